This is an optimization exercise on Yosys and OpenROAD, whose aim is small area and a short achievable clock period, not a production implementation. The RTL was checked by simulation tests, not by an equivalence proof against the original design. Runs are listed by start time; runs that overlapped did not see each other's results, and the first one shown may already differ from the original design. Some runs may be left out. An edit can pass the tests and still lose a function that they never use.

$ cat flow/design.v
package alu_pkg;
  typedef union packed {
    logic [32-1:0] word;
    struct packed {
      logic [32-5-1:0] unused;
      logic [5-1:0]           shamt;
    } sh;
  } op2_u;
endpackage
`timescale 1ns/1ps
module alu_req_mux (
  input  logic                   alu_req,
  input  logic                   alu_add,
  input  logic                   alu_sub,
  input  logic                   alu_xor,
  input  logic                   alu_sll,
  input  logic                   alu_srl,
  input  logic                   alu_sra,
  input  logic                   alu_or,
  input  logic                   alu_and,
  input  logic                   alu_slt,
  input  logic                   alu_sltu,
  input  logic                   alu_lui,
  input  logic                   alu_dot,
  input  logic [32-1:0]   alu_op1,
  input  logic [32-1:0]   alu_op2,
  input  logic                   bjp_req,
  input  logic [32-1:0]   bjp_op1,
  input  logic [32-1:0]   bjp_op2,
  input  logic                   bjp_add,
  input  logic                   bjp_cmp_eq,
  input  logic                   bjp_cmp_ne,
  input  logic                   bjp_cmp_lt,
  input  logic                   bjp_cmp_gt,
  input  logic                   bjp_cmp_ltu,
  input  logic                   bjp_cmp_gtu,
  input  logic                   agu_req,
  input  logic [32-1:0]   agu_op1,
  input  logic [32-1:0]   agu_op2,
  input  logic                   agu_swap,
  input  logic                   agu_add,
  input  logic                   agu_and,
  input  logic                   agu_or,
  input  logic                   agu_xor,
  input  logic                   agu_max,
  input  logic                   agu_min,
  input  logic                   agu_maxu,
  input  logic                   agu_minu,
  output logic [32-1:0]   mux_op1,
  output alu_pkg::op2_u          mux_op2,
  output logic [25-1:0] op_flags
);
  logic [25-1:0] alu_flags;
  logic [25-1:0] bjp_flags;
  logic [25-1:0] agu_flags;
  always_comb begin
    alu_flags = '0;
    alu_flags[0]   = alu_add;
    alu_flags[1]   = alu_sub;
    alu_flags[3]   = alu_xor;
    alu_flags[5]   = alu_sll;
    alu_flags[6]   = alu_srl;
    alu_flags[7]   = alu_sra;
    alu_flags[2]    = alu_or;
    alu_flags[4]   = alu_and;
    alu_flags[8]   = alu_slt;
    alu_flags[9]  = alu_sltu;
    alu_flags[10] = alu_lui;
    alu_flags[15]   = alu_dot;
  end
  always_comb begin
    bjp_flags = '0;
    bjp_flags[0]     = bjp_add;
    bjp_flags[16]  = bjp_cmp_eq;
    bjp_flags[17]  = bjp_cmp_ne;
    bjp_flags[18]  = bjp_cmp_lt;
    bjp_flags[19]  = bjp_cmp_gt;
    bjp_flags[20] = bjp_cmp_ltu;
    bjp_flags[21] = bjp_cmp_gtu;
  end
  always_comb begin
    agu_flags = '0;
    agu_flags[10] = agu_swap;
    agu_flags[0]   = agu_add;
    agu_flags[4]   = agu_and;
    agu_flags[2]    = agu_or;
    agu_flags[3]   = agu_xor;
    agu_flags[11]   = agu_max;
    agu_flags[12]   = agu_min;
    agu_flags[13]  = agu_maxu;
    agu_flags[14]  = agu_minu;
  end
  assign mux_op1 = ({32{alu_req}} & alu_op1)
                 | ({32{bjp_req}} & bjp_op1)
                 | ({32{agu_req}} & agu_op1);
  assign mux_op2.word = ({32{alu_req}} & alu_op2)
                      | ({32{bjp_req}} & bjp_op2)
                      | ({32{agu_req}} & agu_op2);
  assign op_flags = ({25{alu_req}} & alu_flags)
                  | ({25{bjp_req}} & bjp_flags)
                  | ({25{agu_req}} & agu_flags);
endmodule
`timescale 1ns/1ps
module alu_shifter (
  input  logic [32-1:0]   mux_op1,
  input  alu_pkg::op2_u          mux_op2,
  input  logic [25-1:0] op_flags,
  output logic [32-1:0]   shift_res
);
  logic                    op_sll;
  logic                    op_srl;
  logic                    op_sra;
  logic                    op_right;
  logic                    op_shift;
  logic [32-1:0]    op1_gated;
  logic [32-1:0]    op1_rev;
  logic [32-1:0]    shifter_in1;
  logic [5-1:0] shifter_in2;
  logic [32-1:0]    shifter_out;
  logic [32-1:0]    srl_res;
  logic [32-1:0]    sra_res;
  logic [32-1:0]    eff_mask;
  assign op_sll   = op_flags[5];
  assign op_srl   = op_flags[6];
  assign op_sra   = op_flags[7];
  assign op_right = op_srl | op_sra;
  assign op_shift = op_sll | op_right;
  assign op1_gated   = {32{op_shift}} & mux_op1;
  assign shifter_in2 = {5{op_shift}} & mux_op2.sh.shamt;
  for (genvar i = 0; i < 32; i++) begin : g_rev
    assign op1_rev[i] = op1_gated[32-1-i];
    assign srl_res[i] = shifter_out[32-1-i];
  end
  assign shifter_in1 = op_right ? op1_rev : op1_gated;
  assign shifter_out = shifter_in1 << shifter_in2;
  assign eff_mask = {32{1'b1}} >> shifter_in2;
  assign sra_res  = (srl_res & eff_mask)
                  | ({32{op1_gated[32-1]}} & ~eff_mask);
  assign shift_res = ({32{op_sll}} & shifter_out)
                   | ({32{op_srl}} & srl_res)
                   | ({32{op_sra}} & sra_res);
endmodule
`timescale 1ns/1ps
module alu_adder (
  input  logic [32-1:0]    mux_op1,
  input  alu_pkg::op2_u           mux_op2,
  input  logic [25-1:0]  op_flags,
  output logic [33-1:0] adder_res
);
  localparam int EXT_W = 33 - 32;
  logic                    op_unsigned;
  logic                    adder_sub;
  logic                    adder_on;
  logic [33-1:0] adder_op1;
  logic [33-1:0] adder_op2;
  logic [33-1:0] adder_in1;
  logic [33-1:0] adder_in2;
  assign op_unsigned = op_flags[9] | op_flags[20]
                     | op_flags[21] | op_flags[13]
                     | op_flags[14];
  assign adder_sub = op_flags[1]
                   | op_flags[18] | op_flags[19]
                   | op_flags[20] | op_flags[21]
                   | op_flags[11] | op_flags[12]
                   | op_flags[13] | op_flags[14]
                   | op_flags[8] | op_flags[9];
  assign adder_on = op_flags[0] | adder_sub;
  assign adder_op1 = {{EXT_W{~op_unsigned & mux_op1[32-1]}}, mux_op1};
  assign adder_op2 = {{EXT_W{~op_unsigned & mux_op2.word[32-1]}}, mux_op2.word};
  assign adder_in1 = {33{adder_on}} & adder_op1;
  assign adder_in2 = {33{adder_on}} & (adder_sub ? ~adder_op2 : adder_op2);
  assign adder_res = adder_in1 + adder_in2 + {{(33-1){1'b0}}, adder_sub};
endmodule
`timescale 1ns/1ps
module alu_dot_unit (
  input  logic [32-1:0]   dot_a0,
  input  logic [32-1:0]   dot_a1,
  input  logic [32-1:0]   dot_a2,
  input  logic [32-1:0]   dot_a3,
  input  logic [32-1:0]   dot_a4,
  input  logic [32-1:0]   dot_a5,
  input  logic [32-1:0]   dot_a6,
  input  logic [32-1:0]   dot_a7,
  output logic [32-1:0]   dot_res
);
  wire m0_one0 = dot_a4[0] ^ 1'b0;
  wire m0_two0 = (dot_a4[1] & ~dot_a4[0] & ~1'b0) | (~dot_a4[1] & dot_a4[0] & 1'b0);
  wire m0_neg0 = dot_a4[1];
  wire m0_p0_0 = (m0_one0 & dot_a0[0]) ^ m0_neg0;
  wire m0_p0_1 = ((m0_one0 & dot_a0[1]) | (m0_two0 & dot_a0[0])) ^ m0_neg0;
  wire m0_p0_2 = ((m0_one0 & dot_a0[2]) | (m0_two0 & dot_a0[1])) ^ m0_neg0;
  wire m0_p0_3 = ((m0_one0 & dot_a0[3]) | (m0_two0 & dot_a0[2])) ^ m0_neg0;
  wire m0_p0_4 = ((m0_one0 & dot_a0[4]) | (m0_two0 & dot_a0[3])) ^ m0_neg0;
  wire m0_p0_5 = ((m0_one0 & dot_a0[5]) | (m0_two0 & dot_a0[4])) ^ m0_neg0;
  wire m0_p0_6 = ((m0_one0 & dot_a0[6]) | (m0_two0 & dot_a0[5])) ^ m0_neg0;
  wire m0_p0_7 = ((m0_one0 & dot_a0[7]) | (m0_two0 & dot_a0[6])) ^ m0_neg0;
  wire m0_p0_8 = ((m0_one0 & dot_a0[8]) | (m0_two0 & dot_a0[7])) ^ m0_neg0;
  wire m0_p0_9 = ((m0_one0 & dot_a0[9]) | (m0_two0 & dot_a0[8])) ^ m0_neg0;
  wire m0_p0_10 = ((m0_one0 & dot_a0[10]) | (m0_two0 & dot_a0[9])) ^ m0_neg0;
  wire m0_p0_11 = ((m0_one0 & dot_a0[11]) | (m0_two0 & dot_a0[10])) ^ m0_neg0;
  wire m0_p0_12 = ((m0_one0 & dot_a0[12]) | (m0_two0 & dot_a0[11])) ^ m0_neg0;
  wire m0_p0_13 = ((m0_one0 & dot_a0[13]) | (m0_two0 & dot_a0[12])) ^ m0_neg0;
  wire m0_p0_14 = ((m0_one0 & dot_a0[14]) | (m0_two0 & dot_a0[13])) ^ m0_neg0;
  wire m0_p0_15 = ((m0_one0 & dot_a0[15]) | (m0_two0 & dot_a0[14])) ^ m0_neg0;
  wire m0_p0_16 = ((m0_one0 & dot_a0[16]) | (m0_two0 & dot_a0[15])) ^ m0_neg0;
  wire m0_p0_17 = ((m0_one0 & dot_a0[17]) | (m0_two0 & dot_a0[16])) ^ m0_neg0;
  wire m0_p0_18 = ((m0_one0 & dot_a0[18]) | (m0_two0 & dot_a0[17])) ^ m0_neg0;
  wire m0_p0_19 = ((m0_one0 & dot_a0[19]) | (m0_two0 & dot_a0[18])) ^ m0_neg0;
  wire m0_p0_20 = ((m0_one0 & dot_a0[20]) | (m0_two0 & dot_a0[19])) ^ m0_neg0;
  wire m0_p0_21 = ((m0_one0 & dot_a0[21]) | (m0_two0 & dot_a0[20])) ^ m0_neg0;
  wire m0_p0_22 = ((m0_one0 & dot_a0[22]) | (m0_two0 & dot_a0[21])) ^ m0_neg0;
  wire m0_p0_23 = ((m0_one0 & dot_a0[23]) | (m0_two0 & dot_a0[22])) ^ m0_neg0;
  wire m0_p0_24 = ((m0_one0 & dot_a0[24]) | (m0_two0 & dot_a0[23])) ^ m0_neg0;
  wire m0_p0_25 = ((m0_one0 & dot_a0[25]) | (m0_two0 & dot_a0[24])) ^ m0_neg0;
  wire m0_p0_26 = ((m0_one0 & dot_a0[26]) | (m0_two0 & dot_a0[25])) ^ m0_neg0;
  wire m0_p0_27 = ((m0_one0 & dot_a0[27]) | (m0_two0 & dot_a0[26])) ^ m0_neg0;
  wire m0_p0_28 = ((m0_one0 & dot_a0[28]) | (m0_two0 & dot_a0[27])) ^ m0_neg0;
  wire m0_p0_29 = ((m0_one0 & dot_a0[29]) | (m0_two0 & dot_a0[28])) ^ m0_neg0;
  wire m0_p0_30 = ((m0_one0 & dot_a0[30]) | (m0_two0 & dot_a0[29])) ^ m0_neg0;
  wire m0_p0_31 = ((m0_one0 & dot_a0[31]) | (m0_two0 & dot_a0[30])) ^ m0_neg0;
  wire m0_one1 = dot_a4[2] ^ dot_a4[1];
  wire m0_two1 = (dot_a4[3] & ~dot_a4[2] & ~dot_a4[1]) | (~dot_a4[3] & dot_a4[2] & dot_a4[1]);
  wire m0_neg1 = dot_a4[3];
  wire m0_p1_0 = (m0_one1 & dot_a0[0]) ^ m0_neg1;
  wire m0_p1_1 = ((m0_one1 & dot_a0[1]) | (m0_two1 & dot_a0[0])) ^ m0_neg1;
  wire m0_p1_2 = ((m0_one1 & dot_a0[2]) | (m0_two1 & dot_a0[1])) ^ m0_neg1;
  wire m0_p1_3 = ((m0_one1 & dot_a0[3]) | (m0_two1 & dot_a0[2])) ^ m0_neg1;
  wire m0_p1_4 = ((m0_one1 & dot_a0[4]) | (m0_two1 & dot_a0[3])) ^ m0_neg1;
  wire m0_p1_5 = ((m0_one1 & dot_a0[5]) | (m0_two1 & dot_a0[4])) ^ m0_neg1;
  wire m0_p1_6 = ((m0_one1 & dot_a0[6]) | (m0_two1 & dot_a0[5])) ^ m0_neg1;
  wire m0_p1_7 = ((m0_one1 & dot_a0[7]) | (m0_two1 & dot_a0[6])) ^ m0_neg1;
  wire m0_p1_8 = ((m0_one1 & dot_a0[8]) | (m0_two1 & dot_a0[7])) ^ m0_neg1;
  wire m0_p1_9 = ((m0_one1 & dot_a0[9]) | (m0_two1 & dot_a0[8])) ^ m0_neg1;
  wire m0_p1_10 = ((m0_one1 & dot_a0[10]) | (m0_two1 & dot_a0[9])) ^ m0_neg1;
  wire m0_p1_11 = ((m0_one1 & dot_a0[11]) | (m0_two1 & dot_a0[10])) ^ m0_neg1;
  wire m0_p1_12 = ((m0_one1 & dot_a0[12]) | (m0_two1 & dot_a0[11])) ^ m0_neg1;
  wire m0_p1_13 = ((m0_one1 & dot_a0[13]) | (m0_two1 & dot_a0[12])) ^ m0_neg1;
  wire m0_p1_14 = ((m0_one1 & dot_a0[14]) | (m0_two1 & dot_a0[13])) ^ m0_neg1;
  wire m0_p1_15 = ((m0_one1 & dot_a0[15]) | (m0_two1 & dot_a0[14])) ^ m0_neg1;
  wire m0_p1_16 = ((m0_one1 & dot_a0[16]) | (m0_two1 & dot_a0[15])) ^ m0_neg1;
  wire m0_p1_17 = ((m0_one1 & dot_a0[17]) | (m0_two1 & dot_a0[16])) ^ m0_neg1;
  wire m0_p1_18 = ((m0_one1 & dot_a0[18]) | (m0_two1 & dot_a0[17])) ^ m0_neg1;
  wire m0_p1_19 = ((m0_one1 & dot_a0[19]) | (m0_two1 & dot_a0[18])) ^ m0_neg1;
  wire m0_p1_20 = ((m0_one1 & dot_a0[20]) | (m0_two1 & dot_a0[19])) ^ m0_neg1;
  wire m0_p1_21 = ((m0_one1 & dot_a0[21]) | (m0_two1 & dot_a0[20])) ^ m0_neg1;
  wire m0_p1_22 = ((m0_one1 & dot_a0[22]) | (m0_two1 & dot_a0[21])) ^ m0_neg1;
  wire m0_p1_23 = ((m0_one1 & dot_a0[23]) | (m0_two1 & dot_a0[22])) ^ m0_neg1;
  wire m0_p1_24 = ((m0_one1 & dot_a0[24]) | (m0_two1 & dot_a0[23])) ^ m0_neg1;
  wire m0_p1_25 = ((m0_one1 & dot_a0[25]) | (m0_two1 & dot_a0[24])) ^ m0_neg1;
  wire m0_p1_26 = ((m0_one1 & dot_a0[26]) | (m0_two1 & dot_a0[25])) ^ m0_neg1;
  wire m0_p1_27 = ((m0_one1 & dot_a0[27]) | (m0_two1 & dot_a0[26])) ^ m0_neg1;
  wire m0_p1_28 = ((m0_one1 & dot_a0[28]) | (m0_two1 & dot_a0[27])) ^ m0_neg1;
  wire m0_p1_29 = ((m0_one1 & dot_a0[29]) | (m0_two1 & dot_a0[28])) ^ m0_neg1;
  wire m0_one2 = dot_a4[4] ^ dot_a4[3];
  wire m0_two2 = (dot_a4[5] & ~dot_a4[4] & ~dot_a4[3]) | (~dot_a4[5] & dot_a4[4] & dot_a4[3]);
  wire m0_neg2 = dot_a4[5];
  wire m0_p2_0 = (m0_one2 & dot_a0[0]) ^ m0_neg2;
  wire m0_p2_1 = ((m0_one2 & dot_a0[1]) | (m0_two2 & dot_a0[0])) ^ m0_neg2;
  wire m0_p2_2 = ((m0_one2 & dot_a0[2]) | (m0_two2 & dot_a0[1])) ^ m0_neg2;
  wire m0_p2_3 = ((m0_one2 & dot_a0[3]) | (m0_two2 & dot_a0[2])) ^ m0_neg2;
  wire m0_p2_4 = ((m0_one2 & dot_a0[4]) | (m0_two2 & dot_a0[3])) ^ m0_neg2;
  wire m0_p2_5 = ((m0_one2 & dot_a0[5]) | (m0_two2 & dot_a0[4])) ^ m0_neg2;
  wire m0_p2_6 = ((m0_one2 & dot_a0[6]) | (m0_two2 & dot_a0[5])) ^ m0_neg2;
  wire m0_p2_7 = ((m0_one2 & dot_a0[7]) | (m0_two2 & dot_a0[6])) ^ m0_neg2;
  wire m0_p2_8 = ((m0_one2 & dot_a0[8]) | (m0_two2 & dot_a0[7])) ^ m0_neg2;
  wire m0_p2_9 = ((m0_one2 & dot_a0[9]) | (m0_two2 & dot_a0[8])) ^ m0_neg2;
  wire m0_p2_10 = ((m0_one2 & dot_a0[10]) | (m0_two2 & dot_a0[9])) ^ m0_neg2;
  wire m0_p2_11 = ((m0_one2 & dot_a0[11]) | (m0_two2 & dot_a0[10])) ^ m0_neg2;
  wire m0_p2_12 = ((m0_one2 & dot_a0[12]) | (m0_two2 & dot_a0[11])) ^ m0_neg2;
  wire m0_p2_13 = ((m0_one2 & dot_a0[13]) | (m0_two2 & dot_a0[12])) ^ m0_neg2;
  wire m0_p2_14 = ((m0_one2 & dot_a0[14]) | (m0_two2 & dot_a0[13])) ^ m0_neg2;
  wire m0_p2_15 = ((m0_one2 & dot_a0[15]) | (m0_two2 & dot_a0[14])) ^ m0_neg2;
  wire m0_p2_16 = ((m0_one2 & dot_a0[16]) | (m0_two2 & dot_a0[15])) ^ m0_neg2;
  wire m0_p2_17 = ((m0_one2 & dot_a0[17]) | (m0_two2 & dot_a0[16])) ^ m0_neg2;
  wire m0_p2_18 = ((m0_one2 & dot_a0[18]) | (m0_two2 & dot_a0[17])) ^ m0_neg2;
  wire m0_p2_19 = ((m0_one2 & dot_a0[19]) | (m0_two2 & dot_a0[18])) ^ m0_neg2;
  wire m0_p2_20 = ((m0_one2 & dot_a0[20]) | (m0_two2 & dot_a0[19])) ^ m0_neg2;
  wire m0_p2_21 = ((m0_one2 & dot_a0[21]) | (m0_two2 & dot_a0[20])) ^ m0_neg2;
  wire m0_p2_22 = ((m0_one2 & dot_a0[22]) | (m0_two2 & dot_a0[21])) ^ m0_neg2;
  wire m0_p2_23 = ((m0_one2 & dot_a0[23]) | (m0_two2 & dot_a0[22])) ^ m0_neg2;
  wire m0_p2_24 = ((m0_one2 & dot_a0[24]) | (m0_two2 & dot_a0[23])) ^ m0_neg2;
  wire m0_p2_25 = ((m0_one2 & dot_a0[25]) | (m0_two2 & dot_a0[24])) ^ m0_neg2;
  wire m0_p2_26 = ((m0_one2 & dot_a0[26]) | (m0_two2 & dot_a0[25])) ^ m0_neg2;
  wire m0_p2_27 = ((m0_one2 & dot_a0[27]) | (m0_two2 & dot_a0[26])) ^ m0_neg2;
  wire m0_one3 = dot_a4[6] ^ dot_a4[5];
  wire m0_two3 = (dot_a4[7] & ~dot_a4[6] & ~dot_a4[5]) | (~dot_a4[7] & dot_a4[6] & dot_a4[5]);
  wire m0_neg3 = dot_a4[7];
  wire m0_p3_0 = (m0_one3 & dot_a0[0]) ^ m0_neg3;
  wire m0_p3_1 = ((m0_one3 & dot_a0[1]) | (m0_two3 & dot_a0[0])) ^ m0_neg3;
  wire m0_p3_2 = ((m0_one3 & dot_a0[2]) | (m0_two3 & dot_a0[1])) ^ m0_neg3;
  wire m0_p3_3 = ((m0_one3 & dot_a0[3]) | (m0_two3 & dot_a0[2])) ^ m0_neg3;
  wire m0_p3_4 = ((m0_one3 & dot_a0[4]) | (m0_two3 & dot_a0[3])) ^ m0_neg3;
  wire m0_p3_5 = ((m0_one3 & dot_a0[5]) | (m0_two3 & dot_a0[4])) ^ m0_neg3;
  wire m0_p3_6 = ((m0_one3 & dot_a0[6]) | (m0_two3 & dot_a0[5])) ^ m0_neg3;
  wire m0_p3_7 = ((m0_one3 & dot_a0[7]) | (m0_two3 & dot_a0[6])) ^ m0_neg3;
  wire m0_p3_8 = ((m0_one3 & dot_a0[8]) | (m0_two3 & dot_a0[7])) ^ m0_neg3;
  wire m0_p3_9 = ((m0_one3 & dot_a0[9]) | (m0_two3 & dot_a0[8])) ^ m0_neg3;
  wire m0_p3_10 = ((m0_one3 & dot_a0[10]) | (m0_two3 & dot_a0[9])) ^ m0_neg3;
  wire m0_p3_11 = ((m0_one3 & dot_a0[11]) | (m0_two3 & dot_a0[10])) ^ m0_neg3;
  wire m0_p3_12 = ((m0_one3 & dot_a0[12]) | (m0_two3 & dot_a0[11])) ^ m0_neg3;
  wire m0_p3_13 = ((m0_one3 & dot_a0[13]) | (m0_two3 & dot_a0[12])) ^ m0_neg3;
  wire m0_p3_14 = ((m0_one3 & dot_a0[14]) | (m0_two3 & dot_a0[13])) ^ m0_neg3;
  wire m0_p3_15 = ((m0_one3 & dot_a0[15]) | (m0_two3 & dot_a0[14])) ^ m0_neg3;
  wire m0_p3_16 = ((m0_one3 & dot_a0[16]) | (m0_two3 & dot_a0[15])) ^ m0_neg3;
  wire m0_p3_17 = ((m0_one3 & dot_a0[17]) | (m0_two3 & dot_a0[16])) ^ m0_neg3;
  wire m0_p3_18 = ((m0_one3 & dot_a0[18]) | (m0_two3 & dot_a0[17])) ^ m0_neg3;
  wire m0_p3_19 = ((m0_one3 & dot_a0[19]) | (m0_two3 & dot_a0[18])) ^ m0_neg3;
  wire m0_p3_20 = ((m0_one3 & dot_a0[20]) | (m0_two3 & dot_a0[19])) ^ m0_neg3;
  wire m0_p3_21 = ((m0_one3 & dot_a0[21]) | (m0_two3 & dot_a0[20])) ^ m0_neg3;
  wire m0_p3_22 = ((m0_one3 & dot_a0[22]) | (m0_two3 & dot_a0[21])) ^ m0_neg3;
  wire m0_p3_23 = ((m0_one3 & dot_a0[23]) | (m0_two3 & dot_a0[22])) ^ m0_neg3;
  wire m0_p3_24 = ((m0_one3 & dot_a0[24]) | (m0_two3 & dot_a0[23])) ^ m0_neg3;
  wire m0_p3_25 = ((m0_one3 & dot_a0[25]) | (m0_two3 & dot_a0[24])) ^ m0_neg3;
  wire m0_one4 = dot_a4[8] ^ dot_a4[7];
  wire m0_two4 = (dot_a4[9] & ~dot_a4[8] & ~dot_a4[7]) | (~dot_a4[9] & dot_a4[8] & dot_a4[7]);
  wire m0_neg4 = dot_a4[9];
  wire m0_p4_0 = (m0_one4 & dot_a0[0]) ^ m0_neg4;
  wire m0_p4_1 = ((m0_one4 & dot_a0[1]) | (m0_two4 & dot_a0[0])) ^ m0_neg4;
  wire m0_p4_2 = ((m0_one4 & dot_a0[2]) | (m0_two4 & dot_a0[1])) ^ m0_neg4;
  wire m0_p4_3 = ((m0_one4 & dot_a0[3]) | (m0_two4 & dot_a0[2])) ^ m0_neg4;
  wire m0_p4_4 = ((m0_one4 & dot_a0[4]) | (m0_two4 & dot_a0[3])) ^ m0_neg4;
  wire m0_p4_5 = ((m0_one4 & dot_a0[5]) | (m0_two4 & dot_a0[4])) ^ m0_neg4;
  wire m0_p4_6 = ((m0_one4 & dot_a0[6]) | (m0_two4 & dot_a0[5])) ^ m0_neg4;
  wire m0_p4_7 = ((m0_one4 & dot_a0[7]) | (m0_two4 & dot_a0[6])) ^ m0_neg4;
  wire m0_p4_8 = ((m0_one4 & dot_a0[8]) | (m0_two4 & dot_a0[7])) ^ m0_neg4;
  wire m0_p4_9 = ((m0_one4 & dot_a0[9]) | (m0_two4 & dot_a0[8])) ^ m0_neg4;
  wire m0_p4_10 = ((m0_one4 & dot_a0[10]) | (m0_two4 & dot_a0[9])) ^ m0_neg4;
  wire m0_p4_11 = ((m0_one4 & dot_a0[11]) | (m0_two4 & dot_a0[10])) ^ m0_neg4;
  wire m0_p4_12 = ((m0_one4 & dot_a0[12]) | (m0_two4 & dot_a0[11])) ^ m0_neg4;
  wire m0_p4_13 = ((m0_one4 & dot_a0[13]) | (m0_two4 & dot_a0[12])) ^ m0_neg4;
  wire m0_p4_14 = ((m0_one4 & dot_a0[14]) | (m0_two4 & dot_a0[13])) ^ m0_neg4;
  wire m0_p4_15 = ((m0_one4 & dot_a0[15]) | (m0_two4 & dot_a0[14])) ^ m0_neg4;
  wire m0_p4_16 = ((m0_one4 & dot_a0[16]) | (m0_two4 & dot_a0[15])) ^ m0_neg4;
  wire m0_p4_17 = ((m0_one4 & dot_a0[17]) | (m0_two4 & dot_a0[16])) ^ m0_neg4;
  wire m0_p4_18 = ((m0_one4 & dot_a0[18]) | (m0_two4 & dot_a0[17])) ^ m0_neg4;
  wire m0_p4_19 = ((m0_one4 & dot_a0[19]) | (m0_two4 & dot_a0[18])) ^ m0_neg4;
  wire m0_p4_20 = ((m0_one4 & dot_a0[20]) | (m0_two4 & dot_a0[19])) ^ m0_neg4;
  wire m0_p4_21 = ((m0_one4 & dot_a0[21]) | (m0_two4 & dot_a0[20])) ^ m0_neg4;
  wire m0_p4_22 = ((m0_one4 & dot_a0[22]) | (m0_two4 & dot_a0[21])) ^ m0_neg4;
  wire m0_p4_23 = ((m0_one4 & dot_a0[23]) | (m0_two4 & dot_a0[22])) ^ m0_neg4;
  wire m0_one5 = dot_a4[10] ^ dot_a4[9];
  wire m0_two5 = (dot_a4[11] & ~dot_a4[10] & ~dot_a4[9]) | (~dot_a4[11] & dot_a4[10] & dot_a4[9]);
  wire m0_neg5 = dot_a4[11];
  wire m0_p5_0 = (m0_one5 & dot_a0[0]) ^ m0_neg5;
  wire m0_p5_1 = ((m0_one5 & dot_a0[1]) | (m0_two5 & dot_a0[0])) ^ m0_neg5;
  wire m0_p5_2 = ((m0_one5 & dot_a0[2]) | (m0_two5 & dot_a0[1])) ^ m0_neg5;
  wire m0_p5_3 = ((m0_one5 & dot_a0[3]) | (m0_two5 & dot_a0[2])) ^ m0_neg5;
  wire m0_p5_4 = ((m0_one5 & dot_a0[4]) | (m0_two5 & dot_a0[3])) ^ m0_neg5;
  wire m0_p5_5 = ((m0_one5 & dot_a0[5]) | (m0_two5 & dot_a0[4])) ^ m0_neg5;
  wire m0_p5_6 = ((m0_one5 & dot_a0[6]) | (m0_two5 & dot_a0[5])) ^ m0_neg5;
  wire m0_p5_7 = ((m0_one5 & dot_a0[7]) | (m0_two5 & dot_a0[6])) ^ m0_neg5;
  wire m0_p5_8 = ((m0_one5 & dot_a0[8]) | (m0_two5 & dot_a0[7])) ^ m0_neg5;
  wire m0_p5_9 = ((m0_one5 & dot_a0[9]) | (m0_two5 & dot_a0[8])) ^ m0_neg5;
  wire m0_p5_10 = ((m0_one5 & dot_a0[10]) | (m0_two5 & dot_a0[9])) ^ m0_neg5;
  wire m0_p5_11 = ((m0_one5 & dot_a0[11]) | (m0_two5 & dot_a0[10])) ^ m0_neg5;
  wire m0_p5_12 = ((m0_one5 & dot_a0[12]) | (m0_two5 & dot_a0[11])) ^ m0_neg5;
  wire m0_p5_13 = ((m0_one5 & dot_a0[13]) | (m0_two5 & dot_a0[12])) ^ m0_neg5;
  wire m0_p5_14 = ((m0_one5 & dot_a0[14]) | (m0_two5 & dot_a0[13])) ^ m0_neg5;
  wire m0_p5_15 = ((m0_one5 & dot_a0[15]) | (m0_two5 & dot_a0[14])) ^ m0_neg5;
  wire m0_p5_16 = ((m0_one5 & dot_a0[16]) | (m0_two5 & dot_a0[15])) ^ m0_neg5;
  wire m0_p5_17 = ((m0_one5 & dot_a0[17]) | (m0_two5 & dot_a0[16])) ^ m0_neg5;
  wire m0_p5_18 = ((m0_one5 & dot_a0[18]) | (m0_two5 & dot_a0[17])) ^ m0_neg5;
  wire m0_p5_19 = ((m0_one5 & dot_a0[19]) | (m0_two5 & dot_a0[18])) ^ m0_neg5;
  wire m0_p5_20 = ((m0_one5 & dot_a0[20]) | (m0_two5 & dot_a0[19])) ^ m0_neg5;
  wire m0_p5_21 = ((m0_one5 & dot_a0[21]) | (m0_two5 & dot_a0[20])) ^ m0_neg5;
  wire m0_one6 = dot_a4[12] ^ dot_a4[11];
  wire m0_two6 = (dot_a4[13] & ~dot_a4[12] & ~dot_a4[11]) | (~dot_a4[13] & dot_a4[12] & dot_a4[11]);
  wire m0_neg6 = dot_a4[13];
  wire m0_p6_0 = (m0_one6 & dot_a0[0]) ^ m0_neg6;
  wire m0_p6_1 = ((m0_one6 & dot_a0[1]) | (m0_two6 & dot_a0[0])) ^ m0_neg6;
  wire m0_p6_2 = ((m0_one6 & dot_a0[2]) | (m0_two6 & dot_a0[1])) ^ m0_neg6;
  wire m0_p6_3 = ((m0_one6 & dot_a0[3]) | (m0_two6 & dot_a0[2])) ^ m0_neg6;
  wire m0_p6_4 = ((m0_one6 & dot_a0[4]) | (m0_two6 & dot_a0[3])) ^ m0_neg6;
  wire m0_p6_5 = ((m0_one6 & dot_a0[5]) | (m0_two6 & dot_a0[4])) ^ m0_neg6;
  wire m0_p6_6 = ((m0_one6 & dot_a0[6]) | (m0_two6 & dot_a0[5])) ^ m0_neg6;
  wire m0_p6_7 = ((m0_one6 & dot_a0[7]) | (m0_two6 & dot_a0[6])) ^ m0_neg6;
  wire m0_p6_8 = ((m0_one6 & dot_a0[8]) | (m0_two6 & dot_a0[7])) ^ m0_neg6;
  wire m0_p6_9 = ((m0_one6 & dot_a0[9]) | (m0_two6 & dot_a0[8])) ^ m0_neg6;
  wire m0_p6_10 = ((m0_one6 & dot_a0[10]) | (m0_two6 & dot_a0[9])) ^ m0_neg6;
  wire m0_p6_11 = ((m0_one6 & dot_a0[11]) | (m0_two6 & dot_a0[10])) ^ m0_neg6;
  wire m0_p6_12 = ((m0_one6 & dot_a0[12]) | (m0_two6 & dot_a0[11])) ^ m0_neg6;
  wire m0_p6_13 = ((m0_one6 & dot_a0[13]) | (m0_two6 & dot_a0[12])) ^ m0_neg6;
  wire m0_p6_14 = ((m0_one6 & dot_a0[14]) | (m0_two6 & dot_a0[13])) ^ m0_neg6;
  wire m0_p6_15 = ((m0_one6 & dot_a0[15]) | (m0_two6 & dot_a0[14])) ^ m0_neg6;
  wire m0_p6_16 = ((m0_one6 & dot_a0[16]) | (m0_two6 & dot_a0[15])) ^ m0_neg6;
  wire m0_p6_17 = ((m0_one6 & dot_a0[17]) | (m0_two6 & dot_a0[16])) ^ m0_neg6;
  wire m0_p6_18 = ((m0_one6 & dot_a0[18]) | (m0_two6 & dot_a0[17])) ^ m0_neg6;
  wire m0_p6_19 = ((m0_one6 & dot_a0[19]) | (m0_two6 & dot_a0[18])) ^ m0_neg6;
  wire m0_one7 = dot_a4[14] ^ dot_a4[13];
  wire m0_two7 = (dot_a4[15] & ~dot_a4[14] & ~dot_a4[13]) | (~dot_a4[15] & dot_a4[14] & dot_a4[13]);
  wire m0_neg7 = dot_a4[15];
  wire m0_p7_0 = (m0_one7 & dot_a0[0]) ^ m0_neg7;
  wire m0_p7_1 = ((m0_one7 & dot_a0[1]) | (m0_two7 & dot_a0[0])) ^ m0_neg7;
  wire m0_p7_2 = ((m0_one7 & dot_a0[2]) | (m0_two7 & dot_a0[1])) ^ m0_neg7;
  wire m0_p7_3 = ((m0_one7 & dot_a0[3]) | (m0_two7 & dot_a0[2])) ^ m0_neg7;
  wire m0_p7_4 = ((m0_one7 & dot_a0[4]) | (m0_two7 & dot_a0[3])) ^ m0_neg7;
  wire m0_p7_5 = ((m0_one7 & dot_a0[5]) | (m0_two7 & dot_a0[4])) ^ m0_neg7;
  wire m0_p7_6 = ((m0_one7 & dot_a0[6]) | (m0_two7 & dot_a0[5])) ^ m0_neg7;
  wire m0_p7_7 = ((m0_one7 & dot_a0[7]) | (m0_two7 & dot_a0[6])) ^ m0_neg7;
  wire m0_p7_8 = ((m0_one7 & dot_a0[8]) | (m0_two7 & dot_a0[7])) ^ m0_neg7;
  wire m0_p7_9 = ((m0_one7 & dot_a0[9]) | (m0_two7 & dot_a0[8])) ^ m0_neg7;
  wire m0_p7_10 = ((m0_one7 & dot_a0[10]) | (m0_two7 & dot_a0[9])) ^ m0_neg7;
  wire m0_p7_11 = ((m0_one7 & dot_a0[11]) | (m0_two7 & dot_a0[10])) ^ m0_neg7;
  wire m0_p7_12 = ((m0_one7 & dot_a0[12]) | (m0_two7 & dot_a0[11])) ^ m0_neg7;
  wire m0_p7_13 = ((m0_one7 & dot_a0[13]) | (m0_two7 & dot_a0[12])) ^ m0_neg7;
  wire m0_p7_14 = ((m0_one7 & dot_a0[14]) | (m0_two7 & dot_a0[13])) ^ m0_neg7;
  wire m0_p7_15 = ((m0_one7 & dot_a0[15]) | (m0_two7 & dot_a0[14])) ^ m0_neg7;
  wire m0_p7_16 = ((m0_one7 & dot_a0[16]) | (m0_two7 & dot_a0[15])) ^ m0_neg7;
  wire m0_p7_17 = ((m0_one7 & dot_a0[17]) | (m0_two7 & dot_a0[16])) ^ m0_neg7;
  wire m0_one8 = dot_a4[16] ^ dot_a4[15];
  wire m0_two8 = (dot_a4[17] & ~dot_a4[16] & ~dot_a4[15]) | (~dot_a4[17] & dot_a4[16] & dot_a4[15]);
  wire m0_neg8 = dot_a4[17];
  wire m0_p8_0 = (m0_one8 & dot_a0[0]) ^ m0_neg8;
  wire m0_p8_1 = ((m0_one8 & dot_a0[1]) | (m0_two8 & dot_a0[0])) ^ m0_neg8;
  wire m0_p8_2 = ((m0_one8 & dot_a0[2]) | (m0_two8 & dot_a0[1])) ^ m0_neg8;
  wire m0_p8_3 = ((m0_one8 & dot_a0[3]) | (m0_two8 & dot_a0[2])) ^ m0_neg8;
  wire m0_p8_4 = ((m0_one8 & dot_a0[4]) | (m0_two8 & dot_a0[3])) ^ m0_neg8;
  wire m0_p8_5 = ((m0_one8 & dot_a0[5]) | (m0_two8 & dot_a0[4])) ^ m0_neg8;
  wire m0_p8_6 = ((m0_one8 & dot_a0[6]) | (m0_two8 & dot_a0[5])) ^ m0_neg8;
  wire m0_p8_7 = ((m0_one8 & dot_a0[7]) | (m0_two8 & dot_a0[6])) ^ m0_neg8;
  wire m0_p8_8 = ((m0_one8 & dot_a0[8]) | (m0_two8 & dot_a0[7])) ^ m0_neg8;
  wire m0_p8_9 = ((m0_one8 & dot_a0[9]) | (m0_two8 & dot_a0[8])) ^ m0_neg8;
  wire m0_p8_10 = ((m0_one8 & dot_a0[10]) | (m0_two8 & dot_a0[9])) ^ m0_neg8;
  wire m0_p8_11 = ((m0_one8 & dot_a0[11]) | (m0_two8 & dot_a0[10])) ^ m0_neg8;
  wire m0_p8_12 = ((m0_one8 & dot_a0[12]) | (m0_two8 & dot_a0[11])) ^ m0_neg8;
  wire m0_p8_13 = ((m0_one8 & dot_a0[13]) | (m0_two8 & dot_a0[12])) ^ m0_neg8;
  wire m0_p8_14 = ((m0_one8 & dot_a0[14]) | (m0_two8 & dot_a0[13])) ^ m0_neg8;
  wire m0_p8_15 = ((m0_one8 & dot_a0[15]) | (m0_two8 & dot_a0[14])) ^ m0_neg8;
  wire m0_one9 = dot_a4[18] ^ dot_a4[17];
  wire m0_two9 = (dot_a4[19] & ~dot_a4[18] & ~dot_a4[17]) | (~dot_a4[19] & dot_a4[18] & dot_a4[17]);
  wire m0_neg9 = dot_a4[19];
  wire m0_p9_0 = (m0_one9 & dot_a0[0]) ^ m0_neg9;
  wire m0_p9_1 = ((m0_one9 & dot_a0[1]) | (m0_two9 & dot_a0[0])) ^ m0_neg9;
  wire m0_p9_2 = ((m0_one9 & dot_a0[2]) | (m0_two9 & dot_a0[1])) ^ m0_neg9;
  wire m0_p9_3 = ((m0_one9 & dot_a0[3]) | (m0_two9 & dot_a0[2])) ^ m0_neg9;
  wire m0_p9_4 = ((m0_one9 & dot_a0[4]) | (m0_two9 & dot_a0[3])) ^ m0_neg9;
  wire m0_p9_5 = ((m0_one9 & dot_a0[5]) | (m0_two9 & dot_a0[4])) ^ m0_neg9;
  wire m0_p9_6 = ((m0_one9 & dot_a0[6]) | (m0_two9 & dot_a0[5])) ^ m0_neg9;
  wire m0_p9_7 = ((m0_one9 & dot_a0[7]) | (m0_two9 & dot_a0[6])) ^ m0_neg9;
  wire m0_p9_8 = ((m0_one9 & dot_a0[8]) | (m0_two9 & dot_a0[7])) ^ m0_neg9;
  wire m0_p9_9 = ((m0_one9 & dot_a0[9]) | (m0_two9 & dot_a0[8])) ^ m0_neg9;
  wire m0_p9_10 = ((m0_one9 & dot_a0[10]) | (m0_two9 & dot_a0[9])) ^ m0_neg9;
  wire m0_p9_11 = ((m0_one9 & dot_a0[11]) | (m0_two9 & dot_a0[10])) ^ m0_neg9;
  wire m0_p9_12 = ((m0_one9 & dot_a0[12]) | (m0_two9 & dot_a0[11])) ^ m0_neg9;
  wire m0_p9_13 = ((m0_one9 & dot_a0[13]) | (m0_two9 & dot_a0[12])) ^ m0_neg9;
  wire m0_one10 = dot_a4[20] ^ dot_a4[19];
  wire m0_two10 = (dot_a4[21] & ~dot_a4[20] & ~dot_a4[19]) | (~dot_a4[21] & dot_a4[20] & dot_a4[19]);
  wire m0_neg10 = dot_a4[21];
  wire m0_p10_0 = (m0_one10 & dot_a0[0]) ^ m0_neg10;
  wire m0_p10_1 = ((m0_one10 & dot_a0[1]) | (m0_two10 & dot_a0[0])) ^ m0_neg10;
  wire m0_p10_2 = ((m0_one10 & dot_a0[2]) | (m0_two10 & dot_a0[1])) ^ m0_neg10;
  wire m0_p10_3 = ((m0_one10 & dot_a0[3]) | (m0_two10 & dot_a0[2])) ^ m0_neg10;
  wire m0_p10_4 = ((m0_one10 & dot_a0[4]) | (m0_two10 & dot_a0[3])) ^ m0_neg10;
  wire m0_p10_5 = ((m0_one10 & dot_a0[5]) | (m0_two10 & dot_a0[4])) ^ m0_neg10;
  wire m0_p10_6 = ((m0_one10 & dot_a0[6]) | (m0_two10 & dot_a0[5])) ^ m0_neg10;
  wire m0_p10_7 = ((m0_one10 & dot_a0[7]) | (m0_two10 & dot_a0[6])) ^ m0_neg10;
  wire m0_p10_8 = ((m0_one10 & dot_a0[8]) | (m0_two10 & dot_a0[7])) ^ m0_neg10;
  wire m0_p10_9 = ((m0_one10 & dot_a0[9]) | (m0_two10 & dot_a0[8])) ^ m0_neg10;
  wire m0_p10_10 = ((m0_one10 & dot_a0[10]) | (m0_two10 & dot_a0[9])) ^ m0_neg10;
  wire m0_p10_11 = ((m0_one10 & dot_a0[11]) | (m0_two10 & dot_a0[10])) ^ m0_neg10;
  wire m0_one11 = dot_a4[22] ^ dot_a4[21];
  wire m0_two11 = (dot_a4[23] & ~dot_a4[22] & ~dot_a4[21]) | (~dot_a4[23] & dot_a4[22] & dot_a4[21]);
  wire m0_neg11 = dot_a4[23];
  wire m0_p11_0 = (m0_one11 & dot_a0[0]) ^ m0_neg11;
  wire m0_p11_1 = ((m0_one11 & dot_a0[1]) | (m0_two11 & dot_a0[0])) ^ m0_neg11;
  wire m0_p11_2 = ((m0_one11 & dot_a0[2]) | (m0_two11 & dot_a0[1])) ^ m0_neg11;
  wire m0_p11_3 = ((m0_one11 & dot_a0[3]) | (m0_two11 & dot_a0[2])) ^ m0_neg11;
  wire m0_p11_4 = ((m0_one11 & dot_a0[4]) | (m0_two11 & dot_a0[3])) ^ m0_neg11;
  wire m0_p11_5 = ((m0_one11 & dot_a0[5]) | (m0_two11 & dot_a0[4])) ^ m0_neg11;
  wire m0_p11_6 = ((m0_one11 & dot_a0[6]) | (m0_two11 & dot_a0[5])) ^ m0_neg11;
  wire m0_p11_7 = ((m0_one11 & dot_a0[7]) | (m0_two11 & dot_a0[6])) ^ m0_neg11;
  wire m0_p11_8 = ((m0_one11 & dot_a0[8]) | (m0_two11 & dot_a0[7])) ^ m0_neg11;
  wire m0_p11_9 = ((m0_one11 & dot_a0[9]) | (m0_two11 & dot_a0[8])) ^ m0_neg11;
  wire m0_one12 = dot_a4[24] ^ dot_a4[23];
  wire m0_two12 = (dot_a4[25] & ~dot_a4[24] & ~dot_a4[23]) | (~dot_a4[25] & dot_a4[24] & dot_a4[23]);
  wire m0_neg12 = dot_a4[25];
  wire m0_p12_0 = (m0_one12 & dot_a0[0]) ^ m0_neg12;
  wire m0_p12_1 = ((m0_one12 & dot_a0[1]) | (m0_two12 & dot_a0[0])) ^ m0_neg12;
  wire m0_p12_2 = ((m0_one12 & dot_a0[2]) | (m0_two12 & dot_a0[1])) ^ m0_neg12;
  wire m0_p12_3 = ((m0_one12 & dot_a0[3]) | (m0_two12 & dot_a0[2])) ^ m0_neg12;
  wire m0_p12_4 = ((m0_one12 & dot_a0[4]) | (m0_two12 & dot_a0[3])) ^ m0_neg12;
  wire m0_p12_5 = ((m0_one12 & dot_a0[5]) | (m0_two12 & dot_a0[4])) ^ m0_neg12;
  wire m0_p12_6 = ((m0_one12 & dot_a0[6]) | (m0_two12 & dot_a0[5])) ^ m0_neg12;
  wire m0_p12_7 = ((m0_one12 & dot_a0[7]) | (m0_two12 & dot_a0[6])) ^ m0_neg12;
  wire m0_one13 = dot_a4[26] ^ dot_a4[25];
  wire m0_two13 = (dot_a4[27] & ~dot_a4[26] & ~dot_a4[25]) | (~dot_a4[27] & dot_a4[26] & dot_a4[25]);
  wire m0_neg13 = dot_a4[27];
  wire m0_p13_0 = (m0_one13 & dot_a0[0]) ^ m0_neg13;
  wire m0_p13_1 = ((m0_one13 & dot_a0[1]) | (m0_two13 & dot_a0[0])) ^ m0_neg13;
  wire m0_p13_2 = ((m0_one13 & dot_a0[2]) | (m0_two13 & dot_a0[1])) ^ m0_neg13;
  wire m0_p13_3 = ((m0_one13 & dot_a0[3]) | (m0_two13 & dot_a0[2])) ^ m0_neg13;
  wire m0_p13_4 = ((m0_one13 & dot_a0[4]) | (m0_two13 & dot_a0[3])) ^ m0_neg13;
  wire m0_p13_5 = ((m0_one13 & dot_a0[5]) | (m0_two13 & dot_a0[4])) ^ m0_neg13;
  wire m0_one14 = dot_a4[28] ^ dot_a4[27];
  wire m0_two14 = (dot_a4[29] & ~dot_a4[28] & ~dot_a4[27]) | (~dot_a4[29] & dot_a4[28] & dot_a4[27]);
  wire m0_neg14 = dot_a4[29];
  wire m0_p14_0 = (m0_one14 & dot_a0[0]) ^ m0_neg14;
  wire m0_p14_1 = ((m0_one14 & dot_a0[1]) | (m0_two14 & dot_a0[0])) ^ m0_neg14;
  wire m0_p14_2 = ((m0_one14 & dot_a0[2]) | (m0_two14 & dot_a0[1])) ^ m0_neg14;
  wire m0_p14_3 = ((m0_one14 & dot_a0[3]) | (m0_two14 & dot_a0[2])) ^ m0_neg14;
  wire m0_one15 = dot_a4[30] ^ dot_a4[29];
  wire m0_two15 = (dot_a4[31] & ~dot_a4[30] & ~dot_a4[29]) | (~dot_a4[31] & dot_a4[30] & dot_a4[29]);
  wire m0_neg15 = dot_a4[31];
  wire m0_p15_0 = (m0_one15 & dot_a0[0]) ^ m0_neg15;
  wire m0_p15_1 = ((m0_one15 & dot_a0[1]) | (m0_two15 & dot_a0[0])) ^ m0_neg15;
  wire m1_one0 = dot_a5[0] ^ 1'b0;
  wire m1_two0 = (dot_a5[1] & ~dot_a5[0] & ~1'b0) | (~dot_a5[1] & dot_a5[0] & 1'b0);
  wire m1_neg0 = dot_a5[1];
  wire m1_p0_0 = (m1_one0 & dot_a1[0]) ^ m1_neg0;
  wire m1_p0_1 = ((m1_one0 & dot_a1[1]) | (m1_two0 & dot_a1[0])) ^ m1_neg0;
  wire m1_p0_2 = ((m1_one0 & dot_a1[2]) | (m1_two0 & dot_a1[1])) ^ m1_neg0;
  wire m1_p0_3 = ((m1_one0 & dot_a1[3]) | (m1_two0 & dot_a1[2])) ^ m1_neg0;
  wire m1_p0_4 = ((m1_one0 & dot_a1[4]) | (m1_two0 & dot_a1[3])) ^ m1_neg0;
  wire m1_p0_5 = ((m1_one0 & dot_a1[5]) | (m1_two0 & dot_a1[4])) ^ m1_neg0;
  wire m1_p0_6 = ((m1_one0 & dot_a1[6]) | (m1_two0 & dot_a1[5])) ^ m1_neg0;
  wire m1_p0_7 = ((m1_one0 & dot_a1[7]) | (m1_two0 & dot_a1[6])) ^ m1_neg0;
  wire m1_p0_8 = ((m1_one0 & dot_a1[8]) | (m1_two0 & dot_a1[7])) ^ m1_neg0;
  wire m1_p0_9 = ((m1_one0 & dot_a1[9]) | (m1_two0 & dot_a1[8])) ^ m1_neg0;
  wire m1_p0_10 = ((m1_one0 & dot_a1[10]) | (m1_two0 & dot_a1[9])) ^ m1_neg0;
  wire m1_p0_11 = ((m1_one0 & dot_a1[11]) | (m1_two0 & dot_a1[10])) ^ m1_neg0;
  wire m1_p0_12 = ((m1_one0 & dot_a1[12]) | (m1_two0 & dot_a1[11])) ^ m1_neg0;
  wire m1_p0_13 = ((m1_one0 & dot_a1[13]) | (m1_two0 & dot_a1[12])) ^ m1_neg0;
  wire m1_p0_14 = ((m1_one0 & dot_a1[14]) | (m1_two0 & dot_a1[13])) ^ m1_neg0;
  wire m1_p0_15 = ((m1_one0 & dot_a1[15]) | (m1_two0 & dot_a1[14])) ^ m1_neg0;
  wire m1_p0_16 = ((m1_one0 & dot_a1[16]) | (m1_two0 & dot_a1[15])) ^ m1_neg0;
  wire m1_p0_17 = ((m1_one0 & dot_a1[17]) | (m1_two0 & dot_a1[16])) ^ m1_neg0;
  wire m1_p0_18 = ((m1_one0 & dot_a1[18]) | (m1_two0 & dot_a1[17])) ^ m1_neg0;
  wire m1_p0_19 = ((m1_one0 & dot_a1[19]) | (m1_two0 & dot_a1[18])) ^ m1_neg0;
  wire m1_p0_20 = ((m1_one0 & dot_a1[20]) | (m1_two0 & dot_a1[19])) ^ m1_neg0;
  wire m1_p0_21 = ((m1_one0 & dot_a1[21]) | (m1_two0 & dot_a1[20])) ^ m1_neg0;
  wire m1_p0_22 = ((m1_one0 & dot_a1[22]) | (m1_two0 & dot_a1[21])) ^ m1_neg0;
  wire m1_p0_23 = ((m1_one0 & dot_a1[23]) | (m1_two0 & dot_a1[22])) ^ m1_neg0;
  wire m1_p0_24 = ((m1_one0 & dot_a1[24]) | (m1_two0 & dot_a1[23])) ^ m1_neg0;
  wire m1_p0_25 = ((m1_one0 & dot_a1[25]) | (m1_two0 & dot_a1[24])) ^ m1_neg0;
  wire m1_p0_26 = ((m1_one0 & dot_a1[26]) | (m1_two0 & dot_a1[25])) ^ m1_neg0;
  wire m1_p0_27 = ((m1_one0 & dot_a1[27]) | (m1_two0 & dot_a1[26])) ^ m1_neg0;
  wire m1_p0_28 = ((m1_one0 & dot_a1[28]) | (m1_two0 & dot_a1[27])) ^ m1_neg0;
  wire m1_p0_29 = ((m1_one0 & dot_a1[29]) | (m1_two0 & dot_a1[28])) ^ m1_neg0;
  wire m1_p0_30 = ((m1_one0 & dot_a1[30]) | (m1_two0 & dot_a1[29])) ^ m1_neg0;
  wire m1_p0_31 = ((m1_one0 & dot_a1[31]) | (m1_two0 & dot_a1[30])) ^ m1_neg0;
  wire m1_one1 = dot_a5[2] ^ dot_a5[1];
  wire m1_two1 = (dot_a5[3] & ~dot_a5[2] & ~dot_a5[1]) | (~dot_a5[3] & dot_a5[2] & dot_a5[1]);
  wire m1_neg1 = dot_a5[3];
  wire m1_p1_0 = (m1_one1 & dot_a1[0]) ^ m1_neg1;
  wire m1_p1_1 = ((m1_one1 & dot_a1[1]) | (m1_two1 & dot_a1[0])) ^ m1_neg1;
  wire m1_p1_2 = ((m1_one1 & dot_a1[2]) | (m1_two1 & dot_a1[1])) ^ m1_neg1;
  wire m1_p1_3 = ((m1_one1 & dot_a1[3]) | (m1_two1 & dot_a1[2])) ^ m1_neg1;
  wire m1_p1_4 = ((m1_one1 & dot_a1[4]) | (m1_two1 & dot_a1[3])) ^ m1_neg1;
  wire m1_p1_5 = ((m1_one1 & dot_a1[5]) | (m1_two1 & dot_a1[4])) ^ m1_neg1;
  wire m1_p1_6 = ((m1_one1 & dot_a1[6]) | (m1_two1 & dot_a1[5])) ^ m1_neg1;
  wire m1_p1_7 = ((m1_one1 & dot_a1[7]) | (m1_two1 & dot_a1[6])) ^ m1_neg1;
  wire m1_p1_8 = ((m1_one1 & dot_a1[8]) | (m1_two1 & dot_a1[7])) ^ m1_neg1;
  wire m1_p1_9 = ((m1_one1 & dot_a1[9]) | (m1_two1 & dot_a1[8])) ^ m1_neg1;
  wire m1_p1_10 = ((m1_one1 & dot_a1[10]) | (m1_two1 & dot_a1[9])) ^ m1_neg1;
  wire m1_p1_11 = ((m1_one1 & dot_a1[11]) | (m1_two1 & dot_a1[10])) ^ m1_neg1;
  wire m1_p1_12 = ((m1_one1 & dot_a1[12]) | (m1_two1 & dot_a1[11])) ^ m1_neg1;
  wire m1_p1_13 = ((m1_one1 & dot_a1[13]) | (m1_two1 & dot_a1[12])) ^ m1_neg1;
  wire m1_p1_14 = ((m1_one1 & dot_a1[14]) | (m1_two1 & dot_a1[13])) ^ m1_neg1;
  wire m1_p1_15 = ((m1_one1 & dot_a1[15]) | (m1_two1 & dot_a1[14])) ^ m1_neg1;
  wire m1_p1_16 = ((m1_one1 & dot_a1[16]) | (m1_two1 & dot_a1[15])) ^ m1_neg1;
  wire m1_p1_17 = ((m1_one1 & dot_a1[17]) | (m1_two1 & dot_a1[16])) ^ m1_neg1;
  wire m1_p1_18 = ((m1_one1 & dot_a1[18]) | (m1_two1 & dot_a1[17])) ^ m1_neg1;
  wire m1_p1_19 = ((m1_one1 & dot_a1[19]) | (m1_two1 & dot_a1[18])) ^ m1_neg1;
  wire m1_p1_20 = ((m1_one1 & dot_a1[20]) | (m1_two1 & dot_a1[19])) ^ m1_neg1;
  wire m1_p1_21 = ((m1_one1 & dot_a1[21]) | (m1_two1 & dot_a1[20])) ^ m1_neg1;
  wire m1_p1_22 = ((m1_one1 & dot_a1[22]) | (m1_two1 & dot_a1[21])) ^ m1_neg1;
  wire m1_p1_23 = ((m1_one1 & dot_a1[23]) | (m1_two1 & dot_a1[22])) ^ m1_neg1;
  wire m1_p1_24 = ((m1_one1 & dot_a1[24]) | (m1_two1 & dot_a1[23])) ^ m1_neg1;
  wire m1_p1_25 = ((m1_one1 & dot_a1[25]) | (m1_two1 & dot_a1[24])) ^ m1_neg1;
  wire m1_p1_26 = ((m1_one1 & dot_a1[26]) | (m1_two1 & dot_a1[25])) ^ m1_neg1;
  wire m1_p1_27 = ((m1_one1 & dot_a1[27]) | (m1_two1 & dot_a1[26])) ^ m1_neg1;
  wire m1_p1_28 = ((m1_one1 & dot_a1[28]) | (m1_two1 & dot_a1[27])) ^ m1_neg1;
  wire m1_p1_29 = ((m1_one1 & dot_a1[29]) | (m1_two1 & dot_a1[28])) ^ m1_neg1;
  wire m1_one2 = dot_a5[4] ^ dot_a5[3];
  wire m1_two2 = (dot_a5[5] & ~dot_a5[4] & ~dot_a5[3]) | (~dot_a5[5] & dot_a5[4] & dot_a5[3]);
  wire m1_neg2 = dot_a5[5];
  wire m1_p2_0 = (m1_one2 & dot_a1[0]) ^ m1_neg2;
  wire m1_p2_1 = ((m1_one2 & dot_a1[1]) | (m1_two2 & dot_a1[0])) ^ m1_neg2;
  wire m1_p2_2 = ((m1_one2 & dot_a1[2]) | (m1_two2 & dot_a1[1])) ^ m1_neg2;
  wire m1_p2_3 = ((m1_one2 & dot_a1[3]) | (m1_two2 & dot_a1[2])) ^ m1_neg2;
  wire m1_p2_4 = ((m1_one2 & dot_a1[4]) | (m1_two2 & dot_a1[3])) ^ m1_neg2;
  wire m1_p2_5 = ((m1_one2 & dot_a1[5]) | (m1_two2 & dot_a1[4])) ^ m1_neg2;
  wire m1_p2_6 = ((m1_one2 & dot_a1[6]) | (m1_two2 & dot_a1[5])) ^ m1_neg2;
  wire m1_p2_7 = ((m1_one2 & dot_a1[7]) | (m1_two2 & dot_a1[6])) ^ m1_neg2;
  wire m1_p2_8 = ((m1_one2 & dot_a1[8]) | (m1_two2 & dot_a1[7])) ^ m1_neg2;
  wire m1_p2_9 = ((m1_one2 & dot_a1[9]) | (m1_two2 & dot_a1[8])) ^ m1_neg2;
  wire m1_p2_10 = ((m1_one2 & dot_a1[10]) | (m1_two2 & dot_a1[9])) ^ m1_neg2;
  wire m1_p2_11 = ((m1_one2 & dot_a1[11]) | (m1_two2 & dot_a1[10])) ^ m1_neg2;
  wire m1_p2_12 = ((m1_one2 & dot_a1[12]) | (m1_two2 & dot_a1[11])) ^ m1_neg2;
  wire m1_p2_13 = ((m1_one2 & dot_a1[13]) | (m1_two2 & dot_a1[12])) ^ m1_neg2;
  wire m1_p2_14 = ((m1_one2 & dot_a1[14]) | (m1_two2 & dot_a1[13])) ^ m1_neg2;
  wire m1_p2_15 = ((m1_one2 & dot_a1[15]) | (m1_two2 & dot_a1[14])) ^ m1_neg2;
  wire m1_p2_16 = ((m1_one2 & dot_a1[16]) | (m1_two2 & dot_a1[15])) ^ m1_neg2;
  wire m1_p2_17 = ((m1_one2 & dot_a1[17]) | (m1_two2 & dot_a1[16])) ^ m1_neg2;
  wire m1_p2_18 = ((m1_one2 & dot_a1[18]) | (m1_two2 & dot_a1[17])) ^ m1_neg2;
  wire m1_p2_19 = ((m1_one2 & dot_a1[19]) | (m1_two2 & dot_a1[18])) ^ m1_neg2;
  wire m1_p2_20 = ((m1_one2 & dot_a1[20]) | (m1_two2 & dot_a1[19])) ^ m1_neg2;
  wire m1_p2_21 = ((m1_one2 & dot_a1[21]) | (m1_two2 & dot_a1[20])) ^ m1_neg2;
  wire m1_p2_22 = ((m1_one2 & dot_a1[22]) | (m1_two2 & dot_a1[21])) ^ m1_neg2;
  wire m1_p2_23 = ((m1_one2 & dot_a1[23]) | (m1_two2 & dot_a1[22])) ^ m1_neg2;
  wire m1_p2_24 = ((m1_one2 & dot_a1[24]) | (m1_two2 & dot_a1[23])) ^ m1_neg2;
  wire m1_p2_25 = ((m1_one2 & dot_a1[25]) | (m1_two2 & dot_a1[24])) ^ m1_neg2;
  wire m1_p2_26 = ((m1_one2 & dot_a1[26]) | (m1_two2 & dot_a1[25])) ^ m1_neg2;
  wire m1_p2_27 = ((m1_one2 & dot_a1[27]) | (m1_two2 & dot_a1[26])) ^ m1_neg2;
  wire m1_one3 = dot_a5[6] ^ dot_a5[5];
  wire m1_two3 = (dot_a5[7] & ~dot_a5[6] & ~dot_a5[5]) | (~dot_a5[7] & dot_a5[6] & dot_a5[5]);
  wire m1_neg3 = dot_a5[7];
  wire m1_p3_0 = (m1_one3 & dot_a1[0]) ^ m1_neg3;
  wire m1_p3_1 = ((m1_one3 & dot_a1[1]) | (m1_two3 & dot_a1[0])) ^ m1_neg3;
  wire m1_p3_2 = ((m1_one3 & dot_a1[2]) | (m1_two3 & dot_a1[1])) ^ m1_neg3;
  wire m1_p3_3 = ((m1_one3 & dot_a1[3]) | (m1_two3 & dot_a1[2])) ^ m1_neg3;
  wire m1_p3_4 = ((m1_one3 & dot_a1[4]) | (m1_two3 & dot_a1[3])) ^ m1_neg3;
  wire m1_p3_5 = ((m1_one3 & dot_a1[5]) | (m1_two3 & dot_a1[4])) ^ m1_neg3;
  wire m1_p3_6 = ((m1_one3 & dot_a1[6]) | (m1_two3 & dot_a1[5])) ^ m1_neg3;
  wire m1_p3_7 = ((m1_one3 & dot_a1[7]) | (m1_two3 & dot_a1[6])) ^ m1_neg3;
  wire m1_p3_8 = ((m1_one3 & dot_a1[8]) | (m1_two3 & dot_a1[7])) ^ m1_neg3;
  wire m1_p3_9 = ((m1_one3 & dot_a1[9]) | (m1_two3 & dot_a1[8])) ^ m1_neg3;
  wire m1_p3_10 = ((m1_one3 & dot_a1[10]) | (m1_two3 & dot_a1[9])) ^ m1_neg3;
  wire m1_p3_11 = ((m1_one3 & dot_a1[11]) | (m1_two3 & dot_a1[10])) ^ m1_neg3;
  wire m1_p3_12 = ((m1_one3 & dot_a1[12]) | (m1_two3 & dot_a1[11])) ^ m1_neg3;
  wire m1_p3_13 = ((m1_one3 & dot_a1[13]) | (m1_two3 & dot_a1[12])) ^ m1_neg3;
  wire m1_p3_14 = ((m1_one3 & dot_a1[14]) | (m1_two3 & dot_a1[13])) ^ m1_neg3;
  wire m1_p3_15 = ((m1_one3 & dot_a1[15]) | (m1_two3 & dot_a1[14])) ^ m1_neg3;
  wire m1_p3_16 = ((m1_one3 & dot_a1[16]) | (m1_two3 & dot_a1[15])) ^ m1_neg3;
  wire m1_p3_17 = ((m1_one3 & dot_a1[17]) | (m1_two3 & dot_a1[16])) ^ m1_neg3;
  wire m1_p3_18 = ((m1_one3 & dot_a1[18]) | (m1_two3 & dot_a1[17])) ^ m1_neg3;
  wire m1_p3_19 = ((m1_one3 & dot_a1[19]) | (m1_two3 & dot_a1[18])) ^ m1_neg3;
  wire m1_p3_20 = ((m1_one3 & dot_a1[20]) | (m1_two3 & dot_a1[19])) ^ m1_neg3;
  wire m1_p3_21 = ((m1_one3 & dot_a1[21]) | (m1_two3 & dot_a1[20])) ^ m1_neg3;
  wire m1_p3_22 = ((m1_one3 & dot_a1[22]) | (m1_two3 & dot_a1[21])) ^ m1_neg3;
  wire m1_p3_23 = ((m1_one3 & dot_a1[23]) | (m1_two3 & dot_a1[22])) ^ m1_neg3;
  wire m1_p3_24 = ((m1_one3 & dot_a1[24]) | (m1_two3 & dot_a1[23])) ^ m1_neg3;
  wire m1_p3_25 = ((m1_one3 & dot_a1[25]) | (m1_two3 & dot_a1[24])) ^ m1_neg3;
  wire m1_one4 = dot_a5[8] ^ dot_a5[7];
  wire m1_two4 = (dot_a5[9] & ~dot_a5[8] & ~dot_a5[7]) | (~dot_a5[9] & dot_a5[8] & dot_a5[7]);
  wire m1_neg4 = dot_a5[9];
  wire m1_p4_0 = (m1_one4 & dot_a1[0]) ^ m1_neg4;
  wire m1_p4_1 = ((m1_one4 & dot_a1[1]) | (m1_two4 & dot_a1[0])) ^ m1_neg4;
  wire m1_p4_2 = ((m1_one4 & dot_a1[2]) | (m1_two4 & dot_a1[1])) ^ m1_neg4;
  wire m1_p4_3 = ((m1_one4 & dot_a1[3]) | (m1_two4 & dot_a1[2])) ^ m1_neg4;
  wire m1_p4_4 = ((m1_one4 & dot_a1[4]) | (m1_two4 & dot_a1[3])) ^ m1_neg4;
  wire m1_p4_5 = ((m1_one4 & dot_a1[5]) | (m1_two4 & dot_a1[4])) ^ m1_neg4;
  wire m1_p4_6 = ((m1_one4 & dot_a1[6]) | (m1_two4 & dot_a1[5])) ^ m1_neg4;
  wire m1_p4_7 = ((m1_one4 & dot_a1[7]) | (m1_two4 & dot_a1[6])) ^ m1_neg4;
  wire m1_p4_8 = ((m1_one4 & dot_a1[8]) | (m1_two4 & dot_a1[7])) ^ m1_neg4;
  wire m1_p4_9 = ((m1_one4 & dot_a1[9]) | (m1_two4 & dot_a1[8])) ^ m1_neg4;
  wire m1_p4_10 = ((m1_one4 & dot_a1[10]) | (m1_two4 & dot_a1[9])) ^ m1_neg4;
  wire m1_p4_11 = ((m1_one4 & dot_a1[11]) | (m1_two4 & dot_a1[10])) ^ m1_neg4;
  wire m1_p4_12 = ((m1_one4 & dot_a1[12]) | (m1_two4 & dot_a1[11])) ^ m1_neg4;
  wire m1_p4_13 = ((m1_one4 & dot_a1[13]) | (m1_two4 & dot_a1[12])) ^ m1_neg4;
  wire m1_p4_14 = ((m1_one4 & dot_a1[14]) | (m1_two4 & dot_a1[13])) ^ m1_neg4;
  wire m1_p4_15 = ((m1_one4 & dot_a1[15]) | (m1_two4 & dot_a1[14])) ^ m1_neg4;
  wire m1_p4_16 = ((m1_one4 & dot_a1[16]) | (m1_two4 & dot_a1[15])) ^ m1_neg4;
  wire m1_p4_17 = ((m1_one4 & dot_a1[17]) | (m1_two4 & dot_a1[16])) ^ m1_neg4;
  wire m1_p4_18 = ((m1_one4 & dot_a1[18]) | (m1_two4 & dot_a1[17])) ^ m1_neg4;
  wire m1_p4_19 = ((m1_one4 & dot_a1[19]) | (m1_two4 & dot_a1[18])) ^ m1_neg4;
  wire m1_p4_20 = ((m1_one4 & dot_a1[20]) | (m1_two4 & dot_a1[19])) ^ m1_neg4;
  wire m1_p4_21 = ((m1_one4 & dot_a1[21]) | (m1_two4 & dot_a1[20])) ^ m1_neg4;
  wire m1_p4_22 = ((m1_one4 & dot_a1[22]) | (m1_two4 & dot_a1[21])) ^ m1_neg4;
  wire m1_p4_23 = ((m1_one4 & dot_a1[23]) | (m1_two4 & dot_a1[22])) ^ m1_neg4;
  wire m1_one5 = dot_a5[10] ^ dot_a5[9];
  wire m1_two5 = (dot_a5[11] & ~dot_a5[10] & ~dot_a5[9]) | (~dot_a5[11] & dot_a5[10] & dot_a5[9]);
  wire m1_neg5 = dot_a5[11];
  wire m1_p5_0 = (m1_one5 & dot_a1[0]) ^ m1_neg5;
  wire m1_p5_1 = ((m1_one5 & dot_a1[1]) | (m1_two5 & dot_a1[0])) ^ m1_neg5;
  wire m1_p5_2 = ((m1_one5 & dot_a1[2]) | (m1_two5 & dot_a1[1])) ^ m1_neg5;
  wire m1_p5_3 = ((m1_one5 & dot_a1[3]) | (m1_two5 & dot_a1[2])) ^ m1_neg5;
  wire m1_p5_4 = ((m1_one5 & dot_a1[4]) | (m1_two5 & dot_a1[3])) ^ m1_neg5;
  wire m1_p5_5 = ((m1_one5 & dot_a1[5]) | (m1_two5 & dot_a1[4])) ^ m1_neg5;
  wire m1_p5_6 = ((m1_one5 & dot_a1[6]) | (m1_two5 & dot_a1[5])) ^ m1_neg5;
  wire m1_p5_7 = ((m1_one5 & dot_a1[7]) | (m1_two5 & dot_a1[6])) ^ m1_neg5;
  wire m1_p5_8 = ((m1_one5 & dot_a1[8]) | (m1_two5 & dot_a1[7])) ^ m1_neg5;
  wire m1_p5_9 = ((m1_one5 & dot_a1[9]) | (m1_two5 & dot_a1[8])) ^ m1_neg5;
  wire m1_p5_10 = ((m1_one5 & dot_a1[10]) | (m1_two5 & dot_a1[9])) ^ m1_neg5;
  wire m1_p5_11 = ((m1_one5 & dot_a1[11]) | (m1_two5 & dot_a1[10])) ^ m1_neg5;
  wire m1_p5_12 = ((m1_one5 & dot_a1[12]) | (m1_two5 & dot_a1[11])) ^ m1_neg5;
  wire m1_p5_13 = ((m1_one5 & dot_a1[13]) | (m1_two5 & dot_a1[12])) ^ m1_neg5;
  wire m1_p5_14 = ((m1_one5 & dot_a1[14]) | (m1_two5 & dot_a1[13])) ^ m1_neg5;
  wire m1_p5_15 = ((m1_one5 & dot_a1[15]) | (m1_two5 & dot_a1[14])) ^ m1_neg5;
  wire m1_p5_16 = ((m1_one5 & dot_a1[16]) | (m1_two5 & dot_a1[15])) ^ m1_neg5;
  wire m1_p5_17 = ((m1_one5 & dot_a1[17]) | (m1_two5 & dot_a1[16])) ^ m1_neg5;
  wire m1_p5_18 = ((m1_one5 & dot_a1[18]) | (m1_two5 & dot_a1[17])) ^ m1_neg5;
  wire m1_p5_19 = ((m1_one5 & dot_a1[19]) | (m1_two5 & dot_a1[18])) ^ m1_neg5;
  wire m1_p5_20 = ((m1_one5 & dot_a1[20]) | (m1_two5 & dot_a1[19])) ^ m1_neg5;
  wire m1_p5_21 = ((m1_one5 & dot_a1[21]) | (m1_two5 & dot_a1[20])) ^ m1_neg5;
  wire m1_one6 = dot_a5[12] ^ dot_a5[11];
  wire m1_two6 = (dot_a5[13] & ~dot_a5[12] & ~dot_a5[11]) | (~dot_a5[13] & dot_a5[12] & dot_a5[11]);
  wire m1_neg6 = dot_a5[13];
  wire m1_p6_0 = (m1_one6 & dot_a1[0]) ^ m1_neg6;
  wire m1_p6_1 = ((m1_one6 & dot_a1[1]) | (m1_two6 & dot_a1[0])) ^ m1_neg6;
  wire m1_p6_2 = ((m1_one6 & dot_a1[2]) | (m1_two6 & dot_a1[1])) ^ m1_neg6;
  wire m1_p6_3 = ((m1_one6 & dot_a1[3]) | (m1_two6 & dot_a1[2])) ^ m1_neg6;
  wire m1_p6_4 = ((m1_one6 & dot_a1[4]) | (m1_two6 & dot_a1[3])) ^ m1_neg6;
  wire m1_p6_5 = ((m1_one6 & dot_a1[5]) | (m1_two6 & dot_a1[4])) ^ m1_neg6;
  wire m1_p6_6 = ((m1_one6 & dot_a1[6]) | (m1_two6 & dot_a1[5])) ^ m1_neg6;
  wire m1_p6_7 = ((m1_one6 & dot_a1[7]) | (m1_two6 & dot_a1[6])) ^ m1_neg6;
  wire m1_p6_8 = ((m1_one6 & dot_a1[8]) | (m1_two6 & dot_a1[7])) ^ m1_neg6;
  wire m1_p6_9 = ((m1_one6 & dot_a1[9]) | (m1_two6 & dot_a1[8])) ^ m1_neg6;
  wire m1_p6_10 = ((m1_one6 & dot_a1[10]) | (m1_two6 & dot_a1[9])) ^ m1_neg6;
  wire m1_p6_11 = ((m1_one6 & dot_a1[11]) | (m1_two6 & dot_a1[10])) ^ m1_neg6;
  wire m1_p6_12 = ((m1_one6 & dot_a1[12]) | (m1_two6 & dot_a1[11])) ^ m1_neg6;
  wire m1_p6_13 = ((m1_one6 & dot_a1[13]) | (m1_two6 & dot_a1[12])) ^ m1_neg6;
  wire m1_p6_14 = ((m1_one6 & dot_a1[14]) | (m1_two6 & dot_a1[13])) ^ m1_neg6;
  wire m1_p6_15 = ((m1_one6 & dot_a1[15]) | (m1_two6 & dot_a1[14])) ^ m1_neg6;
  wire m1_p6_16 = ((m1_one6 & dot_a1[16]) | (m1_two6 & dot_a1[15])) ^ m1_neg6;
  wire m1_p6_17 = ((m1_one6 & dot_a1[17]) | (m1_two6 & dot_a1[16])) ^ m1_neg6;
  wire m1_p6_18 = ((m1_one6 & dot_a1[18]) | (m1_two6 & dot_a1[17])) ^ m1_neg6;
  wire m1_p6_19 = ((m1_one6 & dot_a1[19]) | (m1_two6 & dot_a1[18])) ^ m1_neg6;
  wire m1_one7 = dot_a5[14] ^ dot_a5[13];
  wire m1_two7 = (dot_a5[15] & ~dot_a5[14] & ~dot_a5[13]) | (~dot_a5[15] & dot_a5[14] & dot_a5[13]);
  wire m1_neg7 = dot_a5[15];
  wire m1_p7_0 = (m1_one7 & dot_a1[0]) ^ m1_neg7;
  wire m1_p7_1 = ((m1_one7 & dot_a1[1]) | (m1_two7 & dot_a1[0])) ^ m1_neg7;
  wire m1_p7_2 = ((m1_one7 & dot_a1[2]) | (m1_two7 & dot_a1[1])) ^ m1_neg7;
  wire m1_p7_3 = ((m1_one7 & dot_a1[3]) | (m1_two7 & dot_a1[2])) ^ m1_neg7;
  wire m1_p7_4 = ((m1_one7 & dot_a1[4]) | (m1_two7 & dot_a1[3])) ^ m1_neg7;
  wire m1_p7_5 = ((m1_one7 & dot_a1[5]) | (m1_two7 & dot_a1[4])) ^ m1_neg7;
  wire m1_p7_6 = ((m1_one7 & dot_a1[6]) | (m1_two7 & dot_a1[5])) ^ m1_neg7;
  wire m1_p7_7 = ((m1_one7 & dot_a1[7]) | (m1_two7 & dot_a1[6])) ^ m1_neg7;
  wire m1_p7_8 = ((m1_one7 & dot_a1[8]) | (m1_two7 & dot_a1[7])) ^ m1_neg7;
  wire m1_p7_9 = ((m1_one7 & dot_a1[9]) | (m1_two7 & dot_a1[8])) ^ m1_neg7;
  wire m1_p7_10 = ((m1_one7 & dot_a1[10]) | (m1_two7 & dot_a1[9])) ^ m1_neg7;
  wire m1_p7_11 = ((m1_one7 & dot_a1[11]) | (m1_two7 & dot_a1[10])) ^ m1_neg7;
  wire m1_p7_12 = ((m1_one7 & dot_a1[12]) | (m1_two7 & dot_a1[11])) ^ m1_neg7;
  wire m1_p7_13 = ((m1_one7 & dot_a1[13]) | (m1_two7 & dot_a1[12])) ^ m1_neg7;
  wire m1_p7_14 = ((m1_one7 & dot_a1[14]) | (m1_two7 & dot_a1[13])) ^ m1_neg7;
  wire m1_p7_15 = ((m1_one7 & dot_a1[15]) | (m1_two7 & dot_a1[14])) ^ m1_neg7;
  wire m1_p7_16 = ((m1_one7 & dot_a1[16]) | (m1_two7 & dot_a1[15])) ^ m1_neg7;
  wire m1_p7_17 = ((m1_one7 & dot_a1[17]) | (m1_two7 & dot_a1[16])) ^ m1_neg7;
  wire m1_one8 = dot_a5[16] ^ dot_a5[15];
  wire m1_two8 = (dot_a5[17] & ~dot_a5[16] & ~dot_a5[15]) | (~dot_a5[17] & dot_a5[16] & dot_a5[15]);
  wire m1_neg8 = dot_a5[17];
  wire m1_p8_0 = (m1_one8 & dot_a1[0]) ^ m1_neg8;
  wire m1_p8_1 = ((m1_one8 & dot_a1[1]) | (m1_two8 & dot_a1[0])) ^ m1_neg8;
  wire m1_p8_2 = ((m1_one8 & dot_a1[2]) | (m1_two8 & dot_a1[1])) ^ m1_neg8;
  wire m1_p8_3 = ((m1_one8 & dot_a1[3]) | (m1_two8 & dot_a1[2])) ^ m1_neg8;
  wire m1_p8_4 = ((m1_one8 & dot_a1[4]) | (m1_two8 & dot_a1[3])) ^ m1_neg8;
  wire m1_p8_5 = ((m1_one8 & dot_a1[5]) | (m1_two8 & dot_a1[4])) ^ m1_neg8;
  wire m1_p8_6 = ((m1_one8 & dot_a1[6]) | (m1_two8 & dot_a1[5])) ^ m1_neg8;
  wire m1_p8_7 = ((m1_one8 & dot_a1[7]) | (m1_two8 & dot_a1[6])) ^ m1_neg8;
  wire m1_p8_8 = ((m1_one8 & dot_a1[8]) | (m1_two8 & dot_a1[7])) ^ m1_neg8;
  wire m1_p8_9 = ((m1_one8 & dot_a1[9]) | (m1_two8 & dot_a1[8])) ^ m1_neg8;
  wire m1_p8_10 = ((m1_one8 & dot_a1[10]) | (m1_two8 & dot_a1[9])) ^ m1_neg8;
  wire m1_p8_11 = ((m1_one8 & dot_a1[11]) | (m1_two8 & dot_a1[10])) ^ m1_neg8;
  wire m1_p8_12 = ((m1_one8 & dot_a1[12]) | (m1_two8 & dot_a1[11])) ^ m1_neg8;
  wire m1_p8_13 = ((m1_one8 & dot_a1[13]) | (m1_two8 & dot_a1[12])) ^ m1_neg8;
  wire m1_p8_14 = ((m1_one8 & dot_a1[14]) | (m1_two8 & dot_a1[13])) ^ m1_neg8;
  wire m1_p8_15 = ((m1_one8 & dot_a1[15]) | (m1_two8 & dot_a1[14])) ^ m1_neg8;
  wire m1_one9 = dot_a5[18] ^ dot_a5[17];
  wire m1_two9 = (dot_a5[19] & ~dot_a5[18] & ~dot_a5[17]) | (~dot_a5[19] & dot_a5[18] & dot_a5[17]);
  wire m1_neg9 = dot_a5[19];
  wire m1_p9_0 = (m1_one9 & dot_a1[0]) ^ m1_neg9;
  wire m1_p9_1 = ((m1_one9 & dot_a1[1]) | (m1_two9 & dot_a1[0])) ^ m1_neg9;
  wire m1_p9_2 = ((m1_one9 & dot_a1[2]) | (m1_two9 & dot_a1[1])) ^ m1_neg9;
  wire m1_p9_3 = ((m1_one9 & dot_a1[3]) | (m1_two9 & dot_a1[2])) ^ m1_neg9;
  wire m1_p9_4 = ((m1_one9 & dot_a1[4]) | (m1_two9 & dot_a1[3])) ^ m1_neg9;
  wire m1_p9_5 = ((m1_one9 & dot_a1[5]) | (m1_two9 & dot_a1[4])) ^ m1_neg9;
  wire m1_p9_6 = ((m1_one9 & dot_a1[6]) | (m1_two9 & dot_a1[5])) ^ m1_neg9;
  wire m1_p9_7 = ((m1_one9 & dot_a1[7]) | (m1_two9 & dot_a1[6])) ^ m1_neg9;
  wire m1_p9_8 = ((m1_one9 & dot_a1[8]) | (m1_two9 & dot_a1[7])) ^ m1_neg9;
  wire m1_p9_9 = ((m1_one9 & dot_a1[9]) | (m1_two9 & dot_a1[8])) ^ m1_neg9;
  wire m1_p9_10 = ((m1_one9 & dot_a1[10]) | (m1_two9 & dot_a1[9])) ^ m1_neg9;
  wire m1_p9_11 = ((m1_one9 & dot_a1[11]) | (m1_two9 & dot_a1[10])) ^ m1_neg9;
  wire m1_p9_12 = ((m1_one9 & dot_a1[12]) | (m1_two9 & dot_a1[11])) ^ m1_neg9;
  wire m1_p9_13 = ((m1_one9 & dot_a1[13]) | (m1_two9 & dot_a1[12])) ^ m1_neg9;
  wire m1_one10 = dot_a5[20] ^ dot_a5[19];
  wire m1_two10 = (dot_a5[21] & ~dot_a5[20] & ~dot_a5[19]) | (~dot_a5[21] & dot_a5[20] & dot_a5[19]);
  wire m1_neg10 = dot_a5[21];
  wire m1_p10_0 = (m1_one10 & dot_a1[0]) ^ m1_neg10;
  wire m1_p10_1 = ((m1_one10 & dot_a1[1]) | (m1_two10 & dot_a1[0])) ^ m1_neg10;
  wire m1_p10_2 = ((m1_one10 & dot_a1[2]) | (m1_two10 & dot_a1[1])) ^ m1_neg10;
  wire m1_p10_3 = ((m1_one10 & dot_a1[3]) | (m1_two10 & dot_a1[2])) ^ m1_neg10;
  wire m1_p10_4 = ((m1_one10 & dot_a1[4]) | (m1_two10 & dot_a1[3])) ^ m1_neg10;
  wire m1_p10_5 = ((m1_one10 & dot_a1[5]) | (m1_two10 & dot_a1[4])) ^ m1_neg10;
  wire m1_p10_6 = ((m1_one10 & dot_a1[6]) | (m1_two10 & dot_a1[5])) ^ m1_neg10;
  wire m1_p10_7 = ((m1_one10 & dot_a1[7]) | (m1_two10 & dot_a1[6])) ^ m1_neg10;
  wire m1_p10_8 = ((m1_one10 & dot_a1[8]) | (m1_two10 & dot_a1[7])) ^ m1_neg10;
  wire m1_p10_9 = ((m1_one10 & dot_a1[9]) | (m1_two10 & dot_a1[8])) ^ m1_neg10;
  wire m1_p10_10 = ((m1_one10 & dot_a1[10]) | (m1_two10 & dot_a1[9])) ^ m1_neg10;
  wire m1_p10_11 = ((m1_one10 & dot_a1[11]) | (m1_two10 & dot_a1[10])) ^ m1_neg10;
  wire m1_one11 = dot_a5[22] ^ dot_a5[21];
  wire m1_two11 = (dot_a5[23] & ~dot_a5[22] & ~dot_a5[21]) | (~dot_a5[23] & dot_a5[22] & dot_a5[21]);
  wire m1_neg11 = dot_a5[23];
  wire m1_p11_0 = (m1_one11 & dot_a1[0]) ^ m1_neg11;
  wire m1_p11_1 = ((m1_one11 & dot_a1[1]) | (m1_two11 & dot_a1[0])) ^ m1_neg11;
  wire m1_p11_2 = ((m1_one11 & dot_a1[2]) | (m1_two11 & dot_a1[1])) ^ m1_neg11;
  wire m1_p11_3 = ((m1_one11 & dot_a1[3]) | (m1_two11 & dot_a1[2])) ^ m1_neg11;
  wire m1_p11_4 = ((m1_one11 & dot_a1[4]) | (m1_two11 & dot_a1[3])) ^ m1_neg11;
  wire m1_p11_5 = ((m1_one11 & dot_a1[5]) | (m1_two11 & dot_a1[4])) ^ m1_neg11;
  wire m1_p11_6 = ((m1_one11 & dot_a1[6]) | (m1_two11 & dot_a1[5])) ^ m1_neg11;
  wire m1_p11_7 = ((m1_one11 & dot_a1[7]) | (m1_two11 & dot_a1[6])) ^ m1_neg11;
  wire m1_p11_8 = ((m1_one11 & dot_a1[8]) | (m1_two11 & dot_a1[7])) ^ m1_neg11;
  wire m1_p11_9 = ((m1_one11 & dot_a1[9]) | (m1_two11 & dot_a1[8])) ^ m1_neg11;
  wire m1_one12 = dot_a5[24] ^ dot_a5[23];
  wire m1_two12 = (dot_a5[25] & ~dot_a5[24] & ~dot_a5[23]) | (~dot_a5[25] & dot_a5[24] & dot_a5[23]);
  wire m1_neg12 = dot_a5[25];
  wire m1_p12_0 = (m1_one12 & dot_a1[0]) ^ m1_neg12;
  wire m1_p12_1 = ((m1_one12 & dot_a1[1]) | (m1_two12 & dot_a1[0])) ^ m1_neg12;
  wire m1_p12_2 = ((m1_one12 & dot_a1[2]) | (m1_two12 & dot_a1[1])) ^ m1_neg12;
  wire m1_p12_3 = ((m1_one12 & dot_a1[3]) | (m1_two12 & dot_a1[2])) ^ m1_neg12;
  wire m1_p12_4 = ((m1_one12 & dot_a1[4]) | (m1_two12 & dot_a1[3])) ^ m1_neg12;
  wire m1_p12_5 = ((m1_one12 & dot_a1[5]) | (m1_two12 & dot_a1[4])) ^ m1_neg12;
  wire m1_p12_6 = ((m1_one12 & dot_a1[6]) | (m1_two12 & dot_a1[5])) ^ m1_neg12;
  wire m1_p12_7 = ((m1_one12 & dot_a1[7]) | (m1_two12 & dot_a1[6])) ^ m1_neg12;
  wire m1_one13 = dot_a5[26] ^ dot_a5[25];
  wire m1_two13 = (dot_a5[27] & ~dot_a5[26] & ~dot_a5[25]) | (~dot_a5[27] & dot_a5[26] & dot_a5[25]);
  wire m1_neg13 = dot_a5[27];
  wire m1_p13_0 = (m1_one13 & dot_a1[0]) ^ m1_neg13;
  wire m1_p13_1 = ((m1_one13 & dot_a1[1]) | (m1_two13 & dot_a1[0])) ^ m1_neg13;
  wire m1_p13_2 = ((m1_one13 & dot_a1[2]) | (m1_two13 & dot_a1[1])) ^ m1_neg13;
  wire m1_p13_3 = ((m1_one13 & dot_a1[3]) | (m1_two13 & dot_a1[2])) ^ m1_neg13;
  wire m1_p13_4 = ((m1_one13 & dot_a1[4]) | (m1_two13 & dot_a1[3])) ^ m1_neg13;
  wire m1_p13_5 = ((m1_one13 & dot_a1[5]) | (m1_two13 & dot_a1[4])) ^ m1_neg13;
  wire m1_one14 = dot_a5[28] ^ dot_a5[27];
  wire m1_two14 = (dot_a5[29] & ~dot_a5[28] & ~dot_a5[27]) | (~dot_a5[29] & dot_a5[28] & dot_a5[27]);
  wire m1_neg14 = dot_a5[29];
  wire m1_p14_0 = (m1_one14 & dot_a1[0]) ^ m1_neg14;
  wire m1_p14_1 = ((m1_one14 & dot_a1[1]) | (m1_two14 & dot_a1[0])) ^ m1_neg14;
  wire m1_p14_2 = ((m1_one14 & dot_a1[2]) | (m1_two14 & dot_a1[1])) ^ m1_neg14;
  wire m1_p14_3 = ((m1_one14 & dot_a1[3]) | (m1_two14 & dot_a1[2])) ^ m1_neg14;
  wire m1_one15 = dot_a5[30] ^ dot_a5[29];
  wire m1_two15 = (dot_a5[31] & ~dot_a5[30] & ~dot_a5[29]) | (~dot_a5[31] & dot_a5[30] & dot_a5[29]);
  wire m1_neg15 = dot_a5[31];
  wire m1_p15_0 = (m1_one15 & dot_a1[0]) ^ m1_neg15;
  wire m1_p15_1 = ((m1_one15 & dot_a1[1]) | (m1_two15 & dot_a1[0])) ^ m1_neg15;
  wire m2_one0 = dot_a6[0] ^ 1'b0;
  wire m2_two0 = (dot_a6[1] & ~dot_a6[0] & ~1'b0) | (~dot_a6[1] & dot_a6[0] & 1'b0);
  wire m2_neg0 = dot_a6[1];
  wire m2_p0_0 = (m2_one0 & dot_a2[0]) ^ m2_neg0;
  wire m2_p0_1 = ((m2_one0 & dot_a2[1]) | (m2_two0 & dot_a2[0])) ^ m2_neg0;
  wire m2_p0_2 = ((m2_one0 & dot_a2[2]) | (m2_two0 & dot_a2[1])) ^ m2_neg0;
  wire m2_p0_3 = ((m2_one0 & dot_a2[3]) | (m2_two0 & dot_a2[2])) ^ m2_neg0;
  wire m2_p0_4 = ((m2_one0 & dot_a2[4]) | (m2_two0 & dot_a2[3])) ^ m2_neg0;
  wire m2_p0_5 = ((m2_one0 & dot_a2[5]) | (m2_two0 & dot_a2[4])) ^ m2_neg0;
  wire m2_p0_6 = ((m2_one0 & dot_a2[6]) | (m2_two0 & dot_a2[5])) ^ m2_neg0;
  wire m2_p0_7 = ((m2_one0 & dot_a2[7]) | (m2_two0 & dot_a2[6])) ^ m2_neg0;
  wire m2_p0_8 = ((m2_one0 & dot_a2[8]) | (m2_two0 & dot_a2[7])) ^ m2_neg0;
  wire m2_p0_9 = ((m2_one0 & dot_a2[9]) | (m2_two0 & dot_a2[8])) ^ m2_neg0;
  wire m2_p0_10 = ((m2_one0 & dot_a2[10]) | (m2_two0 & dot_a2[9])) ^ m2_neg0;
  wire m2_p0_11 = ((m2_one0 & dot_a2[11]) | (m2_two0 & dot_a2[10])) ^ m2_neg0;
  wire m2_p0_12 = ((m2_one0 & dot_a2[12]) | (m2_two0 & dot_a2[11])) ^ m2_neg0;
  wire m2_p0_13 = ((m2_one0 & dot_a2[13]) | (m2_two0 & dot_a2[12])) ^ m2_neg0;
  wire m2_p0_14 = ((m2_one0 & dot_a2[14]) | (m2_two0 & dot_a2[13])) ^ m2_neg0;
  wire m2_p0_15 = ((m2_one0 & dot_a2[15]) | (m2_two0 & dot_a2[14])) ^ m2_neg0;
  wire m2_p0_16 = ((m2_one0 & dot_a2[16]) | (m2_two0 & dot_a2[15])) ^ m2_neg0;
  wire m2_p0_17 = ((m2_one0 & dot_a2[17]) | (m2_two0 & dot_a2[16])) ^ m2_neg0;
  wire m2_p0_18 = ((m2_one0 & dot_a2[18]) | (m2_two0 & dot_a2[17])) ^ m2_neg0;
  wire m2_p0_19 = ((m2_one0 & dot_a2[19]) | (m2_two0 & dot_a2[18])) ^ m2_neg0;
  wire m2_p0_20 = ((m2_one0 & dot_a2[20]) | (m2_two0 & dot_a2[19])) ^ m2_neg0;
  wire m2_p0_21 = ((m2_one0 & dot_a2[21]) | (m2_two0 & dot_a2[20])) ^ m2_neg0;
  wire m2_p0_22 = ((m2_one0 & dot_a2[22]) | (m2_two0 & dot_a2[21])) ^ m2_neg0;
  wire m2_p0_23 = ((m2_one0 & dot_a2[23]) | (m2_two0 & dot_a2[22])) ^ m2_neg0;
  wire m2_p0_24 = ((m2_one0 & dot_a2[24]) | (m2_two0 & dot_a2[23])) ^ m2_neg0;
  wire m2_p0_25 = ((m2_one0 & dot_a2[25]) | (m2_two0 & dot_a2[24])) ^ m2_neg0;
  wire m2_p0_26 = ((m2_one0 & dot_a2[26]) | (m2_two0 & dot_a2[25])) ^ m2_neg0;
  wire m2_p0_27 = ((m2_one0 & dot_a2[27]) | (m2_two0 & dot_a2[26])) ^ m2_neg0;
  wire m2_p0_28 = ((m2_one0 & dot_a2[28]) | (m2_two0 & dot_a2[27])) ^ m2_neg0;
  wire m2_p0_29 = ((m2_one0 & dot_a2[29]) | (m2_two0 & dot_a2[28])) ^ m2_neg0;
  wire m2_p0_30 = ((m2_one0 & dot_a2[30]) | (m2_two0 & dot_a2[29])) ^ m2_neg0;
  wire m2_p0_31 = ((m2_one0 & dot_a2[31]) | (m2_two0 & dot_a2[30])) ^ m2_neg0;
  wire m2_one1 = dot_a6[2] ^ dot_a6[1];
  wire m2_two1 = (dot_a6[3] & ~dot_a6[2] & ~dot_a6[1]) | (~dot_a6[3] & dot_a6[2] & dot_a6[1]);
  wire m2_neg1 = dot_a6[3];
  wire m2_p1_0 = (m2_one1 & dot_a2[0]) ^ m2_neg1;
  wire m2_p1_1 = ((m2_one1 & dot_a2[1]) | (m2_two1 & dot_a2[0])) ^ m2_neg1;
  wire m2_p1_2 = ((m2_one1 & dot_a2[2]) | (m2_two1 & dot_a2[1])) ^ m2_neg1;
  wire m2_p1_3 = ((m2_one1 & dot_a2[3]) | (m2_two1 & dot_a2[2])) ^ m2_neg1;
  wire m2_p1_4 = ((m2_one1 & dot_a2[4]) | (m2_two1 & dot_a2[3])) ^ m2_neg1;
  wire m2_p1_5 = ((m2_one1 & dot_a2[5]) | (m2_two1 & dot_a2[4])) ^ m2_neg1;
  wire m2_p1_6 = ((m2_one1 & dot_a2[6]) | (m2_two1 & dot_a2[5])) ^ m2_neg1;
  wire m2_p1_7 = ((m2_one1 & dot_a2[7]) | (m2_two1 & dot_a2[6])) ^ m2_neg1;
  wire m2_p1_8 = ((m2_one1 & dot_a2[8]) | (m2_two1 & dot_a2[7])) ^ m2_neg1;
  wire m2_p1_9 = ((m2_one1 & dot_a2[9]) | (m2_two1 & dot_a2[8])) ^ m2_neg1;
  wire m2_p1_10 = ((m2_one1 & dot_a2[10]) | (m2_two1 & dot_a2[9])) ^ m2_neg1;
  wire m2_p1_11 = ((m2_one1 & dot_a2[11]) | (m2_two1 & dot_a2[10])) ^ m2_neg1;
  wire m2_p1_12 = ((m2_one1 & dot_a2[12]) | (m2_two1 & dot_a2[11])) ^ m2_neg1;
  wire m2_p1_13 = ((m2_one1 & dot_a2[13]) | (m2_two1 & dot_a2[12])) ^ m2_neg1;
  wire m2_p1_14 = ((m2_one1 & dot_a2[14]) | (m2_two1 & dot_a2[13])) ^ m2_neg1;
  wire m2_p1_15 = ((m2_one1 & dot_a2[15]) | (m2_two1 & dot_a2[14])) ^ m2_neg1;
  wire m2_p1_16 = ((m2_one1 & dot_a2[16]) | (m2_two1 & dot_a2[15])) ^ m2_neg1;
  wire m2_p1_17 = ((m2_one1 & dot_a2[17]) | (m2_two1 & dot_a2[16])) ^ m2_neg1;
  wire m2_p1_18 = ((m2_one1 & dot_a2[18]) | (m2_two1 & dot_a2[17])) ^ m2_neg1;
  wire m2_p1_19 = ((m2_one1 & dot_a2[19]) | (m2_two1 & dot_a2[18])) ^ m2_neg1;
  wire m2_p1_20 = ((m2_one1 & dot_a2[20]) | (m2_two1 & dot_a2[19])) ^ m2_neg1;
  wire m2_p1_21 = ((m2_one1 & dot_a2[21]) | (m2_two1 & dot_a2[20])) ^ m2_neg1;
  wire m2_p1_22 = ((m2_one1 & dot_a2[22]) | (m2_two1 & dot_a2[21])) ^ m2_neg1;
  wire m2_p1_23 = ((m2_one1 & dot_a2[23]) | (m2_two1 & dot_a2[22])) ^ m2_neg1;
  wire m2_p1_24 = ((m2_one1 & dot_a2[24]) | (m2_two1 & dot_a2[23])) ^ m2_neg1;
  wire m2_p1_25 = ((m2_one1 & dot_a2[25]) | (m2_two1 & dot_a2[24])) ^ m2_neg1;
  wire m2_p1_26 = ((m2_one1 & dot_a2[26]) | (m2_two1 & dot_a2[25])) ^ m2_neg1;
  wire m2_p1_27 = ((m2_one1 & dot_a2[27]) | (m2_two1 & dot_a2[26])) ^ m2_neg1;
  wire m2_p1_28 = ((m2_one1 & dot_a2[28]) | (m2_two1 & dot_a2[27])) ^ m2_neg1;
  wire m2_p1_29 = ((m2_one1 & dot_a2[29]) | (m2_two1 & dot_a2[28])) ^ m2_neg1;
  wire m2_one2 = dot_a6[4] ^ dot_a6[3];
  wire m2_two2 = (dot_a6[5] & ~dot_a6[4] & ~dot_a6[3]) | (~dot_a6[5] & dot_a6[4] & dot_a6[3]);
  wire m2_neg2 = dot_a6[5];
  wire m2_p2_0 = (m2_one2 & dot_a2[0]) ^ m2_neg2;
  wire m2_p2_1 = ((m2_one2 & dot_a2[1]) | (m2_two2 & dot_a2[0])) ^ m2_neg2;
  wire m2_p2_2 = ((m2_one2 & dot_a2[2]) | (m2_two2 & dot_a2[1])) ^ m2_neg2;
  wire m2_p2_3 = ((m2_one2 & dot_a2[3]) | (m2_two2 & dot_a2[2])) ^ m2_neg2;
  wire m2_p2_4 = ((m2_one2 & dot_a2[4]) | (m2_two2 & dot_a2[3])) ^ m2_neg2;
  wire m2_p2_5 = ((m2_one2 & dot_a2[5]) | (m2_two2 & dot_a2[4])) ^ m2_neg2;
  wire m2_p2_6 = ((m2_one2 & dot_a2[6]) | (m2_two2 & dot_a2[5])) ^ m2_neg2;
  wire m2_p2_7 = ((m2_one2 & dot_a2[7]) | (m2_two2 & dot_a2[6])) ^ m2_neg2;
  wire m2_p2_8 = ((m2_one2 & dot_a2[8]) | (m2_two2 & dot_a2[7])) ^ m2_neg2;
  wire m2_p2_9 = ((m2_one2 & dot_a2[9]) | (m2_two2 & dot_a2[8])) ^ m2_neg2;
  wire m2_p2_10 = ((m2_one2 & dot_a2[10]) | (m2_two2 & dot_a2[9])) ^ m2_neg2;
  wire m2_p2_11 = ((m2_one2 & dot_a2[11]) | (m2_two2 & dot_a2[10])) ^ m2_neg2;
  wire m2_p2_12 = ((m2_one2 & dot_a2[12]) | (m2_two2 & dot_a2[11])) ^ m2_neg2;
  wire m2_p2_13 = ((m2_one2 & dot_a2[13]) | (m2_two2 & dot_a2[12])) ^ m2_neg2;
  wire m2_p2_14 = ((m2_one2 & dot_a2[14]) | (m2_two2 & dot_a2[13])) ^ m2_neg2;
  wire m2_p2_15 = ((m2_one2 & dot_a2[15]) | (m2_two2 & dot_a2[14])) ^ m2_neg2;
  wire m2_p2_16 = ((m2_one2 & dot_a2[16]) | (m2_two2 & dot_a2[15])) ^ m2_neg2;
  wire m2_p2_17 = ((m2_one2 & dot_a2[17]) | (m2_two2 & dot_a2[16])) ^ m2_neg2;
  wire m2_p2_18 = ((m2_one2 & dot_a2[18]) | (m2_two2 & dot_a2[17])) ^ m2_neg2;
  wire m2_p2_19 = ((m2_one2 & dot_a2[19]) | (m2_two2 & dot_a2[18])) ^ m2_neg2;
  wire m2_p2_20 = ((m2_one2 & dot_a2[20]) | (m2_two2 & dot_a2[19])) ^ m2_neg2;
  wire m2_p2_21 = ((m2_one2 & dot_a2[21]) | (m2_two2 & dot_a2[20])) ^ m2_neg2;
  wire m2_p2_22 = ((m2_one2 & dot_a2[22]) | (m2_two2 & dot_a2[21])) ^ m2_neg2;
  wire m2_p2_23 = ((m2_one2 & dot_a2[23]) | (m2_two2 & dot_a2[22])) ^ m2_neg2;
  wire m2_p2_24 = ((m2_one2 & dot_a2[24]) | (m2_two2 & dot_a2[23])) ^ m2_neg2;
  wire m2_p2_25 = ((m2_one2 & dot_a2[25]) | (m2_two2 & dot_a2[24])) ^ m2_neg2;
  wire m2_p2_26 = ((m2_one2 & dot_a2[26]) | (m2_two2 & dot_a2[25])) ^ m2_neg2;
  wire m2_p2_27 = ((m2_one2 & dot_a2[27]) | (m2_two2 & dot_a2[26])) ^ m2_neg2;
  wire m2_one3 = dot_a6[6] ^ dot_a6[5];
  wire m2_two3 = (dot_a6[7] & ~dot_a6[6] & ~dot_a6[5]) | (~dot_a6[7] & dot_a6[6] & dot_a6[5]);
  wire m2_neg3 = dot_a6[7];
  wire m2_p3_0 = (m2_one3 & dot_a2[0]) ^ m2_neg3;
  wire m2_p3_1 = ((m2_one3 & dot_a2[1]) | (m2_two3 & dot_a2[0])) ^ m2_neg3;
  wire m2_p3_2 = ((m2_one3 & dot_a2[2]) | (m2_two3 & dot_a2[1])) ^ m2_neg3;
  wire m2_p3_3 = ((m2_one3 & dot_a2[3]) | (m2_two3 & dot_a2[2])) ^ m2_neg3;
  wire m2_p3_4 = ((m2_one3 & dot_a2[4]) | (m2_two3 & dot_a2[3])) ^ m2_neg3;
  wire m2_p3_5 = ((m2_one3 & dot_a2[5]) | (m2_two3 & dot_a2[4])) ^ m2_neg3;
  wire m2_p3_6 = ((m2_one3 & dot_a2[6]) | (m2_two3 & dot_a2[5])) ^ m2_neg3;
  wire m2_p3_7 = ((m2_one3 & dot_a2[7]) | (m2_two3 & dot_a2[6])) ^ m2_neg3;
  wire m2_p3_8 = ((m2_one3 & dot_a2[8]) | (m2_two3 & dot_a2[7])) ^ m2_neg3;
  wire m2_p3_9 = ((m2_one3 & dot_a2[9]) | (m2_two3 & dot_a2[8])) ^ m2_neg3;
  wire m2_p3_10 = ((m2_one3 & dot_a2[10]) | (m2_two3 & dot_a2[9])) ^ m2_neg3;
  wire m2_p3_11 = ((m2_one3 & dot_a2[11]) | (m2_two3 & dot_a2[10])) ^ m2_neg3;
  wire m2_p3_12 = ((m2_one3 & dot_a2[12]) | (m2_two3 & dot_a2[11])) ^ m2_neg3;
  wire m2_p3_13 = ((m2_one3 & dot_a2[13]) | (m2_two3 & dot_a2[12])) ^ m2_neg3;
  wire m2_p3_14 = ((m2_one3 & dot_a2[14]) | (m2_two3 & dot_a2[13])) ^ m2_neg3;
  wire m2_p3_15 = ((m2_one3 & dot_a2[15]) | (m2_two3 & dot_a2[14])) ^ m2_neg3;
  wire m2_p3_16 = ((m2_one3 & dot_a2[16]) | (m2_two3 & dot_a2[15])) ^ m2_neg3;
  wire m2_p3_17 = ((m2_one3 & dot_a2[17]) | (m2_two3 & dot_a2[16])) ^ m2_neg3;
  wire m2_p3_18 = ((m2_one3 & dot_a2[18]) | (m2_two3 & dot_a2[17])) ^ m2_neg3;
  wire m2_p3_19 = ((m2_one3 & dot_a2[19]) | (m2_two3 & dot_a2[18])) ^ m2_neg3;
  wire m2_p3_20 = ((m2_one3 & dot_a2[20]) | (m2_two3 & dot_a2[19])) ^ m2_neg3;
  wire m2_p3_21 = ((m2_one3 & dot_a2[21]) | (m2_two3 & dot_a2[20])) ^ m2_neg3;
  wire m2_p3_22 = ((m2_one3 & dot_a2[22]) | (m2_two3 & dot_a2[21])) ^ m2_neg3;
  wire m2_p3_23 = ((m2_one3 & dot_a2[23]) | (m2_two3 & dot_a2[22])) ^ m2_neg3;
  wire m2_p3_24 = ((m2_one3 & dot_a2[24]) | (m2_two3 & dot_a2[23])) ^ m2_neg3;
  wire m2_p3_25 = ((m2_one3 & dot_a2[25]) | (m2_two3 & dot_a2[24])) ^ m2_neg3;
  wire m2_one4 = dot_a6[8] ^ dot_a6[7];
  wire m2_two4 = (dot_a6[9] & ~dot_a6[8] & ~dot_a6[7]) | (~dot_a6[9] & dot_a6[8] & dot_a6[7]);
  wire m2_neg4 = dot_a6[9];
  wire m2_p4_0 = (m2_one4 & dot_a2[0]) ^ m2_neg4;
  wire m2_p4_1 = ((m2_one4 & dot_a2[1]) | (m2_two4 & dot_a2[0])) ^ m2_neg4;
  wire m2_p4_2 = ((m2_one4 & dot_a2[2]) | (m2_two4 & dot_a2[1])) ^ m2_neg4;
  wire m2_p4_3 = ((m2_one4 & dot_a2[3]) | (m2_two4 & dot_a2[2])) ^ m2_neg4;
  wire m2_p4_4 = ((m2_one4 & dot_a2[4]) | (m2_two4 & dot_a2[3])) ^ m2_neg4;
  wire m2_p4_5 = ((m2_one4 & dot_a2[5]) | (m2_two4 & dot_a2[4])) ^ m2_neg4;
  wire m2_p4_6 = ((m2_one4 & dot_a2[6]) | (m2_two4 & dot_a2[5])) ^ m2_neg4;
  wire m2_p4_7 = ((m2_one4 & dot_a2[7]) | (m2_two4 & dot_a2[6])) ^ m2_neg4;
  wire m2_p4_8 = ((m2_one4 & dot_a2[8]) | (m2_two4 & dot_a2[7])) ^ m2_neg4;
  wire m2_p4_9 = ((m2_one4 & dot_a2[9]) | (m2_two4 & dot_a2[8])) ^ m2_neg4;
  wire m2_p4_10 = ((m2_one4 & dot_a2[10]) | (m2_two4 & dot_a2[9])) ^ m2_neg4;
  wire m2_p4_11 = ((m2_one4 & dot_a2[11]) | (m2_two4 & dot_a2[10])) ^ m2_neg4;
  wire m2_p4_12 = ((m2_one4 & dot_a2[12]) | (m2_two4 & dot_a2[11])) ^ m2_neg4;
  wire m2_p4_13 = ((m2_one4 & dot_a2[13]) | (m2_two4 & dot_a2[12])) ^ m2_neg4;
  wire m2_p4_14 = ((m2_one4 & dot_a2[14]) | (m2_two4 & dot_a2[13])) ^ m2_neg4;
  wire m2_p4_15 = ((m2_one4 & dot_a2[15]) | (m2_two4 & dot_a2[14])) ^ m2_neg4;
  wire m2_p4_16 = ((m2_one4 & dot_a2[16]) | (m2_two4 & dot_a2[15])) ^ m2_neg4;
  wire m2_p4_17 = ((m2_one4 & dot_a2[17]) | (m2_two4 & dot_a2[16])) ^ m2_neg4;
  wire m2_p4_18 = ((m2_one4 & dot_a2[18]) | (m2_two4 & dot_a2[17])) ^ m2_neg4;
  wire m2_p4_19 = ((m2_one4 & dot_a2[19]) | (m2_two4 & dot_a2[18])) ^ m2_neg4;
  wire m2_p4_20 = ((m2_one4 & dot_a2[20]) | (m2_two4 & dot_a2[19])) ^ m2_neg4;
  wire m2_p4_21 = ((m2_one4 & dot_a2[21]) | (m2_two4 & dot_a2[20])) ^ m2_neg4;
  wire m2_p4_22 = ((m2_one4 & dot_a2[22]) | (m2_two4 & dot_a2[21])) ^ m2_neg4;
  wire m2_p4_23 = ((m2_one4 & dot_a2[23]) | (m2_two4 & dot_a2[22])) ^ m2_neg4;
  wire m2_one5 = dot_a6[10] ^ dot_a6[9];
  wire m2_two5 = (dot_a6[11] & ~dot_a6[10] & ~dot_a6[9]) | (~dot_a6[11] & dot_a6[10] & dot_a6[9]);
  wire m2_neg5 = dot_a6[11];
  wire m2_p5_0 = (m2_one5 & dot_a2[0]) ^ m2_neg5;
  wire m2_p5_1 = ((m2_one5 & dot_a2[1]) | (m2_two5 & dot_a2[0])) ^ m2_neg5;
  wire m2_p5_2 = ((m2_one5 & dot_a2[2]) | (m2_two5 & dot_a2[1])) ^ m2_neg5;
  wire m2_p5_3 = ((m2_one5 & dot_a2[3]) | (m2_two5 & dot_a2[2])) ^ m2_neg5;
  wire m2_p5_4 = ((m2_one5 & dot_a2[4]) | (m2_two5 & dot_a2[3])) ^ m2_neg5;
  wire m2_p5_5 = ((m2_one5 & dot_a2[5]) | (m2_two5 & dot_a2[4])) ^ m2_neg5;
  wire m2_p5_6 = ((m2_one5 & dot_a2[6]) | (m2_two5 & dot_a2[5])) ^ m2_neg5;
  wire m2_p5_7 = ((m2_one5 & dot_a2[7]) | (m2_two5 & dot_a2[6])) ^ m2_neg5;
  wire m2_p5_8 = ((m2_one5 & dot_a2[8]) | (m2_two5 & dot_a2[7])) ^ m2_neg5;
  wire m2_p5_9 = ((m2_one5 & dot_a2[9]) | (m2_two5 & dot_a2[8])) ^ m2_neg5;
  wire m2_p5_10 = ((m2_one5 & dot_a2[10]) | (m2_two5 & dot_a2[9])) ^ m2_neg5;
  wire m2_p5_11 = ((m2_one5 & dot_a2[11]) | (m2_two5 & dot_a2[10])) ^ m2_neg5;
  wire m2_p5_12 = ((m2_one5 & dot_a2[12]) | (m2_two5 & dot_a2[11])) ^ m2_neg5;
  wire m2_p5_13 = ((m2_one5 & dot_a2[13]) | (m2_two5 & dot_a2[12])) ^ m2_neg5;
  wire m2_p5_14 = ((m2_one5 & dot_a2[14]) | (m2_two5 & dot_a2[13])) ^ m2_neg5;
  wire m2_p5_15 = ((m2_one5 & dot_a2[15]) | (m2_two5 & dot_a2[14])) ^ m2_neg5;
  wire m2_p5_16 = ((m2_one5 & dot_a2[16]) | (m2_two5 & dot_a2[15])) ^ m2_neg5;
  wire m2_p5_17 = ((m2_one5 & dot_a2[17]) | (m2_two5 & dot_a2[16])) ^ m2_neg5;
  wire m2_p5_18 = ((m2_one5 & dot_a2[18]) | (m2_two5 & dot_a2[17])) ^ m2_neg5;
  wire m2_p5_19 = ((m2_one5 & dot_a2[19]) | (m2_two5 & dot_a2[18])) ^ m2_neg5;
  wire m2_p5_20 = ((m2_one5 & dot_a2[20]) | (m2_two5 & dot_a2[19])) ^ m2_neg5;
  wire m2_p5_21 = ((m2_one5 & dot_a2[21]) | (m2_two5 & dot_a2[20])) ^ m2_neg5;
  wire m2_one6 = dot_a6[12] ^ dot_a6[11];
  wire m2_two6 = (dot_a6[13] & ~dot_a6[12] & ~dot_a6[11]) | (~dot_a6[13] & dot_a6[12] & dot_a6[11]);
  wire m2_neg6 = dot_a6[13];
  wire m2_p6_0 = (m2_one6 & dot_a2[0]) ^ m2_neg6;
  wire m2_p6_1 = ((m2_one6 & dot_a2[1]) | (m2_two6 & dot_a2[0])) ^ m2_neg6;
  wire m2_p6_2 = ((m2_one6 & dot_a2[2]) | (m2_two6 & dot_a2[1])) ^ m2_neg6;
  wire m2_p6_3 = ((m2_one6 & dot_a2[3]) | (m2_two6 & dot_a2[2])) ^ m2_neg6;
  wire m2_p6_4 = ((m2_one6 & dot_a2[4]) | (m2_two6 & dot_a2[3])) ^ m2_neg6;
  wire m2_p6_5 = ((m2_one6 & dot_a2[5]) | (m2_two6 & dot_a2[4])) ^ m2_neg6;
  wire m2_p6_6 = ((m2_one6 & dot_a2[6]) | (m2_two6 & dot_a2[5])) ^ m2_neg6;
  wire m2_p6_7 = ((m2_one6 & dot_a2[7]) | (m2_two6 & dot_a2[6])) ^ m2_neg6;
  wire m2_p6_8 = ((m2_one6 & dot_a2[8]) | (m2_two6 & dot_a2[7])) ^ m2_neg6;
  wire m2_p6_9 = ((m2_one6 & dot_a2[9]) | (m2_two6 & dot_a2[8])) ^ m2_neg6;
  wire m2_p6_10 = ((m2_one6 & dot_a2[10]) | (m2_two6 & dot_a2[9])) ^ m2_neg6;
  wire m2_p6_11 = ((m2_one6 & dot_a2[11]) | (m2_two6 & dot_a2[10])) ^ m2_neg6;
  wire m2_p6_12 = ((m2_one6 & dot_a2[12]) | (m2_two6 & dot_a2[11])) ^ m2_neg6;
  wire m2_p6_13 = ((m2_one6 & dot_a2[13]) | (m2_two6 & dot_a2[12])) ^ m2_neg6;
  wire m2_p6_14 = ((m2_one6 & dot_a2[14]) | (m2_two6 & dot_a2[13])) ^ m2_neg6;
  wire m2_p6_15 = ((m2_one6 & dot_a2[15]) | (m2_two6 & dot_a2[14])) ^ m2_neg6;
  wire m2_p6_16 = ((m2_one6 & dot_a2[16]) | (m2_two6 & dot_a2[15])) ^ m2_neg6;
  wire m2_p6_17 = ((m2_one6 & dot_a2[17]) | (m2_two6 & dot_a2[16])) ^ m2_neg6;
  wire m2_p6_18 = ((m2_one6 & dot_a2[18]) | (m2_two6 & dot_a2[17])) ^ m2_neg6;
  wire m2_p6_19 = ((m2_one6 & dot_a2[19]) | (m2_two6 & dot_a2[18])) ^ m2_neg6;
  wire m2_one7 = dot_a6[14] ^ dot_a6[13];
  wire m2_two7 = (dot_a6[15] & ~dot_a6[14] & ~dot_a6[13]) | (~dot_a6[15] & dot_a6[14] & dot_a6[13]);
  wire m2_neg7 = dot_a6[15];
  wire m2_p7_0 = (m2_one7 & dot_a2[0]) ^ m2_neg7;
  wire m2_p7_1 = ((m2_one7 & dot_a2[1]) | (m2_two7 & dot_a2[0])) ^ m2_neg7;
  wire m2_p7_2 = ((m2_one7 & dot_a2[2]) | (m2_two7 & dot_a2[1])) ^ m2_neg7;
  wire m2_p7_3 = ((m2_one7 & dot_a2[3]) | (m2_two7 & dot_a2[2])) ^ m2_neg7;
  wire m2_p7_4 = ((m2_one7 & dot_a2[4]) | (m2_two7 & dot_a2[3])) ^ m2_neg7;
  wire m2_p7_5 = ((m2_one7 & dot_a2[5]) | (m2_two7 & dot_a2[4])) ^ m2_neg7;
  wire m2_p7_6 = ((m2_one7 & dot_a2[6]) | (m2_two7 & dot_a2[5])) ^ m2_neg7;
  wire m2_p7_7 = ((m2_one7 & dot_a2[7]) | (m2_two7 & dot_a2[6])) ^ m2_neg7;
  wire m2_p7_8 = ((m2_one7 & dot_a2[8]) | (m2_two7 & dot_a2[7])) ^ m2_neg7;
  wire m2_p7_9 = ((m2_one7 & dot_a2[9]) | (m2_two7 & dot_a2[8])) ^ m2_neg7;
  wire m2_p7_10 = ((m2_one7 & dot_a2[10]) | (m2_two7 & dot_a2[9])) ^ m2_neg7;
  wire m2_p7_11 = ((m2_one7 & dot_a2[11]) | (m2_two7 & dot_a2[10])) ^ m2_neg7;
  wire m2_p7_12 = ((m2_one7 & dot_a2[12]) | (m2_two7 & dot_a2[11])) ^ m2_neg7;
  wire m2_p7_13 = ((m2_one7 & dot_a2[13]) | (m2_two7 & dot_a2[12])) ^ m2_neg7;
  wire m2_p7_14 = ((m2_one7 & dot_a2[14]) | (m2_two7 & dot_a2[13])) ^ m2_neg7;
  wire m2_p7_15 = ((m2_one7 & dot_a2[15]) | (m2_two7 & dot_a2[14])) ^ m2_neg7;
  wire m2_p7_16 = ((m2_one7 & dot_a2[16]) | (m2_two7 & dot_a2[15])) ^ m2_neg7;
  wire m2_p7_17 = ((m2_one7 & dot_a2[17]) | (m2_two7 & dot_a2[16])) ^ m2_neg7;
  wire m2_one8 = dot_a6[16] ^ dot_a6[15];
  wire m2_two8 = (dot_a6[17] & ~dot_a6[16] & ~dot_a6[15]) | (~dot_a6[17] & dot_a6[16] & dot_a6[15]);
  wire m2_neg8 = dot_a6[17];
  wire m2_p8_0 = (m2_one8 & dot_a2[0]) ^ m2_neg8;
  wire m2_p8_1 = ((m2_one8 & dot_a2[1]) | (m2_two8 & dot_a2[0])) ^ m2_neg8;
  wire m2_p8_2 = ((m2_one8 & dot_a2[2]) | (m2_two8 & dot_a2[1])) ^ m2_neg8;
  wire m2_p8_3 = ((m2_one8 & dot_a2[3]) | (m2_two8 & dot_a2[2])) ^ m2_neg8;
  wire m2_p8_4 = ((m2_one8 & dot_a2[4]) | (m2_two8 & dot_a2[3])) ^ m2_neg8;
  wire m2_p8_5 = ((m2_one8 & dot_a2[5]) | (m2_two8 & dot_a2[4])) ^ m2_neg8;
  wire m2_p8_6 = ((m2_one8 & dot_a2[6]) | (m2_two8 & dot_a2[5])) ^ m2_neg8;
  wire m2_p8_7 = ((m2_one8 & dot_a2[7]) | (m2_two8 & dot_a2[6])) ^ m2_neg8;
  wire m2_p8_8 = ((m2_one8 & dot_a2[8]) | (m2_two8 & dot_a2[7])) ^ m2_neg8;
  wire m2_p8_9 = ((m2_one8 & dot_a2[9]) | (m2_two8 & dot_a2[8])) ^ m2_neg8;
  wire m2_p8_10 = ((m2_one8 & dot_a2[10]) | (m2_two8 & dot_a2[9])) ^ m2_neg8;
  wire m2_p8_11 = ((m2_one8 & dot_a2[11]) | (m2_two8 & dot_a2[10])) ^ m2_neg8;
  wire m2_p8_12 = ((m2_one8 & dot_a2[12]) | (m2_two8 & dot_a2[11])) ^ m2_neg8;
  wire m2_p8_13 = ((m2_one8 & dot_a2[13]) | (m2_two8 & dot_a2[12])) ^ m2_neg8;
  wire m2_p8_14 = ((m2_one8 & dot_a2[14]) | (m2_two8 & dot_a2[13])) ^ m2_neg8;
  wire m2_p8_15 = ((m2_one8 & dot_a2[15]) | (m2_two8 & dot_a2[14])) ^ m2_neg8;
  wire m2_one9 = dot_a6[18] ^ dot_a6[17];
  wire m2_two9 = (dot_a6[19] & ~dot_a6[18] & ~dot_a6[17]) | (~dot_a6[19] & dot_a6[18] & dot_a6[17]);
  wire m2_neg9 = dot_a6[19];
  wire m2_p9_0 = (m2_one9 & dot_a2[0]) ^ m2_neg9;
  wire m2_p9_1 = ((m2_one9 & dot_a2[1]) | (m2_two9 & dot_a2[0])) ^ m2_neg9;
  wire m2_p9_2 = ((m2_one9 & dot_a2[2]) | (m2_two9 & dot_a2[1])) ^ m2_neg9;
  wire m2_p9_3 = ((m2_one9 & dot_a2[3]) | (m2_two9 & dot_a2[2])) ^ m2_neg9;
  wire m2_p9_4 = ((m2_one9 & dot_a2[4]) | (m2_two9 & dot_a2[3])) ^ m2_neg9;
  wire m2_p9_5 = ((m2_one9 & dot_a2[5]) | (m2_two9 & dot_a2[4])) ^ m2_neg9;
  wire m2_p9_6 = ((m2_one9 & dot_a2[6]) | (m2_two9 & dot_a2[5])) ^ m2_neg9;
  wire m2_p9_7 = ((m2_one9 & dot_a2[7]) | (m2_two9 & dot_a2[6])) ^ m2_neg9;
  wire m2_p9_8 = ((m2_one9 & dot_a2[8]) | (m2_two9 & dot_a2[7])) ^ m2_neg9;
  wire m2_p9_9 = ((m2_one9 & dot_a2[9]) | (m2_two9 & dot_a2[8])) ^ m2_neg9;
  wire m2_p9_10 = ((m2_one9 & dot_a2[10]) | (m2_two9 & dot_a2[9])) ^ m2_neg9;
  wire m2_p9_11 = ((m2_one9 & dot_a2[11]) | (m2_two9 & dot_a2[10])) ^ m2_neg9;
  wire m2_p9_12 = ((m2_one9 & dot_a2[12]) | (m2_two9 & dot_a2[11])) ^ m2_neg9;
  wire m2_p9_13 = ((m2_one9 & dot_a2[13]) | (m2_two9 & dot_a2[12])) ^ m2_neg9;
  wire m2_one10 = dot_a6[20] ^ dot_a6[19];
  wire m2_two10 = (dot_a6[21] & ~dot_a6[20] & ~dot_a6[19]) | (~dot_a6[21] & dot_a6[20] & dot_a6[19]);
  wire m2_neg10 = dot_a6[21];
  wire m2_p10_0 = (m2_one10 & dot_a2[0]) ^ m2_neg10;
  wire m2_p10_1 = ((m2_one10 & dot_a2[1]) | (m2_two10 & dot_a2[0])) ^ m2_neg10;
  wire m2_p10_2 = ((m2_one10 & dot_a2[2]) | (m2_two10 & dot_a2[1])) ^ m2_neg10;
  wire m2_p10_3 = ((m2_one10 & dot_a2[3]) | (m2_two10 & dot_a2[2])) ^ m2_neg10;
  wire m2_p10_4 = ((m2_one10 & dot_a2[4]) | (m2_two10 & dot_a2[3])) ^ m2_neg10;
  wire m2_p10_5 = ((m2_one10 & dot_a2[5]) | (m2_two10 & dot_a2[4])) ^ m2_neg10;
  wire m2_p10_6 = ((m2_one10 & dot_a2[6]) | (m2_two10 & dot_a2[5])) ^ m2_neg10;
  wire m2_p10_7 = ((m2_one10 & dot_a2[7]) | (m2_two10 & dot_a2[6])) ^ m2_neg10;
  wire m2_p10_8 = ((m2_one10 & dot_a2[8]) | (m2_two10 & dot_a2[7])) ^ m2_neg10;
  wire m2_p10_9 = ((m2_one10 & dot_a2[9]) | (m2_two10 & dot_a2[8])) ^ m2_neg10;
  wire m2_p10_10 = ((m2_one10 & dot_a2[10]) | (m2_two10 & dot_a2[9])) ^ m2_neg10;
  wire m2_p10_11 = ((m2_one10 & dot_a2[11]) | (m2_two10 & dot_a2[10])) ^ m2_neg10;
  wire m2_one11 = dot_a6[22] ^ dot_a6[21];
  wire m2_two11 = (dot_a6[23] & ~dot_a6[22] & ~dot_a6[21]) | (~dot_a6[23] & dot_a6[22] & dot_a6[21]);
  wire m2_neg11 = dot_a6[23];
  wire m2_p11_0 = (m2_one11 & dot_a2[0]) ^ m2_neg11;
  wire m2_p11_1 = ((m2_one11 & dot_a2[1]) | (m2_two11 & dot_a2[0])) ^ m2_neg11;
  wire m2_p11_2 = ((m2_one11 & dot_a2[2]) | (m2_two11 & dot_a2[1])) ^ m2_neg11;
  wire m2_p11_3 = ((m2_one11 & dot_a2[3]) | (m2_two11 & dot_a2[2])) ^ m2_neg11;
  wire m2_p11_4 = ((m2_one11 & dot_a2[4]) | (m2_two11 & dot_a2[3])) ^ m2_neg11;
  wire m2_p11_5 = ((m2_one11 & dot_a2[5]) | (m2_two11 & dot_a2[4])) ^ m2_neg11;
  wire m2_p11_6 = ((m2_one11 & dot_a2[6]) | (m2_two11 & dot_a2[5])) ^ m2_neg11;
  wire m2_p11_7 = ((m2_one11 & dot_a2[7]) | (m2_two11 & dot_a2[6])) ^ m2_neg11;
  wire m2_p11_8 = ((m2_one11 & dot_a2[8]) | (m2_two11 & dot_a2[7])) ^ m2_neg11;
  wire m2_p11_9 = ((m2_one11 & dot_a2[9]) | (m2_two11 & dot_a2[8])) ^ m2_neg11;
  wire m2_one12 = dot_a6[24] ^ dot_a6[23];
  wire m2_two12 = (dot_a6[25] & ~dot_a6[24] & ~dot_a6[23]) | (~dot_a6[25] & dot_a6[24] & dot_a6[23]);
  wire m2_neg12 = dot_a6[25];
  wire m2_p12_0 = (m2_one12 & dot_a2[0]) ^ m2_neg12;
  wire m2_p12_1 = ((m2_one12 & dot_a2[1]) | (m2_two12 & dot_a2[0])) ^ m2_neg12;
  wire m2_p12_2 = ((m2_one12 & dot_a2[2]) | (m2_two12 & dot_a2[1])) ^ m2_neg12;
  wire m2_p12_3 = ((m2_one12 & dot_a2[3]) | (m2_two12 & dot_a2[2])) ^ m2_neg12;
  wire m2_p12_4 = ((m2_one12 & dot_a2[4]) | (m2_two12 & dot_a2[3])) ^ m2_neg12;
  wire m2_p12_5 = ((m2_one12 & dot_a2[5]) | (m2_two12 & dot_a2[4])) ^ m2_neg12;
  wire m2_p12_6 = ((m2_one12 & dot_a2[6]) | (m2_two12 & dot_a2[5])) ^ m2_neg12;
  wire m2_p12_7 = ((m2_one12 & dot_a2[7]) | (m2_two12 & dot_a2[6])) ^ m2_neg12;
  wire m2_one13 = dot_a6[26] ^ dot_a6[25];
  wire m2_two13 = (dot_a6[27] & ~dot_a6[26] & ~dot_a6[25]) | (~dot_a6[27] & dot_a6[26] & dot_a6[25]);
  wire m2_neg13 = dot_a6[27];
  wire m2_p13_0 = (m2_one13 & dot_a2[0]) ^ m2_neg13;
  wire m2_p13_1 = ((m2_one13 & dot_a2[1]) | (m2_two13 & dot_a2[0])) ^ m2_neg13;
  wire m2_p13_2 = ((m2_one13 & dot_a2[2]) | (m2_two13 & dot_a2[1])) ^ m2_neg13;
  wire m2_p13_3 = ((m2_one13 & dot_a2[3]) | (m2_two13 & dot_a2[2])) ^ m2_neg13;
  wire m2_p13_4 = ((m2_one13 & dot_a2[4]) | (m2_two13 & dot_a2[3])) ^ m2_neg13;
  wire m2_p13_5 = ((m2_one13 & dot_a2[5]) | (m2_two13 & dot_a2[4])) ^ m2_neg13;
  wire m2_one14 = dot_a6[28] ^ dot_a6[27];
  wire m2_two14 = (dot_a6[29] & ~dot_a6[28] & ~dot_a6[27]) | (~dot_a6[29] & dot_a6[28] & dot_a6[27]);
  wire m2_neg14 = dot_a6[29];
  wire m2_p14_0 = (m2_one14 & dot_a2[0]) ^ m2_neg14;
  wire m2_p14_1 = ((m2_one14 & dot_a2[1]) | (m2_two14 & dot_a2[0])) ^ m2_neg14;
  wire m2_p14_2 = ((m2_one14 & dot_a2[2]) | (m2_two14 & dot_a2[1])) ^ m2_neg14;
  wire m2_p14_3 = ((m2_one14 & dot_a2[3]) | (m2_two14 & dot_a2[2])) ^ m2_neg14;
  wire m2_one15 = dot_a6[30] ^ dot_a6[29];
  wire m2_two15 = (dot_a6[31] & ~dot_a6[30] & ~dot_a6[29]) | (~dot_a6[31] & dot_a6[30] & dot_a6[29]);
  wire m2_neg15 = dot_a6[31];
  wire m2_p15_0 = (m2_one15 & dot_a2[0]) ^ m2_neg15;
  wire m2_p15_1 = ((m2_one15 & dot_a2[1]) | (m2_two15 & dot_a2[0])) ^ m2_neg15;
  wire m3_one0 = dot_a7[0] ^ 1'b0;
  wire m3_two0 = (dot_a7[1] & ~dot_a7[0] & ~1'b0) | (~dot_a7[1] & dot_a7[0] & 1'b0);
  wire m3_neg0 = dot_a7[1];
  wire m3_p0_0 = (m3_one0 & dot_a3[0]) ^ m3_neg0;
  wire m3_p0_1 = ((m3_one0 & dot_a3[1]) | (m3_two0 & dot_a3[0])) ^ m3_neg0;
  wire m3_p0_2 = ((m3_one0 & dot_a3[2]) | (m3_two0 & dot_a3[1])) ^ m3_neg0;
  wire m3_p0_3 = ((m3_one0 & dot_a3[3]) | (m3_two0 & dot_a3[2])) ^ m3_neg0;
  wire m3_p0_4 = ((m3_one0 & dot_a3[4]) | (m3_two0 & dot_a3[3])) ^ m3_neg0;
  wire m3_p0_5 = ((m3_one0 & dot_a3[5]) | (m3_two0 & dot_a3[4])) ^ m3_neg0;
  wire m3_p0_6 = ((m3_one0 & dot_a3[6]) | (m3_two0 & dot_a3[5])) ^ m3_neg0;
  wire m3_p0_7 = ((m3_one0 & dot_a3[7]) | (m3_two0 & dot_a3[6])) ^ m3_neg0;
  wire m3_p0_8 = ((m3_one0 & dot_a3[8]) | (m3_two0 & dot_a3[7])) ^ m3_neg0;
  wire m3_p0_9 = ((m3_one0 & dot_a3[9]) | (m3_two0 & dot_a3[8])) ^ m3_neg0;
  wire m3_p0_10 = ((m3_one0 & dot_a3[10]) | (m3_two0 & dot_a3[9])) ^ m3_neg0;
  wire m3_p0_11 = ((m3_one0 & dot_a3[11]) | (m3_two0 & dot_a3[10])) ^ m3_neg0;
  wire m3_p0_12 = ((m3_one0 & dot_a3[12]) | (m3_two0 & dot_a3[11])) ^ m3_neg0;
  wire m3_p0_13 = ((m3_one0 & dot_a3[13]) | (m3_two0 & dot_a3[12])) ^ m3_neg0;
  wire m3_p0_14 = ((m3_one0 & dot_a3[14]) | (m3_two0 & dot_a3[13])) ^ m3_neg0;
  wire m3_p0_15 = ((m3_one0 & dot_a3[15]) | (m3_two0 & dot_a3[14])) ^ m3_neg0;
  wire m3_p0_16 = ((m3_one0 & dot_a3[16]) | (m3_two0 & dot_a3[15])) ^ m3_neg0;
  wire m3_p0_17 = ((m3_one0 & dot_a3[17]) | (m3_two0 & dot_a3[16])) ^ m3_neg0;
  wire m3_p0_18 = ((m3_one0 & dot_a3[18]) | (m3_two0 & dot_a3[17])) ^ m3_neg0;
  wire m3_p0_19 = ((m3_one0 & dot_a3[19]) | (m3_two0 & dot_a3[18])) ^ m3_neg0;
  wire m3_p0_20 = ((m3_one0 & dot_a3[20]) | (m3_two0 & dot_a3[19])) ^ m3_neg0;
  wire m3_p0_21 = ((m3_one0 & dot_a3[21]) | (m3_two0 & dot_a3[20])) ^ m3_neg0;
  wire m3_p0_22 = ((m3_one0 & dot_a3[22]) | (m3_two0 & dot_a3[21])) ^ m3_neg0;
  wire m3_p0_23 = ((m3_one0 & dot_a3[23]) | (m3_two0 & dot_a3[22])) ^ m3_neg0;
  wire m3_p0_24 = ((m3_one0 & dot_a3[24]) | (m3_two0 & dot_a3[23])) ^ m3_neg0;
  wire m3_p0_25 = ((m3_one0 & dot_a3[25]) | (m3_two0 & dot_a3[24])) ^ m3_neg0;
  wire m3_p0_26 = ((m3_one0 & dot_a3[26]) | (m3_two0 & dot_a3[25])) ^ m3_neg0;
  wire m3_p0_27 = ((m3_one0 & dot_a3[27]) | (m3_two0 & dot_a3[26])) ^ m3_neg0;
  wire m3_p0_28 = ((m3_one0 & dot_a3[28]) | (m3_two0 & dot_a3[27])) ^ m3_neg0;
  wire m3_p0_29 = ((m3_one0 & dot_a3[29]) | (m3_two0 & dot_a3[28])) ^ m3_neg0;
  wire m3_p0_30 = ((m3_one0 & dot_a3[30]) | (m3_two0 & dot_a3[29])) ^ m3_neg0;
  wire m3_p0_31 = ((m3_one0 & dot_a3[31]) | (m3_two0 & dot_a3[30])) ^ m3_neg0;
  wire m3_one1 = dot_a7[2] ^ dot_a7[1];
  wire m3_two1 = (dot_a7[3] & ~dot_a7[2] & ~dot_a7[1]) | (~dot_a7[3] & dot_a7[2] & dot_a7[1]);
  wire m3_neg1 = dot_a7[3];
  wire m3_p1_0 = (m3_one1 & dot_a3[0]) ^ m3_neg1;
  wire m3_p1_1 = ((m3_one1 & dot_a3[1]) | (m3_two1 & dot_a3[0])) ^ m3_neg1;
  wire m3_p1_2 = ((m3_one1 & dot_a3[2]) | (m3_two1 & dot_a3[1])) ^ m3_neg1;
  wire m3_p1_3 = ((m3_one1 & dot_a3[3]) | (m3_two1 & dot_a3[2])) ^ m3_neg1;
  wire m3_p1_4 = ((m3_one1 & dot_a3[4]) | (m3_two1 & dot_a3[3])) ^ m3_neg1;
  wire m3_p1_5 = ((m3_one1 & dot_a3[5]) | (m3_two1 & dot_a3[4])) ^ m3_neg1;
  wire m3_p1_6 = ((m3_one1 & dot_a3[6]) | (m3_two1 & dot_a3[5])) ^ m3_neg1;
  wire m3_p1_7 = ((m3_one1 & dot_a3[7]) | (m3_two1 & dot_a3[6])) ^ m3_neg1;
  wire m3_p1_8 = ((m3_one1 & dot_a3[8]) | (m3_two1 & dot_a3[7])) ^ m3_neg1;
  wire m3_p1_9 = ((m3_one1 & dot_a3[9]) | (m3_two1 & dot_a3[8])) ^ m3_neg1;
  wire m3_p1_10 = ((m3_one1 & dot_a3[10]) | (m3_two1 & dot_a3[9])) ^ m3_neg1;
  wire m3_p1_11 = ((m3_one1 & dot_a3[11]) | (m3_two1 & dot_a3[10])) ^ m3_neg1;
  wire m3_p1_12 = ((m3_one1 & dot_a3[12]) | (m3_two1 & dot_a3[11])) ^ m3_neg1;
  wire m3_p1_13 = ((m3_one1 & dot_a3[13]) | (m3_two1 & dot_a3[12])) ^ m3_neg1;
  wire m3_p1_14 = ((m3_one1 & dot_a3[14]) | (m3_two1 & dot_a3[13])) ^ m3_neg1;
  wire m3_p1_15 = ((m3_one1 & dot_a3[15]) | (m3_two1 & dot_a3[14])) ^ m3_neg1;
  wire m3_p1_16 = ((m3_one1 & dot_a3[16]) | (m3_two1 & dot_a3[15])) ^ m3_neg1;
  wire m3_p1_17 = ((m3_one1 & dot_a3[17]) | (m3_two1 & dot_a3[16])) ^ m3_neg1;
  wire m3_p1_18 = ((m3_one1 & dot_a3[18]) | (m3_two1 & dot_a3[17])) ^ m3_neg1;
  wire m3_p1_19 = ((m3_one1 & dot_a3[19]) | (m3_two1 & dot_a3[18])) ^ m3_neg1;
  wire m3_p1_20 = ((m3_one1 & dot_a3[20]) | (m3_two1 & dot_a3[19])) ^ m3_neg1;
  wire m3_p1_21 = ((m3_one1 & dot_a3[21]) | (m3_two1 & dot_a3[20])) ^ m3_neg1;
  wire m3_p1_22 = ((m3_one1 & dot_a3[22]) | (m3_two1 & dot_a3[21])) ^ m3_neg1;
  wire m3_p1_23 = ((m3_one1 & dot_a3[23]) | (m3_two1 & dot_a3[22])) ^ m3_neg1;
  wire m3_p1_24 = ((m3_one1 & dot_a3[24]) | (m3_two1 & dot_a3[23])) ^ m3_neg1;
  wire m3_p1_25 = ((m3_one1 & dot_a3[25]) | (m3_two1 & dot_a3[24])) ^ m3_neg1;
  wire m3_p1_26 = ((m3_one1 & dot_a3[26]) | (m3_two1 & dot_a3[25])) ^ m3_neg1;
  wire m3_p1_27 = ((m3_one1 & dot_a3[27]) | (m3_two1 & dot_a3[26])) ^ m3_neg1;
  wire m3_p1_28 = ((m3_one1 & dot_a3[28]) | (m3_two1 & dot_a3[27])) ^ m3_neg1;
  wire m3_p1_29 = ((m3_one1 & dot_a3[29]) | (m3_two1 & dot_a3[28])) ^ m3_neg1;
  wire m3_one2 = dot_a7[4] ^ dot_a7[3];
  wire m3_two2 = (dot_a7[5] & ~dot_a7[4] & ~dot_a7[3]) | (~dot_a7[5] & dot_a7[4] & dot_a7[3]);
  wire m3_neg2 = dot_a7[5];
  wire m3_p2_0 = (m3_one2 & dot_a3[0]) ^ m3_neg2;
  wire m3_p2_1 = ((m3_one2 & dot_a3[1]) | (m3_two2 & dot_a3[0])) ^ m3_neg2;
  wire m3_p2_2 = ((m3_one2 & dot_a3[2]) | (m3_two2 & dot_a3[1])) ^ m3_neg2;
  wire m3_p2_3 = ((m3_one2 & dot_a3[3]) | (m3_two2 & dot_a3[2])) ^ m3_neg2;
  wire m3_p2_4 = ((m3_one2 & dot_a3[4]) | (m3_two2 & dot_a3[3])) ^ m3_neg2;
  wire m3_p2_5 = ((m3_one2 & dot_a3[5]) | (m3_two2 & dot_a3[4])) ^ m3_neg2;
  wire m3_p2_6 = ((m3_one2 & dot_a3[6]) | (m3_two2 & dot_a3[5])) ^ m3_neg2;
  wire m3_p2_7 = ((m3_one2 & dot_a3[7]) | (m3_two2 & dot_a3[6])) ^ m3_neg2;
  wire m3_p2_8 = ((m3_one2 & dot_a3[8]) | (m3_two2 & dot_a3[7])) ^ m3_neg2;
  wire m3_p2_9 = ((m3_one2 & dot_a3[9]) | (m3_two2 & dot_a3[8])) ^ m3_neg2;
  wire m3_p2_10 = ((m3_one2 & dot_a3[10]) | (m3_two2 & dot_a3[9])) ^ m3_neg2;
  wire m3_p2_11 = ((m3_one2 & dot_a3[11]) | (m3_two2 & dot_a3[10])) ^ m3_neg2;
  wire m3_p2_12 = ((m3_one2 & dot_a3[12]) | (m3_two2 & dot_a3[11])) ^ m3_neg2;
  wire m3_p2_13 = ((m3_one2 & dot_a3[13]) | (m3_two2 & dot_a3[12])) ^ m3_neg2;
  wire m3_p2_14 = ((m3_one2 & dot_a3[14]) | (m3_two2 & dot_a3[13])) ^ m3_neg2;
  wire m3_p2_15 = ((m3_one2 & dot_a3[15]) | (m3_two2 & dot_a3[14])) ^ m3_neg2;
  wire m3_p2_16 = ((m3_one2 & dot_a3[16]) | (m3_two2 & dot_a3[15])) ^ m3_neg2;
  wire m3_p2_17 = ((m3_one2 & dot_a3[17]) | (m3_two2 & dot_a3[16])) ^ m3_neg2;
  wire m3_p2_18 = ((m3_one2 & dot_a3[18]) | (m3_two2 & dot_a3[17])) ^ m3_neg2;
  wire m3_p2_19 = ((m3_one2 & dot_a3[19]) | (m3_two2 & dot_a3[18])) ^ m3_neg2;
  wire m3_p2_20 = ((m3_one2 & dot_a3[20]) | (m3_two2 & dot_a3[19])) ^ m3_neg2;
  wire m3_p2_21 = ((m3_one2 & dot_a3[21]) | (m3_two2 & dot_a3[20])) ^ m3_neg2;
  wire m3_p2_22 = ((m3_one2 & dot_a3[22]) | (m3_two2 & dot_a3[21])) ^ m3_neg2;
  wire m3_p2_23 = ((m3_one2 & dot_a3[23]) | (m3_two2 & dot_a3[22])) ^ m3_neg2;
  wire m3_p2_24 = ((m3_one2 & dot_a3[24]) | (m3_two2 & dot_a3[23])) ^ m3_neg2;
  wire m3_p2_25 = ((m3_one2 & dot_a3[25]) | (m3_two2 & dot_a3[24])) ^ m3_neg2;
  wire m3_p2_26 = ((m3_one2 & dot_a3[26]) | (m3_two2 & dot_a3[25])) ^ m3_neg2;
  wire m3_p2_27 = ((m3_one2 & dot_a3[27]) | (m3_two2 & dot_a3[26])) ^ m3_neg2;
  wire m3_one3 = dot_a7[6] ^ dot_a7[5];
  wire m3_two3 = (dot_a7[7] & ~dot_a7[6] & ~dot_a7[5]) | (~dot_a7[7] & dot_a7[6] & dot_a7[5]);
  wire m3_neg3 = dot_a7[7];
  wire m3_p3_0 = (m3_one3 & dot_a3[0]) ^ m3_neg3;
  wire m3_p3_1 = ((m3_one3 & dot_a3[1]) | (m3_two3 & dot_a3[0])) ^ m3_neg3;
  wire m3_p3_2 = ((m3_one3 & dot_a3[2]) | (m3_two3 & dot_a3[1])) ^ m3_neg3;
  wire m3_p3_3 = ((m3_one3 & dot_a3[3]) | (m3_two3 & dot_a3[2])) ^ m3_neg3;
  wire m3_p3_4 = ((m3_one3 & dot_a3[4]) | (m3_two3 & dot_a3[3])) ^ m3_neg3;
  wire m3_p3_5 = ((m3_one3 & dot_a3[5]) | (m3_two3 & dot_a3[4])) ^ m3_neg3;
  wire m3_p3_6 = ((m3_one3 & dot_a3[6]) | (m3_two3 & dot_a3[5])) ^ m3_neg3;
  wire m3_p3_7 = ((m3_one3 & dot_a3[7]) | (m3_two3 & dot_a3[6])) ^ m3_neg3;
  wire m3_p3_8 = ((m3_one3 & dot_a3[8]) | (m3_two3 & dot_a3[7])) ^ m3_neg3;
  wire m3_p3_9 = ((m3_one3 & dot_a3[9]) | (m3_two3 & dot_a3[8])) ^ m3_neg3;
  wire m3_p3_10 = ((m3_one3 & dot_a3[10]) | (m3_two3 & dot_a3[9])) ^ m3_neg3;
  wire m3_p3_11 = ((m3_one3 & dot_a3[11]) | (m3_two3 & dot_a3[10])) ^ m3_neg3;
  wire m3_p3_12 = ((m3_one3 & dot_a3[12]) | (m3_two3 & dot_a3[11])) ^ m3_neg3;
  wire m3_p3_13 = ((m3_one3 & dot_a3[13]) | (m3_two3 & dot_a3[12])) ^ m3_neg3;
  wire m3_p3_14 = ((m3_one3 & dot_a3[14]) | (m3_two3 & dot_a3[13])) ^ m3_neg3;
  wire m3_p3_15 = ((m3_one3 & dot_a3[15]) | (m3_two3 & dot_a3[14])) ^ m3_neg3;
  wire m3_p3_16 = ((m3_one3 & dot_a3[16]) | (m3_two3 & dot_a3[15])) ^ m3_neg3;
  wire m3_p3_17 = ((m3_one3 & dot_a3[17]) | (m3_two3 & dot_a3[16])) ^ m3_neg3;
  wire m3_p3_18 = ((m3_one3 & dot_a3[18]) | (m3_two3 & dot_a3[17])) ^ m3_neg3;
  wire m3_p3_19 = ((m3_one3 & dot_a3[19]) | (m3_two3 & dot_a3[18])) ^ m3_neg3;
  wire m3_p3_20 = ((m3_one3 & dot_a3[20]) | (m3_two3 & dot_a3[19])) ^ m3_neg3;
  wire m3_p3_21 = ((m3_one3 & dot_a3[21]) | (m3_two3 & dot_a3[20])) ^ m3_neg3;
  wire m3_p3_22 = ((m3_one3 & dot_a3[22]) | (m3_two3 & dot_a3[21])) ^ m3_neg3;
  wire m3_p3_23 = ((m3_one3 & dot_a3[23]) | (m3_two3 & dot_a3[22])) ^ m3_neg3;
  wire m3_p3_24 = ((m3_one3 & dot_a3[24]) | (m3_two3 & dot_a3[23])) ^ m3_neg3;
  wire m3_p3_25 = ((m3_one3 & dot_a3[25]) | (m3_two3 & dot_a3[24])) ^ m3_neg3;
  wire m3_one4 = dot_a7[8] ^ dot_a7[7];
  wire m3_two4 = (dot_a7[9] & ~dot_a7[8] & ~dot_a7[7]) | (~dot_a7[9] & dot_a7[8] & dot_a7[7]);
  wire m3_neg4 = dot_a7[9];
  wire m3_p4_0 = (m3_one4 & dot_a3[0]) ^ m3_neg4;
  wire m3_p4_1 = ((m3_one4 & dot_a3[1]) | (m3_two4 & dot_a3[0])) ^ m3_neg4;
  wire m3_p4_2 = ((m3_one4 & dot_a3[2]) | (m3_two4 & dot_a3[1])) ^ m3_neg4;
  wire m3_p4_3 = ((m3_one4 & dot_a3[3]) | (m3_two4 & dot_a3[2])) ^ m3_neg4;
  wire m3_p4_4 = ((m3_one4 & dot_a3[4]) | (m3_two4 & dot_a3[3])) ^ m3_neg4;
  wire m3_p4_5 = ((m3_one4 & dot_a3[5]) | (m3_two4 & dot_a3[4])) ^ m3_neg4;
  wire m3_p4_6 = ((m3_one4 & dot_a3[6]) | (m3_two4 & dot_a3[5])) ^ m3_neg4;
  wire m3_p4_7 = ((m3_one4 & dot_a3[7]) | (m3_two4 & dot_a3[6])) ^ m3_neg4;
  wire m3_p4_8 = ((m3_one4 & dot_a3[8]) | (m3_two4 & dot_a3[7])) ^ m3_neg4;
  wire m3_p4_9 = ((m3_one4 & dot_a3[9]) | (m3_two4 & dot_a3[8])) ^ m3_neg4;
  wire m3_p4_10 = ((m3_one4 & dot_a3[10]) | (m3_two4 & dot_a3[9])) ^ m3_neg4;
  wire m3_p4_11 = ((m3_one4 & dot_a3[11]) | (m3_two4 & dot_a3[10])) ^ m3_neg4;
  wire m3_p4_12 = ((m3_one4 & dot_a3[12]) | (m3_two4 & dot_a3[11])) ^ m3_neg4;
  wire m3_p4_13 = ((m3_one4 & dot_a3[13]) | (m3_two4 & dot_a3[12])) ^ m3_neg4;
  wire m3_p4_14 = ((m3_one4 & dot_a3[14]) | (m3_two4 & dot_a3[13])) ^ m3_neg4;
  wire m3_p4_15 = ((m3_one4 & dot_a3[15]) | (m3_two4 & dot_a3[14])) ^ m3_neg4;
  wire m3_p4_16 = ((m3_one4 & dot_a3[16]) | (m3_two4 & dot_a3[15])) ^ m3_neg4;
  wire m3_p4_17 = ((m3_one4 & dot_a3[17]) | (m3_two4 & dot_a3[16])) ^ m3_neg4;
  wire m3_p4_18 = ((m3_one4 & dot_a3[18]) | (m3_two4 & dot_a3[17])) ^ m3_neg4;
  wire m3_p4_19 = ((m3_one4 & dot_a3[19]) | (m3_two4 & dot_a3[18])) ^ m3_neg4;
  wire m3_p4_20 = ((m3_one4 & dot_a3[20]) | (m3_two4 & dot_a3[19])) ^ m3_neg4;
  wire m3_p4_21 = ((m3_one4 & dot_a3[21]) | (m3_two4 & dot_a3[20])) ^ m3_neg4;
  wire m3_p4_22 = ((m3_one4 & dot_a3[22]) | (m3_two4 & dot_a3[21])) ^ m3_neg4;
  wire m3_p4_23 = ((m3_one4 & dot_a3[23]) | (m3_two4 & dot_a3[22])) ^ m3_neg4;
  wire m3_one5 = dot_a7[10] ^ dot_a7[9];
  wire m3_two5 = (dot_a7[11] & ~dot_a7[10] & ~dot_a7[9]) | (~dot_a7[11] & dot_a7[10] & dot_a7[9]);
  wire m3_neg5 = dot_a7[11];
  wire m3_p5_0 = (m3_one5 & dot_a3[0]) ^ m3_neg5;
  wire m3_p5_1 = ((m3_one5 & dot_a3[1]) | (m3_two5 & dot_a3[0])) ^ m3_neg5;
  wire m3_p5_2 = ((m3_one5 & dot_a3[2]) | (m3_two5 & dot_a3[1])) ^ m3_neg5;
  wire m3_p5_3 = ((m3_one5 & dot_a3[3]) | (m3_two5 & dot_a3[2])) ^ m3_neg5;
  wire m3_p5_4 = ((m3_one5 & dot_a3[4]) | (m3_two5 & dot_a3[3])) ^ m3_neg5;
  wire m3_p5_5 = ((m3_one5 & dot_a3[5]) | (m3_two5 & dot_a3[4])) ^ m3_neg5;
  wire m3_p5_6 = ((m3_one5 & dot_a3[6]) | (m3_two5 & dot_a3[5])) ^ m3_neg5;
  wire m3_p5_7 = ((m3_one5 & dot_a3[7]) | (m3_two5 & dot_a3[6])) ^ m3_neg5;
  wire m3_p5_8 = ((m3_one5 & dot_a3[8]) | (m3_two5 & dot_a3[7])) ^ m3_neg5;
  wire m3_p5_9 = ((m3_one5 & dot_a3[9]) | (m3_two5 & dot_a3[8])) ^ m3_neg5;
  wire m3_p5_10 = ((m3_one5 & dot_a3[10]) | (m3_two5 & dot_a3[9])) ^ m3_neg5;
  wire m3_p5_11 = ((m3_one5 & dot_a3[11]) | (m3_two5 & dot_a3[10])) ^ m3_neg5;
  wire m3_p5_12 = ((m3_one5 & dot_a3[12]) | (m3_two5 & dot_a3[11])) ^ m3_neg5;
  wire m3_p5_13 = ((m3_one5 & dot_a3[13]) | (m3_two5 & dot_a3[12])) ^ m3_neg5;
  wire m3_p5_14 = ((m3_one5 & dot_a3[14]) | (m3_two5 & dot_a3[13])) ^ m3_neg5;
  wire m3_p5_15 = ((m3_one5 & dot_a3[15]) | (m3_two5 & dot_a3[14])) ^ m3_neg5;
  wire m3_p5_16 = ((m3_one5 & dot_a3[16]) | (m3_two5 & dot_a3[15])) ^ m3_neg5;
  wire m3_p5_17 = ((m3_one5 & dot_a3[17]) | (m3_two5 & dot_a3[16])) ^ m3_neg5;
  wire m3_p5_18 = ((m3_one5 & dot_a3[18]) | (m3_two5 & dot_a3[17])) ^ m3_neg5;
  wire m3_p5_19 = ((m3_one5 & dot_a3[19]) | (m3_two5 & dot_a3[18])) ^ m3_neg5;
  wire m3_p5_20 = ((m3_one5 & dot_a3[20]) | (m3_two5 & dot_a3[19])) ^ m3_neg5;
  wire m3_p5_21 = ((m3_one5 & dot_a3[21]) | (m3_two5 & dot_a3[20])) ^ m3_neg5;
  wire m3_one6 = dot_a7[12] ^ dot_a7[11];
  wire m3_two6 = (dot_a7[13] & ~dot_a7[12] & ~dot_a7[11]) | (~dot_a7[13] & dot_a7[12] & dot_a7[11]);
  wire m3_neg6 = dot_a7[13];
  wire m3_p6_0 = (m3_one6 & dot_a3[0]) ^ m3_neg6;
  wire m3_p6_1 = ((m3_one6 & dot_a3[1]) | (m3_two6 & dot_a3[0])) ^ m3_neg6;
  wire m3_p6_2 = ((m3_one6 & dot_a3[2]) | (m3_two6 & dot_a3[1])) ^ m3_neg6;
  wire m3_p6_3 = ((m3_one6 & dot_a3[3]) | (m3_two6 & dot_a3[2])) ^ m3_neg6;
  wire m3_p6_4 = ((m3_one6 & dot_a3[4]) | (m3_two6 & dot_a3[3])) ^ m3_neg6;
  wire m3_p6_5 = ((m3_one6 & dot_a3[5]) | (m3_two6 & dot_a3[4])) ^ m3_neg6;
  wire m3_p6_6 = ((m3_one6 & dot_a3[6]) | (m3_two6 & dot_a3[5])) ^ m3_neg6;
  wire m3_p6_7 = ((m3_one6 & dot_a3[7]) | (m3_two6 & dot_a3[6])) ^ m3_neg6;
  wire m3_p6_8 = ((m3_one6 & dot_a3[8]) | (m3_two6 & dot_a3[7])) ^ m3_neg6;
  wire m3_p6_9 = ((m3_one6 & dot_a3[9]) | (m3_two6 & dot_a3[8])) ^ m3_neg6;
  wire m3_p6_10 = ((m3_one6 & dot_a3[10]) | (m3_two6 & dot_a3[9])) ^ m3_neg6;
  wire m3_p6_11 = ((m3_one6 & dot_a3[11]) | (m3_two6 & dot_a3[10])) ^ m3_neg6;
  wire m3_p6_12 = ((m3_one6 & dot_a3[12]) | (m3_two6 & dot_a3[11])) ^ m3_neg6;
  wire m3_p6_13 = ((m3_one6 & dot_a3[13]) | (m3_two6 & dot_a3[12])) ^ m3_neg6;
  wire m3_p6_14 = ((m3_one6 & dot_a3[14]) | (m3_two6 & dot_a3[13])) ^ m3_neg6;
  wire m3_p6_15 = ((m3_one6 & dot_a3[15]) | (m3_two6 & dot_a3[14])) ^ m3_neg6;
  wire m3_p6_16 = ((m3_one6 & dot_a3[16]) | (m3_two6 & dot_a3[15])) ^ m3_neg6;
  wire m3_p6_17 = ((m3_one6 & dot_a3[17]) | (m3_two6 & dot_a3[16])) ^ m3_neg6;
  wire m3_p6_18 = ((m3_one6 & dot_a3[18]) | (m3_two6 & dot_a3[17])) ^ m3_neg6;
  wire m3_p6_19 = ((m3_one6 & dot_a3[19]) | (m3_two6 & dot_a3[18])) ^ m3_neg6;
  wire m3_one7 = dot_a7[14] ^ dot_a7[13];
  wire m3_two7 = (dot_a7[15] & ~dot_a7[14] & ~dot_a7[13]) | (~dot_a7[15] & dot_a7[14] & dot_a7[13]);
  wire m3_neg7 = dot_a7[15];
  wire m3_p7_0 = (m3_one7 & dot_a3[0]) ^ m3_neg7;
  wire m3_p7_1 = ((m3_one7 & dot_a3[1]) | (m3_two7 & dot_a3[0])) ^ m3_neg7;
  wire m3_p7_2 = ((m3_one7 & dot_a3[2]) | (m3_two7 & dot_a3[1])) ^ m3_neg7;
  wire m3_p7_3 = ((m3_one7 & dot_a3[3]) | (m3_two7 & dot_a3[2])) ^ m3_neg7;
  wire m3_p7_4 = ((m3_one7 & dot_a3[4]) | (m3_two7 & dot_a3[3])) ^ m3_neg7;
  wire m3_p7_5 = ((m3_one7 & dot_a3[5]) | (m3_two7 & dot_a3[4])) ^ m3_neg7;
  wire m3_p7_6 = ((m3_one7 & dot_a3[6]) | (m3_two7 & dot_a3[5])) ^ m3_neg7;
  wire m3_p7_7 = ((m3_one7 & dot_a3[7]) | (m3_two7 & dot_a3[6])) ^ m3_neg7;
  wire m3_p7_8 = ((m3_one7 & dot_a3[8]) | (m3_two7 & dot_a3[7])) ^ m3_neg7;
  wire m3_p7_9 = ((m3_one7 & dot_a3[9]) | (m3_two7 & dot_a3[8])) ^ m3_neg7;
  wire m3_p7_10 = ((m3_one7 & dot_a3[10]) | (m3_two7 & dot_a3[9])) ^ m3_neg7;
  wire m3_p7_11 = ((m3_one7 & dot_a3[11]) | (m3_two7 & dot_a3[10])) ^ m3_neg7;
  wire m3_p7_12 = ((m3_one7 & dot_a3[12]) | (m3_two7 & dot_a3[11])) ^ m3_neg7;
  wire m3_p7_13 = ((m3_one7 & dot_a3[13]) | (m3_two7 & dot_a3[12])) ^ m3_neg7;
  wire m3_p7_14 = ((m3_one7 & dot_a3[14]) | (m3_two7 & dot_a3[13])) ^ m3_neg7;
  wire m3_p7_15 = ((m3_one7 & dot_a3[15]) | (m3_two7 & dot_a3[14])) ^ m3_neg7;
  wire m3_p7_16 = ((m3_one7 & dot_a3[16]) | (m3_two7 & dot_a3[15])) ^ m3_neg7;
  wire m3_p7_17 = ((m3_one7 & dot_a3[17]) | (m3_two7 & dot_a3[16])) ^ m3_neg7;
  wire m3_one8 = dot_a7[16] ^ dot_a7[15];
  wire m3_two8 = (dot_a7[17] & ~dot_a7[16] & ~dot_a7[15]) | (~dot_a7[17] & dot_a7[16] & dot_a7[15]);
  wire m3_neg8 = dot_a7[17];
  wire m3_p8_0 = (m3_one8 & dot_a3[0]) ^ m3_neg8;
  wire m3_p8_1 = ((m3_one8 & dot_a3[1]) | (m3_two8 & dot_a3[0])) ^ m3_neg8;
  wire m3_p8_2 = ((m3_one8 & dot_a3[2]) | (m3_two8 & dot_a3[1])) ^ m3_neg8;
  wire m3_p8_3 = ((m3_one8 & dot_a3[3]) | (m3_two8 & dot_a3[2])) ^ m3_neg8;
  wire m3_p8_4 = ((m3_one8 & dot_a3[4]) | (m3_two8 & dot_a3[3])) ^ m3_neg8;
  wire m3_p8_5 = ((m3_one8 & dot_a3[5]) | (m3_two8 & dot_a3[4])) ^ m3_neg8;
  wire m3_p8_6 = ((m3_one8 & dot_a3[6]) | (m3_two8 & dot_a3[5])) ^ m3_neg8;
  wire m3_p8_7 = ((m3_one8 & dot_a3[7]) | (m3_two8 & dot_a3[6])) ^ m3_neg8;
  wire m3_p8_8 = ((m3_one8 & dot_a3[8]) | (m3_two8 & dot_a3[7])) ^ m3_neg8;
  wire m3_p8_9 = ((m3_one8 & dot_a3[9]) | (m3_two8 & dot_a3[8])) ^ m3_neg8;
  wire m3_p8_10 = ((m3_one8 & dot_a3[10]) | (m3_two8 & dot_a3[9])) ^ m3_neg8;
  wire m3_p8_11 = ((m3_one8 & dot_a3[11]) | (m3_two8 & dot_a3[10])) ^ m3_neg8;
  wire m3_p8_12 = ((m3_one8 & dot_a3[12]) | (m3_two8 & dot_a3[11])) ^ m3_neg8;
  wire m3_p8_13 = ((m3_one8 & dot_a3[13]) | (m3_two8 & dot_a3[12])) ^ m3_neg8;
  wire m3_p8_14 = ((m3_one8 & dot_a3[14]) | (m3_two8 & dot_a3[13])) ^ m3_neg8;
  wire m3_p8_15 = ((m3_one8 & dot_a3[15]) | (m3_two8 & dot_a3[14])) ^ m3_neg8;
  wire m3_one9 = dot_a7[18] ^ dot_a7[17];
  wire m3_two9 = (dot_a7[19] & ~dot_a7[18] & ~dot_a7[17]) | (~dot_a7[19] & dot_a7[18] & dot_a7[17]);
  wire m3_neg9 = dot_a7[19];
  wire m3_p9_0 = (m3_one9 & dot_a3[0]) ^ m3_neg9;
  wire m3_p9_1 = ((m3_one9 & dot_a3[1]) | (m3_two9 & dot_a3[0])) ^ m3_neg9;
  wire m3_p9_2 = ((m3_one9 & dot_a3[2]) | (m3_two9 & dot_a3[1])) ^ m3_neg9;
  wire m3_p9_3 = ((m3_one9 & dot_a3[3]) | (m3_two9 & dot_a3[2])) ^ m3_neg9;
  wire m3_p9_4 = ((m3_one9 & dot_a3[4]) | (m3_two9 & dot_a3[3])) ^ m3_neg9;
  wire m3_p9_5 = ((m3_one9 & dot_a3[5]) | (m3_two9 & dot_a3[4])) ^ m3_neg9;
  wire m3_p9_6 = ((m3_one9 & dot_a3[6]) | (m3_two9 & dot_a3[5])) ^ m3_neg9;
  wire m3_p9_7 = ((m3_one9 & dot_a3[7]) | (m3_two9 & dot_a3[6])) ^ m3_neg9;
  wire m3_p9_8 = ((m3_one9 & dot_a3[8]) | (m3_two9 & dot_a3[7])) ^ m3_neg9;
  wire m3_p9_9 = ((m3_one9 & dot_a3[9]) | (m3_two9 & dot_a3[8])) ^ m3_neg9;
  wire m3_p9_10 = ((m3_one9 & dot_a3[10]) | (m3_two9 & dot_a3[9])) ^ m3_neg9;
  wire m3_p9_11 = ((m3_one9 & dot_a3[11]) | (m3_two9 & dot_a3[10])) ^ m3_neg9;
  wire m3_p9_12 = ((m3_one9 & dot_a3[12]) | (m3_two9 & dot_a3[11])) ^ m3_neg9;
  wire m3_p9_13 = ((m3_one9 & dot_a3[13]) | (m3_two9 & dot_a3[12])) ^ m3_neg9;
  wire m3_one10 = dot_a7[20] ^ dot_a7[19];
  wire m3_two10 = (dot_a7[21] & ~dot_a7[20] & ~dot_a7[19]) | (~dot_a7[21] & dot_a7[20] & dot_a7[19]);
  wire m3_neg10 = dot_a7[21];
  wire m3_p10_0 = (m3_one10 & dot_a3[0]) ^ m3_neg10;
  wire m3_p10_1 = ((m3_one10 & dot_a3[1]) | (m3_two10 & dot_a3[0])) ^ m3_neg10;
  wire m3_p10_2 = ((m3_one10 & dot_a3[2]) | (m3_two10 & dot_a3[1])) ^ m3_neg10;
  wire m3_p10_3 = ((m3_one10 & dot_a3[3]) | (m3_two10 & dot_a3[2])) ^ m3_neg10;
  wire m3_p10_4 = ((m3_one10 & dot_a3[4]) | (m3_two10 & dot_a3[3])) ^ m3_neg10;
  wire m3_p10_5 = ((m3_one10 & dot_a3[5]) | (m3_two10 & dot_a3[4])) ^ m3_neg10;
  wire m3_p10_6 = ((m3_one10 & dot_a3[6]) | (m3_two10 & dot_a3[5])) ^ m3_neg10;
  wire m3_p10_7 = ((m3_one10 & dot_a3[7]) | (m3_two10 & dot_a3[6])) ^ m3_neg10;
  wire m3_p10_8 = ((m3_one10 & dot_a3[8]) | (m3_two10 & dot_a3[7])) ^ m3_neg10;
  wire m3_p10_9 = ((m3_one10 & dot_a3[9]) | (m3_two10 & dot_a3[8])) ^ m3_neg10;
  wire m3_p10_10 = ((m3_one10 & dot_a3[10]) | (m3_two10 & dot_a3[9])) ^ m3_neg10;
  wire m3_p10_11 = ((m3_one10 & dot_a3[11]) | (m3_two10 & dot_a3[10])) ^ m3_neg10;
  wire m3_one11 = dot_a7[22] ^ dot_a7[21];
  wire m3_two11 = (dot_a7[23] & ~dot_a7[22] & ~dot_a7[21]) | (~dot_a7[23] & dot_a7[22] & dot_a7[21]);
  wire m3_neg11 = dot_a7[23];
  wire m3_p11_0 = (m3_one11 & dot_a3[0]) ^ m3_neg11;
  wire m3_p11_1 = ((m3_one11 & dot_a3[1]) | (m3_two11 & dot_a3[0])) ^ m3_neg11;
  wire m3_p11_2 = ((m3_one11 & dot_a3[2]) | (m3_two11 & dot_a3[1])) ^ m3_neg11;
  wire m3_p11_3 = ((m3_one11 & dot_a3[3]) | (m3_two11 & dot_a3[2])) ^ m3_neg11;
  wire m3_p11_4 = ((m3_one11 & dot_a3[4]) | (m3_two11 & dot_a3[3])) ^ m3_neg11;
  wire m3_p11_5 = ((m3_one11 & dot_a3[5]) | (m3_two11 & dot_a3[4])) ^ m3_neg11;
  wire m3_p11_6 = ((m3_one11 & dot_a3[6]) | (m3_two11 & dot_a3[5])) ^ m3_neg11;
  wire m3_p11_7 = ((m3_one11 & dot_a3[7]) | (m3_two11 & dot_a3[6])) ^ m3_neg11;
  wire m3_p11_8 = ((m3_one11 & dot_a3[8]) | (m3_two11 & dot_a3[7])) ^ m3_neg11;
  wire m3_p11_9 = ((m3_one11 & dot_a3[9]) | (m3_two11 & dot_a3[8])) ^ m3_neg11;
  wire m3_one12 = dot_a7[24] ^ dot_a7[23];
  wire m3_two12 = (dot_a7[25] & ~dot_a7[24] & ~dot_a7[23]) | (~dot_a7[25] & dot_a7[24] & dot_a7[23]);
  wire m3_neg12 = dot_a7[25];
  wire m3_p12_0 = (m3_one12 & dot_a3[0]) ^ m3_neg12;
  wire m3_p12_1 = ((m3_one12 & dot_a3[1]) | (m3_two12 & dot_a3[0])) ^ m3_neg12;
  wire m3_p12_2 = ((m3_one12 & dot_a3[2]) | (m3_two12 & dot_a3[1])) ^ m3_neg12;
  wire m3_p12_3 = ((m3_one12 & dot_a3[3]) | (m3_two12 & dot_a3[2])) ^ m3_neg12;
  wire m3_p12_4 = ((m3_one12 & dot_a3[4]) | (m3_two12 & dot_a3[3])) ^ m3_neg12;
  wire m3_p12_5 = ((m3_one12 & dot_a3[5]) | (m3_two12 & dot_a3[4])) ^ m3_neg12;
  wire m3_p12_6 = ((m3_one12 & dot_a3[6]) | (m3_two12 & dot_a3[5])) ^ m3_neg12;
  wire m3_p12_7 = ((m3_one12 & dot_a3[7]) | (m3_two12 & dot_a3[6])) ^ m3_neg12;
  wire m3_one13 = dot_a7[26] ^ dot_a7[25];
  wire m3_two13 = (dot_a7[27] & ~dot_a7[26] & ~dot_a7[25]) | (~dot_a7[27] & dot_a7[26] & dot_a7[25]);
  wire m3_neg13 = dot_a7[27];
  wire m3_p13_0 = (m3_one13 & dot_a3[0]) ^ m3_neg13;
  wire m3_p13_1 = ((m3_one13 & dot_a3[1]) | (m3_two13 & dot_a3[0])) ^ m3_neg13;
  wire m3_p13_2 = ((m3_one13 & dot_a3[2]) | (m3_two13 & dot_a3[1])) ^ m3_neg13;
  wire m3_p13_3 = ((m3_one13 & dot_a3[3]) | (m3_two13 & dot_a3[2])) ^ m3_neg13;
  wire m3_p13_4 = ((m3_one13 & dot_a3[4]) | (m3_two13 & dot_a3[3])) ^ m3_neg13;
  wire m3_p13_5 = ((m3_one13 & dot_a3[5]) | (m3_two13 & dot_a3[4])) ^ m3_neg13;
  wire m3_one14 = dot_a7[28] ^ dot_a7[27];
  wire m3_two14 = (dot_a7[29] & ~dot_a7[28] & ~dot_a7[27]) | (~dot_a7[29] & dot_a7[28] & dot_a7[27]);
  wire m3_neg14 = dot_a7[29];
  wire m3_p14_0 = (m3_one14 & dot_a3[0]) ^ m3_neg14;
  wire m3_p14_1 = ((m3_one14 & dot_a3[1]) | (m3_two14 & dot_a3[0])) ^ m3_neg14;
  wire m3_p14_2 = ((m3_one14 & dot_a3[2]) | (m3_two14 & dot_a3[1])) ^ m3_neg14;
  wire m3_p14_3 = ((m3_one14 & dot_a3[3]) | (m3_two14 & dot_a3[2])) ^ m3_neg14;
  wire m3_one15 = dot_a7[30] ^ dot_a7[29];
  wire m3_two15 = (dot_a7[31] & ~dot_a7[30] & ~dot_a7[29]) | (~dot_a7[31] & dot_a7[30] & dot_a7[29]);
  wire m3_neg15 = dot_a7[31];
  wire m3_p15_0 = (m3_one15 & dot_a3[0]) ^ m3_neg15;
  wire m3_p15_1 = ((m3_one15 & dot_a3[1]) | (m3_two15 & dot_a3[0])) ^ m3_neg15;
  wire hs0, hc0;
  alu_ha u_ha0 (.a(m0_neg14), .b(m1_neg14), .s(hs0), .co(hc0));
  wire fs0, fc0;
  alu_fa u_fa0 (.a(m0_neg15), .b(m1_neg15), .c(m2_neg15), .s(fs0), .co(fc0));
  wire fs1, fc1;
  alu_fa u_fa1 (.a(m3_neg15), .b(m0_p0_30), .c(m0_p10_10), .s(fs1), .co(fc1));
  wire hs1, hc1;
  alu_ha u_ha1 (.a(m0_p11_8), .b(m0_p12_6), .s(hs1), .co(hc1));
  wire fs2 = m0_p0_31 ^ m0_p10_11 ^ m0_p11_9;
  wire fs3 = m0_p12_7 ^ m0_p13_5 ^ m0_p14_3;
  wire fs4, fc4;
  alu_fa u_fa4 (.a(m0_neg9), .b(m1_neg9), .c(m2_neg9), .s(fs4), .co(fc4));
  wire fs5, fc5;
  alu_fa u_fa5 (.a(m0_neg10), .b(m1_neg10), .c(m2_neg10), .s(fs5), .co(fc5));
  wire fs6, fc6;
  alu_fa u_fa6 (.a(m3_neg10), .b(m0_p0_20), .c(m0_p10_0), .s(fs6), .co(fc6));
  wire fs7, fc7;
  alu_fa u_fa7 (.a(m0_p1_18), .b(m0_p2_16), .c(m0_p3_14), .s(fs7), .co(fc7));
  wire fs8, fc8;
  alu_fa u_fa8 (.a(m0_p0_21), .b(m0_p10_1), .c(m0_p1_19), .s(fs8), .co(fc8));
  wire fs9, fc9;
  alu_fa u_fa9 (.a(m0_p2_17), .b(m0_p3_15), .c(m0_p4_13), .s(fs9), .co(fc9));
  wire hs2, hc2;
  alu_ha u_ha2 (.a(m0_p5_11), .b(m0_p6_9), .s(hs2), .co(hc2));
  wire fs10, fc10;
  alu_fa u_fa10 (.a(m0_neg11), .b(m1_neg11), .c(m2_neg11), .s(fs10), .co(fc10));
  wire fs11, fc11;
  alu_fa u_fa11 (.a(m3_neg11), .b(m0_p0_22), .c(m0_p10_2), .s(fs11), .co(fc11));
  wire fs12, fc12;
  alu_fa u_fa12 (.a(m0_p11_0), .b(m0_p1_20), .c(m0_p2_18), .s(fs12), .co(fc12));
  wire fs13, fc13;
  alu_fa u_fa13 (.a(m0_p3_16), .b(m0_p4_14), .c(m0_p5_12), .s(fs13), .co(fc13));
  wire fs14, fc14;
  alu_fa u_fa14 (.a(m0_p6_10), .b(m0_p7_8), .c(m0_p8_6), .s(fs14), .co(fc14));
  wire fs15, fc15;
  alu_fa u_fa15 (.a(m0_p9_4), .b(m1_p0_22), .c(m1_p10_2), .s(fs15), .co(fc15));
  wire hs3, hc3;
  alu_ha u_ha3 (.a(m1_p11_0), .b(m1_p1_20), .s(hs3), .co(hc3));
  wire fs16, fc16;
  alu_fa u_fa16 (.a(m0_p0_23), .b(m0_p10_3), .c(m0_p11_1), .s(fs16), .co(fc16));
  wire fs17, fc17;
  alu_fa u_fa17 (.a(m0_p1_21), .b(m0_p2_19), .c(m0_p3_17), .s(fs17), .co(fc17));
  wire fs18, fc18;
  alu_fa u_fa18 (.a(m0_p4_15), .b(m0_p5_13), .c(m0_p6_11), .s(fs18), .co(fc18));
  wire fs19, fc19;
  alu_fa u_fa19 (.a(m0_p7_9), .b(m0_p8_7), .c(m0_p9_5), .s(fs19), .co(fc19));
  wire fs20, fc20;
  alu_fa u_fa20 (.a(m1_p0_23), .b(m1_p10_3), .c(m1_p11_1), .s(fs20), .co(fc20));
  wire fs21, fc21;
  alu_fa u_fa21 (.a(m1_p1_21), .b(m1_p2_19), .c(m1_p3_17), .s(fs21), .co(fc21));
  wire hs4, hc4;
  alu_ha u_ha4 (.a(m1_p4_15), .b(m1_p5_13), .s(hs4), .co(hc4));
  wire fs22, fc22;
  alu_fa u_fa22 (.a(m0_neg12), .b(m1_neg12), .c(m2_neg12), .s(fs22), .co(fc22));
  wire fs23, fc23;
  alu_fa u_fa23 (.a(m3_neg12), .b(m0_p0_24), .c(m0_p10_4), .s(fs23), .co(fc23));
  wire fs24, fc24;
  alu_fa u_fa24 (.a(m0_p11_2), .b(m0_p12_0), .c(m0_p1_22), .s(fs24), .co(fc24));
  wire fs25, fc25;
  alu_fa u_fa25 (.a(m0_p2_20), .b(m0_p3_18), .c(m0_p4_16), .s(fs25), .co(fc25));
  wire fs26, fc26;
  alu_fa u_fa26 (.a(m0_p5_14), .b(m0_p6_12), .c(m0_p7_10), .s(fs26), .co(fc26));
  wire fs27, fc27;
  alu_fa u_fa27 (.a(m0_p8_8), .b(m0_p9_6), .c(m1_p0_24), .s(fs27), .co(fc27));
  wire fs28, fc28;
  alu_fa u_fa28 (.a(m1_p10_4), .b(m1_p11_2), .c(m1_p12_0), .s(fs28), .co(fc28));
  wire fs29, fc29;
  alu_fa u_fa29 (.a(m1_p1_22), .b(m1_p2_20), .c(m1_p3_18), .s(fs29), .co(fc29));
  wire fs30, fc30;
  alu_fa u_fa30 (.a(m1_p4_16), .b(m1_p5_14), .c(m1_p6_12), .s(fs30), .co(fc30));
  wire fs31, fc31;
  alu_fa u_fa31 (.a(m1_p7_10), .b(m1_p8_8), .c(m1_p9_6), .s(fs31), .co(fc31));
  wire hs5, hc5;
  alu_ha u_ha5 (.a(m2_p0_24), .b(m2_p10_4), .s(hs5), .co(hc5));
  wire fs32, fc32;
  alu_fa u_fa32 (.a(m0_p0_25), .b(m0_p10_5), .c(m0_p11_3), .s(fs32), .co(fc32));
  wire fs33, fc33;
  alu_fa u_fa33 (.a(m0_p12_1), .b(m0_p1_23), .c(m0_p2_21), .s(fs33), .co(fc33));
  wire fs34, fc34;
  alu_fa u_fa34 (.a(m0_p3_19), .b(m0_p4_17), .c(m0_p5_15), .s(fs34), .co(fc34));
  wire fs35, fc35;
  alu_fa u_fa35 (.a(m0_p6_13), .b(m0_p7_11), .c(m0_p8_9), .s(fs35), .co(fc35));
  wire fs36, fc36;
  alu_fa u_fa36 (.a(m0_p9_7), .b(m1_p0_25), .c(m1_p10_5), .s(fs36), .co(fc36));
  wire fs37, fc37;
  alu_fa u_fa37 (.a(m1_p11_3), .b(m1_p12_1), .c(m1_p1_23), .s(fs37), .co(fc37));
  wire fs38, fc38;
  alu_fa u_fa38 (.a(m1_p2_21), .b(m1_p3_19), .c(m1_p4_17), .s(fs38), .co(fc38));
  wire fs39, fc39;
  alu_fa u_fa39 (.a(m1_p5_15), .b(m1_p6_13), .c(m1_p7_11), .s(fs39), .co(fc39));
  wire fs40, fc40;
  alu_fa u_fa40 (.a(m1_p8_9), .b(m1_p9_7), .c(m2_p0_25), .s(fs40), .co(fc40));
  wire fs41, fc41;
  alu_fa u_fa41 (.a(m2_p10_5), .b(m2_p11_3), .c(m2_p12_1), .s(fs41), .co(fc41));
  wire hs6, hc6;
  alu_ha u_ha6 (.a(m2_p1_23), .b(m2_p2_21), .s(hs6), .co(hc6));
  wire fs42, fc42;
  alu_fa u_fa42 (.a(m0_neg13), .b(m1_neg13), .c(m2_neg13), .s(fs42), .co(fc42));
  wire fs43, fc43;
  alu_fa u_fa43 (.a(m3_neg13), .b(m0_p0_26), .c(m0_p10_6), .s(fs43), .co(fc43));
  wire fs44, fc44;
  alu_fa u_fa44 (.a(m0_p11_4), .b(m0_p12_2), .c(m0_p13_0), .s(fs44), .co(fc44));
  wire fs45, fc45;
  alu_fa u_fa45 (.a(m0_p1_24), .b(m0_p2_22), .c(m0_p3_20), .s(fs45), .co(fc45));
  wire fs46, fc46;
  alu_fa u_fa46 (.a(m0_p4_18), .b(m0_p5_16), .c(m0_p6_14), .s(fs46), .co(fc46));
  wire fs47, fc47;
  alu_fa u_fa47 (.a(m0_p7_12), .b(m0_p8_10), .c(m0_p9_8), .s(fs47), .co(fc47));
  wire fs48, fc48;
  alu_fa u_fa48 (.a(m1_p0_26), .b(m1_p10_6), .c(m1_p11_4), .s(fs48), .co(fc48));
  wire fs49, fc49;
  alu_fa u_fa49 (.a(m1_p12_2), .b(m1_p13_0), .c(m1_p1_24), .s(fs49), .co(fc49));
  wire fs50, fc50;
  alu_fa u_fa50 (.a(m1_p2_22), .b(m1_p3_20), .c(m1_p4_18), .s(fs50), .co(fc50));
  wire fs51, fc51;
  alu_fa u_fa51 (.a(m1_p5_16), .b(m1_p6_14), .c(m1_p7_12), .s(fs51), .co(fc51));
  wire fs52, fc52;
  alu_fa u_fa52 (.a(m1_p8_10), .b(m1_p9_8), .c(m2_p0_26), .s(fs52), .co(fc52));
  wire fs53, fc53;
  alu_fa u_fa53 (.a(m2_p10_6), .b(m2_p11_4), .c(m2_p12_2), .s(fs53), .co(fc53));
  wire fs54, fc54;
  alu_fa u_fa54 (.a(m2_p13_0), .b(m2_p1_24), .c(m2_p2_22), .s(fs54), .co(fc54));
  wire fs55, fc55;
  alu_fa u_fa55 (.a(m2_p3_20), .b(m2_p4_18), .c(m2_p5_16), .s(fs55), .co(fc55));
  wire hs7, hc7;
  alu_ha u_ha7 (.a(m2_p6_14), .b(m2_p7_12), .s(hs7), .co(hc7));
  wire fs56, fc56;
  alu_fa u_fa56 (.a(m0_p0_27), .b(m0_p10_7), .c(m0_p11_5), .s(fs56), .co(fc56));
  wire fs57, fc57;
  alu_fa u_fa57 (.a(m0_p12_3), .b(m0_p13_1), .c(m0_p1_25), .s(fs57), .co(fc57));
  wire fs58, fc58;
  alu_fa u_fa58 (.a(m0_p2_23), .b(m0_p3_21), .c(m0_p4_19), .s(fs58), .co(fc58));
  wire fs59, fc59;
  alu_fa u_fa59 (.a(m0_p5_17), .b(m0_p6_15), .c(m0_p7_13), .s(fs59), .co(fc59));
  wire fs60, fc60;
  alu_fa u_fa60 (.a(m0_p8_11), .b(m0_p9_9), .c(m1_p0_27), .s(fs60), .co(fc60));
  wire fs61, fc61;
  alu_fa u_fa61 (.a(m1_p10_7), .b(m1_p11_5), .c(m1_p12_3), .s(fs61), .co(fc61));
  wire fs62, fc62;
  alu_fa u_fa62 (.a(m1_p13_1), .b(m1_p1_25), .c(m1_p2_23), .s(fs62), .co(fc62));
  wire fs63, fc63;
  alu_fa u_fa63 (.a(m1_p3_21), .b(m1_p4_19), .c(m1_p5_17), .s(fs63), .co(fc63));
  wire fs64, fc64;
  alu_fa u_fa64 (.a(m1_p6_15), .b(m1_p7_13), .c(m1_p8_11), .s(fs64), .co(fc64));
  wire fs65, fc65;
  alu_fa u_fa65 (.a(m1_p9_9), .b(m2_p0_27), .c(m2_p10_7), .s(fs65), .co(fc65));
  wire fs66, fc66;
  alu_fa u_fa66 (.a(m2_p11_5), .b(m2_p12_3), .c(m2_p13_1), .s(fs66), .co(fc66));
  wire fs67, fc67;
  alu_fa u_fa67 (.a(m2_p1_25), .b(m2_p2_23), .c(m2_p3_21), .s(fs67), .co(fc67));
  wire fs68, fc68;
  alu_fa u_fa68 (.a(m2_p4_19), .b(m2_p5_17), .c(m2_p6_15), .s(fs68), .co(fc68));
  wire fs69, fc69;
  alu_fa u_fa69 (.a(m2_p7_13), .b(m2_p8_11), .c(m2_p9_9), .s(fs69), .co(fc69));
  wire hs8, hc8;
  alu_ha u_ha8 (.a(m3_p0_27), .b(m3_p10_7), .s(hs8), .co(hc8));
  wire fs70, fc70;
  alu_fa u_fa70 (.a(m2_neg14), .b(m3_neg14), .c(hs0), .s(fs70), .co(fc70));
  wire fs71, fc71;
  alu_fa u_fa71 (.a(m0_p0_28), .b(m0_p10_8), .c(m0_p11_6), .s(fs71), .co(fc71));
  wire fs72, fc72;
  alu_fa u_fa72 (.a(m0_p12_4), .b(m0_p13_2), .c(m0_p14_0), .s(fs72), .co(fc72));
  wire fs73, fc73;
  alu_fa u_fa73 (.a(m0_p1_26), .b(m0_p2_24), .c(m0_p3_22), .s(fs73), .co(fc73));
  wire fs74, fc74;
  alu_fa u_fa74 (.a(m0_p4_20), .b(m0_p5_18), .c(m0_p6_16), .s(fs74), .co(fc74));
  wire fs75, fc75;
  alu_fa u_fa75 (.a(m0_p7_14), .b(m0_p8_12), .c(m0_p9_10), .s(fs75), .co(fc75));
  wire fs76, fc76;
  alu_fa u_fa76 (.a(m1_p0_28), .b(m1_p10_8), .c(m1_p11_6), .s(fs76), .co(fc76));
  wire fs77, fc77;
  alu_fa u_fa77 (.a(m1_p12_4), .b(m1_p13_2), .c(m1_p14_0), .s(fs77), .co(fc77));
  wire fs78, fc78;
  alu_fa u_fa78 (.a(m1_p1_26), .b(m1_p2_24), .c(m1_p3_22), .s(fs78), .co(fc78));
  wire fs79, fc79;
  alu_fa u_fa79 (.a(m1_p4_20), .b(m1_p5_18), .c(m1_p6_16), .s(fs79), .co(fc79));
  wire fs80, fc80;
  alu_fa u_fa80 (.a(m1_p7_14), .b(m1_p8_12), .c(m1_p9_10), .s(fs80), .co(fc80));
  wire fs81, fc81;
  alu_fa u_fa81 (.a(m2_p0_28), .b(m2_p10_8), .c(m2_p11_6), .s(fs81), .co(fc81));
  wire fs82, fc82;
  alu_fa u_fa82 (.a(m2_p12_4), .b(m2_p13_2), .c(m2_p14_0), .s(fs82), .co(fc82));
  wire fs83, fc83;
  alu_fa u_fa83 (.a(m2_p1_26), .b(m2_p2_24), .c(m2_p3_22), .s(fs83), .co(fc83));
  wire fs84, fc84;
  alu_fa u_fa84 (.a(m2_p4_20), .b(m2_p5_18), .c(m2_p6_16), .s(fs84), .co(fc84));
  wire fs85, fc85;
  alu_fa u_fa85 (.a(m2_p7_14), .b(m2_p8_12), .c(m2_p9_10), .s(fs85), .co(fc85));
  wire fs86, fc86;
  alu_fa u_fa86 (.a(m3_p0_28), .b(m3_p10_8), .c(m3_p11_6), .s(fs86), .co(fc86));
  wire fs87, fc87;
  alu_fa u_fa87 (.a(m3_p12_4), .b(m3_p13_2), .c(m3_p14_0), .s(fs87), .co(fc87));
  wire fs88, fc88;
  alu_fa u_fa88 (.a(hc0), .b(m0_p0_29), .c(m0_p10_9), .s(fs88), .co(fc88));
  wire fs89, fc89;
  alu_fa u_fa89 (.a(m0_p11_7), .b(m0_p12_5), .c(m0_p13_3), .s(fs89), .co(fc89));
  wire fs90, fc90;
  alu_fa u_fa90 (.a(m0_p14_1), .b(m0_p1_27), .c(m0_p2_25), .s(fs90), .co(fc90));
  wire fs91, fc91;
  alu_fa u_fa91 (.a(m0_p3_23), .b(m0_p4_21), .c(m0_p5_19), .s(fs91), .co(fc91));
  wire fs92, fc92;
  alu_fa u_fa92 (.a(m0_p6_17), .b(m0_p7_15), .c(m0_p8_13), .s(fs92), .co(fc92));
  wire fs93, fc93;
  alu_fa u_fa93 (.a(m0_p9_11), .b(m1_p0_29), .c(m1_p10_9), .s(fs93), .co(fc93));
  wire fs94, fc94;
  alu_fa u_fa94 (.a(m1_p11_7), .b(m1_p12_5), .c(m1_p13_3), .s(fs94), .co(fc94));
  wire fs95, fc95;
  alu_fa u_fa95 (.a(m1_p14_1), .b(m1_p1_27), .c(m1_p2_25), .s(fs95), .co(fc95));
  wire fs96, fc96;
  alu_fa u_fa96 (.a(m1_p3_23), .b(m1_p4_21), .c(m1_p5_19), .s(fs96), .co(fc96));
  wire fs97, fc97;
  alu_fa u_fa97 (.a(m1_p6_17), .b(m1_p7_15), .c(m1_p8_13), .s(fs97), .co(fc97));
  wire fs98, fc98;
  alu_fa u_fa98 (.a(m1_p9_11), .b(m2_p0_29), .c(m2_p10_9), .s(fs98), .co(fc98));
  wire fs99, fc99;
  alu_fa u_fa99 (.a(m2_p11_7), .b(m2_p12_5), .c(m2_p13_3), .s(fs99), .co(fc99));
  wire fs100, fc100;
  alu_fa u_fa100 (.a(m2_p14_1), .b(m2_p1_27), .c(m2_p2_25), .s(fs100), .co(fc100));
  wire fs101, fc101;
  alu_fa u_fa101 (.a(m2_p3_23), .b(m2_p4_21), .c(m2_p5_19), .s(fs101), .co(fc101));
  wire fs102, fc102;
  alu_fa u_fa102 (.a(m2_p6_17), .b(m2_p7_15), .c(m2_p8_13), .s(fs102), .co(fc102));
  wire fs103, fc103;
  alu_fa u_fa103 (.a(m2_p9_11), .b(m3_p0_29), .c(m3_p10_9), .s(fs103), .co(fc103));
  wire fs104, fc104;
  alu_fa u_fa104 (.a(m3_p11_7), .b(m3_p12_5), .c(m3_p13_3), .s(fs104), .co(fc104));
  wire fs105, fc105;
  alu_fa u_fa105 (.a(m3_p14_1), .b(m3_p1_27), .c(m3_p2_25), .s(fs105), .co(fc105));
  wire hs9, hc9;
  alu_ha u_ha9 (.a(m3_p3_23), .b(m3_p4_21), .s(hs9), .co(hc9));
  wire fs106, fc106;
  alu_fa u_fa106 (.a(fs0), .b(m0_p13_4), .c(m0_p14_2), .s(fs106), .co(fc106));
  wire fs107, fc107;
  alu_fa u_fa107 (.a(m0_p15_0), .b(m0_p1_28), .c(m0_p2_26), .s(fs107), .co(fc107));
  wire fs108, fc108;
  alu_fa u_fa108 (.a(m0_p3_24), .b(m0_p4_22), .c(m0_p5_20), .s(fs108), .co(fc108));
  wire fs109, fc109;
  alu_fa u_fa109 (.a(m0_p6_18), .b(m0_p7_16), .c(m0_p8_14), .s(fs109), .co(fc109));
  wire fs110, fc110;
  alu_fa u_fa110 (.a(m0_p9_12), .b(m1_p0_30), .c(m1_p10_10), .s(fs110), .co(fc110));
  wire fs111, fc111;
  alu_fa u_fa111 (.a(m1_p11_8), .b(m1_p12_6), .c(m1_p13_4), .s(fs111), .co(fc111));
  wire fs112, fc112;
  alu_fa u_fa112 (.a(m1_p14_2), .b(m1_p15_0), .c(m1_p1_28), .s(fs112), .co(fc112));
  wire fs113, fc113;
  alu_fa u_fa113 (.a(m1_p2_26), .b(m1_p3_24), .c(m1_p4_22), .s(fs113), .co(fc113));
  wire fs114, fc114;
  alu_fa u_fa114 (.a(m1_p5_20), .b(m1_p6_18), .c(m1_p7_16), .s(fs114), .co(fc114));
  wire fs115, fc115;
  alu_fa u_fa115 (.a(m1_p8_14), .b(m1_p9_12), .c(m2_p0_30), .s(fs115), .co(fc115));
  wire fs116, fc116;
  alu_fa u_fa116 (.a(m2_p10_10), .b(m2_p11_8), .c(m2_p12_6), .s(fs116), .co(fc116));
  wire fs117, fc117;
  alu_fa u_fa117 (.a(m2_p13_4), .b(m2_p14_2), .c(m2_p15_0), .s(fs117), .co(fc117));
  wire fs118, fc118;
  alu_fa u_fa118 (.a(m2_p1_28), .b(m2_p2_26), .c(m2_p3_24), .s(fs118), .co(fc118));
  wire fs119, fc119;
  alu_fa u_fa119 (.a(m2_p4_22), .b(m2_p5_20), .c(m2_p6_18), .s(fs119), .co(fc119));
  wire fs120, fc120;
  alu_fa u_fa120 (.a(m2_p7_16), .b(m2_p8_14), .c(m2_p9_12), .s(fs120), .co(fc120));
  wire fs121, fc121;
  alu_fa u_fa121 (.a(m3_p0_30), .b(m3_p10_10), .c(m3_p11_8), .s(fs121), .co(fc121));
  wire fs122, fc122;
  alu_fa u_fa122 (.a(m3_p12_6), .b(m3_p13_4), .c(m3_p14_2), .s(fs122), .co(fc122));
  wire fs123, fc123;
  alu_fa u_fa123 (.a(m3_p15_0), .b(m3_p1_28), .c(m3_p2_26), .s(fs123), .co(fc123));
  wire fs124, fc124;
  alu_fa u_fa124 (.a(m3_p3_24), .b(m3_p4_22), .c(m3_p5_20), .s(fs124), .co(fc124));
  wire fs125, fc125;
  alu_fa u_fa125 (.a(m3_p6_18), .b(m3_p7_16), .c(m3_p8_14), .s(fs125), .co(fc125));
  wire fs126 = fc0 ^ m0_p15_1 ^ m0_p1_29;
  wire fs127 = m0_p2_27 ^ m0_p3_25 ^ m0_p4_23;
  wire fs128 = m0_p5_21 ^ m0_p6_19 ^ m0_p7_17;
  wire fs129 = m0_p8_15 ^ m0_p9_13 ^ m1_p0_31;
  wire fs130 = m1_p10_11 ^ m1_p11_9 ^ m1_p12_7;
  wire fs131 = m1_p13_5 ^ m1_p14_3 ^ m1_p15_1;
  wire fs132 = m1_p1_29 ^ m1_p2_27 ^ m1_p3_25;
  wire fs133 = m1_p4_23 ^ m1_p5_21 ^ m1_p6_19;
  wire fs134 = m1_p7_17 ^ m1_p8_15 ^ m1_p9_13;
  wire fs135 = m2_p0_31 ^ m2_p10_11 ^ m2_p11_9;
  wire fs136 = m2_p12_7 ^ m2_p13_5 ^ m2_p14_3;
  wire fs137 = m2_p15_1 ^ m2_p1_29 ^ m2_p2_27;
  wire fs138 = m2_p3_25 ^ m2_p4_23 ^ m2_p5_21;
  wire fs139 = m2_p6_19 ^ m2_p7_17 ^ m2_p8_15;
  wire fs140 = m2_p9_13 ^ m3_p0_31 ^ m3_p10_11;
  wire fs141 = m3_p11_9 ^ m3_p12_7 ^ m3_p13_5;
  wire fs142 = m3_p14_3 ^ m3_p15_1 ^ m3_p1_29;
  wire fs143 = m3_p2_27 ^ m3_p3_25 ^ m3_p4_23;
  wire fs144 = m3_p5_21 ^ m3_p6_19 ^ m3_p7_17;
  wire fs145 = m3_p8_15 ^ m3_p9_13 ^ fc1;
  wire hs10 = hc1 ^ fs2;
  wire fs146, fc146;
  alu_fa u_fa146 (.a(m0_neg6), .b(m1_neg6), .c(m2_neg6), .s(fs146), .co(fc146));
  wire fs147, fc147;
  alu_fa u_fa147 (.a(m3_neg6), .b(m0_p0_12), .c(m0_p1_10), .s(fs147), .co(fc147));
  wire fs148, fc148;
  alu_fa u_fa148 (.a(m0_p0_13), .b(m0_p1_11), .c(m0_p2_9), .s(fs148), .co(fc148));
  wire fs149, fc149;
  alu_fa u_fa149 (.a(m0_neg7), .b(m1_neg7), .c(m2_neg7), .s(fs149), .co(fc149));
  wire fs150, fc150;
  alu_fa u_fa150 (.a(m3_neg7), .b(m0_p0_14), .c(m0_p1_12), .s(fs150), .co(fc150));
  wire fs151, fc151;
  alu_fa u_fa151 (.a(m0_p2_10), .b(m0_p3_8), .c(m0_p4_6), .s(fs151), .co(fc151));
  wire fs152, fc152;
  alu_fa u_fa152 (.a(m0_p5_4), .b(m0_p6_2), .c(m0_p7_0), .s(fs152), .co(fc152));
  wire hs11, hc11;
  alu_ha u_ha11 (.a(m1_p0_14), .b(m1_p1_12), .s(hs11), .co(hc11));
  wire fs153, fc153;
  alu_fa u_fa153 (.a(m0_p0_15), .b(m0_p1_13), .c(m0_p2_11), .s(fs153), .co(fc153));
  wire fs154, fc154;
  alu_fa u_fa154 (.a(m0_p3_9), .b(m0_p4_7), .c(m0_p5_5), .s(fs154), .co(fc154));
  wire fs155, fc155;
  alu_fa u_fa155 (.a(m0_p6_3), .b(m0_p7_1), .c(m1_p0_15), .s(fs155), .co(fc155));
  wire fs156, fc156;
  alu_fa u_fa156 (.a(m1_p1_13), .b(m1_p2_11), .c(m1_p3_9), .s(fs156), .co(fc156));
  wire hs12, hc12;
  alu_ha u_ha12 (.a(m1_p4_7), .b(m1_p5_5), .s(hs12), .co(hc12));
  wire fs157, fc157;
  alu_fa u_fa157 (.a(m0_neg8), .b(m1_neg8), .c(m2_neg8), .s(fs157), .co(fc157));
  wire fs158, fc158;
  alu_fa u_fa158 (.a(m3_neg8), .b(m0_p0_16), .c(m0_p1_14), .s(fs158), .co(fc158));
  wire fs159, fc159;
  alu_fa u_fa159 (.a(m0_p2_12), .b(m0_p3_10), .c(m0_p4_8), .s(fs159), .co(fc159));
  wire fs160, fc160;
  alu_fa u_fa160 (.a(m0_p5_6), .b(m0_p6_4), .c(m0_p7_2), .s(fs160), .co(fc160));
  wire fs161, fc161;
  alu_fa u_fa161 (.a(m0_p8_0), .b(m1_p0_16), .c(m1_p1_14), .s(fs161), .co(fc161));
  wire fs162, fc162;
  alu_fa u_fa162 (.a(m1_p2_12), .b(m1_p3_10), .c(m1_p4_8), .s(fs162), .co(fc162));
  wire fs163, fc163;
  alu_fa u_fa163 (.a(m1_p5_6), .b(m1_p6_4), .c(m1_p7_2), .s(fs163), .co(fc163));
  wire fs164, fc164;
  alu_fa u_fa164 (.a(m1_p8_0), .b(m2_p0_16), .c(m2_p1_14), .s(fs164), .co(fc164));
  wire hs13, hc13;
  alu_ha u_ha13 (.a(m2_p2_12), .b(m2_p3_10), .s(hs13), .co(hc13));
  wire fs165, fc165;
  alu_fa u_fa165 (.a(m0_p0_17), .b(m0_p1_15), .c(m0_p2_13), .s(fs165), .co(fc165));
  wire fs166, fc166;
  alu_fa u_fa166 (.a(m0_p3_11), .b(m0_p4_9), .c(m0_p5_7), .s(fs166), .co(fc166));
  wire fs167, fc167;
  alu_fa u_fa167 (.a(m0_p6_5), .b(m0_p7_3), .c(m0_p8_1), .s(fs167), .co(fc167));
  wire fs168, fc168;
  alu_fa u_fa168 (.a(m1_p0_17), .b(m1_p1_15), .c(m1_p2_13), .s(fs168), .co(fc168));
  wire fs169, fc169;
  alu_fa u_fa169 (.a(m1_p3_11), .b(m1_p4_9), .c(m1_p5_7), .s(fs169), .co(fc169));
  wire fs170, fc170;
  alu_fa u_fa170 (.a(m1_p6_5), .b(m1_p7_3), .c(m1_p8_1), .s(fs170), .co(fc170));
  wire fs171, fc171;
  alu_fa u_fa171 (.a(m2_p0_17), .b(m2_p1_15), .c(m2_p2_13), .s(fs171), .co(fc171));
  wire fs172, fc172;
  alu_fa u_fa172 (.a(m2_p3_11), .b(m2_p4_9), .c(m2_p5_7), .s(fs172), .co(fc172));
  wire hs14, hc14;
  alu_ha u_ha14 (.a(m2_p6_5), .b(m2_p7_3), .s(hs14), .co(hc14));
  wire fs173, fc173;
  alu_fa u_fa173 (.a(m3_neg9), .b(fs4), .c(m0_p0_18), .s(fs173), .co(fc173));
  wire fs174, fc174;
  alu_fa u_fa174 (.a(m0_p1_16), .b(m0_p2_14), .c(m0_p3_12), .s(fs174), .co(fc174));
  wire fs175, fc175;
  alu_fa u_fa175 (.a(m0_p4_10), .b(m0_p5_8), .c(m0_p6_6), .s(fs175), .co(fc175));
  wire fs176, fc176;
  alu_fa u_fa176 (.a(m0_p7_4), .b(m0_p8_2), .c(m0_p9_0), .s(fs176), .co(fc176));
  wire fs177, fc177;
  alu_fa u_fa177 (.a(m1_p0_18), .b(m1_p1_16), .c(m1_p2_14), .s(fs177), .co(fc177));
  wire fs178, fc178;
  alu_fa u_fa178 (.a(m1_p3_12), .b(m1_p4_10), .c(m1_p5_8), .s(fs178), .co(fc178));
  wire fs179, fc179;
  alu_fa u_fa179 (.a(m1_p6_6), .b(m1_p7_4), .c(m1_p8_2), .s(fs179), .co(fc179));
  wire fs180, fc180;
  alu_fa u_fa180 (.a(m1_p9_0), .b(m2_p0_18), .c(m2_p1_16), .s(fs180), .co(fc180));
  wire fs181, fc181;
  alu_fa u_fa181 (.a(m2_p2_14), .b(m2_p3_12), .c(m2_p4_10), .s(fs181), .co(fc181));
  wire fs182, fc182;
  alu_fa u_fa182 (.a(m2_p5_8), .b(m2_p6_6), .c(m2_p7_4), .s(fs182), .co(fc182));
  wire fs183, fc183;
  alu_fa u_fa183 (.a(m2_p8_2), .b(m2_p9_0), .c(m3_p0_18), .s(fs183), .co(fc183));
  wire hs15, hc15;
  alu_ha u_ha15 (.a(m3_p1_16), .b(m3_p2_14), .s(hs15), .co(hc15));
  wire fs184, fc184;
  alu_fa u_fa184 (.a(fc4), .b(m0_p0_19), .c(m0_p1_17), .s(fs184), .co(fc184));
  wire fs185, fc185;
  alu_fa u_fa185 (.a(m0_p2_15), .b(m0_p3_13), .c(m0_p4_11), .s(fs185), .co(fc185));
  wire fs186, fc186;
  alu_fa u_fa186 (.a(m0_p5_9), .b(m0_p6_7), .c(m0_p7_5), .s(fs186), .co(fc186));
  wire fs187, fc187;
  alu_fa u_fa187 (.a(m0_p8_3), .b(m0_p9_1), .c(m1_p0_19), .s(fs187), .co(fc187));
  wire fs188, fc188;
  alu_fa u_fa188 (.a(m1_p1_17), .b(m1_p2_15), .c(m1_p3_13), .s(fs188), .co(fc188));
  wire fs189, fc189;
  alu_fa u_fa189 (.a(m1_p4_11), .b(m1_p5_9), .c(m1_p6_7), .s(fs189), .co(fc189));
  wire fs190, fc190;
  alu_fa u_fa190 (.a(m1_p7_5), .b(m1_p8_3), .c(m1_p9_1), .s(fs190), .co(fc190));
  wire fs191, fc191;
  alu_fa u_fa191 (.a(m2_p0_19), .b(m2_p1_17), .c(m2_p2_15), .s(fs191), .co(fc191));
  wire fs192, fc192;
  alu_fa u_fa192 (.a(m2_p3_13), .b(m2_p4_11), .c(m2_p5_9), .s(fs192), .co(fc192));
  wire fs193, fc193;
  alu_fa u_fa193 (.a(m2_p6_7), .b(m2_p7_5), .c(m2_p8_3), .s(fs193), .co(fc193));
  wire fs194, fc194;
  alu_fa u_fa194 (.a(m2_p9_1), .b(m3_p0_19), .c(m3_p1_17), .s(fs194), .co(fc194));
  wire fs195, fc195;
  alu_fa u_fa195 (.a(m3_p2_15), .b(m3_p3_13), .c(m3_p4_11), .s(fs195), .co(fc195));
  wire hs16, hc16;
  alu_ha u_ha16 (.a(m3_p5_9), .b(m3_p6_7), .s(hs16), .co(hc16));
  wire fs196, fc196;
  alu_fa u_fa196 (.a(fs5), .b(m0_p4_12), .c(m0_p5_10), .s(fs196), .co(fc196));
  wire fs197, fc197;
  alu_fa u_fa197 (.a(m0_p6_8), .b(m0_p7_6), .c(m0_p8_4), .s(fs197), .co(fc197));
  wire fs198, fc198;
  alu_fa u_fa198 (.a(m0_p9_2), .b(m1_p0_20), .c(m1_p10_0), .s(fs198), .co(fc198));
  wire fs199, fc199;
  alu_fa u_fa199 (.a(m1_p1_18), .b(m1_p2_16), .c(m1_p3_14), .s(fs199), .co(fc199));
  wire fs200, fc200;
  alu_fa u_fa200 (.a(m1_p4_12), .b(m1_p5_10), .c(m1_p6_8), .s(fs200), .co(fc200));
  wire fs201, fc201;
  alu_fa u_fa201 (.a(m1_p7_6), .b(m1_p8_4), .c(m1_p9_2), .s(fs201), .co(fc201));
  wire fs202, fc202;
  alu_fa u_fa202 (.a(m2_p0_20), .b(m2_p10_0), .c(m2_p1_18), .s(fs202), .co(fc202));
  wire fs203, fc203;
  alu_fa u_fa203 (.a(m2_p2_16), .b(m2_p3_14), .c(m2_p4_12), .s(fs203), .co(fc203));
  wire fs204, fc204;
  alu_fa u_fa204 (.a(m2_p5_10), .b(m2_p6_8), .c(m2_p7_6), .s(fs204), .co(fc204));
  wire fs205, fc205;
  alu_fa u_fa205 (.a(m2_p8_4), .b(m2_p9_2), .c(m3_p0_20), .s(fs205), .co(fc205));
  wire fs206, fc206;
  alu_fa u_fa206 (.a(m3_p10_0), .b(m3_p1_18), .c(m3_p2_16), .s(fs206), .co(fc206));
  wire fs207, fc207;
  alu_fa u_fa207 (.a(m3_p3_14), .b(m3_p4_12), .c(m3_p5_10), .s(fs207), .co(fc207));
  wire fs208, fc208;
  alu_fa u_fa208 (.a(m3_p6_8), .b(m3_p7_6), .c(m3_p8_4), .s(fs208), .co(fc208));
  wire hs17, hc17;
  alu_ha u_ha17 (.a(m3_p9_2), .b(fs6), .s(hs17), .co(hc17));
  wire fs209, fc209;
  alu_fa u_fa209 (.a(fc5), .b(m0_p7_7), .c(m0_p8_5), .s(fs209), .co(fc209));
  wire fs210, fc210;
  alu_fa u_fa210 (.a(m0_p9_3), .b(m1_p0_21), .c(m1_p10_1), .s(fs210), .co(fc210));
  wire fs211, fc211;
  alu_fa u_fa211 (.a(m1_p1_19), .b(m1_p2_17), .c(m1_p3_15), .s(fs211), .co(fc211));
  wire fs212, fc212;
  alu_fa u_fa212 (.a(m1_p4_13), .b(m1_p5_11), .c(m1_p6_9), .s(fs212), .co(fc212));
  wire fs213, fc213;
  alu_fa u_fa213 (.a(m1_p7_7), .b(m1_p8_5), .c(m1_p9_3), .s(fs213), .co(fc213));
  wire fs214, fc214;
  alu_fa u_fa214 (.a(m2_p0_21), .b(m2_p10_1), .c(m2_p1_19), .s(fs214), .co(fc214));
  wire fs215, fc215;
  alu_fa u_fa215 (.a(m2_p2_17), .b(m2_p3_15), .c(m2_p4_13), .s(fs215), .co(fc215));
  wire fs216, fc216;
  alu_fa u_fa216 (.a(m2_p5_11), .b(m2_p6_9), .c(m2_p7_7), .s(fs216), .co(fc216));
  wire fs217, fc217;
  alu_fa u_fa217 (.a(m2_p8_5), .b(m2_p9_3), .c(m3_p0_21), .s(fs217), .co(fc217));
  wire fs218, fc218;
  alu_fa u_fa218 (.a(m3_p10_1), .b(m3_p1_19), .c(m3_p2_17), .s(fs218), .co(fc218));
  wire fs219, fc219;
  alu_fa u_fa219 (.a(m3_p3_15), .b(m3_p4_13), .c(m3_p5_11), .s(fs219), .co(fc219));
  wire fs220, fc220;
  alu_fa u_fa220 (.a(m3_p6_9), .b(m3_p7_7), .c(m3_p8_5), .s(fs220), .co(fc220));
  wire fs221, fc221;
  alu_fa u_fa221 (.a(m3_p9_3), .b(fc6), .c(fc7), .s(fs221), .co(fc221));
  wire fs222, fc222;
  alu_fa u_fa222 (.a(fs8), .b(fs9), .c(hs2), .s(fs222), .co(fc222));
  wire fs223, fc223;
  alu_fa u_fa223 (.a(fs10), .b(m1_p2_18), .c(m1_p3_16), .s(fs223), .co(fc223));
  wire fs224, fc224;
  alu_fa u_fa224 (.a(m1_p4_14), .b(m1_p5_12), .c(m1_p6_10), .s(fs224), .co(fc224));
  wire fs225, fc225;
  alu_fa u_fa225 (.a(m1_p7_8), .b(m1_p8_6), .c(m1_p9_4), .s(fs225), .co(fc225));
  wire fs226, fc226;
  alu_fa u_fa226 (.a(m2_p0_22), .b(m2_p10_2), .c(m2_p11_0), .s(fs226), .co(fc226));
  wire fs227, fc227;
  alu_fa u_fa227 (.a(m2_p1_20), .b(m2_p2_18), .c(m2_p3_16), .s(fs227), .co(fc227));
  wire fs228, fc228;
  alu_fa u_fa228 (.a(m2_p4_14), .b(m2_p5_12), .c(m2_p6_10), .s(fs228), .co(fc228));
  wire fs229, fc229;
  alu_fa u_fa229 (.a(m2_p7_8), .b(m2_p8_6), .c(m2_p9_4), .s(fs229), .co(fc229));
  wire fs230, fc230;
  alu_fa u_fa230 (.a(m3_p0_22), .b(m3_p10_2), .c(m3_p11_0), .s(fs230), .co(fc230));
  wire fs231, fc231;
  alu_fa u_fa231 (.a(m3_p1_20), .b(m3_p2_18), .c(m3_p3_16), .s(fs231), .co(fc231));
  wire fs232, fc232;
  alu_fa u_fa232 (.a(m3_p4_14), .b(m3_p5_12), .c(m3_p6_10), .s(fs232), .co(fc232));
  wire fs233, fc233;
  alu_fa u_fa233 (.a(m3_p7_8), .b(m3_p8_6), .c(m3_p9_4), .s(fs233), .co(fc233));
  wire fs234, fc234;
  alu_fa u_fa234 (.a(fc8), .b(fc9), .c(hc2), .s(fs234), .co(fc234));
  wire fs235, fc235;
  alu_fa u_fa235 (.a(fs11), .b(fs12), .c(fs13), .s(fs235), .co(fc235));
  wire fs236, fc236;
  alu_fa u_fa236 (.a(fs14), .b(fs15), .c(hs3), .s(fs236), .co(fc236));
  wire fs237, fc237;
  alu_fa u_fa237 (.a(fc10), .b(m1_p6_11), .c(m1_p7_9), .s(fs237), .co(fc237));
  wire fs238, fc238;
  alu_fa u_fa238 (.a(m1_p8_7), .b(m1_p9_5), .c(m2_p0_23), .s(fs238), .co(fc238));
  wire fs239, fc239;
  alu_fa u_fa239 (.a(m2_p10_3), .b(m2_p11_1), .c(m2_p1_21), .s(fs239), .co(fc239));
  wire fs240, fc240;
  alu_fa u_fa240 (.a(m2_p2_19), .b(m2_p3_17), .c(m2_p4_15), .s(fs240), .co(fc240));
  wire fs241, fc241;
  alu_fa u_fa241 (.a(m2_p5_13), .b(m2_p6_11), .c(m2_p7_9), .s(fs241), .co(fc241));
  wire fs242, fc242;
  alu_fa u_fa242 (.a(m2_p8_7), .b(m2_p9_5), .c(m3_p0_23), .s(fs242), .co(fc242));
  wire fs243, fc243;
  alu_fa u_fa243 (.a(m3_p10_3), .b(m3_p11_1), .c(m3_p1_21), .s(fs243), .co(fc243));
  wire fs244, fc244;
  alu_fa u_fa244 (.a(m3_p2_19), .b(m3_p3_17), .c(m3_p4_15), .s(fs244), .co(fc244));
  wire fs245, fc245;
  alu_fa u_fa245 (.a(m3_p5_13), .b(m3_p6_11), .c(m3_p7_9), .s(fs245), .co(fc245));
  wire fs246, fc246;
  alu_fa u_fa246 (.a(m3_p8_7), .b(m3_p9_5), .c(fc11), .s(fs246), .co(fc246));
  wire fs247, fc247;
  alu_fa u_fa247 (.a(fc12), .b(fc13), .c(fc14), .s(fs247), .co(fc247));
  wire fs248, fc248;
  alu_fa u_fa248 (.a(fc15), .b(hc3), .c(fs16), .s(fs248), .co(fc248));
  wire fs249, fc249;
  alu_fa u_fa249 (.a(fs17), .b(fs18), .c(fs19), .s(fs249), .co(fc249));
  wire fs250, fc250;
  alu_fa u_fa250 (.a(fs20), .b(fs21), .c(hs4), .s(fs250), .co(fc250));
  wire fs251, fc251;
  alu_fa u_fa251 (.a(fs22), .b(m2_p11_2), .c(m2_p12_0), .s(fs251), .co(fc251));
  wire fs252, fc252;
  alu_fa u_fa252 (.a(m2_p1_22), .b(m2_p2_20), .c(m2_p3_18), .s(fs252), .co(fc252));
  wire fs253, fc253;
  alu_fa u_fa253 (.a(m2_p4_16), .b(m2_p5_14), .c(m2_p6_12), .s(fs253), .co(fc253));
  wire fs254, fc254;
  alu_fa u_fa254 (.a(m2_p7_10), .b(m2_p8_8), .c(m2_p9_6), .s(fs254), .co(fc254));
  wire fs255, fc255;
  alu_fa u_fa255 (.a(m3_p0_24), .b(m3_p10_4), .c(m3_p11_2), .s(fs255), .co(fc255));
  wire fs256, fc256;
  alu_fa u_fa256 (.a(m3_p12_0), .b(m3_p1_22), .c(m3_p2_20), .s(fs256), .co(fc256));
  wire fs257, fc257;
  alu_fa u_fa257 (.a(m3_p3_18), .b(m3_p4_16), .c(m3_p5_14), .s(fs257), .co(fc257));
  wire fs258, fc258;
  alu_fa u_fa258 (.a(m3_p6_12), .b(m3_p7_10), .c(m3_p8_8), .s(fs258), .co(fc258));
  wire fs259, fc259;
  alu_fa u_fa259 (.a(m3_p9_6), .b(fc16), .c(fc17), .s(fs259), .co(fc259));
  wire fs260, fc260;
  alu_fa u_fa260 (.a(fc18), .b(fc19), .c(fc20), .s(fs260), .co(fc260));
  wire fs261, fc261;
  alu_fa u_fa261 (.a(fc21), .b(hc4), .c(fs23), .s(fs261), .co(fc261));
  wire fs262, fc262;
  alu_fa u_fa262 (.a(fs24), .b(fs25), .c(fs26), .s(fs262), .co(fc262));
  wire fs263, fc263;
  alu_fa u_fa263 (.a(fs27), .b(fs28), .c(fs29), .s(fs263), .co(fc263));
  wire fs264, fc264;
  alu_fa u_fa264 (.a(fs30), .b(fs31), .c(hs5), .s(fs264), .co(fc264));
  wire fs265, fc265;
  alu_fa u_fa265 (.a(fc22), .b(m2_p3_19), .c(m2_p4_17), .s(fs265), .co(fc265));
  wire fs266, fc266;
  alu_fa u_fa266 (.a(m2_p5_15), .b(m2_p6_13), .c(m2_p7_11), .s(fs266), .co(fc266));
  wire fs267, fc267;
  alu_fa u_fa267 (.a(m2_p8_9), .b(m2_p9_7), .c(m3_p0_25), .s(fs267), .co(fc267));
  wire fs268, fc268;
  alu_fa u_fa268 (.a(m3_p10_5), .b(m3_p11_3), .c(m3_p12_1), .s(fs268), .co(fc268));
  wire fs269, fc269;
  alu_fa u_fa269 (.a(m3_p1_23), .b(m3_p2_21), .c(m3_p3_19), .s(fs269), .co(fc269));
  wire fs270, fc270;
  alu_fa u_fa270 (.a(m3_p4_17), .b(m3_p5_15), .c(m3_p6_13), .s(fs270), .co(fc270));
  wire fs271, fc271;
  alu_fa u_fa271 (.a(m3_p7_11), .b(m3_p8_9), .c(m3_p9_7), .s(fs271), .co(fc271));
  wire fs272, fc272;
  alu_fa u_fa272 (.a(fc23), .b(fc24), .c(fc25), .s(fs272), .co(fc272));
  wire fs273, fc273;
  alu_fa u_fa273 (.a(fc26), .b(fc27), .c(fc28), .s(fs273), .co(fc273));
  wire fs274, fc274;
  alu_fa u_fa274 (.a(fc29), .b(fc30), .c(fc31), .s(fs274), .co(fc274));
  wire fs275, fc275;
  alu_fa u_fa275 (.a(hc5), .b(fs32), .c(fs33), .s(fs275), .co(fc275));
  wire fs276, fc276;
  alu_fa u_fa276 (.a(fs34), .b(fs35), .c(fs36), .s(fs276), .co(fc276));
  wire fs277, fc277;
  alu_fa u_fa277 (.a(fs37), .b(fs38), .c(fs39), .s(fs277), .co(fc277));
  wire fs278, fc278;
  alu_fa u_fa278 (.a(fs40), .b(fs41), .c(hs6), .s(fs278), .co(fc278));
  wire fs279, fc279;
  alu_fa u_fa279 (.a(fs42), .b(m2_p8_10), .c(m2_p9_8), .s(fs279), .co(fc279));
  wire fs280, fc280;
  alu_fa u_fa280 (.a(m3_p0_26), .b(m3_p10_6), .c(m3_p11_4), .s(fs280), .co(fc280));
  wire fs281, fc281;
  alu_fa u_fa281 (.a(m3_p12_2), .b(m3_p13_0), .c(m3_p1_24), .s(fs281), .co(fc281));
  wire fs282, fc282;
  alu_fa u_fa282 (.a(m3_p2_22), .b(m3_p3_20), .c(m3_p4_18), .s(fs282), .co(fc282));
  wire fs283, fc283;
  alu_fa u_fa283 (.a(m3_p5_16), .b(m3_p6_14), .c(m3_p7_12), .s(fs283), .co(fc283));
  wire fs284, fc284;
  alu_fa u_fa284 (.a(m3_p8_10), .b(m3_p9_8), .c(fc32), .s(fs284), .co(fc284));
  wire fs285, fc285;
  alu_fa u_fa285 (.a(fc33), .b(fc34), .c(fc35), .s(fs285), .co(fc285));
  wire fs286, fc286;
  alu_fa u_fa286 (.a(fc36), .b(fc37), .c(fc38), .s(fs286), .co(fc286));
  wire fs287, fc287;
  alu_fa u_fa287 (.a(fc39), .b(fc40), .c(fc41), .s(fs287), .co(fc287));
  wire fs288, fc288;
  alu_fa u_fa288 (.a(hc6), .b(fs43), .c(fs44), .s(fs288), .co(fc288));
  wire fs289, fc289;
  alu_fa u_fa289 (.a(fs45), .b(fs46), .c(fs47), .s(fs289), .co(fc289));
  wire fs290, fc290;
  alu_fa u_fa290 (.a(fs48), .b(fs49), .c(fs50), .s(fs290), .co(fc290));
  wire fs291, fc291;
  alu_fa u_fa291 (.a(fs51), .b(fs52), .c(fs53), .s(fs291), .co(fc291));
  wire fs292, fc292;
  alu_fa u_fa292 (.a(fs54), .b(fs55), .c(hs7), .s(fs292), .co(fc292));
  wire fs293, fc293;
  alu_fa u_fa293 (.a(fc42), .b(m3_p11_5), .c(m3_p12_3), .s(fs293), .co(fc293));
  wire fs294, fc294;
  alu_fa u_fa294 (.a(m3_p13_1), .b(m3_p1_25), .c(m3_p2_23), .s(fs294), .co(fc294));
  wire fs295, fc295;
  alu_fa u_fa295 (.a(m3_p3_21), .b(m3_p4_19), .c(m3_p5_17), .s(fs295), .co(fc295));
  wire fs296, fc296;
  alu_fa u_fa296 (.a(m3_p6_15), .b(m3_p7_13), .c(m3_p8_11), .s(fs296), .co(fc296));
  wire fs297, fc297;
  alu_fa u_fa297 (.a(m3_p9_9), .b(fc43), .c(fc44), .s(fs297), .co(fc297));
  wire fs298, fc298;
  alu_fa u_fa298 (.a(fc45), .b(fc46), .c(fc47), .s(fs298), .co(fc298));
  wire fs299, fc299;
  alu_fa u_fa299 (.a(fc48), .b(fc49), .c(fc50), .s(fs299), .co(fc299));
  wire fs300, fc300;
  alu_fa u_fa300 (.a(fc51), .b(fc52), .c(fc53), .s(fs300), .co(fc300));
  wire fs301, fc301;
  alu_fa u_fa301 (.a(fc54), .b(fc55), .c(hc7), .s(fs301), .co(fc301));
  wire fs302, fc302;
  alu_fa u_fa302 (.a(fs56), .b(fs57), .c(fs58), .s(fs302), .co(fc302));
  wire fs303, fc303;
  alu_fa u_fa303 (.a(fs59), .b(fs60), .c(fs61), .s(fs303), .co(fc303));
  wire fs304, fc304;
  alu_fa u_fa304 (.a(fs62), .b(fs63), .c(fs64), .s(fs304), .co(fc304));
  wire fs305, fc305;
  alu_fa u_fa305 (.a(fs65), .b(fs66), .c(fs67), .s(fs305), .co(fc305));
  wire fs306, fc306;
  alu_fa u_fa306 (.a(fs68), .b(fs69), .c(hs8), .s(fs306), .co(fc306));
  wire fs307, fc307;
  alu_fa u_fa307 (.a(m3_p1_26), .b(m3_p2_24), .c(m3_p3_22), .s(fs307), .co(fc307));
  wire fs308, fc308;
  alu_fa u_fa308 (.a(m3_p4_20), .b(m3_p5_18), .c(m3_p6_16), .s(fs308), .co(fc308));
  wire fs309, fc309;
  alu_fa u_fa309 (.a(m3_p7_14), .b(m3_p8_12), .c(m3_p9_10), .s(fs309), .co(fc309));
  wire fs310, fc310;
  alu_fa u_fa310 (.a(fs70), .b(fc56), .c(fc57), .s(fs310), .co(fc310));
  wire fs311, fc311;
  alu_fa u_fa311 (.a(fc58), .b(fc59), .c(fc60), .s(fs311), .co(fc311));
  wire fs312, fc312;
  alu_fa u_fa312 (.a(fc61), .b(fc62), .c(fc63), .s(fs312), .co(fc312));
  wire fs313, fc313;
  alu_fa u_fa313 (.a(fc64), .b(fc65), .c(fc66), .s(fs313), .co(fc313));
  wire fs314, fc314;
  alu_fa u_fa314 (.a(fc67), .b(fc68), .c(fc69), .s(fs314), .co(fc314));
  wire fs315, fc315;
  alu_fa u_fa315 (.a(hc8), .b(fs71), .c(fs72), .s(fs315), .co(fc315));
  wire fs316, fc316;
  alu_fa u_fa316 (.a(fs73), .b(fs74), .c(fs75), .s(fs316), .co(fc316));
  wire fs317, fc317;
  alu_fa u_fa317 (.a(fs76), .b(fs77), .c(fs78), .s(fs317), .co(fc317));
  wire fs318, fc318;
  alu_fa u_fa318 (.a(fs79), .b(fs80), .c(fs81), .s(fs318), .co(fc318));
  wire fs319, fc319;
  alu_fa u_fa319 (.a(fs82), .b(fs83), .c(fs84), .s(fs319), .co(fc319));
  wire fs320, fc320;
  alu_fa u_fa320 (.a(fs85), .b(fs86), .c(fs87), .s(fs320), .co(fc320));
  wire fs321, fc321;
  alu_fa u_fa321 (.a(m3_p5_19), .b(m3_p6_17), .c(m3_p7_15), .s(fs321), .co(fc321));
  wire fs322, fc322;
  alu_fa u_fa322 (.a(m3_p8_13), .b(m3_p9_11), .c(fc70), .s(fs322), .co(fc322));
  wire fs323, fc323;
  alu_fa u_fa323 (.a(fc71), .b(fc72), .c(fc73), .s(fs323), .co(fc323));
  wire fs324, fc324;
  alu_fa u_fa324 (.a(fc74), .b(fc75), .c(fc76), .s(fs324), .co(fc324));
  wire fs325, fc325;
  alu_fa u_fa325 (.a(fc77), .b(fc78), .c(fc79), .s(fs325), .co(fc325));
  wire fs326, fc326;
  alu_fa u_fa326 (.a(fc80), .b(fc81), .c(fc82), .s(fs326), .co(fc326));
  wire fs327, fc327;
  alu_fa u_fa327 (.a(fc83), .b(fc84), .c(fc85), .s(fs327), .co(fc327));
  wire fs328, fc328;
  alu_fa u_fa328 (.a(fc86), .b(fc87), .c(fs100), .s(fs328), .co(fc328));
  wire fs329, fc329;
  alu_fa u_fa329 (.a(fs101), .b(fs102), .c(fs103), .s(fs329), .co(fc329));
  wire fs330, fc330;
  alu_fa u_fa330 (.a(fs104), .b(fs105), .c(fs88), .s(fs330), .co(fc330));
  wire fs331, fc331;
  alu_fa u_fa331 (.a(fs89), .b(fs90), .c(fs91), .s(fs331), .co(fc331));
  wire fs332, fc332;
  alu_fa u_fa332 (.a(fs92), .b(fs93), .c(fs94), .s(fs332), .co(fc332));
  wire fs333, fc333;
  alu_fa u_fa333 (.a(fs95), .b(fs96), .c(fs97), .s(fs333), .co(fc333));
  wire fs334, fc334;
  alu_fa u_fa334 (.a(fs98), .b(fs99), .c(hs9), .s(fs334), .co(fc334));
  wire fs335, fc335;
  alu_fa u_fa335 (.a(m3_p9_12), .b(fc100), .c(fc101), .s(fs335), .co(fc335));
  wire fs336, fc336;
  alu_fa u_fa336 (.a(fc102), .b(fc103), .c(fc104), .s(fs336), .co(fc336));
  wire fs337, fc337;
  alu_fa u_fa337 (.a(fc105), .b(fc88), .c(fc89), .s(fs337), .co(fc337));
  wire fs338, fc338;
  alu_fa u_fa338 (.a(fc90), .b(fc91), .c(fc92), .s(fs338), .co(fc338));
  wire fs339, fc339;
  alu_fa u_fa339 (.a(fc93), .b(fc94), .c(fc95), .s(fs339), .co(fc339));
  wire fs340, fc340;
  alu_fa u_fa340 (.a(fc96), .b(fc97), .c(fc98), .s(fs340), .co(fc340));
  wire fs341, fc341;
  alu_fa u_fa341 (.a(fc99), .b(hc9), .c(fs1), .s(fs341), .co(fc341));
  wire fs342, fc342;
  alu_fa u_fa342 (.a(fs106), .b(fs107), .c(fs108), .s(fs342), .co(fc342));
  wire fs343, fc343;
  alu_fa u_fa343 (.a(fs109), .b(fs110), .c(fs111), .s(fs343), .co(fc343));
  wire fs344, fc344;
  alu_fa u_fa344 (.a(fs112), .b(fs113), .c(fs114), .s(fs344), .co(fc344));
  wire fs345, fc345;
  alu_fa u_fa345 (.a(fs115), .b(fs116), .c(fs117), .s(fs345), .co(fc345));
  wire fs346, fc346;
  alu_fa u_fa346 (.a(fs118), .b(fs119), .c(fs120), .s(fs346), .co(fc346));
  wire fs347, fc347;
  alu_fa u_fa347 (.a(fs121), .b(fs122), .c(fs123), .s(fs347), .co(fc347));
  wire fs348, fc348;
  alu_fa u_fa348 (.a(fs124), .b(fs125), .c(hs1), .s(fs348), .co(fc348));
  wire fs349 = fc106 ^ fc107 ^ fc108;
  wire fs350 = fc109 ^ fc110 ^ fc111;
  wire fs351 = fc112 ^ fc113 ^ fc114;
  wire fs352 = fc115 ^ fc116 ^ fc117;
  wire fs353 = fc118 ^ fc119 ^ fc120;
  wire fs354 = fc121 ^ fc122 ^ fc123;
  wire fs355 = fc124 ^ fc125 ^ fs126;
  wire fs356 = fs127 ^ fs128 ^ fs129;
  wire fs357 = fs130 ^ fs131 ^ fs132;
  wire fs358 = fs133 ^ fs134 ^ fs135;
  wire fs359 = fs136 ^ fs137 ^ fs138;
  wire fs360 = fs139 ^ fs140 ^ fs141;
  wire fs361 = fs142 ^ fs143 ^ fs144;
  wire fs362 = fs3 ^ fs145 ^ hs10;
  wire hs18, hc18;
  alu_ha u_ha18 (.a(m0_neg3), .b(m1_neg3), .s(hs18), .co(hc18));
  wire fs363, fc363;
  alu_fa u_fa363 (.a(m0_neg4), .b(m1_neg4), .c(m2_neg4), .s(fs363), .co(fc363));
  wire fs364, fc364;
  alu_fa u_fa364 (.a(m3_neg4), .b(m0_p0_8), .c(m0_p1_6), .s(fs364), .co(fc364));
  wire hs19, hc19;
  alu_ha u_ha19 (.a(m0_p2_4), .b(m0_p3_2), .s(hs19), .co(hc19));
  wire fs365, fc365;
  alu_fa u_fa365 (.a(m0_p0_9), .b(m0_p1_7), .c(m0_p2_5), .s(fs365), .co(fc365));
  wire fs366, fc366;
  alu_fa u_fa366 (.a(m0_p3_3), .b(m0_p4_1), .c(m1_p0_9), .s(fs366), .co(fc366));
  wire fs367, fc367;
  alu_fa u_fa367 (.a(m0_neg5), .b(m1_neg5), .c(m2_neg5), .s(fs367), .co(fc367));
  wire fs368, fc368;
  alu_fa u_fa368 (.a(m3_neg5), .b(m0_p0_10), .c(m0_p1_8), .s(fs368), .co(fc368));
  wire fs369, fc369;
  alu_fa u_fa369 (.a(m0_p2_6), .b(m0_p3_4), .c(m0_p4_2), .s(fs369), .co(fc369));
  wire fs370, fc370;
  alu_fa u_fa370 (.a(m0_p5_0), .b(m1_p0_10), .c(m1_p1_8), .s(fs370), .co(fc370));
  wire fs371, fc371;
  alu_fa u_fa371 (.a(m1_p2_6), .b(m1_p3_4), .c(m1_p4_2), .s(fs371), .co(fc371));
  wire hs20, hc20;
  alu_ha u_ha20 (.a(m1_p5_0), .b(m2_p0_10), .s(hs20), .co(hc20));
  wire fs372, fc372;
  alu_fa u_fa372 (.a(m0_p0_11), .b(m0_p1_9), .c(m0_p2_7), .s(fs372), .co(fc372));
  wire fs373, fc373;
  alu_fa u_fa373 (.a(m0_p3_5), .b(m0_p4_3), .c(m0_p5_1), .s(fs373), .co(fc373));
  wire fs374, fc374;
  alu_fa u_fa374 (.a(m1_p0_11), .b(m1_p1_9), .c(m1_p2_7), .s(fs374), .co(fc374));
  wire fs375, fc375;
  alu_fa u_fa375 (.a(m1_p3_5), .b(m1_p4_3), .c(m1_p5_1), .s(fs375), .co(fc375));
  wire fs376, fc376;
  alu_fa u_fa376 (.a(m2_p0_11), .b(m2_p1_9), .c(m2_p2_7), .s(fs376), .co(fc376));
  wire hs21, hc21;
  alu_ha u_ha21 (.a(m2_p3_5), .b(m2_p4_3), .s(hs21), .co(hc21));
  wire fs377, fc377;
  alu_fa u_fa377 (.a(fs146), .b(m0_p2_8), .c(m0_p3_6), .s(fs377), .co(fc377));
  wire fs378, fc378;
  alu_fa u_fa378 (.a(m0_p4_4), .b(m0_p5_2), .c(m0_p6_0), .s(fs378), .co(fc378));
  wire fs379, fc379;
  alu_fa u_fa379 (.a(m1_p0_12), .b(m1_p1_10), .c(m1_p2_8), .s(fs379), .co(fc379));
  wire fs380, fc380;
  alu_fa u_fa380 (.a(m1_p3_6), .b(m1_p4_4), .c(m1_p5_2), .s(fs380), .co(fc380));
  wire fs381, fc381;
  alu_fa u_fa381 (.a(m1_p6_0), .b(m2_p0_12), .c(m2_p1_10), .s(fs381), .co(fc381));
  wire fs382, fc382;
  alu_fa u_fa382 (.a(m2_p2_8), .b(m2_p3_6), .c(m2_p4_4), .s(fs382), .co(fc382));
  wire fs383, fc383;
  alu_fa u_fa383 (.a(m2_p5_2), .b(m2_p6_0), .c(m3_p0_12), .s(fs383), .co(fc383));
  wire hs22, hc22;
  alu_ha u_ha22 (.a(m3_p1_10), .b(m3_p2_8), .s(hs22), .co(hc22));
  wire fs384, fc384;
  alu_fa u_fa384 (.a(fc146), .b(m0_p3_7), .c(m0_p4_5), .s(fs384), .co(fc384));
  wire fs385, fc385;
  alu_fa u_fa385 (.a(m0_p5_3), .b(m0_p6_1), .c(m1_p0_13), .s(fs385), .co(fc385));
  wire fs386, fc386;
  alu_fa u_fa386 (.a(m1_p1_11), .b(m1_p2_9), .c(m1_p3_7), .s(fs386), .co(fc386));
  wire fs387, fc387;
  alu_fa u_fa387 (.a(m1_p4_5), .b(m1_p5_3), .c(m1_p6_1), .s(fs387), .co(fc387));
  wire fs388, fc388;
  alu_fa u_fa388 (.a(m2_p0_13), .b(m2_p1_11), .c(m2_p2_9), .s(fs388), .co(fc388));
  wire fs389, fc389;
  alu_fa u_fa389 (.a(m2_p3_7), .b(m2_p4_5), .c(m2_p5_3), .s(fs389), .co(fc389));
  wire fs390, fc390;
  alu_fa u_fa390 (.a(m2_p6_1), .b(m3_p0_13), .c(m3_p1_11), .s(fs390), .co(fc390));
  wire fs391, fc391;
  alu_fa u_fa391 (.a(m3_p2_9), .b(m3_p3_7), .c(m3_p4_5), .s(fs391), .co(fc391));
  wire hs23, hc23;
  alu_ha u_ha23 (.a(m3_p5_3), .b(m3_p6_1), .s(hs23), .co(hc23));
  wire fs392, fc392;
  alu_fa u_fa392 (.a(fs149), .b(m1_p2_10), .c(m1_p3_8), .s(fs392), .co(fc392));
  wire fs393, fc393;
  alu_fa u_fa393 (.a(m1_p4_6), .b(m1_p5_4), .c(m1_p6_2), .s(fs393), .co(fc393));
  wire fs394, fc394;
  alu_fa u_fa394 (.a(m1_p7_0), .b(m2_p0_14), .c(m2_p1_12), .s(fs394), .co(fc394));
  wire fs395, fc395;
  alu_fa u_fa395 (.a(m2_p2_10), .b(m2_p3_8), .c(m2_p4_6), .s(fs395), .co(fc395));
  wire fs396, fc396;
  alu_fa u_fa396 (.a(m2_p5_4), .b(m2_p6_2), .c(m2_p7_0), .s(fs396), .co(fc396));
  wire fs397, fc397;
  alu_fa u_fa397 (.a(m3_p0_14), .b(m3_p1_12), .c(m3_p2_10), .s(fs397), .co(fc397));
  wire fs398, fc398;
  alu_fa u_fa398 (.a(m3_p3_8), .b(m3_p4_6), .c(m3_p5_4), .s(fs398), .co(fc398));
  wire fs399, fc399;
  alu_fa u_fa399 (.a(m3_p6_2), .b(m3_p7_0), .c(fc148), .s(fs399), .co(fc399));
  wire fs400, fc400;
  alu_fa u_fa400 (.a(fs150), .b(fs151), .c(fs152), .s(fs400), .co(fc400));
  wire fs401, fc401;
  alu_fa u_fa401 (.a(fc149), .b(m1_p6_3), .c(m1_p7_1), .s(fs401), .co(fc401));
  wire fs402, fc402;
  alu_fa u_fa402 (.a(m2_p0_15), .b(m2_p1_13), .c(m2_p2_11), .s(fs402), .co(fc402));
  wire fs403, fc403;
  alu_fa u_fa403 (.a(m2_p3_9), .b(m2_p4_7), .c(m2_p5_5), .s(fs403), .co(fc403));
  wire fs404, fc404;
  alu_fa u_fa404 (.a(m2_p6_3), .b(m2_p7_1), .c(m3_p0_15), .s(fs404), .co(fc404));
  wire fs405, fc405;
  alu_fa u_fa405 (.a(m3_p1_13), .b(m3_p2_11), .c(m3_p3_9), .s(fs405), .co(fc405));
  wire fs406, fc406;
  alu_fa u_fa406 (.a(m3_p4_7), .b(m3_p5_5), .c(m3_p6_3), .s(fs406), .co(fc406));
  wire fs407, fc407;
  alu_fa u_fa407 (.a(m3_p7_1), .b(fc150), .c(fc151), .s(fs407), .co(fc407));
  wire fs408, fc408;
  alu_fa u_fa408 (.a(fc152), .b(hc11), .c(fs153), .s(fs408), .co(fc408));
  wire fs409, fc409;
  alu_fa u_fa409 (.a(fs154), .b(fs155), .c(fs156), .s(fs409), .co(fc409));
  wire fs410, fc410;
  alu_fa u_fa410 (.a(fs157), .b(m2_p4_8), .c(m2_p5_6), .s(fs410), .co(fc410));
  wire fs411, fc411;
  alu_fa u_fa411 (.a(m2_p6_4), .b(m2_p7_2), .c(m2_p8_0), .s(fs411), .co(fc411));
  wire fs412, fc412;
  alu_fa u_fa412 (.a(m3_p0_16), .b(m3_p1_14), .c(m3_p2_12), .s(fs412), .co(fc412));
  wire fs413, fc413;
  alu_fa u_fa413 (.a(m3_p3_10), .b(m3_p4_8), .c(m3_p5_6), .s(fs413), .co(fc413));
  wire fs414, fc414;
  alu_fa u_fa414 (.a(m3_p6_4), .b(m3_p7_2), .c(m3_p8_0), .s(fs414), .co(fc414));
  wire fs415, fc415;
  alu_fa u_fa415 (.a(fc153), .b(fc154), .c(fc155), .s(fs415), .co(fc415));
  wire fs416, fc416;
  alu_fa u_fa416 (.a(fc156), .b(hc12), .c(fs158), .s(fs416), .co(fc416));
  wire fs417, fc417;
  alu_fa u_fa417 (.a(fs159), .b(fs160), .c(fs161), .s(fs417), .co(fc417));
  wire fs418, fc418;
  alu_fa u_fa418 (.a(fs162), .b(fs163), .c(fs164), .s(fs418), .co(fc418));
  wire fs419, fc419;
  alu_fa u_fa419 (.a(fc157), .b(m2_p8_1), .c(m3_p0_17), .s(fs419), .co(fc419));
  wire fs420, fc420;
  alu_fa u_fa420 (.a(m3_p1_15), .b(m3_p2_13), .c(m3_p3_11), .s(fs420), .co(fc420));
  wire fs421, fc421;
  alu_fa u_fa421 (.a(m3_p4_9), .b(m3_p5_7), .c(m3_p6_5), .s(fs421), .co(fc421));
  wire fs422, fc422;
  alu_fa u_fa422 (.a(m3_p7_3), .b(m3_p8_1), .c(fc158), .s(fs422), .co(fc422));
  wire fs423, fc423;
  alu_fa u_fa423 (.a(fc159), .b(fc160), .c(fc161), .s(fs423), .co(fc423));
  wire fs424, fc424;
  alu_fa u_fa424 (.a(fc162), .b(fc163), .c(fc164), .s(fs424), .co(fc424));
  wire fs425, fc425;
  alu_fa u_fa425 (.a(hc13), .b(fs165), .c(fs166), .s(fs425), .co(fc425));
  wire fs426, fc426;
  alu_fa u_fa426 (.a(fs167), .b(fs168), .c(fs169), .s(fs426), .co(fc426));
  wire fs427, fc427;
  alu_fa u_fa427 (.a(fs170), .b(fs171), .c(fs172), .s(fs427), .co(fc427));
  wire fs428, fc428;
  alu_fa u_fa428 (.a(m3_p3_12), .b(m3_p4_10), .c(m3_p5_8), .s(fs428), .co(fc428));
  wire fs429, fc429;
  alu_fa u_fa429 (.a(m3_p6_6), .b(m3_p7_4), .c(m3_p8_2), .s(fs429), .co(fc429));
  wire fs430, fc430;
  alu_fa u_fa430 (.a(m3_p9_0), .b(fc165), .c(fc166), .s(fs430), .co(fc430));
  wire fs431, fc431;
  alu_fa u_fa431 (.a(fc167), .b(fc168), .c(fc169), .s(fs431), .co(fc431));
  wire fs432, fc432;
  alu_fa u_fa432 (.a(fc170), .b(fc171), .c(fc172), .s(fs432), .co(fc432));
  wire fs433, fc433;
  alu_fa u_fa433 (.a(hc14), .b(fs173), .c(fs174), .s(fs433), .co(fc433));
  wire fs434, fc434;
  alu_fa u_fa434 (.a(fs175), .b(fs176), .c(fs177), .s(fs434), .co(fc434));
  wire fs435, fc435;
  alu_fa u_fa435 (.a(fs178), .b(fs179), .c(fs180), .s(fs435), .co(fc435));
  wire fs436, fc436;
  alu_fa u_fa436 (.a(fs181), .b(fs182), .c(fs183), .s(fs436), .co(fc436));
  wire fs437, fc437;
  alu_fa u_fa437 (.a(m3_p7_5), .b(m3_p8_3), .c(m3_p9_1), .s(fs437), .co(fc437));
  wire fs438, fc438;
  alu_fa u_fa438 (.a(fc173), .b(fc174), .c(fc175), .s(fs438), .co(fc438));
  wire fs439, fc439;
  alu_fa u_fa439 (.a(fc176), .b(fc177), .c(fc178), .s(fs439), .co(fc439));
  wire fs440, fc440;
  alu_fa u_fa440 (.a(fc179), .b(fc180), .c(fc181), .s(fs440), .co(fc440));
  wire fs441, fc441;
  alu_fa u_fa441 (.a(fc182), .b(fc183), .c(hc15), .s(fs441), .co(fc441));
  wire fs442, fc442;
  alu_fa u_fa442 (.a(fs184), .b(fs185), .c(fs186), .s(fs442), .co(fc442));
  wire fs443, fc443;
  alu_fa u_fa443 (.a(fs187), .b(fs188), .c(fs189), .s(fs443), .co(fc443));
  wire fs444, fc444;
  alu_fa u_fa444 (.a(fs190), .b(fs191), .c(fs192), .s(fs444), .co(fc444));
  wire fs445, fc445;
  alu_fa u_fa445 (.a(fs193), .b(fs194), .c(fs195), .s(fs445), .co(fc445));
  wire fs446, fc446;
  alu_fa u_fa446 (.a(fc184), .b(fc185), .c(fc186), .s(fs446), .co(fc446));
  wire fs447, fc447;
  alu_fa u_fa447 (.a(fc187), .b(fc188), .c(fc189), .s(fs447), .co(fc447));
  wire fs448, fc448;
  alu_fa u_fa448 (.a(fc190), .b(fc191), .c(fc192), .s(fs448), .co(fc448));
  wire fs449, fc449;
  alu_fa u_fa449 (.a(fc193), .b(fc194), .c(fc195), .s(fs449), .co(fc449));
  wire fs450, fc450;
  alu_fa u_fa450 (.a(hc16), .b(fs196), .c(fs197), .s(fs450), .co(fc450));
  wire fs451, fc451;
  alu_fa u_fa451 (.a(fs198), .b(fs199), .c(fs200), .s(fs451), .co(fc451));
  wire fs452, fc452;
  alu_fa u_fa452 (.a(fs201), .b(fs202), .c(fs203), .s(fs452), .co(fc452));
  wire fs453, fc453;
  alu_fa u_fa453 (.a(fs204), .b(fs205), .c(fs206), .s(fs453), .co(fc453));
  wire fs454, fc454;
  alu_fa u_fa454 (.a(fs207), .b(fs208), .c(fs7), .s(fs454), .co(fc454));
  wire fs455, fc455;
  alu_fa u_fa455 (.a(fc196), .b(fc197), .c(fc198), .s(fs455), .co(fc455));
  wire fs456, fc456;
  alu_fa u_fa456 (.a(fc199), .b(fc200), .c(fc201), .s(fs456), .co(fc456));
  wire fs457, fc457;
  alu_fa u_fa457 (.a(fc202), .b(fc203), .c(fc204), .s(fs457), .co(fc457));
  wire fs458, fc458;
  alu_fa u_fa458 (.a(fc205), .b(fc206), .c(fc207), .s(fs458), .co(fc458));
  wire fs459, fc459;
  alu_fa u_fa459 (.a(fc208), .b(fs209), .c(fs210), .s(fs459), .co(fc459));
  wire fs460, fc460;
  alu_fa u_fa460 (.a(fs211), .b(fs212), .c(fs213), .s(fs460), .co(fc460));
  wire fs461, fc461;
  alu_fa u_fa461 (.a(fs214), .b(fs215), .c(fs216), .s(fs461), .co(fc461));
  wire fs462, fc462;
  alu_fa u_fa462 (.a(fs217), .b(fs218), .c(fs219), .s(fs462), .co(fc462));
  wire fs463, fc463;
  alu_fa u_fa463 (.a(fs220), .b(fs221), .c(hc17), .s(fs463), .co(fc463));
  wire fs464, fc464;
  alu_fa u_fa464 (.a(fc209), .b(fc210), .c(fc211), .s(fs464), .co(fc464));
  wire fs465, fc465;
  alu_fa u_fa465 (.a(fc212), .b(fc213), .c(fc214), .s(fs465), .co(fc465));
  wire fs466, fc466;
  alu_fa u_fa466 (.a(fc215), .b(fc216), .c(fc217), .s(fs466), .co(fc466));
  wire fs467, fc467;
  alu_fa u_fa467 (.a(fc218), .b(fc219), .c(fc220), .s(fs467), .co(fc467));
  wire fs468, fc468;
  alu_fa u_fa468 (.a(fs223), .b(fs224), .c(fs225), .s(fs468), .co(fc468));
  wire fs469, fc469;
  alu_fa u_fa469 (.a(fs226), .b(fs227), .c(fs228), .s(fs469), .co(fc469));
  wire fs470, fc470;
  alu_fa u_fa470 (.a(fs229), .b(fs230), .c(fs231), .s(fs470), .co(fc470));
  wire fs471, fc471;
  alu_fa u_fa471 (.a(fs232), .b(fs233), .c(fc221), .s(fs471), .co(fc471));
  wire fs472, fc472;
  alu_fa u_fa472 (.a(fc222), .b(fs234), .c(fs235), .s(fs472), .co(fc472));
  wire fs473, fc473;
  alu_fa u_fa473 (.a(fc223), .b(fc224), .c(fc225), .s(fs473), .co(fc473));
  wire fs474, fc474;
  alu_fa u_fa474 (.a(fc226), .b(fc227), .c(fc228), .s(fs474), .co(fc474));
  wire fs475, fc475;
  alu_fa u_fa475 (.a(fc229), .b(fc230), .c(fc231), .s(fs475), .co(fc475));
  wire fs476, fc476;
  alu_fa u_fa476 (.a(fc232), .b(fc233), .c(fs237), .s(fs476), .co(fc476));
  wire fs477, fc477;
  alu_fa u_fa477 (.a(fs238), .b(fs239), .c(fs240), .s(fs477), .co(fc477));
  wire fs478, fc478;
  alu_fa u_fa478 (.a(fs241), .b(fs242), .c(fs243), .s(fs478), .co(fc478));
  wire fs479, fc479;
  alu_fa u_fa479 (.a(fs244), .b(fs245), .c(fc234), .s(fs479), .co(fc479));
  wire fs480, fc480;
  alu_fa u_fa480 (.a(fc235), .b(fc236), .c(fs246), .s(fs480), .co(fc480));
  wire fs481, fc481;
  alu_fa u_fa481 (.a(fs247), .b(fs248), .c(fs249), .s(fs481), .co(fc481));
  wire fs482, fc482;
  alu_fa u_fa482 (.a(fc237), .b(fc238), .c(fc239), .s(fs482), .co(fc482));
  wire fs483, fc483;
  alu_fa u_fa483 (.a(fc240), .b(fc241), .c(fc242), .s(fs483), .co(fc483));
  wire fs484, fc484;
  alu_fa u_fa484 (.a(fc243), .b(fc244), .c(fc245), .s(fs484), .co(fc484));
  wire fs485, fc485;
  alu_fa u_fa485 (.a(fs251), .b(fs252), .c(fs253), .s(fs485), .co(fc485));
  wire fs486, fc486;
  alu_fa u_fa486 (.a(fs254), .b(fs255), .c(fs256), .s(fs486), .co(fc486));
  wire fs487, fc487;
  alu_fa u_fa487 (.a(fs257), .b(fs258), .c(fc246), .s(fs487), .co(fc487));
  wire fs488, fc488;
  alu_fa u_fa488 (.a(fc247), .b(fc248), .c(fc249), .s(fs488), .co(fc488));
  wire fs489, fc489;
  alu_fa u_fa489 (.a(fc250), .b(fs259), .c(fs260), .s(fs489), .co(fc489));
  wire fs490, fc490;
  alu_fa u_fa490 (.a(fs261), .b(fs262), .c(fs263), .s(fs490), .co(fc490));
  wire fs491, fc491;
  alu_fa u_fa491 (.a(fc251), .b(fc252), .c(fc253), .s(fs491), .co(fc491));
  wire fs492, fc492;
  alu_fa u_fa492 (.a(fc254), .b(fc255), .c(fc256), .s(fs492), .co(fc492));
  wire fs493, fc493;
  alu_fa u_fa493 (.a(fc257), .b(fc258), .c(fs265), .s(fs493), .co(fc493));
  wire fs494, fc494;
  alu_fa u_fa494 (.a(fs266), .b(fs267), .c(fs268), .s(fs494), .co(fc494));
  wire fs495, fc495;
  alu_fa u_fa495 (.a(fs269), .b(fs270), .c(fs271), .s(fs495), .co(fc495));
  wire fs496, fc496;
  alu_fa u_fa496 (.a(fc259), .b(fc260), .c(fc261), .s(fs496), .co(fc496));
  wire fs497, fc497;
  alu_fa u_fa497 (.a(fc262), .b(fc263), .c(fc264), .s(fs497), .co(fc497));
  wire fs498, fc498;
  alu_fa u_fa498 (.a(fs272), .b(fs273), .c(fs274), .s(fs498), .co(fc498));
  wire fs499, fc499;
  alu_fa u_fa499 (.a(fs275), .b(fs276), .c(fs277), .s(fs499), .co(fc499));
  wire fs500, fc500;
  alu_fa u_fa500 (.a(fc265), .b(fc266), .c(fc267), .s(fs500), .co(fc500));
  wire fs501, fc501;
  alu_fa u_fa501 (.a(fc268), .b(fc269), .c(fc270), .s(fs501), .co(fc501));
  wire fs502, fc502;
  alu_fa u_fa502 (.a(fc271), .b(fs279), .c(fs280), .s(fs502), .co(fc502));
  wire fs503, fc503;
  alu_fa u_fa503 (.a(fs281), .b(fs282), .c(fs283), .s(fs503), .co(fc503));
  wire fs504, fc504;
  alu_fa u_fa504 (.a(fc272), .b(fc273), .c(fc274), .s(fs504), .co(fc504));
  wire fs505, fc505;
  alu_fa u_fa505 (.a(fc275), .b(fc276), .c(fc277), .s(fs505), .co(fc505));
  wire fs506, fc506;
  alu_fa u_fa506 (.a(fc278), .b(fs284), .c(fs285), .s(fs506), .co(fc506));
  wire fs507, fc507;
  alu_fa u_fa507 (.a(fs286), .b(fs287), .c(fs288), .s(fs507), .co(fc507));
  wire fs508, fc508;
  alu_fa u_fa508 (.a(fs289), .b(fs290), .c(fs291), .s(fs508), .co(fc508));
  wire fs509, fc509;
  alu_fa u_fa509 (.a(fc279), .b(fc280), .c(fc281), .s(fs509), .co(fc509));
  wire fs510, fc510;
  alu_fa u_fa510 (.a(fc282), .b(fc283), .c(fs293), .s(fs510), .co(fc510));
  wire fs511, fc511;
  alu_fa u_fa511 (.a(fs294), .b(fs295), .c(fs296), .s(fs511), .co(fc511));
  wire fs512, fc512;
  alu_fa u_fa512 (.a(fc284), .b(fc285), .c(fc286), .s(fs512), .co(fc512));
  wire fs513, fc513;
  alu_fa u_fa513 (.a(fc287), .b(fc288), .c(fc289), .s(fs513), .co(fc513));
  wire fs514, fc514;
  alu_fa u_fa514 (.a(fc290), .b(fc291), .c(fc292), .s(fs514), .co(fc514));
  wire fs515, fc515;
  alu_fa u_fa515 (.a(fs297), .b(fs298), .c(fs299), .s(fs515), .co(fc515));
  wire fs516, fc516;
  alu_fa u_fa516 (.a(fs300), .b(fs301), .c(fs302), .s(fs516), .co(fc516));
  wire fs517, fc517;
  alu_fa u_fa517 (.a(fs303), .b(fs304), .c(fs305), .s(fs517), .co(fc517));
  wire fs518, fc518;
  alu_fa u_fa518 (.a(fc293), .b(fc294), .c(fc295), .s(fs518), .co(fc518));
  wire fs519, fc519;
  alu_fa u_fa519 (.a(fc296), .b(fs307), .c(fs308), .s(fs519), .co(fc519));
  wire fs520, fc520;
  alu_fa u_fa520 (.a(fs309), .b(fc297), .c(fc298), .s(fs520), .co(fc520));
  wire fs521, fc521;
  alu_fa u_fa521 (.a(fc299), .b(fc300), .c(fc301), .s(fs521), .co(fc521));
  wire fs522, fc522;
  alu_fa u_fa522 (.a(fc302), .b(fc303), .c(fc304), .s(fs522), .co(fc522));
  wire fs523, fc523;
  alu_fa u_fa523 (.a(fc305), .b(fc306), .c(fs310), .s(fs523), .co(fc523));
  wire fs524, fc524;
  alu_fa u_fa524 (.a(fs311), .b(fs312), .c(fs313), .s(fs524), .co(fc524));
  wire fs525, fc525;
  alu_fa u_fa525 (.a(fs314), .b(fs315), .c(fs316), .s(fs525), .co(fc525));
  wire fs526, fc526;
  alu_fa u_fa526 (.a(fs317), .b(fs318), .c(fs319), .s(fs526), .co(fc526));
  wire fs527, fc527;
  alu_fa u_fa527 (.a(fc307), .b(fc308), .c(fc309), .s(fs527), .co(fc527));
  wire fs528, fc528;
  alu_fa u_fa528 (.a(fs321), .b(fs322), .c(fc310), .s(fs528), .co(fc528));
  wire fs529, fc529;
  alu_fa u_fa529 (.a(fc311), .b(fc312), .c(fc313), .s(fs529), .co(fc529));
  wire fs530, fc530;
  alu_fa u_fa530 (.a(fc314), .b(fc315), .c(fc316), .s(fs530), .co(fc530));
  wire fs531, fc531;
  alu_fa u_fa531 (.a(fc317), .b(fc318), .c(fc319), .s(fs531), .co(fc531));
  wire fs532, fc532;
  alu_fa u_fa532 (.a(fc320), .b(fs323), .c(fs324), .s(fs532), .co(fc532));
  wire fs533, fc533;
  alu_fa u_fa533 (.a(fs325), .b(fs326), .c(fs327), .s(fs533), .co(fc533));
  wire fs534, fc534;
  alu_fa u_fa534 (.a(fs328), .b(fs329), .c(fs330), .s(fs534), .co(fc534));
  wire fs535, fc535;
  alu_fa u_fa535 (.a(fs331), .b(fs332), .c(fs333), .s(fs535), .co(fc535));
  wire fs536, fc536;
  alu_fa u_fa536 (.a(fc321), .b(fc322), .c(fc323), .s(fs536), .co(fc536));
  wire fs537, fc537;
  alu_fa u_fa537 (.a(fc324), .b(fc325), .c(fc326), .s(fs537), .co(fc537));
  wire fs538, fc538;
  alu_fa u_fa538 (.a(fc327), .b(fc328), .c(fc329), .s(fs538), .co(fc538));
  wire fs539, fc539;
  alu_fa u_fa539 (.a(fc330), .b(fc331), .c(fc332), .s(fs539), .co(fc539));
  wire fs540, fc540;
  alu_fa u_fa540 (.a(fc333), .b(fc334), .c(fs335), .s(fs540), .co(fc540));
  wire fs541, fc541;
  alu_fa u_fa541 (.a(fs336), .b(fs337), .c(fs338), .s(fs541), .co(fc541));
  wire fs542, fc542;
  alu_fa u_fa542 (.a(fs339), .b(fs340), .c(fs341), .s(fs542), .co(fc542));
  wire fs543, fc543;
  alu_fa u_fa543 (.a(fs342), .b(fs343), .c(fs344), .s(fs543), .co(fc543));
  wire fs544, fc544;
  alu_fa u_fa544 (.a(fs345), .b(fs346), .c(fs347), .s(fs544), .co(fc544));
  wire fs545 = fc335 ^ fc336 ^ fc337;
  wire fs546 = fc338 ^ fc339 ^ fc340;
  wire fs547 = fc341 ^ fc342 ^ fc343;
  wire fs548 = fc344 ^ fc345 ^ fc346;
  wire fs549 = fc347 ^ fc348 ^ fs349;
  wire fs550 = fs350 ^ fs351 ^ fs352;
  wire fs551 = fs353 ^ fs354 ^ fs355;
  wire fs552 = fs356 ^ fs357 ^ fs358;
  wire fs553 = fs359 ^ fs360 ^ fs361;
  wire fs554, fc554;
  alu_fa u_fa554 (.a(m0_neg2), .b(m1_neg2), .c(m2_neg2), .s(fs554), .co(fc554));
  wire hs24, hc24;
  alu_ha u_ha24 (.a(m3_neg2), .b(m0_p0_4), .s(hs24), .co(hc24));
  wire hs25, hc25;
  alu_ha u_ha25 (.a(m0_p0_5), .b(m0_p1_3), .s(hs25), .co(hc25));
  wire fs555, fc555;
  alu_fa u_fa555 (.a(m2_neg3), .b(m3_neg3), .c(hs18), .s(fs555), .co(fc555));
  wire fs556, fc556;
  alu_fa u_fa556 (.a(m0_p0_6), .b(m0_p1_4), .c(m0_p2_2), .s(fs556), .co(fc556));
  wire fs557, fc557;
  alu_fa u_fa557 (.a(m0_p3_0), .b(m1_p0_6), .c(m1_p1_4), .s(fs557), .co(fc557));
  wire hs26, hc26;
  alu_ha u_ha26 (.a(m1_p2_2), .b(m1_p3_0), .s(hs26), .co(hc26));
  wire fs558, fc558;
  alu_fa u_fa558 (.a(hc18), .b(m0_p0_7), .c(m0_p1_5), .s(fs558), .co(fc558));
  wire fs559, fc559;
  alu_fa u_fa559 (.a(m0_p2_3), .b(m0_p3_1), .c(m1_p0_7), .s(fs559), .co(fc559));
  wire fs560, fc560;
  alu_fa u_fa560 (.a(m1_p1_5), .b(m1_p2_3), .c(m1_p3_1), .s(fs560), .co(fc560));
  wire fs561, fc561;
  alu_fa u_fa561 (.a(m2_p0_7), .b(m2_p1_5), .c(m2_p2_3), .s(fs561), .co(fc561));
  wire fs562, fc562;
  alu_fa u_fa562 (.a(fs363), .b(m0_p4_0), .c(m1_p0_8), .s(fs562), .co(fc562));
  wire fs563, fc563;
  alu_fa u_fa563 (.a(m1_p1_6), .b(m1_p2_4), .c(m1_p3_2), .s(fs563), .co(fc563));
  wire fs564, fc564;
  alu_fa u_fa564 (.a(m1_p4_0), .b(m2_p0_8), .c(m2_p1_6), .s(fs564), .co(fc564));
  wire fs565, fc565;
  alu_fa u_fa565 (.a(m2_p2_4), .b(m2_p3_2), .c(m2_p4_0), .s(fs565), .co(fc565));
  wire fs566, fc566;
  alu_fa u_fa566 (.a(m3_p0_8), .b(m3_p1_6), .c(m3_p2_4), .s(fs566), .co(fc566));
  wire fs567, fc567;
  alu_fa u_fa567 (.a(fc363), .b(m1_p1_7), .c(m1_p2_5), .s(fs567), .co(fc567));
  wire fs568, fc568;
  alu_fa u_fa568 (.a(m1_p3_3), .b(m1_p4_1), .c(m2_p0_9), .s(fs568), .co(fc568));
  wire fs569, fc569;
  alu_fa u_fa569 (.a(m2_p1_7), .b(m2_p2_5), .c(m2_p3_3), .s(fs569), .co(fc569));
  wire fs570, fc570;
  alu_fa u_fa570 (.a(m2_p4_1), .b(m3_p0_9), .c(m3_p1_7), .s(fs570), .co(fc570));
  wire fs571, fc571;
  alu_fa u_fa571 (.a(m3_p2_5), .b(m3_p3_3), .c(m3_p4_1), .s(fs571), .co(fc571));
  wire hs27, hc27;
  alu_ha u_ha27 (.a(fc364), .b(hc19), .s(hs27), .co(hc27));
  wire fs572, fc572;
  alu_fa u_fa572 (.a(fs367), .b(m2_p1_8), .c(m2_p2_6), .s(fs572), .co(fc572));
  wire fs573, fc573;
  alu_fa u_fa573 (.a(m2_p3_4), .b(m2_p4_2), .c(m2_p5_0), .s(fs573), .co(fc573));
  wire fs574, fc574;
  alu_fa u_fa574 (.a(m3_p0_10), .b(m3_p1_8), .c(m3_p2_6), .s(fs574), .co(fc574));
  wire fs575, fc575;
  alu_fa u_fa575 (.a(m3_p3_4), .b(m3_p4_2), .c(m3_p5_0), .s(fs575), .co(fc575));
  wire fs576, fc576;
  alu_fa u_fa576 (.a(fc365), .b(fc366), .c(fs368), .s(fs576), .co(fc576));
  wire fs577, fc577;
  alu_fa u_fa577 (.a(fs369), .b(fs370), .c(fs371), .s(fs577), .co(fc577));
  wire fs578, fc578;
  alu_fa u_fa578 (.a(fc367), .b(m2_p5_1), .c(m3_p0_11), .s(fs578), .co(fc578));
  wire fs579, fc579;
  alu_fa u_fa579 (.a(m3_p1_9), .b(m3_p2_7), .c(m3_p3_5), .s(fs579), .co(fc579));
  wire fs580, fc580;
  alu_fa u_fa580 (.a(m3_p4_3), .b(m3_p5_1), .c(fc368), .s(fs580), .co(fc580));
  wire fs581, fc581;
  alu_fa u_fa581 (.a(fc369), .b(fc370), .c(fc371), .s(fs581), .co(fc581));
  wire fs582, fc582;
  alu_fa u_fa582 (.a(hc20), .b(fs372), .c(fs373), .s(fs582), .co(fc582));
  wire fs583, fc583;
  alu_fa u_fa583 (.a(fs374), .b(fs375), .c(fs376), .s(fs583), .co(fc583));
  wire fs584, fc584;
  alu_fa u_fa584 (.a(m3_p3_6), .b(m3_p4_4), .c(m3_p5_2), .s(fs584), .co(fc584));
  wire fs585, fc585;
  alu_fa u_fa585 (.a(m3_p6_0), .b(fc372), .c(fc373), .s(fs585), .co(fc585));
  wire fs586, fc586;
  alu_fa u_fa586 (.a(fc374), .b(fc375), .c(fc376), .s(fs586), .co(fc586));
  wire fs587, fc587;
  alu_fa u_fa587 (.a(hc21), .b(fs147), .c(fs377), .s(fs587), .co(fc587));
  wire fs588, fc588;
  alu_fa u_fa588 (.a(fs378), .b(fs379), .c(fs380), .s(fs588), .co(fc588));
  wire fs589, fc589;
  alu_fa u_fa589 (.a(fs381), .b(fs382), .c(fs383), .s(fs589), .co(fc589));
  wire fs590, fc590;
  alu_fa u_fa590 (.a(fc147), .b(fc377), .c(fc378), .s(fs590), .co(fc590));
  wire fs591, fc591;
  alu_fa u_fa591 (.a(fc379), .b(fc380), .c(fc381), .s(fs591), .co(fc591));
  wire fs592, fc592;
  alu_fa u_fa592 (.a(fc382), .b(fc383), .c(hc22), .s(fs592), .co(fc592));
  wire fs593, fc593;
  alu_fa u_fa593 (.a(fs148), .b(fs384), .c(fs385), .s(fs593), .co(fc593));
  wire fs594, fc594;
  alu_fa u_fa594 (.a(fs386), .b(fs387), .c(fs388), .s(fs594), .co(fc594));
  wire fs595, fc595;
  alu_fa u_fa595 (.a(fs389), .b(fs390), .c(fs391), .s(fs595), .co(fc595));
  wire fs596, fc596;
  alu_fa u_fa596 (.a(fc384), .b(fc385), .c(fc386), .s(fs596), .co(fc596));
  wire fs597, fc597;
  alu_fa u_fa597 (.a(fc387), .b(fc388), .c(fc389), .s(fs597), .co(fc597));
  wire fs598, fc598;
  alu_fa u_fa598 (.a(fc390), .b(fc391), .c(hc23), .s(fs598), .co(fc598));
  wire fs599, fc599;
  alu_fa u_fa599 (.a(fs392), .b(fs393), .c(fs394), .s(fs599), .co(fc599));
  wire fs600, fc600;
  alu_fa u_fa600 (.a(fs395), .b(fs396), .c(fs397), .s(fs600), .co(fc600));
  wire fs601, fc601;
  alu_fa u_fa601 (.a(fs398), .b(hs11), .c(fs399), .s(fs601), .co(fc601));
  wire fs602, fc602;
  alu_fa u_fa602 (.a(fc392), .b(fc393), .c(fc394), .s(fs602), .co(fc602));
  wire fs603, fc603;
  alu_fa u_fa603 (.a(fc395), .b(fc396), .c(fc397), .s(fs603), .co(fc603));
  wire fs604, fc604;
  alu_fa u_fa604 (.a(fc398), .b(fs401), .c(fs402), .s(fs604), .co(fc604));
  wire fs605, fc605;
  alu_fa u_fa605 (.a(fs403), .b(fs404), .c(fs405), .s(fs605), .co(fc605));
  wire fs606, fc606;
  alu_fa u_fa606 (.a(fs406), .b(hs12), .c(fc399), .s(fs606), .co(fc606));
  wire fs607, fc607;
  alu_fa u_fa607 (.a(fc400), .b(fs407), .c(fs408), .s(fs607), .co(fc607));
  wire fs608, fc608;
  alu_fa u_fa608 (.a(fc401), .b(fc402), .c(fc403), .s(fs608), .co(fc608));
  wire fs609, fc609;
  alu_fa u_fa609 (.a(fc404), .b(fc405), .c(fc406), .s(fs609), .co(fc609));
  wire fs610, fc610;
  alu_fa u_fa610 (.a(fs410), .b(fs411), .c(fs412), .s(fs610), .co(fc610));
  wire fs611, fc611;
  alu_fa u_fa611 (.a(fs413), .b(fs414), .c(hs13), .s(fs611), .co(fc611));
  wire fs612, fc612;
  alu_fa u_fa612 (.a(fc407), .b(fc408), .c(fc409), .s(fs612), .co(fc612));
  wire fs613, fc613;
  alu_fa u_fa613 (.a(fs415), .b(fs416), .c(fs417), .s(fs613), .co(fc613));
  wire fs614, fc614;
  alu_fa u_fa614 (.a(fc410), .b(fc411), .c(fc412), .s(fs614), .co(fc614));
  wire fs615, fc615;
  alu_fa u_fa615 (.a(fc413), .b(fc414), .c(fs419), .s(fs615), .co(fc615));
  wire fs616, fc616;
  alu_fa u_fa616 (.a(fs420), .b(fs421), .c(hs14), .s(fs616), .co(fc616));
  wire fs617, fc617;
  alu_fa u_fa617 (.a(fc415), .b(fc416), .c(fc417), .s(fs617), .co(fc617));
  wire fs618, fc618;
  alu_fa u_fa618 (.a(fc418), .b(fs422), .c(fs423), .s(fs618), .co(fc618));
  wire fs619, fc619;
  alu_fa u_fa619 (.a(fs424), .b(fs425), .c(fs426), .s(fs619), .co(fc619));
  wire fs620, fc620;
  alu_fa u_fa620 (.a(fc419), .b(fc420), .c(fc421), .s(fs620), .co(fc620));
  wire fs621, fc621;
  alu_fa u_fa621 (.a(fs428), .b(fs429), .c(hs15), .s(fs621), .co(fc621));
  wire fs622, fc622;
  alu_fa u_fa622 (.a(fc422), .b(fc423), .c(fc424), .s(fs622), .co(fc622));
  wire fs623, fc623;
  alu_fa u_fa623 (.a(fc425), .b(fc426), .c(fc427), .s(fs623), .co(fc623));
  wire fs624, fc624;
  alu_fa u_fa624 (.a(fs430), .b(fs431), .c(fs432), .s(fs624), .co(fc624));
  wire fs625, fc625;
  alu_fa u_fa625 (.a(fs433), .b(fs434), .c(fs435), .s(fs625), .co(fc625));
  wire fs626, fc626;
  alu_fa u_fa626 (.a(fc428), .b(fc429), .c(fs437), .s(fs626), .co(fc626));
  wire fs627, fc627;
  alu_fa u_fa627 (.a(hs16), .b(fc430), .c(fc431), .s(fs627), .co(fc627));
  wire fs628, fc628;
  alu_fa u_fa628 (.a(fc432), .b(fc433), .c(fc434), .s(fs628), .co(fc628));
  wire fs629, fc629;
  alu_fa u_fa629 (.a(fc435), .b(fc436), .c(fs438), .s(fs629), .co(fc629));
  wire fs630, fc630;
  alu_fa u_fa630 (.a(fs439), .b(fs440), .c(fs441), .s(fs630), .co(fc630));
  wire fs631, fc631;
  alu_fa u_fa631 (.a(fs442), .b(fs443), .c(fs444), .s(fs631), .co(fc631));
  wire fs632, fc632;
  alu_fa u_fa632 (.a(fc437), .b(fc438), .c(fc439), .s(fs632), .co(fc632));
  wire fs633, fc633;
  alu_fa u_fa633 (.a(fc440), .b(fc441), .c(fc442), .s(fs633), .co(fc633));
  wire fs634, fc634;
  alu_fa u_fa634 (.a(fc443), .b(fc444), .c(fc445), .s(fs634), .co(fc634));
  wire fs635, fc635;
  alu_fa u_fa635 (.a(fs446), .b(fs447), .c(fs448), .s(fs635), .co(fc635));
  wire fs636, fc636;
  alu_fa u_fa636 (.a(fs449), .b(fs450), .c(fs451), .s(fs636), .co(fc636));
  wire fs637, fc637;
  alu_fa u_fa637 (.a(fs452), .b(fs453), .c(fs454), .s(fs637), .co(fc637));
  wire fs638, fc638;
  alu_fa u_fa638 (.a(fc446), .b(fc447), .c(fc448), .s(fs638), .co(fc638));
  wire fs639, fc639;
  alu_fa u_fa639 (.a(fc449), .b(fc450), .c(fc451), .s(fs639), .co(fc639));
  wire fs640, fc640;
  alu_fa u_fa640 (.a(fc452), .b(fc453), .c(fc454), .s(fs640), .co(fc640));
  wire fs641, fc641;
  alu_fa u_fa641 (.a(fs455), .b(fs456), .c(fs457), .s(fs641), .co(fc641));
  wire fs642, fc642;
  alu_fa u_fa642 (.a(fs458), .b(fs222), .c(fs459), .s(fs642), .co(fc642));
  wire fs643, fc643;
  alu_fa u_fa643 (.a(fs460), .b(fs461), .c(fs462), .s(fs643), .co(fc643));
  wire fs644, fc644;
  alu_fa u_fa644 (.a(fc455), .b(fc456), .c(fc457), .s(fs644), .co(fc644));
  wire fs645, fc645;
  alu_fa u_fa645 (.a(fc458), .b(fc459), .c(fc460), .s(fs645), .co(fc645));
  wire fs646, fc646;
  alu_fa u_fa646 (.a(fc461), .b(fc462), .c(fs464), .s(fs646), .co(fc646));
  wire fs647, fc647;
  alu_fa u_fa647 (.a(fs465), .b(fs466), .c(fs467), .s(fs647), .co(fc647));
  wire fs648, fc648;
  alu_fa u_fa648 (.a(fs236), .b(fs468), .c(fs469), .s(fs648), .co(fc648));
  wire fs649, fc649;
  alu_fa u_fa649 (.a(fs470), .b(fc463), .c(fs471), .s(fs649), .co(fc649));
  wire fs650, fc650;
  alu_fa u_fa650 (.a(fc464), .b(fc465), .c(fc466), .s(fs650), .co(fc650));
  wire fs651, fc651;
  alu_fa u_fa651 (.a(fc467), .b(fc468), .c(fc469), .s(fs651), .co(fc651));
  wire fs652, fc652;
  alu_fa u_fa652 (.a(fc470), .b(fs473), .c(fs474), .s(fs652), .co(fc652));
  wire fs653, fc653;
  alu_fa u_fa653 (.a(fs475), .b(fs250), .c(fs476), .s(fs653), .co(fc653));
  wire fs654, fc654;
  alu_fa u_fa654 (.a(fs477), .b(fs478), .c(fc471), .s(fs654), .co(fc654));
  wire fs655, fc655;
  alu_fa u_fa655 (.a(fs479), .b(fc472), .c(fs480), .s(fs655), .co(fc655));
  wire fs656, fc656;
  alu_fa u_fa656 (.a(fc473), .b(fc474), .c(fc475), .s(fs656), .co(fc656));
  wire fs657, fc657;
  alu_fa u_fa657 (.a(fc476), .b(fc477), .c(fc478), .s(fs657), .co(fc657));
  wire fs658, fc658;
  alu_fa u_fa658 (.a(fs482), .b(fs483), .c(fs484), .s(fs658), .co(fc658));
  wire fs659, fc659;
  alu_fa u_fa659 (.a(fs264), .b(fs485), .c(fs486), .s(fs659), .co(fc659));
  wire fs660, fc660;
  alu_fa u_fa660 (.a(fc479), .b(fc480), .c(fs487), .s(fs660), .co(fc660));
  wire fs661, fc661;
  alu_fa u_fa661 (.a(fc481), .b(fs488), .c(fs489), .s(fs661), .co(fc661));
  wire fs662, fc662;
  alu_fa u_fa662 (.a(fc482), .b(fc483), .c(fc484), .s(fs662), .co(fc662));
  wire fs663, fc663;
  alu_fa u_fa663 (.a(fc485), .b(fc486), .c(fs491), .s(fs663), .co(fc663));
  wire fs664, fc664;
  alu_fa u_fa664 (.a(fs492), .b(fs278), .c(fs493), .s(fs664), .co(fc664));
  wire fs665, fc665;
  alu_fa u_fa665 (.a(fs494), .b(fs495), .c(fc487), .s(fs665), .co(fc665));
  wire fs666, fc666;
  alu_fa u_fa666 (.a(fc488), .b(fc489), .c(fc490), .s(fs666), .co(fc666));
  wire fs667, fc667;
  alu_fa u_fa667 (.a(fs496), .b(fs497), .c(fs498), .s(fs667), .co(fc667));
  wire fs668, fc668;
  alu_fa u_fa668 (.a(fc491), .b(fc492), .c(fc493), .s(fs668), .co(fc668));
  wire fs669, fc669;
  alu_fa u_fa669 (.a(fc494), .b(fc495), .c(fs500), .s(fs669), .co(fc669));
  wire fs670, fc670;
  alu_fa u_fa670 (.a(fs501), .b(fs292), .c(fs502), .s(fs670), .co(fc670));
  wire fs671, fc671;
  alu_fa u_fa671 (.a(fs503), .b(fc496), .c(fc497), .s(fs671), .co(fc671));
  wire fs672, fc672;
  alu_fa u_fa672 (.a(fc498), .b(fs504), .c(fc499), .s(fs672), .co(fc672));
  wire fs673, fc673;
  alu_fa u_fa673 (.a(fs505), .b(fs506), .c(fs507), .s(fs673), .co(fc673));
  wire fs674, fc674;
  alu_fa u_fa674 (.a(fc500), .b(fc501), .c(fc502), .s(fs674), .co(fc674));
  wire fs675, fc675;
  alu_fa u_fa675 (.a(fc503), .b(fs509), .c(fs306), .s(fs675), .co(fc675));
  wire fs676, fc676;
  alu_fa u_fa676 (.a(fs510), .b(fs511), .c(fc504), .s(fs676), .co(fc676));
  wire fs677, fc677;
  alu_fa u_fa677 (.a(fc505), .b(fc506), .c(fs512), .s(fs677), .co(fc677));
  wire fs678, fc678;
  alu_fa u_fa678 (.a(fc507), .b(fc508), .c(fs513), .s(fs678), .co(fc678));
  wire fs679, fc679;
  alu_fa u_fa679 (.a(fs514), .b(fs515), .c(fs516), .s(fs679), .co(fc679));
  wire fs680, fc680;
  alu_fa u_fa680 (.a(fc509), .b(fc510), .c(fc511), .s(fs680), .co(fc680));
  wire fs681, fc681;
  alu_fa u_fa681 (.a(fs518), .b(fs320), .c(fs519), .s(fs681), .co(fc681));
  wire fs682, fc682;
  alu_fa u_fa682 (.a(fc512), .b(fc513), .c(fc514), .s(fs682), .co(fc682));
  wire fs683, fc683;
  alu_fa u_fa683 (.a(fc515), .b(fs520), .c(fs521), .s(fs683), .co(fc683));
  wire fs684, fc684;
  alu_fa u_fa684 (.a(fc516), .b(fc517), .c(fs522), .s(fs684), .co(fc684));
  wire fs685, fc685;
  alu_fa u_fa685 (.a(fs523), .b(fs524), .c(fs525), .s(fs685), .co(fc685));
  wire fs686, fc686;
  alu_fa u_fa686 (.a(fc518), .b(fc519), .c(fs527), .s(fs686), .co(fc686));
  wire fs687, fc687;
  alu_fa u_fa687 (.a(fs334), .b(fc520), .c(fc521), .s(fs687), .co(fc687));
  wire fs688, fc688;
  alu_fa u_fa688 (.a(fc522), .b(fc523), .c(fc524), .s(fs688), .co(fc688));
  wire fs689, fc689;
  alu_fa u_fa689 (.a(fs528), .b(fs529), .c(fc525), .s(fs689), .co(fc689));
  wire fs690, fc690;
  alu_fa u_fa690 (.a(fc526), .b(fs530), .c(fs531), .s(fs690), .co(fc690));
  wire fs691, fc691;
  alu_fa u_fa691 (.a(fs532), .b(fs533), .c(fs534), .s(fs691), .co(fc691));
  wire fs692, fc692;
  alu_fa u_fa692 (.a(fc527), .b(fs348), .c(fc528), .s(fs692), .co(fc692));
  wire fs693, fc693;
  alu_fa u_fa693 (.a(fc529), .b(fc530), .c(fc531), .s(fs693), .co(fc693));
  wire fs694, fc694;
  alu_fa u_fa694 (.a(fc532), .b(fc533), .c(fs536), .s(fs694), .co(fc694));
  wire fs695, fc695;
  alu_fa u_fa695 (.a(fs537), .b(fc534), .c(fc535), .s(fs695), .co(fc695));
  wire fs696, fc696;
  alu_fa u_fa696 (.a(fs538), .b(fs539), .c(fs540), .s(fs696), .co(fc696));
  wire fs697, fc697;
  alu_fa u_fa697 (.a(fs541), .b(fs542), .c(fs543), .s(fs697), .co(fc697));
  wire fs698 = fc536 ^ fc537 ^ fc538;
  wire fs699 = fc539 ^ fc540 ^ fc541;
  wire fs700 = fs545 ^ fs546 ^ fc542;
  wire fs701 = fc543 ^ fc544 ^ fs547;
  wire fs702 = fs548 ^ fs549 ^ fs550;
  wire fs703 = fs362 ^ fs551 ^ fs552;
  wire fs704, fc704;
  alu_fa u_fa704 (.a(m0_neg1), .b(m1_neg1), .c(m2_neg1), .s(fs704), .co(fc704));
  wire hs28, hc28;
  alu_ha u_ha28 (.a(m3_neg1), .b(m0_p0_2), .s(hs28), .co(hc28));
  wire hs29, hc29;
  alu_ha u_ha29 (.a(m0_p0_3), .b(m0_p1_1), .s(hs29), .co(hc29));
  wire fs705, fc705;
  alu_fa u_fa705 (.a(fs554), .b(m0_p1_2), .c(m0_p2_0), .s(fs705), .co(fc705));
  wire fs706, fc706;
  alu_fa u_fa706 (.a(m1_p0_4), .b(m1_p1_2), .c(m1_p2_0), .s(fs706), .co(fc706));
  wire hs30, hc30;
  alu_ha u_ha30 (.a(m2_p0_4), .b(m2_p1_2), .s(hs30), .co(hc30));
  wire fs707, fc707;
  alu_fa u_fa707 (.a(fc554), .b(m0_p2_1), .c(m1_p0_5), .s(fs707), .co(fc707));
  wire fs708, fc708;
  alu_fa u_fa708 (.a(m1_p1_3), .b(m1_p2_1), .c(m2_p0_5), .s(fs708), .co(fc708));
  wire fs709, fc709;
  alu_fa u_fa709 (.a(m2_p1_3), .b(m2_p2_1), .c(m3_p0_5), .s(fs709), .co(fc709));
  wire hs31, hc31;
  alu_ha u_ha31 (.a(m3_p1_3), .b(m3_p2_1), .s(hs31), .co(hc31));
  wire fs710, fc710;
  alu_fa u_fa710 (.a(m2_p0_6), .b(m2_p1_4), .c(m2_p2_2), .s(fs710), .co(fc710));
  wire fs711, fc711;
  alu_fa u_fa711 (.a(m2_p3_0), .b(m3_p0_6), .c(m3_p1_4), .s(fs711), .co(fc711));
  wire fs712, fc712;
  alu_fa u_fa712 (.a(m3_p2_2), .b(m3_p3_0), .c(fs555), .s(fs712), .co(fc712));
  wire fs713, fc713;
  alu_fa u_fa713 (.a(hc25), .b(fs556), .c(fs557), .s(fs713), .co(fc713));
  wire fs714, fc714;
  alu_fa u_fa714 (.a(m2_p3_1), .b(m3_p0_7), .c(m3_p1_5), .s(fs714), .co(fc714));
  wire fs715, fc715;
  alu_fa u_fa715 (.a(m3_p2_3), .b(m3_p3_1), .c(fc555), .s(fs715), .co(fc715));
  wire fs716, fc716;
  alu_fa u_fa716 (.a(fc556), .b(fc557), .c(hc26), .s(fs716), .co(fc716));
  wire fs717, fc717;
  alu_fa u_fa717 (.a(fs558), .b(fs559), .c(fs560), .s(fs717), .co(fc717));
  wire fs718, fc718;
  alu_fa u_fa718 (.a(m3_p3_2), .b(m3_p4_0), .c(fc558), .s(fs718), .co(fc718));
  wire fs719, fc719;
  alu_fa u_fa719 (.a(fc559), .b(fc560), .c(fc561), .s(fs719), .co(fc719));
  wire fs720, fc720;
  alu_fa u_fa720 (.a(fs364), .b(fs562), .c(fs563), .s(fs720), .co(fc720));
  wire fs721, fc721;
  alu_fa u_fa721 (.a(fs564), .b(fs565), .c(fs566), .s(fs721), .co(fc721));
  wire fs722, fc722;
  alu_fa u_fa722 (.a(fc562), .b(fc563), .c(fc564), .s(fs722), .co(fc722));
  wire fs723, fc723;
  alu_fa u_fa723 (.a(fc565), .b(fc566), .c(fs365), .s(fs723), .co(fc723));
  wire fs724, fc724;
  alu_fa u_fa724 (.a(fs366), .b(fs567), .c(fs568), .s(fs724), .co(fc724));
  wire fs725, fc725;
  alu_fa u_fa725 (.a(fs569), .b(fs570), .c(fs571), .s(fs725), .co(fc725));
  wire fs726, fc726;
  alu_fa u_fa726 (.a(fc567), .b(fc568), .c(fc569), .s(fs726), .co(fc726));
  wire fs727, fc727;
  alu_fa u_fa727 (.a(fc570), .b(fc571), .c(fs572), .s(fs727), .co(fc727));
  wire fs728, fc728;
  alu_fa u_fa728 (.a(fs573), .b(fs574), .c(fs575), .s(fs728), .co(fc728));
  wire fs729, fc729;
  alu_fa u_fa729 (.a(hs20), .b(hc27), .c(fs576), .s(fs729), .co(fc729));
  wire fs730, fc730;
  alu_fa u_fa730 (.a(fc572), .b(fc573), .c(fc574), .s(fs730), .co(fc730));
  wire fs731, fc731;
  alu_fa u_fa731 (.a(fc575), .b(fs578), .c(fs579), .s(fs731), .co(fc731));
  wire fs732, fc732;
  alu_fa u_fa732 (.a(hs21), .b(fc576), .c(fc577), .s(fs732), .co(fc732));
  wire fs733, fc733;
  alu_fa u_fa733 (.a(fs580), .b(fs581), .c(fs582), .s(fs733), .co(fc733));
  wire fs734, fc734;
  alu_fa u_fa734 (.a(fc578), .b(fc579), .c(fs584), .s(fs734), .co(fc734));
  wire fs735, fc735;
  alu_fa u_fa735 (.a(hs22), .b(fc580), .c(fc581), .s(fs735), .co(fc735));
  wire fs736, fc736;
  alu_fa u_fa736 (.a(fc582), .b(fc583), .c(fs585), .s(fs736), .co(fc736));
  wire fs737, fc737;
  alu_fa u_fa737 (.a(fs586), .b(fs587), .c(fs588), .s(fs737), .co(fc737));
  wire fs738, fc738;
  alu_fa u_fa738 (.a(fc584), .b(hs23), .c(fc585), .s(fs738), .co(fc738));
  wire fs739, fc739;
  alu_fa u_fa739 (.a(fc586), .b(fc587), .c(fc588), .s(fs739), .co(fc739));
  wire fs740, fc740;
  alu_fa u_fa740 (.a(fc589), .b(fs590), .c(fs591), .s(fs740), .co(fc740));
  wire fs741, fc741;
  alu_fa u_fa741 (.a(fs592), .b(fs593), .c(fs594), .s(fs741), .co(fc741));
  wire fs742, fc742;
  alu_fa u_fa742 (.a(fc590), .b(fc591), .c(fc592), .s(fs742), .co(fc742));
  wire fs743, fc743;
  alu_fa u_fa743 (.a(fc593), .b(fc594), .c(fc595), .s(fs743), .co(fc743));
  wire fs744, fc744;
  alu_fa u_fa744 (.a(fs596), .b(fs597), .c(fs598), .s(fs744), .co(fc744));
  wire fs745, fc745;
  alu_fa u_fa745 (.a(fs400), .b(fs599), .c(fs600), .s(fs745), .co(fc745));
  wire fs746, fc746;
  alu_fa u_fa746 (.a(fc596), .b(fc597), .c(fc598), .s(fs746), .co(fc746));
  wire fs747, fc747;
  alu_fa u_fa747 (.a(fc599), .b(fc600), .c(fs602), .s(fs747), .co(fc747));
  wire fs748, fc748;
  alu_fa u_fa748 (.a(fs603), .b(fs409), .c(fs604), .s(fs748), .co(fc748));
  wire fs749, fc749;
  alu_fa u_fa749 (.a(fs605), .b(fc601), .c(fs606), .s(fs749), .co(fc749));
  wire fs750, fc750;
  alu_fa u_fa750 (.a(fc602), .b(fc603), .c(fc604), .s(fs750), .co(fc750));
  wire fs751, fc751;
  alu_fa u_fa751 (.a(fc605), .b(fs608), .c(fs609), .s(fs751), .co(fc751));
  wire fs752, fc752;
  alu_fa u_fa752 (.a(fs418), .b(fs610), .c(fs611), .s(fs752), .co(fc752));
  wire fs753, fc753;
  alu_fa u_fa753 (.a(fc606), .b(fc607), .c(fs612), .s(fs753), .co(fc753));
  wire fs754, fc754;
  alu_fa u_fa754 (.a(fc608), .b(fc609), .c(fc610), .s(fs754), .co(fc754));
  wire fs755, fc755;
  alu_fa u_fa755 (.a(fc611), .b(fs614), .c(fs427), .s(fs755), .co(fc755));
  wire fs756, fc756;
  alu_fa u_fa756 (.a(fs615), .b(fs616), .c(fc612), .s(fs756), .co(fc756));
  wire fs757, fc757;
  alu_fa u_fa757 (.a(fc613), .b(fs617), .c(fs618), .s(fs757), .co(fc757));
  wire fs758, fc758;
  alu_fa u_fa758 (.a(fc614), .b(fc615), .c(fc616), .s(fs758), .co(fc758));
  wire fs759, fc759;
  alu_fa u_fa759 (.a(fs620), .b(fs436), .c(fs621), .s(fs759), .co(fc759));
  wire fs760, fc760;
  alu_fa u_fa760 (.a(fc617), .b(fc618), .c(fs622), .s(fs760), .co(fc760));
  wire fs761, fc761;
  alu_fa u_fa761 (.a(fc619), .b(fs623), .c(fs624), .s(fs761), .co(fc761));
  wire fs762, fc762;
  alu_fa u_fa762 (.a(fc620), .b(fc621), .c(fs445), .s(fs762), .co(fc762));
  wire fs763, fc763;
  alu_fa u_fa763 (.a(fs626), .b(fc622), .c(fc623), .s(fs763), .co(fc763));
  wire fs764, fc764;
  alu_fa u_fa764 (.a(fc624), .b(fs627), .c(fc625), .s(fs764), .co(fc764));
  wire fs765, fc765;
  alu_fa u_fa765 (.a(fs628), .b(fs629), .c(fs630), .s(fs765), .co(fc765));
  wire fs766, fc766;
  alu_fa u_fa766 (.a(fc626), .b(hs17), .c(fc627), .s(fs766), .co(fc766));
  wire fs767, fc767;
  alu_fa u_fa767 (.a(fc628), .b(fc629), .c(fc630), .s(fs767), .co(fc767));
  wire fs768, fc768;
  alu_fa u_fa768 (.a(fs632), .b(fc631), .c(fs633), .s(fs768), .co(fc768));
  wire fs769, fc769;
  alu_fa u_fa769 (.a(fs634), .b(fs635), .c(fs636), .s(fs769), .co(fc769));
  wire fs770, fc770;
  alu_fa u_fa770 (.a(fc632), .b(fc633), .c(fc634), .s(fs770), .co(fc770));
  wire fs771, fc771;
  alu_fa u_fa771 (.a(fc635), .b(fs638), .c(fc636), .s(fs771), .co(fc771));
  wire fs772, fc772;
  alu_fa u_fa772 (.a(fc637), .b(fs463), .c(fs639), .s(fs772), .co(fc772));
  wire fs773, fc773;
  alu_fa u_fa773 (.a(fs640), .b(fs641), .c(fs642), .s(fs773), .co(fc773));
  wire fs774, fc774;
  alu_fa u_fa774 (.a(fc638), .b(fc639), .c(fc640), .s(fs774), .co(fc774));
  wire fs775, fc775;
  alu_fa u_fa775 (.a(fc641), .b(fs644), .c(fc642), .s(fs775), .co(fc775));
  wire fs776, fc776;
  alu_fa u_fa776 (.a(fc643), .b(fs645), .c(fs646), .s(fs776), .co(fc776));
  wire fs777, fc777;
  alu_fa u_fa777 (.a(fs647), .b(fs472), .c(fs648), .s(fs777), .co(fc777));
  wire fs778, fc778;
  alu_fa u_fa778 (.a(fc644), .b(fc645), .c(fc646), .s(fs778), .co(fc778));
  wire fs779, fc779;
  alu_fa u_fa779 (.a(fc647), .b(fs650), .c(fc648), .s(fs779), .co(fc779));
  wire fs780, fc780;
  alu_fa u_fa780 (.a(fs651), .b(fs652), .c(fs481), .s(fs780), .co(fc780));
  wire fs781, fc781;
  alu_fa u_fa781 (.a(fs653), .b(fc649), .c(fs654), .s(fs781), .co(fc781));
  wire fs782, fc782;
  alu_fa u_fa782 (.a(fc650), .b(fc651), .c(fc652), .s(fs782), .co(fc782));
  wire fs783, fc783;
  alu_fa u_fa783 (.a(fs656), .b(fc653), .c(fs657), .s(fs783), .co(fc783));
  wire fs784, fc784;
  alu_fa u_fa784 (.a(fs658), .b(fs490), .c(fs659), .s(fs784), .co(fc784));
  wire fs785, fc785;
  alu_fa u_fa785 (.a(fc654), .b(fs660), .c(fc655), .s(fs785), .co(fc785));
  wire fs786, fc786;
  alu_fa u_fa786 (.a(fc656), .b(fc657), .c(fc658), .s(fs786), .co(fc786));
  wire fs787, fc787;
  alu_fa u_fa787 (.a(fs662), .b(fc659), .c(fs663), .s(fs787), .co(fc787));
  wire fs788, fc788;
  alu_fa u_fa788 (.a(fs499), .b(fs664), .c(fc660), .s(fs788), .co(fc788));
  wire fs789, fc789;
  alu_fa u_fa789 (.a(fs665), .b(fc661), .c(fs666), .s(fs789), .co(fc789));
  wire fs790, fc790;
  alu_fa u_fa790 (.a(fc662), .b(fc663), .c(fc664), .s(fs790), .co(fc790));
  wire fs791, fc791;
  alu_fa u_fa791 (.a(fs668), .b(fs669), .c(fs508), .s(fs791), .co(fc791));
  wire fs792, fc792;
  alu_fa u_fa792 (.a(fs670), .b(fc665), .c(fs671), .s(fs792), .co(fc792));
  wire fs793, fc793;
  alu_fa u_fa793 (.a(fc666), .b(fc667), .c(fs672), .s(fs793), .co(fc793));
  wire fs794, fc794;
  alu_fa u_fa794 (.a(fc668), .b(fc669), .c(fc670), .s(fs794), .co(fc794));
  wire fs795, fc795;
  alu_fa u_fa795 (.a(fs674), .b(fs517), .c(fs675), .s(fs795), .co(fc795));
  wire fs796, fc796;
  alu_fa u_fa796 (.a(fc671), .b(fs676), .c(fs677), .s(fs796), .co(fc796));
  wire fs797, fc797;
  alu_fa u_fa797 (.a(fc672), .b(fc673), .c(fs678), .s(fs797), .co(fc797));
  wire fs798, fc798;
  alu_fa u_fa798 (.a(fc674), .b(fc675), .c(fs680), .s(fs798), .co(fc798));
  wire fs799, fc799;
  alu_fa u_fa799 (.a(fs526), .b(fs681), .c(fc676), .s(fs799), .co(fc799));
  wire fs800, fc800;
  alu_fa u_fa800 (.a(fc677), .b(fs682), .c(fs683), .s(fs800), .co(fc800));
  wire fs801, fc801;
  alu_fa u_fa801 (.a(fc678), .b(fc679), .c(fs684), .s(fs801), .co(fc801));
  wire fs802, fc802;
  alu_fa u_fa802 (.a(fc680), .b(fc681), .c(fs686), .s(fs802), .co(fc802));
  wire fs803, fc803;
  alu_fa u_fa803 (.a(fs535), .b(fc682), .c(fc683), .s(fs803), .co(fc803));
  wire fs804, fc804;
  alu_fa u_fa804 (.a(fs687), .b(fs688), .c(fc684), .s(fs804), .co(fc804));
  wire fs805, fc805;
  alu_fa u_fa805 (.a(fc685), .b(fs689), .c(fs690), .s(fs805), .co(fc805));
  wire fs806, fc806;
  alu_fa u_fa806 (.a(fc686), .b(fs544), .c(fc687), .s(fs806), .co(fc806));
  wire fs807, fc807;
  alu_fa u_fa807 (.a(fc688), .b(fs692), .c(fs693), .s(fs807), .co(fc807));
  wire fs808, fc808;
  alu_fa u_fa808 (.a(fs694), .b(fc689), .c(fc690), .s(fs808), .co(fc808));
  wire fs809, fc809;
  alu_fa u_fa809 (.a(fc691), .b(fs695), .c(fs696), .s(fs809), .co(fc809));
  wire fs810 = fs553 ^ fc692 ^ fc693;
  wire fs811 = fc694 ^ fs698 ^ fs699;
  wire fs812 = fc695 ^ fc696 ^ fc697;
  wire fs813 = fs700 ^ fs701 ^ fs702;
  wire fs814, fc814;
  alu_fa u_fa814 (.a(m0_neg0), .b(m1_neg0), .c(m2_neg0), .s(fs814), .co(fc814));
  wire fs815, fc815;
  alu_fa u_fa815 (.a(fs704), .b(m0_p1_0), .c(m1_p0_2), .s(fs815), .co(fc815));
  wire hs32, hc32;
  alu_ha u_ha32 (.a(m1_p1_0), .b(m2_p0_2), .s(hs32), .co(hc32));
  wire fs816, fc816;
  alu_fa u_fa816 (.a(fc704), .b(m1_p0_3), .c(m1_p1_1), .s(fs816), .co(fc816));
  wire fs817, fc817;
  alu_fa u_fa817 (.a(m2_p0_3), .b(m2_p1_1), .c(m3_p0_3), .s(fs817), .co(fc817));
  wire hs33, hc33;
  alu_ha u_ha33 (.a(m3_p1_1), .b(hc28), .s(hs33), .co(hc33));
  wire fs818, fc818;
  alu_fa u_fa818 (.a(m2_p2_0), .b(m3_p0_4), .c(m3_p1_2), .s(fs818), .co(fc818));
  wire fs819, fc819;
  alu_fa u_fa819 (.a(m3_p2_0), .b(hc29), .c(fs705), .s(fs819), .co(fc819));
  wire fs820, fc820;
  alu_fa u_fa820 (.a(fs706), .b(hs24), .c(hs30), .s(fs820), .co(fc820));
  wire fs821, fc821;
  alu_fa u_fa821 (.a(fc705), .b(fc706), .c(hc24), .s(fs821), .co(fc821));
  wire fs822, fc822;
  alu_fa u_fa822 (.a(hc30), .b(fs707), .c(fs708), .s(fs822), .co(fc822));
  wire fs823, fc823;
  alu_fa u_fa823 (.a(fs709), .b(hs25), .c(hs31), .s(fs823), .co(fc823));
  wire fs824, fc824;
  alu_fa u_fa824 (.a(fc707), .b(fc708), .c(fc709), .s(fs824), .co(fc824));
  wire fs825, fc825;
  alu_fa u_fa825 (.a(hc31), .b(fs710), .c(fs711), .s(fs825), .co(fc825));
  wire fs826, fc826;
  alu_fa u_fa826 (.a(hs26), .b(fs712), .c(fs713), .s(fs826), .co(fc826));
  wire fs827, fc827;
  alu_fa u_fa827 (.a(fc710), .b(fc711), .c(fs561), .s(fs827), .co(fc827));
  wire fs828, fc828;
  alu_fa u_fa828 (.a(fs714), .b(fc712), .c(fs715), .s(fs828), .co(fc828));
  wire fs829, fc829;
  alu_fa u_fa829 (.a(fc713), .b(fs716), .c(fs717), .s(fs829), .co(fc829));
  wire fs830, fc830;
  alu_fa u_fa830 (.a(fc714), .b(hs19), .c(fc715), .s(fs830), .co(fc830));
  wire fs831, fc831;
  alu_fa u_fa831 (.a(fc716), .b(fc717), .c(fs718), .s(fs831), .co(fc831));
  wire fs832, fc832;
  alu_fa u_fa832 (.a(fs719), .b(fs720), .c(fs721), .s(fs832), .co(fc832));
  wire fs833, fc833;
  alu_fa u_fa833 (.a(fc718), .b(fc719), .c(fc720), .s(fs833), .co(fc833));
  wire fs834, fc834;
  alu_fa u_fa834 (.a(fc721), .b(fs722), .c(hs27), .s(fs834), .co(fc834));
  wire fs835, fc835;
  alu_fa u_fa835 (.a(fs723), .b(fs724), .c(fs725), .s(fs835), .co(fc835));
  wire fs836, fc836;
  alu_fa u_fa836 (.a(fc722), .b(fc723), .c(fc724), .s(fs836), .co(fc836));
  wire fs837, fc837;
  alu_fa u_fa837 (.a(fc725), .b(fs726), .c(fs577), .s(fs837), .co(fc837));
  wire fs838, fc838;
  alu_fa u_fa838 (.a(fs727), .b(fs728), .c(fs729), .s(fs838), .co(fc838));
  wire fs839, fc839;
  alu_fa u_fa839 (.a(fc726), .b(fc727), .c(fc728), .s(fs839), .co(fc839));
  wire fs840, fc840;
  alu_fa u_fa840 (.a(fs730), .b(fs583), .c(fs731), .s(fs840), .co(fc840));
  wire fs841, fc841;
  alu_fa u_fa841 (.a(fc729), .b(fs732), .c(fs733), .s(fs841), .co(fc841));
  wire fs842, fc842;
  alu_fa u_fa842 (.a(fc730), .b(fc731), .c(fs589), .s(fs842), .co(fc842));
  wire fs843, fc843;
  alu_fa u_fa843 (.a(fs734), .b(fc732), .c(fs735), .s(fs843), .co(fc843));
  wire fs844, fc844;
  alu_fa u_fa844 (.a(fc733), .b(fs736), .c(fs737), .s(fs844), .co(fc844));
  wire fs845, fc845;
  alu_fa u_fa845 (.a(fc734), .b(fs595), .c(fc735), .s(fs845), .co(fc845));
  wire fs846, fc846;
  alu_fa u_fa846 (.a(fc736), .b(fs738), .c(fc737), .s(fs846), .co(fc846));
  wire fs847, fc847;
  alu_fa u_fa847 (.a(fs739), .b(fs740), .c(fs741), .s(fs847), .co(fc847));
  wire fs848, fc848;
  alu_fa u_fa848 (.a(fc738), .b(fc739), .c(fc740), .s(fs848), .co(fc848));
  wire fs849, fc849;
  alu_fa u_fa849 (.a(fs742), .b(fc741), .c(fs601), .s(fs849), .co(fc849));
  wire fs850, fc850;
  alu_fa u_fa850 (.a(fs743), .b(fs744), .c(fs745), .s(fs850), .co(fc850));
  wire fs851, fc851;
  alu_fa u_fa851 (.a(fc742), .b(fc743), .c(fc744), .s(fs851), .co(fc851));
  wire fs852, fc852;
  alu_fa u_fa852 (.a(fs746), .b(fc745), .c(fs747), .s(fs852), .co(fc852));
  wire fs853, fc853;
  alu_fa u_fa853 (.a(fs607), .b(fs748), .c(fs749), .s(fs853), .co(fc853));
  wire fs854, fc854;
  alu_fa u_fa854 (.a(fc746), .b(fc747), .c(fc748), .s(fs854), .co(fc854));
  wire fs855, fc855;
  alu_fa u_fa855 (.a(fs750), .b(fs751), .c(fs613), .s(fs855), .co(fc855));
  wire fs856, fc856;
  alu_fa u_fa856 (.a(fs752), .b(fc749), .c(fs753), .s(fs856), .co(fc856));
  wire fs857, fc857;
  alu_fa u_fa857 (.a(fc750), .b(fc751), .c(fc752), .s(fs857), .co(fc857));
  wire fs858, fc858;
  alu_fa u_fa858 (.a(fs754), .b(fs619), .c(fs755), .s(fs858), .co(fc858));
  wire fs859, fc859;
  alu_fa u_fa859 (.a(fs756), .b(fc753), .c(fs757), .s(fs859), .co(fc859));
  wire fs860, fc860;
  alu_fa u_fa860 (.a(fc754), .b(fc755), .c(fs758), .s(fs860), .co(fc860));
  wire fs861, fc861;
  alu_fa u_fa861 (.a(fs625), .b(fs759), .c(fc756), .s(fs861), .co(fc861));
  wire fs862, fc862;
  alu_fa u_fa862 (.a(fs760), .b(fc757), .c(fs761), .s(fs862), .co(fc862));
  wire fs863, fc863;
  alu_fa u_fa863 (.a(fc758), .b(fc759), .c(fs631), .s(fs863), .co(fc863));
  wire fs864, fc864;
  alu_fa u_fa864 (.a(fs762), .b(fc760), .c(fs763), .s(fs864), .co(fc864));
  wire fs865, fc865;
  alu_fa u_fa865 (.a(fc761), .b(fs764), .c(fs765), .s(fs865), .co(fc865));
  wire fs866, fc866;
  alu_fa u_fa866 (.a(fc762), .b(fs637), .c(fc763), .s(fs866), .co(fc866));
  wire fs867, fc867;
  alu_fa u_fa867 (.a(fs766), .b(fs767), .c(fc764), .s(fs867), .co(fc867));
  wire fs868, fc868;
  alu_fa u_fa868 (.a(fc765), .b(fs768), .c(fs769), .s(fs868), .co(fc868));
  wire fs869, fc869;
  alu_fa u_fa869 (.a(fs643), .b(fc766), .c(fc767), .s(fs869), .co(fc869));
  wire fs870, fc870;
  alu_fa u_fa870 (.a(fs770), .b(fc768), .c(fc769), .s(fs870), .co(fc870));
  wire fs871, fc871;
  alu_fa u_fa871 (.a(fs771), .b(fs772), .c(fs773), .s(fs871), .co(fc871));
  wire fs872, fc872;
  alu_fa u_fa872 (.a(fc770), .b(fs649), .c(fs774), .s(fs872), .co(fc872));
  wire fs873, fc873;
  alu_fa u_fa873 (.a(fc771), .b(fc772), .c(fc773), .s(fs873), .co(fc873));
  wire fs874, fc874;
  alu_fa u_fa874 (.a(fs775), .b(fs776), .c(fs777), .s(fs874), .co(fc874));
  wire fs875, fc875;
  alu_fa u_fa875 (.a(fc774), .b(fs778), .c(fc775), .s(fs875), .co(fc875));
  wire fs876, fc876;
  alu_fa u_fa876 (.a(fc776), .b(fc777), .c(fs655), .s(fs876), .co(fc876));
  wire fs877, fc877;
  alu_fa u_fa877 (.a(fs779), .b(fs780), .c(fs781), .s(fs877), .co(fc877));
  wire fs878, fc878;
  alu_fa u_fa878 (.a(fc778), .b(fs782), .c(fc779), .s(fs878), .co(fc878));
  wire fs879, fc879;
  alu_fa u_fa879 (.a(fc780), .b(fs661), .c(fs783), .s(fs879), .co(fc879));
  wire fs880, fc880;
  alu_fa u_fa880 (.a(fs784), .b(fc781), .c(fs785), .s(fs880), .co(fc880));
  wire fs881, fc881;
  alu_fa u_fa881 (.a(fc782), .b(fs786), .c(fc783), .s(fs881), .co(fc881));
  wire fs882, fc882;
  alu_fa u_fa882 (.a(fc784), .b(fs667), .c(fs787), .s(fs882), .co(fc882));
  wire fs883, fc883;
  alu_fa u_fa883 (.a(fs788), .b(fc785), .c(fs789), .s(fs883), .co(fc883));
  wire fs884, fc884;
  alu_fa u_fa884 (.a(fc786), .b(fc787), .c(fs790), .s(fs884), .co(fc884));
  wire fs885, fc885;
  alu_fa u_fa885 (.a(fs673), .b(fs791), .c(fc788), .s(fs885), .co(fc885));
  wire fs886, fc886;
  alu_fa u_fa886 (.a(fs792), .b(fc789), .c(fs793), .s(fs886), .co(fc886));
  wire fs887, fc887;
  alu_fa u_fa887 (.a(fc790), .b(fc791), .c(fs794), .s(fs887), .co(fc887));
  wire fs888, fc888;
  alu_fa u_fa888 (.a(fs679), .b(fs795), .c(fc792), .s(fs888), .co(fc888));
  wire fs889, fc889;
  alu_fa u_fa889 (.a(fs796), .b(fc793), .c(fs797), .s(fs889), .co(fc889));
  wire fs890, fc890;
  alu_fa u_fa890 (.a(fc794), .b(fc795), .c(fs798), .s(fs890), .co(fc890));
  wire fs891, fc891;
  alu_fa u_fa891 (.a(fs685), .b(fs799), .c(fc796), .s(fs891), .co(fc891));
  wire fs892, fc892;
  alu_fa u_fa892 (.a(fs800), .b(fc797), .c(fs801), .s(fs892), .co(fc892));
  wire fs893, fc893;
  alu_fa u_fa893 (.a(fc798), .b(fs802), .c(fs691), .s(fs893), .co(fc893));
  wire fs894, fc894;
  alu_fa u_fa894 (.a(fc799), .b(fc800), .c(fs803), .s(fs894), .co(fc894));
  wire fs895, fc895;
  alu_fa u_fa895 (.a(fc801), .b(fs804), .c(fs805), .s(fs895), .co(fc895));
  wire fs896, fc896;
  alu_fa u_fa896 (.a(fc802), .b(fs697), .c(fc803), .s(fs896), .co(fc896));
  wire fs897, fc897;
  alu_fa u_fa897 (.a(fs806), .b(fc804), .c(fs807), .s(fs897), .co(fc897));
  wire fs898, fc898;
  alu_fa u_fa898 (.a(fc805), .b(fs808), .c(fs809), .s(fs898), .co(fc898));
  wire fs899 = fs703 ^ fc806 ^ fc807;
  wire fs900 = fs810 ^ fc808 ^ fs811;
  wire fs901 = fc809 ^ fs812 ^ fs813;
  wire fs902, fc902;
  alu_fa u_fa902 (.a(m3_neg0), .b(fs814), .c(m0_p0_0), .s(fs902), .co(fc902));
  wire fs903, fc903;
  alu_fa u_fa903 (.a(fc814), .b(m0_p0_1), .c(m1_p0_1), .s(fs903), .co(fc903));
  wire fs904, fc904;
  alu_fa u_fa904 (.a(m2_p1_0), .b(m3_p0_2), .c(m3_p1_0), .s(fs904), .co(fc904));
  wire hs34, hc34;
  alu_ha u_ha34 (.a(fs815), .b(hs28), .s(hs34), .co(hc34));
  wire fs905, fc905;
  alu_fa u_fa905 (.a(fc815), .b(hc32), .c(fs816), .s(fs905), .co(fc905));
  wire fs906, fc906;
  alu_fa u_fa906 (.a(fs817), .b(hs29), .c(hs33), .s(fs906), .co(fc906));
  wire fs907, fc907;
  alu_fa u_fa907 (.a(fc816), .b(fc817), .c(fs818), .s(fs907), .co(fc907));
  wire fs908, fc908;
  alu_fa u_fa908 (.a(hc33), .b(fs819), .c(fs820), .s(fs908), .co(fc908));
  wire fs909, fc909;
  alu_fa u_fa909 (.a(fc818), .b(fc819), .c(fc820), .s(fs909), .co(fc909));
  wire fs910, fc910;
  alu_fa u_fa910 (.a(fs821), .b(fs822), .c(fs823), .s(fs910), .co(fc910));
  wire fs911, fc911;
  alu_fa u_fa911 (.a(fc821), .b(fc822), .c(fc823), .s(fs911), .co(fc911));
  wire fs912, fc912;
  alu_fa u_fa912 (.a(fs824), .b(fs825), .c(fs826), .s(fs912), .co(fc912));
  wire fs913, fc913;
  alu_fa u_fa913 (.a(fc824), .b(fc825), .c(fs827), .s(fs913), .co(fc913));
  wire fs914, fc914;
  alu_fa u_fa914 (.a(fs828), .b(fc826), .c(fs829), .s(fs914), .co(fc914));
  wire fs915, fc915;
  alu_fa u_fa915 (.a(fc827), .b(fc828), .c(fs830), .s(fs915), .co(fc915));
  wire fs916, fc916;
  alu_fa u_fa916 (.a(fc829), .b(fs831), .c(fs832), .s(fs916), .co(fc916));
  wire fs917, fc917;
  alu_fa u_fa917 (.a(fc830), .b(fc831), .c(fc832), .s(fs917), .co(fc917));
  wire fs918, fc918;
  alu_fa u_fa918 (.a(fs833), .b(fs834), .c(fs835), .s(fs918), .co(fc918));
  wire fs919, fc919;
  alu_fa u_fa919 (.a(fc833), .b(fc834), .c(fc835), .s(fs919), .co(fc919));
  wire fs920, fc920;
  alu_fa u_fa920 (.a(fs836), .b(fs837), .c(fs838), .s(fs920), .co(fc920));
  wire fs921, fc921;
  alu_fa u_fa921 (.a(fc836), .b(fc837), .c(fs839), .s(fs921), .co(fc921));
  wire fs922, fc922;
  alu_fa u_fa922 (.a(fs840), .b(fc838), .c(fs841), .s(fs922), .co(fc922));
  wire fs923, fc923;
  alu_fa u_fa923 (.a(fc839), .b(fc840), .c(fs842), .s(fs923), .co(fc923));
  wire fs924, fc924;
  alu_fa u_fa924 (.a(fs843), .b(fc841), .c(fs844), .s(fs924), .co(fc924));
  wire fs925, fc925;
  alu_fa u_fa925 (.a(fc842), .b(fc843), .c(fs845), .s(fs925), .co(fc925));
  wire fs926, fc926;
  alu_fa u_fa926 (.a(fc844), .b(fs846), .c(fs847), .s(fs926), .co(fc926));
  wire fs927, fc927;
  alu_fa u_fa927 (.a(fc845), .b(fs848), .c(fc846), .s(fs927), .co(fc927));
  wire fs928, fc928;
  alu_fa u_fa928 (.a(fc847), .b(fs849), .c(fs850), .s(fs928), .co(fc928));
  wire fs929, fc929;
  alu_fa u_fa929 (.a(fc848), .b(fs851), .c(fc849), .s(fs929), .co(fc929));
  wire fs930, fc930;
  alu_fa u_fa930 (.a(fc850), .b(fs852), .c(fs853), .s(fs930), .co(fc930));
  wire fs931, fc931;
  alu_fa u_fa931 (.a(fc851), .b(fc852), .c(fs854), .s(fs931), .co(fc931));
  wire fs932, fc932;
  alu_fa u_fa932 (.a(fs855), .b(fc853), .c(fs856), .s(fs932), .co(fc932));
  wire fs933, fc933;
  alu_fa u_fa933 (.a(fc854), .b(fc855), .c(fs857), .s(fs933), .co(fc933));
  wire fs934, fc934;
  alu_fa u_fa934 (.a(fs858), .b(fc856), .c(fs859), .s(fs934), .co(fc934));
  wire fs935, fc935;
  alu_fa u_fa935 (.a(fc857), .b(fc858), .c(fs860), .s(fs935), .co(fc935));
  wire fs936, fc936;
  alu_fa u_fa936 (.a(fs861), .b(fc859), .c(fs862), .s(fs936), .co(fc936));
  wire fs937, fc937;
  alu_fa u_fa937 (.a(fc860), .b(fs863), .c(fc861), .s(fs937), .co(fc937));
  wire fs938, fc938;
  alu_fa u_fa938 (.a(fs864), .b(fc862), .c(fs865), .s(fs938), .co(fc938));
  wire fs939, fc939;
  alu_fa u_fa939 (.a(fc863), .b(fc864), .c(fs866), .s(fs939), .co(fc939));
  wire fs940, fc940;
  alu_fa u_fa940 (.a(fc865), .b(fs867), .c(fs868), .s(fs940), .co(fc940));
  wire fs941, fc941;
  alu_fa u_fa941 (.a(fc866), .b(fs869), .c(fc867), .s(fs941), .co(fc941));
  wire fs942, fc942;
  alu_fa u_fa942 (.a(fc868), .b(fs870), .c(fs871), .s(fs942), .co(fc942));
  wire fs943, fc943;
  alu_fa u_fa943 (.a(fc869), .b(fs872), .c(fc870), .s(fs943), .co(fc943));
  wire fs944, fc944;
  alu_fa u_fa944 (.a(fc871), .b(fs873), .c(fs874), .s(fs944), .co(fc944));
  wire fs945, fc945;
  alu_fa u_fa945 (.a(fc872), .b(fc873), .c(fs875), .s(fs945), .co(fc945));
  wire fs946, fc946;
  alu_fa u_fa946 (.a(fc874), .b(fs876), .c(fs877), .s(fs946), .co(fc946));
  wire fs947, fc947;
  alu_fa u_fa947 (.a(fc875), .b(fc876), .c(fs878), .s(fs947), .co(fc947));
  wire fs948, fc948;
  alu_fa u_fa948 (.a(fs879), .b(fc877), .c(fs880), .s(fs948), .co(fc948));
  wire fs949, fc949;
  alu_fa u_fa949 (.a(fc878), .b(fc879), .c(fs881), .s(fs949), .co(fc949));
  wire fs950, fc950;
  alu_fa u_fa950 (.a(fs882), .b(fc880), .c(fs883), .s(fs950), .co(fc950));
  wire fs951, fc951;
  alu_fa u_fa951 (.a(fc881), .b(fc882), .c(fs884), .s(fs951), .co(fc951));
  wire fs952, fc952;
  alu_fa u_fa952 (.a(fs885), .b(fc883), .c(fs886), .s(fs952), .co(fc952));
  wire fs953, fc953;
  alu_fa u_fa953 (.a(fc884), .b(fs887), .c(fc885), .s(fs953), .co(fc953));
  wire fs954, fc954;
  alu_fa u_fa954 (.a(fs888), .b(fc886), .c(fs889), .s(fs954), .co(fc954));
  wire fs955, fc955;
  alu_fa u_fa955 (.a(fc887), .b(fs890), .c(fc888), .s(fs955), .co(fc955));
  wire fs956, fc956;
  alu_fa u_fa956 (.a(fs891), .b(fc889), .c(fs892), .s(fs956), .co(fc956));
  wire fs957, fc957;
  alu_fa u_fa957 (.a(fc890), .b(fs893), .c(fc891), .s(fs957), .co(fc957));
  wire fs958, fc958;
  alu_fa u_fa958 (.a(fs894), .b(fc892), .c(fs895), .s(fs958), .co(fc958));
  wire fs959, fc959;
  alu_fa u_fa959 (.a(fc893), .b(fc894), .c(fs896), .s(fs959), .co(fc959));
  wire fs960, fc960;
  alu_fa u_fa960 (.a(fs897), .b(fc895), .c(fs898), .s(fs960), .co(fc960));
  wire fs961 = fc896 ^ fc897 ^ fs899;
  wire fs962 = fs900 ^ fc898 ^ fs901;
  wire hs35, hc35;
  alu_ha u_ha35 (.a(m1_p0_0), .b(m2_p0_0), .s(hs35), .co(hc35));
  wire fs963, fc963;
  alu_fa u_fa963 (.a(m2_p0_1), .b(m3_p0_1), .c(fc902), .s(fs963), .co(fc963));
  wire fs964, fc964;
  alu_fa u_fa964 (.a(fc903), .b(fs904), .c(hs32), .s(fs964), .co(fc964));
  wire fs965, fc965;
  alu_fa u_fa965 (.a(fc904), .b(hc34), .c(fs905), .s(fs965), .co(fc965));
  wire fs966, fc966;
  alu_fa u_fa966 (.a(fc905), .b(fs907), .c(fc906), .s(fs966), .co(fc966));
  wire fs967, fc967;
  alu_fa u_fa967 (.a(fc907), .b(fc908), .c(fs909), .s(fs967), .co(fc967));
  wire fs968, fc968;
  alu_fa u_fa968 (.a(fc909), .b(fc910), .c(fs911), .s(fs968), .co(fc968));
  wire fs969, fc969;
  alu_fa u_fa969 (.a(fc911), .b(fs913), .c(fc912), .s(fs969), .co(fc969));
  wire fs970, fc970;
  alu_fa u_fa970 (.a(fc913), .b(fs915), .c(fc914), .s(fs970), .co(fc970));
  wire fs971, fc971;
  alu_fa u_fa971 (.a(fc915), .b(fc916), .c(fs917), .s(fs971), .co(fc971));
  wire fs972, fc972;
  alu_fa u_fa972 (.a(fc917), .b(fc918), .c(fs919), .s(fs972), .co(fc972));
  wire fs973, fc973;
  alu_fa u_fa973 (.a(fc919), .b(fs921), .c(fc920), .s(fs973), .co(fc973));
  wire fs974, fc974;
  alu_fa u_fa974 (.a(fc921), .b(fs923), .c(fc922), .s(fs974), .co(fc974));
  wire fs975, fc975;
  alu_fa u_fa975 (.a(fc923), .b(fs925), .c(fc924), .s(fs975), .co(fc975));
  wire fs976, fc976;
  alu_fa u_fa976 (.a(fc925), .b(fs927), .c(fc926), .s(fs976), .co(fc976));
  wire fs977, fc977;
  alu_fa u_fa977 (.a(fc927), .b(fs929), .c(fc928), .s(fs977), .co(fc977));
  wire fs978, fc978;
  alu_fa u_fa978 (.a(fc929), .b(fs931), .c(fc930), .s(fs978), .co(fc978));
  wire fs979, fc979;
  alu_fa u_fa979 (.a(fc931), .b(fs933), .c(fc932), .s(fs979), .co(fc979));
  wire fs980, fc980;
  alu_fa u_fa980 (.a(fc933), .b(fs935), .c(fc934), .s(fs980), .co(fc980));
  wire fs981, fc981;
  alu_fa u_fa981 (.a(fc935), .b(fs937), .c(fc936), .s(fs981), .co(fc981));
  wire fs982, fc982;
  alu_fa u_fa982 (.a(fc937), .b(fs939), .c(fc938), .s(fs982), .co(fc982));
  wire fs983, fc983;
  alu_fa u_fa983 (.a(fc939), .b(fs941), .c(fc940), .s(fs983), .co(fc983));
  wire fs984, fc984;
  alu_fa u_fa984 (.a(fc941), .b(fs943), .c(fc942), .s(fs984), .co(fc984));
  wire fs985, fc985;
  alu_fa u_fa985 (.a(fc943), .b(fs945), .c(fc944), .s(fs985), .co(fc985));
  wire fs986, fc986;
  alu_fa u_fa986 (.a(fc945), .b(fs947), .c(fc946), .s(fs986), .co(fc986));
  wire fs987, fc987;
  alu_fa u_fa987 (.a(fc947), .b(fs949), .c(fc948), .s(fs987), .co(fc987));
  wire fs988, fc988;
  alu_fa u_fa988 (.a(fc949), .b(fs951), .c(fc950), .s(fs988), .co(fc988));
  wire fs989, fc989;
  alu_fa u_fa989 (.a(fc951), .b(fs953), .c(fc952), .s(fs989), .co(fc989));
  wire fs990, fc990;
  alu_fa u_fa990 (.a(fc953), .b(fs955), .c(fc954), .s(fs990), .co(fc990));
  wire fs991, fc991;
  alu_fa u_fa991 (.a(fc955), .b(fs957), .c(fc956), .s(fs991), .co(fc991));
  wire fs992, fc992;
  alu_fa u_fa992 (.a(fc957), .b(fs959), .c(fc958), .s(fs992), .co(fc992));
  wire fs993 = fc959 ^ fs961 ^ fc960;
  wire hs36, hc36;
  alu_ha u_ha36 (.a(m3_p0_0), .b(fs902), .s(hs36), .co(hc36));
  wire fs994, fc994;
  alu_fa u_fa994 (.a(hc35), .b(fs903), .c(fs963), .s(fs994), .co(fc994));
  wire fs995, fc995;
  alu_fa u_fa995 (.a(fc963), .b(fs964), .c(hs34), .s(fs995), .co(fc995));
  wire fs996, fc996;
  alu_fa u_fa996 (.a(fc964), .b(fs906), .c(fs965), .s(fs996), .co(fc996));
  wire fs997, fc997;
  alu_fa u_fa997 (.a(fc965), .b(fs908), .c(fs966), .s(fs997), .co(fc997));
  wire fs998, fc998;
  alu_fa u_fa998 (.a(fs910), .b(fc966), .c(fs967), .s(fs998), .co(fc998));
  wire fs999, fc999;
  alu_fa u_fa999 (.a(fc967), .b(fs968), .c(fs912), .s(fs999), .co(fc999));
  wire fs1000, fc1000;
  alu_fa u_fa1000 (.a(fc968), .b(fs914), .c(fs969), .s(fs1000), .co(fc1000));
  wire fs1001, fc1001;
  alu_fa u_fa1001 (.a(fs916), .b(fc969), .c(fs970), .s(fs1001), .co(fc1001));
  wire fs1002, fc1002;
  alu_fa u_fa1002 (.a(fs918), .b(fc970), .c(fs971), .s(fs1002), .co(fc1002));
  wire fs1003, fc1003;
  alu_fa u_fa1003 (.a(fc971), .b(fs972), .c(fs920), .s(fs1003), .co(fc1003));
  wire fs1004, fc1004;
  alu_fa u_fa1004 (.a(fc972), .b(fs922), .c(fs973), .s(fs1004), .co(fc1004));
  wire fs1005, fc1005;
  alu_fa u_fa1005 (.a(fs924), .b(fc973), .c(fs974), .s(fs1005), .co(fc1005));
  wire fs1006, fc1006;
  alu_fa u_fa1006 (.a(fs926), .b(fc974), .c(fs975), .s(fs1006), .co(fc1006));
  wire fs1007, fc1007;
  alu_fa u_fa1007 (.a(fs928), .b(fc975), .c(fs976), .s(fs1007), .co(fc1007));
  wire fs1008, fc1008;
  alu_fa u_fa1008 (.a(fs930), .b(fc976), .c(fs977), .s(fs1008), .co(fc1008));
  wire fs1009, fc1009;
  alu_fa u_fa1009 (.a(fc977), .b(fs932), .c(fs978), .s(fs1009), .co(fc1009));
  wire fs1010, fc1010;
  alu_fa u_fa1010 (.a(fs934), .b(fc978), .c(fs979), .s(fs1010), .co(fc1010));
  wire fs1011, fc1011;
  alu_fa u_fa1011 (.a(fs936), .b(fc979), .c(fs980), .s(fs1011), .co(fc1011));
  wire fs1012, fc1012;
  alu_fa u_fa1012 (.a(fs938), .b(fc980), .c(fs981), .s(fs1012), .co(fc1012));
  wire fs1013, fc1013;
  alu_fa u_fa1013 (.a(fs940), .b(fc981), .c(fs982), .s(fs1013), .co(fc1013));
  wire fs1014, fc1014;
  alu_fa u_fa1014 (.a(fs942), .b(fc982), .c(fs983), .s(fs1014), .co(fc1014));
  wire fs1015, fc1015;
  alu_fa u_fa1015 (.a(fs944), .b(fc983), .c(fs984), .s(fs1015), .co(fc1015));
  wire fs1016, fc1016;
  alu_fa u_fa1016 (.a(fs946), .b(fc984), .c(fs985), .s(fs1016), .co(fc1016));
  wire fs1017, fc1017;
  alu_fa u_fa1017 (.a(fc985), .b(fs948), .c(fs986), .s(fs1017), .co(fc1017));
  wire fs1018, fc1018;
  alu_fa u_fa1018 (.a(fs950), .b(fc986), .c(fs987), .s(fs1018), .co(fc1018));
  wire fs1019, fc1019;
  alu_fa u_fa1019 (.a(fs952), .b(fc987), .c(fs988), .s(fs1019), .co(fc1019));
  wire fs1020, fc1020;
  alu_fa u_fa1020 (.a(fs954), .b(fc988), .c(fs989), .s(fs1020), .co(fc1020));
  wire fs1021, fc1021;
  alu_fa u_fa1021 (.a(fs956), .b(fc989), .c(fs990), .s(fs1021), .co(fc1021));
  wire fs1022, fc1022;
  alu_fa u_fa1022 (.a(fs958), .b(fc990), .c(fs991), .s(fs1022), .co(fc1022));
  wire fs1023, fc1023;
  alu_fa u_fa1023 (.a(fs960), .b(fc991), .c(fs992), .s(fs1023), .co(fc1023));
  wire fs1024 = fs962 ^ fc992 ^ fs993;
  wire [31:0] sum_row = {fc1023, fc1022, fc1021, fc1020, fc1019, fc1018, fc1017, fc1016, fc1015, fc1014, fc1013, fc1012, fc1011, fc1010, fc1009, fc1008, fc1007, fc1006, fc1005, fc1004, fc1003, fc1002, fc1001, fc1000, fc999, fc998, fc997, fc996, fc995, fc994, hc36, hs35};
  wire [31:0] car_row = {fs1024, fs1023, fs1022, fs1021, fs1020, fs1019, fs1018, fs1017, fs1016, fs1015, fs1014, fs1013, fs1012, fs1011, fs1010, fs1009, fs1008, fs1007, fs1006, fs1005, fs1004, fs1003, fs1002, fs1001, fs1000, fs999, fs998, fs997, fs996, fs995, fs994, hs36};
  assign dot_res = sum_row + car_row;
endmodule
module alu_bsel (
  input  logic one,
  input  logic two,
  input  logic x1,
  input  logic x0,
  output logic sel_n
);
  assign sel_n = ~((one & x1) | (two & x0));
endmodule
module alu_xnor (
  input  logic a,
  input  logic b,
  output logic y
);
  assign y = ~(a ^ b);
endmodule
module alu_fa (
  input  logic a,
  input  logic b,
  input  logic c,
  output logic s,
  output logic co
);
  assign s  = a ^ b ^ c;
  assign co = (a & b) | (a & c) | (b & c);
endmodule
module alu_ha (
  input  logic a,
  input  logic b,
  output logic s,
  output logic co
);
  assign s  = a ^ b;
  assign co = a & b;
endmodule
`timescale 1ns/1ps
module alu_result_mux (
  input  logic [32-1:0]    mux_op1,
  input  alu_pkg::op2_u           mux_op2,
  input  logic [25-1:0]  op_flags,
  input  logic [32-1:0]    shift_res,
  input  logic [33-1:0] adder_res,
  input  logic [32-1:0]    dot_res,
  output logic [32-1:0]    dpath_res,
  output logic                    cmp_res
);
  logic                 xorer_on;
  logic [32-1:0] xorer_res;
  logic                 neq;
  logic                 op1_lt_op2;
  logic                 op_maxmin;
  logic                 maxmin_sel_op1;
  logic [32-1:0] maxmin_res;
  logic                 op_slttu;
  logic                 op_shift;
  assign xorer_on  = op_flags[3] | op_flags[16]
                   | op_flags[17];
  assign xorer_res = {32{xorer_on}} & (mux_op1 ^ mux_op2.word);
  assign neq       = |xorer_res;
  assign op1_lt_op2 = adder_res[32];
  assign cmp_res = (op_flags[16]  & ~neq)
                 | (op_flags[17]  & neq)
                 | (op_flags[18]  & op1_lt_op2)
                 | (op_flags[20] & op1_lt_op2)
                 | (op_flags[19]  & ~op1_lt_op2)
                 | (op_flags[21] & ~op1_lt_op2);
  assign op_maxmin = op_flags[11] | op_flags[13]
                   | op_flags[12] | op_flags[14];
  assign maxmin_sel_op1 = ((op_flags[11] | op_flags[13]) & ~op1_lt_op2)
                        | ((op_flags[12] | op_flags[14]) & op1_lt_op2);
  assign maxmin_res     = maxmin_sel_op1 ? mux_op1 : mux_op2.word;
  assign op_slttu = op_flags[8] | op_flags[9];
  assign op_shift = op_flags[5] | op_flags[6] | op_flags[7];
  assign dpath_res =
      ({32{op_flags[2]}}  & (mux_op1 | mux_op2.word))
    | ({32{op_flags[4]}} & (mux_op1 & mux_op2.word))
    | ({32{op_flags[3]}} & xorer_res)
    | ({32{op_flags[0] | op_flags[1]}}
       & adder_res[32-1:0])
    | ({32{op_shift}}              & shift_res)
    | ({32{op_flags[10]}} & mux_op2.word)
    | ({32{op_slttu}} & {{(32-1){1'b0}}, op1_lt_op2})
    | ({32{op_maxmin}}             & maxmin_res)
    | ({32{op_flags[15]}} & dot_res);
endmodule
`timescale 1ns/1ps
module alu_shared_buf (
  input  logic                 clk,
  input  logic                 rst_n,
  input  logic                 sbf_0_ena,
  input  logic [32-1:0] sbf_0_nxt,
  input  logic                 sbf_1_ena,
  input  logic [32-1:0] sbf_1_nxt,
  output logic [32-1:0] sbf_0_r,
  output logic [32-1:0] sbf_1_r
);
  always_ff @(posedge clk or negedge rst_n) begin
    if (!rst_n) begin
      sbf_0_r <= '0;
      sbf_1_r <= '0;
    end else begin
      if (sbf_0_ena) begin
        sbf_0_r <= sbf_0_nxt;
      end
      if (sbf_1_ena) begin
        sbf_1_r <= sbf_1_nxt;
      end
    end
  end
endmodule
`timescale 1ns/1ps
module alu_dpath (
  input  logic                 clk,
  input  logic                 rst_n,
  input  logic                 alu_req,
  input  logic                 alu_add,
  input  logic                 alu_sub,
  input  logic                 alu_xor,
  input  logic                 alu_sll,
  input  logic                 alu_srl,
  input  logic                 alu_sra,
  input  logic                 alu_or,
  input  logic                 alu_and,
  input  logic                 alu_slt,
  input  logic                 alu_sltu,
  input  logic                 alu_lui,
  input  logic                 alu_dot,
  input  logic [32-1:0] alu_op1,
  input  logic [32-1:0] alu_op2,
  input  logic [32-1:0] dot_a0,
  input  logic [32-1:0] dot_a1,
  input  logic [32-1:0] dot_a2,
  input  logic [32-1:0] dot_a3,
  input  logic [32-1:0] dot_a4,
  input  logic [32-1:0] dot_a5,
  input  logic [32-1:0] dot_a6,
  input  logic [32-1:0] dot_a7,
  input  logic                 bjp_req,
  input  logic [32-1:0] bjp_op1,
  input  logic [32-1:0] bjp_op2,
  input  logic                 bjp_add,
  input  logic                 bjp_cmp_eq,
  input  logic                 bjp_cmp_ne,
  input  logic                 bjp_cmp_lt,
  input  logic                 bjp_cmp_gt,
  input  logic                 bjp_cmp_ltu,
  input  logic                 bjp_cmp_gtu,
  input  logic                 agu_req,
  input  logic [32-1:0] agu_op1,
  input  logic [32-1:0] agu_op2,
  input  logic                 agu_swap,
  input  logic                 agu_add,
  input  logic                 agu_and,
  input  logic                 agu_or,
  input  logic                 agu_xor,
  input  logic                 agu_max,
  input  logic                 agu_min,
  input  logic                 agu_maxu,
  input  logic                 agu_minu,
  input  logic                 sbf_0_ena,
  input  logic [32-1:0] sbf_0_nxt,
  input  logic                 sbf_1_ena,
  input  logic [32-1:0] sbf_1_nxt,
  output logic [32-1:0] dpath_res,
  output logic                 cmp_res,
  output logic [32-1:0] sbf_0_r,
  output logic [32-1:0] sbf_1_r
);
  logic [32-1:0]    mux_op1;
  alu_pkg::op2_u           mux_op2;
  logic [25-1:0]  op_flags;
  logic [32-1:0]    shift_res;
  logic [33-1:0] adder_res;
  logic [32-1:0]    dot_res;
  alu_req_mux    u_req_mux    (.*);
  alu_shifter    u_shifter    (.*);
  alu_adder      u_adder      (.*);
  alu_dot_unit   u_dot_unit   (.*);
  alu_result_mux u_result_mux (.*);
  alu_shared_buf u_shared_buf (.*);
endmodule
$ cat flow/run.sh
#!/bin/bash
# synth_recipe.tcl (not shown) runs the flow's synth.tcl, then flattens the netlist and writes it again
# the make line also repeats each setting of config.mk as NAME=value (left out here)
make -C /OpenROAD-flow-scripts/flow DESIGN_CONFIG=/design/flow/config.mk WORK_HOME=/design/flow/orfs CLKGATE_MAP_FILE= SYNTH_SCRIPT=/design/flow/synth_recipe.tcl finish
$ cat flow/config.mk
export PLATFORM = sky130hd
export DESIGN_NAME = alu_dpath
export DESIGN_NICKNAME = alu_dpath
export VERILOG_FILES = /design/flow/design.v
export SDC_FILE = /design/flow/constraint.sdc
export NUM_CORES = 4
export LEC_CHECK = 0
export ABC_AREA = 1
export CAP_MARGIN = 20
export CORE_MARGIN = 2
export CORE_UTILIZATION = 40
export SLEW_MARGIN = 20
export SYNTH_HIERARCHICAL = 1
$ cat flow/constraint.sdc
create_clock -name core_clock -period 20.0 [get_ports {clk}]
set_input_delay 4.0000 -clock core_clock [delete_from_list [all_inputs] [get_ports {clk}]]
set_output_delay 4.0000 -clock core_clock [all_outputs]
set_load 0.01 [all_outputs]
==> results of run 1 <==
-- placed cells by master, fill, tap and decap left out, types with 158 or more instances in the layout --
| master | n |
|---|---|
| nand2_1 | 1910 |
| clkdlybuf4s50_1 | 614 |
| ha_1 | 162 |
| nor2_1 | 210 |
| xor2_1 | 1082 |
| o22ai_1 | 966 |
| buf_4 | 158 |
| nand3_1 | 464 |
| inv_1 | 658 |
| fa_1 | 966 |
-- worst min path at each step --
stage / slack [ns] / endpoint / startpoint / depth (start not counted)
2_1_floorplan: 0.50 / u_shared_buf.sbf_1_r[29]$_DFFE_PN0P_ / u_shared_buf.sbf_1_r[29]$_DFFE_PN0P_ / 2
3_3_place_gp: 0.45 / u_shared_buf.sbf_1_r[5]$_DFFE_PN0P_ / u_shared_buf.sbf_1_r[5]$_DFFE_PN0P_ / 2
3_5_place_dp: 0.46 / u_shared_buf.sbf_1_r[23]$_DFFE_PN0P_ / u_shared_buf.sbf_1_r[23]$_DFFE_PN0P_ / 2
4_1_cts: 0.47 / u_shared_buf.sbf_1_r[23]$_DFFE_PN0P_ / u_shared_buf.sbf_1_r[23]$_DFFE_PN0P_ / 2
5_1_grt: 0.49 / u_shared_buf.sbf_1_r[24]$_DFFE_PN0P_ / u_shared_buf.sbf_1_r[24]$_DFFE_PN0P_ / 2
6_report: 0.47 / u_shared_buf.sbf_1_r[24]$_DFFE_PN0P_ / u_shared_buf.sbf_1_r[24]$_DFFE_PN0P_ / 2
-- routing by layer --
layer | vias up | track usage [%]
li1 | 25900 | -
met1 | 29100 | 44.8
met2 | 4136 | 61.6
met3 | 1123 | 8.45
met4 | 2 | 37.2
met5 | - | 0
-- critical path: cells and delay by family --
kind / cells / cell delay (ns)
AOI/OAI and AO/OA: 8 / 1.41
xor gates and xnor gates: 2 / 1.30
adders and majority gates: 9 / 4.44
buffers and inverters: 4 / 1.68
and+or+nand+nor: 8 / 0.89
-- flip-flops by register name, summed over array words and instances, names as in the netlist --
name / count
u_shared_buf.sbf_0_r: 32
u_shared_buf.sbf_1_r: 32
-- area by class of cell --
class / count / area (sq um)
diodes: 4 / 10.0
clock buffers: 13 / 250
clock inverters: 3 / 65.1
fillers: 14700 / 79400
inverters: 763 / 2890
multi-input cells: 6401 / 51400
flip-flops and latches: 64 / 1600
well taps: 1917 / 2400
repair buffers: 804 / 7550
-- stage by stage --
stage	hold slack (ns)	util [%]
detailed placement	0.458	45.2
global placement	0.454	45.2
floorplan	0.505	-
finish	0.467	45.4
CTS	0.472	45.4
global route	0.490	45.4
==> metrics.md, run 1 <==
| Metric | Value |
|---|---|
| CP max stage delay | 0.66 ns |
| R2r worst-path depth | 2 |
| CP arrival | 13.80 ns |
| Longest Clk Path Bufs | 2 |
| Post-route setup TNS | 0 ns |
| Clk Latency, worst-skew pair | 0.32 ns |
| Total GRT Usage | 39.4% |
| Relative slew slack | 20.0% |
| Mapped Nets | 9458 |
| Max stage delay cell, worst path | xor2_1 |
| Initial antenna violation count | 5 |
| Met2 WL | 133000 um |
| Avg WL per Cell | 30.4 um |
| Final count of hold timing violations | 0 |
| Vias in the first global route | 59600 |
| I/O pins | 644 |
| Fraction of layout cells with a size suffix above 1 | 5.27% |
| Area of the core | 146000 sq um |
| Vias per inst | 6.04 |
| Most frequent CP cell | fa_1 |
| Slew @ Worst Pin | 1.20 ns |
| Finished Cell Area | 66200 sq um |
| Pins over their slew limit | 0 |
| Root Buffer | clkbuf_16 |
| Synth Instances | 7783 |
| RSZ-0062 raised after global routing | no |
| Dpl ws | 2.62 ns |
| Top layer in use | met5 |
| Placed Cells | 9947 |
| Worst reg2reg endpoint | u_shared_buf.sbf_1_r[4]$_DFFE_PN0P_ |
| DRT met1 WL | 104000 um |
| Post-CTS setup buffers | 0 |
| Reg2Reg Launch Point | u_shared_buf.sbf_1_r[4]$_DFFE_PN0P_ |
| Clk sinks | 64 |
| Post-DP Area | 65800 sq um |
| Final HPWL from detailed placement | 242000 um |
| Critical path fanouts, max | 32 |
| Initial core utilization | 40.2% |
| Die outline height | 387 um |
| Nets | 9718 |
| Synth Warn # | 8 |
| Fin crit share | 89.0% |
| Minimum clock period | 17.80 ns |
| CP Launch Type | primary input |
| Layout Skew | 0 ns |
| Post-CTS sizing | 0 |
| Num CTS Buffers | 9 |
| GRT overflow | 0 |
| Die ar. | 149000 sq um |
| Routed vias | 60300 |
| Max-cap viol count | 0 |
| Critical path startpoint | dot_a6[3] |
| Post-route DRC | 0 |
| WP data required | 16.00 ns |
| Min-Delay Path Class | reg -> reg |
| First-pass GRT wire length | 430000 um |
| Die width | 387 um |
| Status | timing/DRC/antenna clean |
| CTS HTree Levels | 3 |
| FMAX | 56.2 MHz |
| Met3 wire len | 28500 um |
| Setup crit end | dpath_res[28] |
| WL final | 303000 um |
| CTS tree | done |
| Post-synthesis cell area | 58600 sq um |
| CTS Hold Bufs | 0 |
| 1st-pass router iterations | 10 |
| CP endpoint kind | output pin |
| Cell row count | 140 |
| Port bufs | 643 |
| Post-route insts no fill | 9969 |
| Final setup viols | 0 |
| Reg clk slew, reported paths | 0.06 ns |
| Synth-to-layout area growth | 13.0% |
| Synthesized area per cell | 7.52 sq um |
| Largest net degree at the start of global routing | 74 |
| Final GP Congestion | 1.06 |
| Reg-to-reg setup timing slack | 19.35 ns |
| DRT antenna net count | 0 |
| 1st-iter DRT viols | 7338 |
| Final setup margin | 2.20 ns |
| CP Class | in -> out |
Power of run 1 is left out: the tool's default activity adds up to more than one toggle a clock period on the data nets, which glitch-free logic cannot reach.
## Run 2: large edit since run 1, in outline
flow/design.v: 3711 -> 3548 lines; modules unchanged: 3
  alu_pfx: new, 11 lines
  alu_pfx_g: new, 8 lines
  alu_dot_unit: edited, 3356 -> 3291 lines, shown in part
  alu_dpath: edited, 70 -> 182 lines
  removed: alu_req_mux, alu_shifter, alu_adder, alu_bsel, alu_xnor, alu_result_mux
  code outside the modules changed too, not shown
==> module alu_pfx as of run 2 <==
module alu_pfx (
  input  logic gh,
  input  logic ph,
  input  logic gl,
  input  logic pl,
  output logic g,
  output logic p
);
  assign g = gh | (ph & gl);
  assign p = ph & pl;
endmodule
==> module alu_pfx_g as of run 2 <==
module alu_pfx_g (
  input  logic gh,
  input  logic ph,
  input  logic gl,
  output logic g
);
  assign g = gh | (ph & gl);
endmodule
==> module alu_dot_unit, changes in run 2, first 32 of 3268 lines <==
@@ -9,4 +9,6 @@
   input  logic [32-1:0]   dot_a7,
-  output logic [32-1:0]   dot_res
+  output logic [32-1:0]   dot_s,
+  output logic [32-1:0]   dot_c
 );
+  wire [3:0] m0_top = (dot_a4[31:28] + {3'b000, dot_a4[27]}) * dot_a0[3:0];
   wire m0_one0 = dot_a4[0] ^ 1'b0;
@@ -319,14 +321,3 @@
   wire m0_p13_5 = ((m0_one13 & dot_a0[5]) | (m0_two13 & dot_a0[4])) ^ m0_neg13;
-  wire m0_one14 = dot_a4[28] ^ dot_a4[27];
-  wire m0_two14 = (dot_a4[29] & ~dot_a4[28] & ~dot_a4[27]) | (~dot_a4[29] & dot_a4[28] & dot_a4[27]);
-  wire m0_neg14 = dot_a4[29];
-  wire m0_p14_0 = (m0_one14 & dot_a0[0]) ^ m0_neg14;
-  wire m0_p14_1 = ((m0_one14 & dot_a0[1]) | (m0_two14 & dot_a0[0])) ^ m0_neg14;
-  wire m0_p14_2 = ((m0_one14 & dot_a0[2]) | (m0_two14 & dot_a0[1])) ^ m0_neg14;
-  wire m0_p14_3 = ((m0_one14 & dot_a0[3]) | (m0_two14 & dot_a0[2])) ^ m0_neg14;
-  wire m0_one15 = dot_a4[30] ^ dot_a4[29];
-  wire m0_two15 = (dot_a4[31] & ~dot_a4[30] & ~dot_a4[29]) | (~dot_a4[31] & dot_a4[30] & dot_a4[29]);
-  wire m0_neg15 = dot_a4[31];
-  wire m0_p15_0 = (m0_one15 & dot_a0[0]) ^ m0_neg15;
-  wire m0_p15_1 = ((m0_one15 & dot_a0[1]) | (m0_two15 & dot_a0[0])) ^ m0_neg15;
+  wire [3:0] m1_top = (dot_a5[31:28] + {3'b000, dot_a5[27]}) * dot_a1[3:0];
   wire m1_one0 = dot_a5[0] ^ 1'b0;
@@ -639,14 +630,3 @@
   wire m1_p13_5 = ((m1_one13 & dot_a1[5]) | (m1_two13 & dot_a1[4])) ^ m1_neg13;
-  wire m1_one14 = dot_a5[28] ^ dot_a5[27];
-  wire m1_two14 = (dot_a5[29] & ~dot_a5[28] & ~dot_a5[27]) | (~dot_a5[29] & dot_a5[28] & dot_a5[27]);
-  wire m1_neg14 = dot_a5[29];
-  wire m1_p14_0 = (m1_one14 & dot_a1[0]) ^ m1_neg14;
-  wire m1_p14_1 = ((m1_one14 & dot_a1[1]) | (m1_two14 & dot_a1[0])) ^ m1_neg14;
-  wire m1_p14_2 = ((m1_one14 & dot_a1[2]) | (m1_two14 & dot_a1[1])) ^ m1_neg14;
==> module alu_dpath as of run 2 <==
module alu_dpath (
  input  logic                 clk,
  input  logic                 rst_n,
  input  logic                 alu_req,
  input  logic                 alu_add,
  input  logic                 alu_sub,
  input  logic                 alu_xor,
  input  logic                 alu_sll,
  input  logic                 alu_srl,
  input  logic                 alu_sra,
  input  logic                 alu_or,
  input  logic                 alu_and,
  input  logic                 alu_slt,
  input  logic                 alu_sltu,
  input  logic                 alu_lui,
  input  logic                 alu_dot,
  input  logic [32-1:0] alu_op1,
  input  logic [32-1:0] alu_op2,
  input  logic [32-1:0] dot_a0,
  input  logic [32-1:0] dot_a1,
  input  logic [32-1:0] dot_a2,
  input  logic [32-1:0] dot_a3,
  input  logic [32-1:0] dot_a4,
  input  logic [32-1:0] dot_a5,
  input  logic [32-1:0] dot_a6,
  input  logic [32-1:0] dot_a7,
  input  logic                 bjp_req,
  input  logic [32-1:0] bjp_op1,
  input  logic [32-1:0] bjp_op2,
  input  logic                 bjp_add,
  input  logic                 bjp_cmp_eq,
  input  logic                 bjp_cmp_ne,
  input  logic                 bjp_cmp_lt,
  input  logic                 bjp_cmp_gt,
  input  logic                 bjp_cmp_ltu,
  input  logic                 bjp_cmp_gtu,
  input  logic                 agu_req,
  input  logic [32-1:0] agu_op1,
  input  logic [32-1:0] agu_op2,
  input  logic                 agu_swap,
  input  logic                 agu_add,
  input  logic                 agu_and,
  input  logic                 agu_or,
  input  logic                 agu_xor,
  input  logic                 agu_max,
  input  logic                 agu_min,
  input  logic                 agu_maxu,
  input  logic                 agu_minu,
  input  logic                 sbf_0_ena,
  input  logic [32-1:0] sbf_0_nxt,
  input  logic                 sbf_1_ena,
  input  logic [32-1:0] sbf_1_nxt,
  output logic [32-1:0] dpath_res,
  output logic                 cmp_res,
  output logic [32-1:0] sbf_0_r,
  output logic [32-1:0] sbf_1_r
);
  logic [32-1:0] a;
  logic [32-1:0] b;
  assign a = ({32{alu_req}} & alu_op1)
           | ({32{bjp_req}} & bjp_op1)
           | ({32{agu_req}} & agu_op1);
  assign b = ({32{alu_req}} & alu_op2)
           | ({32{bjp_req}} & bjp_op2)
           | ({32{agu_req}} & agu_op2);
  logic f_add, f_sub, f_xor, f_or, f_and, f_mv, f_dot;
  logic f_sll, f_srl, f_sra;
  logic f_slt, f_sltu, f_max, f_min, f_maxu, f_minu;
  logic f_eq, f_ne, f_lt, f_ltu, f_ge, f_geu;
  assign f_add  = (alu_req & alu_add) | (bjp_req & bjp_add) | (agu_req & agu_add);
  assign f_sub  = alu_req & alu_sub;
  assign f_xor  = (alu_req & alu_xor) | (agu_req & agu_xor);
  assign f_or   = (alu_req & alu_or)  | (agu_req & agu_or);
  assign f_and  = (alu_req & alu_and) | (agu_req & agu_and);
  assign f_mv   = (alu_req & alu_lui) | (agu_req & agu_swap);
  assign f_dot  = alu_req & alu_dot;
  assign f_sll  = alu_req & alu_sll;
  assign f_srl  = alu_req & alu_srl;
  assign f_sra  = alu_req & alu_sra;
  assign f_slt  = alu_req & alu_slt;
  assign f_sltu = alu_req & alu_sltu;
  assign f_max  = agu_req & agu_max;
  assign f_min  = agu_req & agu_min;
  assign f_maxu = agu_req & agu_maxu;
  assign f_minu = agu_req & agu_minu;
  assign f_eq   = bjp_req & bjp_cmp_eq;
  assign f_ne   = bjp_req & bjp_cmp_ne;
  assign f_lt   = bjp_req & bjp_cmp_lt;
  assign f_ltu  = bjp_req & bjp_cmp_ltu;
  assign f_ge   = bjp_req & bjp_cmp_gt;
  assign f_geu  = bjp_req & bjp_cmp_gtu;
  logic                 f_signed;
  logic                 f_order;
  logic                 f_subtract;
  logic [32-1:0] dot_s;
  logic [32-1:0] dot_c;
  logic [32-1:0] b_inv;
  logic [32-1:0] add_x;
  logic [32-1:0] add_y;
  logic [32-1:0] sum;
  logic                 carry;
  logic                 lt;
  assign f_signed   = f_slt | f_lt | f_ge | f_max | f_min;
  assign f_order    = f_signed | f_sltu | f_ltu | f_geu | f_maxu | f_minu;
  assign f_subtract = f_sub | f_order;
  alu_dot_unit u_dot_unit (
    .dot_a0, .dot_a1, .dot_a2, .dot_a3,
    .dot_a4, .dot_a5, .dot_a6, .dot_a7,
    .dot_s, .dot_c
  );
  assign b_inv = b ^ {32{f_subtract}};
  assign add_x = f_dot ? dot_s : a;
  assign add_y = f_dot ? dot_c : b_inv;
  logic [32-1:0] hp;
  logic [32-1:0] hg;
  logic [32-1:0] pg_g [6];
  logic [32-1:0] pg_p [6];
  for (genvar i = 0; i < 32; i++) begin : g_pg
    alu_ha u_pg (.a(add_x[i]), .b(add_y[i]), .s(hp[i]), .co(hg[i]));
  end
  assign pg_g[0] = {hg[32-1:1], hg[0] | (hp[0] & f_subtract)};
  assign pg_p[0] = hp;
  for (genvar k = 0; k < 5; k++) begin : g_lvl
    for (genvar i = 0; i < 32; i++) begin : g_bit
      if (i < (1 << k)) begin : g_done
        assign pg_g[k+1][i] = pg_g[k][i];
        assign pg_p[k+1][i] = pg_p[k][i];
      end else if (i < (2 << k)) begin : g_gray
        alu_pfx_g u_pfx (.gh(pg_g[k][i]), .ph(pg_p[k][i]), .gl(pg_g[k][i-(1<<k)]),
                         .g(pg_g[k+1][i]));
        assign pg_p[k+1][i] = pg_p[k][i];
      end else begin : g_black
        alu_pfx u_pfx (.gh(pg_g[k][i]), .ph(pg_p[k][i]), .gl(pg_g[k][i-(1<<k)]),
                       .pl(pg_p[k][i-(1<<k)]), .g(pg_g[k+1][i]), .p(pg_p[k+1][i]));
      end
    end
  end
  assign sum   = hp ^ {pg_g[5][32-2:0], f_subtract};
  assign carry = pg_g[5][32-1];
  assign lt = f_signed ? (a[32-1] ^ b_inv[32-1] ^ carry) : ~carry;
  logic                 f_right;
  logic                 fill;
  logic [32-1:0] sh_in;
  logic [32-1:0] sh_st [6];
  assign f_right = f_srl | f_sra;
  assign fill    = f_sra & a[32-1];
  for (genvar i = 0; i < 32; i++) begin : g_rev_in
    assign sh_in[i] = f_right ? a[32-1-i] : a[i];
  end
  assign sh_st[0] = sh_in;
  for (genvar k = 0; k < 5; k++) begin : g_stage
    for (genvar i = 0; i < 32; i++) begin : g_bit
      if (i >= (1 << k)) begin : g_mid
        assign sh_st[k+1][i] = b[k] ? sh_st[k][i-(1<<k)] : sh_st[k][i];
      end else begin : g_low
        assign sh_st[k+1][i] = b[k] ? fill : sh_st[k][i];
      end
    end
  end
  logic f_sum;
  logic sel_a;
  logic f_mm;
  assign f_sum = f_add | f_sub | f_dot;
  assign f_mm  = f_max | f_min | f_maxu | f_minu;
  assign sel_a = ((f_max | f_maxu) & ~lt) | ((f_min | f_minu) & lt);
  for (genvar i = 0; i < 32; i++) begin : g_res
    logic t01, t10, t11;
    assign t01 = f_or | f_xor | f_mv | (f_mm & ~sel_a);
    assign t10 = f_or | f_xor | (f_mm & sel_a);
    assign t11 = f_or | f_and | f_mv | f_mm;
    assign dpath_res[i] = (a[i] & b[i] & t11) | (a[i] & ~b[i] & t10) | (~a[i] & b[i] & t01)
                        | (f_sum & sum[i])
                        | (f_sll & sh_st[5][i])
                        | (f_right & sh_st[5][32-1-i])
                        | (((i == 0) ? (f_slt | f_sltu) : 1'b0) & lt);
  end
  logic eq;
  assign eq = (a == b);
  assign cmp_res = (f_eq & eq) | (f_ne & ~eq)
                 | ((f_lt | f_ltu) & lt) | ((f_ge | f_geu) & ~lt);
  alu_shared_buf u_shared_buf (.*);
endmodule
--- a/flow/config.mk
+++ b/flow/config.mk
@@ -10,3 +10,5 @@
 export CORE_MARGIN = 2
-export CORE_UTILIZATION = 40
+export CORE_UTILIZATION = 55
+export PLACE_DENSITY = 0.7
+export SETUP_SLACK_MARGIN = 2
 export SLEW_MARGIN = 20
==> run 2 against run 1 <==
  * Die area shrank 30%
  * Utilization grew 17 points
  * Largest cell class unchanged
  * Design area shrank 3.9%
  * The layout now fails its checks (max-capacitance violations, max-slew violations)
  * Via count grew 1.3%
  * Critical path type unchanged
==> metrics.md, run 2 <==
| Metric | Value |
|---|---|
| Area of the core | 102000 sq um |
| First-pass GRT wire length | 412000 um |
| Largest net degree at the start of global routing | 65 |
| WP data required | 16.00 ns |
| WL final | 293000 um |
| Area contributors post-synth | fa_1, xor2_1, nand2_1 |
| CP Class | in -> out |
| CTS Hold Bufs | 0 |
| Port bufs | 643 |
| Fin crit share | 90.0% |
| Relative slew slack | -14.9% |
| Synth area leader | fa_1 |
| Buf/Inv on CP | 10 |
| Initial antenna violation count | 15 |
| Post-synthesis cell area | 56500 sq um |
| CTS tree | done |
| Slew @ Worst Pin | 1.71 ns |
| Num CTS Buffers | 9 |
| Most frequent cell after synthesis | nand2_1 |
| Min-Delay Path Class | reg -> reg |
| Top Registers | u_shared_buf.sbf_0_r (32), u_shared_buf.sbf_1_r (32) |
| 1st-iter DRT viols | 9670 |
| Post-route setup TNS | 0 ns |
| 1st-pass router iterations | 13 |
| Max stage delay cell, worst path | fa_1 |
| Most frequent cells in the layout | nand2_1, xor2_1, o22ai_1, fa_1, inv_1 |
| Clk sinks | 64 |
| RSZ-0062 raised after global routing | no |
| Synth-to-layout area growth | 12.6% |
| Synth top area share | 33.9% |
| Total GRT Usage | 54.0% |
| Pins over their slew limit | 4 |
| Dpl ws | 1.55 ns |
| Clk Latency, worst-skew pair | 0.33 ns |
| Cell variety after synth | 47 |
| CP max stage delay | 0.88 ns |
| Synth Warn # | 14 |
| Fillers | 8887 |
| Die ar. | 105000 sq um |
| Final setup viols | 0 |
| CP endpoint kind | output pin |
| Number of synthesized flops with an enable pin | 0 |
| Reg clk slew, reported paths | 0.05 ns |
| Most common cell after layout, fill and taps aside | nand2_1 |
| Nets | 9369 |
| Status | finished with violations |
| Family with the most delay on the worst path | adder cells |
| Multi-input gate area | 49400 sq um |
| Avg WL per Cell | 32.4 um |
| Sequential standard cell area | 1600 sq um |
| Vias in the first global route | 59600 |
| Initial core utilization | 55.5% |
| Synthesized area per cell | 7.60 sq um |
| Post-synthesis sequential area ratio | 2.84% |
| Post-route DRC | 0 |
| GRT overflow | 0 |
| I/O pins | 644 |
| FMAX | 55.6 MHz |
| Most used DFF post-synth | dfrtp_1 |
| #FFs+latches synth | 64 |
| Vias per inst | 6.74 |
| Final GP Congestion | 1.12 |
| Minimum clock period | 18.00 ns |
| Max-cap viol count | 1 |
| Layout Skew | 0 ns |
| Mapped Nets | 9123 |
| Longest Clk Path Bufs | 2 |
| Asr flop ratio synth | 100% |
| Die outline height | 324 um |
| Critical path fanouts, max | 13 |
| CP arrival | 14.00 ns |
| Final setup margin | 2.00 ns |
| Final HPWL from detailed placement | 228000 um |
| CP Launch Type | primary input |
| CTS HTree Levels | 3 |
| DRT antenna net count | 0 |
| Routed vias | 61100 |
| Final count of hold timing violations | 0 |
| Cell row count | 117 |
| Die width | 324 um |
| Root Buffer | clkbuf_16 |
| Violated checks | max-capacitance violations, max-slew violations |
| Fraction of layout cells with a size suffix above 1 | 5.44% |
| Top cells by count, synth | nand2_1, xor2_1, fa_1, o22ai_1, inv_1 |
| Synth Instances | 7432 |
==> run 2: worst reg2reg max path, stage by stage, from the launching register on <==
cell and delay (ns):
dfrtp_1 0.42, nand2_2 0.08, nand2_1 0.05
==> run 2: kinds of logic after synthesis <==
| group | Yosys count | synth area share [%] |
|---|---|---|
| AOI/OAI and AO/OA | 1124 | 12.3 |
| xor gates and xnor gates | 1080 | 16.8 |
| adders and majority gates | 1144 | 38.1 |
| buffers and inverters | 1327 | 10.2 |
| DFF | 64 | 2.84 |
| and+or+nand+nor | 2693 | 19.9 |
==> run 2: repair_timing <==
action	4_1_cts	5_1_grt
gates resized for setup	39	105
setup endpoints to repair	32	33
pin swaps	1	6
cloned	2	4
setup buffers	0	25
==> run 2: worst paths after layout <==
check | cells after the start | start | endpoint | slack [ns]
max reg2reg | 2 | u_shared_buf.sbf_1_r[4]$_DFFE_PN0P_ | u_shared_buf.sbf_1_r[4]$_DFFE_PN0P_ | 19.34
max in group asynchronous | 2 | rst_n | u_shared_buf.sbf_1_r[15]$_DFFE_PN0P_ | 15.58
max | 37 | dot_a0[0] | dpath_res[24] | 2.00
min reg2reg | 2 | u_shared_buf.sbf_0_r[18]$_DFFE_PN0P_ | u_shared_buf.sbf_0_r[18]$_DFFE_PN0P_ | 0.47
min in group asynchronous | 2 | rst_n | u_shared_buf.sbf_0_r[26]$_DFFE_PN0P_ | 3.85
min | 2 | u_shared_buf.sbf_0_r[18]$_DFFE_PN0P_ | u_shared_buf.sbf_0_r[18]$_DFFE_PN0P_ | 0.47
==> run 2: per-module statistics from Yosys, one instance, submodules excluded <==
module          area, sq um  copies in the design  cells  flops+latches
alu_pfx                18.8                    98      5              0
alu_pfx_g              11.3                    31      3              0
alu_dot_unit          24000                     1   4040              0
alu_shared_buf         2560                     1    272             64
alu_dpath              7750                     1   1514              0
alu_fa                 20.0                   956      1              0
alu_ha                 12.5                    67      1              0
==> run 2: area by class of cell <==
cell class | count | area share, %
Antenna cell | 10 | 0.0394
Clock buffer | 10 | 0.360
Clock inverter | 6 | 0.0945
Inverter | 740 | 4.49
Multi-Input combinational cell | 6044 | 77.7
Sequential cell | 64 | 2.52
Tap cell | 1368 | 2.69
Timing Repair Buffer | 816 | 12.1
Timing Repair inverter | 3 | 0.0276
==> run 2: metal layers <==
layer  vias up  GRT usage [%]  wire length (um)
met4        24           57.2             42700
met1     28600           57.8             89900
li1      24500              -                 -
met2      5944           79.3            120000
met3      2035           20.1             40400
met5         -           1.45               402
==> run 2: through the flow <==
| stage | instance area, sq um | hold slack [ns] | util (%) | std cells |
|---|---|---|---|---|
| after floorplan | 56500 | 0.505 | - | 7432 |
| after global placement | 62600 | 0.454 | 61.6 | 9003 |
| after detailed placement | 62600 | 0.458 | 61.6 | 9003 |
| after CTS | 63000 | 0.471 | 61.9 | 9021 |
| after global routing | 63600 | 0.493 | 62.5 | 9057 |
| final | 63600 | 0.470 | 62.5 | 9061 |
Power of run 2 is left out for the same reason.
==> inputs of run 3 (changes only) <==
--- a/flow/design.v
+++ b/flow/design.v
@@ -1549,20 +1549,38 @@
   alu_fa u_fa116 (.a(m3_p5_20), .b(m3_p6_18), .c(m3_p7_16), .s(fs116), .co(fc116));
-  wire fs117 = m0_p0_31 ^ m0_p10_11 ^ m0_p11_9;
-  wire fs118 = m0_p12_7 ^ m0_p13_5 ^ m0_p1_29;
-  wire fs119 = m0_p2_27 ^ m0_p3_25 ^ m0_p4_23;
-  wire fs120 = m0_p5_21 ^ m0_p6_19 ^ m0_p7_17;
-  wire fs121 = m0_p8_15 ^ m0_p9_13 ^ m1_p0_31;
-  wire fs122 = m1_p10_11 ^ m1_p11_9 ^ m1_p12_7;
-  wire fs123 = m1_p13_5 ^ m1_p1_29 ^ m1_p2_27;
-  wire fs124 = m1_p3_25 ^ m1_p4_23 ^ m1_p5_21;
-  wire fs125 = m1_p6_19 ^ m1_p7_17 ^ m1_p8_15;
-  wire fs126 = m1_p9_13 ^ m2_p0_31 ^ m2_p10_11;
-  wire fs127 = m2_p11_9 ^ m2_p12_7 ^ m2_p13_5;
-  wire fs128 = m2_p1_29 ^ m2_p2_27 ^ m2_p3_25;
-  wire fs129 = m2_p4_23 ^ m2_p5_21 ^ m2_p6_19;
-  wire fs130 = m2_p7_17 ^ m2_p8_15 ^ m2_p9_13;
-  wire fs131 = m3_p0_31 ^ m3_p10_11 ^ m3_p11_9;
-  wire fs132 = m3_p12_7 ^ m3_p13_5 ^ m3_p1_29;
-  wire fs133 = m3_p2_27 ^ m3_p3_25 ^ m3_p4_23;
-  wire fs134 = m3_p5_21 ^ m3_p6_19 ^ m3_p7_17;
+  wire fs117;
+  alu_fa u_fa117 (.a(m0_p0_31), .b(m0_p10_11), .c(m0_p11_9), .s(fs117), .co());
+  wire fs118;
+  alu_fa u_fa118 (.a(m0_p12_7), .b(m0_p13_5), .c(m0_p1_29), .s(fs118), .co());
+  wire fs119;
+  alu_fa u_fa119 (.a(m0_p2_27), .b(m0_p3_25), .c(m0_p4_23), .s(fs119), .co());
+  wire fs120;
+  alu_fa u_fa120 (.a(m0_p5_21), .b(m0_p6_19), .c(m0_p7_17), .s(fs120), .co());
+  wire fs121;
+  alu_fa u_fa121 (.a(m0_p8_15), .b(m0_p9_13), .c(m1_p0_31), .s(fs121), .co());
+  wire fs122;
+  alu_fa u_fa122 (.a(m1_p10_11), .b(m1_p11_9), .c(m1_p12_7), .s(fs122), .co());
+  wire fs123;
+  alu_fa u_fa123 (.a(m1_p13_5), .b(m1_p1_29), .c(m1_p2_27), .s(fs123), .co());
+  wire fs124;
+  alu_fa u_fa124 (.a(m1_p3_25), .b(m1_p4_23), .c(m1_p5_21), .s(fs124), .co());
+  wire fs125;
+  alu_fa u_fa125 (.a(m1_p6_19), .b(m1_p7_17), .c(m1_p8_15), .s(fs125), .co());
+  wire fs126;
+  alu_fa u_fa126 (.a(m1_p9_13), .b(m2_p0_31), .c(m2_p10_11), .s(fs126), .co());
+  wire fs127;
+  alu_fa u_fa127 (.a(m2_p11_9), .b(m2_p12_7), .c(m2_p13_5), .s(fs127), .co());
+  wire fs128;
+  alu_fa u_fa128 (.a(m2_p1_29), .b(m2_p2_27), .c(m2_p3_25), .s(fs128), .co());
+  wire fs129;
+  alu_fa u_fa129 (.a(m2_p4_23), .b(m2_p5_21), .c(m2_p6_19), .s(fs129), .co());
+  wire fs130;
+  alu_fa u_fa130 (.a(m2_p7_17), .b(m2_p8_15), .c(m2_p9_13), .s(fs130), .co());
+  wire fs131;
+  alu_fa u_fa131 (.a(m3_p0_31), .b(m3_p10_11), .c(m3_p11_9), .s(fs131), .co());
+  wire fs132;
+  alu_fa u_fa132 (.a(m3_p12_7), .b(m3_p13_5), .c(m3_p1_29), .s(fs132), .co());
+  wire fs133;
+  alu_fa u_fa133 (.a(m3_p2_27), .b(m3_p3_25), .c(m3_p4_23), .s(fs133), .co());
+  wire fs134;
+  alu_fa u_fa134 (.a(m3_p5_21), .b(m3_p6_19), .c(m3_p7_17), .s(fs134), .co());
   wire fs135, fc135;
@@ -1987,16 +2005,30 @@
   alu_fa u_fa337 (.a(m1_top[2]), .b(m2_top[2]), .c(m3_top[2]), .s(fs337), .co(fc337));
-  wire fs338 = m3_p8_15 ^ m3_p9_13 ^ fc100;
-  wire fs339 = fc101 ^ fc102 ^ fc103;
-  wire fs340 = fc104 ^ fc105 ^ fc106;
-  wire fs341 = fc107 ^ fc108 ^ fc109;
-  wire fs342 = fc110 ^ fc111 ^ fc112;
-  wire fs343 = fc113 ^ fc114 ^ fc115;
-  wire fs344 = fc116 ^ fc99 ^ fs117;
-  wire fs345 = fs118 ^ fs119 ^ fs120;
-  wire fs346 = fs121 ^ fs122 ^ fs123;
-  wire fs347 = fs124 ^ fs125 ^ fs126;
-  wire fs348 = fs127 ^ fs128 ^ fs129;
-  wire fs349 = fs130 ^ fs131 ^ fs132;
-  wire fs350 = fs133 ^ fs134 ^ m0_top[3];
-  wire fs351 = m1_top[3] ^ m2_top[3] ^ m3_top[3];
+  wire fs338;
+  alu_fa u_fa338 (.a(m3_p8_15), .b(m3_p9_13), .c(fc100), .s(fs338), .co());
+  wire fs339;
+  alu_fa u_fa339 (.a(fc101), .b(fc102), .c(fc103), .s(fs339), .co());
+  wire fs340;
+  alu_fa u_fa340 (.a(fc104), .b(fc105), .c(fc106), .s(fs340), .co());
+  wire fs341;
+  alu_fa u_fa341 (.a(fc107), .b(fc108), .c(fc109), .s(fs341), .co());
+  wire fs342;
+  alu_fa u_fa342 (.a(fc110), .b(fc111), .c(fc112), .s(fs342), .co());
+  wire fs343;
+  alu_fa u_fa343 (.a(fc113), .b(fc114), .c(fc115), .s(fs343), .co());
+  wire fs344;
+  alu_fa u_fa344 (.a(fc116), .b(fc99), .c(fs117), .s(fs344), .co());
+  wire fs345;
+  alu_fa u_fa345 (.a(fs118), .b(fs119), .c(fs120), .s(fs345), .co());
+  wire fs346;
+  alu_fa u_fa346 (.a(fs121), .b(fs122), .c(fs123), .s(fs346), .co());
+  wire fs347;
+  alu_fa u_fa347 (.a(fs124), .b(fs125), .c(fs126), .s(fs347), .co());
+  wire fs348;
+  alu_fa u_fa348 (.a(fs127), .b(fs128), .c(fs129), .s(fs348), .co());
+  wire fs349;
+  alu_fa u_fa349 (.a(fs130), .b(fs131), .c(fs132), .s(fs349), .co());
+  wire fs350;
+  alu_fa u_fa350 (.a(fs133), .b(fs134), .c(m0_top[3]), .s(fs350), .co());
+  wire fs351;
+  alu_fa u_fa351 (.a(m1_top[3]), .b(m2_top[3]), .c(m3_top[3]), .s(fs351), .co());
   wire hs16, hc16;
@@ -2377,11 +2409,20 @@
   alu_fa u_fa533 (.a(fs334), .b(fs335), .c(fs336), .s(fs533), .co(fc533));
-  wire fs534 = fc324 ^ fc325 ^ fc326;
-  wire fs535 = fc327 ^ fc328 ^ fc329;
-  wire fs536 = fc330 ^ fc331 ^ fc332;
-  wire fs537 = fc333 ^ fc334 ^ fc335;
-  wire fs538 = fc336 ^ fc337 ^ fs338;
-  wire fs539 = fs339 ^ fs340 ^ fs341;
-  wire fs540 = fs342 ^ fs343 ^ fs344;
-  wire fs541 = fs345 ^ fs346 ^ fs347;
-  wire fs542 = fs348 ^ fs349 ^ fs350;
+  wire fs534;
+  alu_fa u_fa534 (.a(fc324), .b(fc325), .c(fc326), .s(fs534), .co());
+  wire fs535;
+  alu_fa u_fa535 (.a(fc327), .b(fc328), .c(fc329), .s(fs535), .co());
+  wire fs536;
+  alu_fa u_fa536 (.a(fc330), .b(fc331), .c(fc332), .s(fs536), .co());
+  wire fs537;
+  alu_fa u_fa537 (.a(fc333), .b(fc334), .c(fc335), .s(fs537), .co());
+  wire fs538;
+  alu_fa u_fa538 (.a(fc336), .b(fc337), .c(fs338), .s(fs538), .co());
+  wire fs539;
+  alu_fa u_fa539 (.a(fs339), .b(fs340), .c(fs341), .s(fs539), .co());
+  wire fs540;
+  alu_fa u_fa540 (.a(fs342), .b(fs343), .c(fs344), .s(fs540), .co());
+  wire fs541;
+  alu_fa u_fa541 (.a(fs345), .b(fs346), .c(fs347), .s(fs541), .co());
+  wire fs542;
+  alu_fa u_fa542 (.a(fs348), .b(fs349), .c(fs350), .s(fs542), .co());
   wire fs543, fc543;
@@ -2682,8 +2723,14 @@
   alu_fa u_fa686 (.a(fs530), .b(fs531), .c(fs532), .s(fs686), .co(fc686));
-  wire fs687 = fs351 ^ fc525 ^ fc526;
-  wire fs688 = fc527 ^ fc528 ^ fc529;
-  wire fs689 = fc530 ^ fs534 ^ fs535;
-  wire fs690 = fc531 ^ fc532 ^ fc533;
-  wire fs691 = fs536 ^ fs537 ^ fs538;
-  wire fs692 = fs539 ^ fs540 ^ fs541;
+  wire fs687;
+  alu_fa u_fa687 (.a(fs351), .b(fc525), .c(fc526), .s(fs687), .co());
+  wire fs688;
+  alu_fa u_fa688 (.a(fc527), .b(fc528), .c(fc529), .s(fs688), .co());
+  wire fs689;
+  alu_fa u_fa689 (.a(fc530), .b(fs534), .c(fs535), .s(fs689), .co());
+  wire fs690;
+  alu_fa u_fa690 (.a(fc531), .b(fc532), .c(fc533), .s(fs690), .co());
+  wire fs691;
+  alu_fa u_fa691 (.a(fs536), .b(fs537), .c(fs538), .s(fs691), .co());
+  wire fs692;
+  alu_fa u_fa692 (.a(fs539), .b(fs540), .c(fs541), .s(fs692), .co());
   wire fs693, fc693;
@@ -2908,6 +2955,10 @@
   alu_fa u_fa798 (.a(fc680), .b(fs684), .c(fs685), .s(fs798), .co(fc798));
-  wire fs799 = fs542 ^ fc681 ^ fc682;
-  wire fs800 = fc683 ^ fs687 ^ fs688;
-  wire fs801 = fs689 ^ fc684 ^ fc685;
-  wire fs802 = fc686 ^ fs690 ^ fs691;
+  wire fs799;
+  alu_fa u_fa799 (.a(fs542), .b(fc681), .c(fc682), .s(fs799), .co());
+  wire fs800;
+  alu_fa u_fa800 (.a(fc683), .b(fs687), .c(fs688), .s(fs800), .co());
+  wire fs801;
+  alu_fa u_fa801 (.a(fs689), .b(fc684), .c(fc685), .s(fs801), .co());
+  wire fs802;
+  alu_fa u_fa802 (.a(fc686), .b(fs690), .c(fs691), .s(fs802), .co());
   wire fs803, fc803;
@@ -3086,5 +3137,8 @@
   alu_fa u_fa887 (.a(fc794), .b(fs797), .c(fs798), .s(fs887), .co(fc887));
-  wire fs888 = fs692 ^ fc795 ^ fc796;
-  wire fs889 = fs799 ^ fc797 ^ fs800;
-  wire fs890 = fc798 ^ fs801 ^ fs802;
+  wire fs888;
+  alu_fa u_fa888 (.a(fs692), .b(fc795), .c(fc796), .s(fs888), .co());
+  wire fs889;
+  alu_fa u_fa889 (.a(fs799), .b(fc797), .c(fs800), .s(fs889), .co());
+  wire fs890;
+  alu_fa u_fa890 (.a(fc798), .b(fs801), .c(fs802), .s(fs890), .co());
   wire fs891, fc891;
@@ -3209,4 +3263,6 @@
   alu_fa u_fa949 (.a(fs886), .b(fc884), .c(fs887), .s(fs949), .co(fc949));
-  wire fs950 = fc885 ^ fc886 ^ fs888;
-  wire fs951 = fs889 ^ fc887 ^ fs890;
+  wire fs950;
+  alu_fa u_fa950 (.a(fc885), .b(fc886), .c(fs888), .s(fs950), .co());
+  wire fs951;
+  alu_fa u_fa951 (.a(fs889), .b(fc887), .c(fs890), .s(fs951), .co());
   wire hs33, hc33;
@@ -3273,3 +3329,4 @@
   alu_fa u_fa981 (.a(fc946), .b(fs948), .c(fc947), .s(fs981), .co(fc981));
-  wire fs982 = fc948 ^ fs950 ^ fc949;
+  wire fs982;
+  alu_fa u_fa982 (.a(fc948), .b(fs950), .c(fc949), .s(fs982), .co());
   wire hs34, hc34;
@@ -3336,3 +3393,4 @@
   alu_fa u_fa1012 (.a(fs949), .b(fc980), .c(fs981), .s(fs1012), .co(fc1012));
-  wire fs1013 = fs951 ^ fc981 ^ fs982;
+  wire fs1013;
+  alu_fa u_fa1013 (.a(fs951), .b(fc981), .c(fs982), .s(fs1013), .co());
   assign dot_s = {fc1012, fc1011, fc1010, fc1009, fc1008, fc1007, fc1006, fc1005, fc1004, fc1003, fc1002, fc1001, fc1000, fc999, fc998, fc997, fc996, fc995, fc994, fc993, fc992, fc991, fc990, fc989, fc988, fc987, fc986, fc985, fc984, fc983, hc34, hs33};
@@ -3463,4 +3521,2 @@
   logic [32-1:0] b_inv;
-  logic [32-1:0] add_x;
-  logic [32-1:0] add_y;
   logic [32-1:0] sum;
@@ -3477,4 +3533,4 @@
   assign b_inv = b ^ {32{f_subtract}};
-  assign add_x = f_dot ? dot_s : a;
-  assign add_y = f_dot ? dot_c : b_inv;
+  assign {carry, sum} = {1'b0, a} + {1'b0, b_inv} + {{32{1'b0}}, f_subtract};
+  logic [32-1:0] dot_res;
   logic [32-1:0] hp;
@@ -3484,5 +3540,5 @@
   for (genvar i = 0; i < 32; i++) begin : g_pg
-    alu_ha u_pg (.a(add_x[i]), .b(add_y[i]), .s(hp[i]), .co(hg[i]));
+    alu_ha u_pg (.a(dot_s[i]), .b(dot_c[i]), .s(hp[i]), .co(hg[i]));
   end
-  assign pg_g[0] = {hg[32-1:1], hg[0] | (hp[0] & f_subtract)};
+  assign pg_g[0] = hg;
   assign pg_p[0] = hp;
@@ -3503,4 +3559,3 @@
   end
-  assign sum   = hp ^ {pg_g[5][32-2:0], f_subtract};
-  assign carry = pg_g[5][32-1];
+  assign dot_res = hp ^ {pg_g[5][32-2:0], 1'b0};
   assign lt = f_signed ? (a[32-1] ^ b_inv[32-1] ^ carry) : ~carry;
@@ -3528,3 +3583,3 @@
   logic f_mm;
-  assign f_sum = f_add | f_sub | f_dot;
+  assign f_sum = f_add | f_sub;
   assign f_mm  = f_max | f_min | f_maxu | f_minu;
@@ -3538,2 +3593,3 @@
                         | (f_sum & sum[i])
+                        | (f_dot & dot_res[i])
                         | (f_sll & sh_st[5][i])
==> flow/flow/run.sh (new file) <==
#!/bin/bash
set -e
cp standard.sh standard_sh_copy.log
cp config.mk config_mk_orig.log
echo 'export BUFFER_PORTS_ARGS = -buffer_cell sky130_fd_sc_hd__buf_1' >> config.mk
echo 'export SKIP_GATE_CLONING = 1' >> config.mk
bash standard.sh > standard.log 2>&1
==> flow/standard.sh (new file) <==
#!/bin/bash
# synth_recipe.tcl (not shown) runs the flow's synth.tcl, then flattens the netlist and writes it again
# the make line also repeats each setting of config.mk as NAME=value (left out here)
make -C /OpenROAD-flow-scripts/flow DESIGN_CONFIG=/design/flow/config.mk WORK_HOME=/design/flow/orfs CLKGATE_MAP_FILE= SYNTH_SCRIPT=/design/flow/synth_recipe.tcl "${@:-finish}"
--- a/flow/config.mk
+++ b/flow/config.mk
@@ -8,8 +8,10 @@
 export ABC_AREA = 1
-export CAP_MARGIN = 20
+export CAP_MARGIN = 25
 export CORE_MARGIN = 2
-export CORE_UTILIZATION = 55
-export PLACE_DENSITY = 0.7
-export SETUP_SLACK_MARGIN = 2
-export SLEW_MARGIN = 20
+export CORE_UTILIZATION = 45
+export PLACE_DENSITY = 0.65
+export SETUP_SLACK_MARGIN = 3
+export SLEW_MARGIN = 25
 export SYNTH_HIERARCHICAL = 1
+export BUFFER_PORTS_ARGS = -buffer_cell sky130_fd_sc_hd__buf_1
+export SKIP_GATE_CLONING = 1
removed: flow/run.sh
==> run 3 against run 2 <==
  * The run now finishes clean
  * Synthesized area rose by 1.8%
  * Synthesized cell count fell by 5.1%
  * Sequential share of layout area rose by 0.15 points
  * Critical path depth fell by 4
==> metrics.md, run 3 <==
| Metric | Value |
|---|---|
| Status | timing/DRC/antenna clean |
| Clk sinks | 64 |
| Initial core utilization | 45.2% |
| Num CTS Buffers | 9 |
| Pins over their slew limit | 0 |
| Most used DFF post-synth | dfrtp_1 |
| Asr flop ratio synth | 100% |
| Cell variety after synth | 53 |
| Layout Skew | 0 ns |
| Fillers | 12800 |
| Synth Instances | 7054 |
| CP endpoint kind | output pin |
| Reg-to-reg setup timing slack | 19.37 ns |
| Mapped Nets | 8834 |
| Largest net degree at the start of global routing | 78 |
| GRT overflow | 0 |
| Minimum clock period | 16.89 ns |
| Buf/Inv on CP | 7 |
| Fin crit share | 84.5% |
| Critical path startpoint | dot_a4[15] |
| CTS HTree Levels | 3 |
| 1st-pass router iterations | 8 |
| First-pass GRT wire length | 408000 um |
| CP Launch Type | primary input |
| Cell row count | 131 |
| Worst Hold Path Cells | 2 |
| Die width | 361 um |
| FMAX | 59.2 MHz |
| Critical path fanouts, max | 22 |
| Die outline height | 361 um |
| Final setup viols | 0 |
| Final count of hold timing violations | 0 |
| Vias per inst | 6.44 |
| Most frequent cell after synthesis | nand2_1 |
| Max-cap viol count | 0 |
| Max stage delay cell, worst path | fa_1 |
| Most common cell after layout, fill and taps aside | nand2_1 |
| Synth-to-layout area growth | 4.44% |
| Post-route setup TNS | 0 ns |
| Number of synthesized flops with an enable pin | 0 |
| Routed vias | 57400 |
| Top cells by count, synth | nand2_1, xor2_1, fa_1 |
| Initial antenna violation count | 8 |
| Synth Warn # | 14 |
| Post-CTS setup buffers | 0 |
| WP data required | 16.00 ns |
| Area contributors post-synth | fa_1, xor2_1, o22ai_1 |
| CTS tree | done |
| CP arrival | 12.89 ns |
| Vias in the first global route | 56200 |
| Min-Delay Path Class | reg -> reg |
| Nets | 9029 |
| Synth area leader | fa_1 |
| Final GP Congestion | 1.06 |
| Slew @ Worst Pin | 1.19 ns |
| Synth top area share | 35.3% |
| Synthesized area per cell | 8.15 sq um |
| Reg clk slew, reported paths | 0.05 ns |
| Die ar. | 131000 sq um |
| RSZ-0062 raised after global routing | yes |
| Longest Clk Path Bufs | 2 |
| Reg2Reg Launch Point | u_shared_buf.sbf_1_r[16]$_DFFE_PN0P_ |
| Port bufs | 643 |
| DRT antenna net count | 0 |
| Root Buffer | clkbuf_16 |
| I/O pins | 644 |
| CP max stage delay | 0.93 ns |
| Top Registers | u_shared_buf.sbf_0_r (32), u_shared_buf.sbf_1_r (32) |
| WL final | 293000 um |
| Post-synthesis cell area | 57500 sq um |
| CTS Hold Bufs | 0 |
| Worst reg2reg endpoint | u_shared_buf.sbf_1_r[16]$_DFFE_PN0P_ |
| Fraction of layout cells with a size suffix above 1 | 6.25% |
| Avg WL per Cell | 32.8 um |
| Most frequent CP cell | nand2_1 |
| Total GRT Usage | 43.5% |
| Area of the core | 127000 sq um |
| CP Class | in -> out |
| R2r worst-path depth | 2 |
| Most frequent cells in the layout | nand2_1, xor2_1, fa_1, o22ai_1, buf_1 |
| #FFs+latches synth | 64 |
| 1st-iter DRT viols | 7692 |
| Post-route DRC | 0 |
| Final HPWL from detailed placement | 221000 um |
| Post-synthesis sequential area ratio | 2.79% |
| Family with the most delay on the worst path | adder cells |
| Worst path depth | 33 |
| Clk Latency, worst-skew pair | 0.31 ns |
| Relative slew slack | 20.3% |
| Setup crit end | dpath_res[30] |
run 3: changes by cell type after synthesis, moves of 62 or more:
cell      delta
a21oi_1     +65
buf_2      +187
clkbuf_1   -185
o22ai_1     -62
inv_1      -106
o22ai_2     +89
nand2_1    -381
xor2_1      +69
nand3_1    -117
run 3: worst min-delay path by stage:
| stage | from | endpoint | slack (ns) |
|---|---|---|---|
| 6_report | u_shared_buf.sbf_1_r[15]$_DFFE_PN0P_ | u_shared_buf.sbf_1_r[15]$_DFFE_PN0P_ | 0.47 |
| 3_3_place_gp | u_shared_buf.sbf_1_r[9]$_DFFE_PN0P_ | u_shared_buf.sbf_1_r[9]$_DFFE_PN0P_ | 0.45 |
| 3_5_place_dp | u_shared_buf.sbf_1_r[15]$_DFFE_PN0P_ | u_shared_buf.sbf_1_r[15]$_DFFE_PN0P_ | 0.46 |
| 2_1_floorplan | u_shared_buf.sbf_1_r[29]$_DFFE_PN0P_ | u_shared_buf.sbf_1_r[29]$_DFFE_PN0P_ | 0.50 |
| 5_1_grt | u_shared_buf.sbf_1_r[15]$_DFFE_PN0P_ | u_shared_buf.sbf_1_r[15]$_DFFE_PN0P_ | 0.49 |
| 4_1_cts | u_shared_buf.sbf_1_r[15]$_DFFE_PN0P_ | u_shared_buf.sbf_1_r[15]$_DFFE_PN0P_ | 0.47 |
run 3: worst reg2reg max path: cells and delay by family, from the launching register on:
| kind | cells | cell delay, ns |
|---|---|---|
| flops | 1 | 0.39 |
| simple gates | 2 | 0.13 |
run 3: per-stage QoR:
stage,std cells,worst slack [ns],cell area [sq um],hold WS (ns),util (%)
2_1_floorplan,7054,5.52,57500,0.505,-
3_3_place_gp,8898,2.95,59600,0.452,46.8
3_5_place_dp,8899,2.98,59600,0.457,46.9
4_1_cts,8914,3.07,59900,0.470,47.1
5_1_grt,8919,3.00,60000,0.488,47.2
6_report,8920,3.11,60000,0.466,47.2
run 3: logic make-up (layout without fill, tap and decap cells):
| logic type | Yosys count | after routing | share of synthesized area, % |
|---|---|---|---|
| and+or+nand+nor | 2198 | 2198 | 16.2 |
| adders and majority gates | 1233 | 1233 | 40.1 |
| buffers and inverters | 1232 | 1431 | 10.2 |
| AOI/OAI and AO/OA | 1228 | 1228 | 14.0 |
| xor gates and xnor gates | 1099 | 1099 | 16.7 |
| DFF | 64 | 64 | 2.79 |
| other | 0 | 5 | 0 |
run 3: per-module statistics from Yosys, one instance, submodules excluded:
module	times used	flip-flops and latches
alu_dpath	1	0
alu_fa	1014	0
alu_ha	67	0
alu_dot_unit	1	0
alu_shared_buf	1	64
alu_pfx	94	0
alu_pfx_g	30	0
run 3: final cells by class:
class / count / area (sq um) / share of cell area, %
Timing Repair Buffer: 777 / 3490 / 5.82
Tap cell: 1662 / 2080 / 3.46
Antenna cell: 5 / 12.5 / 0.0208
Inverter: 639 / 2430 / 4.04
Sequential cell: 64 / 1600 / 2.67
Multi-Input combinational cell: 5758 / 50100 / 83.5
Clock buffer: 12 / 256 / 0.427
Clock inverter: 3 / 65.1 / 0.108
run 3: metal layers:
metal	up-vias	GRT usage (%)	share of wire, %
met1	27800	49.9	34
li1	23300	-	-
met2	4834	65.0	42
met4	4	39.4	12
met3	1444	13.4	12
met5	-	0	0.0099
run 3: what timing repair did:
item / in CTS / in global routing
endpoints found under the setup margin: 2 / 14
resized for setup: 1 / 19
pin swaps: 0 / 0
Power of run 3 is left out for the same reason.
==> inputs of run 4 (changes only) <==
--- a/flow/config.mk
+++ b/flow/config.mk
@@ -12,3 +12,3 @@
 export PLACE_DENSITY = 0.65
-export SETUP_SLACK_MARGIN = 3
+export SETUP_SLACK_MARGIN = 4
 export SLEW_MARGIN = 25
==> run 4 against run 3 <==
  * Clock skew stayed put
  * Sequential cell count unchanged
  * Count of clock-buffer cells in the layout is the same
  * Die area stayed put
  * Worst setup slack improved by 0.72 ns
  * Critical path depth decreased by 1
  * Design area up 3.4%
  * Synthesized area unchanged
  * Cell count up 0.45%
  * Worst hold slack about the same
  * Global-route usage grew 0.18 points
  * Highest routed layer unchanged
==> metrics.md, run 4 <==
| Metric | Value |
|---|---|
| Status | timing/DRC/antenna clean |
| CP endpoint kind | output pin |
| Synthesized area per cell | 8.15 sq um |
| Top Registers | u_shared_buf.sbf_0_r (32), u_shared_buf.sbf_1_r (32) |
| Finished Cell Area | 62100 sq um |
| Most common cell after layout, fill and taps aside | nand2_1 |
| Longest Clk Path Bufs | 2 |
| Post-route DRC | 0 |
| GRT overflow | 0 |
| Min-Delay Path Class | reg -> reg |
| Final HPWL from detailed placement | 221000 um |
| Routed vias | 58000 |
| Largest net degree at the start of global routing | 78 |
| Cell row count | 131 |
| WL final | 298000 um |
| Layout Skew | 0 ns |
| Synth area leader | fa_1 |
| Area of the core | 127000 sq um |
| Most frequent cell after synthesis | nand2_1 |
| Top cells by count, synth | nand2_1, xor2_1, fa_1 |
| Area contributors post-synth | fa_1, xor2_1, o22ai_1 |
| RSZ-0062 raised after global routing | yes |
| CTS HTree Levels | 3 |
| CP Launch Type | primary input |
| CP arrival | 12.17 ns |
| I/O pins | 644 |
| Vias per inst | 6.48 |
| Initial core utilization | 45.2% |
| Synth Instances | 7054 |
| Die ar. | 131000 sq um |
| Most frequent cells in the layout | nand2_1, xor2_1, fa_1, o22ai_1, buf_1 |
| Max stage delay cell, worst path | xor2_2 |
| Post-DP Area | 59600 sq um |
| FMAX | 61.8 MHz |
| Nets | 9072 |
| Sequential standard cell area | 1600 sq um |
| Clk sinks | 64 |
| CP Class | in -> out |
| Post-synthesis sequential area ratio | 2.79% |
| Final setup viols | 0 |
| Synth-to-layout area growth | 7.95% |
| Port bufs | 643 |
| Mapped Nets | 8834 |
| Cell variety after synth | 53 |
| Clk Latency, worst-skew pair | 0.32 ns |
| Most used DFF post-synth | dfrtp_1 |
| Final GP Congestion | 1.06 |
| DRT antenna net count | 0 |
| Synth top area share | 35.3% |
| Number of synthesized flops with an enable pin | 0 |
| Post-synthesis cell area | 57500 sq um |
| Asr flop ratio synth | 100% |
| WP data required | 16.00 ns |
| Final count of hold timing violations | 0 |
| Max-cap viol count | 0 |
| First-pass GRT wire length | 410000 um |
| Num CTS Buffers | 9 |
| Relative slew slack | 26.2% |
| Initial antenna violation count | 7 |
| Die outline height | 361 um |
| Vias in the first global route | 56400 |
| Root Buffer | clkbuf_16 |
| Fillers | 12600 |
| Critical path fanouts, max | 31 |
| Minimum clock period | 16.17 ns |
| Post-route setup TNS | 0 ns |
| 1st-iter DRT viols | 7930 |
| CTS Hold Bufs | 0 |
| Total GRT Usage | 43.6% |
| Fin crit share | 80.9% |
| Pins over their slew limit | 0 |
| Slew @ Worst Pin | 1.11 ns |
| Fraction of layout cells with a size suffix above 1 | 8.50% |
| Synth Warn # | 14 |
| #FFs+latches synth | 64 |
| CP max stage delay | 0.73 ns |
| Die width | 361 um |
| 1st-pass router iterations | 9 |
| Multi-input gate area | 51000 sq um |
| CTS tree | done |
| Avg WL per Cell | 33.3 um |
| Reg clk slew, reported paths | 0.05 ns |
## run 4: cell types whose count changed in the layout (fill, tap and decap cells not counted), moves of 11 or more
cell | previous run | this run
buf_12 | 0 | 36
nand2_1 | 1446 | 1415
fa_1 | 1015 | 986
fa_2 | 0 | 29
nand2_8 | 0 | 26
buf_4 | 130 | 107
nand2_4 | 6 | 26
xor2_1 | 1090 | 1070
buf_6 | 2 | 21
xor2_2 | 5 | 23
nand2_2 | 80 | 65
ha_1 | 218 | 206
buf_1 | 607 | 596
## run 4: kinds of logic after synthesis
logic type	synth area share, %
AND/OR/NAND/NOR	16.2
adder cells (fa/ha/maj)	40.1
flip-flops	2.79
buffers and inverters	10.2
AO/OA/AOI/OAI	14.0
XOR/XNOR	16.7
## run 4: worst paths after layout
path	slack (ns)	endpoint	start	depth (start not counted)
hold reg to reg	0.47	u_shared_buf.sbf_1_r[15]$_DFFE_PN0P_	u_shared_buf.sbf_1_r[15]$_DFFE_PN0P_	2
min in group asynchronous	3.87	u_shared_buf.sbf_0_r[10]$_DFFE_PN0P_	rst_n	2
setup reg to reg	19.37	u_shared_buf.sbf_1_r[16]$_DFFE_PN0P_	u_shared_buf.sbf_1_r[16]$_DFFE_PN0P_	2
setup / recovery	3.83	dpath_res[21]	dot_a5[0]	32
hold / removal	0.47	u_shared_buf.sbf_1_r[15]$_DFFE_PN0P_	u_shared_buf.sbf_1_r[15]$_DFFE_PN0P_	2
max in group asynchronous	15.61	u_shared_buf.sbf_1_r[20]$_DFFE_PN0P_	rst_n	2
## run 4: metal layers
metal	share of wire (%)	routed length, um	GRT usage, %	vias to the layer above
met5	0.084	251	0	-
met4	12	35800	39.4	4
met3	12	36900	13.1	1488
met2	42	125000	65.2	4992
met1	34	100000	50.4	28200
li1	-	-	-	23400
## run 4: modules after synthesis (local to each module, per instance)
module | cells | area, sq um | copies in the design
alu_dot_unit | 3416 | 22600 | 1
alu_dpath | 1725 | 9090 | 1
alu_shared_buf | 272 | 2560 | 1
alu_fa | 1 | 20.0 | 1014
alu_pfx | 5 | 18.8 | 94
alu_ha | 1 | 12.5 | 67
alu_pfx_g | 3 | 11.3 | 30
## run 4: critical path: cells and delay by family
family / cells / cell delay (ns)
fa+ha+maj: 9 / 4.31
simple gates: 12 / 1.46
xor+xnor: 1 / 0.73
compound gates: 2 / 0.54
buf+inv: 8 / 1.10
## run 4: area by class of cell
type	count	area share (%)
Timing Repair Buffer	820	7.32
Antenna cell	2	0.00806
Tap cell	1662	3.35
Sequential cell	64	2.58
Clock inverter	3	0.105
Inverter	639	3.98
Multi-Input combinational cell	5758	82.2
Clock buffer	12	0.413
## run 4: what timing repair did
item / 4_1_cts / 5_1_grt
setup endpoints to repair: 19 / 14
hold endpoints to repair: 0 / 0
pin swaps: 2 / 17
gates resized for setup: 139 / 237
setup buffers: 1 / 41
## run 4: stage by stage
stage | worst slack (ns) | cells | util, % | hold WS, ns
after detailed placement | 2.98 | 8899 | 46.9 | 0.457
after CTS | 3.95 | 8915 | 47.6 | 0.470
after global routing | 3.67 | 8959 | 48.8 | 0.488
final | 3.83 | 8960 | 48.8 | 0.466
after global placement | 2.95 | 8898 | 46.8 | 0.452
after floorplan | 5.52 | 7054 | - | 0.505
Power of run 4 is left out for the same reason.
==> inputs of run 5 (changes only) <==
--- a/flow/design.v
+++ b/flow/design.v
@@ -29,3 +29,3 @@
 endmodule
-module alu_pfx (
+module alu_pfx_n (
   input  logic gh,
@@ -34,2 +34,13 @@
   input  logic pl,
+  output logic g_n,
+  output logic p_n
+);
+  assign g_n = ~(gh | (ph & gl));
+  assign p_n = ~(ph & pl);
+endmodule
+module alu_pfx_p (
+  input  logic gh_n,
+  input  logic ph_n,
+  input  logic gl_n,
+  input  logic pl_n,
   output logic g,
@@ -37,6 +48,6 @@
 );
-  assign g = gh | (ph & gl);
-  assign p = ph & pl;
+  assign g = ~(gh_n & (ph_n | gl_n));
+  assign p = ~(ph_n | pl_n);
 endmodule
-module alu_pfx_g (
+module alu_pfx_gn (
   input  logic gh,
@@ -44,5 +55,13 @@
   input  logic gl,
+  output logic g_n
+);
+  assign g_n = ~(gh | (ph & gl));
+endmodule
+module alu_pfx_gp (
+  input  logic gh_n,
+  input  logic ph_n,
+  input  logic gl_n,
   output logic g
 );
-  assign g = gh | (ph & gl);
+  assign g = ~(gh_n & (ph_n | gl_n));
 endmodule
@@ -3535,11 +3554,8 @@
   logic [32-1:0] dot_res;
-  logic [32-1:0] hp;
-  logic [32-1:0] hg;
+  logic [32-1:0] hp_n;
   logic [32-1:0] pg_g [6];
   logic [32-1:0] pg_p [6];
-  for (genvar i = 0; i < 32; i++) begin : g_pg
-    alu_ha u_pg (.a(dot_s[i]), .b(dot_c[i]), .s(hp[i]), .co(hg[i]));
-  end
-  assign pg_g[0] = hg;
-  assign pg_p[0] = hp;
+  assign hp_n    = ~(dot_s ^ dot_c);
+  assign pg_g[0] = ~(dot_s & dot_c);
+  assign pg_p[0] = hp_n;
   for (genvar k = 0; k < 5; k++) begin : g_lvl
@@ -3547,11 +3563,21 @@
       if (i < (1 << k)) begin : g_done
-        assign pg_g[k+1][i] = pg_g[k][i];
-        assign pg_p[k+1][i] = pg_p[k][i];
+        assign pg_g[k+1][i] = ~pg_g[k][i];
+        assign pg_p[k+1][i] = ~pg_p[k][i];
       end else if (i < (2 << k)) begin : g_gray
-        alu_pfx_g u_pfx (.gh(pg_g[k][i]), .ph(pg_p[k][i]), .gl(pg_g[k][i-(1<<k)]),
-                         .g(pg_g[k+1][i]));
-        assign pg_p[k+1][i] = pg_p[k][i];
+        if (k % 2 == 1) begin : g_n
+          alu_pfx_gn u_pfx (.gh(pg_g[k][i]), .ph(pg_p[k][i]), .gl(pg_g[k][i-(1<<k)]),
+                            .g_n(pg_g[k+1][i]));
+        end else begin : g_p
+          alu_pfx_gp u_pfx (.gh_n(pg_g[k][i]), .ph_n(pg_p[k][i]), .gl_n(pg_g[k][i-(1<<k)]),
+                            .g(pg_g[k+1][i]));
+        end
+        assign pg_p[k+1][i] = ~pg_p[k][i];
       end else begin : g_black
-        alu_pfx u_pfx (.gh(pg_g[k][i]), .ph(pg_p[k][i]), .gl(pg_g[k][i-(1<<k)]),
-                       .pl(pg_p[k][i-(1<<k)]), .g(pg_g[k+1][i]), .p(pg_p[k+1][i]));
+        if (k % 2 == 1) begin : g_n
+          alu_pfx_n u_pfx (.gh(pg_g[k][i]), .ph(pg_p[k][i]), .gl(pg_g[k][i-(1<<k)]),
+                           .pl(pg_p[k][i-(1<<k)]), .g_n(pg_g[k+1][i]), .p_n(pg_p[k+1][i]));
+        end else begin : g_p
+          alu_pfx_p u_pfx (.gh_n(pg_g[k][i]), .ph_n(pg_p[k][i]), .gl_n(pg_g[k][i-(1<<k)]),
+                           .pl_n(pg_p[k][i-(1<<k)]), .g(pg_g[k+1][i]), .p(pg_p[k+1][i]));
+        end
       end
@@ -3559,3 +3585,3 @@
   end
-  assign dot_res = hp ^ {pg_g[5][32-2:0], 1'b0};
+  assign dot_res = ~(hp_n ^ {pg_g[5][32-2:0], 1'b0});
   assign lt = f_signed ? (a[32-1] ^ b_inv[32-1] ^ carry) : ~carry;
==> run 5 against run 4 <==
  * Still clean
  * Non-clock buffer count up 116
  * Clock skew did not move
  * Count of clock-buffer cells in the layout shrank 1
  * Critical path type unchanged
==> metrics.md, run 5 <==
| Metric | Value |
|---|---|
| Status | timing/DRC/antenna clean |
| Max-cap viol count | 0 |
| Synthesized area per cell | 8.50 sq um |
| CP Launch Type | primary input |
| WL final | 306000 um |
| CP endpoint kind | output pin |
| Most frequent cells in the layout | nand2_1, xor2_1, fa_1, o22ai_1, buf_1 |
| Min-Delay Path Class | reg -> reg |
| #FFs+latches synth | 64 |
| Longest Clk Path Bufs | 2 |
| Mapped Nets | 8563 |
| WP data required | 16.00 ns |
| Cell variety after synth | 54 |
| Largest net degree at the start of global routing | 80 |
| Area contributors post-synth | fa_1, xor2_1, o22ai_1 |
| Area of the core | 127000 sq um |
| Most frequent CP cell | fa_1 |
| Most common cell after layout, fill and taps aside | nand2_1 |
| Die ar. | 131000 sq um |
| Post-synthesis sequential area ratio | 2.78% |
| Max stage delay cell, worst path | xor2_2 |
| CP max stage delay | 0.86 ns |
| Vias in the first global route | 56200 |
| GRT overflow | 0 |
| Top Registers | u_shared_buf.sbf_0_r (32), u_shared_buf.sbf_1_r (32) |
| First-pass GRT wire length | 416000 um |
| Post-synthesis cell area | 57700 sq um |
| Post-route setup TNS | 0 ns |
| 1st-pass router iterations | 9 |
| Layout Skew | 0 ns |
| Most frequent cell after synthesis | nand2_1 |
| Fillers | 12300 |
| Most used DFF post-synth | dfrtp_1 |
| Top cells by count, synth | nand2_1, xor2_1, fa_1 |
| Routed vias | 58800 |
| Number of synthesized flops with an enable pin | 0 |
| Vias per inst | 6.68 |
| Reg clk slew, reported paths | 0.06 ns |
| Synth top area share | 35.2% |
| R2r worst-path depth | 2 |
| Initial antenna violation count | 10 |
| Post-route insts no fill | 8810 |
| Final GP Congestion | 1.09 |
| DRT antenna net count | 0 |
| Relative slew slack | 28.5% |
| Clk Latency, worst-skew pair | 0.31 ns |
| CTS tree | done |
| Final HPWL from detailed placement | 220000 um |
| Die outline height | 362 um |
| Avg WL per Cell | 34.7 um |
| Nets | 8916 |
| CTS HTree Levels | 3 |
| Minimum clock period | 16.29 ns |
| RSZ-0062 raised after global routing | yes |
| Total GRT Usage | 44.3% |
| Synth Warn # | 14 |
| Final count of hold timing violations | 0 |
| Num CTS Buffers | 9 |
| Fraction of layout cells with a size suffix above 1 | 14.4% |
| I/O pins | 644 |
| Synth area leader | fa_1 |
| Worst Hold Path Cells | 2 |
| Cell row count | 131 |
| Initial core utilization | 45.3% |
| Clk sinks | 64 |
| Fin crit share | 81.4% |
| FMAX | 61.4 MHz |
| Port bufs | 643 |
| Slew @ Worst Pin | 1.07 ns |
| Asr flop ratio synth | 100% |
| CP arrival | 12.29 ns |
| Synth-to-layout area growth | 10.9% |
| Critical path fanouts, max | 16 |
| Pins over their slew limit | 0 |
| Final setup viols | 0 |
| Root Buffer | clkbuf_16 |
| Synth Instances | 6784 |
| 1st-iter DRT viols | 9461 |
| Die width | 362 um |
| Placed Cells | 8629 |
| Post-route DRC | 0 |
| Final Core Density | 50.2% |
| CP Class | in -> out |
## run 5: cell type report
| type | instances | area [sq um] | area share [%] |
|---|---|---|---|
| clock buffers | 11 | 243 | 0.380 |
| flip-flops and latches | 64 | 1600 | 2.50 |
| clock inverters | 5 | 104 | 0.162 |
| diodes | 6 | 15.0 | 0.0235 |
| well taps | 1662 | 2080 | 3.25 |
| multi-input cells | 5638 | 52200 | 81.6 |
| repair buffers | 936 | 5840 | 9.14 |
| inverters | 488 | 1900 | 2.98 |
## run 5: path summary, 6_finish.rpt
path | slack (ns) | start | endpoint
max | 3.71 | dot_a1[16] | dpath_res[22]
min | 0.47 | u_shared_buf.sbf_0_r[24]$_DFFE_PN0P_ | u_shared_buf.sbf_0_r[24]$_DFFE_PN0P_
max reg2reg | 19.36 | u_shared_buf.sbf_1_r[30]$_DFFE_PN0P_ | u_shared_buf.sbf_1_r[30]$_DFFE_PN0P_
min reg2reg | 0.47 | u_shared_buf.sbf_0_r[24]$_DFFE_PN0P_ | u_shared_buf.sbf_0_r[24]$_DFFE_PN0P_
max in group asynchronous | 15.60 | rst_n | u_shared_buf.sbf_1_r[15]$_DFFE_PN0P_
min in group asynchronous | 3.87 | rst_n | u_shared_buf.sbf_0_r[18]$_DFFE_PN0P_
## run 5: what timing repair did
item	in CTS	in global routing
pin swaps	7	56
setup buffers	11	148
gates cloned	0	0
hold buffers	0	0
endpoints found under the setup margin	15	15
gates resized for setup	249	281
## run 5: routing by layer
metal	wire, um	global-route usage (%)	up-vias
met5	61	0	-
met4	37300	39.6	10
met3	44000	15.3	1622
met2	125000	65.1	5554
met1	99400	51.1	28500
li1	-	-	23200
## run 5: critical path: cells and delay by family
kind / cells / cell delay [ns]
xor gates and xnor gates: 1 / 0.86
and+or+nand+nor: 7 / 1.28
AOI/OAI and AO/OA: 4 / 0.97
buffers and inverters: 4 / 0.83
adders and majority gates: 9 / 4.33
## run 5: kinds of logic after synthesis
logic type      share of synthesized area [%]
simple gates                             14.5
flops                                    2.78
buf+inv                                  9.29
fa+ha+maj                                40.0
compound gates                           16.7
xor+xnor                                 16.8
## run 5: stage by stage
stage               setup slack [ns]  cell area, sq um  hold WS, ns
floorplan                       5.34             57700        0.505
global placement                3.13             59700        0.452
detailed placement              3.17             59700        0.457
CTS                             3.95             61300        0.471
global route                    3.60             63900        0.489
finish                          3.71             63900        0.467
## run 5: modules after synthesis, one instance, submodules excluded
| module | cells inside | flip-flops and latches | cell area, sq um |
|---|---|---|---|
| alu_dot_unit | 3416 | 0 | 23300 |
| alu_dpath | 1829 | 0 | 9690 |
| alu_pfx_gn | 1 | 0 | 8.76 |
| alu_fa | 1 | 0 | 20.0 |
| alu_ha | 1 | 0 | 12.5 |
| alu_pfx_p | 2 | 0 | 12.5 |
| alu_shared_buf | 272 | 64 | 2560 |
| alu_pfx_n | 2 | 0 | 12.5 |
| alu_pfx_gp | 1 | 0 | 5.00 |
Power of run 5 is left out for the same reason.
==> inputs of run 6 (changes only) <==
--- a/flow/config.mk
+++ b/flow/config.mk
@@ -10,4 +10,4 @@
 export CORE_MARGIN = 2
-export CORE_UTILIZATION = 45
-export PLACE_DENSITY = 0.65
+export CORE_UTILIZATION = 50
+export PLACE_DENSITY = 0.7
 export SETUP_SLACK_MARGIN = 4
==> run 6 against run 5 <==
  * Sequential share of layout area hardly changed
  * Critical path type unchanged
  * Utilization is 5.2 points higher
  * Fmax is 0.50% higher
  * Synthesized area stayed put
  * Worst hold slack worse by 0.0018 ns
  * Cell count is 2.3% lower
  * Count of clock-buffer cells in the layout is 1 lower
  * Critical path depth stayed put
  * Worst setup slack better by 0.081 ns
  * First-iteration DRC count is 9.9% lower
  * Design area is 0.87% lower
==> metrics.md, run 6 <==
| Metric | Value |
|---|---|
| Top cells by count, synth | nand2_1, xor2_1, fa_1 |
| R2r worst-path depth | 2 |
| Most used DFF post-synth | dfrtp_1 |
| Post-synthesis sequential area ratio | 2.78% |
| Reg clk slew, reported paths | 0.05 ns |
| Synth Warn # | 14 |
| Number of synthesized flops with an enable pin | 0 |
| Worst Hold Path Cells | 2 |
| Finished Cell Area | 63400 sq um |
| Layout Skew | 0 ns |
| Post-route setup TNS | 0 ns |
| Worst reg2reg endpoint | u_shared_buf.sbf_0_r[9]$_DFFE_PN0P_ |
| Dpl ws | 2.97 ns |
| Root Buffer | clkbuf_16 |
| #FFs+latches synth | 64 |
| Nets | 8864 |
| Most common cell after layout, fill and taps aside | nand2_1 |
| RSZ-0062 raised after global routing | yes |
| Total GRT Usage | 48.0% |
| Relative slew slack | 18.6% |
| CTS Hold Bufs | 0 |
| Most frequent cells in the layout | nand2_1, xor2_1, fa_1, o22ai_1, buf_1 |
| CP Launch Type | primary input |
| Cell row count | 124 |
| Synth top area share | 35.2% |
| Fin crit share | 81.0% |
| Min Hold Slack | 0.466 ns |
| Final setup viols | 0 |
| Clk Latency, worst-skew pair | 0.33 ns |
| Pins over their slew limit | 0 |
| CP endpoint kind | output pin |
| Hold_sp | u_shared_buf.sbf_1_r[25]$_DFFE_PN0P_ |
| Reg-to-reg setup timing slack | 19.38 ns |
| Routed vias | 57900 |
| 1st-pass router iterations | 9 |
| Initial antenna violation count | 9 |
| Slew @ Worst Pin | 1.21 ns |
| GRT overflow | 0 |
| Num CTS Buffers | 9 |
| Post-synthesis cell area | 57700 sq um |
| Sequential standard cell area | 1600 sq um |
| Fraction of layout cells with a size suffix above 1 | 14.2% |
| Final HPWL from detailed placement | 215000 um |
| Vias in the first global route | 55900 |
| Final setup margin | 3.80 ns |
| Area of the core | 114000 sq um |
| WL final | 295000 um |
| Post-DP Area | 59500 sq um |
| Area contributors post-synth | fa_1, xor2_1, o22ai_1 |
| Minimum clock period | 16.20 ns |
| Synth Instances | 6784 |
| WP data required | 16.00 ns |
| Most frequent cell after synthesis | nand2_1 |
| Die ar. | 118000 sq um |
| Die width | 344 um |
| Max stage delay cell, worst path | xnor2_1 |
| Fillers | 10600 |
| Min-Delay Path Class | reg -> reg |
| Final count of hold timing violations | 0 |
| Cell variety after synth | 54 |
| Asr flop ratio synth | 100% |
| First-pass GRT wire length | 403000 um |
| CTS HTree Levels | 3 |
| DRT antenna net count | 0 |
| Final GP Congestion | 1.08 |
| CP arrival | 12.20 ns |
| Critical path fanouts, max | 12 |
| Hold Path End | u_shared_buf.sbf_1_r[25]$_DFFE_PN0P_ |
| 1st-iter DRT viols | 8525 |
| Top Registers | u_shared_buf.sbf_0_r (32), u_shared_buf.sbf_1_r (32) |
| Post-route DRC | 0 |
| Reg2Reg Launch Point | u_shared_buf.sbf_0_r[9]$_DFFE_PN0P_ |
| Synthesized area per cell | 8.50 sq um |
| I/O pins | 644 |
| Max-cap viol count | 0 |
| Vias per inst | 6.73 |
| Avg WL per Cell | 34.3 um |
| Multi-input gate area | 52300 sq um |
| CP Class | in -> out |
| Largest net degree at the start of global routing | 80 |
| Die outline height | 344 um |
| Port bufs | 643 |
| FMAX | 61.7 MHz |
| Longest Clk Path Bufs | 2 |
| Initial core utilization | 50.4% |
| Clk sinks | 64 |
| CTS tree | done |
| Synth area leader | fa_1 |
| Synth-to-layout area growth | 9.95% |
| CP max stage delay | 0.96 ns |
| Status | timing/DRC/antenna clean |
| Mapped Nets | 8563 |
| Most frequent CP cell | fa_1 |
==> run 6: cell counts after synthesis <==
No cell type changed its count.
==> run 6: cells by family after synthesis <==
group / share of synthesized area (%)
adders and majority gates: 40.0
DFF: 2.78
buffers and inverters: 9.29
and+or+nand+nor: 14.5
xor gates and xnor gates: 16.8
AOI/OAI and AO/OA: 16.7
==> run 6: worst max path at each step <==
stage | endpoint | start | slack (ns) | depth (start not counted)
4_1_cts | dpath_res[31] | dot_a6[1] | 3.98 | 28
2_1_floorplan | dpath_res[31] | dot_a4[19] | 5.34 | 31
6_report | dpath_res[31] | dot_a4[15] | 3.80 | 25
5_1_grt | dpath_res[31] | dot_a0[16] | 3.83 | 27
3_3_place_gp | dpath_res[31] | dot_a5[9] | 3.00 | 28
3_5_place_dp | dpath_res[31] | dot_a5[3] | 2.97 | 30
==> run 6: repair_timing <==
item,4_1_cts,5_1_grt
resized for setup,254,320
hold endpoints to repair,0,0
setup endpoints to repair,15,16
setup buffers,14,98
pin swaps,8,67
cloned,0,0
==> run 6: routing by layer <==
| layer | track usage, % | up-vias | routed length [um] |
|---|---|---|---|
| met5 | 0.120 | - | 103 |
| met4 | 43.3 | 12 | 36400 |
| met3 | 16.7 | 1591 | 41600 |
| met2 | 70.9 | 5271 | 122000 |
| met1 | 54.7 | 28100 | 95400 |
| li1 | - | 23000 | - |
==> run 6: modules after synthesis (local to each module, per instance) <==
module	copies in the design	cells inside
alu_dpath	1	1829
alu_ha	35	1
alu_pfx_gp	20	1
alu_dot_unit	1	3416
alu_pfx_n	42	2
alu_fa	1014	1
alu_pfx_p	52	2
alu_pfx_gn	10	1
alu_shared_buf	1	272
==> run 6: cell type report <==
class	count	area share [%]
flip-flops and latches	64	2.53
repair buffers	884	8.47
clock buffers	10	0.377
well taps	1512	2.98
multi-input cells	5638	82.6
inverters	488	3.02
diodes	2	0.00790
clock inverters	5	0.0533
==> run 6: worst max-delay path, delay by kind of cell <==
family,cells,cell delay (ns)
simple gates,7,0.83
compound gates,2,0.34
buf+inv,5,0.74
xor+xnor,3,1.91
fa+ha+maj,8,4.34
==> run 6: per-stage QoR <==
step / util [%] / std cells
3_3_place_gp: 52.0 / 8473
3_5_place_dp: 52.0 / 8474
4_1_cts: 53.5 / 8503
5_1_grt: 55.4 / 8601
6_report: 55.4 / 8603
2_1_floorplan: - / 6784
Power of run 6 is left out for the same reason.
==> inputs of run 7 (changes only) <==
==> flow/design.v: back to that of run 3 <==
==> run 7 against run 6 <==
  * Still clean on timing, DRC and antenna
  * Global-route usage decreased by 0.22 points
  * Clock skew is the same
  * Sequential cell count unchanged
  * Critical path type unchanged
==> metrics.md, run 7 <==
| Metric | Value |
|---|---|
| Status | timing/DRC/antenna clean |
| 1st-pass router iterations | 9 |
| DRT antenna net count | 0 |
| Finished Cell Area | 61700 sq um |
| #FFs+latches synth | 64 |
| Post-synthesis sequential area ratio | 2.79% |
| Avg WL per Cell | 33.2 um |
| Sequential standard cell area | 1600 sq um |
| Die width | 343 um |
| Most frequent cells in the layout | nand2_1, xor2_1, fa_1, o22ai_1, buf_1 |
| Multi-input gate area | 51100 sq um |
| Root Buffer | clkbuf_16 |
| Most used DFF post-synth | dfrtp_1 |
| Relative slew slack | 28.3% |
| Cell row count | 124 |
| Slew @ Worst Pin | 1.07 ns |
| Longest Clk Path Bufs | 2 |
| Cell variety after synth | 53 |
| Initial core utilization | 50.3% |
| CP max stage delay | 0.60 ns |
| WL final | 292000 um |
| Total GRT Usage | 47.7% |
| CTS HTree Levels | 3 |
| FMAX | 62.8 MHz |
| Dpl ws | 3.39 ns |
| Vias per inst | 6.55 |
| Clk sinks | 64 |
| Initial antenna violation count | 11 |
| Synth Warn # | 14 |
| Final count of hold timing violations | 0 |
| Max-cap viol count | 0 |
| Final setup viols | 0 |
| CP Launch Type | primary input |
| Minimum clock period | 15.93 ns |
| Layout Skew | 0 ns |
| Pins over their slew limit | 0 |
| Top cells by count, synth | nand2_1, xor2_1, fa_1 |
| Post-synthesis cell area | 57500 sq um |
| Fin crit share | 79.7% |
| GRT overflow | 0 |
| Clk Latency, worst-skew pair | 0.32 ns |
| Top Registers | u_shared_buf.sbf_0_r (32), u_shared_buf.sbf_1_r (32) |
| 1st-iter DRT viols | 7883 |
| CP arrival | 11.93 ns |
| Largest net degree at the start of global routing | 78 |
| Num CTS Buffers | 9 |
| Synthesized area per cell | 8.15 sq um |
| Post-DP Area | 59400 sq um |
| Vias in the first global route | 55700 |
| Synth-to-layout area growth | 7.31% |
| Area contributors post-synth | fa_1, xor2_1, o22ai_1 |
| CP Class | in -> out |
| Max stage delay cell, worst path | fa_1 |
| Post-route DRC | 0 |
| Reg clk slew, reported paths | 0.05 ns |
| Synth Instances | 7054 |
| First-pass GRT wire length | 402000 um |
| I/O pins | 644 |
| Mapped Nets | 8834 |
| Die outline height | 343 um |
| Synth top area share | 35.3% |
| Number of synthesized flops with an enable pin | 0 |
| Routed vias | 57600 |
| Final GP Congestion | 1.05 |
| Final HPWL from detailed placement | 221000 um |
| Area of the core | 114000 sq um |
| Post-route setup TNS | 0 ns |
| CTS tree | done |
| Fillers | 10900 |
| CP endpoint kind | output pin |
| Critical path fanouts, max | 31 |
| Final setup margin | 4.07 ns |
| Port bufs | 643 |
| Min-Delay Path Class | reg -> reg |
| Fraction of layout cells with a size suffix above 1 | 8.33% |
| Most common cell after layout, fill and taps aside | nand2_1 |
| WP data required | 16.00 ns |
| Synth area leader | fa_1 |
| RSZ-0062 raised after global routing | yes |
| Die ar. | 118000 sq um |
| Asr flop ratio synth | 100% |
| Most frequent cell after synthesis | nand2_1 |
| Nets | 9052 |
==> run 7: modules after synthesis (local to each module, per instance) <==
module / cell area [sq um] / copies in the design
alu_pfx_g: 11.3 / 30
alu_shared_buf: 2560 / 1
alu_dot_unit: 22600 / 1
alu_pfx: 18.8 / 94
alu_fa: 20.0 / 1014
alu_dpath: 9090 / 1
alu_ha: 12.5 / 67
==> run 7: routing by layer <==
layer / GRT usage, % / wire length (um)
met2: 72.0 / 124000
met3: 12.8 / 36400
met5: 0.0801 / 110
met4: 42.6 / 34400
met1: 55.8 / 97400
==> run 7: worst paths after layout <==
check	cells after the start	slack [ns]	to	startpoint
max in group asynchronous	2	15.63	u_shared_buf.sbf_1_r[30]$_DFFE_PN0P_	rst_n
min in group asynchronous	2	3.86	u_shared_buf.sbf_0_r[11]$_DFFE_PN0P_	rst_n
worst min register to register	2	0.47	u_shared_buf.sbf_0_r[13]$_DFFE_PN0P_	u_shared_buf.sbf_0_r[13]$_DFFE_PN0P_
worst max register to register	2	19.38	u_shared_buf.sbf_0_r[18]$_DFFE_PN0P_	u_shared_buf.sbf_0_r[18]$_DFFE_PN0P_
worst max-delay path	33	4.07	dpath_res[18]	dot_a5[0]
worst min-delay path	2	0.47	u_shared_buf.sbf_0_r[13]$_DFFE_PN0P_	u_shared_buf.sbf_0_r[13]$_DFFE_PN0P_
==> run 7: stage by stage <==
step / hold slack, ns / util, % / cells
after floorplan: 0.505 / - / 7054
after global placement: 0.452 / 51.9 / 8738
after detailed placement: 0.457 / 52.0 / 8741
after CTS: 0.470 / 52.7 / 8757
after global routing: 0.481 / 54.0 / 8796
final: 0.465 / 54.0 / 8797
==> run 7: what timing repair did <==
item / CTS / global route
hold buffers: 0 / 0
setup buffers: 0 / 32
setup endpoints to repair: 14 / 16
gates resized for setup: 110 / 278
pin swaps: 0 / 20
==> run 7: worst max-delay path, delay by kind of cell <==
family          cells  cell delay (ns)
compound gates      4             0.56
xor+xnor            1             0.54
simple gates       10             1.29
buf+inv             9             1.21
fa+ha+maj           9             4.30
==> run 7: area by class of cell <==
| cell class | instances | area share (%) |
|---|---|---|
| diodes | 8 | 0.0324 |
| clock buffers | 12 | 0.400 |
| clock inverters | 4 | 0.0872 |
| inverters | 639 | 4.01 |
| multi-input cells | 5758 | 82.8 |
| flip-flops and latches | 64 | 2.60 |
| well taps | 1512 | 3.07 |
| repair buffers | 800 | 7.04 |
==> run 7: kinds of logic (layout without fill, tap and decap cells) <==
group	after synthesis	count (layout)	share of synthesized area, %
XOR/XNOR	1099	1099	16.7
buffers and inverters	1232	1455	10.2
other	0	8	0
AO/OA/AOI/OAI	1228	1228	14.0
AND/OR/NAND/NOR	2198	2198	16.2
flip-flops	64	64	2.79
adder cells (fa/ha/maj)	1233	1233	40.1
Power of run 7 is left out for the same reason.
==> inputs of run 8 (changes only) <==
--- a/flow/config.mk
+++ b/flow/config.mk
@@ -11,3 +11,3 @@
 export CORE_UTILIZATION = 50
-export PLACE_DENSITY = 0.7
+export PLACE_DENSITY = 0.8
 export SETUP_SLACK_MARGIN = 4
==> run 8 against run 7 <==
  * Clock skew did not move
  * Utilization rose by 0.27 points
  * Largest cell class unchanged
  * Count of clock-buffer cells in the layout fell by 1
  * Synthesized area did not move
  * Still clean on timing, DRC and antenna
  * Critical path depth rose by 1
  * Critical endpoint is now dpath_res[28]
  * Sequential cell count did not move
==> metrics.md, run 8 <==
| Metric | Value |
|---|---|
| Status | timing/DRC/antenna clean |
| Most common cell after layout, fill and taps aside | nand2_1 |
| Critical path fanouts, max | 13 |
| Longest Clk Path Bufs | 2 |
| Largest net degree at the start of global routing | 78 |
| 1st-iter DRT viols | 9082 |
| Root Buffer | clkbuf_16 |
| R2r worst-path depth | 2 |
| CTS Hold Bufs | 0 |
| #FFs+latches synth | 64 |
| Clk Latency, worst-skew pair | 0.33 ns |
| Final setup viols | 0 |
| First-pass GRT wire length | 416000 um |
| Top Registers | u_shared_buf.sbf_0_r (32), u_shared_buf.sbf_1_r (32) |
| Compound-gate portion of the synthesized area | 14.0% |
| Port bufs | 643 |
| CP max stage delay | 0.61 ns |
| Fraction of layout cells with a size suffix above 1 | 8.59% |
| Cell variety after synth | 53 |
| Pins over their slew limit | 0 |
| Reg clk slew, reported paths | 0.04 ns |
| Avg WL per Cell | 34.6 um |
| Final GP Congestion | 1.15 |
| Max-cap viol count | 0 |
| Number of synthesized flops with an enable pin | 0 |
| Worst reg2reg endpoint | u_shared_buf.sbf_0_r[20]$_DFFE_PN0P_ |
| Relative slew slack | 23.8% |
| I/O pins | 644 |
| Synth area leader | fa_1 |
| CP Class | in -> out |
| Synth top area share | 35.3% |
| GRT overflow | 0 |
| Num CTS Buffers | 9 |
| 1st-pass router iterations | 10 |
| Most frequent CP cell | fa_1 |
| RSZ-0062 raised after global routing | yes |
| DRT antenna net count | 0 |
| Synth Warn # | 14 |
| Finished Cell Area | 62000 sq um |
| Main combinational cell family by area after synthesis | adder cells |
| Area of the core | 114000 sq um |
| Vias per inst | 6.71 |
| Minimum clock period | 15.98 ns |
| Asr flop ratio synth | 100% |
| Setup crit end | dpath_res[28] |
| Min-Delay Path Class | reg -> reg |
| Post-synthesis mux area share | 0% |
| CP arrival | 11.98 ns |
| Die width | 343 um |
| XOR/XNOR share of the synthesized area | 16.7% |
| Top cells by count, synth | nand2_1, xor2_1, fa_1 |
| Reg2Reg Launch Point | u_shared_buf.sbf_0_r[20]$_DFFE_PN0P_ |
| Post-synthesis adder-cell area fraction | 40.1% |
| Synthesized area per cell | 8.15 sq um |
| Area contributors post-synth | fa_1, xor2_1, o22ai_1 |
| Vias in the first global route | 57400 |
| Most frequent cell after synthesis | nand2_1 |
| Synth Instances | 7054 |
| Total GRT Usage | 49.7% |
| Critical path startpoint | dot_a5[1] |
| Mapped Nets | 8834 |
| WP data required | 16.00 ns |
| CP endpoint kind | output pin |
| Reg-to-reg setup timing slack | 19.36 ns |
| Cell row count | 124 |
| FMAX | 62.6 MHz |
| CTS HTree Levels | 3 |
| Clk sinks | 64 |
| Most frequent cells in the layout | nand2_1, xor2_1, fa_1, o22ai_1, buf_1 |
| Die ar. | 118000 sq um |
| Slew @ Worst Pin | 1.14 ns |
| Die outline height | 343 um |
| Nets | 9074 |
| Final HPWL from detailed placement | 228000 um |
| Post-DP Area | 59400 sq um |
| Post-route setup TNS | 0 ns |
| CTS tree | done |
| Post-synthesis sequential area ratio | 2.79% |
| Area share of and/or/nand/nor cells after synthesis | 16.2% |
| Layout Skew | 0 ns |
| Synth-to-layout area growth | 7.84% |
| Post-synthesis cell area | 57500 sq um |
| CP Launch Type | primary input |
| Max stage delay cell, worst path | fa_1 |
| WL final | 305000 um |
| Final count of hold timing violations | 0 |
| Most used DFF post-synth | dfrtp_1 |
| Routed vias | 59200 |
| Fin crit share | 79.9% |
| Initial core utilization | 50.3% |
| Post-route DRC | 0 |
| Initial antenna violation count | 9 |
==> run 8: layout make-up <==
type	count	area, sq um
clock inverters	3	67.6
inverters	639	2460
fillers	10700	52200
repair buffers	822	4630
clock buffers	11	243
well taps	1512	1890
multi-input cells	5758	51100
flip-flops and latches	64	1600
diodes	5	12.5
==> run 8: worst min path at each step <==
stage                     cells after the start                                  from                                   end
after floorplan                               2  u_shared_buf.sbf_1_r[29]$_DFFE_PN0P_  u_shared_buf.sbf_1_r[29]$_DFFE_PN0P_
after global placement                        2  u_shared_buf.sbf_0_r[29]$_DFFE_PN0P_  u_shared_buf.sbf_0_r[29]$_DFFE_PN0P_
after detailed placement                      2  u_shared_buf.sbf_0_r[18]$_DFFE_PN0P_  u_shared_buf.sbf_0_r[18]$_DFFE_PN0P_
after CTS                                     2  u_shared_buf.sbf_1_r[17]$_DFFE_PN0P_  u_shared_buf.sbf_1_r[17]$_DFFE_PN0P_
after global routing                          2   u_shared_buf.sbf_0_r[7]$_DFFE_PN0P_   u_shared_buf.sbf_0_r[7]$_DFFE_PN0P_
final                                         2  u_shared_buf.sbf_1_r[10]$_DFFE_PN0P_  u_shared_buf.sbf_1_r[10]$_DFFE_PN0P_
==> run 8: kinds of logic (layout without fill, tap and decap cells) <==
kind of cell	count (synthesis)	after routing
and+or+nand+nor	2198	2198
adders and majority gates	1233	1233
buffers and inverters	1232	1475
AOI/OAI and AO/OA	1228	1228
xor gates and xnor gates	1099	1099
DFF	64	64
other	0	5
==> run 8: critical path: cells and delay by family <==
kind | cells | cell delay [ns]
and+or+nand+nor | 12 | 1.06
buffers and inverters | 7 | 0.79
xor gates and xnor gates | 1 | 0.54
adders and majority gates | 10 | 4.72
AOI/OAI and AO/OA | 4 | 0.79
==> run 8: through the flow <==
stage	setup WS (ns)	utilization (%)	instances	hold WS, ns
after global placement	3.27	52.0	8751	0.451
after floorplan	5.52	-	7054	0.505
final	4.02	54.3	8814	0.468
after global routing	3.80	54.3	8813	0.488
after detailed placement	3.32	52.1	8752	0.457
after CTS	3.97	52.8	8766	0.471
==> run 8: routing by layer <==
metal | vias up | global-route usage (%) | part of all wire (%)
li1 | 23400 | - | -
met4 | 12 | 44.3 | 12
met3 | 1783 | 15.7 | 14
met2 | 5589 | 73.5 | 41
met5 | - | 0.641 | 0.12
met1 | 28300 | 57.8 | 33
==> run 8: Yosys stat by module (local to each module, per instance) <==
module          cell area [sq um]  cells inside  times used
alu_dpath                    9090          1725           1
alu_pfx_g                    11.3             3          30
alu_shared_buf               2560           272           1
alu_dot_unit                22600          3416           1
alu_pfx                      18.8             5          94
alu_ha                       12.5             1          67
alu_fa                       20.0             1        1014
==> run 8: timing repair <==
| action | 4_1_cts | 5_1_grt |
|---|---|---|
| resized for setup | 115 | 292 |
| cloned | 0 | 0 |
| setup buffers | 0 | 43 |
| endpoints found under the setup margin | 15 | 18 |
| pin swaps | 0 | 23 |
Power of run 8 is left out for the same reason.
==> inputs of run 9 (changes only) <==
==> flow/flow/run.sh (replaced) <==
#!/bin/bash
set -e
cp standard.sh standard_sh_copy.log
cp config.mk config_mk_orig.log
echo 'export BUFFER_PORTS_ARGS = -buffer_cell sky130_fd_sc_hd__buf_1' >> config.mk
bash standard.sh > standard.log 2>&1
--- a/flow/config.mk
+++ b/flow/config.mk
@@ -10,4 +10,4 @@
 export CORE_MARGIN = 2
-export CORE_UTILIZATION = 50
-export PLACE_DENSITY = 0.8
+export CORE_UTILIZATION = 45
+export PLACE_DENSITY = 0.65
 export SETUP_SLACK_MARGIN = 4
@@ -16,2 +16 @@
 export BUFFER_PORTS_ARGS = -buffer_cell sky130_fd_sc_hd__buf_1
-export SKIP_GATE_CLONING = 1
==> run 9 against run 8 <==
  * Critical endpoint is now dpath_res[19]
  * Design area grew 0.47%
  * Worst setup slack lost 0.012 ns
  * Critical path type unchanged
  * Largest cell class unchanged
  * Via count shrank 1.9%
  * Highest routed layer unchanged
  * Global-route usage shrank 6.0 points
  * Sequential share of layout area is essentially flat
==> metrics.md, run 9 <==
| Metric | Value |
|---|---|
| Status | timing/DRC/antenna clean |
| Min-Delay Path Class | reg -> reg |
| Fraction of layout cells with a size suffix above 1 | 9.08% |
| Hold Path End | u_shared_buf.sbf_1_r[15]$_DFFE_PN0P_ |
| I/O pins | 644 |
| CP Launch Type | primary input |
| CTS Hold Bufs | 0 |
| Die outline height | 361 um |
| CP endpoint kind | output pin |
| RSZ-0062 raised after global routing | yes |
| Avg WL per Cell | 33.5 um |
| Post-route setup TNS | 0 ns |
| CP max stage delay | 0.63 ns |
| Vias per inst | 6.48 |
| Area contributors post-synth | fa_1, xor2_1, o22ai_1 |
| Pins over their slew limit | 0 |
| Most frequent CP cell | fa_1 |
| Die width | 361 um |
| Routed vias | 58100 |
| Hold_sp | u_shared_buf.sbf_1_r[15]$_DFFE_PN0P_ |
| DRT antenna net count | 0 |
| Post-route DRC | 0 |
| Largest net degree at the start of global routing | 78 |
| Total GRT Usage | 43.7% |
| Critical path fanouts, max | 31 |
| Cell row count | 131 |
| Root Buffer | clkbuf_16 |
| #FFs+latches synth | 64 |
| Synth Warn # | 14 |
| Longest Clk Path Bufs | 2 |
| Top Registers | u_shared_buf.sbf_0_r (32), u_shared_buf.sbf_1_r (32) |
| Final setup margin | 4.01 ns |
| Asr flop ratio synth | 100% |
| Placed Cells | 8899 |
| Area of the core | 127000 sq um |
| Synthesized area per cell | 8.15 sq um |
| Reg-to-reg setup timing slack | 19.37 ns |
| Synth area leader | fa_1 |
| Fin crit share | 80.0% |
| Layout Skew | 0 ns |
| Critical path startpoint | dot_a5[0] |
| Die ar. | 131000 sq um |
| Initial antenna violation count | 5 |
| Area share of and/or/nand/nor cells after synthesis | 16.2% |
| Clk Latency, worst-skew pair | 0.32 ns |
| CP Class | in -> out |
| GRT overflow | 0 |
| Relative slew slack | 24.7% |
| CP arrival | 11.99 ns |
| Most used DFF post-synth | dfrtp_1 |
| WL final | 300000 um |
| 1st-iter DRT viols | 8458 |
| Max-cap viol count | 0 |
| Synth Instances | 7054 |
| Reg2Reg Launch Point | u_shared_buf.sbf_1_r[16]$_DFFE_PN0P_ |
| Post-route insts no fill | 8963 |
| Compound-gate portion of the synthesized area | 14.0% |
| CTS HTree Levels | 3 |
| Post-synthesis adder-cell area fraction | 40.1% |
| R2r worst-path depth | 2 |
| Vias in the first global route | 56400 |
| Reg clk slew, reported paths | 0.05 ns |
| Final setup viols | 0 |
| Final count of hold timing violations | 0 |
| Synth-to-layout area growth | 8.35% |
| First-pass GRT wire length | 410000 um |
| Worst Hold Path Cells | 2 |
| Worst reg2reg endpoint | u_shared_buf.sbf_1_r[16]$_DFFE_PN0P_ |
| Port bufs | 643 |
| Num CTS Buffers | 9 |
| Dpl ws | 2.98 ns |
| Nets | 9074 |
| Clk sinks | 64 |
| Max stage delay cell, worst path | xor2_2 |
| Top cells by count, synth | nand2_1, xor2_1, fa_1 |
| Most common cell after layout, fill and taps aside | nand2_1 |
| Final HPWL from detailed placement | 221000 um |
| Post-synthesis cell area | 57500 sq um |
| CTS tree | done |
| Initial core utilization | 45.2% |
| Cell variety after synth | 53 |
| FMAX | 62.5 MHz |
| Post-synthesis mux area share | 0% |
| Slew @ Worst Pin | 1.13 ns |
| Synth top area share | 35.3% |
| Main combinational cell family by area after synthesis | adder cells |
| Number of synthesized flops with an enable pin | 0 |
| Most frequent cells in the layout | nand2_1, xor2_1, fa_1, o22ai_1, buf_1 |
| Final Core Density | 49.0% |
| 1st-pass router iterations | 9 |
| Mapped Nets | 8834 |
| Post-synthesis sequential area ratio | 2.79% |
| WP data required | 16.00 ns |
| Minimum clock period | 15.99 ns |
| XOR/XNOR share of the synthesized area | 16.7% |
| Most frequent cell after synthesis | nand2_1 |
| Final GP Congestion | 1.06 |
## run 9: cell counts after synthesis
Identical to the previous run, type by type.
## run 9: through the flow
stage,area (sq um),hold WS [ns]
6_report,62300,0.466
5_1_grt,62300,0.488
4_1_cts,60600,0.470
3_5_place_dp,59600,0.457
3_3_place_gp,59600,0.452
2_1_floorplan,57500,0.505
## run 9: kinds of logic after synthesis
kind of cell	Yosys count
compound gates	1228
xor+xnor	1099
fa+ha+maj	1233
buf+inv	1232
flops	64
simple gates	2198
## run 9: final cells by class
type                       instances  area (sq um)
fill                           12600         64900
inverter                         639          2470
clock buffer                      12           256
timing repair buffer             813          4450
clock inverter                     3          65.1
antenna                            3          7.51
sequential                        64          1600
tap                             1662          2080
multi-input combinational       5767         51400
## run 9: how the worst max path moves through the flow
stage,endpoint,slack (ns),cells after the start
2_1_floorplan,dpath_res[31],5.52,34
3_3_place_gp,dpath_res[30],2.95,33
3_5_place_dp,dpath_res[30],2.98,33
4_1_cts,dpath_res[30],3.95,34
5_1_grt,dpath_res[20],3.79,33
6_report,dpath_res[19],4.01,32
## run 9: modules after synthesis (local to each module, per instance), excerpt
module	flops+latches	times used
alu_dpath	0	1
alu_fa	0	1014
alu_ha	0	67
alu_pfx	0	94
alu_pfx_g	0	30
alu_shared_buf	64	1
## run 9: timing repair
item | 4_1_cts | 5_1_grt
setup buffers | 3 | 22
gates resized for setup | 145 | 283
setup endpoints to repair | 19 | 14
cloned | 2 | 18
pin swaps | 2 | 19
## run 9: critical path: cells and delay by family
family	cells	cell delay (ns)
adders and majority gates	9	4.27
and+or+nand+nor	11	1.30
buffers and inverters	9	1.20
xor gates and xnor gates	1	0.63
AOI/OAI and AO/OA	2	0.55
## run 9: layer usage
layer  vias to the layer above  wire [um]  part of all wire [%]  GRT usage [%]
li1                      23400          -                     -              -
met1                     28100     100000                    33           50.3
met2                      5031     126000                    42           65.5
met3                      1480      37800                    13           13.2
met4                         4      35600                    12           39.2
met5                         -        218                 0.073          0.888
Power of run 9 is left out for the same reason.
==> inputs of run 10 (changes only) <==
--- a/flow/flow/run.sh
+++ b/flow/flow/run.sh
@@ -5,2 +5,3 @@
 echo 'export BUFFER_PORTS_ARGS = -buffer_cell sky130_fd_sc_hd__buf_1' >> config.mk
+echo 'export SKIP_GATE_CLONING = 1' >> config.mk
 bash standard.sh > standard.log 2>&1
--- a/flow/config.mk
+++ b/flow/config.mk
@@ -10,4 +10,4 @@
 export CORE_MARGIN = 2
-export CORE_UTILIZATION = 45
-export PLACE_DENSITY = 0.65
+export CORE_UTILIZATION = 55
+export PLACE_DENSITY = 0.72
 export SETUP_SLACK_MARGIN = 4
@@ -16 +16,2 @@
 export BUFFER_PORTS_ARGS = -buffer_cell sky130_fd_sc_hd__buf_1
+export SKIP_GATE_CLONING = 1
==> run 10 against run 9 <==
  * Global-route usage increased by 8.8 points
  * First-iteration DRC count increased by 8.5%
  * Count of clock-buffer cells in the layout down 3
  * Wire length decreased by 1.8%
  * Die area fell by 18%
  * Synthesized area stayed put
  * Utilization increased by 11 points
  * Design area down 0.43%
  * Critical path depth is 1 higher
  * Largest cell class unchanged
  * Sequential cell count unchanged
  * Register-to-register slack hardly changed
==> metrics.md, run 10 <==
| Metric | Value |
|---|---|
| Post-route setup TNS | 0 ns |
| Final GP Congestion | 1.09 |
| CTS HTree Levels | 3 |
| Hold Path End | u_shared_buf.sbf_1_r[20]$_DFFE_PN0P_ |
| WP data required | 16.00 ns |
| Port bufs | 643 |
| Post-DP Area | 59300 sq um |
| Top Registers | u_shared_buf.sbf_0_r (32), u_shared_buf.sbf_1_r (32) |
| Final HPWL from detailed placement | 221000 um |
| Slew @ Worst Pin | 1.05 ns |
| CP Class | in -> out |
| Worst reg2reg endpoint | u_shared_buf.sbf_0_r[3]$_DFFE_PN0P_ |
| Num CTS Buffers | 9 |
| Synthesized area per cell | 8.15 sq um |
| 1st-iter DRT viols | 9174 |
| R2r worst-path depth | 2 |
| Post-synthesis cell area | 57500 sq um |
| Area contributors post-synth | fa_1, xor2_1, o22ai_1 |
| Avg WL per Cell | 33.9 um |
| Clk Latency, worst-skew pair | 0.33 ns |
| FMAX | 62.8 MHz |
| Routed vias | 59000 |
| Reg2Reg Launch Point | u_shared_buf.sbf_0_r[3]$_DFFE_PN0P_ |
| Post-route DRC | 0 |
| CTS tree | done |
| CP arrival | 11.93 ns |
| Final Core Density | 59.8% |
| Area of the core | 104000 sq um |
| I/O pins | 644 |
| Vias per inst | 6.79 |
| Cell row count | 118 |
| Minimum clock period | 15.93 ns |
| Layout Skew | 0 ns |
| Max-cap viol count | 0 |
| CP Launch Type | primary input |
| Min-Delay Path Class | reg -> reg |
| Vias in the first global route | 56700 |
| Number of synthesized flops with an enable pin | 0 |
| Worst Hold Path Cells | 2 |
| Synth top area share | 35.3% |
| Relative slew slack | 29.8% |
| Die ar. | 107000 sq um |
| Final count of hold timing violations | 0 |
| Initial core utilization | 55.5% |
| Synth Warn # | 14 |
| Buf/Inv on CP | 7 |
| CTS Hold Bufs | 0 |
| Finished Cell Area | 62000 sq um |
| Critical path fanouts, max | 27 |
| Most common cell after layout, fill and taps aside | nand2_1 |
| Most frequent cells in the layout | nand2_1, xor2_1, fa_1, o22ai_1, buf_1 |
| Longest Clk Path Bufs | 2 |
| Top cells by count, synth | nand2_1, xor2_1, fa_1 |
| Clk sinks | 64 |
| Pins over their slew limit | 0 |
| WL final | 295000 um |
| Fillers | 9472 |
| Family with the most delay on the worst path | adder cells |
| CP endpoint kind | output pin |
| Mapped Nets | 8834 |
| #FFs+latches synth | 64 |
| Most frequent CP cell | nand2_1 |
| Synth-to-layout area growth | 7.88% |
| First-pass GRT wire length | 405000 um |
| Die width | 327 um |
| Cell variety after synth | 53 |
| Largest net degree at the start of global routing | 74 |
| Fin crit share | 79.7% |
| Nets | 9082 |
| Total GRT Usage | 52.5% |
| Fraction of layout cells with a size suffix above 1 | 8.62% |
| Reg clk slew, reported paths | 0.05 ns |
| Most used DFF post-synth | dfrtp_1 |
| Asr flop ratio synth | 100% |
| Final setup viols | 0 |
| Synth area leader | fa_1 |
| Reg-to-reg setup timing slack | 19.37 ns |
| Synth Instances | 7054 |
| Most frequent cell after synthesis | nand2_1 |
| Status | timing/DRC/antenna clean |
| RSZ-0062 raised after global routing | no |
| Hold_sp | u_shared_buf.sbf_1_r[20]$_DFFE_PN0P_ |
| DRT antenna net count | 0 |
| Post-synthesis sequential area ratio | 2.79% |
| 1st-pass router iterations | 10 |
| GRT overflow | 0 |
| Max stage delay cell, worst path | fa_2 |
| Die outline height | 327 um |
| CP max stage delay | 0.78 ns |
| Initial antenna violation count | 13 |
| Root Buffer | clkbuf_16 |
[run 10: cell counts after synthesis]
Identical to the previous run, type by type.
[run 10: what timing repair did]
item | in CTS | in global routing
endpoints found under the setup margin | 18 | 14
setup buffers | 0 | 48
resized for setup | 143 | 276
pin swaps | 1 | 26
[run 10: worst register-to-register path, cell delays in order, from the launching register on]
cell and delay [ns]:
dfrtp_1 0.40, nand2_2 0.08, nand2_1 0.05
[run 10: through the flow]
stage	hold slack, ns	instances	setup WS [ns]
finish	0.469	8696	4.07
global route	0.496	8693	3.73
CTS	0.470	8639	4.00
detailed placement	0.456	8623	3.22
global placement	0.452	8623	3.17
floorplan	0.505	7054	5.52
[run 10: cells by family after synthesis]
group / count (synthesis) / share of synthesized area (%)
simple gates: 2198 / 16.2
fa+ha+maj: 1233 / 40.1
buf+inv: 1232 / 10.2
compound gates: 1228 / 14.0
xor+xnor: 1099 / 16.7
flops: 64 / 2.79
[run 10: metal layers]
metal	wire length [um]	global-route usage, %
met1	93100	60.4
met2	121000	77.6
met3	42800	17.8
met4	37300	47.4
met5	149	0.0887
[run 10: cell type report]
type	instances	area (sq um)	area share (%)
Multi-Input combinational cell	5758	51100	82.4
Timing Repair Buffer	830	4760	7.67
Inverter	639	2460	3.97
Tap cell	1380	1730	2.78
Sequential cell	64	1600	2.58
Clock buffer	9	225	0.363
Clock inverter	7	128	0.206
Antenna cell	9	22.5	0.0363
[run 10: modules after synthesis (local to each module, per instance)]
module | cells inside | area [sq um] | flops+latches
alu_ha | 1 | 12.5 | 0
alu_pfx_g | 3 | 11.3 | 0
alu_fa | 1 | 20.0 | 0
alu_dot_unit | 3416 | 22600 | 0
alu_pfx | 5 | 18.8 | 0
alu_dpath | 1725 | 9090 | 0
alu_shared_buf | 272 | 2560 | 64
[run 10: worst max-delay path by stage]
stage               startpoint             to  cells past startpoint
finish               dot_a7[3]  dpath_res[25]                     33
floorplan           dot_a5[17]  dpath_res[31]                     34
CTS                 dot_a6[13]  dpath_res[31]                     34
detailed placement   dot_a6[1]  dpath_res[21]                     34
global route         dot_a5[0]  dpath_res[22]                     33
global placement    dot_a4[13]  dpath_res[31]                     33
Power of run 10 is left out for the same reason.
==> inputs of run 11 (changes only) <==
==> flow/flow/run.sh (replaced) <==
#!/bin/bash
set -e
cp standard.sh standard_sh_copy.log
cp config.mk config_mk_orig.log
echo 'export BUFFER_PORTS_ARGS = -buffer_cell sky130_fd_sc_hd__buf_1' >> config.mk
bash standard.sh > standard.log 2>&1
--- a/flow/config.mk
+++ b/flow/config.mk
@@ -10,4 +10,4 @@
 export CORE_MARGIN = 2
-export CORE_UTILIZATION = 55
-export PLACE_DENSITY = 0.72
+export CORE_UTILIZATION = 50
+export PLACE_DENSITY = 0.7
 export SETUP_SLACK_MARGIN = 4
@@ -16,2 +16 @@
 export BUFFER_PORTS_ARGS = -buffer_cell sky130_fd_sc_hd__buf_1
-export SKIP_GATE_CLONING = 1
==> run 11 against run 10 <==
  * Die area up 9.9%
  * Highest routed layer unchanged
  * First-iteration DRC count down 8.2%
  * Utilization is 5.5 points lower
  * Worst setup slack worse by 0.065 ns
  * Critical endpoint is now dpath_res[18]
  * Cell count grew 1.5%
  * Worst hold slack got worse by 0.0037 ns
==> metrics.md, run 11 <==
| Metric | Value |
|---|---|
| Post-synthesis adder-cell area fraction | 40.1% |
| Clk sinks | 64 |
| Max stage delay cell, worst path | fa_1 |
| Synth area leader | fa_1 |
| Synth-to-layout area growth | 7.91% |
| CTS HTree Levels | 3 |
| Setup crit end | dpath_res[18] |
| Area contributors post-synth | fa_1, xor2_1, o22ai_1 |
| Max-cap viol count | 0 |
| Area of the core | 114000 sq um |
| Final setup viols | 0 |
| FMAX | 62.5 MHz |
| Minimum clock period | 16.00 ns |
| Top cells by count, synth | nand2_1, xor2_1, fa_1 |
| CP arrival | 12.00 ns |
| Avg WL per Cell | 33.4 um |
| CP Launch Type | primary input |
| Vias per inst | 6.55 |
| Min-Delay Path Class | reg -> reg |
| Reg clk slew, reported paths | 0.05 ns |
| Fraction of layout cells with a size suffix above 1 | 9.08% |
| Post-DP Area | 59400 sq um |
| Worst Hold Path Cells | 2 |
| WL final | 294000 um |
| Worst reg2reg endpoint | u_shared_buf.sbf_0_r[18]$_DFFE_PN0P_ |
| Most used DFF post-synth | dfrtp_1 |
| R2r worst-path depth | 2 |
| Num CTS Buffers | 9 |
| CP Class | in -> out |
| WP data required | 16.00 ns |
| Most frequent cells in the layout | nand2_1, xor2_1, fa_1, o22ai_1, buf_1 |
| Die ar. | 118000 sq um |
| Number of synthesized flops with an enable pin | 0 |
| DRT antenna net count | 0 |
| Slew @ Worst Pin | 1.09 ns |
| CP max stage delay | 0.61 ns |
| #FFs+latches synth | 64 |
| Fin crit share | 80.0% |
| 1st-iter DRT viols | 8423 |
| CTS Hold Bufs | 0 |
| Layout Skew | 0 ns |
| Final GP Congestion | 1.05 |
| Post-route DRC | 0 |
| Cell variety after synth | 53 |
| Port bufs | 643 |
| Mapped Nets | 8834 |
| Synth Instances | 7054 |
| Post-route setup TNS | 0 ns |
| First-pass GRT wire length | 402000 um |
| Most common cell after layout, fill and taps aside | nand2_1 |
| Synth Warn # | 14 |
| Vias in the first global route | 55700 |
| Area share of and/or/nand/nor cells after synthesis | 16.2% |
| Asr flop ratio synth | 100% |
| Longest Clk Path Bufs | 2 |
| Reg2Reg Launch Point | u_shared_buf.sbf_0_r[18]$_DFFE_PN0P_ |
| Largest net degree at the start of global routing | 78 |
| Cell row count | 124 |
| Synthesized area per cell | 8.15 sq um |
| Critical path fanouts, max | 31 |
| CTS tree | done |
| Compound-gate portion of the synthesized area | 14.0% |
| CP endpoint kind | output pin |
| Most frequent cell after synthesis | nand2_1 |
| Total GRT Usage | 47.7% |
| Routed vias | 57800 |
| Root Buffer | clkbuf_16 |
| Dpl ws | 3.39 ns |
| RSZ-0062 raised after global routing | yes |
| 1st-pass router iterations | 10 |
| Top Registers | u_shared_buf.sbf_0_r (32), u_shared_buf.sbf_1_r (32) |
| Initial core utilization | 50.3% |
| Final HPWL from detailed placement | 221000 um |
| Synth top area share | 35.3% |
| XOR/XNOR share of the synthesized area | 16.7% |
| Fillers | 10900 |
| Nets | 9078 |
| Post-synthesis sequential area ratio | 2.79% |
| Final setup margin | 4.00 ns |
| Status | timing/DRC/antenna clean |
| Post-synthesis cell area | 57500 sq um |
| Final count of hold timing violations | 0 |
| Pins over their slew limit | 0 |
| Initial antenna violation count | 11 |
| Die width | 343 um |
| Clk Latency, worst-skew pair | 0.32 ns |
| Die outline height | 343 um |
| Finished Cell Area | 62000 sq um |
| Post-synthesis mux area share | 0% |
| GRT overflow | 0 |
| Reg-to-reg setup timing slack | 19.38 ns |
| Relative slew slack | 27.3% |
| I/O pins | 644 |
| Main combinational cell family by area after synthesis | adder cells |
| Critical path startpoint | dot_a5[0] |
-- run 11: changes by cell type in the layout (fill, tap and decap cells not counted), sizes merged --
cell           previous run  this run
nand2                  1532      1540
clkbuf                   46        64
bufinv                    3         1
buf                     793       765
clkinv                   41        37
clkdlybuf4s18             0         1
inv                     595       593
diode                     9         8
clkinvlp                  7        12
-- run 11: kinds of logic (layout without fill, tap and decap cells) --
group,count (synthesis),after routing
other,0,8
AO/OA/AOI/OAI,1228,1228
AND/OR/NAND/NOR,2198,2206
adder cells (fa/ha/maj),1233,1233
XOR/XNOR,1099,1099
flip-flops,64,64
buffers and inverters,1232,1473
-- run 11: what timing repair did --
action,CTS,global route
endpoints found under the hold margin,0,0
resized for setup,110,319
gates cloned,0,17
setup buffers,0,41
setup endpoints to repair,14,16
pin swaps,0,24
-- run 11: through the flow --
step           util (%)  hold WS [ns]  cells
3_3_place_gp       51.9         0.452   8738
6_report           54.3         0.466   8823
3_5_place_dp       52.0         0.457   8741
2_1_floorplan         -         0.505   7054
5_1_grt            54.3         0.481   8822
4_1_cts            52.7         0.470   8757
-- run 11: how the worst min path moves through the flow --
stage,startpoint,end,slack [ns]
after global placement,u_shared_buf.sbf_1_r[27]$_DFFE_PN0P_,u_shared_buf.sbf_1_r[27]$_DFFE_PN0P_,0.45
after global routing,u_shared_buf.sbf_1_r[11]$_DFFE_PN0P_,u_shared_buf.sbf_1_r[11]$_DFFE_PN0P_,0.48
after detailed placement,u_shared_buf.sbf_0_r[0]$_DFFE_PN0P_,u_shared_buf.sbf_0_r[0]$_DFFE_PN0P_,0.46
final,u_shared_buf.sbf_0_r[13]$_DFFE_PN0P_,u_shared_buf.sbf_0_r[13]$_DFFE_PN0P_,0.47
after CTS,u_shared_buf.sbf_1_r[28]$_DFFE_PN0P_,u_shared_buf.sbf_1_r[28]$_DFFE_PN0P_,0.47
after floorplan,u_shared_buf.sbf_1_r[29]$_DFFE_PN0P_,u_shared_buf.sbf_1_r[29]$_DFFE_PN0P_,0.50
-- run 11: Yosys stat by module, one instance, submodules excluded --
module,times used,cells inside,flops+latches,cell area (sq um)
alu_dpath,1,1725,0,9090
alu_shared_buf,1,272,64,2560
alu_pfx_g,30,3,0,11.3
alu_fa,1014,1,0,20.0
alu_ha,67,1,0,12.5
alu_dot_unit,1,3416,0,22600
alu_pfx,94,5,0,18.8
-- run 11: worst max-delay path, delay by kind of cell --
| family | cells | cell delay [ns] |
|---|---|---|
| buf+inv | 9 | 1.22 |
| xor+xnor | 1 | 0.53 |
| compound gates | 4 | 0.56 |
| simple gates | 10 | 1.30 |
| fa+ha+maj | 9 | 4.32 |
-- run 11: area by class of cell --
type,instances,area [sq um],share of cell area (%)
Clock inverter,4,53.8,0.0867
Inverter,639,2470,3.99
Timing Repair Buffer,818,4450,7.18
Clock buffer,12,246,0.397
Antenna cell,8,20.0,0.0323
Sequential cell,64,1600,2.58
Tap cell,1512,1890,3.05
Multi-Input combinational cell,5766,51300,82.7
-- run 11: per-layer routing --
metal	vias up	GRT usage, %	share of wire (%)	wire length (um)
li1	23400	-	-	-
met1	27800	55.8	33	97400
met2	5041	72.0	42	123000
met3	1504	12.8	13	37600
met4	8	42.6	12	36400
met5	-	0.0801	0.031	92
Power of run 11 is left out for the same reason.

==> port drivers added, routing unchanged <==
How much do the figures lean on ideal ports? The routed layouts below were timed once more, with nothing changed but the port constraints. Step 1 (the two cells are an assumption about what drives the block):
set clk [get_ports {clk}]
set_driving_cell -lib_cell sky130_fd_sc_hd__clkbuf_16 $clk
set_driving_cell -lib_cell sky130_fd_sc_hd__buf_2 [delete_from_list [all_inputs] $clk]
Step 2 times the ports against the registers' clock, not the clock port: input delays grow and output delays shrink by t, the midpoint of the rising clock arrivals with the driver on. a / b / c = ideal ports / drivers / drivers and shift; a / b = the first two.
run	t (ns)	slack for setup (ns)	latest minus earliest clock arrival (ns)	worst register clock-pin slew, ns	pins driven straight from the clock port
run 1	0.363	2.202 / 2.162 / 2.162	0.010 / 0.010	0.06 / 0.06	1
run 2	0.372	2.002 / 1.977 / 1.977	0.010 / 0.009	0.06 / 0.06	1
run 3	0.355	3.109 / 3.085 / 3.085	0.011 / 0.011	0.06 / 0.06	1
run 4	0.355	3.828 / 3.808 / 3.808	0.011 / 0.010	0.06 / 0.06	1
run 5	0.350	3.714 / 3.644 / 3.644	0.013 / 0.012	0.06 / 0.06	1
run 6	0.359	3.795 / 3.769 / 3.769	0.016 / 0.016	0.06 / 0.06	1
run 7	0.352	4.069 / 4.045 / 4.045	0.012 / 0.012	0.06 / 0.06	1
run 8	0.359	4.022 / 3.996 / 3.996	0.013 / 0.013	0.06 / 0.06	1
run 9	0.355	4.010 / 3.989 / 3.989	0.011 / 0.011	0.06 / 0.06	1
run 10	0.366	4.067 / 4.045 / 4.045	0.013 / 0.013	0.07 / 0.07	1
run 11	0.351	4.002 / 3.978 / 3.978	0.010 / 0.009	0.06 / 0.06	1
The setup slack of run 5, which loses most, moves by -0.070 ns with the drivers and by -0.070 ns with both steps.
